From an optimization exercise on the open Yosys and OpenROAD flow, aimed at small area, a short achievable clock period and few clock cycles per item; shortcuts taken in it are not production practice.
RTL that was checked went through simulation tests only; none was proved equivalent to the original.
The runs stand in the order in which they began. Some may have run side by side, so a run need not build on the results above it, and the first need not be the original design.
Some runs may be left out. An edit can pass the tests and still lose a function that they never use.
Only the layout flow was run in runs 4 to 7, 15, 16, 19, 20, 26, 27, 35, 44, 45, 48 and 49; the RTL was not checked for function there.
Power figures rest on the tool's default switching activity, not on a simulated workload.

==> design.v <==
`timescale 1ns/100ps
package conv_pkg;
    typedef logic signed [7:0] int8_t;
    typedef logic [16-1:0] bf16_t;
    typedef logic [4*16-1:0] chunk_t;
    typedef logic [6-1:0] count_t;
endpackage
`timescale 1ns/100ps
module int8_to_bf16
(
    input  conv_pkg::int8_t value,
    output conv_pkg::bf16_t result
);
    localparam logic [7:0] EXP_BIAS = 8'd127;
    localparam conv_pkg::bf16_t      BF16_ZERO = 16'h0000;
    localparam conv_pkg::bf16_t      BF16_NEG_127 = 16'hC2FE;    
    logic [6:0] mag;
    logic [2:0] msb_pos;
    logic [7:0] aligned;
    assign mag = value[7] ? (~value[6:0] + 7'd1) : value[6:0];
    always_comb begin
        msb_pos = 3'd0;
        for (int i = 0; i < 7; i++) begin
            if (mag[i])
                msb_pos = 3'(i);    
        end
    end
    assign aligned = {1'b0, mag} << (3'd7 - msb_pos);
    always_comb begin
        if (value == 8'sh00)
            result = BF16_ZERO;
        else if (value == 8'sh80)
            result = BF16_NEG_127;
        else
            result = {value[7], EXP_BIAS + 8'(msb_pos), aligned[6:0]};
    end
endmodule
`timescale 1ns/100ps
module line_assembler
(
    input  logic                  half_sel,
    input  logic [64-1:0] mem_data_in,
    output conv_pkg::chunk_t      chunk
);
    logic [64/2-1:0] half;
    assign half = half_sel ? mem_data_in[64-1:64/2]
                           : mem_data_in[64/2-1:0];
    for (genvar i = 0; i < 4; i++) begin : g_lane
        int8_to_bf16 u_conv (
            .value  (half[i*8 +: 8]),
            .result (chunk[i*16 +: 16])
        );
    end
endmodule
`timescale 1ns/100ps
`timescale 1ns/100ps
module tile_word_counter
(
    input  logic                    clk,
    input  logic                    active,
    output logic [6-1:0] word_count,
    output logic                    tile_last
);
    conv_pkg::count_t count;
    always_ff @(posedge clk) begin
        if (!active)
            count <= '0;
        else
            count <= count + 1'b1;
    end
    assign word_count = count;
    assign tile_last  = (count == conv_pkg::count_t'(((16 * 16 * 16) / 64) - 1));
endmodule
`timescale 1ns/100ps
module tile_ctrl_fsm
(
    input  logic     clk,
    input  logic     rst,
    input  logic     comp_enb,
    input  logic     tile_last,
    output logic     active,
    output logic     busy,
    output logic     done
);
    always_ff @(posedge clk) begin
        if (rst)
            active <= 1'b0;
        else if (active)
            active <= !tile_last;
        else
            active <= comp_enb;
    end
    assign busy = active && !tile_last;
    assign done = active && tile_last;    
endmodule
`timescale 1ns/100ps
module tile_convert_top
(
    input  logic                   clk,
    input  logic                   rst,
    input  logic                   comp_enb,
    output logic                   busy,
    output logic                   done,
    output logic [16-1:0] mem_addr,
    output logic                   mem_read_enb,
    input  logic [64-1:0]  mem_data_in,
    output logic [16-1:0] res_addr,
    output logic [64-1:0]  res_data_out,
    output logic                   res_write_enb
);
    logic                    active;
    logic [6-1:0] word_count;
    logic                    tile_last;
    tile_ctrl_fsm u_fsm (
        .clk       (clk),
        .rst       (rst),
        .comp_enb  (comp_enb),
        .tile_last (tile_last),
        .active    (active),
        .busy      (busy),
        .done      (done)
    );
    tile_word_counter u_counter (
        .clk        (clk),
        .active     (active),
        .word_count (word_count),
        .tile_last  (tile_last)
    );
    line_assembler u_assembler (
        .half_sel    (word_count[0]),
        .mem_data_in (mem_data_in),
        .chunk       (res_data_out)
    );
    assign mem_addr      = {{(16 - 6 + 1){1'b0}}, word_count[6-1:1]};
    assign res_addr      = {{(16 - 6){1'b0}}, word_count};
    assign mem_read_enb  = active;
    assign res_write_enb = active;
endmodule
==> run.sh <==
#!/bin/bash
# synth_recipe.tcl (not shown) runs the flow's synth.tcl, then flattens the netlist and writes it again
# the make line also repeats each setting of config.mk as NAME=value (left out here)
make -C /OpenROAD-flow-scripts/flow DESIGN_CONFIG=/design/flow/config.mk WORK_HOME=/design/flow/orfs CLKGATE_MAP_FILE= SYNTH_SCRIPT=/design/flow/synth_recipe.tcl finish
==> config.mk <==
export PLATFORM = sky130hd
export DESIGN_NAME = tile_convert_top
export DESIGN_NICKNAME = tile_convert_top
export VERILOG_FILES = /design/flow/design.v
export SDC_FILE = /design/flow/constraint.sdc
export NUM_CORES = 4
export LEC_CHECK = 0
export CAP_MARGIN = 20
export CORE_MARGIN = 2
export CORE_UTILIZATION = 40
export SLEW_MARGIN = 20
==> constraint.sdc <==
create_clock -name core_clock -period 8.0 [get_ports {clk}]
set_input_delay 1.6000 -clock core_clock [delete_from_list [all_inputs] [get_ports {clk}]]
set_output_delay 1.6000 -clock core_clock [all_outputs]
set_load 0.01 [all_outputs]
==> results of run 1 <==
power groups by stage:
stage                     clock network [mW]  registers [mW]  logic, mW
after global routing                  0.0537          0.0447      0.568
final                                 0.0499          0.0439      0.522
after global placement                     0          0.0444      0.518
after detailed placement                   0          0.0446      0.519
after floorplan                            0          0.0383      0.330
after CTS                             0.0512          0.0440      0.522
stage by stage:
step,cells,area [um^2],power (mW)
after global placement,688,4790,0.5623
after CTS,692,4835,0.6170
after detailed placement,688,4790,0.5634
after floorplan,490,3659,0.3681
after global routing,692,4835,0.6667
final,692,4835,0.6153
cells in the mapped netlist, types with 6 or more instances:
cell,number
nand2_1,38
and2_1,12
nor3_1,18
nor3b_1,14
mux2_2,6
buf_4,42
o22ai_1,11
ha_1,13
mux2i_2,12
o31ai_1,7
a21oi_1,29
o21ai_1,6
xor2_1,8
xnor2_1,18
o21ai_0,19
nor2_1,36
inv_1,12
nand3_1,7
dfxtp_1,7
mux2i_1,27
cell families (layout without fill, tap and decap cells):
group / count (synthesis) / count (layout) / share of synthesized area, %
fa+ha+maj: 13 / 13 / 4.558
flops: 7 / 7 / 3.927
xor+xnor: 31 / 31 / 8.977
simple gates: 161 / 161 / 24.65
compound gates: 133 / 133 / 27.21
mux: 50 / 50 / 16.72
buf+inv: 70 / 164 / 13.85
other cells: 1 / 25 / 0.1051
routing by layer:
layer | global-route usage (%) | part of all wire, %
met4 | 1.475 | 0.23
met2 | 34.22 | 47
met3 | 3.262 | 6.2
met5 | 0 | 0
met1 | 27.72 | 47
final cells by class:
class,instances,share of cell area (%)
Multi-Input combinational cell,413,62.55
Timing Repair Buffer,142,29.35
Sequential cell,7,2.976
Tap cell,108,2.795
Inverter,18,1.398
Clock buffer,4,0.9317
sequential cells by signal (all words and copies together), names as in the netlist:
register	count
u_counter.count	6
u_fsm.active	1
critical path, delay by kind of cell:
family / cells / cell delay, ns
mux: 2 / 0.50
buf+inv: 3 / 1.06
simple gates: 2 / 0.29
compound gates: 3 / 0.62
xor+xnor: 1 / 0.18
fa+ha+maj: 3 / 0.79
layout by cell type (no fill, tap or decap), types with 3 or more instances in the layout:
cell type	n
xnor2_1	18
a221oi_1	4
nor4_2	3
nor4_1	4
a21o_1	4
a21oi_1	29
mux2i_2	12
or3_1	5
xor2_1	8
conb_1	25
a21oi_4	3
inv_2	4
and2_1	12
o21ai_1	6
nand2b_1	3
xnor2_2	3
dfxtp_1	6
a31oi_1	5
o31ai_1	7
o211ai_1	3
a211oi_1	4
o21ai_0	19
mux2i_4	3
o22ai_1	11
clkbuf_8	3
mux2_2	6
clkdlybuf4s50_1	141
mux2i_1	27
ha_1	13
nand3_1	7
nor2b_1	3
nor3b_1	14
nand2_1	38
inv_1	12
nor3_1	18
nor2_1	36
worst max path at each step:
stage / start / end / slack, ns / cells after the start
after detailed placement: mem_data_in[56] / res_data_out[53] / 1.35 / 11
after global routing: mem_data_in[24] / res_data_out[57] / 1.02 / 14
after floorplan: mem_data_in[56] / res_data_out[53] / 2.55 / 9
after global placement: mem_data_in[24] / res_data_out[53] / 1.46 / 11
final: mem_data_in[56] / res_data_out[57] / 1.36 / 14
after CTS: mem_data_in[56] / res_data_out[53] / 1.34 / 11
==> impl_results.md, run 1 <==
* Status: finished clean
* Post-Route WL at about 10,000 um
* Skew final at slightly below 0.008 ns
* Maximum vdd drop at approximately 0.14 mV
* Combinational power share at 84.8%
* P_leak at between 1.5 and 2 nW
* Post-synth top flop: dfxtp_1
* Worst Min Path Start: u_fsm.active
* DRC errors left at 0
* Vias in the first global route at about 3,600
* Die area at 9692 um^2
* Hold EP: u_counter.count[1]
* Worst path required time at ~6.4 ns
* # IOs at 167
* Register area share after synthesis at between 3 and 4%
* Clock transition at path regs at around 0.04 ns
* FFs w/ async S/R, synth at 0%
* Vias at 3,752
* Worst Path Class, Setup: in2out
* RSZ-0062 raised after global routing: false
* Grt ovf at 0
* Resize count post-CTS at 0
* Die span in x at 98.45 um
* Chip height at roughly 98 um
* FF/Latch Area at between 100 and 150 um^2
* WL/cell at approximately 14 um
* Post-synthesis cell area at approximately 3600 um^2
* Power per cell area at about 130 nW/um^2
* CP arrival at ~5 ns
* Gp weighted congestion at between 0.9 and 1
* Final ANT Viol Nets at 0
* Setup repair bufs after CTS at 0
* Synth top area share at about 8.8%
* Largest cells by area after synthesis: buf_4 8.8%, mux2i_1 7.6%, mux2i_2 4.6%
* Post-synth cell types at 88
* Global-route wire length before repair at roughly 17,000 um
* DRT iter0 DRCs at 87
* CTS Buffer Depth at 2
* Synth Instances at around 470
* # setup viols final at 0
* Synth area leader: buf_4
* Fin Hold WS at ~0.54 ns
* Reg power frac at around 7%
* Rows at 34
* Reg-to-reg critical path endpoint: u_fsm.active
* Clk sink count at 7
* Nets@finish at 665
* Crit path capture type: primary output
* Reg2reg start: u_counter.count[0]
* P_int at between 300 and 400 uW
* Initial core utilization at slightly above 40%
* Net Sw Power at between 200 and 300 uW
* Clk network pwr share at 8.1%
* Slowest CP cell: clkdlybuf4s50_1
* ANT cells at 0
* Fmax at roughly 0.15 GHz
* Final critical-path setup slack at ~1.4 ns
* Clock tree root buffer cell: clkbuf_8
* CTS tree: done
* Core area at slightly below 9000 um^2
* Total track usage at about a fifth
* Final HPWL DP at 8420 um
* Worst Hold Path Cells at 1
* Setup WS pre-CTS at 1.347 ns
* Least-Margin Pin Slew at around 0.79 ns
* Multi-input gate area at approximately 3000 um^2
* H-tree levels at 1
* Crit-path max FO at 5
* Crit-path max cell delay at between 0.5 and 0.6 ns
* Share of layout cells above drive strength 1 at between 10% and 20%
* Vias/cell at ~5.4
* Number of max-cap violations at 0
* Hold Crit Class: reg2reg
* Hold buffers post-CTS at 0
* PortBufs at approximately 140
* Initial DRT Pass Iterations at 5
* Final hold violations at 0
* Yosys reg bits at 7
* Worst skew pair latency at 0.23 ns
* Reg2reg setup slack at 6.36 ns
* EDFF count, synth at 0
* Final Core Density at a little under three fifths
* Fin crit period at around 6.6 ns
* CTS buffer count at 3
* Largest net degree at the start of global routing at between 40 and 50
* FILL cells at between 800 and 900
* Crit path cell chain: clkdlybuf4s50_1 -> mux2i_1 -> ha_1 -> nor2b_1 -> xnor2_1 -> mux2i_1 -> o21ai_0 -> a21boi_2 -> nor2_2 -> inv_1 -> ha_1 -> ha_1 -> a21oi_1 -> clkdlybuf4s50_1
* Final TNS setup at 0 ns
* Slew HR at a little under half
* Area added between synthesis and finish at 35.48%
* Initial antenna violation count at 0
* Crit-path most repeated cell: ha_1
* FF-to-FF path depth at 5
* Slew Limit Fails at 0
* Final Cycle Share at between 80 and 90%
* Yosys warning count at 3
* Syn avg cell area at 7.658 um^2
* Sw Share at 45.14%
* Worst setup SP type: input port
Testbench counts, summed over its fixed seeds: cycles 4,160, tiles 64.
==> inputs of run 2 (changes only) <==
==> flow/run.sh (new file) <==
#!/bin/bash
# Standard layout, with the port buffers made from the smallest buffer cell.
set -euo pipefail
export BUFFER_PORTS_ARGS="-buffer_cell sky130_fd_sc_hd__buf_1"
bash standard.sh finish > standard.log 2>&1
==> standard.sh (new file) <==
#!/bin/bash
# synth_recipe.tcl (not shown) runs the flow's synth.tcl, then flattens the netlist and writes it again
# the make line also repeats each setting of config.mk as NAME=value (left out here)
make -C /OpenROAD-flow-scripts/flow DESIGN_CONFIG=/design/flow/config.mk WORK_HOME=/design/flow/orfs CLKGATE_MAP_FILE= SYNTH_SCRIPT=/design/flow/synth_recipe.tcl "${@:-finish}"
--- a/config.mk
+++ b/config.mk
@@ -5,6 +5,7 @@
 export SDC_FILE = /design/flow/constraint.sdc
 export NUM_CORES = 4
 export LEC_CHECK = 0
+export ABC_AREA = 1
 export CAP_MARGIN = 20
 export CORE_MARGIN = 2
 export CORE_UTILIZATION = 40
removed: run.sh
==> impl_results.md, run 2 <==
* Synth area leader: nand2_1
* # IOs at between 150 and 200
* Maximum vdd drop at just over 0.1 mV
* CP arrival at between 4 and 5 ns
* Least-Margin Pin Slew at 0.7307 ns
* Worst Path Class, Setup: in2out
* Largest net degree at the start of global routing at 51
* Worst path required time at 6.40 ns
* Worst Hold Path Cells at 2
* P_leak at 1.955 nW
* Multi-input gate area at 2569 um^2
* Vias in the first global route at about 3,400
* Post-synth top flop: dfxtp_1
* Met3 usage at approximately 1.0%
* Adder-cell share of the synthesized area at 4.831%
* DRC errors left at 0
* Post-synthesis compound-gate area fraction at about a tenth
* Chip height at around 96 um
* Yosys reg bits at 7
* Largest regs: u_counter.count: 6 flops, u_fsm.active: 1 flops
* Finished Layout Cells at 830
* Post-synth cell types at 45
* Number of max-cap violations at 0
* Clk sink count at 7
* Largest cells by area after synthesis: nand2_1 19%, nand3_1 12%, buf_4 9.6%
* DP Cell Count at roughly 830
* Skew final at between 0.0015 and 0.002 ns
* CTS buffer count at 3
* Largest register FFs at 6
* Xor/xnor share of the synthesized area at between 1.5 and 2%
* Slew HR at 50.96%
* Worst Min Path Start: u_fsm.active
* Synth top area share at about a fifth
* Largest family of logic cells by synthesized area: simple AND/OR/NAND/NOR gates
* Post-Route WL at around 8700 um
* Rows at 33
* Setup repair bufs after CTS at 0
* Grt met2 use at a little under a third
* Vias at roughly 4,000
* FILL cells at 914
* Grt peak-use layer: met2
* Register area share after synthesis at under 10%
* Hold Crit Class: reg2reg
* WL/cell at around 10 um
* Nets@finish at roughly 810
* Vias/cell at around 4.9
* Final Cycle Share at between 70% and 80%
* FF-to-FF path depth at 10
* Final ANT Viol Nets at 0
* Clock transition at path regs at 0.04 ns
* Simple-gate share of the synthesized area at 55.41%
* Die span in x at 95.75 um
* Share of layout cells above drive strength 1 at between 10% and 20%
* Hold buffers post-CTS at 0
* Yosys warning count at 3
* Initial antenna violation count at 0
* Commonest non-fill, non-tap cell in the layout: nand2_1
* Worst setup SP type: input port
* Crit-path max FO at 11
* Hold EP: u_counter.count[1]
* Grt ovf at 0
* Slew Limit Fails at 0
* PortBufs at roughly 140
* EDFF count, synth at 0
* Final TNS setup at 0 ns
* H-tree levels at 1
* Area added between synthesis and finish at 11.71%
* RSZ-0062 raised after global routing: false
* Post-synthesis cell area at 3367 um^2
* GR Util met1 at about a quarter
* Fmax at 0.1693 GHz
* Leading cell types in the layout, fill and taps excluded: 169 x nand2_1, 141 x buf_1, 81 x nand3_1
* Worst skew pair latency at between 0.2 and 0.25 ns
* Initial DRT Pass Iterations at 4
* Clock tree root buffer cell: clkbuf_8
* Resize count post-CTS at 0
* Gp weighted congestion at roughly 0.91
* Reg-to-reg critical path endpoint: u_fsm.active
* Syn avg cell area at 5.538 um^2
* CTS Buffer Depth at 2
* Total track usage at roughly 18%
* Fin crit period at just under 6 ns
* Core area at a little over 8000 um^2
* Power per cell area at roughly 150 nW/um^2
* Reg2reg setup slack at slightly above 6 ns
* Crit path capture type: primary output
* DRT iter0 DRCs at 124
* FFs w/ async S/R, synth at 0%
* Status: finished clean
* Initial core utilization at approximately 40%
* FF/Latch Area at roughly 140 um^2
* Die area at 9167 um^2
* Reg2reg start: u_counter.count[0]
* CTS tree: done
* Multiplexer share of the synthesized area at less than 1%
* # setup viols final at 0
* Final HPWL DP at approximately 7200 um
* Global-route wire length before repair at between 10,000 and 15,000 um
* Largest Register: u_counter.count
* Final hold violations at 0
* Final Core Density at about 46%
* Count leader, synth: nand2_1
* ANT cells at 0
* Synth top cells by count: 169 x nand2_1, 81 x nand3_1, 78 x inv_1
* Synth Instances at ~610
* Setup crit start: mem_data_in[8]
run 2: area by class of cell:
cell class | count | area share (%)
flip-flops and latches | 7 | 3.759
multi-input cells | 482 | 68.30
well taps | 105 | 3.493
clock buffers | 4 | 1.198
repair buffers | 142 | 14.27
inverters | 90 | 8.982
run 2: worst max path at each step:
stage                             endpoint  depth (start not counted)
after floorplan           res_data_out[25]                         15
after global placement    res_data_out[24]                         15
after detailed placement  res_data_out[24]                         15
after CTS                 res_data_out[24]                         15
after global routing      res_data_out[24]                         15
final                     res_data_out[24]                         15
run 2: worst max-delay path: stages:
cell	delay, ns
buf_1	0.07
nand2_1	0.06
and2_0	0.35
ha_1	0.24
nand3_1	0.09
inv_1	0.09
nand3_2	0.09
nand2_2	0.09
xor2_2	0.49
inv_1	0.21
nor2_4	0.21
ha_1	0.25
or2_2	0.29
inv_1	0.05
buf_1	0.14
run 2: stage by stage:
step	hold WS (ns)	setup slack, ns	cell area, um^2	power (mW)
finish	0.5249	2.092	3761	0.5511
global route	0.5707	1.819	3761	0.6182
CTS	0.5320	2.068	3761	0.5519
detailed placement	0.5267	2.078	3716	0.4982
global placement	0.5176	2.180	3716	0.4939
floorplan	0.5182	2.846	3457	0.4031
run 2: where the power goes:
group          leakage, nW  internal (mW)  switching [mW]
sequential          0.0574         0.0363         0.00139
combinational         1.87          0.155           0.307
clock               0.0228         0.0346          0.0165
total                 1.95          0.226           0.325
run 2: cell families (layout without fill, tap and decap cells):
group | count (synthesis) | count (layout)
AO/OA/AOI/OAI | 59 | 59
XOR/XNOR | 4 | 4
adder cells (fa/ha/maj) | 13 | 13
buffers and inverters | 143 | 236
flip-flops | 7 | 7
multiplexers | 3 | 3
other | 1 | 25
AND/OR/NAND/NOR | 378 | 378
run 2: metal layers:
metal	vias up	routed length, um
li1	2118	-
met1	1757	4036
met2	155	4009
met3	13	545
met4	0	99
met5	-	0
==> inputs of run 3 (changes only) <==
--- a/config.mk
+++ b/config.mk
@@ -5,7 +5,6 @@
 export SDC_FILE = /design/flow/constraint.sdc
 export NUM_CORES = 4
 export LEC_CHECK = 0
-export ABC_AREA = 1
 export CAP_MARGIN = 20
 export CORE_MARGIN = 2
 export CORE_UTILIZATION = 40
==> impl_results.md, run 3 <==
* Status: finished clean
* Largest Register: u_counter.count
* Clk network pwr share at around a tenth
* Vias at 3,807
* CTS Buffer Depth at 2
* Reg2reg start: u_counter.count[0]
* Multi-input gate area at 3024 um^2
* H-tree levels at 1
* Clock tree root buffer cell: clkbuf_8
* Combinational power share at between 80% and 90%
* Die area at 9692 um^2
* # IOs at between 150 and 200
* Hold Crit Class: reg2reg
* Nets@finish at 665
* Vias in the first global route at roughly 3,400
* RSZ-0062 raised after global routing: false
* Routed wl met3 at roughly 500 um
* Largest cells by area after synthesis: buf_4 8.8%, mux2i_1 7.6%, mux2i_2 4.6%
* Worst Path Class, Setup: in2out
* Post-Route WL at roughly 9300 um
* Post-synth cell types at a little under 90
* Resize count post-CTS at 0
* Fin crit period at just under 6 ns
* PortBufs at roughly 140
* DR WL met2 at approximately 4600 um
* Sw Share at 53.64%
* Crit-path max FO at 5
* Final TNS setup at 0 ns
* FILL cells at about 900
* Synth top cells by count: 42 x buf_4, 38 x nand2_1, 36 x nor2_1
* Worst Min Path Start: u_fsm.active
* Clk sink count at 7
* Vias/cell at 5.501
* Largest regs: u_counter.count: 6 flops, u_fsm.active: 1 flops
* Hold buffers post-CTS at 0
* Global-route wire length before repair at 15,470 um
* Final ANT Viol Nets at 0
* Initial DRT Pass Iterations at 5
* Register area share after synthesis at slightly below 4%
* ANT cells at 0
* Final HPWL DP at about 7700 um
* Leading cell types in the layout, fill and taps excluded: 141 x buf_1, 38 x nand2_1, 36 x nor2_1
* Synth Instances at around 470
* Setup crit start: mem_data_in[56]
* Final Core Density at between 40 and 50%
* FFs w/ async S/R, synth at 0%
* Largest register FFs at 6
* Post-synth top flop: dfxtp_1
* Slew Limit Fails at 0
* Syn avg cell area at roughly 7.7 um^2
* Reg power frac at under 10%
* Worst skew pair latency at around 0.23 ns
* Commonest non-fill, non-tap cell in the layout: buf_1
* Gp weighted congestion at between 0.9 and 1
* CTS buffer count at 3
* Synth area leader: buf_4
* Net Sw Power at ~270 uW
* Initial antenna violation count at 0
* P_leak at ~1.4 nW
* DRT iter0 DRCs at 73
* Slew HR at between 40% and 50%
* Clock transition at path regs at around 0.04 ns
* Skew final at between 0.005 and 0.006 ns
* Final Cycle Share at 74.35%
* Post-Route M1 WL at roughly 4200 um
* CTS tree: done
* Rows at 34
* Yosys warning count at 3
* Grt ovf at 0
* Final hold violations at 0
* Maximum vdd drop at around 0.062 mV
* Initial core utilization at between 40% and 50%
* Crit path capture type: primary output
* Area added between synthesis and finish at 10.76%
* Setup repair bufs after CTS at 0
* Post-synthesis cell area at 3568 um^2
* Count leader, synth: buf_4
* CP arrival at 4.35 ns
* Die span in x at 98.45 um
* Core area at roughly 8700 um^2
* Yosys reg bits at 7
* FF/Latch Area at 143.9 um^2
* DR top layer: met4
* # setup viols final at 0
* Total track usage at between 10% and 20%
* Largest net degree at the start of global routing at 40
* P_int at between 200 and 250 uW
* WL/cell at 13.47 um
* EDFF count, synth at 0
* Power per cell area at around 130 nW/um^2
* Synth top area share at 8.836%
* Number of max-cap violations at 0
* Share of layout cells above drive strength 1 at around 11%
* Worst path required time at 6.40 ns
* Fmax at around 0.17 GHz
* Chip height at 98.45 um
* Worst setup SP type: input port
* DRC errors left at 0
* Least-Margin Pin Slew at 0.7946 ns
run 3: logic make-up (layout without fill, tap and decap cells):
family	Yosys count	after routing	synth area share, %
simple gates	161	161	24.65
mux	50	50	16.72
fa+ha+maj	13	13	4.558
xor+xnor	31	31	8.977
flops	7	7	3.927
compound gates	133	133	27.21
buf+inv	70	164	13.85
other cells	1	25	0.1051
run 3: cell type report:
class | instances | area share, %
Inverter | 18 | 1.709
Sequential cell | 7 | 3.640
Clock buffer | 4 | 1.140
Timing Repair Buffer | 142 | 13.58
Tap cell | 108 | 3.419
Multi-Input combinational cell | 413 | 76.51
run 3: through the flow:
stage / cells / area, um^2 / setup slack, ns / hold slack (ns) / total power, mW
finish: 692 / 3953 / 2.052 / 0.5265 / 0.5105
global route: 692 / 3953 / 1.804 / 0.5440 / 0.5611
floorplan: 490 / 3659 / 2.552 / 0.5357 / 0.3681
global placement: 688 / 3908 / 2.208 / 0.5080 / 0.4539
detailed placement: 688 / 3908 / 2.081 / 0.5218 / 0.4582
CTS: 692 / 3953 / 2.056 / 0.5277 / 0.5105
run 3: worst paths after layout:
| path | to | slack [ns] | cells after the start |
|---|---|---|---|
| worst max-delay path | res_data_out[57] | 2.05 | 14 |
| worst min-delay path | u_counter.count[1] | 0.53 | 1 |
| worst max register to register | u_fsm.active | 5.84 | 6 |
| worst min register to register | u_counter.count[1] | 0.53 | 1 |
run 3: power groups by stage:
stage	clock network (mW)	logic, mW	registers (mW)
global placement	0	0.411	0.0433
detailed placement	0	0.415	0.0435
finish	0.0496	0.418	0.0429
global route	0.0527	0.465	0.0435
floorplan	0	0.330	0.0383
CTS	0.0502	0.417	0.0429
run 3: routing by layer:
layer / vias up / track usage [%]
met5: - / 0
met4: 0 / 3.056
met3: 10 / 1.773
met2: 140 / 32.44
met1: 1749 / 23.82
li1: 1908 / -
run 3: critical path, cell delays in order:
cell and delay (ns):
buf_1 0.10, mux2i_1 0.35, ha_1 0.33, nor2b_1 0.09
xnor2_1 0.18, mux2i_1 0.14, o21ai_0 0.35, a21boi_2 0.16
nor2_2 0.22, inv_1 0.07, ha_1 0.20, ha_1 0.27
a21oi_1 0.12, buf_1 0.16
==> inputs of run 4 (changes only) <==
==> design.v (replaced) <==
`timescale 1ns/100ps
package conv_pkg;
    typedef logic signed [7:0] int8_t;
    typedef logic [16-1:0] bf16_t;
    typedef logic [7:0] smag_t;
    typedef logic [4*16-1:0] chunk_t;
endpackage
`timescale 1ns/100ps
module int8_to_smag
(
    input  conv_pkg::int8_t value,
    output conv_pkg::smag_t smag
);
    logic [6:0] mag;
    assign mag = value[7] ? ((value[6:0] == 7'd0) ? 7'h7F : (~value[6:0] + 7'd1))
                          : value[6:0];
    assign smag = {value[7], mag};
endmodule
module smag_to_bf16
(
    input  conv_pkg::smag_t smag,
    output conv_pkg::bf16_t result
);
    localparam logic [7:0] EXP_BIAS = 8'd127;
    logic [6:0] mag;
    logic [2:0] msb_pos;
    logic [7:0] aligned;
    assign mag = smag[6:0];
    always_comb begin
        msb_pos = 3'd0;
        for (int i = 0; i < 7; i++) begin
            if (mag[i])
                msb_pos = 3'(i);    
        end
    end
    assign aligned = {1'b0, mag} << (3'd7 - msb_pos);
    assign result = (mag == 7'd0) ? 16'h0000
                                  : {smag[7], EXP_BIAS + 8'(msb_pos), aligned[6:0]};
endmodule
`timescale 1ns/100ps
module line_assembler
(
    input  logic                  half_sel,
    input  logic [64-1:0] mem_data_in,
    output conv_pkg::smag_t [3:0] smag
);
    logic [64/2-1:0] half;
    assign half = half_sel ? mem_data_in[64-1:64/2]
                           : mem_data_in[64/2-1:0];
    for (genvar i = 0; i < 4; i++) begin : g_lane
        int8_to_smag u_smag (
            .value (half[i*8 +: 8]),
            .smag  (smag[i])
        );
    end
endmodule
`timescale 1ns/100ps
module tile_buffer
(
    input  logic                  clk,
    input  conv_pkg::smag_t [3:0] smag_in,
    output logic [64-1:0] res_data_out
);
    conv_pkg::smag_t [3:0] smag_q;
    always_ff @(posedge clk)
        smag_q <= smag_in;
    for (genvar i = 0; i < 4; i++) begin : g_lane
        smag_to_bf16 u_conv (
            .smag   (smag_q[i]),
            .result (res_data_out[i*16 +: 16])
        );
    end
endmodule
`timescale 1ns/100ps
module tile_word_counter
(
    input  logic       clk,
    input  logic       rd_active,
    output logic [5:0] rd_word,
    output logic [5:0] wr_word,
    output logic       rd_last
);
    logic [6:0] seq;
    logic       fb;
    assign fb = seq[5] ^ seq[4] ^ (seq[4:0] == 5'd0);
    always_ff @(posedge clk) begin
        if (!rd_active)
            seq <= '0;
        else
            seq <= {seq[5:0], fb};
    end
    assign rd_word = seq[5:0];
    assign wr_word = seq[6:1];
    assign rd_last = (seq[5:0] == 6'b100000);
endmodule
`timescale 1ns/100ps
module tile_ctrl_fsm
(
    input  logic     clk,
    input  logic     rst,
    input  logic     comp_enb,
    input  logic     rd_last,
    output logic     rd_active,
    output logic     wr_active,
    output logic     busy,
    output logic     done
);
    always_ff @(posedge clk) begin
        if (rst) begin
            rd_active <= 1'b0;
            wr_active <= 1'b0;
        end else begin
            if (rd_active)
                rd_active <= !rd_last;
            else
                rd_active <= comp_enb && !wr_active;    
            wr_active <= rd_active;
        end
    end
    assign busy = rd_active;
    assign done = wr_active && !rd_active;    
endmodule
`timescale 1ns/100ps
module tile_convert_top
(
    input  logic                   clk,
    input  logic                   rst,
    input  logic                   comp_enb,
    output logic                   busy,
    output logic                   done,
    output logic [16-1:0] mem_addr,
    output logic                   mem_read_enb,
    input  logic [64-1:0]  mem_data_in,
    output logic [16-1:0] res_addr,
    output logic [64-1:0]  res_data_out,
    output logic                   res_write_enb
);
    logic                  rd_active;
    logic                  wr_active;
    logic                  rd_last;
    logic [5:0]            rd_word;
    logic [5:0]            wr_word;
    conv_pkg::smag_t [3:0] smag;
    tile_ctrl_fsm u_fsm (
        .clk       (clk),
        .rst       (rst),
        .comp_enb  (comp_enb),
        .rd_last   (rd_last),
        .rd_active (rd_active),
        .wr_active (wr_active),
        .busy      (busy),
        .done      (done)
    );
    tile_word_counter u_counter (
        .clk       (clk),
        .rd_active (rd_active),
        .rd_word   (rd_word),
        .wr_word   (wr_word),
        .rd_last   (rd_last)
    );
    line_assembler u_assembler (
        .half_sel    (rd_word[0]),
        .mem_data_in (mem_data_in),
        .smag        (smag)
    );
    tile_buffer u_buffer (
        .clk          (clk),
        .smag_in      (smag),
        .res_data_out (res_data_out)
    );
    assign mem_addr      = {11'd0, rd_word[5:1]};
    assign res_addr      = {10'd0, wr_word};
    assign mem_read_enb  = rd_active;
    assign res_write_enb = wr_active;
endmodule
--- a/config.mk
+++ b/config.mk
@@ -5,6 +5,7 @@
 export SDC_FILE = /design/flow/constraint.sdc
 export NUM_CORES = 4
 export LEC_CHECK = 0
+export ABC_AREA = 1
 export CAP_MARGIN = 20
 export CORE_MARGIN = 2
 export CORE_UTILIZATION = 40
==> impl_results.md, run 4 <==
* Final ANT Viol Nets at 0
* Clock transition at path regs at 0.08 ns
* Synth top area share at 22.86%
* Core area at 8721 um^2
* Share of layout cells above drive strength 1 at under 10%
* Post-synth cell types at 30
* H-tree levels at 2
* Post-synth top flop: dfxtp_1
* Worst path required time at around 6.4 ns
* PortBufs at between 100 and 150
* Crit path capture type: primary output
* Vias at between 3,000 and 4,000
* Global-route wire length before repair at roughly 14,000 um
* Hold Crit Class: reg2reg
* CTS Buffer Depth at 2
* Reg2reg setup slack at ~5.6 ns
* Reg-to-reg critical path endpoint: u_buffer.smag_q[13]
* Crit-path max FO at 8
* Slew HR at 44.37%
* Power per cell area at 221.5 nW/um^2
* Area added between synthesis and finish at 14.18%
* Chip height at between 90 and 100 um
* DRT iter0 DRCs at around 130
* DRC errors left at 0
* # setup viols final at 0
* WP buf/inv at 2
* FF-to-FF path depth at 11
* CTS buffer count at 5
* EDFF count, synth at 0
* ANT cells at 0
* Largest cells by area after synthesis: dfxtp_1 23%, nand2_1 15%, inv_1 9.2%
* Worst Min Path Start: u_counter.seq[4]
* Reg2reg start: u_counter.seq[0]
* Synth area leader: dfxtp_1
* Least-Margin Pin Slew at about 0.83 ns
* Clock tree root buffer cell: clkbuf_8
* Final HPWL DP at a little over 7000 um
* Die span in x at 98.75 um
* P_leak at about 2.1 nW
* Dpl cell area at between 3000 and 4000 um^2
* Worst setup SP type: flop
* WP depth at 10
* Nets@finish at about 800
* Leading cell types in the layout, fill and taps excluded: 141 x nand2_1, 141 x buf_1, 88 x inv_1
* Final hold violations at 0
* Initial DRT Pass Iterations at 5
* Yosys warning count at 4
* Setup repair bufs after CTS at 0
* Slew Limit Fails at 0
* Rows at 34
* Fmax at 0.2754 GHz
* Final TNS setup at 0 ns
* Largest Register: u_buffer.smag_q
* Worst Path Class, Setup: reg2out
* Largest delay share family, worst path: simple AND/OR/NAND/NOR gates
* Worst Hold Path Cells at 2
* CTS tree: done
* CP arrival at between 2 and 2.5 ns
* Status: finished clean
* # IOs at approximately 170
* Worst skew pair latency at roughly 0.29 ns
* Skew final at 0.008189 ns
* Initial antenna violation count at 0
* DP Cell Count at ~820
* Number of max-cap violations at 0
* Count leader, synth: nand2_1
* Setup crit start: u_buffer.smag_q[26]
* Finished Layout Cells at about 800
* Post-Route WL at between 8000 and 9000 um
* Total track usage at ~17%
* Gp weighted congestion at approximately 0.9
* Largest net degree at the start of global routing at 37
* Crit path cell chain: inv_1 -> nand2_1 -> nand2_1 -> nand2_1 -> nand2_1 -> nand2_1 -> ha_1 -> ha_1 -> nor2_1 -> buf_1
* Vias/cell at 4.714
* Synth top cells by count: 141 x nand2_1, 88 x inv_1, 57 x nand3_1
* Tot Pwr at roughly 900 uW
* FILL cells at a little under 1,000
* Fin Hold WS at ~0.47 ns
* Setup WS pre-CTS at 4.685 ns
* Final critical-path setup slack at between 4 and 5 ns
* Final Core Density at approximately 47%
* Register area share after synthesis at a little under a quarter
* Maximum vdd drop at ~0.08 mV
* Hold EP: u_counter.seq[5]
* Largest regs: u_buffer.smag_q: 32 flops, u_counter.seq: 7 flops
* Vias in the first global route at between 3,000 and 4,000
* Post-synthesis cell area at between 3000 and 4000 um^2
* FFs w/ async S/R, synth at 0%
* WL/cell at between 10 and 15 um
* Yosys reg bits at 41
* Final Cycle Share at between 40% and 50%
* Synth Instances at around 590
* Hold buffers post-CTS at 0
* Largest register FFs at 32
* Die area at between 9000 and 10,000 um^2
* Final instance area at ~4100 um^2
* Initial core utilization at roughly 40%
* Fin crit period at 3.632 ns
* Resize count post-CTS at 0
* Crit-path max cell delay at roughly 0.32 ns
* Grt ovf at 0
* Crit-path most repeated cell: nand2_1
* Syn avg cell area at a little over 6 um^2
* Slowest CP cell: dfxtp_1
* RSZ-0062 raised after global routing: false
* Clk sink count at 41
run 4: changes by cell type after synthesis, moves of 11 or more:
cell     before  now
and2_1       12    0
dfxtp_1       7   41
inv_1        12   88
mux2i_1      27    0
mux2i_2      12    0
nand2_1      38  141
nand3_1       7   57
nor2_1       36   56
nor3_1       18    1
nor3b_1      14    0
o21ai_2       1   15
o22ai_1      11    0
or2_1         1   13
xnor2_1      18    0
run 4: metal layers:
layer	track usage [%]	routed length, um	vias to the layer above
met5	0	0	-
met4	3.899	67	0
met3	2.837	557	9
met2	31.08	4122	152
met1	21.52	3790	1649
li1	-	-	2074
run 4: cell type report:
class	count	area [um^2]	share of cell area [%]
repair buffers	142	536.8	13.09
well taps	108	135.1	3.296
clock inverters	2	37.54	0.9155
multi-input cells	433	2142	52.24
flip-flops and latches	41	820.8	20.02
inverters	92	345.3	8.422
clock buffers	6	82.58	2.014
run 4: power by group:
group	total, mW	internal, mW	switching (mW)
clock network	0.172	0.101	0.0706
registers	0.265	0.238	0.0275
logic	0.471	0.161	0.310
run 4: logic make-up (layout without fill, tap and decap cells):
logic type / Yosys count / after routing / share of synthesized area (%)
adders and majority gates: 13 / 13 / 4.530
AOI/OAI and AO/OA: 92 / 92 / 15.16
buffers and inverters: 143 / 242 / 20.00
other: 1 / 25 / 0.1044
and+or+nand+nor: 303 / 303 / 37.35
DFF: 41 / 41 / 22.86
run 4: worst max path at each step:
stage	end
6_report	res_data_out[57]
5_1_grt	res_data_out[27]
4_1_cts	res_data_out[27]
3_5_place_dp	res_data_out[27]
3_3_place_gp	res_data_out[27]
2_1_floorplan	res_data_out[28]
run 4: worst min-delay path, stage by stage (launching register included):
cell and delay (ns):
dfxtp_1 0.34, nand2_1 0.06, inv_1 0.03
==> inputs of run 5 (changes only) <==
--- a/design.v
+++ b/design.v
@@ -11,10 +11,7 @@
     input  conv_pkg::int8_t value,
     output conv_pkg::smag_t smag
 );
-    logic [6:0] mag;
-    assign mag = value[7] ? ((value[6:0] == 7'd0) ? 7'h7F : (~value[6:0] + 7'd1))
-                          : value[6:0];
-    assign smag = {value[7], mag};
+    assign smag = value;
 endmodule
 module smag_to_bf16
 (
@@ -25,7 +22,8 @@
     logic [6:0] mag;
     logic [2:0] msb_pos;
     logic [7:0] aligned;
-    assign mag = smag[6:0];
+    assign mag = smag[7] ? ((smag[6:0] == 7'd0) ? 7'h7F : (~smag[6:0] + 7'd1))
+                         : smag[6:0];
     always_comb begin
         msb_pos = 3'd0;
         for (int i = 0; i < 7; i++) begin
==> impl_results.md, run 5 <==
* # IOs at between 150 and 200
* Multi-input gate area at about 2400 um^2
* Initial core utilization at 41.48%
* Syn avg cell area at about 6.6 um^2
* Largest Register: u_buffer.smag_q
* # setup viols final at 0
* Maximum vdd drop at between 0.08 and 0.09 mV
* FF/Latch Area at between 800 and 900 um^2
* CP arrival at 2.61 ns
* Worst skew pair latency at roughly 0.28 ns
* Status: finished clean
* Yosys warning count at 4
* Post-Route WL at between 8000 and 9000 um
* Synth top area share at a little over a fifth
* Largest regs: u_buffer.smag_q: 32 flops, u_counter.seq: 7 flops
* Resize count post-CTS at 0
* Fin crit period at 4.210 ns
* DRC errors left at 0
* Final Cycle Share at between 50% and 60%
* Crit path capture type: primary output
* Core area at roughly 9300 um^2
* Hold buffers post-CTS at 0
* Number of max-cap violations at 0
* Tot Pwr at ~980 uW
* Final TNS setup at 0 ns
* Crit path cell chain: inv_1 -> ha_1 -> nand3_1 -> inv_1 -> nand3_1 -> nand2_1 -> nor2_1 -> nand3_1 -> nand2_1 -> inv_2 -> ha_1 -> ha_1 -> nor2_1 -> buf_1
* Power per cell area at roughly 220 nW/um^2
* Clk sink count at 41
* Initial antenna violation count at 0
* CTS tree: done
* EDFF count, synth at 0
* Chip height at a little over 100 um
* Final ANT Viol Nets at 0
* Setup repair bufs after CTS at 0
* Nets@finish at 789
* Fmax at approximately 0.24 GHz
* P_leak at approximately 2.2 nW
* Post-synthesis cell area at between 3000 and 4000 um^2
* CTS Buffer Depth at 2
* FILL cells at between 900 and 1,000
* Share of layout cells above drive strength 1 at between 10% and 20%
* Crit-path max FO at 8
* Skew final at roughly 0.0054 ns
* Largest delay share family, worst path: simple AND/OR/NAND/NOR gates
* Slew HR at around 45%
* Yosys reg bits at 41
* Least-Margin Pin Slew at just over 0.8 ns
* Total track usage at between 10% and 20%
* DRT iter0 DRCs at 97
* Crit-path max cell delay at between 0.3 and 0.4 ns
* Worst setup SP type: flop
* Hold Crit Class: reg2reg
* WP buf/inv at 4
* Synth area leader: dfxtp_1
* Synth top cells by count: 130 x nand2_1, 77 x inv_1, 70 x nand3_1
* Post-synth cell types at 38
* DR top layer: met4
* Global-route wire length before repair at roughly 13,000 um
* Slowest CP cell: dfxtp_1
* Initial DRT Pass Iterations at 4
* CTS buffer count at 5
* Commonest non-fill, non-tap cell in the layout: buf_1
* Final hold violations at 0
* Slew Limit Fails at 0
* Post-synth top flop: dfxtp_1
* Die span in x at between 100 and 150 um
* Worst Path Class, Setup: reg2out
* Largest cells by area after synthesis: dfxtp_1 21%, nand2_1 13%, mux2_2 9.4%
* Synth Instances at about 590
* Vias in the first global route at between 3,000 and 4,000
* Vias/cell at 4.617
* FFs w/ async S/R, synth at 0%
* Gp weighted congestion at about 0.9
* Die area at roughly 10,000 um^2
* Final HPWL DP at 6903 um
* RSZ-0062 raised after global routing: false
* Count leader, synth: nand2_1
* Routed wl met3 at 581 um
* Rows at 35
* WL/cell at 10.01 um
* Grt ovf at 0
* Leading cell types in the layout, fill and taps excluded: 141 x buf_1, 130 x nand2_1, 77 x inv_1
* Area added between synthesis and finish at 13.48%
* H-tree levels at 2
* PortBufs at around 140
* ANT cells at 0
* Largest net degree at the start of global routing at 35
* Clock transition at path regs at 0.08 ns
* Worst path required time at 6.40 ns
* Vias at 3,874
* Register area share after synthesis at 21.31%
* Largest register FFs at 32
* Post-Route M1 WL at between 3000 and 4000 um
* Clock tree root buffer cell: clkbuf_8
* DR WL met2 at around 3900 um
-- run 5: cell count changes in the layout (fill, tap and decap cells not counted), sizes merged, moves of 15 or more --
cell / before / now
a21oi: 37 / 15
mux2: 0 / 32
nand3: 57 / 77
nor2: 58 / 73
o21ai: 44 / 18
or2: 24 / 1
-- run 5: final timing paths --
path / slack, ns / depth (start not counted) / startpoint / end
worst min register to register: 0.47 / 2 / u_counter.seq[4] / u_counter.seq[5]
worst max-delay path: 3.79 / 14 / u_buffer.smag_q[8] / res_data_out[25]
worst max register to register: 6.49 / 4 / u_counter.seq[0] / u_counter.seq[0]
worst min-delay path: 0.47 / 2 / u_counter.seq[4] / u_counter.seq[5]
-- run 5: logic make-up after synthesis --
logic type,count (synthesis),synth area share [%]
compound gates,36,5.718
xor+xnor,3,0.6824
fa+ha+maj,13,4.224
buf+inv,137,17.71
flops,41,21.31
mux,32,9.357
other cells,1,0.09737
simple gates,322,40.90
-- run 5: per-layer routing --
layer,vias to the layer above,global-route usage (%)
met4,0,2.974
li1,2043,-
met2,136,27.38
met5,-,0
met1,1689,20.18
met3,6,2.804
-- run 5: cell type report --
| class | instances | share of cell area (%) |
|---|---|---|
| Timing Repair Buffer | 141 | 12.11 |
| Sequential cell | 41 | 18.81 |
| Tap cell | 129 | 3.693 |
| Clock inverter | 2 | 0.2290 |
| Clock buffer | 6 | 1.660 |
| Inverter | 89 | 7.701 |
| Multi-Input combinational cell | 431 | 55.80 |
-- run 5: through the flow --
| step | instance area (um^2) | hold slack, ns | cells | util, % | setup WS (ns) |
|---|---|---|---|---|---|
| 2_1_floorplan | 3941 | 0.4756 | 609 | - | 4.326 |
| 3_3_place_gp | 4288 | 0.4523 | 831 | 46.19 | 4.159 |
| 3_5_place_dp | 4288 | 0.4579 | 831 | 46.19 | 4.093 |
| 4_1_cts | 4370 | 0.4726 | 839 | 47.08 | 3.766 |
| 5_1_grt | 4370 | 0.4914 | 839 | 47.08 | 3.521 |
| 6_report | 4370 | 0.4679 | 839 | 47.08 | 3.790 |
-- run 5: worst register-to-register path, delay by kind of cell, from the launching register on --
| family | cells | cell delay, ns |
|---|---|---|
| AND/OR/NAND/NOR | 2 | 0.60 |
| AO/OA/AOI/OAI | 2 | 0.23 |
| flip-flops | 1 | 0.58 |
-- run 5: power by group --
part / internal (mW) / switching [mW]
sequential: 0.229 / 0.0341
clock: 0.0605 / 0.0692
combinational: 0.212 / 0.371
total: 0.501 / 0.475
==> inputs of run 6 (changes only) <==
--- a/design.v
+++ b/design.v
@@ -11,7 +11,10 @@
     input  conv_pkg::int8_t value,
     output conv_pkg::smag_t smag
 );
-    assign smag = value;
+    logic [6:0] mag;
+    assign mag = value[7] ? ((value[6:0] == 7'd0) ? 7'h7F : (~value[6:0] + 7'd1))
+                          : value[6:0];
+    assign smag = {value[7], mag};
 endmodule
 module smag_to_bf16
 (
@@ -22,8 +25,7 @@
     logic [6:0] mag;
     logic [2:0] msb_pos;
     logic [7:0] aligned;
-    assign mag = smag[7] ? ((smag[6:0] == 7'd0) ? 7'h7F : (~smag[6:0] + 7'd1))
-                         : smag[6:0];
+    assign mag = smag[6:0];
     always_comb begin
         msb_pos = 3'd0;
         for (int i = 0; i < 7; i++) begin
==> flow/run.sh (replaced) <==
#!/bin/bash
# Standard layout with two changes:
#  - after the standard synthesis, its combinational logic is mapped again
#    by ABC with an area-oriented script (resyn.tcl, abc.script); registers,
#    their cells and names are kept as the standard synthesis made them;
#  - the port buffers are made from the smallest buffer cell.
# Each tool's output goes to a log of its own in this folder.
set -euo pipefail
here=$(pwd)
res=$here/orfs/results/$FLOW_PLATFORM/tile_convert_top/base
lib=$FLOW_HOME/platforms/$FLOW_PLATFORM/lib/sky130_fd_sc_hd__tt_025C_1v80.lib

bash standard.sh synth > synth.log 2>&1

cp $res/1_2_yosys.v $here/standard_synth.v
du=$(grep -oE 'cell \("?sky130_fd_sc_hd__(lpflow_\w+|probe\w*)' $lib | sed 's/cell ("\?//' | sort -u | sed 's/^/-dont_use /' | tr '\n' ' ')
LIB=$lib TOP=$FLOW_TOP IN=$here/standard_synth.v OUT=$res/1_2_yosys.v \
  ABC_SCRIPT=$here/flow/abc.script ABC_DU="$du" \
  yosys -c flow/resyn.tcl > resyn.log 2>&1
rm -f $res/1_synth.odb

export BUFFER_PORTS_ARGS="-buffer_cell sky130_fd_sc_hd__buf_1"
bash standard.sh finish > standard.log 2>&1
==> flow/abc.script (new file) <==
strash
dch -f
map -a
==> flow/resyn.tcl (new file) <==
# Re-map the combinational logic of the standard synthesis netlist.
# Registers are kept as they are (same cells, same instance names).
set lib $::env(LIB)
yosys read_liberty -overwrite -ignore_miss_func -setattr liberty_cell $lib
yosys read_verilog -overwrite $::env(IN)
yosys hierarchy -top $::env(TOP)
# flip-flops stay as cells
foreach m [list sky130_fd_sc_hd__dfxtp_1 sky130_fd_sc_hd__dfxtp_2 sky130_fd_sc_hd__dfxtp_4 sky130_fd_sc_hd__dfrtp_1 sky130_fd_sc_hd__edfxtp_1 sky130_fd_sc_hd__dfstp_2] {
  catch { yosys blackbox $m }
}
yosys flatten
yosys opt_clean -purge
yosys stat -liberty $lib
yosys techmap
yosys opt -fast
yosys abc -script $::env(ABC_SCRIPT) -liberty $lib {*}$::env(ABC_DU)
yosys opt_clean -purge
yosys hilomap -singleton -hicell sky130_fd_sc_hd__conb_1 HI -locell sky130_fd_sc_hd__conb_1 LO
yosys splitnets
yosys opt_clean -purge
yosys stat -liberty $lib
yosys write_verilog -noattr -nohex -nodec $::env(OUT)
--- a/config.mk
+++ b/config.mk
@@ -5,7 +5,6 @@
 export SDC_FILE = /design/flow/constraint.sdc
 export NUM_CORES = 4
 export LEC_CHECK = 0
-export ABC_AREA = 1
 export CAP_MARGIN = 20
 export CORE_MARGIN = 2
 export CORE_UTILIZATION = 40
==> impl_results.md, run 6 <==
* Status: finished clean
* Reg2reg start: u_counter.seq[0]
* Post-synthesis cell area at 2952 um^2
* Least-Margin Pin Slew at 0.8479 ns
* Crit path capture type: primary output
* Hold Crit Class: reg2reg
* FF-to-FF path depth at 8
* Initial DRT Pass Iterations at 4
* Worst skew pair latency at ~0.30 ns
* Final Core Density at between 50 and 60%
* Worst setup SP type: flop
* Hold buffers post-CTS at 0
* DRT iter0 DRCs at between 150 and 200
* P_leak at between 1 and 1.5 nW
* Crit-path max FO at 5
* Post-Route WL at roughly 8300 um
* Worst Path Class, Setup: reg2out
* Largest net degree at the start of global routing at between 50 and 60
* Gp weighted congestion at 0.9772
* Power per cell area at around 220 nW/um^2
* Commonest non-fill, non-tap cell in the layout: buf_1
* Crit path cell chain: clkinv_1 -> nor2_1 -> clkinv_1 -> a31oi_1 -> clkinv_1 -> a311oi_1 -> nand3_1 -> o21ai_0 -> buf_1
* Leading cell types in the layout, fill and taps excluded: 141 x buf_1, 108 x nor2_1, 77 x clkinv_1
* Skew final at approximately 0.0098 ns
* Final ANT Viol Nets at 0
* Fmax at 0.2703 GHz
* Vias at 3,727
* Slew Limit Fails at 0
* Final Cycle Share at ~46%
* # IOs at 167
* CP arrival at approximately 2.1 ns
* Clk sink count at 41
* Rows at 31
* Largest Register: u_buffer.smag_q
* Reg-to-reg critical path endpoint: u_buffer.smag_q[20]
* Global-route wire length before repair at about 14,000 um
* Resize count post-CTS at 0
* Crit-path most repeated cell: clkinv_1
* Largest regs: u_buffer.smag_q: 32 flops, u_counter.seq: 7 flops
* ANT cells at 0
* Nets@finish at approximately 700
* Largest delay share family, worst path: compound AO/OA/AOI/OAI gates
* Share of layout cells above drive strength 1 at under 10%
* Fin crit period at approximately 3.7 ns
* Crit-path max cell delay at ~0.41 ns
* Syn avg cell area at between 6 and 7 um^2
* Clock transition at path regs at 0.09 ns
* PortBufs at around 140
* WP depth at 9
* Fin Hold WS at 0.4526 ns
* Dpl cell area at 3689 um^2
* Vias/cell at between 4 and 5
* Hold EP: u_counter.seq[2]
* Slew HR at 42.88%
* Core area at 7214 um^2
* Initial core utilization at between 40% and 50%
* Worst Hold Path Cells at 2
* Reg2reg setup slack at slightly above 5 ns
* Worst Min Path Start: u_counter.seq[1]
* DRC errors left at 0
* Total track usage at 20.26%
* Chip height at around 90 um
* Slowest CP cell: dfxtp_1
* CTS Buffer Depth at 2
* RSZ-0062 raised after global routing: false
* # setup viols final at 0
* Final instance area at ~3800 um^2
* Area added between synthesis and finish at 28.87%
* Die area at slightly above 8000 um^2
* Yosys warning count at 4
* Die span in x at approximately 90 um
* Maximum vdd drop at 0.09019 mV
* Final hold violations at 0
* CTS tree: done
* Largest register FFs at 32
* Final TNS setup at 0 ns
* Worst path required time at roughly 6.4 ns
* Clock tree root buffer cell: clkbuf_8
* H-tree levels at 2
* Grt ovf at 0
* Initial antenna violation count at 0
* Tot Pwr at between 800 and 900 uW
* Synth Instances at around 480
* Vias in the first global route at approximately 3,200
* Number of max-cap violations at 0
* WL/cell at 11.10 um
* Final HPWL DP at between 6000 and 7000 um
* CTS buffer count at 5
* WP buf/inv at 4
* Setup repair bufs after CTS at 0
## run 6: power breakdown
group	leakage, nW	total (mW)	internal [mW]	switching (mW)
sequential	0.344	0.281	0.238	0.0431
combinational	1.02	0.389	0.140	0.250
clock	0.0543	0.166	0.0933	0.0728
## run 6: worst register-to-register path, cell delays in order, from the launching register on
cell,delay [ns]
dfxtp_2,0.32
buf_4,0.47
clkinv_1,0.56
or2_2,0.43
o21ai_0,0.33
clkinv_1,0.30
o21ai_0,0.17
xnor2_1,0.14
nand2_1,0.07
## run 6: worst max path at each step
| stage | to | slack [ns] | startpoint |
|---|---|---|---|
| after global routing | res_data_out[38] | 3.90 | u_buffer.smag_q[20] |
| after global placement | res_data_out[22] | 4.68 | u_buffer.smag_q[9] |
| after CTS | res_data_out[38] | 4.29 | u_buffer.smag_q[20] |
| after detailed placement | res_data_out[22] | 4.63 | u_buffer.smag_q[9] |
| after floorplan | res_data_out[59] | 4.65 | u_buffer.smag_q[29] |
| final | res_data_out[38] | 4.30 | u_buffer.smag_q[20] |
## run 6: per-layer routing
metal	part of all wire (%)	track usage, %	wire length [um]
met1	43	24.39	3592
met2	49	37.31	4131
met3	5.5	2.934	462
met4	1.9	6.026	160
met5	0	0	0
## run 6: cell type report
class                      instances  area (um^2)
fill                             790         3411
multi-input combinational        385         1917
sequential                        41        822.0
timing repair buffer             142        536.8
inverter                          77        289.0
tap                               99        123.9
clock buffer                       5        68.82
clock inverter                     3        46.29
## run 6: per-stage QoR
stage	instances	setup WS (ns)
floorplan	507	4.653
global placement	744	4.677
detailed placement	744	4.633
CTS	752	4.288
global route	752	3.897
finish	752	4.300
==> inputs of run 7 (changes only) <==
==> flow/abc.script (replaced) <==
strash
dch -f
amap
==> impl_results.md, run 7 <==
* Post-Route M1 WL at roughly 3400 um
* Status: finished clean
* Largest net degree at the start of global routing at between 40 and 50
* Routed wl met3 at ~670 um
* Least-Margin Pin Slew at between 0.6 and 0.7 ns
* Clock transition at path regs at about 0.080 ns
* Skew final at approximately 0.009 ns
* Crit path cell chain: nor2_1 -> a311oi_1 -> clkinv_1 -> o22ai_1 -> nor2_1 -> a2111oi_0 -> buf_1
* Final Cycle Share at approximately half
* # IOs at approximately 170
* Fmax at roughly 0.25 GHz
* Number of max-cap violations at 0
* WP depth at 7
* Syn avg cell area at roughly 6.5 um^2
* Worst skew pair latency at 0.30 ns
* Largest regs: u_buffer.smag_q: 32 flops, u_counter.seq: 7 flops
* H-tree levels at 2
* Die span in x at approximately 87 um
* Hold Crit Class: reg2reg
* Die area at roughly 7600 um^2
* Reg2reg setup slack at 5.34 ns
* Crit-path max FO at 9
* Area added between synthesis and finish at 30.06%
* Yosys warning count at 4
* WP buf/inv at 2
* Core area at roughly 6800 um^2
* Slew Limit Fails at 0
* Clock tree root buffer cell: clkbuf_8
* FF-to-FF path depth at 8
* Rows at 30
* Slowest CP cell: a311oi_1
* Setup crit start: u_buffer.smag_q[30]
* Final instance area at ~3600 um^2
* Maximum vdd drop at slightly below 0.08 mV
* Post-synthesis cell area at 2776 um^2
* Commonest non-fill, non-tap cell in the layout: buf_1
* WL/cell at roughly 12 um
* Tot Pwr at 803.7 uW
* Vias/cell at ~5.4
* Initial DRT Pass Iterations at 5
* # setup viols final at 0
* Hold buffers post-CTS at 0
* Fin Hold WS at 0.4817 ns
* Power per cell area at roughly 220 nW/um^2
* Total track usage at roughly a fifth
* Crit-path most repeated cell: nor2_1
* Post-Route WL at ~8200 um
* Critical path endpoint: res_data_out[53]
* Global-route wire length before repair at 12,880 um
* Largest delay share family, worst path: compound AO/OA/AOI/OAI gates
* Final HPWL DP at 6540 um
* PortBufs at around 140
* Share of layout cells above drive strength 1 at about 1.7%
* Grt ovf at 0
* DRT iter0 DRCs at approximately 150
* Worst Path Class, Setup: reg2out
* Largest register FFs at 32
* RSZ-0062 raised after global routing: false
* Crit path capture type: primary output
* ANT cells at 0
* Vias in the first global route at 3,035
* Fin crit period at roughly 4.0 ns
* Reg2reg start: u_counter.seq[0]
* Clk sink count at 41
* Slew HR at 58.76%
* CP arrival at ~2.4 ns
* Initial antenna violation count at 0
* DR top layer: met4
* Chip height at 87.31 um
* Initial core utilization at approximately two fifths
* Dpl cell area at ~3500 um^2
* CTS tree: done
* Nets@finish at between 600 and 700
* Gp weighted congestion at between 0.9 and 1
* CTS Buffer Depth at 2
* Worst setup SP type: flop
* Leading cell types in the layout, fill and taps excluded: 141 x buf_1, 91 x nor2_1, 54 x clkinv_1
* Resize count post-CTS at 0
* Reg-to-reg critical path endpoint: u_buffer.smag_q[28]
* Setup repair bufs after CTS at 0
* Crit-path max cell delay at roughly 0.56 ns
* Worst path required time at between 6 and 7 ns
* Final TNS setup at 0 ns
* P_leak at about 1.3 nW
* DR WL met2 at around 4000 um
* Vias at roughly 3,700
* Largest Register: u_buffer.smag_q
* Final hold violations at 0
* Final ANT Viol Nets at 0
* Synth Instances at ~430
* DRC errors left at 0
* CTS buffer count at 5
run 7: cell count changes in the layout (fill, tap and decap cells not counted), moves of 8 or more:
cell / change
o22ai_1: +30
mux2i_1: -8
nand2_1: -27
o21ai_0: -19
or2_0: +11
xnor2_1: -8
nor2_1: -17
clkinv_1: -23
nor2b_1: +8
run 7: tightest hold or removal path: cells and delay by family (launching register included):
kind / cells / cell delay (ns)
buffers and inverters: 1 / 0.06
flip-flops: 1 / 0.35
AND/OR/NAND/NOR: 1 / 0.03
run 7: how the worst min path moves through the flow:
| stage | startpoint | end | cells past startpoint |
|---|---|---|---|
| 2_1_floorplan | u_counter.seq[4] | u_counter.seq[5] | 2 |
| 3_3_place_gp | u_counter.seq[4] | u_counter.seq[5] | 2 |
| 3_5_place_dp | u_counter.seq[4] | u_counter.seq[5] | 2 |
| 4_1_cts | u_counter.seq[4] | u_counter.seq[5] | 2 |
| 5_1_grt | u_counter.seq[2] | u_counter.seq[3] | 1 |
| 6_report | u_counter.seq[4] | u_counter.seq[5] | 2 |
run 7: area by class of cell:
class	count	area [um^2]
multi-input combinational	350	1828
timing repair buffer	143	544.3
clock inverter	3	46.29
tap	80	100.1
sequential	41	820.8
fill	681	3146
inverter	54	202.7
clock buffer	5	68.82
run 7: metrics by stage:
stage | cells | util [%] | setup WS [ns]
after floorplan | 449 | - | 4.396
after global placement | 668 | 51.74 | 4.379
after detailed placement | 668 | 51.74 | 4.346
after CTS | 676 | 53.44 | 4.017
after global routing | 676 | 53.44 | 3.697
final | 676 | 53.44 | 3.983
run 7: per-layer routing:
| metal | up-vias | track usage, % |
|---|---|---|
| met1 | 1615 | 24.00 |
| met5 | - | 0 |
| met3 | 18 | 4.265 |
| met4 | 0 | 8.252 |
| li1 | 1861 | - |
| met2 | 169 | 35.74 |
run 7: power by group:
group / leakage (nW) / total [mW] / internal [mW] / switching (mW)
registers: 0.343 / 0.276 / 0.235 / 0.0411
clock network: 0.0543 / 0.165 / 0.0933 / 0.0713
logic: 0.872 / 0.363 / 0.133 / 0.230
total: 1.27 / 0.804 / 0.461 / 0.342
==> inputs of run 8 (changes only) <==
--- a/design.v
+++ b/design.v
@@ -2,40 +2,62 @@
 package conv_pkg;
     typedef logic signed [7:0] int8_t;
     typedef logic [16-1:0] bf16_t;
-    typedef logic [7:0] smag_t;
+    typedef logic [9:0] smag_t;
     typedef logic [4*16-1:0] chunk_t;
+    function automatic smag_t step1(input logic [7:0] v);
+        logic [6:0] m;
+        m = v[7] ? ((v[6:0] == 7'd0) ? 7'h7F : (~v[6:0] + 7'd1)) : v[6:0];
+        step1 = {2'b00, v[7], m};
+    endfunction
+    function automatic smag_t step2(input smag_t t);
+        logic z4;
+        z4 = (t[6:3] == 4'd0);
+        step2 = {1'b0, z4, t[7], z4 ? {t[2:0], 4'd0} : t[6:0]};
+    endfunction
+    function automatic smag_t step3(input smag_t t);
+        logic z2;
+        z2 = (t[6:5] == 2'd0);
+        step3 = {z2, t[8], t[7], z2 ? {t[4:0], 2'd0} : t[6:0]};
+    endfunction
+    function automatic smag_t step4(input smag_t t);
+        logic z1;
+        z1 = !t[6];
+        step4 = {t[9], t[8], t[7], z1, z1 ? {t[4:0], 1'b0} : t[5:0]};
+    endfunction
+    function automatic bf16_t finish(input smag_t t);
+        logic z4, z2, z1, s;
+        logic [7:0] e;
+        z2 = t[9]; z4 = t[8]; s = t[7]; z1 = t[6];
+        e[7]   = !(z4 && z2);
+        e[6:3] = {4{z4 && z2 && !z1}};
+        e[2]   = !(z4 ^ z2) && !(z4 && z2 && z1);
+        e[1]   = z2 && !(z4 && z1);
+        e[0]   = !z1;
+        finish = {s, e, t[5:0], 1'b0};
+    endfunction
+    function automatic smag_t steps(input smag_t t, input int from, input int to);
+        smag_t r;
+        r = t;
+        if (from < 2 && to >= 2) r = step2(r);
+        if (from < 3 && to >= 3) r = step3(r);
+        if (from < 4 && to >= 4) r = step4(r);
+        steps = r;
+    endfunction
 endpackage
 `timescale 1ns/100ps
-module int8_to_smag
+module int8_to_smag #(parameter int CUT = 2)
 (
     input  conv_pkg::int8_t value,
     output conv_pkg::smag_t smag
 );
-    logic [6:0] mag;
-    assign mag = value[7] ? ((value[6:0] == 7'd0) ? 7'h7F : (~value[6:0] + 7'd1))
-                          : value[6:0];
-    assign smag = {value[7], mag};
+    assign smag = conv_pkg::steps(conv_pkg::step1(value), 1, CUT);
 endmodule
-module smag_to_bf16
+module smag_to_bf16 #(parameter int CUT = 2)
 (
     input  conv_pkg::smag_t smag,
     output conv_pkg::bf16_t result
 );
-    localparam logic [7:0] EXP_BIAS = 8'd127;
-    logic [6:0] mag;
-    logic [2:0] msb_pos;
-    logic [7:0] aligned;
-    assign mag = smag[6:0];
-    always_comb begin
-        msb_pos = 3'd0;
-        for (int i = 0; i < 7; i++) begin
-            if (mag[i])
-                msb_pos = 3'(i);    
-        end
-    end
-    assign aligned = {1'b0, mag} << (3'd7 - msb_pos);
-    assign result = (mag == 7'd0) ? 16'h0000
-                                  : {smag[7], EXP_BIAS + 8'(msb_pos), aligned[6:0]};
+    assign result = conv_pkg::finish(conv_pkg::steps(smag, CUT, 4));
 endmodule
 `timescale 1ns/100ps
 module line_assembler
==> impl_results.md, run 8 <==
* Status: finished clean
* Largest regs: u_buffer.smag_q: 36 flops, u_counter.seq: 7 flops
* Least-Margin Pin Slew at between 0.8 and 0.9 ns
* ANT cells at 0
* Final critical-path setup slack at ~4.5 ns
* Global-route wire length before repair at approximately 13,000 um
* Vias at ~3,600
* Worst skew pair latency at between 0.2 and 0.3 ns
* Clock tree root buffer cell: clkbuf_8
* Fin Hold WS at slightly below 0.5 ns
* Final Cycle Share at 43.55%
* Syn avg cell area at about 6.7 um^2
* CTS Buffer Depth at 2
* PortBufs at ~140
* Reg-to-reg critical path endpoint: u_buffer.smag_q[11]
* Initial antenna violation count at 0
* Fmax at around 0.29 GHz
* DRC errors left at 0
* Largest net degree at the start of global routing at 38
* Final hold violations at 0
* Final HPWL DP at ~6800 um
* Commonest non-fill, non-tap cell in the layout: buf_1
* Post-synthesis cell area at roughly 2900 um^2
* Vias in the first global route at 2,967
* Clk sink count at 45
* Crit path capture type: primary output
* Initial DRT Pass Iterations at 4
* FF-to-FF path depth at 9
* Die span in x at slightly below 90 um
* Core area at 6869 um^2
* Vias/cell at 5.187
* CP arrival at about 1.9 ns
* Maximum vdd drop at ~0.1 mV
* Share of layout cells above drive strength 1 at approximately 1.5%
* # IOs at between 150 and 200
* Largest register FFs at 36
* RSZ-0062 raised after global routing: false
* Die area at approximately 7800 um^2
* Gp weighted congestion at roughly 0.90
* Setup crit start: u_buffer.smag_q[25]
* Nets@finish at 670
* Critical path endpoint: res_data_out[36]
* Resize count post-CTS at 0
* Hold Crit Class: reg2reg
* Setup repair bufs after CTS at 0
* Reg2reg start: u_counter.seq[0]
* Post-Route WL at approximately 8300 um
* Yosys warning count at 5
* Clock transition at path regs at roughly 0.080 ns
* Hold buffers post-CTS at 0
* Rows at 30
* Worst Path Class, Setup: reg2out
* Final TNS setup at 0 ns
* Final ANT Viol Nets at 0
* Area added between synthesis and finish at 30.02%
* Chip height at about 89 um
* Reg2reg setup slack at 4.90 ns
* Leading cell types in the layout, fill and taps excluded: 141 x buf_1, 99 x nor2_1, 64 x clkinv_1
* Worst setup SP type: flop
* Setup WS pre-CTS at between 4 and 5 ns
* Tot Pwr at slightly above 800 uW
* Finished Layout Cells at around 700
* Power per cell area at between 200 and 250 nW/um^2
* Worst Min Path Start: u_counter.seq[5]
* WL/cell at 11.83 um
* Skew final at 0.005842 ns
* Number of max-cap violations at 0
* Grt ovf at 0
* Total track usage at 19.88%
* CTS buffer count at 5
* Slew Limit Fails at 0
* CTS tree: done
* H-tree levels at 2
* Slew HR at 42.01%
* DRT iter0 DRCs at 167
* Largest Register: u_buffer.smag_q
* Initial core utilization at 41.62%
* # setup viols final at 0
* P_leak at 1.289 nW
* Crit-path max FO at 10
* Synth Instances at ~430
* Worst path required time at roughly 6.4 ns
* Fin crit period at about 3.5 ns
* DP Cell Count at between 600 and 700
-- run 8: worst min path at each step --
| stage | slack [ns] | depth (start not counted) | to |
|---|---|---|---|
| after CTS | 0.48 | 2 | u_counter.seq[6] |
| after floorplan | 0.54 | 2 | u_counter.seq[5] |
| after global routing | 0.51 | 2 | u_counter.seq[6] |
| after detailed placement | 0.47 | 2 | u_counter.seq[6] |
| final | 0.48 | 2 | u_counter.seq[6] |
| after global placement | 0.47 | 2 | u_counter.seq[6] |
-- run 8: through the flow --
stage                     instance area, um^2  utilization (%)
after floorplan                          2949                -
after global placement                   3613            52.60
final                                    3717            54.12
after global routing                     3717            54.12
after CTS                                3717            54.12
after detailed placement                 3613            52.60
-- run 8: where the power goes --
part	internal, mW	switching [mW]	leakage, nW
sequential	0.261	0.0373	0.376
combinational	0.125	0.223	0.860
clock	0.0907	0.0700	0.0540
-- run 8: per-layer routing --
layer	global-route usage, %	vias up	wire, um
li1	-	1882	-
met1	25.63	1599	3784
met2	32.95	127	3815
met3	3.545	18	474
met4	7.989	0	194
met5	0	-	0
-- run 8: critical path, cell delays in order, from the launching register on --
cell      delay (ns)
dfxtp_1         0.53
nor2_1          0.11
nor2_1          0.16
clkinv_1        0.10
a221oi_1        0.29
a21oi_1         0.06
o22ai_1         0.17
buf_1           0.18
-- run 8: cell type report --
| cell class | instances | area, um^2 |
|---|---|---|
| clock buffer | 5 | 68.82 |
| clock inverter | 2 | 35.03 |
| fill | 738 | 3152 |
| inverter | 64 | 240.2 |
| multi-input combinational | 344 | 1808 |
| sequential | 45 | 900.9 |
| tap | 96 | 120.1 |
| timing repair buffer | 143 | 544.3 |
Testbench counts for the RTL of run 8, summed over its fixed seeds: cycles 4,224, tiles 64.
==> inputs of run 9 (changes only) <==
==> flow/abc.script (replaced) <==
strash
dch -f
map -a
==> impl_results.md, run 9 <==
* Resize count post-CTS at 0
* CTS tree: done
* PortBufs at between 100 and 150
* # setup viols final at 0
* Initial antenna violation count at 0
* Clk network pwr share at approximately 18%
* Vias in the first global route at roughly 3,200
* P_leak at ~1.5 nW
* Maximum vdd drop at approximately 0.096 mV
* Reg2reg setup slack at between 4 and 5 ns
* Final Cycle Share at between 40% and 50%
* Crit path capture type: flop
* Vias at ~3,800
* CTS buffer count at 5
* Skew final at approximately 0.0023 ns
* Vias/cell at just under 5
* Fmax at 0.2912 GHz
* Slowest CP cell: o21ai_0
* Final TNS setup at 0 ns
* Chip height at 90.86 um
* Share of layout cells above drive strength 1 at between 3 and 4%
* Sw Share at a little over two fifths
* Worst path required time at slightly above 8 ns
* Worst setup SP type: flop
* Syn avg cell area at approximately 6.1 um^2
* Area added between synthesis and finish at 27.86%
* # IOs at 167
* Grt ovf at 0
* Clk sink count at 45
* Crit-path max cell delay at approximately 0.86 ns
* Setup repair bufs after CTS at 0
* Rows at 31
* Hold buffers post-CTS at 0
* Die span in x at a little over 90 um
* Largest net degree at the start of global routing at 37
* Clock transition at path regs at ~0.080 ns
* RSZ-0062 raised after global routing: false
* Least-Margin Pin Slew at between 0.9 and 1 ns
* CTS Buffer Depth at 2
* Largest delay share family, worst path: buffers and inverters
* ANT cells at 0
* H-tree levels at 2
* Net Sw Power at roughly 340 uW
* WP buf/inv at 3
* Crit path cell chain: clkinv_1 -> o21ai_0 -> clkinv_1 -> nand2_1 -> clkinv_1 -> nor3_1 -> nand2_1 -> nor2_1 -> o21ai_0
* Yosys warning count at 5
* DRC errors left at 0
* Gp weighted congestion at 0.9179
* Combinational power share at 44.2%
* Clock tree root buffer cell: clkbuf_8
* Post-synthesis cell area at about 3000 um^2
* Fin crit period at between 3 and 4 ns
* Status: finished clean
* Final ANT Viol Nets at 0
* Largest register FFs at 36
* Global-route wire length before repair at between 10,000 and 15,000 um
* Worst Path Class, Setup: reg2reg
* Final Core Density at approximately 53%
* Slew HR at a little under two fifths
* Crit-path most repeated cell: clkinv_1
* Reg power frac at between 30% and 40%
* Initial DRT Pass Iterations at 4
* Power per cell area at a little over 200 nW/um^2
* Total track usage at roughly 20%
* Final HPWL DP at between 7000 and 8000 um
* Synth Instances at between 400 and 500
* Commonest non-fill, non-tap cell in the layout: buf_1
* CP arrival at between 3 and 4 ns
* Nets@finish at 733
* WL/cell at about 11 um
* DRT iter0 DRCs at 90
* Crit-path max FO at 32
* Hold Crit Class: reg2reg
* P_int at 454.1 uW
* Number of max-cap violations at 0
* Largest regs: u_buffer.smag_q: 36 flops, u_counter.seq: 7 flops
* Final hold violations at 0
* Post-Route WL at roughly 8600 um
* Slew Limit Fails at 0
* Worst skew pair latency at between 0.2 and 0.3 ns
* Initial core utilization at approximately 41%
* Leading cell types in the layout, fill and taps excluded: 141 x buf_1, 104 x nor2_1, 83 x clkinv_1
* Largest Register: u_buffer.smag_q
* Die area at just over 8000 um^2
* Core area at ~7300 um^2
==> run 9: layout make-up <==
type / count / area [um^2]
Clock inverter: 1 / 7.507
Clock buffer: 6 / 82.58
Sequential cell: 45 / 900.9
Fill cell: 795 / 3433
Inverter: 83 / 311.5
Multi-Input combinational cell: 389 / 1896
Timing Repair Buffer: 142 / 536.8
Tap cell: 99 / 123.9
==> run 9: final timing paths <==
check                             end  cells after the start              from
setup / recovery  u_buffer.smag_q[20]                      9  u_counter.seq[0]
hold / removal       u_counter.seq[3]                      2  u_counter.seq[2]
setup reg to reg  u_buffer.smag_q[20]                      9  u_counter.seq[0]
hold reg to reg      u_counter.seq[3]                      2  u_counter.seq[2]
==> run 9: metrics by stage <==
stage               hold WS (ns)  power (mW)  setup slack [ns]  cell area (um^2)  cells
finish                    0.4588      0.7893             4.566              3859    765
floorplan                 0.5030      0.5427             4.585              3108    517
global route              0.4766      0.8533             4.102              3859    765
global placement          0.4395      0.6525             4.502              3769    758
CTS                       0.4604      0.7935             4.527              3859    765
detailed placement        0.4488      0.6542             4.284              3769    758
==> run 9: worst min-delay path, stage by stage, from the launching register on <==
cell,delay (ns)
dfxtp_1,0.34
clkinv_1,0.05
nor2_1,0.03
==> run 9: layer usage <==
layer	up-vias	wire, um	global-route usage [%]
li1	1983	-	-
met4	0	165	6.944
met5	-	0	0
met1	1614	3678	22.83
met2	156	4216	36.69
met3	16	514	2.671
==> run 9: power groups by stage <==
stage	Clock (mW)	Sequential (mW)	Combinational, mW
finish	0.138	0.302	0.349
global route	0.152	0.306	0.395
CTS	0.143	0.301	0.349
detailed placement	0	0.306	0.348
global placement	0	0.306	0.346
floorplan	0	0.302	0.240
==> inputs of run 10 (changes only) <==
==> flow/run.sh (replaced) <==
#!/bin/bash
# Standard layout with three changes:
#  - synthesis maps the logic with ABC's area script replaced by abc.script,
#    and without the adder extraction (ADDER_MAP_FILE empty); everything else,
#    register names included, is the standard synthesis; the run stops with
#    an error if its registers differ from the standard synthesis's;
#  - the port buffers are made from the smallest buffer cell.
# Each tool's output goes to a log of its own in this folder.
set -euo pipefail
here=$(pwd)
res=$here/orfs/results/$FLOW_PLATFORM/tile_convert_top/base

# The standard synthesis, kept for its registers
bash standard.sh synth > synth_standard.log 2>&1
cp $res/1_2_yosys.v $here/standard_synth.v
rm -rf $here/orfs

# ORFS's scripts with the area ABC script replaced
cp -r $FLOW_HOME/scripts $here/scripts
cp $here/flow/abc.script $here/scripts/abc_area.script
bash standard.sh synth SCRIPTS_DIR=$here/scripts ABC_AREA=1 ADDER_MAP_FILE= > synth.log 2>&1
python3 $here/flow/sameregs.py $here/standard_synth.v $res/1_2_yosys.v > sameregs.log 2>&1

export BUFFER_PORTS_ARGS="-buffer_cell sky130_fd_sc_hd__buf_1"
bash standard.sh finish > standard.log 2>&1
==> flow/abc.script (replaced) <==
strash
dch -f
amap
==> flow/sameregs.py (new file) <==
# sameregs.py A.v B.v: exit 0 when both netlists hold the same flip-flops
# (instance names and cell types), else 1.
import re, sys
def regs(path):
    text = open(path).read()
    return sorted(re.findall(r'^\s*(sky130_fd_sc_hd__(?:df|edf|sdf|dl)\w*)\s+(\\\S+|\w+)\s*\(', text, re.M), key=lambda t: t[1])
a, b = regs(sys.argv[1]), regs(sys.argv[2])
print(f"{len(a)} registers in {sys.argv[1]}, {len(b)} in {sys.argv[2]}")
if a != b:
    for x in sorted(set(a) ^ set(b))[:20]:
        print("differs:", x)
    sys.exit(1)
print("same registers")
removed: flow/resyn.tcl
==> impl_results.md, run 10 <==
* Vias/cell at 5.046
* Fin crit period at 3.945 ns
* Rows at 30
* Post-synthesis compound-gate area fraction at about a third
* Largest delay share family, worst path: buffers and inverters
* Register area share after synthesis at approximately 33%
* EDFF count, synth at 0
* Setup repair bufs after CTS at 0
* Worst path required time at 8.24 ns
* Yosys reg bits at 45
* Least-Margin Pin Slew at 0.8854 ns
* Final ANT Viol Nets at 0
* Crit path cell chain: clkinv_1 -> o22ai_1 -> and2_0 -> and3_1 -> and3_1 -> nand2_1 -> nor2_1 -> clkinv_1 -> o211ai_1 -> nor2_1 -> nand3_1 -> clkinv_1 -> a21oi_1
* Xor/xnor share of the synthesized area at 0%
* Setup crit start: u_counter.seq[0]
* CTS Buffer Depth at 2
* Critical path endpoint: u_buffer.smag_q[30]
* Clock tree root buffer cell: clkbuf_8
* Hold Crit Class: reg2reg
* FF/Latch Area at ~900 um^2
* Synth top cells by count: 65 x nor2_1, 47 x buf_4, 45 x dfxtp_1
* Reg power frac at between 30% and 40%
* Total track usage at between 10% and 20%
* Post-synthesis cell area at ~2700 um^2
* Sw Share at 38.81%
* CTS tree: done
* P_leak at roughly 1.2 nW
* Largest regs: u_buffer.smag_q: 36 flops, u_counter.seq: 7 flops
* Slowest CP cell: clkinv_1
* Largest Register: u_buffer.smag_q
* Slew Limit Fails at 0
* Final HPWL DP at 5245 um
* Synth top area share at between 30% and 40%
* Gp weighted congestion at around 0.83
* Finished Layout Cells at between 500 and 600
* ANT cells at 0
* Slew HR at about 41%
* WL/cell at between 10 and 15 um
* Clk sink count at 45
* CTS buffer count at 5
* Chip height at just under 90 um
* Share of layout cells above drive strength 1 at under 10%
* Combinational power share at between 40% and 50%
* Reg2reg setup slack at just over 4 ns
* DRC errors left at 0
* Tot Pwr at ~800 uW
* WP depth at 13
* Hold buffers post-CTS at 0
* WP buf/inv at 3
* RSZ-0062 raised after global routing: false
* Final Cycle Share at about half
* Simple-gate share of the synthesized area at between 10% and 20%
* Global-route wire length before repair at roughly 10,000 um
* Commonest non-fill, non-tap cell in the layout: buf_1
* # setup viols final at 0
* Post-Route WL at 6463 um
* Core area at around 6700 um^2
* Post-synth top flop: dfxtp_1
* Clock transition at path regs at approximately 0.09 ns
* FILL cells at between 700 and 800
* Maximum vdd drop at about 0.096 mV
* # IOs at 167
* Reg-to-reg critical path endpoint: u_buffer.smag_q[30]
* Synth Instances at about 370
* Initial antenna violation count at 0
* Multiplexer share of the synthesized area at 0%
* Final Core Density at 47.86%
* Reg2reg start: u_counter.seq[0]
* FFs w/ async S/R, synth at 0%
* Worst setup SP type: flop
* Die span in x at approximately 87 um
* Initial core utilization at 40.67%
* Worst Hold Path Cells at 1
* P_int at approximately 490 uW
* Largest family of logic cells by synthesized area: compound AO/OA/AOI/OAI gates
* Fmax at between 0.2 and 0.3 GHz
* Adder-cell share of the synthesized area at 0%
* Crit-path most repeated cell: clkinv_1
* Count leader, synth: nor2_1
* Number of max-cap violations at 0
* Vias at roughly 2,900
* Post-synth cell types at 28
* DRT iter0 DRCs at 90
* Die area at 7509 um^2
* PortBufs at between 100 and 150
* Synth area leader: dfxtp_1
* Syn avg cell area at 7.487 um^2
* CP arrival at 4.18 ns
* Crit-path max cell delay at 0.90 ns
* Largest register FFs at 36
* Largest net degree at the start of global routing at 35
* H-tree levels at 2
* Area added between synthesis and finish at 17.67%
* Net Sw Power at between 300 and 400 uW
* Grt ovf at 0
* DP Cell Count at about 560
* Nets@finish at between 500 and 600
* Status: finished clean
* Leading cell types in the layout, fill and taps excluded: 141 x buf_1, 65 x nor2_1, 44 x dfxtp_1
* Final hold violations at 0
* Final TNS setup at 0 ns
* Worst skew pair latency at around 0.30 ns
* Power per cell area at ~250 nW/um^2
* Largest cells by area after synthesis: dfxtp_1 33%, buf_4 13%, o22a_1 9.0%
* Worst Path Class, Setup: reg2reg
* Yosys warning count at 5
* Clk network pwr share at 21.4%
* Vias in the first global route at about 2,400
* Resize count post-CTS at 0
* Crit-path max FO at 34
* FF-to-FF path depth at 13
* Multi-input gate area at 1441 um^2
* Crit path capture type: flop
* Skew final at 0.01286 ns
* Initial DRT Pass Iterations at 4
==> run 10: cell type report <==
type | count | area share (%)
Multi-Input combinational cell | 263 | 44.82
Inverter | 34 | 3.969
Clock buffer | 5 | 2.140
Sequential cell | 45 | 28.05
Timing Repair Buffer | 141 | 16.46
Clock inverter | 3 | 1.440
Tap cell | 80 | 3.113
==> run 10: layer usage <==
layer  wire length (um)  track usage, %  vias up
met5                  0               0        -
met4                100           5.256        0
met3                352           3.048        8
met2               3160           29.79      103
met1               2850           20.46     1266
li1                   -               -     1504
==> run 10: through the flow <==
stage	hold slack [ns]	setup slack, ns	cell area [um^2]
after floorplan	0.5040	4.512	2823
after global placement	0.4896	3.763	3099
after detailed placement	0.4943	3.572	3099
after CTS	0.5092	3.526	3214
after global routing	0.5234	3.463	3216
final	0.5075	4.055	3216
==> run 10: worst min path at each step <==
| stage | to | slack [ns] | from |
|---|---|---|---|
| after floorplan | u_counter.seq[6] | 0.50 | u_counter.seq[5] |
| after global placement | u_counter.seq[6] | 0.49 | u_counter.seq[5] |
| after detailed placement | u_counter.seq[4] | 0.49 | u_counter.seq[3] |
| after CTS | u_counter.seq[3] | 0.51 | u_counter.seq[2] |
| after global routing | u_counter.seq[4] | 0.52 | u_counter.seq[3] |
| final | u_counter.seq[4] | 0.51 | u_counter.seq[3] |
==> run 10: cells by family after synthesis <==
logic type	Yosys count
other cells	1
buf+inv	81
compound gates	131
simple gates	107
flops	45
==> run 10: power groups by stage <==
stage	logic, mW	clock network, mW	registers, mW
2_1_floorplan	0.264	0	0.284
3_3_place_gp	0.338	0	0.290
3_5_place_dp	0.341	0	0.290
4_1_cts	0.342	0.175	0.285
5_1_grt	0.383	0.187	0.290
6_report	0.342	0.170	0.285
==> inputs of run 11 (changes only) <==
--- a/config.mk
+++ b/config.mk
@@ -8,4 +8,5 @@
 export CAP_MARGIN = 20
 export CORE_MARGIN = 2
 export CORE_UTILIZATION = 40
+export SETUP_SLACK_MARGIN = 5
 export SLEW_MARGIN = 20
==> impl_results.md, run 11 <==
* CTS tree: done
* Synth area leader: dfxtp_1
* Skew final at approximately 0.0096 ns
* Final Core Density at between 60% and 70%
* Vias in the first global route at between 2,000 and 2,500
* Final Cycle Share at 38.76%
* Multi-input gate area at 1958 um^2
* ANT cells at 0
* Initial core utilization at 40.67%
* EDFF count, synth at 0
* P_leak at around 1.7 nW
* FF/Latch Area at between 900 and 1000 um^2
* Crit path capture type: primary output
* Global-route wire length before repair at roughly 11,000 um
* Post-synthesis cell area at 2733 um^2
* P_int at ~560 uW
* Worst Path Class, Setup: reg2out
* Final TNS setup at 0 ns
* GR Util met1 at around a fifth
* FILL cells at between 500 and 600
* CTS Buffer Depth at 2
* Power per cell area at between 200 and 250 nW/um^2
* Die area at around 7500 um^2
* Yosys reg bits at 45
* Leading cell types in the layout, fill and taps excluded: 101 x buf_1, 49 x nor2_1, 36 x dfxtp_1
* Met3 usage at 3.619%
* Worst skew pair latency at about 0.30 ns
* Largest regs: u_buffer.smag_q: 36 flops, u_counter.seq: 7 flops
* Rows at 30
* Die span in x at ~87 um
* Number of max-cap violations at 0
* Largest register FFs at 36
* RSZ-0062 raised after global routing: true
* Grt peak-use layer: met2
* Slew HR at roughly three fifths
* Initial DRT Pass Iterations at 4
* Sw Share at between 40% and 50%
* Combinational power share at about 53%
* Largest net degree at the start of global routing at 35
* Largest Register: u_buffer.smag_q
* WL/cell at approximately 13 um
* PortBufs at 141
* Reg power frac at between 30% and 40%
* Largest cells by area after synthesis: dfxtp_1 33%, buf_4 13%, o22a_1 9.0%
* Vias/cell at 5.227
* Maximum vdd drop at approximately 0.092 mV
* Synth top cells by count: 65 x nor2_1, 47 x buf_4, 45 x dfxtp_1
* Share of layout cells above drive strength 1 at a little over a third
* Nets@finish at between 500 and 600
* Post-synth top flop: dfxtp_1
* Hold buffers post-CTS at 0
* Net Sw Power at about 390 uW
* Post-synth cell types at 28
* Final ANT Viol Nets at 0
* Least-Margin Pin Slew at around 0.57 ns
* Commonest non-fill, non-tap cell in the layout: buf_1
* DRC errors left at 0
* Clock tree root buffer cell: clkbuf_8
* Synth top area share at between 30% and 40%
* Status: finished clean
* Register area share after synthesis at between 30 and 40%
* CTS buffer count at 5
* Synth Instances at 365
* Area added between synthesis and finish at 54.62%
* Crit-path max FO at 7
* Fin crit period at just over 3 ns
* Worst setup SP type: flop
* Syn avg cell area at between 7 and 8 um^2
* Core area at around 6700 um^2
* Count leader, synth: nor2_1
* # IOs at ~170
* Fmax at 0.3225 GHz
* Total track usage at 17.85%
* Grt met2 use at about a third
* Final hold violations at 0
* H-tree levels at 2
* # setup viols final at 0
* Post-Route WL at slightly above 8000 um
* FFs w/ async S/R, synth at 0%
* Initial antenna violation count at 0
* Hold Crit Class: reg2reg
* Grt ovf at 0
* Gp weighted congestion at ~0.84
* Clock transition at path regs at about 0.09 ns
* Final HPWL DP at around 5200 um
* Vias at 3,199
* Clk sink count at 45
* Slew Limit Fails at 0
* Chip height at 86.66 um
* CP arrival at ~1.5 ns
* Yosys warning count at 5
* Worst path required time at ~6.4 ns
* DRT iter0 DRCs at slightly above 60
* Fin Hold WS at 0.4890 ns
* Clk network pwr share at 15.2%
run 11: timing repair:
item | 4_1_cts | 5_1_grt
gates cloned | 1 | 0
gates resized for setup | 57 | 139
pin swaps | 13 | 34
setup buffers | 24 | 16
setup endpoints to repair | 84 | 71
run 11: cell families (layout without fill, tap and decap cells):
logic type	count (synthesis)	in the layout	share of synthesized area [%]
compound gates	131	131	32.60
simple gates	107	107	16.71
buf+inv	81	224	17.58
flops	45	45	32.97
other cells	1	25	0.1372
run 11: layout make-up:
class,instances,area share [%]
Multi-Input combinational cell,263,46.34
Clock buffer,5,1.629
Sequential cell,45,21.88
Clock inverter,3,0.5922
Tap cell,80,2.369
Inverter,34,3.702
Timing Repair Buffer,182,23.48
run 11: final timing paths:
path | from | end | slack, ns | cells after the start
worst max-delay path | u_buffer.smag_q[26] | res_data_out[38] | 4.90 | 5
worst min-delay path | u_counter.seq[5] | u_counter.seq[6] | 0.49 | 2
worst max register to register | u_counter.seq[0] | u_buffer.smag_q[0] | 5.12 | 12
worst min register to register | u_counter.seq[5] | u_counter.seq[6] | 0.49 | 2
run 11: power groups by stage:
stage | clock network (mW) | logic [mW] | registers (mW)
after floorplan | 0 | 0.276 | 0.287
after global placement | 0 | 0.354 | 0.293
after detailed placement | 0 | 0.356 | 0.294
after CTS | 0.148 | 0.416 | 0.299
after global routing | 0.160 | 0.541 | 0.306
final | 0.144 | 0.502 | 0.302
run 11: metal layers:
layer / vias to the layer above / share of wire, %
li1: 1596 / -
met4: 0 / 1.1
met1: 1472 / 40
met5: - / 0
met3: 10 / 4.7
met2: 121 / 54
run 11: metrics by stage:
step | instances | cell area [um^2] | total power [mW] | worst slack, ns
floorplan | 389 | 2972 | 0.5631 | 4.886
global placement | 563 | 3248 | 0.6468 | 4.524
detailed placement | 563 | 3248 | 0.6497 | 4.512
CTS | 596 | 3689 | 0.8627 | 4.936
global route | 612 | 4225 | 1.007 | 4.855
finish | 612 | 4225 | 0.9483 | 4.899
run 11: critical path: stages, from the launching register on:
cell     delay (ns)
dfxtp_4        0.36
nor2_4         0.19
a21oi_4        0.10
buf_6          0.15
o32a_1         0.27
buf_2          0.14
==> inputs of run 12 (changes only) <==
--- a/config.mk
+++ b/config.mk
@@ -8,5 +8,5 @@
 export CAP_MARGIN = 20
 export CORE_MARGIN = 2
 export CORE_UTILIZATION = 40
-export SETUP_SLACK_MARGIN = 5
+export SETUP_SLACK_MARGIN = 4.5
 export SLEW_MARGIN = 20
==> impl_results.md, run 12 <==
* Status: finished clean
* Worst Hold Path Cells at 1
* FFs w/ async S/R, synth at 0%
* CTS buffer count at 5
* Synth area leader: dfxtp_1
* Slowest CP cell: a21oi_2
* Grt met2 use at 29.86%
* Reg2reg start: u_counter.seq[0]
* Reg-to-reg critical path endpoint: u_buffer.smag_q[10]
* Crit-path max cell delay at about 0.38 ns
* FILL cells at roughly 700
* Post-synthesis cell area at approximately 2700 um^2
* DRT iter0 DRCs at 69
* Yosys reg bits at 45
* Crit path capture type: primary output
* P_leak at 1.189 nW
* Dpl cell area at just over 3000 um^2
* Synth Instances at ~370
* Final TNS setup at 0 ns
* EDFF count, synth at 0
* Final ANT Viol Nets at 0
* Vias at about 2,900
* # IOs at roughly 170
* Setup repair bufs after CTS at 0
* FF/Latch Area at 902.1 um^2
* Multi-input gate area at between 1500 and 2000 um^2
* Grt ovf at 0
* CTS tree: done
* ANT cells at 0
* Final hold violations at 0
* # setup viols final at 0
* Hold Crit Class: reg2reg
* Initial DRT Pass Iterations at 4
* Die area at about 7500 um^2
* WL/cell at about 11 um
* Final Cycle Share at 41.69%
* Grt peak-use layer: met2
* Slew Limit Fails at 0
* Crit-path max FO at 11
* Worst skew pair latency at around 0.30 ns
* CTS Buffer Depth at 2
* GR Util met1 at roughly a fifth
* Maximum vdd drop at about 0.095 mV
* Die span in x at roughly 87 um
* Worst Path Class, Setup: reg2out
* FF-to-FF path depth at 11
* Post-Route WL at ~6500 um
* Post-synth cell types at 28
* Synth top area share at about a third
* Global-route wire length before repair at between 10,000 and 15,000 um
* Fin crit period at roughly 3.3 ns
* Total track usage at 16.85%
* Clock tree root buffer cell: clkbuf_8
* Rows at 30
* Syn avg cell area at 7.487 um^2
* Initial antenna violation count at 0
* Largest delay share family, worst path: compound AO/OA/AOI/OAI gates
* Slew HR at between 50% and 60%
* Share of layout cells above drive strength 1 at under 10%
* Area added between synthesis and finish at 20.51%
* Count leader, synth: nor2_1
* PortBufs at between 100 and 150
* Yosys warning count at 5
* Clock transition at path regs at around 0.090 ns
* Fmax at roughly 0.3 GHz
* Worst setup SP type: flop
* Largest net degree at the start of global routing at 35
* Least-Margin Pin Slew at roughly 0.69 ns
* Crit path cell chain: nor2_2 -> a21oi_2 -> clkinv_1 -> o22a_1 -> buf_1
* Skew final at between 0.01 and 0.015 ns
* Hold EP: u_counter.seq[4]
* Largest regs: u_buffer.smag_q: 36 flops, u_counter.seq: 7 flops
* Power per cell area at around 250 nW/um^2
* Final instance area at between 3000 and 4000 um^2
* Largest cells by area after synthesis: dfxtp_1 33%, buf_4 13%, o22a_1 9.0%
* Final HPWL DP at approximately 5200 um
* DRC errors left at 0
* Synth top cells by count: 65 x nor2_1, 47 x buf_4, 45 x dfxtp_1
* Vias in the first global route at between 2,000 and 2,500
* Register area share after synthesis at 32.97%
* Worst path required time at around 6.4 ns
* Gp weighted congestion at 0.8267
* WP buf/inv at 2
* H-tree levels at 2
* Largest register FFs at 36
* Vias/cell at ~5
* Nets@finish at roughly 560
* Chip height at 86.66 um
* Core area at 6719 um^2
* Met3 usage at slightly above 3%
* RSZ-0062 raised after global routing: true
* Leading cell types in the layout, fill and taps excluded: 141 x buf_1, 60 x nor2_1, 44 x dfxtp_1
* Clk sink count at 45
* Reg2reg setup slack at around 5.0 ns
* Commonest non-fill, non-tap cell in the layout: buf_1
* Largest Register: u_buffer.smag_q
* Post-synth top flop: dfxtp_1
* Number of max-cap violations at 0
* CP arrival at 1.74 ns
* Worst Min Path Start: u_counter.seq[3]
* Initial core utilization at approximately two fifths
==> run 12: cell types whose count changed in the layout (fill, tap and decap cells not counted), sizes merged <==
cell    delta
buf       -28
clkbuf    -13
clkinv    +12
inv       -13
bufinv     +1
==> run 12: how the worst max path moves through the flow <==
stage / startpoint / end / slack [ns] / cells after the start
after floorplan: u_counter.seq[0] / u_buffer.smag_q[30] / 4.51 / 13
after detailed placement: u_counter.seq[0] / u_buffer.smag_q[30] / 3.57 / 13
after CTS: u_buffer.smag_q[15] / res_data_out[20] / 4.51 / 5
after global placement: u_counter.seq[0] / u_buffer.smag_q[30] / 3.76 / 13
after global routing: mem_data_in[24] / u_buffer.smag_q[30] / 4.44 / 13
final: u_buffer.smag_q[36] / res_data_out[51] / 4.66 / 5
==> run 12: logic make-up (layout without fill, tap and decap cells) <==
group / Yosys count / in the layout / synth area share, %
flip-flops: 45 / 45 / 32.97
AO/OA/AOI/OAI: 131 / 131 / 32.60
AND/OR/NAND/NOR: 107 / 107 / 16.71
other: 1 / 25 / 0.1372
buffers and inverters: 81 / 183 / 17.58
==> run 12: repair_timing <==
item	in CTS	in global routing
setup endpoints to repair	48	55
hold buffers	0	0
resized for setup	7	15
pin swaps	0	0
==> run 12: per-layer routing <==
metal	vias up	share of wire (%)
met5	-	0
met4	0	1.5
met3	8	5.3
met2	96	49
met1	1259	44
li1	1508	-
==> run 12: final cells by class <==
cell class                 instances  share of cell area [%]
multi-input combinational        263                   46.05
sequential                        45                   27.39
timing repair buffer             141                   16.07
inverter                          34                   3.951
tap                               80                   3.040
clock buffer                       5                   2.090
clock inverter                     3                   1.406
==> run 12: per-stage QoR <==
step / util [%] / power [mW] / hold WS (ns) / setup slack [ns] / instances
global placement: 46.13 / 0.6286 / 0.4896 / 3.763 / 563
global route: 49.01 / 0.8746 / 0.5234 / 4.438 / 571
CTS: 48.14 / 0.8074 / 0.5092 / 4.514 / 571
finish: 49.01 / 0.8125 / 0.5071 / 4.665 / 571
floorplan: - / 0.5480 / 0.5040 / 4.512 / 389
detailed placement: 46.13 / 0.6311 / 0.4943 / 3.572 / 563
==> run 12: worst register-to-register path, stage by stage, from the launching register on <==
cell      delay [ns]
dfxtp_2         0.77
inv_4           0.29
o22ai_1         0.36
nor2b_1         0.27
nand3_1         0.17
nor3_1          0.22
nand3_1         0.20
o211ai_1        0.16
nor2_1          0.06
nand3_1         0.16
clkinv_1        0.14
a21oi_1         0.15
==> run 12: power by group <==
part	switching (mW)	internal, mW	total (mW)
clock	0.0770	0.0934	0.170
sequential	0.0298	0.262	0.292
combinational	0.212	0.138	0.350
==> inputs of run 13 (changes only) <==
--- a/flow/run.sh
+++ b/flow/run.sh
@@ -22,4 +22,5 @@
 python3 $here/flow/sameregs.py $here/standard_synth.v $res/1_2_yosys.v > sameregs.log 2>&1
 
 export BUFFER_PORTS_ARGS="-buffer_cell sky130_fd_sc_hd__buf_1"
+export CTS_ARGS="-sink_clustering_enable -repair_clock_nets -dont_use_dummy_load"
 bash standard.sh finish > standard.log 2>&1
==> impl_results.md, run 13 <==
* Maximum vdd drop at 0.09544 mV
* Final ANT Viol Nets at 0
* Share of layout cells above drive strength 1 at roughly 4.5%
* ANT cells at 0
* Largest regs: u_buffer.smag_q: 36 flops, u_counter.seq: 7 flops
* Skew final at a little under 0.03 ns
* Post-synth top flop: dfxtp_1
* Largest net degree at the start of global routing at 35
* Final TNS setup at 0 ns
* Core area at ~6700 um^2
* Yosys warning count at 5
* Worst skew pair latency at about 0.30 ns
* Worst path required time at ~6.4 ns
* Largest register FFs at 36
* DRT iter0 DRCs at 69
* Final Cycle Share at between 40% and 50%
* Crit-path max FO at 11
* Die span in x at ~87 um
* P_leak at about 1.2 nW
* Leading cell types in the layout, fill and taps excluded: 141 x buf_1, 59 x nor2_1, 44 x dfxtp_1
* EDFF count, synth at 0
* Commonest non-fill, non-tap cell in the layout: buf_1
* Chip height at 86.66 um
* Gp weighted congestion at 0.8267
* CTS buffer count at 5
* Syn avg cell area at approximately 7.5 um^2
* Crit path capture type: primary output
* Finished Layout Cells at 568
* Worst Min Path Start: u_counter.seq[3]
* CP arrival at between 1.5 and 2 ns
* Die area at roughly 7500 um^2
* DRC errors left at 0
* Post-synthesis cell area at about 2700 um^2
* Vias in the first global route at ~2,400
* Clk sink count at 45
* Area added between synthesis and finish at 19.09%
* Vias at 2,871
* Final instance area at roughly 3300 um^2
* Nets@finish at about 560
* Number of max-cap violations at 0
* Dpl cell area at 3099 um^2
* Post-synth cell types at 28
* Power per cell area at between 200 and 250 nW/um^2
* RSZ-0062 raised after global routing: true
* Reg2reg start: u_counter.seq[0]
* H-tree levels at 2
* Initial antenna violation count at 0
* Initial DRT Pass Iterations at 4
* PortBufs at approximately 140
* Vias/cell at just over 5
* DP Cell Count at 563
* Worst setup SP type: flop
* Slew Limit Fails at 0
* CTS Buffer Depth at 2
* Final HPWL DP at between 5000 and 6000 um
* FFs w/ async S/R, synth at 0%
* Largest cells by area after synthesis: dfxtp_1 33%, buf_4 13%, o22a_1 9.0%
* Yosys reg bits at 45
* Register area share after synthesis at between 30 and 40%
* Final hold violations at 0
* Clock transition at path regs at approximately 0.090 ns
* CTS tree: done
* Least-Margin Pin Slew at 0.7755 ns
* Setup crit start: u_buffer.smag_q[36]
* Synth Instances at 365
* # setup viols final at 0
* WL/cell at approximately 11 um
* # IOs at 167
* Grt ovf at 0
* Fmax at between 0.3 and 0.4 GHz
* Hold Crit Class: reg2reg
* Synth top cells by count: 65 x nor2_1, 47 x buf_4, 45 x dfxtp_1
* Status: finished clean
* Post-Route WL at between 6000 and 7000 um
* Synth top area share at about a third
* Worst Path Class, Setup: reg2out
* Slew HR at between 40% and 50%
* Largest Register: u_buffer.smag_q
* Total track usage at 16.75%
* Global-route wire length before repair at between 10,000 and 15,000 um
* Fin crit period at ~3.3 ns
* Rows at 30
* Clock tree root buffer cell: clkbuf_8
* Initial core utilization at 40.67%
* Synth area leader: dfxtp_1
* Count leader, synth: nor2_1
==> run 13: cell types whose count changed in the layout (fill, tap and decap cells not counted), sizes merged <==
cell	previous run	this run
clkinv	34	33
bufinv	1	0
clkinvlp	1	0
==> run 13: worst paths after layout <==
path / to / slack, ns / cells after the start
min reg2reg: u_counter.seq[4] / 0.50 / 1
min: u_counter.seq[4] / 0.50 / 1
max reg2reg: u_buffer.smag_q[10] / 4.95 / 11
max: res_data_out[51] / 4.68 / 5
==> run 13: report_power, final <==
group	total [mW]	leakage (nW)	switching, mW	internal, mW
clock network	0.121	0.0359	0.0649	0.0563
logic	0.351	0.758	0.212	0.138
registers	0.292	0.376	0.0298	0.262
==> run 13: worst max-delay path: stages, from the launching register on <==
cell      delay [ns]
dfxtp_1         0.36
nor2_2          0.10
a21oi_2         0.38
clkinv_1        0.25
o22a_1          0.22
buf_1           0.13
==> run 13: kinds of logic after synthesis <==
logic type | after synthesis | share of synthesized area, %
other cells | 1 | 0.1372
buf+inv | 81 | 17.58
simple gates | 107 | 16.71
flops | 45 | 32.97
compound gates | 131 | 32.60
==> run 13: metal layers <==
| layer | GRT usage, % | share of wire, % |
|---|---|---|
| met1 | 20.46 | 44 |
| met2 | 29.72 | 49 |
| met3 | 3.048 | 5.7 |
| met4 | 5.256 | 1.5 |
| met5 | 0 | 0 |
==> run 13: cell type report <==
cell class                 instances  area, um^2
fill                             722        3465
multi-input combinational        263        1524
sequential                        45       902.1
timing repair buffer             141       529.3
inverter                          34       130.1
tap                               80       100.1
clock buffer                       5       68.82
==> run 13: timing repair <==
item | CTS | global route
setup endpoints to repair | 48 | 49
hold buffers | 0 | 0
gates resized for setup | 7 | 19
pin swaps | 0 | 0
cloned | 0 | 0
setup buffers | 0 | 0
==> run 13: through the flow <==
step                setup slack (ns)  util (%)  hold slack [ns]  power (mW)
global placement               3.763     46.13           0.4896      0.6286
detailed placement             3.572     46.13           0.4943      0.6311
finish                         4.680     48.44           0.5043      0.7641
global route                   4.461     48.44           0.5234      0.8242
CTS                            4.514     47.45           0.5092      0.7576
floorplan                      4.512         -           0.5040      0.5480
==> inputs of run 14 (changes only) <==
--- a/flow/run.sh
+++ b/flow/run.sh
@@ -22,5 +22,5 @@
 python3 $here/flow/sameregs.py $here/standard_synth.v $res/1_2_yosys.v > sameregs.log 2>&1
 
 export BUFFER_PORTS_ARGS="-buffer_cell sky130_fd_sc_hd__buf_1"
-export CTS_ARGS="-sink_clustering_enable -repair_clock_nets -dont_use_dummy_load"
+export CTS_ARGS="-sink_clustering_enable -repair_clock_nets -dont_use_dummy_load -sink_clustering_size 50 -sink_clustering_max_diameter 300"
 bash standard.sh finish > standard.log 2>&1
==> impl_results.md, run 14 <==
* PortBufs at approximately 140
* Clock transition at path regs at ~0.09 ns
* Number of max-cap violations at 0
* Crit path cell chain: nor2_2 -> a21oi_2 -> clkinv_1 -> o22a_1 -> buf_1
* Largest Register: u_buffer.smag_q
* Largest cells by area after synthesis: dfxtp_1 33%, buf_4 13%, o22a_1 9.0%
* Adder-cell share of the synthesized area at 0%
* Clk sink count at 45
* Rows at 30
* Setup repair bufs after CTS at 0
* Die span in x at around 87 um
* Status: finished clean
* Worst setup SP type: flop
* Vias/cell at just over 5
* ANT cells at 0
* Worst Path Class, Setup: reg2out
* Vias in the first global route at 2,423
* FILL cells at roughly 720
* Power per cell area at between 200 and 250 nW/um^2
* Least-Margin Pin Slew at between 0.7 and 0.8 ns
* Syn avg cell area at around 7.5 um^2
* Tot Pwr at between 700 and 800 uW
* Grt ovf at 0
* # setup viols final at 0
* Initial antenna violation count at 0
* Hold Crit Class: reg2reg
* Fin Hold WS at between 0.5 and 0.6 ns
* Die area at 7509 um^2
* Post-synth cell types at 28
* Initial DRT Pass Iterations at 4
* Gp weighted congestion at roughly 0.83
* DRT iter0 DRCs at between 60 and 70
* CTS buffer count at 5
* Post-synthesis compound-gate area fraction at roughly a third
* Initial core utilization at between 40% and 50%
* H-tree levels at 2
* Leading cell types in the layout, fill and taps excluded: 141 x buf_1, 59 x nor2_1, 44 x dfxtp_1
* Crit-path max cell delay at about 0.38 ns
* Final Core Density at 48.44%
* Post-synthesis cell area at roughly 2700 um^2
* Nets@finish at roughly 560
* Final ANT Viol Nets at 0
* Slew HR at around half
* DP Cell Count at roughly 560
* Maximum vdd drop at around 0.095 mV
* Crit-path max FO at 11
* Synth Instances at between 300 and 400
* Vias at 2,871
* CTS tree: done
* Chip height at 86.66 um
* Multiplexer share of the synthesized area at 0%
* Count leader, synth: nor2_1
* Synth top area share at approximately a third
* DRC errors left at 0
* Clock tree root buffer cell: clkbuf_8
* # IOs at 167
* Global-route wire length before repair at just over 10,000 um
* Net Sw Power at 307.1 uW
* Reg power frac at roughly two fifths
* P_int at between 400 and 500 uW
* Largest net degree at the start of global routing at 35
* Final Cycle Share at ~41%
* Worst path required time at about 6.4 ns
* Yosys reg bits at 45
* Post-synth top flop: dfxtp_1
* Crit path capture type: primary output
* Skew final at 0.02917 ns
* Slowest CP cell: a21oi_2
* Total track usage at 16.75%
* Commonest non-fill, non-tap cell in the layout: buf_1
* Largest regs: u_buffer.smag_q: 36 flops, u_counter.seq: 7 flops
* CP arrival at approximately 1.7 ns
* Slew Limit Fails at 0
* EDFF count, synth at 0
* Largest family of logic cells by synthesized area: compound AO/OA/AOI/OAI gates
* Register area share after synthesis at 32.97%
* Fin crit period at 3.320 ns
* P_leak at roughly 1.2 nW
* Xor/xnor share of the synthesized area at 0%
* CTS Buffer Depth at 2
* Sw Share at between 40% and 50%
* Final hold violations at 0
* FFs w/ async S/R, synth at 0%
* Yosys warning count at 5
* Share of layout cells above drive strength 1 at ~4.5%
* WL/cell at 11.43 um
* Largest register FFs at 36
* Finished Layout Cells at ~570
* Core area at about 6700 um^2
* Final TNS setup at 0 ns
* Reg2reg setup slack at ~5.0 ns
* Final HPWL DP at roughly 5200 um
* Synth area leader: dfxtp_1
* Clk network pwr share at between 10% and 20%
* Simple-gate share of the synthesized area at between 15 and 20%
* Area added between synthesis and finish at 19.09%
* Fmax at 0.3012 GHz
* Synth top cells by count: 65 x nor2_1, 47 x buf_4, 45 x dfxtp_1
* Worst skew pair latency at about 0.3 ns
* Combinational power share at a little under half
* RSZ-0062 raised after global routing: true
* Post-Route WL at 6493 um
==> run 14: cells by family (layout without fill, tap and decap cells) <==
| logic type | after synthesis | count (layout) |
|---|---|---|
| other | 1 | 25 |
| AOI/OAI and AO/OA | 131 | 131 |
| buffers and inverters | 81 | 180 |
| DFF | 45 | 45 |
| and+or+nand+nor | 107 | 107 |
==> run 14: per-stage QoR <==
stage                     setup WS, ns  cell area (um^2)
after floorplan                  4.512              2823
after global placement           3.763              3099
after detailed placement         3.572              3099
after CTS                        4.514              3188
after global routing             4.461              3254
final                            4.680              3254
==> run 14: worst max-delay path: cells and delay by family, from the launching register on <==
family	cells	cell delay, ns
compound gates	2	0.60
buf+inv	2	0.38
flops	1	0.36
simple gates	1	0.10
==> run 14: what timing repair did <==
| item | CTS | global route |
|---|---|---|
| endpoints found under the setup margin | 48 | 49 |
| hold buffers | 0 | 0 |
| gates resized for setup | 7 | 19 |
==> run 14: metal layers <==
metal,vias up,GRT usage [%],routed length (um)
met5,-,0,0
met4,0,5.256,100
met3,8,3.048,367
met2,103,29.72,3180
met1,1257,20.46,2844
li1,1503,-,-
==> run 14: worst paths after layout <==
kind | endpoint | from | cells after the start
max | res_data_out[51] | u_buffer.smag_q[36] | 5
min | u_counter.seq[4] | u_counter.seq[3] | 1
max reg2reg | u_buffer.smag_q[10] | u_counter.seq[0] | 11
min reg2reg | u_counter.seq[4] | u_counter.seq[3] | 1
==> run 14: power by group through the flow <==
stage | combinational [mW] | clock, mW | sequential [mW]
final | 0.351 | 0.121 | 0.292
after global routing | 0.392 | 0.135 | 0.297
after CTS | 0.345 | 0.125 | 0.288
after detailed placement | 0.341 | 0 | 0.290
after global placement | 0.338 | 0 | 0.290
after floorplan | 0.264 | 0 | 0.284
==> run 14: final cells by class <==
type | count | area, um^2 | share of cell area (%)
clock buffers | 5 | 68.82 | 2.115
inverters | 34 | 130.1 | 3.998
multi-input cells | 263 | 1524 | 46.83
flip-flops and latches | 45 | 902.1 | 27.72
well taps | 80 | 100.1 | 3.076
repair buffers | 141 | 529.3 | 16.26
==> inputs of run 15 (changes only) <==
==> design.v (replaced) <==
`timescale 1ns/100ps
package conv_pkg;
    typedef logic signed [7:0] int8_t;
    typedef logic [16-1:0] bf16_t;
    typedef logic [7:0] smag_t;
    typedef logic [11:0] bf16_reg_t;
endpackage
`timescale 1ns/100ps
module int8_to_smag
(
    input  conv_pkg::int8_t value,
    output conv_pkg::smag_t smag
);
    logic       s;
    logic [6:0] x;
    logic [6:0] below;    
    assign s = value[7];
    assign x = {value[6:1], value[0] | (s & ~|value[6:1])};
    assign below[0] = 1'b0;
    for (genvar i = 1; i < 7; i++) begin : g_below
        assign below[i] = below[i-1] | x[i-1];
    end
    assign smag = {s, x ^ ({7{s}} & below)};
endmodule
module smag_to_bf16
(
    input  conv_pkg::smag_t     smag,
    output conv_pkg::bf16_reg_t result
);
    logic       s, z4, z2, z1;
    logic [6:0] m, a, b;
    logic [5:0] c;
    logic [7:0] e;
    assign {s, m} = smag;
    assign z4 = (m[6:3] == 4'd0);
    assign a  = z4 ? {m[2:0], 4'd0} : m;
    assign z2 = (a[6:5] == 2'd0);
    assign b  = z2 ? {a[4:0], 2'd0} : a;
    assign z1 = !b[6];
    assign c  = z1 ? {b[4:0], 1'b0} : b[5:0];
    assign e[7]   = !(z4 && z2);
    assign e[6:3] = {4{z4 && z2 && !z1}};
    assign e[2]   = !(z4 ^ z2) && !(z4 && z2 && z1);
    assign e[1]   = z2 && !(z4 && z1);
    assign e[0]   = !z1;
    assign result = {s, e[7], e[3], e[2:0], c};
endmodule
`timescale 1ns/100ps
module line_assembler
(
    input  logic                  clk,
    input  logic                  half_sel,
    input  logic [64-1:0] mem_data_in,
    output conv_pkg::smag_t [3:0] smag_q
);
    logic [64/2-1:0] word_half;
    conv_pkg::smag_t [3:0]   smag;
    assign word_half = half_sel ? mem_data_in[64-1:64/2]
                                : mem_data_in[64/2-1:0];
    for (genvar i = 0; i < 4; i++) begin : g_lane
        int8_to_smag u_smag (
            .value (word_half[i*8 +: 8]),
            .smag  (smag[i])
        );
    end
    always_ff @(posedge clk)
        smag_q <= smag;
endmodule
`timescale 1ns/100ps
module tile_buffer
(
    input  logic                  clk,
    input  conv_pkg::smag_t [3:0] smag_q,
    output logic [64-1:0] res_data_out
);
    conv_pkg::bf16_reg_t [3:0] conv;
    conv_pkg::bf16_reg_t [3:0] conv_q;
    for (genvar i = 0; i < 4; i++) begin : g_lane
        smag_to_bf16 u_conv (
            .smag   (smag_q[i]),
            .result (conv[i])
        );
        assign res_data_out[i*16 +: 16] =
            {conv_q[i][11:10], {4{conv_q[i][9]}}, conv_q[i][8:0], 1'b0};
    end
    always_ff @(posedge clk)
        conv_q <= conv;
endmodule
`timescale 1ns/100ps
module tile_word_counter
(
    input  logic       clk,
    input  logic       rd_active,
    input  logic       cv_active,
    output logic [5:0] rd_word,
    output logic [5:0] wr_word,
    output logic       rd_last
);
    logic [7:0] seq;
    logic       fb;
    assign fb = seq[5] ^ seq[4] ^ (seq[4:0] == 5'd0);
    always_ff @(posedge clk) begin
        if (!rd_active && !cv_active)
            seq <= '0;
        else
            seq <= {seq[6:0], fb};
    end
    assign rd_word = seq[5:0];
    assign wr_word = seq[7:2];
    assign rd_last = (seq[5:0] == 6'b100000);
endmodule
`timescale 1ns/100ps
module tile_ctrl_fsm
(
    input  logic     clk,
    input  logic     rst,
    input  logic     comp_enb,
    input  logic     rd_last,
    output logic     rd_active,
    output logic     cv_active,
    output logic     wr_active,
    output logic     busy,
    output logic     done
);
    always_ff @(posedge clk) begin
        if (rst) begin
            rd_active <= 1'b0;
            cv_active <= 1'b0;
            wr_active <= 1'b0;
        end else begin
            if (rd_active)
                rd_active <= !rd_last;
            else
                rd_active <= comp_enb && !cv_active && !wr_active;    
            cv_active <= rd_active;
            wr_active <= cv_active;
        end
    end
    assign busy = rd_active || cv_active;
    assign done = wr_active && !cv_active;    
endmodule
`timescale 1ns/100ps
module tile_convert_top
(
    input  logic                   clk,
    input  logic                   rst,
    input  logic                   comp_enb,
    output logic                   busy,
    output logic                   done,
    output logic [16-1:0] mem_addr,
    output logic                   mem_read_enb,
    input  logic [64-1:0]  mem_data_in,
    output logic [16-1:0] res_addr,
    output logic [64-1:0]  res_data_out,
    output logic                   res_write_enb
);
    logic                  rd_active;
    logic                  cv_active;
    logic                  wr_active;
    logic                  rd_last;
    logic [5:0]            rd_word;
    logic [5:0]            wr_word;
    conv_pkg::smag_t [3:0] smag_q;
    tile_ctrl_fsm u_fsm (
        .clk       (clk),
        .rst       (rst),
        .comp_enb  (comp_enb),
        .rd_last   (rd_last),
        .rd_active (rd_active),
        .cv_active (cv_active),
        .wr_active (wr_active),
        .busy      (busy),
        .done      (done)
    );
    tile_word_counter u_counter (
        .clk       (clk),
        .rd_active (rd_active),
        .cv_active (cv_active),
        .rd_word   (rd_word),
        .wr_word   (wr_word),
        .rd_last   (rd_last)
    );
    line_assembler u_assembler (
        .clk         (clk),
        .half_sel    (rd_word[0]),
        .mem_data_in (mem_data_in),
        .smag_q      (smag_q)
    );
    tile_buffer u_buffer (
        .clk          (clk),
        .smag_q       (smag_q),
        .res_data_out (res_data_out)
    );
    assign mem_addr      = {11'd0, rd_word[5:1]};
    assign res_addr      = {10'd0, wr_word};
    assign mem_read_enb  = rd_active;
    assign res_write_enb = wr_active;
endmodule
--- a/flow/run.sh
+++ b/flow/run.sh
@@ -22,5 +22,5 @@
 python3 $here/flow/sameregs.py $here/standard_synth.v $res/1_2_yosys.v > sameregs.log 2>&1
 
 export BUFFER_PORTS_ARGS="-buffer_cell sky130_fd_sc_hd__buf_1"
-export CTS_ARGS="-sink_clustering_enable -repair_clock_nets -dont_use_dummy_load -sink_clustering_size 50 -sink_clustering_max_diameter 300"
+export CTS_ARGS="-sink_clustering_enable -repair_clock_nets -dont_use_dummy_load"
 bash standard.sh finish > standard.log 2>&1
--- a/config.mk
+++ b/config.mk
@@ -8,5 +8,5 @@
 export CAP_MARGIN = 20
 export CORE_MARGIN = 2
 export CORE_UTILIZATION = 40
-export SETUP_SLACK_MARGIN = 4.5
+export SETUP_SLACK_MARGIN = 5
 export SLEW_MARGIN = 20
==> impl_results.md, run 15 <==
* Worst Path Class, Setup: in2reg
* Reg2reg setup slack at roughly 5.3 ns
* Post-synth top flop: dfxtp_1
* Setup WS pre-CTS at approximately 4.5 ns
* Crit path capture type: flop
* Combinational power at roughly 780 uW
* Initial antenna violation count at 0
* Synth area leader: dfxtp_1
* Total track usage at between 10% and 20%
* Clk network pwr share at a little over an eighth
* Final ANT Viol Nets at 0
* Register area share after synthesis at around half
* Largest Register: u_buffer.conv_q
* H-tree levels at 3
* Syn avg cell area at between 8 and 9 um^2
* DRT iter0 DRCs at 86
* Global-route wire length before repair at around 13,000 um
* Initial DRT Pass Iterations at 4
* Slew HR at 39.24%
* Crit path cell chain: buf_1 -> o22ai_2 -> clkinv_2 -> o41ai_4 -> nand2_1 -> o21a_1 -> o21ai_2 -> clkinv_1 -> o21ai_1 -> nor2_1 -> a21oi_1
* Yosys warning count at 4
* Hold buffers post-CTS at 0
* RSZ-0062 raised after global routing: true
* Die span in x at between 90 and 100 um
* Gp weighted congestion at 0.8764
* Vias at approximately 3,300
* Clock tree root buffer cell: clkbuf_8
* Crit-path max cell delay at ~0.37 ns
* P_leak at between 1.5 and 2 nW
* Reg2reg start: u_assembler.smag_q[22]
* Synth top area share at around half
* Grt ovf at 0
* Largest register FFs at 48
* Worst Min Path Start: u_assembler.smag_q[7]
* Hold Crit Class: reg2reg
* CP arrival at around 3.2 ns
* Largest delay share family, worst path: compound AO/OA/AOI/OAI gates
* Final HPWL DP at a little under 6000 um
* Worst Hold Path Cells at 0
* Leading cell types in the layout, fill and taps excluded: 140 x buf_1, 90 x dfxtp_1, 55 x nor2_1
* P_seq at ~740 uW
* WP buf/inv at 3
* Slowest CP cell: o41ai_4
* ANT cells at 0
* Final critical-path setup slack at around 5.1 ns
* Final hold violations at 0
* Worst setup SP type: input port
* Power per cell area at 389.4 nW/um^2
* Post-Route WL at slightly above 8000 um
* Final TNS setup at 0 ns
* FFs w/ async S/R, synth at 0%
* Sw Share at ~41%
* Yosys reg bits at 91
* Worst skew pair latency at roughly 0.35 ns
* Die area at 9667 um^2
* Net Sw Power at between 700 and 800 uW
* Count leader, synth: dfxtp_1
* Clock transition at path regs at around 0.08 ns
* Reg power frac at 42.0%
* Share of layout cells above drive strength 1 at 11.62%
* Hold EP: u_buffer.conv_q[11]
* P_int at around 1.0 mW
* Worst path required time at between 8 and 9 ns
* Synth Instances at just over 400
* Combinational power share at between 40% and 50%
* Initial core utilization at between 40% and 50%
* Fmax at 0.3399 GHz
* Vias in the first global route at about 2,800
* Clk sink count at 91
* CTS buffer count at 9
* Crit-path max FO at 3
* EDFF count, synth at 0
* WL/cell at roughly 12 um
* Maximum vdd drop at 0.1212 mV
* Least-Margin Pin Slew at between 0.9 and 1 ns
* Top Consumer: combinational logic
* Post-synthesis cell area at approximately 3600 um^2
* Clk. pwr at between 200 and 250 uW
* Chip height at between 90 and 100 um
* PortBufs at 141
* # setup viols final at 0
* Fin crit period at slightly below 3 ns
* Status: finished clean
* Core area at between 8000 and 9000 um^2
* CTS tree: done
* Final Cycle Share at ~37%
* Nets@finish at 620
* Number of max-cap violations at 0
* FF-to-FF path depth at 5
* Post-synth cell types at 24
* Largest cells by area after synthesis: dfxtp_1 51%, buf_4 8.6%, o22ai_1 6.3%
* DRC errors left at 0
* Area added between synthesis and finish at 26.34%
* CTS Buffer Depth at 2
* Commonest non-fill, non-tap cell in the layout: buf_1
* Skew final at approximately 0.014 ns
* Slew Limit Fails at 0
* Synth top cells by count: 91 x dfxtp_1, 57 x nor2_1, 41 x buf_4
* Reg-to-reg critical path endpoint: u_buffer.conv_q[28]
* Largest net degree at the start of global routing at 35
* Largest regs: u_buffer.conv_q: 48 flops, u_assembler.smag_q: 32 flops, u_counter.seq: 8 flops
* Rows at 34
* Vias/cell at 4.947
* # IOs at between 150 and 200
## run 15: changes by cell type in the layout (fill, tap and decap cells not counted), moves of 8 or more
cell,before,now
o22ai_1,32,19
a211oi_1,10,1
dfxtp_1,44,90
o22ai_2,3,12
a21oi_1,20,40
clkinv_1,33,25
o21ai_0,15,24
o22a_1,28,17
buf_4,0,9
## run 15: worst max path at each step
stage / depth (start not counted) / from / slack [ns] / to
final: 11 / mem_data_in[11] / 5.06 / u_assembler.smag_q[12]
after global routing: 11 / mem_data_in[15] / 4.92 / u_assembler.smag_q[14]
after CTS: 11 / mem_data_in[31] / 4.95 / u_assembler.smag_q[30]
after detailed placement: 11 / u_counter.seq[0] / 4.51 / u_assembler.smag_q[30]
after global placement: 11 / u_counter.seq[0] / 4.52 / u_assembler.smag_q[30]
after floorplan: 13 / mem_data_in[4] / 4.93 / u_assembler.smag_q[6]
## run 15: repair_timing
| item | in CTS | in global routing |
|---|---|---|
| endpoints found under the setup margin | 22 | 20 |
| pin swaps | 0 | 10 |
| setup buffers | 0 | 9 |
| gates cloned | 0 | 0 |
| resized for setup | 4 | 40 |
## run 15: cell type report
type / instances / area [um^2]
Clock buffer: 9 / 123.9
Fill cell: 835 / 4183
Inverter: 35 / 143.9
Multi-Input combinational cell: 265 / 1658
Sequential cell: 91 / 1826
Tap cell: 108 / 135.1
Timing Repair Buffer: 151 / 609.3
## run 15: kinds of logic after synthesis
family | Yosys count | synth area share [%]
compound gates | 140 | 24.30
buf+inv | 76 | 12.34
flops | 91 | 51.20
other cells | 1 | 0.1054
simple gates | 100 | 12.06
## run 15: layer usage
layer | share of wire [%] | vias to the layer above | track usage (%)
met5 | 0 | - | 0
met4 | 1.5 | 0 | 7.482
met3 | 7.6 | 13 | 4.009
met2 | 48 | 131 | 26.27
met1 | 43 | 1446 | 19.68
li1 | - | 1670 | -
## run 15: through the flow
| step | area, um^2 | cells | power, mW | util (%) | hold WS (ns) |
|---|---|---|---|---|---|
| after global placement | 4085 | 640 | 1.446 | 47.07 | 0.3150 |
| after global routing | 4496 | 659 | 1.897 | 51.80 | 0.3342 |
| final | 4496 | 659 | 1.751 | 51.80 | 0.3223 |
| after floorplan | 3729 | 432 | 1.260 | - | 0.3096 |
| after detailed placement | 4085 | 640 | 1.451 | 47.07 | 0.3143 |
| after CTS | 4223 | 649 | 1.688 | 48.66 | 0.3274 |
==> inputs of run 16 (changes only) <==
--- a/config.mk
+++ b/config.mk
@@ -8,5 +8,4 @@
 export CAP_MARGIN = 20
 export CORE_MARGIN = 2
 export CORE_UTILIZATION = 40
-export SETUP_SLACK_MARGIN = 5
 export SLEW_MARGIN = 20
==> impl_results.md, run 16 <==
* Status: finished clean
* Final Core Density at around 48%
* Synth top cells by count: 91 x dfxtp_1, 57 x nor2_1, 41 x buf_4
* H-tree levels at 3
* FFs w/ async S/R, synth at 0%
* Largest cells by area after synthesis: dfxtp_1 51%, buf_4 8.6%, o22ai_1 6.3%
* Sw Share at between 30% and 40%
* DR top layer: met4
* Multi-input gate area at around 1400 um^2
* Fin crit period at ~3.7 ns
* Syn avg cell area at around 8.7 um^2
* Maximum vdd drop at ~0.11 mV
* Post-synthesis cell area at about 3600 um^2
* Post-Route WL at 7929 um
* Leading cell types in the layout, fill and taps excluded: 141 x buf_1, 91 x dfxtp_1, 57 x nor2_1
* Register area share after synthesis at about half
* Dpl cell area at 4013 um^2
* Worst path required time at 8.19 ns
* Final ANT Viol Nets at 0
* Resize count post-CTS at 0
* Finished Layout Cells at 650
* Number of max-cap violations at 0
* Vias/cell at about 4.9
* Core area at between 8000 and 9000 um^2
* Share of layout cells above drive strength 1 at 1.845%
* Slowest CP cell: clkinv_1
* Final instance area at a little over 4000 um^2
* Final hold violations at 0
* CTS tree: done
* Setup repair bufs after CTS at 0
* Synth area leader: dfxtp_1
* Largest delay share family, worst path: buffers and inverters
* Reg2reg start: u_counter.seq[0]
* PortBufs at between 100 and 150
* Die area at 9667 um^2
* Nets@finish at ~610
* Clk network pwr share at around 14%
* Largest register FFs at 48
* Worst Min Path Start: u_assembler.smag_q[31]
* Post-Route M1 WL at about 3500 um
* P_leak at ~1.5 nW
* DRC errors left at 0
* Total track usage at between 10% and 20%
* Count leader, synth: dfxtp_1
* Post-synth top flop: dfxtp_1
* Skew final at 0.03217 ns
* Final Cycle Share at approximately 46%
* # setup viols final at 0
* DRT iter0 DRCs at between 60 and 70
* Die span in x at 98.32 um
* P_int at approximately 990 uW
* # IOs at 167
* Crit-path max cell delay at ~0.83 ns
* WP buf/inv at 5
* Area added between synthesis and finish at 16.24%
* Worst Path Class, Setup: reg2reg
* Clock transition at path regs at 0.06 ns
* Largest regs: u_buffer.conv_q: 48 flops, u_assembler.smag_q: 32 flops, u_counter.seq: 8 flops
* Global-route wire length before repair at between 10,000 and 15,000 um
* Net Sw Power at between 600 and 700 uW
* Grt ovf at 0
* Vias in the first global route at roughly 2,800
* Rows at 34
* Chip height at between 90 and 100 um
* Routed wl met3 at roughly 520 um
* Combinational power share at between 40 and 50%
* Synth Instances at slightly above 400
* Yosys reg bits at approximately 90
* Crit-path max FO at 34
* Initial antenna violation count at 0
* Final HPWL DP at 6113 um
* Gp weighted congestion at around 0.84
* Final TNS setup at 0 ns
* WL/cell at approximately 12 um
* Vias at between 3,000 and 4,000
* Hold buffers post-CTS at 0
* Synth top area share at between 50% and 60%
* Clk sink count at 91
* EDFF count, synth at 0
* Initial DRT Pass Iterations at 4
* Crit path cell chain: buf_4 -> clkinv_1 -> o22ai_1 -> clkinv_1 -> nor2_1 -> nand3_1 -> nor3_1 -> a222oi_1 -> nand2_1 -> nand2_1 -> o21ai_0 -> clkinv_1 -> o21ai_0 -> clkinv_1 -> o21ai_0 -> o22ai_1
* Fin Hold WS at around 0.33 ns
* CTS Buffer Depth at 2
* Power per cell area at about 400 nW/um^2
* Setup crit start: u_counter.seq[0]
* CP arrival at around 4 ns
* FILL cells at approximately 900
* Worst setup SP type: flop
* Fmax at about 0.27 GHz
* Slew HR at between 30 and 40%
* DR WL met2 at 3712 um
* CTS buffer count at 9
* Worst skew pair latency at 0.35 ns
* Largest Register: u_buffer.conv_q
* Slew Limit Fails at 0
* Least-Margin Pin Slew at 0.9955 ns
* ANT cells at 0
* Commonest non-fill, non-tap cell in the layout: buf_1
* Clock tree root buffer cell: clkbuf_8
* DP Cell Count at ~640
* Largest net degree at the start of global routing at 35
* RSZ-0062 raised after global routing: false
* Initial core utilization at about two fifths
* FF/Latch Area at between 1500 and 2000 um^2
* Reg power frac at a little over two fifths
* Yosys warning count at 4
* Hold Crit Class: reg2reg
* Post-synth cell types at 24
* Crit path capture type: flop
* Crit-path most repeated cell: clkinv_1
-- run 16: cell counts after synthesis --
No cell type changed its count.
-- run 16: cell families (layout without fill, tap and decap cells) --
| logic type | count (synthesis) | count (layout) | share of synthesized area, % |
|---|---|---|---|
| AOI/OAI and AO/OA | 140 | 140 | 24.30 |
| DFF | 91 | 91 | 51.20 |
| other | 1 | 25 | 0.1054 |
| buffers and inverters | 76 | 186 | 12.34 |
| and+or+nand+nor | 100 | 100 | 12.06 |
-- run 16: layer usage --
metal  GRT usage, %  up-vias
met5              0        -
met4          6.744        0
met3          3.078       16
met2          26.95      130
met1          20.31     1399
li1               -     1648
-- run 16: layout make-up --
| cell class | count | share of cell area [%] |
|---|---|---|
| Sequential cell | 91 | 44.04 |
| Multi-Input combinational cell | 265 | 33.55 |
| Timing Repair Buffer | 142 | 12.98 |
| Tap cell | 108 | 3.267 |
| Inverter | 35 | 3.176 |
| Clock buffer | 9 | 2.995 |
-- run 16: metrics by stage --
| step | setup WS [ns] | power (mW) |
|---|---|---|
| global route | 3.711 | 1.798 |
| finish | 4.305 | 1.656 |
| floorplan | 4.578 | 1.241 |
| detailed placement | 4.324 | 1.430 |
| CTS | 4.301 | 1.669 |
| global placement | 4.504 | 1.422 |
-- run 16: path summary, 6_finish.rpt --
kind / end / slack [ns] / cells past startpoint
max reg2reg: u_assembler.smag_q[6] / 4.31 / 16
min: u_buffer.conv_q[47] / 0.33 / 0
max: u_assembler.smag_q[6] / 4.31 / 16
min reg2reg: u_buffer.conv_q[47] / 0.33 / 0
-- run 16: power by group through the flow --
stage / Clock [mW] / Sequential (mW) / Combinational [mW]
final: 0.232 / 0.709 / 0.714
after global routing: 0.259 / 0.728 / 0.810
after CTS: 0.245 / 0.709 / 0.715
after detailed placement: 0 / 0.720 / 0.710
after global placement: 0 / 0.718 / 0.704
after floorplan: 0 / 0.771 / 0.471
==> inputs of run 17 (changes only) <==
==> design.v: back to that of run 8 <==
--- a/config.mk
+++ b/config.mk
@@ -8,4 +8,5 @@
 export CAP_MARGIN = 20
 export CORE_MARGIN = 2
 export CORE_UTILIZATION = 40
+export SETUP_SLACK_MARGIN = 4.7
 export SLEW_MARGIN = 20
==> impl_results.md, run 17 <==
* Hold Crit Class: reg2reg
* P_leak at roughly 1.3 nW
* Post-synth top flop: dfxtp_1
* FILL cells at ~700
* Global-route wire length before repair at between 9000 and 10,000 um
* H-tree levels at 2
* WL/cell at approximately 11 um
* Post-Route WL at ~6500 um
* ANT cells at 0
* Maximum vdd drop at between 0.08 and 0.09 mV
* Number of max-cap violations at 0
* Crit-path max FO at 8
* Final HPWL DP at ~5000 um
* Syn avg cell area at around 7.5 um^2
* Slew Limit Fails at 0
* Reg-to-reg critical path endpoint: u_buffer.smag_q[0]
* Total track usage at between 10% and 20%
* Clk sink count at 45
* Synth top cells by count: 65 x nor2_1, 47 x buf_4, 45 x dfxtp_1
* Reg2reg start: u_counter.seq[0]
* Final TNS setup at 0 ns
* Largest net degree at the start of global routing at 35
* Leading cell types in the layout, fill and taps excluded: 141 x buf_1, 59 x nor2_1, 45 x dfxtp_1
* RSZ-0062 raised after global routing: true
* Crit path capture type: primary output
* DRT iter0 DRCs at 78
* Final Cycle Share at 39.91%
* FF-to-FF path depth at 13
* CTS tree: done
* Synth top area share at approximately a third
* Final instance area at around 3400 um^2
* Initial antenna violation count at 0
* Post-synthesis cell area at 2733 um^2
* Yosys warning count at 5
* Initial DRT Pass Iterations at 4
* FFs w/ async S/R, synth at 0%
* Hold buffers post-CTS at 0
* Worst Path Class, Setup: reg2out
* Nets@finish at 566
* Worst Hold Path Cells at 2
* # IOs at approximately 170
* Worst path required time at between 6 and 7 ns
* WP buf/inv at 2
* Vias in the first global route at around 2,300
* Skew final at 0.01592 ns
* Vias/cell at between 4 and 5
* Final Core Density at about half
* CP arrival at around 1.6 ns
* Worst skew pair latency at between 0.2 and 0.3 ns
* Slew HR at 45.46%
* Largest register FFs at 36
* DRC errors left at 0
* Commonest non-fill, non-tap cell in the layout: buf_1
* Largest cells by area after synthesis: dfxtp_1 33%, buf_4 13%, o22a_1 9.0%
* EDFF count, synth at 0
* Slowest CP cell: dfxtp_1
* Rows at 30
* Final hold violations at 0
* CTS buffer count at 5
* Dpl cell area at 3110 um^2
* Largest delay share family, worst path: compound AO/OA/AOI/OAI gates
* Final ANT Viol Nets at 0
* Area added between synthesis and finish at 25.32%
* Status: finished clean
* Worst Min Path Start: u_counter.seq[5]
* # setup viols final at 0
* Largest regs: u_buffer.smag_q: 36 flops, u_counter.seq: 7 flops
* Die span in x at slightly below 90 um
* Largest Register: u_buffer.smag_q
* Core area at roughly 6700 um^2
* Initial core utilization at approximately two fifths
* Clock tree root buffer cell: clkbuf_8
* CTS Buffer Depth at 2
* Crit path cell chain: nor2_4 -> a21oi_4 -> buf_4 -> o32a_1 -> buf_1
* Worst setup SP type: flop
* Gp weighted congestion at approximately 0.81
* Synth area leader: dfxtp_1
* Count leader, synth: nor2_1
* Reg2reg setup slack at roughly 5.3 ns
* PortBufs at approximately 140
* Clock transition at path regs at about 0.08 ns
* Register area share after synthesis at around 33%
* Chip height at 86.66 um
* Fmax at ~0.31 GHz
* Fin crit period at 3.193 ns
* Die area at 7509 um^2
* Vias at between 2,000 and 3,000
* Crit-path max cell delay at ~0.37 ns
* Least-Margin Pin Slew at approximately 0.82 ns
* Post-synth cell types at 28
* Power per cell area at 231.1 nW/um^2
* Fin Hold WS at slightly below 0.5 ns
* Grt ovf at 0
* Share of layout cells above drive strength 1 at 9.658%
* Hold EP: u_counter.seq[6]
* Yosys reg bits at 45
* Synth Instances at ~370
## run 17: cell count changes after synthesis, moves of 8 or more
cell and delta:
o22a_1 +11, a21oi_1 -16, dfxtp_1 -46, nor2_1 +8, o21ai_0 -14, a211oi_1 +9
## run 17: kinds of logic after synthesis
group	share of synthesized area, %
AOI/OAI and AO/OA	32.60
and+or+nand+nor	16.71
buffers and inverters	17.58
other	0.1372
DFF	32.97
## run 17: worst reg2reg max path, delay by kind of cell, from the launching register on
kind	cells	cell delay [ns]
buffers and inverters	4	0.87
AOI/OAI and AO/OA	4	0.53
and+or+nand+nor	5	0.89
DFF	1	0.31
## run 17: power by group
group,internal [mW],total (mW),switching (mW)
clock network,0.0562,0.119,0.0628
registers,0.262,0.291,0.0282
logic,0.155,0.382,0.226
total,0.474,0.791,0.317
## run 17: worst max path at each step
stage	cells after the start	end	startpoint
after floorplan	12	u_buffer.smag_q[30]	mem_data_in[24]
after global placement	11	u_buffer.smag_q[10]	mem_data_in[8]
after detailed placement	12	u_buffer.smag_q[0]	mem_data_in[0]
after CTS	12	u_buffer.smag_q[0]	mem_data_in[0]
after global routing	11	u_buffer.smag_q[10]	mem_data_in[8]
final	5	res_data_out[54]	u_buffer.smag_q[36]
## run 17: timing repair
| action | 4_1_cts | 5_1_grt |
|---|---|---|
| setup buffers | 0 | 8 |
| endpoints found under the setup margin | 47 | 44 |
| resized for setup | 16 | 31 |
| pin swaps | 0 | 5 |
## run 17: layout make-up
class                           count  area, um^2  share of cell area [%]
Multi-Input combinational cell    263        1628                   47.53
Sequential cell                    45       900.9                   26.31
Timing Repair Buffer              150       596.8                   17.43
Inverter                           34       130.1                   3.800
Tap cell                           80       100.1                   2.923
Clock buffer                        5       68.82                   2.010
## run 17: metrics by stage
| stage | std cells | total power, mW | setup slack (ns) |
|---|---|---|---|
| finish | 577 | 0.7914 | 4.807 |
| detailed placement | 564 | 0.6322 | 4.425 |
| global route | 577 | 0.8573 | 4.657 |
| global placement | 564 | 0.6301 | 4.418 |
| floorplan | 389 | 0.5483 | 4.738 |
| CTS | 569 | 0.7714 | 4.701 |
## run 17: routing by layer
layer  vias up  part of all wire [%]  GRT usage (%)
met1      1249                    46          20.93
li1       1520                     -              -
met3         6                   4.9          2.762
met4         0                   1.1          5.398
met5         -                     0              0
met2        96                    48          27.27
Testbench counts for the RTL of run 17, summed over its fixed seeds: cycles 4,224, tiles 64.
==> inputs of run 18 (changes only) <==
--- a/config.mk
+++ b/config.mk
@@ -8,5 +8,5 @@
 export CAP_MARGIN = 20
 export CORE_MARGIN = 2
 export CORE_UTILIZATION = 40
-export SETUP_SLACK_MARGIN = 4.7
+export SETUP_SLACK_MARGIN = 4.85
 export SLEW_MARGIN = 20
==> impl_results.md, run 18 <==
* Leading cell types in the layout, fill and taps excluded: 136 x buf_1, 56 x nor2_1, 40 x dfxtp_1
* Area added between synthesis and finish at 32.69%
* Fin crit period at 3.113 ns
* Clock transition at path regs at roughly 0.09 ns
* WL/cell at between 10 and 15 um
* Maximum vdd drop at between 0.06 and 0.07 mV
* Final hold violations at 0
* Synth top cells by count: 65 x nor2_1, 47 x buf_4, 45 x dfxtp_1
* Register area share after synthesis at approximately 33%
* CTS tree: done
* DRT iter0 DRCs at between 50 and 60
* PortBufs at between 100 and 150
* Reg2reg setup slack at about 5.2 ns
* Largest register FFs at 36
* Initial DRT Pass Iterations at 4
* Clock tree root buffer cell: clkbuf_8
* Share of layout cells above drive strength 1 at between 10% and 20%
* Vias at approximately 3,000
* Syn avg cell area at 7.487 um^2
* FFs w/ async S/R, synth at 0%
* Power per cell area at around 230 nW/um^2
* Post-synthesis cell area at 2733 um^2
* Grt ovf at 0
* Hold buffers post-CTS at 0
* FILL cells at ~670
* Final HPWL DP at roughly 5200 um
* Crit path cell chain: nor2_4 -> a21oi_4 -> buf_6 -> o32a_1 -> buf_2
* Largest cells by area after synthesis: dfxtp_1 33%, buf_4 13%, o22a_1 9.0%
* Commonest non-fill, non-tap cell in the layout: buf_1
* Chip height at about 87 um
* Final ANT Viol Nets at 0
* Post-Route WL at just over 7000 um
* Crit-path max cell delay at between 0.3 and 0.4 ns
* Grt peak-use layer: met2
* CTS Buffer Depth at 2
* Worst Min Path Start: u_counter.seq[5]
* Rows at 30
* Tot Pwr at 832.6 uW
* Crit-path max FO at 6
* Largest regs: u_buffer.smag_q: 36 flops, u_counter.seq: 7 flops
* Synth top area share at 32.97%
* Slowest CP cell: dfxtp_4
* Clk sink count at between 40 and 50
* Worst path required time at around 6.4 ns
* Largest Register: u_buffer.smag_q
* Post-synth top flop: dfxtp_1
* Worst setup SP type: flop
* Initial antenna violation count at 0
* Synth Instances at between 300 and 400
* Status: finished clean
* Core area at about 6700 um^2
* Vias in the first global route at ~2,600
* Vias/cell at just over 5
* Setup crit start: u_buffer.smag_q[16]
* Yosys reg bits at 45
* CTS buffer count at 5
* FF-to-FF path depth at 11
* Reg-to-reg critical path endpoint: u_buffer.smag_q[21]
* Post-synth cell types at 28
* Least-Margin Pin Slew at 0.8512 ns
* Nets@finish at 578
* GR Util met1 at roughly a fifth
* RSZ-0062 raised after global routing: true
* Gp weighted congestion at around 0.8
* Met3 usage at 3.714%
* WP buf/inv at 2
* Final Cycle Share at between 30 and 40%
* Crit path capture type: primary output
* Slew HR at between 40% and 50%
* Largest net degree at the start of global routing at 35
* Final TNS setup at 0 ns
* Initial core utilization at roughly two fifths
* # IOs at 167
* WP depth at 5
* DRC errors left at 0
* Grt met2 use at between 30% and 40%
* Fmax at between 0.3 and 0.4 GHz
* CP arrival at ~1.5 ns
* Number of max-cap violations at 0
* H-tree levels at 2
* Yosys warning count at 5
* Worst Hold Path Cells at 2
* Worst skew pair latency at ~0.3 ns
* EDFF count, synth at 0
* Synth area leader: dfxtp_1
* # setup viols final at 0
* Count leader, synth: nor2_1
* Total track usage at 17.83%
* P_leak at 1.354 nW
* Skew final at between 0.015 and 0.02 ns
* Slew Limit Fails at 0
* Critical path endpoint: res_data_out[22]
* ANT cells at 0
* Fin Hold WS at 0.4870 ns
* Largest delay share family, worst path: compound AO/OA/AOI/OAI gates
* Die span in x at slightly below 90 um
* Reg2reg start: u_counter.seq[0]
* Global-route wire length before repair at around 11,000 um
* Worst Path Class, Setup: reg2out
* Hold Crit Class: reg2reg
* Die area at roughly 7500 um^2
==> run 18: layout make-up <==
class                      instances  area (um^2)  area share, %
timing repair buffer             162        698.2          19.25
sequential                        45        912.1          25.16
tap                               80        100.1          2.761
multi-input combinational        263         1705          47.03
clock buffer                       5        68.82          1.898
inverter                          34        141.4          3.899
==> run 18: worst min path at each step <==
stage | to | slack [ns]
after floorplan | u_counter.seq[6] | 0.50
after global placement | u_counter.seq[6] | 0.47
after global routing | u_counter.seq[6] | 0.51
after CTS | u_counter.seq[6] | 0.49
after detailed placement | u_counter.seq[6] | 0.48
final | u_counter.seq[6] | 0.49
==> run 18: kinds of logic after synthesis <==
group / share of synthesized area [%]
simple gates: 16.71
other cells: 0.1372
flops: 32.97
compound gates: 32.60
buf+inv: 17.58
==> run 18: metrics by stage <==
stage          std cells  instance area [um^2]  util, %  setup WS, ns
4_1_cts              575                  3401    50.61         4.833
3_3_place_gp         563                  3167    47.13         4.491
5_1_grt              589                  3626    53.97         4.812
3_5_place_dp         563                  3167    47.13         4.452
2_1_floorplan        389                  2890        -         4.847
6_report             589                  3626    53.97         4.887
==> run 18: tightest hold or removal path, delay by kind of cell, from the launching register on <==
family | cells | cell delay, ns
simple gates | 1 | 0.05
flops | 1 | 0.33
buf+inv | 1 | 0.08
==> run 18: layer usage <==
metal,wire [um],up-vias
met5,0,-
met2,3795,117
met4,57,0
met3,410,6
li1,-,1542
met1,2876,1353
==> run 18: power by group <==
group / switching (mW) / internal [mW]
Clock: 0.0664 / 0.0563
Combinational: 0.234 / 0.178
Sequential: 0.0340 / 0.264
Total: 0.335 / 0.498
==> run 18: timing repair <==
item,CTS,global route
pin swaps,5,13
setup buffers,7,13
gates resized for setup,26,43
gates cloned,0,1
endpoints found under the setup margin,80,64
==> inputs of run 19 (changes only) <==
==> design.v (replaced) <==
`timescale 1ns/100ps
package conv_pkg;
    typedef logic signed [7:0] int8_t;
    typedef logic [16-1:0] bf16_t;
    typedef logic [8:0] half_t;
endpackage
`timescale 1ns/100ps
module int8_to_bf16_front
(
    input  conv_pkg::int8_t value,
    output conv_pkg::half_t half
);
    logic       s;
    logic [6:0] x;
    logic       sat;
    logic [6:0] below;    
    logic [6:0] m;
    logic       z4;
    assign s   = value[7];
    assign x   = value[6:0];
    assign sat = s && (x == 7'd0);    
    for (genvar i = 0; i < 7; i++) begin : g_below
        assign below[i] = (i == 0) ? 1'b0 : |x[(i == 0 ? 0 : i-1):0];
    end
    assign m = sat ? 7'h7F : (x ^ ({7{s}} & below));
    assign z4   = s ? (&x[6:3] && |x[2:0]) : (x[6:3] == 4'd0);
    assign half = {z4, s, z4 ? {m[2:0], 4'd0} : m};
endmodule
module int8_to_bf16_back
(
    input  conv_pkg::half_t half,
    output conv_pkg::bf16_t result
);
    logic       z4, z2, z1, s;
    logic [6:0] a, b;
    logic [5:0] c;
    logic [7:0] e;
    assign {z4, s, a} = half;
    assign z2 = (a[6:5] == 2'd0);
    assign b  = z2 ? {a[4:0], 2'd0} : a;
    assign z1 = !b[6];
    assign c  = z1 ? {b[4:0], 1'b0} : b[5:0];
    assign e[7]   = !(z4 && z2);
    assign e[6:3] = {4{z4 && z2 && !z1}};
    assign e[2]   = !(z4 ^ z2) && !(z4 && z2 && z1);
    assign e[1]   = z2 && !(z4 && z1);
    assign e[0]   = !z1;
    assign result = {s, e, c, 1'b0};
endmodule
`timescale 1ns/100ps
module line_assembler
(
    input  logic                  half_sel,
    input  logic [64-1:0] mem_data_in,
    output conv_pkg::half_t [3:0] halves
);
    logic [64/2-1:0] word_half;
    assign word_half = half_sel ? mem_data_in[64-1:64/2]
                                : mem_data_in[64/2-1:0];
    for (genvar i = 0; i < 4; i++) begin : g_lane
        int8_to_bf16_front u_front (
            .value (word_half[i*8 +: 8]),
            .half  (halves[i])
        );
    end
endmodule
`timescale 1ns/100ps
module tile_buffer
(
    input  logic                  clk,
    input  conv_pkg::half_t [3:0] halves_in,
    output logic [64-1:0] res_data_out
);
    conv_pkg::half_t [3:0] halves_q;
    always_ff @(posedge clk)
        halves_q <= halves_in;
    for (genvar i = 0; i < 4; i++) begin : g_lane
        int8_to_bf16_back u_back (
            .half   (halves_q[i]),
            .result (res_data_out[i*16 +: 16])
        );
    end
endmodule
`timescale 1ns/100ps
module tile_word_counter
(
    input  logic       clk,
    input  logic       rd_active,
    output logic [5:0] rd_word,
    output logic [5:0] wr_word,
    output logic       rd_last
);
    logic [6:0] seq;
    logic       fb;
    assign fb = seq[5] ^ seq[4] ^ (seq[4:0] == 5'd0);
    always_ff @(posedge clk) begin
        if (!rd_active)
            seq <= '0;
        else
            seq <= {seq[5:0], fb};
    end
    assign rd_word = seq[5:0];
    assign wr_word = seq[6:1];
    assign rd_last = (seq[5:0] == 6'b100000);
endmodule
`timescale 1ns/100ps
module tile_ctrl_fsm
(
    input  logic     clk,
    input  logic     rst,
    input  logic     comp_enb,
    input  logic     rd_last,
    output logic     rd_active,
    output logic     wr_active,
    output logic     busy,
    output logic     done
);
    always_ff @(posedge clk) begin
        if (rst) begin
            rd_active <= 1'b0;
            wr_active <= 1'b0;
        end else begin
            if (rd_active)
                rd_active <= !rd_last;
            else
                rd_active <= comp_enb && !wr_active;    
            wr_active <= rd_active;
        end
    end
    assign busy = rd_active;
    assign done = wr_active && !rd_active;    
endmodule
`timescale 1ns/100ps
module tile_convert_top
(
    input  logic                   clk,
    input  logic                   rst,
    input  logic                   comp_enb,
    output logic                   busy,
    output logic                   done,
    output logic [16-1:0] mem_addr,
    output logic                   mem_read_enb,
    input  logic [64-1:0]  mem_data_in,
    output logic [16-1:0] res_addr,
    output logic [64-1:0]  res_data_out,
    output logic                   res_write_enb
);
    logic                  rd_active;
    logic                  wr_active;
    logic                  rd_last;
    logic [5:0]            rd_word;
    logic [5:0]            wr_word;
    conv_pkg::half_t [3:0] halves;
    tile_ctrl_fsm u_fsm (
        .clk       (clk),
        .rst       (rst),
        .comp_enb  (comp_enb),
        .rd_last   (rd_last),
        .rd_active (rd_active),
        .wr_active (wr_active),
        .busy      (busy),
        .done      (done)
    );
    tile_word_counter u_counter (
        .clk       (clk),
        .rd_active (rd_active),
        .rd_word   (rd_word),
        .wr_word   (wr_word),
        .rd_last   (rd_last)
    );
    line_assembler u_assembler (
        .half_sel    (rd_word[0]),
        .mem_data_in (mem_data_in),
        .halves      (halves)
    );
    tile_buffer u_buffer (
        .clk          (clk),
        .halves_in    (halves),
        .res_data_out (res_data_out)
    );
    assign mem_addr      = {11'd0, rd_word[5:1]};
    assign res_addr      = {10'd0, wr_word};
    assign mem_read_enb  = rd_active;
    assign res_write_enb = wr_active;
endmodule
--- a/config.mk
+++ b/config.mk
@@ -8,5 +8,5 @@
 export CAP_MARGIN = 20
 export CORE_MARGIN = 2
 export CORE_UTILIZATION = 40
-export SETUP_SLACK_MARGIN = 4.85
+export SETUP_SLACK_MARGIN = 4.5
 export SLEW_MARGIN = 20
==> impl_results.md, run 19 <==
* Status: finished clean
* Synth top cells by count: 65 x nor2_1, 48 x clkinv_1, 47 x buf_4
* Yosys warning count at 3
* Initial antenna violation count at 0
* FF-to-FF path depth at 8
* H-tree levels at 2
* Vias/cell at 4.975
* Worst Hold Path Cells at 2
* RSZ-0062 raised after global routing: false
* Clock transition at path regs at roughly 0.09 ns
* CP arrival at approximately 1.8 ns
* Nets@finish at between 500 and 600
* Yosys reg bits at 45
* Final hold violations at 0
* Clock tree root buffer cell: clkbuf_8
* Setup WS pre-CTS at 4.438 ns
* Post-Route WL at 7115 um
* Post-synthesis cell area at roughly 2800 um^2
* Synth top area share at roughly a third
* Routed wl met3 at 461 um
* ANT cells at 0
* Xor/xnor share of the synthesized area at 0.3110%
* Initial core utilization at around two fifths
* CTS Buffer Depth at 2
* Worst Path Class, Setup: reg2out
* DRT iter0 DRCs at between 100 and 150
* Power per cell area at around 270 nW/um^2
* PortBufs at between 100 and 150
* Post-synth cell types at 32
* Final TNS setup at 0 ns
* Worst path required time at 6.40 ns
* Final critical-path setup slack at between 4 and 5 ns
* Rows at 30
* Largest regs: u_buffer.halves_q: 36 flops, u_counter.seq: 7 flops
* # setup viols final at 0
* Worst setup SP type: flop
* Slew Limit Fails at 0
* Synth Instances at 382
* P_leak at approximately 1.2 nW
* Final ANT Viol Nets at 0
* Fin crit period at approximately 3.4 ns
* Hold buffers post-CTS at 0
* Number of max-cap violations at 0
* Initial DRT Pass Iterations at 6
* Largest net degree at the start of global routing at 34
* Least-Margin Pin Slew at approximately 0.69 ns
* Register area share after synthesis at a little under a third
* Skew final at about 0.019 ns
* Vias in the first global route at roughly 2,400
* Simple-gate share of the synthesized area at between 10% and 20%
* Chip height at just under 90 um
* Count leader, synth: nor2_1
* Fmax at 0.2967 GHz
* Crit-path max FO at 11
* Crit path capture type: primary output
* Leading cell types in the layout, fill and taps excluded: 141 x buf_1, 61 x nor2_1, 47 x clkinv_1
* Syn avg cell area at 7.373 um^2
* Largest Register: u_buffer.halves_q
* Vias at between 2,000 and 3,000
* Core area at roughly 6800 um^2
* Multiplexer share of the synthesized area at 0%
* CTS tree: done
* DR WL met2 at 3530 um
* Final HPWL DP at roughly 5600 um
* Largest family of logic cells by synthesized area: compound AO/OA/AOI/OAI gates
* DRC errors left at 0
* Largest register FFs at 36
* Maximum vdd drop at between 0.1 and 0.15 mV
* FFs w/ async S/R, synth at 0%
* Commonest non-fill, non-tap cell in the layout: buf_1
* WL/cell at 11.82 um
* Slew HR at between 50% and 60%
* Post-synth top flop: dfxtp_1
* Clk sink count at 45
* Hold Crit Class: reg2reg
* Total track usage at between 15 and 20%
* Worst skew pair latency at just under 0.3 ns
* DR top layer: met4
* # IOs at between 150 and 200
* Largest cells by area after synthesis: dfxtp_1 32%, buf_4 13%, nor2_1 8.7%
* Share of layout cells above drive strength 1 at under 10%
* Adder-cell share of the synthesized area at 0%
* Post-Route M1 WL at 3102 um
* Die area at slightly below 8000 um^2
* CTS buffer count at 5
* Reg2reg setup slack at 5.01 ns
* Gp weighted congestion at 0.8810
* Post-synthesis compound-gate area fraction at 31.63%
* Area added between synthesis and finish at 18.35%
* EDFF count, synth at 0
* Synth area leader: dfxtp_1
* Die span in x at approximately 90 um
* Grt ovf at 0
* Global-route wire length before repair at around 11,000 um
* Final Cycle Share at 42.13%
## run 19: cell types whose count changed after synthesis, sizes merged, moves of 4 or more
cell    change
o221ai      +4
clkinv     +14
nor3        +8
o22a        -6
a31oi       +4
## run 19: path summary, 6_finish.rpt
path,start,end
worst max register to register,u_counter.seq[0],u_buffer.halves_q[6]
worst max-delay path,u_buffer.halves_q[33],res_data_out[53]
worst min register to register,u_counter.seq[5],u_counter.seq[6]
worst min-delay path,u_counter.seq[5],u_counter.seq[6]
## run 19: report_power, final
group / internal, mW / switching [mW]
Combinational: 0.184 / 0.302
Clock: 0.0564 / 0.0666
Sequential: 0.274 / 0.0323
Total: 0.514 / 0.400
## run 19: layer usage
metal  global-route usage [%]  up-vias
met5                        0        -
met4                    3.776        0
met3                    4.053        2
met2                    30.85      113
met1                    21.07     1305
li1                         -     1575
## run 19: final cells by class
cell class	instances	area, um^2
Sequential cell	45	900.9
Inverter	48	183.9
Tap cell	96	120.1
Fill cell	701	3461
Timing Repair Buffer	142	536.8
Multi-Input combinational cell	266	1523
Clock buffer	5	68.82
## run 19: per-stage QoR
stage,power (mW),hold slack (ns),instances,util (%),instance area (um^2)
global route,0.9912,0.5233,602,49.06,3333
finish,0.9147,0.4839,602,49.06,3333
global placement,0.7735,0.4746,597,47.26,3211
detailed placement,0.7777,0.4766,597,47.26,3211
floorplan,0.6588,0.5012,406,-,2907
CTS,0.9096,0.4899,602,48.56,3299
## run 19: cells by family after synthesis
family | after synthesis
AO/OA/AOI/OAI | 129
buffers and inverters | 95
other | 1
AND/OR/NAND/NOR | 111
XOR/XNOR | 1
flip-flops | 45
## run 19: critical path, stage by stage, from the launching register on
cell      delay (ns)
dfxtp_1         0.36
nor2_2          0.10
a21oi_2         0.40
clkinv_1        0.26
o22a_1          0.24
buf_1           0.13
## run 19: what timing repair did
| item | 4_1_cts | 5_1_grt |
|---|---|---|
| resized for setup | 6 | 8 |
| setup endpoints to repair | 19 | 37 |
| setup buffers | 0 | 0 |
==> inputs of run 20 (changes only) <==
--- a/config.mk
+++ b/config.mk
@@ -8,5 +8,5 @@
 export CAP_MARGIN = 20
 export CORE_MARGIN = 2
 export CORE_UTILIZATION = 40
-export SETUP_SLACK_MARGIN = 4.5
+export SETUP_SLACK_MARGIN = 4.7
 export SLEW_MARGIN = 20
==> impl_results.md, run 20 <==
* Largest cells by area after synthesis: dfxtp_1 32%, buf_4 13%, nor2_1 8.7%
* Grt ovf at 0
* Largest net degree at the start of global routing at 34
* Clock transition at path regs at approximately 0.090 ns
* Worst Path Class, Setup: reg2out
* Synth Instances at 382
* # setup viols final at 0
* Final Cycle Share at a little over 40%
* Synth top cells by count: 65 x nor2_1, 48 x clkinv_1, 47 x buf_4
* Vias in the first global route at approximately 2,400
* Largest register FFs at 36
* Post-synth top flop: dfxtp_1
* CTS tree: done
* Die area at about 7700 um^2
* Synth area leader: dfxtp_1
* Clk sink count at 45
* Total track usage at roughly 17%
* Skew final at around 0.018 ns
* Commonest non-fill, non-tap cell in the layout: buf_1
* Largest Register: u_buffer.halves_q
* Core area at between 6000 and 7000 um^2
* Final TNS setup at 0 ns
* DRT iter0 DRCs at 127
* Worst path required time at 6.40 ns
* Setup WS pre-CTS at 4.473 ns
* # IOs at around 170
* FF-to-FF path depth at 8
* Status: finished clean
* Number of max-cap violations at 0
* Register area share after synthesis at approximately a third
* Initial antenna violation count at 0
* Largest regs: u_buffer.halves_q: 36 flops, u_counter.seq: 7 flops
* Final hold violations at 0
* Global-route wire length before repair at 10,610 um
* Initial DRT Pass Iterations at 6
* Gp weighted congestion at ~0.82
* Post-Route WL at 7179 um
* Dpl cell area at around 3200 um^2
* CTS buffer count at 5
* Chip height at just under 90 um
* Leading cell types in the layout, fill and taps excluded: 141 x buf_1, 61 x nor2_1, 45 x dfxtp_1
* Worst Hold Path Cells at 2
* Final critical-path setup slack at roughly 4.8 ns
* FILL cells at between 600 and 700
* Vias at 3,057
* DRC errors left at 0
* CTS Buffer Depth at 2
* Clock tree root buffer cell: clkbuf_8
* Die span in x at about 90 um
* ANT cells at 0
* Hold buffers post-CTS at 0
* Crit-path max FO at 8
* Yosys warning count at 3
* Maximum vdd drop at ~0.11 mV
* Count leader, synth: nor2_1
* P_leak at between 1 and 1.5 nW
* Fin crit period at 3.222 ns
* Syn avg cell area at around 7.4 um^2
* Hold Crit Class: reg2reg
* Post-synthesis cell area at around 2800 um^2
* Rows at 30
* Fin Hold WS at 0.4934 ns
* FFs w/ async S/R, synth at 0%
* Worst setup SP type: flop
* Final instance area at 3481 um^2
* PortBufs at ~140
* Least-Margin Pin Slew at between 0.6 and 0.7 ns
* Fmax at around 0.31 GHz
* Initial core utilization at ~41%
* Post-synth cell types at 32
* Final ANT Viol Nets at 0
* Yosys reg bits at 45
* CP arrival at roughly 1.6 ns
* Vias/cell at 4.995
* Crit path capture type: primary output
* Area added between synthesis and finish at 23.59%
* Slew Limit Fails at 0
* WL/cell at around 12 um
* Synth top area share at between 30% and 40%
* Share of layout cells above drive strength 1 at under 10%
* EDFF count, synth at 0
* Worst skew pair latency at ~0.3 ns
* RSZ-0062 raised after global routing: true
* Slew HR at between 50% and 60%
* Final HPWL DP at roughly 5600 um
* H-tree levels at 2
* Power per cell area at 274.5 nW/um^2
* Nets@finish at 585
## run 20: power breakdown
part,leakage [nW],switching [mW],internal (mW)
combinational,0.829,0.312,0.207
sequential,0.376,0.0375,0.274
clock,0.0359,0.0684,0.0564
total,1.24,0.418,0.538
## run 20: worst max-delay path, cell delays in order (launching register included)
cell,delay (ns)
dfxtp_1,0.36
nor2_4,0.23
clkinv_1,0.20
o22a_1,0.23
o22a_1,0.20
buf_1,0.12
## run 20: final timing paths
path                                            start                     to  slack (ns)
worst max-delay path            u_buffer.halves_q[15]       res_data_out[21]        4.78
worst min-delay path                 u_counter.seq[5]       u_counter.seq[6]        0.49
worst max register to register       u_counter.seq[0]  u_buffer.halves_q[29]        5.35
worst min register to register       u_counter.seq[5]       u_counter.seq[6]        0.49
## run 20: cell type report
class / instances / area, um^2 / area share, %
clock buffers: 5 / 68.82 / 1.977
multi-input cells: 267 / 1605 / 46.12
flip-flops and latches: 45 / 900.9 / 25.88
inverters: 48 / 181.4 / 5.212
repair buffers: 151 / 604.3 / 17.36
well taps: 96 / 120.1 / 3.451
## run 20: logic make-up (layout without fill, tap and decap cells)
| kind of cell | Yosys count | after routing | synth area share (%) |
|---|---|---|---|
| compound gates | 129 | 130 | 31.63 |
| flops | 45 | 45 | 31.99 |
| buf+inv | 95 | 204 | 18.92 |
| xor+xnor | 1 | 1 | 0.3110 |
| simple gates | 111 | 111 | 17.02 |
| other cells | 1 | 25 | 0.1331 |
## run 20: what timing repair did
| item | 4_1_cts | 5_1_grt |
|---|---|---|
| gates resized for setup | 16 | 13 |
| setup endpoints to repair | 48 | 37 |
| pin swaps | 1 | 5 |
| gates cloned | 0 | 1 |
| setup buffers | 0 | 9 |
## run 20: per-stage QoR
| stage | total power [mW] | std cells | util, % |
|---|---|---|---|
| after floorplan | 0.6590 | 406 | - |
| after global placement | 0.7741 | 597 | 47.27 |
| after detailed placement | 0.7756 | 597 | 47.27 |
| after CTS | 0.9257 | 602 | 49.39 |
| after global routing | 1.034 | 612 | 51.23 |
| final | 0.9556 | 612 | 51.23 |
## run 20: routing by layer
layer / wire [um] / GRT usage (%)
met3: 515 / 4.807
met5: 0 / 0
met2: 3440 / 29.34
met1: 3176 / 21.77
met4: 48 / 4.056
==> inputs of run 21 (changes only) <==
==> design.v: back to that of run 8 <==
--- a/flow/run.sh
+++ b/flow/run.sh
@@ -1,10 +1,12 @@
 #!/bin/bash
-# Standard layout with three changes:
+# Standard layout with these changes:
 #  - synthesis maps the logic with ABC's area script replaced by abc.script,
 #    and without the adder extraction (ADDER_MAP_FILE empty); everything else,
 #    register names included, is the standard synthesis; the run stops with
 #    an error if its registers differ from the standard synthesis's;
-#  - the port buffers are made from the smallest buffer cell.
+#  - the port buffers are made from the smallest buffer cell;
+#  - clock tree synthesis inserts no dummy loads and uses clkbuf_4 only;
+#  - one tie cell drives all constant outputs.
 # Each tool's output goes to a log of its own in this folder.
 set -euo pipefail
 here=$(pwd)
@@ -22,5 +24,6 @@
 python3 $here/flow/sameregs.py $here/standard_synth.v $res/1_2_yosys.v > sameregs.log 2>&1
 
 export BUFFER_PORTS_ARGS="-buffer_cell sky130_fd_sc_hd__buf_1"
-export CTS_ARGS="-sink_clustering_enable -repair_clock_nets -dont_use_dummy_load"
+export CTS_ARGS="-sink_clustering_enable -repair_clock_nets -dont_use_dummy_load -buf_list sky130_fd_sc_hd__clkbuf_4"
+export SKIP_REPAIR_TIE_FANOUT=1
 bash standard.sh finish > standard.log 2>&1
--- a/config.mk
+++ b/config.mk
@@ -8,5 +8,5 @@
 export CAP_MARGIN = 20
 export CORE_MARGIN = 2
 export CORE_UTILIZATION = 40
-export SETUP_SLACK_MARGIN = 4.7
+export SETUP_SLACK_MARGIN = 4.5
 export SLEW_MARGIN = 20
==> impl_results.md, run 21 <==
* Status: finished clean
* Register area share after synthesis at about a third
* Rows at 30
* Share of layout cells above drive strength 1 at under 10%
* Final instance area at about 3100 um^2
* Largest net degree at the start of global routing at 34
* Slowest CP cell: dfxtp_1
* Leading cell types in the layout, fill and taps excluded: 141 x buf_1, 60 x nor2_1, 45 x dfxtp_1
* Crit-path max FO at 11
* Yosys reg bits at between 40 and 50
* Synth top area share at between 30% and 40%
* Largest Register: u_buffer.smag_q
* Reg power frac at between 30% and 40%
* Final hold violations at 0
* Area added between synthesis and finish at 15.16%
* Combinational power share at between 40% and 50%
* Net Sw Power at 310.5 uW
* Dpl cell area at 3017 um^2
* Final TNS setup at 0 ns
* Fin Hold WS at 0.5125 ns
* Initial core utilization at between 40 and 50%
* CTS Buffer Depth at 2
* DR WL met2 at 3240 um
* WL/cell at between 10 and 15 um
* Grt ovf at 0
* Clock tree root buffer cell: clkbuf_4
* Multi-input gate area at around 1400 um^2
* Final ANT Viol Nets at 0
* Power per cell area at 236.2 nW/um^2
* Die area at ~7500 um^2
* Vias/cell at 5.119
* Routed wl met3 at around 320 um
* Synth top cells by count: 65 x nor2_1, 47 x buf_4, 45 x dfxtp_1
* Post-synth top flop: dfxtp_1
* Global-route wire length before repair at 10,480 um
* Worst Path Class, Setup: reg2out
* Final Cycle Share at 41.93%
* Slew Limit Fails at 0
* DR top layer: met4
* Post-synth cell types at 28
* CTS buffer count at 5
* Chip height at approximately 87 um
* Core area at approximately 6700 um^2
* Hold buffers post-CTS at 0
* Hold Crit Class: reg2reg
* Count leader, synth: nor2_1
* Fin crit period at ~3.4 ns
* Clk network pwr share at approximately an eighth
* DRC errors left at 0
* P_int at 432.7 uW
* # setup viols final at 0
* Worst setup SP type: flop
* Worst path required time at about 6.4 ns
* WP buf/inv at 2
* Crit path cell chain: nor2_4 -> a21oi_4 -> clkinv_1 -> o22a_1 -> buf_1
* Initial antenna violation count at 0
* Vias in the first global route at 2,382
* Synth Instances at 365
* Vias at approximately 2,800
* Slew HR at between 50% and 60%
* Post-Route WL at between 6000 and 7000 um
* DP Cell Count at 540
* CTS tree: done
* PortBufs at ~140
* Post-synthesis cell area at 2733 um^2
* FILL cells at 718
* Setup repair bufs after CTS at 0
* ANT cells at 0
* DRT iter0 DRCs at a little over 60
* Syn avg cell area at between 7 and 8 um^2
* Yosys warning count at 5
* RSZ-0062 raised after global routing: false
* Fmax at approximately 0.30 GHz
* Finished Layout Cells at between 500 and 600
* Largest regs: u_buffer.smag_q: 36 flops, u_counter.seq: 7 flops
* Nets@finish at roughly 540
* Worst skew pair latency at between 0.3 and 0.4 ns
* Number of max-cap violations at 0
* Maximum vdd drop at about 0.071 mV
* Post-Route M1 WL at around 2800 um
* EDFF count, synth at 0
* Clk sink count at 45
* Initial DRT Pass Iterations at 4
* Skew final at 0.009552 ns
* Crit-path max cell delay at 0.45 ns
* Synth area leader: dfxtp_1
* P_leak at 1.087 nW
* Final HPWL DP at 5130 um
* Clock transition at path regs at roughly 0.12 ns
* Gp weighted congestion at ~0.86
* CP arrival at 1.75 ns
* Least-Margin Pin Slew at 0.7212 ns
* H-tree levels at 2
* FFs w/ async S/R, synth at 0%
* FF/Latch Area at 900.9 um^2
* Total track usage at about 17%
* Die span in x at between 80 and 90 um
* Largest cells by area after synthesis: dfxtp_1 33%, buf_4 13%, o22a_1 9.0%
* Crit path capture type: primary output
* Largest register FFs at 36
* Commonest non-fill, non-tap cell in the layout: buf_1
* Sw Share at a little over two fifths
* Largest delay share family, worst path: compound AO/OA/AOI/OAI gates
* # IOs at ~170
-- run 21: changes by cell type after synthesis, moves of 3 or more --
cell,previous run,this run
a21oi_1,21,24
a31oi_1,4,0
clkinv_1,48,34
nor3_1,12,4
o21ai_0,14,17
o221ai_1,4,0
o22a_1,22,28
o22ai_1,38,35
-- run 21: kinds of logic after synthesis --
family | share of synthesized area, %
AO/OA/AOI/OAI | 32.60
buffers and inverters | 17.58
flip-flops | 32.97
other | 0.1372
AND/OR/NAND/NOR | 16.71
-- run 21: area by class of cell --
type,instances,share of cell area (%)
clock buffer,5,1.193
tap,80,3.181
inverter,34,4.056
timing repair buffer,143,17.53
sequential,45,28.63
multi-input combinational,239,45.41
-- run 21: final timing paths --
kind / start / end / slack (ns) / depth (start not counted)
max: u_buffer.smag_q[16] / res_data_out[20] / 4.65 / 5
min: u_counter.seq[5] / u_counter.seq[6] / 0.51 / 2
max reg2reg: u_counter.seq[0] / u_buffer.smag_q[0] / 4.90 / 13
min reg2reg: u_counter.seq[5] / u_counter.seq[6] / 0.51 / 2
-- run 21: timing repair --
action | in CTS | in global routing
endpoints found under the setup margin | 26 | 26
hold endpoints to repair | 0 | 0
gates resized for setup | 8 | 10
-- run 21: power groups by stage --
stage                     clock (mW)  combinational, mW  sequential, mW
after global routing           0.106              0.405           0.295
after floorplan                    0              0.264           0.284
after CTS                     0.0968              0.357           0.283
after global placement             0              0.350           0.285
final                         0.0917              0.362           0.289
after detailed placement           0              0.352           0.285
-- run 21: worst min-delay path: cells and delay by family (launching register included) --
family,cells,cell delay (ns)
buffers and inverters,1,0.09
DFF,1,0.35
and+or+nand+nor,1,0.05
-- run 21: metal layers --
metal	track usage, %	vias to the layer above
met5	0	-
met4	5.966	0
met3	2.667	8
met2	30.28	91
met1	21.23	1212
li1	-	1484
-- run 21: per-stage QoR --
stage	setup WS (ns)	util, %	total power, mW
finish	4.646	46.83	0.7433
CTS	4.539	45.83	0.7365
detailed placement	4.331	44.90	0.6366
global route	4.495	46.83	0.8060
global placement	4.379	44.90	0.6349
floorplan	4.512	-	0.5480
Testbench counts for the RTL of run 21, summed over its fixed seeds: cycles 4,224, tiles 64.
==> inputs of run 22 (changes only) <==
--- a/config.mk
+++ b/config.mk
@@ -7,6 +7,6 @@
 export LEC_CHECK = 0
 export CAP_MARGIN = 20
 export CORE_MARGIN = 2
-export CORE_UTILIZATION = 40
+export CORE_UTILIZATION = 65
 export SETUP_SLACK_MARGIN = 4.5
 export SLEW_MARGIN = 20
==> impl_results.md, run 22 <==
* WL/cell at 12.70 um
* Fin crit period at 3.338 ns
* Slowest CP cell: dfxtp_1
* DRT iter0 DRCs at between 150 and 200
* Post-Route WL at ~6500 um
* Hold EP: u_counter.seq[6]
* Crit path capture type: primary output
* Slew Limit Fails at 0
* Final instance area at around 3100 um^2
* Die area at between 4000 and 5000 um^2
* Worst path required time at about 6.4 ns
* Skew final at between 0.01 and 0.015 ns
* Vias/cell at 5.656
* Setup WS pre-CTS at around 4.3 ns
* Synth top area share at 32.97%
* Largest delay share family, worst path: compound AO/OA/AOI/OAI gates
* Final Cycle Share at between 40% and 50%
* Status: finished clean
* Setup repair bufs after CTS at 0
* Grt ovf at 0
* Vias in the first global route at 2,297
* Yosys reg bits at 45
* Count leader, synth: nor2_1
* Multi-input gate area at between 1000 and 1500 um^2
* CTS tree: done
* Final ANT Viol Nets at 0
* Area added between synthesis and finish at 13.97%
* Final critical-path setup slack at 4.662 ns
* Worst Path Class, Setup: reg2out
* Share of layout cells above drive strength 1 at 4.301%
* Global-route wire length before repair at ~10000 um
* Commonest non-fill, non-tap cell in the layout: buf_1
* # IOs at 167
* Final Core Density at 77.30%
* Worst setup SP type: flop
* P_leak at 1.083 nW
* Nets@finish at 534
* Crit-path max cell delay at approximately 0.46 ns
* Vias at 2,913
* Number of max-cap violations at 0
* CP arrival at about 1.7 ns
* Synth area leader: dfxtp_1
* Least-Margin Pin Slew at just under 0.7 ns
* Hold Crit Class: reg2reg
* Crit-path max FO at 11
* Worst skew pair latency at approximately 0.35 ns
* Total track usage at 27.86%
* Syn avg cell area at 7.487 um^2
* Reg2reg setup slack at around 5 ns
* Worst Hold Path Cells at 2
* WP buf/inv at 2
* Largest Register: u_buffer.smag_q
* Fmax at roughly 0.30 GHz
* FILL cells at roughly 340
* ANT cells at 0
* Largest cells by area after synthesis: dfxtp_1 33%, buf_4 13%, o22a_1 9.0%
* Final HPWL DP at ~5100 um
* Clk sink count at 45
* Largest net degree at the start of global routing at 34
* FFs w/ async S/R, synth at 0%
* DRC errors left at 0
* Post-synthesis compound-gate area fraction at between 30% and 40%
* DP Cell Count at 510
* Adder-cell share of the synthesized area at 0%
* Initial antenna violation count at 0
* H-tree levels at 2
* Clock transition at path regs at 0.10 ns
* Slew HR at between 50% and 60%
* Tot Pwr at 744.5 uW
* CTS Buffer Depth at 2
* Finished Layout Cells at between 500 and 600
* Reg2reg start: u_counter.seq[0]
* Maximum vdd drop at 0.1527 mV
* Largest family of logic cells by synthesized area: compound AO/OA/AOI/OAI gates
* Register area share after synthesis at roughly a third
* Gp weighted congestion at slightly above 0.9
* Final TNS setup at 0 ns
* FF/Latch Area at 900.9 um^2
* Chip height at between 60 and 70 um
* Yosys warning count at 5
* Die span in x at just under 70 um
* FF-to-FF path depth at 12
* Fin Hold WS at roughly 0.50 ns
* Crit path cell chain: nor2_4 -> a21oi_4 -> clkinv_1 -> o22a_1 -> buf_1
* Reg-to-reg critical path endpoint: u_buffer.smag_q[1]
* Initial DRT Pass Iterations at 4
* Xor/xnor share of the synthesized area at 0%
* Largest register FFs at 36
* Largest regs: u_buffer.smag_q: 36 flops, u_counter.seq: 7 flops
* Post-synth cell types at 28
* Power per cell area at approximately 240 nW/um^2
* Initial core utilization at between 60% and 70%
* Dpl cell area at roughly 3000 um^2
* # setup viols final at 0
* EDFF count, synth at 0
* Post-synth top flop: dfxtp_1
* Synth top cells by count: 65 x nor2_1, 47 x buf_4, 45 x dfxtp_1
* Multiplexer share of the synthesized area at 0%
* Clock tree root buffer cell: clkbuf_4
* Post-synthesis cell area at around 2700 um^2
* Worst Min Path Start: u_counter.seq[5]
* Final hold violations at 0
* Core area at around 4000 um^2
* Synth Instances at 365
* Simple-gate share of the synthesized area at around 17%
* RSZ-0062 raised after global routing: false
* PortBufs at between 100 and 150
* CTS buffer count at 5
* Rows at 23
* Leading cell types in the layout, fill and taps excluded: 141 x buf_1, 60 x nor2_1, 45 x dfxtp_1
[run 22: cell counts after synthesis]
No cell type changed its count.
[run 22: power breakdown]
part / leakage (nW) / switching [mW] / total, mW / internal [mW]
Clock: 0.0230 / 0.0611 / 0.0905 / 0.0294
Sequential: 0.376 / 0.0296 / 0.292 / 0.262
Combinational: 0.685 / 0.222 / 0.362 / 0.140
Total: 1.08 / 0.313 / 0.745 / 0.432
[run 22: cell families (layout without fill, tap and decap cells)]
| group | Yosys count | count (layout) |
|---|---|---|
| simple gates | 107 | 107 |
| compound gates | 131 | 131 |
| flops | 45 | 45 |
| other cells | 1 | 1 |
| buf+inv | 81 | 181 |
[run 22: cell type report]
class / count / share of cell area, %
tap: 50 / 2.009
sequential: 45 / 28.93
clock buffer: 5 / 1.205
inverter: 34 / 4.219
timing repair buffer: 142 / 17.24
multi-input combinational: 239 / 46.40
[run 22: worst reg2reg max path, delay by kind of cell, from the launching register on]
family | cells | cell delay (ns)
flops | 1 | 0.39
compound gates | 3 | 0.62
simple gates | 6 | 1.14
buf+inv | 3 | 0.78
[run 22: worst max-delay path by stage]
| stage | slack [ns] | cells after the start | startpoint | to |
|---|---|---|---|---|
| after CTS | 4.58 | 5 | u_buffer.smag_q[6] | res_data_out[5] |
| after global placement | 4.40 | 13 | mem_data_in[24] | u_buffer.smag_q[30] |
| after floorplan | 4.51 | 13 | u_counter.seq[0] | u_buffer.smag_q[30] |
| final | 4.66 | 5 | u_buffer.smag_q[36] | res_data_out[53] |
| after detailed placement | 4.33 | 13 | mem_data_in[24] | u_buffer.smag_q[30] |
| after global routing | 4.50 | 5 | u_buffer.smag_q[16] | res_data_out[20] |
[run 22: timing repair]
action / in CTS / in global routing
gates resized for setup: 8 / 14
setup endpoints to repair: 24 / 44
pin swaps: 0 / 1
hold buffers: 0 / 0
[run 22: layer usage]
| layer | up-vias | global-route usage (%) | wire length (um) |
|---|---|---|---|
| met5 | - | 0 | 0 |
| met4 | 0 | 12.99 | 182 |
| met3 | 16 | 5.682 | 440 |
| met2 | 134 | 48.68 | 3298 |
| met1 | 1283 | 32.59 | 2618 |
| li1 | 1480 | - | - |
==> inputs of run 23 (changes only) <==
--- a/flow/run.sh
+++ b/flow/run.sh
@@ -24,6 +24,6 @@
 python3 $here/flow/sameregs.py $here/standard_synth.v $res/1_2_yosys.v > sameregs.log 2>&1
 
 export BUFFER_PORTS_ARGS="-buffer_cell sky130_fd_sc_hd__buf_1"
-export CTS_ARGS="-sink_clustering_enable -repair_clock_nets -dont_use_dummy_load -buf_list sky130_fd_sc_hd__clkbuf_4"
+export CTS_ARGS="-sink_clustering_enable -repair_clock_nets -dont_use_dummy_load -buf_list sky130_fd_sc_hd__clkbuf_4 -sink_clustering_size 8 -sink_clustering_max_diameter 40"
 export SKIP_REPAIR_TIE_FANOUT=1
 bash standard.sh finish > standard.log 2>&1
--- a/config.mk
+++ b/config.mk
@@ -7,6 +7,6 @@
 export LEC_CHECK = 0
 export CAP_MARGIN = 20
 export CORE_MARGIN = 2
-export CORE_UTILIZATION = 65
+export CORE_UTILIZATION = 40
 export SETUP_SLACK_MARGIN = 4.5
 export SLEW_MARGIN = 20
==> impl_results.md, run 23 <==
* Status: finished clean
* Final Cycle Share at between 40% and 50%
* Area added between synthesis and finish at 15.16%
* CTS buffer count at 5
* Worst skew pair latency at around 0.34 ns
* Fin crit period at around 3.4 ns
* Number of max-cap violations at 0
* Clock tree root buffer cell: clkbuf_4
* Clock transition at path regs at around 0.12 ns
* Share of layout cells above drive strength 1 at 3.433%
* Crit path cell chain: nor2_4 -> a21oi_4 -> clkinv_1 -> o22a_1 -> buf_1
* Largest register FFs at 36
* Vias at 2,795
* Grt ovf at 0
* Clk sink count at between 40 and 50
* DRC errors left at 0
* Largest net degree at the start of global routing at 34
* Initial antenna violation count at 0
* CP arrival at approximately 1.8 ns
* Synth Instances at between 300 and 400
* Least-Margin Pin Slew at approximately 0.72 ns
* Hold Crit Class: reg2reg
* Commonest non-fill, non-tap cell in the layout: buf_1
* # IOs at around 170
* Worst path required time at 6.40 ns
* DP Cell Count at 540
* Nets@finish at about 540
* P_leak at 1.087 nW
* Total track usage at around 17%
* Global-route wire length before repair at 10,480 um
* ANT cells at 0
* PortBufs at 141
* Final Core Density at 46.83%
* Die area at 7509 um^2
* # setup viols final at 0
* WL/cell at around 12 um
* Final HPWL DP at 5130 um
* Yosys warning count at 5
* Skew final at 0.009552 ns
* EDFF count, synth at 0
* Worst Path Class, Setup: reg2out
* Crit-path max cell delay at approximately 0.45 ns
* H-tree levels at 2
* Yosys reg bits at 45
* Slew HR at between 50 and 60%
* CTS Buffer Depth at 2
* Final ANT Viol Nets at 0
* Post-Route WL at 6502 um
* Post-synth top flop: dfxtp_1
* Die span in x at approximately 87 um
* Core area at approximately 6700 um^2
* Syn avg cell area at 7.487 um^2
* CTS tree: done
* Initial core utilization at approximately two fifths
* Largest regs: u_buffer.smag_q: 36 flops, u_counter.seq: 7 flops
* Largest Register: u_buffer.smag_q
* Largest cells by area after synthesis: dfxtp_1 33%, buf_4 13%, o22a_1 9.0%
* Fmax at between 0.2 and 0.3 GHz
* Initial DRT Pass Iterations at 4
* Final hold violations at 0
* Post-synthesis cell area at ~2700 um^2
* Power per cell area at approximately 240 nW/um^2
* RSZ-0062 raised after global routing: false
* Count leader, synth: nor2_1
* Crit path capture type: primary output
* Final TNS setup at 0 ns
* Vias in the first global route at 2,382
* FFs w/ async S/R, synth at 0%
* Vias/cell at 5.119
* Leading cell types in the layout, fill and taps excluded: 141 x buf_1, 60 x nor2_1, 45 x dfxtp_1
* Register area share after synthesis at about a third
* Finished Layout Cells at 546
* Synth top cells by count: 65 x nor2_1, 47 x buf_4, 45 x dfxtp_1
* Post-synth cell types at 28
* Slew Limit Fails at 0
* Synth area leader: dfxtp_1
* Rows at 30
* Gp weighted congestion at 0.8619
* Worst setup SP type: flop
* Crit-path max FO at 11
* Setup repair bufs after CTS at 0
* DRT iter0 DRCs at between 60 and 70
* Maximum vdd drop at about 0.071 mV
* Chip height at roughly 87 um
* Synth top area share at between 30% and 40%
* Slowest CP cell: dfxtp_1
[run 23: cell counts after synthesis]
Identical to the previous run, type by type.
[run 23: cells by family after synthesis]
family	count (synthesis)	synth area share, %
buf+inv	81	17.58
other cells	1	0.1372
simple gates	107	16.71
compound gates	131	32.60
flops	45	32.97
[run 23: worst max-delay path, delay by kind of cell, from the launching register on]
kind                   cells  cell delay [ns]
DFF                        1             0.45
AOI/OAI and AO/OA          2             0.51
and+or+nand+nor            1             0.10
buffers and inverters      2             0.35
[run 23: area by class of cell]
class	instances	area, um^2
sequential	45	900.9
multi-input combinational	239	1429
inverter	34	127.6
clock buffer	5	37.54
tap	80	100.1
timing repair buffer	143	551.8
fill	718	3572
[run 23: where the power goes]
part	internal [mW]	leakage [nW]	switching, mW	total (mW)
sequential	0.262	0.376	0.0272	0.289
combinational	0.141	0.689	0.221	0.362
clock	0.0295	0.0230	0.0622	0.0917
total	0.433	1.09	0.311	0.743
[run 23: path summary, 6_finish.rpt]
check | from | depth (start not counted) | slack, ns | endpoint
min | u_counter.seq[5] | 2 | 0.51 | u_counter.seq[6]
max reg2reg | u_counter.seq[0] | 13 | 4.90 | u_buffer.smag_q[0]
min reg2reg | u_counter.seq[5] | 2 | 0.51 | u_counter.seq[6]
max | u_buffer.smag_q[16] | 5 | 4.65 | res_data_out[20]
[run 23: layer usage]
layer	vias up	GRT usage, %	routed length, um
li1	1484	-	-
met1	1212	21.23	2843
met2	91	30.28	3240
met3	8	2.667	321
met4	0	5.966	96
met5	-	0	0
[run 23: metrics by stage]
| stage | hold WS [ns] | setup slack (ns) | total power [mW] | cell area, um^2 |
|---|---|---|---|---|
| floorplan | 0.5040 | 4.512 | 0.5480 | 2733 |
| global placement | 0.4886 | 4.379 | 0.6349 | 3017 |
| detailed placement | 0.4936 | 4.331 | 0.6366 | 3017 |
| CTS | 0.5114 | 4.539 | 0.7365 | 3079 |
| global route | 0.5305 | 4.495 | 0.8060 | 3147 |
| finish | 0.5125 | 4.646 | 0.7433 | 3147 |
[run 23: what timing repair did]
action,CTS,global route
setup endpoints to repair,26,26
hold endpoints to repair,0,0
resized for setup,8,10
hold buffers,0,0
==> inputs of run 24 (changes only) <==
--- a/flow/run.sh
+++ b/flow/run.sh
@@ -24,6 +24,6 @@
 python3 $here/flow/sameregs.py $here/standard_synth.v $res/1_2_yosys.v > sameregs.log 2>&1
 
 export BUFFER_PORTS_ARGS="-buffer_cell sky130_fd_sc_hd__buf_1"
-export CTS_ARGS="-sink_clustering_enable -repair_clock_nets -dont_use_dummy_load -buf_list sky130_fd_sc_hd__clkbuf_4 -sink_clustering_size 8 -sink_clustering_max_diameter 40"
+export CTS_ARGS="-sink_clustering_enable -repair_clock_nets -dont_use_dummy_load -buf_list sky130_fd_sc_hd__clkbuf_4 sky130_fd_sc_hd__clkbuf_8"
 export SKIP_REPAIR_TIE_FANOUT=1
 bash standard.sh finish > standard.log 2>&1
==> impl_results.md, run 24 <==
* Status: did not finish
* Halt Stage: 4_1_cts
* Stop Error: [ERROR STA-0564] clock_tree_synthesis positional arguments not supported.
* Yosys warning count at 5
* Rows at 30
* Initial core utilization at 40.67%
* Chip height at between 80 and 90 um
* Multiplexer share of the synthesized area at 0%
* Post-synthesis cell area at around 2700 um^2
* FFs w/ async S/R, synth at 0%
* Setup WS pre-CTS at roughly 4.3 ns
* PortBufs at about 140
* Adder-cell share of the synthesized area at 0%
* Die span in x at 86.66 um
* Yosys reg bits at 45
* Syn avg cell area at between 7 and 8 um^2
* # IOs at approximately 170
* Synth top area share at between 30% and 40%
* Post-synth top flop: dfxtp_1
* DP Cell Count at 540
* Post-synthesis compound-gate area fraction at 32.60%
* Register area share after synthesis at 32.97%
* Synth top cells by count: 65 x nor2_1, 47 x buf_4, 45 x dfxtp_1
* Simple-gate share of the synthesized area at roughly 17%
* Gp weighted congestion at ~0.86
* Xor/xnor share of the synthesized area at 0%
* Largest family of logic cells by synthesized area: compound AO/OA/AOI/OAI gates
* Final HPWL DP at around 5100 um
* Largest cells by area after synthesis: dfxtp_1 33%, buf_4 13%, o22a_1 9.0%
* EDFF count, synth at 0
* Post-synth cell types at 28
* Synth area leader: dfxtp_1
* Count leader, synth: nor2_1
* Synth Instances at about 370
==> run 24: cell counts after synthesis <==
No cell type changed its count.
==> run 24: through the flow <==
stage               cell area [um^2]  hold WS, ns  utilization [%]
detailed placement              3017       0.4936            44.90
global placement                3017       0.4886            44.90
floorplan                       2733       0.5040                -
==> run 24: cell families after synthesis <==
logic type | after synthesis
compound gates | 131
buf+inv | 81
flops | 45
other cells | 1
simple gates | 107
==> run 24: worst max path at each step <==
| stage | from | endpoint | slack (ns) |
|---|---|---|---|
| detailed placement | mem_data_in[24] | u_buffer.smag_q[30] | 4.33 |
| global placement | mem_data_in[24] | u_buffer.smag_q[30] | 4.38 |
| floorplan | u_counter.seq[0] | u_buffer.smag_q[30] | 4.51 |
==> run 24: power groups by stage <==
| stage | Clock, mW | Sequential, mW | Combinational (mW) |
|---|---|---|---|
| after floorplan | 0 | 0.284 | 0.264 |
| after global placement | 0 | 0.285 | 0.350 |
| after detailed placement | 0 | 0.285 | 0.352 |
==> inputs of run 25 (changes only) <==
--- a/flow/run.sh
+++ b/flow/run.sh
@@ -24,6 +24,6 @@
 python3 $here/flow/sameregs.py $here/standard_synth.v $res/1_2_yosys.v > sameregs.log 2>&1
 
 export BUFFER_PORTS_ARGS="-buffer_cell sky130_fd_sc_hd__buf_1"
-export CTS_ARGS="-sink_clustering_enable -repair_clock_nets -dont_use_dummy_load -buf_list sky130_fd_sc_hd__clkbuf_4 sky130_fd_sc_hd__clkbuf_8"
+export CTS_ARGS="-sink_clustering_enable -repair_clock_nets -dont_use_dummy_load -buf_list {sky130_fd_sc_hd__clkbuf_4 sky130_fd_sc_hd__clkbuf_8}"
 export SKIP_REPAIR_TIE_FANOUT=1
 bash standard.sh finish > standard.log 2>&1
==> impl_results.md, run 25 <==
* FF-to-FF path depth at 12
* Power per cell area at approximately 240 nW/um^2
* Initial antenna violation count at 0
* Worst setup SP type: flop
* DRC errors left at 0
* Vias in the first global route at roughly 2,400
* P_leak at about 1.1 nW
* Vias/cell at roughly 5.1
* Commonest non-fill, non-tap cell in the layout: buf_1
* Clk sink count at between 40 and 50
* Area added between synthesis and finish at 16.53%
* Yosys reg bits at between 40 and 50
* Syn avg cell area at around 7.5 um^2
* Tot Pwr at roughly 770 uW
* DRT iter0 DRCs at 53
* Yosys warning count at 5
* Least-Margin Pin Slew at approximately 0.73 ns
* Synth area leader: dfxtp_1
* Final TNS setup at 0 ns
* Initial core utilization at approximately two fifths
* Setup crit start: u_buffer.smag_q[26]
* Worst Path Class, Setup: reg2out
* CTS buffer count at 5
* WL/cell at roughly 12 um
* Clock tree root buffer cell: clkbuf_8
* Die span in x at just under 90 um
* Post-Route WL at about 6600 um
* Hold EP: u_counter.seq[4]
* Count leader, synth: nor2_1
* Crit path capture type: primary output
* Routed wl met3 at 315 um
* Total track usage at around 17%
* Global-route wire length before repair at roughly 10,000 um
* Worst skew pair latency at around 0.29 ns
* Status: finished clean
* EDFF count, synth at 0
* Chip height at slightly below 90 um
* ANT cells at 0
* Hold buffers post-CTS at 0
* Largest register FFs at 36
* Worst Hold Path Cells at 1
* Register area share after synthesis at between 30 and 40%
* Largest Register: u_buffer.smag_q
* Fmax at a little over 0.3 GHz
* Finished Layout Cells at between 500 and 600
* Number of max-cap violations at 0
* Final Core Density at between 40 and 50%
* Crit-path max cell delay at ~0.37 ns
* Largest cells by area after synthesis: dfxtp_1 33%, buf_4 13%, o22a_1 9.0%
* Nets@finish at 535
* Rows at 30
* Vias at 2,791
* Reg-to-reg critical path endpoint: u_buffer.smag_q[22]
* Post-Route M1 WL at about 2900 um
* DR WL met2 at 3271 um
* Reg2reg setup slack at ~5 ns
* PortBufs at 141
* CP arrival at 1.71 ns
* Slew HR at 51.50%
* RSZ-0062 raised after global routing: false
* Clock transition at path regs at around 0.080 ns
* CTS tree: done
* Synth top area share at about 33%
* FFs w/ async S/R, synth at 0%
* Skew final at roughly 0.0067 ns
* Crit-path max FO at 11
* Hold Crit Class: reg2reg
* Initial DRT Pass Iterations at 4
* DP Cell Count at 540
* Share of layout cells above drive strength 1 at under 10%
* Synth Instances at 365
* Slowest CP cell: a21oi_2
* CTS Buffer Depth at 2
* Largest net degree at the start of global routing at 34
* Synth top cells by count: 65 x nor2_1, 47 x buf_4, 45 x dfxtp_1
* Crit path cell chain: nor2_2 -> a21oi_2 -> clkinv_1 -> o32a_1 -> buf_1
* Leading cell types in the layout, fill and taps excluded: 141 x buf_1, 60 x nor2_1, 45 x dfxtp_1
* Final Cycle Share at 41.39%
* Final ANT Viol Nets at 0
* Die area at between 7000 and 8000 um^2
* Post-synth cell types at 28
* Final critical-path setup slack at 4.689 ns
* Post-synth top flop: dfxtp_1
* Worst Min Path Start: u_counter.seq[3]
* Gp weighted congestion at approximately 0.86
* Grt ovf at 0
* Setup repair bufs after CTS at 0
* # setup viols final at 0
* DR top layer: met4
* Fin crit period at between 3 and 4 ns
* Largest regs: u_buffer.smag_q: 36 flops, u_counter.seq: 7 flops
* Final hold violations at 0
* # IOs at about 170
* Reg2reg start: u_counter.seq[0]
* Post-synthesis cell area at ~2700 um^2
* H-tree levels at 2
* Maximum vdd drop at between 0.07 and 0.08 mV
* Worst path required time at ~6.4 ns
* Setup WS pre-CTS at roughly 4.3 ns
* Core area at between 6000 and 7000 um^2
* Final HPWL DP at approximately 5100 um
* Slew Limit Fails at 0
==> run 25: stage by stage <==
stage                     hold WS, ns  area, um^2
after global placement         0.4886        3017
after global routing           0.5247        3184
after floorplan                0.5040        2733
final                          0.5006        3184
after detailed placement       0.4936        3017
after CTS                      0.5051        3103
==> run 25: cell type report <==
| cell class | count | area, um^2 |
|---|---|---|
| Fill cell | 723 | 3535 |
| Multi-Input combinational cell | 239 | 1435 |
| Sequential cell | 45 | 900.9 |
| Timing Repair Buffer | 143 | 551.8 |
| Inverter | 34 | 127.6 |
| Tap cell | 80 | 100.1 |
| Clock buffer | 5 | 68.82 |
==> run 25: logic make-up after synthesis <==
kind of cell    share of synthesized area [%]
other cells                            0.1372
flops                                   32.97
simple gates                            16.71
buf+inv                                 17.58
compound gates                          32.60
==> run 25: timing repair <==
item | 4_1_cts | 5_1_grt
hold endpoints to repair | 0 | 0
cloned | 0 | 0
resized for setup | 5 | 15
setup endpoints to repair | 21 | 44
==> run 25: worst max path at each step <==
stage	slack, ns	depth (start not counted)	endpoint
final	4.69	5	res_data_out[38]
after global routing	4.51	5	res_data_out[53]
after CTS	4.52	5	res_data_out[53]
after detailed placement	4.33	13	u_buffer.smag_q[30]
after global placement	4.38	13	u_buffer.smag_q[30]
after floorplan	4.51	13	u_buffer.smag_q[30]
==> run 25: layer usage <==
layer  GRT usage [%]  vias to the layer above
li1                -                     1486
met1           21.17                     1203
met2           30.28                       92
met3           2.667                       10
met4           5.540                        0
met5               0                        -
==> run 25: critical path: cells and delay by family (launching register included) <==
family                 cells  cell delay (ns)
buffers and inverters      2             0.37
AND/OR/NAND/NOR            1             0.10
flip-flops                 1             0.36
AO/OA/AOI/OAI              2             0.59
==> run 25: power by group <==
part,total [mW],leakage (nW),internal [mW],switching [mW]
Clock,0.122,0.0359,0.0563,0.0654
Combinational,0.363,0.694,0.140,0.223
Sequential,0.287,0.376,0.262,0.0244
Total,0.772,1.11,0.459,0.313
==> inputs of run 26 (changes only) <==
==> design.v (replaced) <==
`timescale 1ns/100ps
package conv_pkg;
    typedef logic signed [7:0] int8_t;
    typedef logic [16-1:0] bf16_t;
    typedef logic [8:0] half_t;
endpackage
`timescale 1ns/100ps
module int8_to_bf16_front
(
    input  conv_pkg::int8_t value,
    output conv_pkg::half_t half
);
    logic       s;
    logic [6:0] x;
    logic [6:0] below;    
    logic [6:0] m;
    logic       z4;
    assign s = value[7];
    assign x = {value[6:1], value[0] | (s & ~|value[6:1])};
    assign below[0] = 1'b0;
    for (genvar i = 1; i < 7; i++) begin : g_below
        assign below[i] = below[i-1] | x[i-1];
    end
    assign m = x ^ ({7{s}} & below);
    assign z4   = (m[6:3] == 4'd0);
    assign half = {z4, s, z4 ? {m[2:0], 4'd0} : m};
endmodule
module int8_to_bf16_back
(
    input  conv_pkg::half_t half,
    output conv_pkg::bf16_t result
);
    logic       z4, z2, z1, s;
    logic [6:0] a, b;
    logic [5:0] c;
    logic [7:0] e;
    assign {z4, s, a} = half;
    assign z2 = (a[6:5] == 2'd0);
    assign b  = z2 ? {a[4:0], 2'd0} : a;
    assign z1 = !b[6];
    assign c  = z1 ? {b[4:0], 1'b0} : b[5:0];
    assign e[7]   = !(z4 && z2);
    assign e[6:3] = {4{z4 && z2 && !z1}};
    assign e[2]   = !(z4 ^ z2) && !(z4 && z2 && z1);
    assign e[1]   = z2 && !(z4 && z1);
    assign e[0]   = !z1;
    assign result = {s, e, c, 1'b0};
endmodule
`timescale 1ns/100ps
module line_assembler
(
    input  logic                  half_sel,
    input  logic [64-1:0] mem_data_in,
    output conv_pkg::half_t [3:0] halves
);
    logic [64/2-1:0] word_half;
    assign word_half = half_sel ? mem_data_in[64-1:64/2]
                                : mem_data_in[64/2-1:0];
    for (genvar i = 0; i < 4; i++) begin : g_lane
        int8_to_bf16_front u_front (
            .value (word_half[i*8 +: 8]),
            .half  (halves[i])
        );
    end
endmodule
`timescale 1ns/100ps
module tile_buffer
(
    input  logic                  clk,
    input  conv_pkg::half_t [3:0] halves_in,
    output logic [64-1:0] res_data_out
);
    conv_pkg::half_t [3:0] halves_q;
    always_ff @(posedge clk)
        halves_q <= halves_in;
    for (genvar i = 0; i < 4; i++) begin : g_lane
        int8_to_bf16_back u_back (
            .half   (halves_q[i]),
            .result (res_data_out[i*16 +: 16])
        );
    end
endmodule
`timescale 1ns/100ps
module tile_word_counter
(
    input  logic       clk,
    input  logic       rd_active,
    output logic [5:0] rd_word,
    output logic [5:0] wr_word,
    output logic       rd_last
);
    logic [6:0] seq;
    logic       fb;
    assign fb = seq[5] ^ seq[4] ^ (seq[4:0] == 5'd0);
    always_ff @(posedge clk) begin
        if (!rd_active)
            seq <= '0;
        else
            seq <= {seq[5:0], fb};
    end
    assign rd_word = seq[5:0];
    assign wr_word = seq[6:1];
    assign rd_last = (seq[5:0] == 6'b100000);
endmodule
`timescale 1ns/100ps
module tile_ctrl_fsm
(
    input  logic     clk,
    input  logic     rst,
    input  logic     comp_enb,
    input  logic     rd_last,
    output logic     rd_active,
    output logic     wr_active,
    output logic     busy,
    output logic     done
);
    always_ff @(posedge clk) begin
        if (rst) begin
            rd_active <= 1'b0;
            wr_active <= 1'b0;
        end else begin
            if (rd_active)
                rd_active <= !rd_last;
            else
                rd_active <= comp_enb && !wr_active;    
            wr_active <= rd_active;
        end
    end
    assign busy = rd_active;
    assign done = wr_active && !rd_active;    
endmodule
`timescale 1ns/100ps
module tile_convert_top
(
    input  logic                   clk,
    input  logic                   rst,
    input  logic                   comp_enb,
    output logic                   busy,
    output logic                   done,
    output logic [16-1:0] mem_addr,
    output logic                   mem_read_enb,
    input  logic [64-1:0]  mem_data_in,
    output logic [16-1:0] res_addr,
    output logic [64-1:0]  res_data_out,
    output logic                   res_write_enb
);
    logic                  rd_active;
    logic                  wr_active;
    logic                  rd_last;
    logic [5:0]            rd_word;
    logic [5:0]            wr_word;
    conv_pkg::half_t [3:0] halves;
    tile_ctrl_fsm u_fsm (
        .clk       (clk),
        .rst       (rst),
        .comp_enb  (comp_enb),
        .rd_last   (rd_last),
        .rd_active (rd_active),
        .wr_active (wr_active),
        .busy      (busy),
        .done      (done)
    );
    tile_word_counter u_counter (
        .clk       (clk),
        .rd_active (rd_active),
        .rd_word   (rd_word),
        .wr_word   (wr_word),
        .rd_last   (rd_last)
    );
    line_assembler u_assembler (
        .half_sel    (rd_word[0]),
        .mem_data_in (mem_data_in),
        .halves      (halves)
    );
    tile_buffer u_buffer (
        .clk          (clk),
        .halves_in    (halves),
        .res_data_out (res_data_out)
    );
    assign mem_addr      = {11'd0, rd_word[5:1]};
    assign res_addr      = {10'd0, wr_word};
    assign mem_read_enb  = rd_active;
    assign res_write_enb = wr_active;
endmodule
==> flow/abc.script (replaced) <==
&get -n
&deepsyn -T 60
&put
dch -f
amap
==> impl_results.md, run 26 <==
* H-tree levels at 2
* Post-synth top flop: dfxtp_1
* Chip height at about 85 um
* Rows at 29
* FFs w/ async S/R, synth at 0%
* Net Sw Power at 333.8 uW
* Vias in the first global route at 2,707
* Die area at 7276 um^2
* Largest cells by area after synthesis: dfxtp_1 34%, buf_4 13%, nor2_1 9.5%
* CTS tree: done
* Gp weighted congestion at between 0.9 and 1
* CTS Buffer Depth at 2
* Clk network pwr share at 14.7%
* ANT cells at 0
* Crit-path max FO at 4
* # setup viols final at 0
* Final Cycle Share at ~48%
* Nets@finish at a little under 600
* Skew final at between 0.02 and 0.03 ns
* Largest regs: u_buffer.halves_q: 36 flops, u_counter.seq: 7 flops
* Post-synthesis cell area at ~2600 um^2
* Finished Layout Cells at slightly above 600
* RSZ-0062 raised after global routing: true
* Commonest non-fill, non-tap cell in the layout: buf_1
* Register area share after synthesis at between 30% and 40%
* Final TNS setup at 0 ns
* Share of layout cells above drive strength 1 at around a quarter
* DRT iter0 DRCs at 138
* Clock transition at path regs at around 0.090 ns
* Die span in x at ~85 um
* Least-Margin Pin Slew at 0.5322 ns
* Initial core utilization at approximately two fifths
* DRC errors left at 0
* Core area at 6386 um^2
* Clock tree root buffer cell: clkbuf_8
* Yosys warning count at 3
* P_int at slightly below 500 uW
* Vias/cell at a little over 5
* P_leak at 1.437 nW
* Initial antenna violation count at 0
* PortBufs at about 140
* Leading cell types in the layout, fill and taps excluded: 140 x buf_1, 61 x buf_4, 49 x nor2_1
* Post-Route WL at between 7000 and 8000 um
* FF/Latch Area at 900.9 um^2
* Slew Limit Fails at 0
* Number of max-cap violations at 0
* Maximum vdd drop at ~0.12 mV
* Sw Share at between 40% and 50%
* Clk sink count at between 40 and 50
* EDFF count, synth at 0
* Hold buffers post-CTS at 0
* Reg power frac at ~35%
* Slew HR at ~64%
* Final hold violations at 0
* Largest register FFs at 36
* Worst setup SP type: input port
* Post-synth cell types at 24
* Synth top area share at between 30% and 40%
* Global-route wire length before repair at about 12,000 um
* Total track usage at approximately a fifth
* Hold Crit Class: reg2reg
* Worst path required time at just over 8 ns
* Count leader, synth: nor2_1
* Final ANT Viol Nets at 0
* Synth Instances at about 370
* FILL cells at 641
* Grt ovf at 0
* Status: finished clean
* Fmax at between 0.2 and 0.3 GHz
* Initial DRT Pass Iterations at 4
* Worst Path Class, Setup: in2reg
* Area added between synthesis and finish at 38.43%
* Largest Register: u_buffer.halves_q
* CTS buffer count at 5
* CP arrival at ~4.1 ns
* Crit path capture type: flop
* Synth top cells by count: 67 x nor2_1, 47 x buf_4, 45 x dfxtp_1
* Worst skew pair latency at 0.30 ns
* Combinational power share at about 50%
* Syn avg cell area at a little over 7 um^2
* WL/cell at roughly 13 um
* DP Cell Count at 540
* Yosys reg bits at 45
* Vias at 3,074
* Largest net degree at the start of global routing at 34
* Fin crit period at a little under 4 ns
* Synth area leader: dfxtp_1
* Final HPWL DP at around 5300 um
* # IOs at between 150 and 200
* Multi-input gate area at between 1000 and 1500 um^2
* Power per cell area at about 230 nW/um^2
==> run 26: logic make-up after synthesis <==
| kind of cell | synth area share [%] |
|---|---|
| buf+inv | 18.74 |
| flops | 34.07 |
| other cells | 0.1418 |
| compound gates | 29.11 |
| simple gates | 17.94 |
==> run 26: critical path, cell delays in order <==
cell and delay (ns):
buf_1 0.07, o22a_2 0.27, nor3_4 0.21, a41oi_2 0.16
nor2_2 0.23, nor2_2 0.08, nor2_2 0.17, nor2_2 0.07
nor2_2 0.15, o21ai_2 0.09, nand2_1 0.11, nand2_2 0.08
nand2_2 0.09, nand2_2 0.05, a21oi_2 0.16, nand4b_1 0.24
o21ai_1 0.22
==> run 26: cell type report <==
class                           count  area share (%)
Multi-Input combinational cell    238           39.79
Inverter                           38           4.068
Clock buffer                        5           1.880
Sequential cell                    45           24.62
Timing Repair Buffer              202           27.01
Tap cell                           77           2.632
==> run 26: per-stage QoR <==
stage | instance area, um^2 | hold WS, ns | total power [mW] | setup slack, ns | util (%)
floorplan | 2704 | 0.5040 | 0.5273 | 4.422 | -
CTS | 3411 | 0.4822 | 0.7798 | 4.428 | 53.41
detailed placement | 2984 | 0.4914 | 0.6153 | 4.027 | 46.73
finish | 3660 | 0.4851 | 0.8243 | 4.131 | 57.31
global placement | 2984 | 0.4875 | 0.6129 | 4.038 | 46.73
global route | 3660 | 0.4993 | 0.8852 | 4.012 | 57.31
==> run 26: worst paths after layout <==
check | slack, ns | cells past startpoint | start | end
min | 0.49 | 1 | u_counter.seq[2] | u_counter.seq[3]
max reg2reg | 4.53 | 17 | u_counter.seq[0] | u_buffer.halves_q[15]
min reg2reg | 0.49 | 1 | u_counter.seq[2] | u_counter.seq[3]
max | 4.13 | 17 | mem_data_in[9] | u_buffer.halves_q[15]
==> run 26: power by group through the flow <==
stage	clock [mW]	sequential [mW]	combinational, mW
6_report	0.122	0.285	0.418
5_1_grt	0.134	0.289	0.462
4_1_cts	0.123	0.285	0.372
3_5_place_dp	0	0.290	0.326
3_3_place_gp	0	0.290	0.323
2_1_floorplan	0	0.288	0.240
==> run 26: timing repair <==
| item | CTS | global route |
|---|---|---|
| pin swaps | 32 | 39 |
| resized for setup | 16 | 45 |
| setup buffers | 42 | 18 |
| endpoints found under the setup margin | 28 | 30 |
==> run 26: layer usage <==
metal | vias up | share of wire [%] | global-route usage (%)
met1 | 1373 | 42 | 23.28
met2 | 121 | 50 | 33.88
met4 | 0 | 1.1 | 7.648
li1 | 1572 | - | -
met3 | 8 | 6.5 | 3.502
met5 | - | 0 | 0
==> inputs of run 27 (changes only) <==
==> flow/abc.script (replaced) <==
strash
dch -f
amap
--- a/config.mk
+++ b/config.mk
@@ -7,6 +7,6 @@
 export LEC_CHECK = 0
 export CAP_MARGIN = 20
 export CORE_MARGIN = 2
-export CORE_UTILIZATION = 40
+export CORE_UTILIZATION = 50
 export SETUP_SLACK_MARGIN = 4.5
 export SLEW_MARGIN = 20
==> impl_results.md, run 27 <==
* Status: finished clean
* PortBufs at 141
* Reg-to-reg critical path endpoint: u_buffer.halves_q[29]
* Largest net degree at the start of global routing at 35
* Dpl cell area at 3038 um^2
* Nets@finish at 549
* Share of layout cells above drive strength 1 at ~18%
* # setup viols final at 0
* Post-Route WL at just under 7000 um
* Hold Crit Class: reg2reg
* H-tree levels at 2
* Worst setup SP type: input port
* Fmax at about 0.29 GHz
* Die span in x at about 77 um
* DRC errors left at 0
* Final instance area at 3462 um^2
* FFs w/ async S/R, synth at 0%
* Initial antenna violation count at 0
* Die area at approximately 6000 um^2
* Clock transition at path regs at 0.08 ns
* Fin crit period at ~3.4 ns
* Final HPWL DP at 5009 um
* Hold buffers post-CTS at 0
* Power per cell area at about 250 nW/um^2
* Rows at 26
* Gp weighted congestion at approximately 0.91
* Final Cycle Share at between 40 and 50%
* Crit-path most repeated cell: nor2_2
* Worst Hold Path Cells at 2
* Vias/cell at 5.269
* Crit-path max cell delay at 0.31 ns
* Reg2reg setup slack at 4.81 ns
* Yosys warning count at 3
* Number of max-cap violations at 0
* RSZ-0062 raised after global routing: true
* Synth Instances at 362
* Worst Min Path Start: u_counter.seq[5]
* # IOs at 167
* Chip height at 77.21 um
* WL/cell at 12.59 um
* Fin Hold WS at ~0.5 ns
* Largest Register: u_buffer.halves_q
* Clock tree root buffer cell: clkbuf_8
* Register area share after synthesis at between 30% and 40%
* Syn avg cell area at between 7 and 8 um^2
* Post-synth top flop: dfxtp_1
* Maximum vdd drop at ~0.14 mV
* Vias in the first global route at approximately 2,400
* CP arrival at approximately 3.7 ns
* CTS Buffer Depth at 2
* EDFF count, synth at 0
* Largest cells by area after synthesis: dfxtp_1 34%, buf_4 13%, nor2_1 9.4%
* Post-synthesis cell area at roughly 2700 um^2
* Final TNS setup at 0 ns
* DP Cell Count at around 530
* Total track usage at between 20% and 30%
* Setup WS pre-CTS at approximately 4 ns
* P_leak at around 1.2 nW
* Largest register FFs at 36
* Tot Pwr at between 800 and 900 uW
* Core area at 5140 um^2
* Clk sink count at 45
* Initial DRT Pass Iterations at 5
* Hold EP: u_counter.seq[6]
* Setup crit start: mem_data_in[19]
* Yosys reg bits at 45
* Skew final at approximately 0.011 ns
* FILL cells at between 400 and 500
* Crit path cell chain: buf_1 -> o22ai_2 -> and2_4 -> nand3_2 -> nor2_2 -> a222oi_1 -> nand2_1 -> o21ai_2 -> o21ai_2 -> o21bai_4 -> nor2_2 -> a21oi_2 -> nand4b_1 -> clkinv_2 -> nor2_2
* Count leader, synth: nor2_1
* Synth top area share at roughly a third
* Final critical-path setup slack at approximately 4.6 ns
* Final hold violations at 0
* Area added between synthesis and finish at 29.18%
* Global-route wire length before repair at between 10,000 and 15,000 um
* Crit path capture type: flop
* Crit-path max FO at 4
* CTS tree: done
* Slowest CP cell: a222oi_1
* Synth area leader: dfxtp_1
* Post-synth cell types at 24
* Worst skew pair latency at approximately 0.28 ns
* Finished Layout Cells at 550
* Synth top cells by count: 67 x nor2_1, 47 x buf_4, 45 x dfxtp_1
* Grt ovf at 0
* Initial core utilization at a little over half
* FF-to-FF path depth at 14
* Commonest non-fill, non-tap cell in the layout: buf_1
* ANT cells at 0
* CTS buffer count at 5
* Vias at roughly 2,900
* Worst Path Class, Setup: in2reg
* Final Core Density at roughly 67%
* Slew Limit Fails at 0
* Reg2reg start: u_counter.seq[0]
* Leading cell types in the layout, fill and taps excluded: 140 x buf_1, 55 x nor2_1, 44 x dfxtp_1
* Worst path required time at around 8.2 ns
* Final ANT Viol Nets at 0
* DRT iter0 DRCs at 76
* Largest regs: u_buffer.halves_q: 36 flops, u_counter.seq: 7 flops
[run 27: changes by cell type after synthesis, sizes merged, moves of 3 or more]
cell	delta
a41oi	-3
nand3	+3
clkinv	-7
o32a	+3
nor2b	+4
nand2	-17
o21bai	+3
a21o	-5
a21oi	+15
o21ai	-9
o22a	+7
a222oi	+4
[run 27: cell type report]
type                       instances  area [um^2]  share of cell area (%)
multi-input combinational        239         1598                   46.15
clock buffer                       5        68.82                   1.988
tap                               70        87.58                   2.530
sequential                        45        904.6                   26.13
inverter                          31        130.1                   3.759
timing repair buffer             160        673.1                   19.44
[run 27: cell families (layout without fill, tap and decap cells)]
group	count (synthesis)	count (layout)	synth area share (%)
and+or+nand+nor	105	105	16.90
AOI/OAI and AO/OA	133	133	31.84
other	1	1	0.1399
DFF	45	45	33.61
buffers and inverters	78	196	17.51
[run 27: power breakdown]
group,internal (mW),leakage (nW),switching [mW]
Clock,0.0563,0.0359,0.0652
Sequential,0.265,0.376,0.0363
Combinational,0.182,0.827,0.263
Total,0.503,1.24,0.364
[run 27: worst max path at each step]
stage	to	slack, ns	cells past startpoint
after floorplan	u_buffer.halves_q[18]	4.49	13
after global placement	u_buffer.halves_q[9]	3.97	12
after detailed placement	u_buffer.halves_q[9]	4.00	12
after CTS	res_data_out[21]	4.52	5
after global routing	u_buffer.halves_q[1]	4.37	15
final	u_buffer.halves_q[19]	4.55	15
[run 27: routing by layer]
metal,GRT usage [%],vias up,wire [um]
met5,0,-,0
met4,7.679,0,75
met3,3.882,8,463
met2,35.65,119,3290
met1,29.19,1273,3098
li1,-,1498,-
[run 27: what timing repair did]
item                                   CTS  global route
setup buffers                            4            15
endpoints found under the hold margin    0             0
setup endpoints to repair               46            45
gates resized for setup                  7            55
pin swaps                                5            30
[run 27: worst max-delay path: cells and delay by family]
kind | cells | cell delay [ns]
simple gates | 7 | 0.89
compound gates | 6 | 0.96
buf+inv | 2 | 0.24
==> inputs of run 28 (changes only) <==
==> design.v: back to that of run 8 <==
==> flow/abc.script (replaced) <==
strash
dch -f
amap
strash
dch -f
amap
--- a/config.mk
+++ b/config.mk
@@ -7,6 +7,6 @@
 export LEC_CHECK = 0
 export CAP_MARGIN = 20
 export CORE_MARGIN = 2
-export CORE_UTILIZATION = 50
+export CORE_UTILIZATION = 40
 export SETUP_SLACK_MARGIN = 4.5
 export SLEW_MARGIN = 20
==> impl_results.md, run 28 <==
* Maximum vdd drop at 0.1186 mV
* Least-Margin Pin Slew at just over 0.6 ns
* Core area at between 6000 and 7000 um^2
* WL/cell at between 10 and 15 um
* Slew Limit Fails at 0
* CTS Buffer Depth at 2
* Clock transition at path regs at ~0.090 ns
* DRC errors left at 0
* Setup repair bufs after CTS at 0
* Nets@finish at 530
* Clk sink count at 45
* Crit path cell chain: nor2_2 -> a21oi_2 -> clkinv_1 -> o22ai_1 -> buf_1
* Synth area leader: dfxtp_1
* Post-Route WL at approximately 6300 um
* H-tree levels at 2
* Worst skew pair latency at 0.30 ns
* Final hold violations at 0
* Leading cell types in the layout, fill and taps excluded: 141 x buf_1, 58 x nor2_1, 50 x o22ai_1
* Slew HR at about three fifths
* Post-synth cell types at 28
* Die area at 7296 um^2
* Post-synth top flop: dfxtp_1
* Xor/xnor share of the synthesized area at 0%
* Initial core utilization at ~42%
* Tot Pwr at between 700 and 800 uW
* Power per cell area at around 240 nW/um^2
* Fin Hold WS at between 0.4 and 0.5 ns
* Synth Instances at between 300 and 400
* Largest net degree at the start of global routing at 35
* Die span in x at between 80 and 90 um
* Initial DRT Pass Iterations at 4
* Hold Crit Class: reg2reg
* Crit path capture type: primary output
* Initial antenna violation count at 0
* Adder-cell share of the synthesized area at 0%
* Simple-gate share of the synthesized area at 17.13%
* Synth top cells by count: 62 x nor2_1, 52 x o22ai_1, 47 x buf_4
* Count leader, synth: nor2_1
* Skew final at approximately 0.025 ns
* PortBufs at ~140
* Total track usage at 15.98%
* RSZ-0062 raised after global routing: false
* Vias/cell at a little over 5
* CP arrival at 1.76 ns
* Routed wl met3 at 426 um
* Largest family of logic cells by synthesized area: compound AO/OA/AOI/OAI gates
* Gp weighted congestion at around 0.85
* Crit-path max cell delay at about 0.37 ns
* Status: finished clean
* DR WL met2 at around 3000 um
* Post-synthesis compound-gate area fraction at about a third
* Commonest non-fill, non-tap cell in the layout: buf_1
* Number of max-cap violations at 0
* Largest Register: u_buffer.smag_q
* Share of layout cells above drive strength 1 at 4.121%
* Syn avg cell area at 7.344 um^2
* Vias at between 2,000 and 3,000
* ANT cells at 0
* Chip height at roughly 85 um
* CTS buffer count at 5
* # setup viols final at 0
* Crit-path max FO at 10
* Largest cells by area after synthesis: dfxtp_1 34%, buf_4 13%, o22ai_1 12%
* Multiplexer share of the synthesized area at 0%
* Register area share after synthesis at about a third
* Post-synthesis cell area at between 2000 and 3000 um^2
* Reg2reg setup slack at 5.12 ns
* Synth top area share at approximately 34%
* Fmax at approximately 0.30 GHz
* Largest regs: u_buffer.smag_q: 36 flops, u_counter.seq: 7 flops
* Slowest CP cell: dfxtp_1
* FF-to-FF path depth at 11
* # IOs at 167
* Worst path required time at roughly 6.4 ns
* FILL cells at between 600 and 700
* Worst setup SP type: flop
* Area added between synthesis and finish at 16.14%
* Final ANT Viol Nets at 0
* Rows at 29
* Reg2reg start: u_counter.seq[0]
* CTS tree: done
* Final TNS setup at 0 ns
* Clock tree root buffer cell: clkbuf_8
* Final Cycle Share at 42.02%
* Hold buffers post-CTS at 0
* DR top layer: met4
* Vias in the first global route at around 2,200
* Worst Path Class, Setup: reg2out
* P_leak at between 1 and 1.5 nW
* EDFF count, synth at 0
* Fin crit period at 3.362 ns
* Largest register FFs at 36
* Worst Hold Path Cells at 2
* Finished Layout Cells at about 540
* Yosys warning count at 5
* Final HPWL DP at about 5000 um
* FFs w/ async S/R, synth at 0%
* Post-Route M1 WL at 2845 um
* Reg-to-reg critical path endpoint: u_buffer.smag_q[30]
* DRT iter0 DRCs at between 50 and 60
* DP Cell Count at roughly 530
* Worst Min Path Start: u_counter.seq[5]
* Global-route wire length before repair at 9528 um
* Hold EP: u_counter.seq[6]
* Yosys reg bits at between 40 and 50
* Grt ovf at 0
[run 28: cell count changes in the layout (fill, tap and decap cells not counted), sizes merged, moves of 4 or more]
| cell | before | now |
|---|---|---|
| a211oi | 1 | 9 |
| a21oi | 36 | 29 |
| a222oi | 4 | 0 |
| a22o | 0 | 8 |
| buf | 159 | 142 |
| inv | 5 | 1 |
| nand2 | 15 | 22 |
| nor2 | 67 | 62 |
| o22a | 23 | 2 |
| o22ai | 34 | 52 |
[run 28: critical path: cells and delay by family (launching register included)]
kind            cells  cell delay [ns]
compound gates      2             0.58
buf+inv             2             0.42
flops               1             0.37
simple gates        1             0.10
[run 28: cell type report]
| class | count | area, um^2 | share of cell area [%] |
|---|---|---|---|
| multi-input cells | 241 | 1369 | 44.45 |
| repair buffers | 142 | 536.8 | 17.43 |
| flip-flops and latches | 45 | 900.9 | 29.26 |
| inverters | 28 | 107.6 | 3.495 |
| well taps | 77 | 96.34 | 3.129 |
| clock buffers | 5 | 68.82 | 2.235 |
[run 28: power breakdown]
part	switching, mW	total, mW	internal, mW
Combinational	0.217	0.337	0.120
Sequential	0.0255	0.288	0.263
Clock	0.0663	0.123	0.0563
[run 28: kinds of logic (layout without fill, tap and decap cells)]
group | Yosys count | count (layout)
buf+inv | 75 | 175
simple gates | 106 | 106
compound gates | 134 | 134
other cells | 1 | 1
flops | 45 | 45
[run 28: worst max-delay path by stage]
stage	from	to	slack [ns]	cells after the start
after floorplan	mem_data_in[8]	u_buffer.smag_q[12]	4.57	9
after global placement	mem_data_in[8]	u_buffer.smag_q[11]	4.24	10
after detailed placement	mem_data_in[8]	u_buffer.smag_q[11]	4.17	10
after CTS	u_buffer.smag_q[16]	res_data_out[18]	4.57	5
after global routing	mem_data_in[8]	u_buffer.smag_q[10]	4.50	10
final	u_buffer.smag_q[6]	res_data_out[4]	4.64	5
[run 28: timing repair]
| action | in CTS | in global routing |
|---|---|---|
| pin swaps | 0 | 2 |
| gates resized for setup | 5 | 12 |
| setup endpoints to repair | 23 | 42 |
[run 28: per-layer routing]
layer / global-route usage, % / vias up
met2: 27.41 / 91
met1: 19.84 / 1192
li1: - / 1482
met3: 2.918 / 7
met5: 0 / -
met4: 6.061 / 0
[run 28: metrics by stage]
step           area (um^2)  setup slack (ns)  util, %
6_report              3079             4.638    48.22
2_1_floorplan         2653             4.566        -
4_1_cts               3023             4.574    47.34
5_1_grt               3079             4.501    48.22
3_5_place_dp          2933             4.170    45.92
3_3_place_gp          2933             4.236    45.92
Testbench counts for the RTL of run 28, summed over its fixed seeds: cycles 4,224, tiles 64.
==> inputs of run 29 (changes only) <==
==> flow/abc.script (replaced) <==
strash
dch -f
amap
--- a/config.mk
+++ b/config.mk
@@ -8,5 +8,5 @@
 export CAP_MARGIN = 20
 export CORE_MARGIN = 2
 export CORE_UTILIZATION = 40
-export SETUP_SLACK_MARGIN = 4.5
+export SETUP_SLACK_MARGIN = 4.3
 export SLEW_MARGIN = 20
==> impl_results.md, run 29 <==
* Slew Limit Fails at 0
* Fin Hold WS at between 0.5 and 0.6 ns
* Largest net degree at the start of global routing at 34
* Vias in the first global route at roughly 2,400
* Die area at 7509 um^2
* DR WL met2 at 3179 um
* H-tree levels at 2
* Status: finished clean
* Reg2reg setup slack at 4.89 ns
* Final critical-path setup slack at around 4.6 ns
* Fmax at 0.2902 GHz
* Largest regs: u_buffer.smag_q: 36 flops, u_counter.seq: 7 flops
* Syn avg cell area at between 7 and 8 um^2
* Slew HR at about 55%
* Worst Hold Path Cells at 1
* DR top layer: met4
* Count leader, synth: nor2_1
* FFs w/ async S/R, synth at 0%
* Yosys reg bits at 45
* CTS Buffer Depth at 2
* CTS buffer count at 5
* Number of max-cap violations at 0
* Hold buffers post-CTS at 0
* Initial antenna violation count at 0
* Initial core utilization at about two fifths
* Commonest non-fill, non-tap cell in the layout: buf_1
* Post-synthesis cell area at ~2700 um^2
* Chip height at approximately 87 um
* Tot Pwr at about 760 uW
* Post-synth top flop: dfxtp_1
* Routed wl met3 at 297 um
* Power per cell area at between 200 and 250 nW/um^2
* Clock transition at path regs at 0.08 ns
* Synth top area share at 32.97%
* Largest Register: u_buffer.smag_q
* Maximum vdd drop at around 0.074 mV
* Share of layout cells above drive strength 1 at 3.004%
* RSZ-0062 raised after global routing: false
* Largest cells by area after synthesis: dfxtp_1 33%, buf_4 13%, o22a_1 9.0%
* Synth Instances at between 300 and 400
* Die span in x at around 87 um
* Vias/cell at ~5
* CTS tree: done
* Skew final at 0.006955 ns
* Gp weighted congestion at 0.8619
* Hold Crit Class: reg2reg
* Core area at 6719 um^2
* Post-Route WL at approximately 6500 um
* Setup WS pre-CTS at ~4.3 ns
* Largest register FFs at 36
* Nets@finish at 535
* Leading cell types in the layout, fill and taps excluded: 141 x buf_1, 62 x nor2_1, 45 x dfxtp_1
* Rows at 30
* Register area share after synthesis at between 30% and 40%
* Worst Path Class, Setup: reg2out
* CP arrival at 1.85 ns
* Crit-path max FO at 9
* Final ANT Viol Nets at 0
* Clock tree root buffer cell: clkbuf_8
* Final Core Density at ~46%
* Setup repair bufs after CTS at 0
* DRT iter0 DRCs at 64
* Final TNS setup at 0 ns
* Area added between synthesis and finish at 14.29%
* Worst path required time at 6.40 ns
* EDFF count, synth at 0
* # IOs at roughly 170
* ANT cells at 0
* Synth area leader: dfxtp_1
* # setup viols final at 0
* Least-Margin Pin Slew at between 0.6 and 0.7 ns
* Final hold violations at 0
* Post-synth cell types at 28
* Worst skew pair latency at 0.29 ns
* P_leak at approximately 1.1 nW
* Final Cycle Share at roughly 43%
* Global-route wire length before repair at around 10,000 um
* Yosys warning count at 5
* Synth top cells by count: 65 x nor2_1, 47 x buf_4, 45 x dfxtp_1
* Initial DRT Pass Iterations at 5
* Crit path capture type: primary output
* Fin crit period at roughly 3.4 ns
* Vias at 2,782
* PortBufs at between 100 and 150
* Worst setup SP type: flop
* Total track usage at between 10% and 20%
* Final HPWL DP at around 5000 um
* Clk sink count at 45
* DRC errors left at 0
* Post-Route M1 WL at approximately 2900 um
* WL/cell at ~12 um
* Grt ovf at 0
* FF-to-FF path depth at 13
run 29: final timing paths:
path                         to          startpoint
min reg2reg    u_counter.seq[4]    u_counter.seq[3]
max reg2reg  u_buffer.smag_q[0]    u_counter.seq[0]
max             res_data_out[4]  u_buffer.smag_q[6]
min            u_counter.seq[4]    u_counter.seq[3]
run 29: worst max-delay path, cell delays in order, from the launching register on:
cell and delay [ns]:
dfxtp_1 0.33, nor2_1 0.42, clkinv_1 0.26, o22a_1 0.24, o22a_1 0.20, buf_1 0.12
run 29: cell type report:
class                      count  area (um^2)
sequential                    45        900.9
fill                         727         3596
inverter                      34        127.6
clock buffer                   5        68.82
multi-input combinational    239         1374
timing repair buffer         143        551.8
tap                           80        100.1
run 29: cells by family after synthesis:
logic type             synth area share [%]
other                                0.1372
and+or+nand+nor                       16.71
AOI/OAI and AO/OA                     32.60
buffers and inverters                 17.58
DFF                                   32.97
run 29: what timing repair did:
item,CTS,global route
setup endpoints to repair,2,17
gates resized for setup,1,6
gates cloned,0,0
run 29: per-layer routing:
layer	up-vias	global-route usage, %
met5	-	0
met4	0	5.540
met3	10	2.667
met2	88	30.14
met1	1197	21.29
li1	1487	-
run 29: where the power goes:
part           internal, mW  leakage [nW]  switching (mW)
sequential            0.262         0.376          0.0205
combinational         0.136         0.679           0.220
clock                0.0563        0.0359          0.0654
run 29: through the flow:
step,area [um^2],std cells
finish,3123,546
global route,3123,546
CTS,3089,545
detailed placement,3017,540
global placement,3017,540
floorplan,2733,365
==> inputs of run 30 (changes only) <==
==> flow/abc.script (replaced) <==
strash
dch -f
amap
strash
dch -f
amap
strash
dch -f
amap
--- a/config.mk
+++ b/config.mk
@@ -8,5 +8,5 @@
 export CAP_MARGIN = 20
 export CORE_MARGIN = 2
 export CORE_UTILIZATION = 40
-export SETUP_SLACK_MARGIN = 4.3
+export SETUP_SLACK_MARGIN = 4.5
 export SLEW_MARGIN = 20
==> impl_results.md, run 30 <==
* Met3 usage at approximately 3.5%
* Crit path cell chain: buf_1 -> o22ai_2 -> and2_0 -> and3_1 -> nand3_1 -> nor3_2 -> a311o_1 -> nor4b_4 -> clkinv_1 -> o21bai_1
* Total track usage at 16.83%
* Fin Hold WS at 0.4886 ns
* Rows at 30
* # IOs at roughly 170
* Largest net degree at the start of global routing at 35
* Vias/cell at between 5 and 6
* Hold Crit Class: reg2reg
* Slowest CP cell: a311o_1
* Die span in x at slightly below 90 um
* DP Cell Count at 558
* Clock tree root buffer cell: clkbuf_8
* Largest regs: u_buffer.smag_q: 36 flops, u_counter.seq: 7 flops
* Final ANT Viol Nets at 0
* Clock transition at path regs at about 0.070 ns
* Final instance area at approximately 3200 um^2
* Clk sink count at between 40 and 50
* Synth top area share at between 30% and 40%
* Post-synth cell types at 30
* Gp weighted congestion at around 0.9
* Final Core Density at between 40% and 50%
* Largest register FFs at 36
* Maximum vdd drop at roughly 0.11 mV
* Least-Margin Pin Slew at between 0.6 and 0.7 ns
* Largest Register: u_buffer.smag_q
* Crit path capture type: flop
* Crit-path max FO at 5
* Grt ovf at 0
* Die area at roughly 7600 um^2
* RSZ-0062 raised after global routing: true
* Synth top cells by count: 73 x nor2_1, 47 x buf_4, 45 x dfxtp_1
* Share of layout cells above drive strength 1 at just under 5%
* Finished Layout Cells at between 500 and 600
* Post-synthesis cell area at around 2800 um^2
* Yosys reg bits at 45
* WL/cell at approximately 12 um
* Count leader, synth: nor2_1
* Worst setup SP type: input port
* Status: finished clean
* Post-synth top flop: dfxtp_1
* Yosys warning count at 5
* Grt peak-use layer: met2
* Final Cycle Share at around 42%
* Worst skew pair latency at ~0.29 ns
* CTS tree: done
* Final TNS setup at 0 ns
* Grt met2 use at between 20% and 30%
* # setup viols final at 0
* GR Util met1 at a little over a fifth
* PortBufs at between 100 and 150
* Skew final at about 0.011 ns
* Crit-path max cell delay at about 0.4 ns
* H-tree levels at 2
* Initial core utilization at between 40% and 50%
* Area added between synthesis and finish at 17.55%
* Vias at between 2,000 and 3,000
* Slew HR at approximately 56%
* DRC errors left at 0
* Multi-input gate area at ~1500 um^2
* Syn avg cell area at 7.185 um^2
* P_leak at 1.159 nW
* Leading cell types in the layout, fill and taps excluded: 141 x buf_1, 69 x nor2_1, 44 x dfxtp_1
* Commonest non-fill, non-tap cell in the layout: buf_1
* Synth Instances at between 300 and 400
* Hold buffers post-CTS at 0
* Fin crit period at about 3.4 ns
* Vias in the first global route at approximately 2,500
* Synth area leader: dfxtp_1
* CTS buffer count at 5
* Worst path required time at roughly 8.2 ns
* Dpl cell area at roughly 3000 um^2
* DRT iter0 DRCs at 66
* EDFF count, synth at 0
* Nets@finish at approximately 550
* Fmax at approximately 0.30 GHz
* FILL cells at 706
* CP arrival at around 3.6 ns
* Power per cell area at 239.7 nW/um^2
* Initial antenna violation count at 0
* ANT cells at 0
* Final HPWL DP at between 5000 and 6000 um
* Worst Path Class, Setup: in2reg
* FF/Latch Area at 902.1 um^2
* Core area at between 6000 and 7000 um^2
* Final hold violations at 0
* Chip height at 87.05 um
* Slew Limit Fails at 0
* Initial DRT Pass Iterations at 4
* CTS Buffer Depth at 2
* Largest cells by area after synthesis: dfxtp_1 33%, buf_4 13%, nor2_1 9.9%
* Number of max-cap violations at 0
* Post-Route WL at around 6600 um
* Register area share after synthesis at 32.65%
* Global-route wire length before repair at between 10,000 and 15,000 um
* FFs w/ async S/R, synth at 0%
[run 30: per-stage QoR]
stage / setup slack (ns) / total power, mW
2_1_floorplan: 4.551 / 0.5500
3_3_place_gp: 4.059 / 0.6363
3_5_place_dp: 3.831 / 0.6384
4_1_cts: 4.504 / 0.7693
5_1_grt: 4.430 / 0.8444
6_report: 4.619 / 0.7773
[run 30: area by class of cell]
class / count / share of cell area [%]
clock buffers: 5 / 2.122
inverters: 34 / 4.090
multi-input cells: 258 / 46.33
flip-flops and latches: 45 / 27.82
well taps: 80 / 3.086
repair buffers: 142 / 16.55
[run 30: critical path, delay by kind of cell]
kind                   cells  cell delay [ns]
buffers and inverters      2             0.25
and+or+nand+nor            5             1.04
AOI/OAI and AO/OA          3             0.68
[run 30: worst paths after layout]
path / from / depth (start not counted) / to / slack [ns]
max: mem_data_in[16] / 10 / u_buffer.smag_q[25] / 4.62
min: u_counter.seq[5] / 2 / u_counter.seq[6] / 0.49
min reg2reg: u_counter.seq[5] / 2 / u_counter.seq[6] / 0.49
max reg2reg: u_counter.seq[0] / 10 / u_buffer.smag_q[25] / 4.81
[run 30: cells by family after synthesis]
kind of cell           count (synthesis)  share of synthesized area [%]
AOI/OAI and AO/OA                    127                          29.80
buffers and inverters                 81                          17.41
DFF                                   45                          32.65
other                                  1                         0.1359
and+or+nand+nor                      130                          20.00
[run 30: timing repair]
item / 4_1_cts / 5_1_grt
setup buffers: 0 / 1
endpoints found under the hold margin: 0 / 0
pin swaps: 0 / 1
gates resized for setup: 10 / 15
setup endpoints to repair: 48 / 37
[run 30: per-layer routing]
layer	vias to the layer above	routed length (um)
li1	1526	-
met1	1254	3000
met2	96	3050
met3	8	397
met4	0	113
met5	-	0
[run 30: power breakdown]
part	internal [mW]	leakage [nW]	total (mW)	switching, mW
clock	0.0563	0.0359	0.120	0.0640
sequential	0.263	0.376	0.295	0.0317
combinational	0.137	0.747	0.362	0.225
==> inputs of run 31 (changes only) <==
==> flow/abc.script (replaced) <==
strash
dch -f
amap
strash
dch -f
amap
--- a/config.mk
+++ b/config.mk
@@ -8,5 +8,5 @@
 export CAP_MARGIN = 20
 export CORE_MARGIN = 2
 export CORE_UTILIZATION = 40
-export SETUP_SLACK_MARGIN = 4.5
+export SETUP_SLACK_MARGIN = 5
 export SLEW_MARGIN = 20
==> impl_results.md, run 31 <==
* Status: finished clean
* Hold Crit Class: reg2reg
* Final ANT Viol Nets at 0
* Worst Path Class, Setup: reg2out
* Clk sink count at 45
* Grt ovf at 0
* Synth top cells by count: 62 x nor2_1, 52 x o22ai_1, 47 x buf_4
* Slew Limit Fails at 0
* Largest cells by area after synthesis: dfxtp_1 34%, buf_4 13%, o22ai_1 12%
* Synth area leader: dfxtp_1
* Worst path required time at 6.40 ns
* CP arrival at 1.46 ns
* Clock transition at path regs at approximately 0.080 ns
* CTS buffer count at 5
* EDFF count, synth at 0
* Final TNS setup at 0 ns
* Crit-path max FO at 8
* Dpl cell area at around 3000 um^2
* Tot Pwr at approximately 970 uW
* Final critical-path setup slack at just under 5 ns
* Synth top area share at around 34%
* Post-synth cell types at 28
* Largest register FFs at 36
* Final hold violations at 0
* ANT cells at 0
* Post-Route M1 WL at around 3300 um
* Yosys warning count at 5
* Maximum vdd drop at around 0.17 mV
* DRC errors left at 0
* Crit path capture type: primary output
* Post-Route WL at 8088 um
* Share of layout cells above drive strength 1 at 42.32%
* Gp weighted congestion at around 0.84
* CTS Buffer Depth at 2
* RSZ-0062 raised after global routing: true
* Rows at 29
* Vias at ~3,100
* Die span in x at roughly 85 um
* PortBufs at 141
* Finished Layout Cells at around 600
* Synth Instances at approximately 360
* Worst skew pair latency at approximately 0.29 ns
* Initial core utilization at between 40% and 50%
* H-tree levels at 2
* Number of max-cap violations at 0
* Skew final at 0.02040 ns
* Worst setup SP type: flop
* Core area at roughly 6400 um^2
* Routed wl met3 at 424 um
* Initial antenna violation count at 0
* Post-synthesis cell area at approximately 2700 um^2
* DR WL met2 at roughly 4200 um
* Vias in the first global route at approximately 2,600
* FFs w/ async S/R, synth at 0%
* Setup WS pre-CTS at roughly 4.6 ns
* Nets@finish at ~580
* Commonest non-fill, non-tap cell in the layout: buf_1
* DRT iter0 DRCs at 52
* Largest Register: u_buffer.smag_q
* Fin crit period at slightly above 3 ns
* Vias/cell at approximately 5.2
* Power per cell area at approximately 230 nW/um^2
* Die area at between 7000 and 8000 um^2
* Slowest CP cell: dfxtp_4
* P_leak at about 1.7 nW
* CTS tree: done
* Global-route wire length before repair at between 10,000 and 15,000 um
* Largest net degree at the start of global routing at 35
* # setup viols final at 0
* Crit path cell chain: nor2_4 -> a21oi_4 -> buf_6 -> a21oi_2 -> buf_2
* DR top layer: met4
* Area added between synthesis and finish at 59.18%
* Count leader, synth: nor2_1
* Largest regs: u_buffer.smag_q: 36 flops, u_counter.seq: 7 flops
* DP Cell Count at between 500 and 600
* Final HPWL DP at about 5100 um
* Final instance area at 4220 um^2
* # IOs at 167
* WL/cell at 13.83 um
* Fmax at between 0.3 and 0.4 GHz
* Final Cycle Share at a little under two fifths
* Initial DRT Pass Iterations at 4
* Register area share after synthesis at approximately 34%
* Yosys reg bits at 45
* Total track usage at a little under a fifth
* Crit-path max cell delay at 0.36 ns
* Clock tree root buffer cell: clkbuf_8
* Syn avg cell area at about 7.3 um^2
* Leading cell types in the layout, fill and taps excluded: 97 x buf_1, 46 x nor2_1, 38 x dfxtp_1
* Post-synth top flop: dfxtp_1
* Chip height at 85.42 um
==> run 31: cell types whose count changed after synthesis, sizes merged, moves of 2 or more <==
| cell | delta |
|---|---|
| o211ai | +2 |
| a21oi | -2 |
| o22a | -16 |
| nand2 | -9 |
| a22oi | +2 |
| clkinv | -6 |
| o22ai | +20 |
| nor2 | -11 |
| and3 | -3 |
| a311o | -4 |
| a22o | +5 |
| nand4b | +3 |
| o21bai | -3 |
| a311oi | +2 |
==> run 31: critical path: cells and delay by family, from the launching register on <==
kind,cells,cell delay (ns)
buffers and inverters,2,0.30
AOI/OAI and AO/OA,2,0.25
and+or+nand+nor,1,0.25
DFF,1,0.36
==> run 31: final timing paths <==
kind         slack (ns)            endpoint                start  cells past startpoint
max                4.94    res_data_out[56]  u_buffer.smag_q[36]                      5
min                0.49    u_counter.seq[6]     u_counter.seq[5]                      2
max reg2reg        5.30  u_buffer.smag_q[0]     u_counter.seq[0]                     15
min reg2reg        0.49    u_counter.seq[6]     u_counter.seq[5]                      2
==> run 31: final cells by class <==
class	instances	area (um^2)
clock buffer	5	68.82
fill	540	2166
inverter	28	131.4
multi-input combinational	241	1924
sequential	45	917.1
tap	77	96.34
timing repair buffer	189	1082
==> run 31: metrics by stage <==
| stage | utilization, % | hold WS (ns) |
|---|---|---|
| finish | 66.09 | 0.4914 |
| global route | 66.09 | 0.5189 |
| CTS | 54.21 | 0.4968 |
| detailed placement | 47.67 | 0.4829 |
| global placement | 47.67 | 0.4815 |
| floorplan | - | 0.5040 |
==> run 31: power breakdown <==
group	internal (mW)	switching (mW)	leakage, nW
combinational	0.244	0.294	1.26
clock	0.0563	0.0660	0.0359
sequential	0.265	0.0417	0.377
==> run 31: what timing repair did <==
action | 4_1_cts | 5_1_grt
setup endpoints to repair | 70 | 75
setup buffers | 28 | 18
hold buffers | 0 | 0
gates resized for setup | 54 | 196
pin swaps | 18 | 41
gates cloned | 0 | 1
==> run 31: kinds of logic (layout without fill, tap and decap cells) <==
group	count (synthesis)	after routing	synth area share [%]
AOI/OAI and AO/OA	134	134	31.48
buffers and inverters	75	222	17.27
DFF	45	45	33.98
other	1	1	0.1414
and+or+nand+nor	106	106	17.13
==> run 31: per-layer routing <==
layer | up-vias | global-route usage [%]
li1 | 1564 | -
met1 | 1395 | 22.96
met2 | 97 | 32.67
met3 | 9 | 4.280
met4 | 0 | 5.772
met5 | - | 0
==> inputs of run 32 (changes only) <==
--- a/config.mk
+++ b/config.mk
@@ -8,5 +8,5 @@
 export CAP_MARGIN = 20
 export CORE_MARGIN = 2
 export CORE_UTILIZATION = 40
-export SETUP_SLACK_MARGIN = 5
+export SETUP_SLACK_MARGIN = 4.8
 export SLEW_MARGIN = 20
==> impl_results.md, run 32 <==
* Status: finished clean
* Core area at approximately 6400 um^2
* GR Util met1 at roughly a fifth
* Syn avg cell area at about 7.3 um^2
* Total track usage at 16.50%
* FFs w/ async S/R, synth at 0%
* EDFF count, synth at 0
* CTS Buffer Depth at 2
* Chip height at ~85 um
* CTS tree: done
* Worst skew pair latency at approximately 0.30 ns
* CP arrival at about 1.5 ns
* Share of layout cells above drive strength 1 at about an eighth
* Setup crit start: u_buffer.smag_q[6]
* Post-synth top flop: dfxtp_1
* Hold Crit Class: reg2reg
* Simple-gate share of the synthesized area at 17.13%
* Met3 usage at between 3 and 4%
* Post-synthesis compound-gate area fraction at a little under a third
* Rows at 29
* # setup viols final at 0
* Crit-path max FO at 6
* Die span in x at roughly 85 um
* RSZ-0062 raised after global routing: false
* H-tree levels at 2
* Grt peak-use layer: met2
* Synth Instances at about 360
* P_leak at between 1 and 1.5 nW
* Worst Path Class, Setup: reg2out
* Adder-cell share of the synthesized area at 0%
* Post-synthesis cell area at 2651 um^2
* Initial core utilization at ~42%
* Largest family of logic cells by synthesized area: compound AO/OA/AOI/OAI gates
* Tot Pwr at roughly 800 uW
* Synth area leader: dfxtp_1
* Initial DRT Pass Iterations at 4
* Nets@finish at approximately 540
* Grt met2 use at about 28%
* Leading cell types in the layout, fill and taps excluded: 141 x buf_1, 55 x nor2_1, 45 x dfxtp_1
* Clock tree root buffer cell: clkbuf_8
* Vias in the first global route at 2,369
* Area added between synthesis and finish at 23.83%
* Yosys reg bits at 45
* Largest regs: u_buffer.smag_q: 36 flops, u_counter.seq: 7 flops
* Final Cycle Share at 38.98%
* PortBufs at 141
* Reg2reg start: u_counter.seq[0]
* Final HPWL DP at 4970 um
* FILL cells at between 600 and 700
* Largest register FFs at 36
* Fin crit period at 3.119 ns
* Register area share after synthesis at between 30% and 40%
* Fmax at 0.3207 GHz
* ANT cells at 0
* Clk sink count at 45
* Yosys warning count at 5
* Crit path capture type: primary output
* Largest cells by area after synthesis: dfxtp_1 34%, buf_4 13%, o22ai_1 12%
* Final ANT Viol Nets at 0
* # IOs at around 170
* Slowest CP cell: dfxtp_1
* Crit-path max cell delay at between 0.3 and 0.4 ns
* Grt ovf at 0
* Worst Min Path Start: u_counter.seq[5]
* WL/cell at about 12 um
* Die area at ~7300 um^2
* Largest net degree at the start of global routing at 34
* DRT iter0 DRCs at between 50 and 60
* Count leader, synth: nor2_1
* Synth top cells by count: 62 x nor2_1, 52 x o22ai_1, 47 x buf_4
* Commonest non-fill, non-tap cell in the layout: buf_1
* Largest Register: u_buffer.smag_q
* Power per cell area at around 240 nW/um^2
* Xor/xnor share of the synthesized area at 0%
* Post-Route WL at about 6400 um
* Final TNS setup at 0 ns
* Final hold violations at 0
* Least-Margin Pin Slew at about 0.5 ns
* Skew final at 0.02164 ns
* CTS buffer count at 5
* Crit path cell chain: nor2_4 -> buf_4 -> o22ai_1 -> a22oi_1 -> buf_1
* Initial antenna violation count at 0
* Worst setup SP type: flop
* Number of max-cap violations at 0
* Clock transition at path regs at around 0.090 ns
* DRC errors left at 0
* Maximum vdd drop at around 0.12 mV
* Worst path required time at around 6.4 ns
* Slew HR at 66.54%
* Vias/cell at between 5 and 6
* Post-synth cell types at 28
* Vias at between 2,000 and 3,000
* Slew Limit Fails at 0
* Global-route wire length before repair at a little under 10,000 um
* Gp weighted congestion at roughly 0.87
* Multiplexer share of the synthesized area at 0%
* Synth top area share at 33.98%
==> run 32: layout make-up <==
cell class                      count  area, um^2  area share (%)
Clock buffer                        5       68.82           2.096
Inverter                           28       107.6           3.277
Multi-Input combinational cell    241        1490           45.39
Sequential cell                    45       900.9           27.44
Tap cell                           77       96.34           2.934
Timing Repair Buffer              153       619.3           18.86
==> run 32: critical path: cells and delay by family, from the launching register on <==
family	cells	cell delay [ns]
DFF	1	0.37
buffers and inverters	2	0.33
and+or+nand+nor	1	0.20
AOI/OAI and AO/OA	2	0.32
==> run 32: final timing paths <==
| kind | end | slack (ns) | cells past startpoint |
|---|---|---|---|
| max | res_data_out[6] | 4.88 | 5 |
| min | u_counter.seq[6] | 0.49 | 2 |
| max reg2reg | u_buffer.smag_q[5] | 5.42 | 9 |
| min reg2reg | u_counter.seq[6] | 0.49 | 2 |
==> run 32: logic make-up (layout without fill, tap and decap cells) <==
logic type | after synthesis | in the layout
AO/OA/AOI/OAI | 134 | 134
AND/OR/NAND/NOR | 106 | 106
buffers and inverters | 75 | 186
flip-flops | 45 | 45
other | 1 | 1
==> run 32: per-layer routing <==
layer  up-vias  wire length (um)
met4         0               119
met2       103              3033
li1       1493                 -
met1      1217              2793
met3        10               489
met5         -                 0
==> run 32: repair_timing <==
action                                  in CTS  in global routing
setup buffers                                6                  5
endpoints found under the hold margin        0                  0
hold buffers                                 0                  0
resized for setup                           15                 37
endpoints found under the setup margin      59                 58
pin swaps                                    5                  6
==> run 32: where the power goes <==
part | switching [mW] | internal (mW) | total, mW
clock network | 0.0657 | 0.0563 | 0.122
logic | 0.225 | 0.138 | 0.362
registers | 0.0295 | 0.263 | 0.292
==> run 32: per-stage QoR <==
| stage | instances | utilization (%) | hold WS [ns] | setup slack [ns] | instance area (um^2) |
|---|---|---|---|---|---|
| 6_report | 549 | 51.41 | 0.4902 | 4.881 | 3283 |
| 4_1_cts | 544 | 48.98 | 0.4950 | 4.799 | 3128 |
| 5_1_grt | 549 | 51.41 | 0.5209 | 4.777 | 3283 |
| 2_1_floorplan | 361 | - | 0.5040 | 4.800 | 2673 |
| 3_5_place_dp | 533 | 46.24 | 0.4811 | 4.437 | 2953 |
| 3_3_place_gp | 533 | 46.24 | 0.4750 | 4.487 | 2953 |
==> inputs of run 33 (changes only) <==
--- a/config.mk
+++ b/config.mk
@@ -8,5 +8,5 @@
 export CAP_MARGIN = 20
 export CORE_MARGIN = 2
 export CORE_UTILIZATION = 40
-export SETUP_SLACK_MARGIN = 4.8
+export SETUP_SLACK_MARGIN = 4.65
 export SLEW_MARGIN = 20
==> impl_results.md, run 33 <==
* Synth top cells by count: 62 x nor2_1, 52 x o22ai_1, 47 x buf_4
* RSZ-0062 raised after global routing: true
* Crit path cell chain: nor2_4 -> a21oi_4 -> inv_2 -> o22ai_1 -> buf_1
* P_int at between 400 and 500 uW
* Vias in the first global route at around 2,400
* Hold Crit Class: reg2reg
* Status: finished clean
* Commonest non-fill, non-tap cell in the layout: buf_1
* Register area share after synthesis at between 30% and 40%
* Global-route wire length before repair at 10,180 um
* Fin crit period at approximately 3.2 ns
* Vias at between 2,000 and 3,000
* # setup viols final at 0
* P_leak at roughly 1.1 nW
* Area added between synthesis and finish at 19.63%
* Final Cycle Share at between 30% and 40%
* Xor/xnor share of the synthesized area at 0%
* Fmax at 0.3164 GHz
* Crit path capture type: primary output
* Post-synthesis compound-gate area fraction at approximately a third
* Post-synthesis cell area at approximately 2700 um^2
* Initial DRT Pass Iterations at 4
* Largest regs: u_buffer.smag_q: 36 flops, u_counter.seq: 7 flops
* Dpl cell area at between 2000 and 3000 um^2
* H-tree levels at 2
* Yosys reg bits at 45
* Initial core utilization at approximately two fifths
* Slew Limit Fails at 0
* Crit-path max cell delay at about 0.42 ns
* FILL cells at 650
* CP arrival at around 1.6 ns
* Slowest CP cell: dfxtp_1
* Final instance area at around 3200 um^2
* Post-synth top flop: dfxtp_1
* Die area at 7296 um^2
* Tot Pwr at ~760 uW
* Maximum vdd drop at between 0.1 and 0.15 mV
* Chip height at about 85 um
* Initial antenna violation count at 0
* Total track usage at about 17%
* Largest cells by area after synthesis: dfxtp_1 34%, buf_4 13%, o22ai_1 12%
* # IOs at about 170
* Final ANT Viol Nets at 0
* Rows at 29
* Grt ovf at 0
* Core area at around 6400 um^2
* CTS Buffer Depth at 2
* Worst path required time at 6.40 ns
* Final Core Density at approximately half
* Reg2reg setup slack at 5.35 ns
* Synth top area share at between 30% and 40%
* Nets@finish at roughly 530
* Clock transition at path regs at ~0.08 ns
* Hold buffers post-CTS at 0
* CTS tree: done
* Share of layout cells above drive strength 1 at 7.328%
* DRC errors left at 0
* Largest net degree at the start of global routing at 34
* Post-synth cell types at 28
* Crit-path max FO at 10
* Synth Instances at 361
* Reg-to-reg critical path endpoint: u_buffer.smag_q[21]
* Yosys warning count at 5
* WL/cell at around 12 um
* ANT cells at 0
* Final TNS setup at 0 ns
* EDFF count, synth at 0
* Largest Register: u_buffer.smag_q
* Final HPWL DP at between 5000 and 6000 um
* Largest register FFs at 36
* Worst setup SP type: flop
* Worst Path Class, Setup: reg2out
* Adder-cell share of the synthesized area at 0%
* Net Sw Power at 311.7 uW
* Simple-gate share of the synthesized area at around 17%
* Count leader, synth: nor2_1
* Vias/cell at between 5 and 6
* Combinational power share at between 40% and 50%
* Final hold violations at 0
* Least-Margin Pin Slew at roughly 0.61 ns
* Largest family of logic cells by synthesized area: compound AO/OA/AOI/OAI gates
* PortBufs at roughly 140
* Largest delay share family, worst path: compound AO/OA/AOI/OAI gates
* Skew final at about 0.019 ns
* FF-to-FF path depth at 12
* Post-Route WL at approximately 6400 um
* Worst Min Path Start: u_counter.seq[5]
* Reg power frac at approximately 39%
* Hold EP: u_counter.seq[6]
* Die span in x at approximately 85 um
* Gp weighted congestion at roughly 0.85
* DRT iter0 DRCs at 76
* Leading cell types in the layout, fill and taps excluded: 141 x buf_1, 55 x nor2_1, 47 x o22ai_1
* Worst Hold Path Cells at 2
* Clk sink count at between 40 and 50
* Sw Share at roughly two fifths
* Number of max-cap violations at 0
* Power per cell area at around 240 nW/um^2
* Synth area leader: dfxtp_1
* Reg2reg start: u_counter.seq[0]
* WP buf/inv at 2
* CTS buffer count at 5
* Clock tree root buffer cell: clkbuf_8
* Syn avg cell area at ~7.3 um^2
* Worst skew pair latency at approximately 0.29 ns
* Multiplexer share of the synthesized area at 0%
* Clk network pwr share at between 15 and 20%
* Slew HR at between 50 and 60%
* FFs w/ async S/R, synth at 0%
[run 33: cell types whose count changed in the layout (fill, tap and decap cells not counted), sizes merged]
cell / previous run / this run
inv: 8 / 3
clkinv: 20 / 25
buf: 153 / 145
[run 33: repair_timing]
item,CTS,global route
setup buffers,1,2
gates resized for setup,9,26
setup endpoints to repair,34,56
pin swaps,2,3
[run 33: cells by family after synthesis]
family	Yosys count
DFF	45
buffers and inverters	75
and+or+nand+nor	106
other	1
AOI/OAI and AO/OA	134
[run 33: how the worst max path moves through the flow]
stage / from / to / slack [ns] / cells past startpoint
floorplan: mem_data_in[8] / u_buffer.smag_q[12] / 4.72 / 9
detailed placement: mem_data_in[8] / u_buffer.smag_q[10] / 4.36 / 10
CTS: u_buffer.smag_q[26] / res_data_out[38] / 4.65 / 5
finish: u_buffer.smag_q[6] / res_data_out[3] / 4.84 / 5
global route: mem_data_in[17] / u_buffer.smag_q[20] / 4.59 / 12
global placement: mem_data_in[0] / u_buffer.smag_q[1] / 4.36 / 12
[run 33: power by group through the flow]
stage / Sequential (mW) / Combinational, mW / Clock, mW
after floorplan: 0.286 / 0.244 / 0
after global placement: 0.288 / 0.325 / 0
after detailed placement: 0.288 / 0.326 / 0
after CTS: 0.287 / 0.335 / 0.126
after global routing: 0.296 / 0.388 / 0.134
final: 0.291 / 0.346 / 0.120
[run 33: layout make-up]
type                    instances  area (um^2)  area share (%)
clock buffers                   5        68.82           2.170
inverters                      28        106.4           3.353
multi-input cells             241         1440           45.40
flip-flops and latches         45        900.9           28.40
well taps                      77        96.34           3.037
repair buffers                145        559.3           17.63
[run 33: through the flow]
| stage | setup slack, ns | hold slack, ns | cells |
|---|---|---|---|
| finish | 4.839 | 0.4916 | 541 |
| floorplan | 4.724 | 0.5040 | 361 |
| global route | 4.591 | 0.5275 | 541 |
| global placement | 4.359 | 0.4783 | 533 |
| detailed placement | 4.357 | 0.4854 | 533 |
| CTS | 4.652 | 0.4991 | 539 |
[run 33: metal layers]
metal / wire, um / GRT usage (%)
met1: 2871 / 21.65
met2: 3004 / 29.05
met3: 382 / 2.626
met4: 107 / 5.339
met5: 0 / 0
[run 33: worst min-delay path, cell delays in order (launching register included)]
cell	delay [ns]
dfxtp_1	0.33
clkinv_1	0.08
nor2_1	0.05
==> inputs of run 34 (changes only) <==
--- a/config.mk
+++ b/config.mk
@@ -7,6 +7,6 @@
 export LEC_CHECK = 0
 export CAP_MARGIN = 20
 export CORE_MARGIN = 2
-export CORE_UTILIZATION = 40
+export CORE_UTILIZATION = 55
 export SETUP_SLACK_MARGIN = 4.65
 export SLEW_MARGIN = 20
==> impl_results.md, run 34 <==
* Status: finished clean
* Final hold violations at 0
* Clock transition at path regs at approximately 0.07 ns
* Power per cell area at ~240 nW/um^2
* Chip height at 73.43 um
* CTS tree: done
* Fmax at between 0.3 and 0.4 GHz
* Reg-to-reg critical path endpoint: u_buffer.smag_q[1]
* Final Cycle Share at between 40% and 50%
* Gp weighted congestion at approximately 0.91
* Rows at 25
* Register area share after synthesis at 33.98%
* Core area at roughly 4700 um^2
* Post-synth top flop: dfxtp_1
* Largest net degree at the start of global routing at 34
* Vias at around 2,900
* P_int at about 450 uW
* Worst path required time at 8.23 ns
* Initial antenna violation count at 0
* CP arrival at around 3.5 ns
* Least-Margin Pin Slew at ~0.52 ns
* Hold buffers post-CTS at 0
* Worst setup SP type: input port
* Worst Path Class, Setup: in2reg
* Nets@finish at 537
* DRC errors left at 0
* Syn avg cell area at around 7.3 um^2
* Grt ovf at 0
* Crit-path max FO at 6
* Largest register FFs at 36
* Clk network pwr share at 15.8%
* Vias/cell at 5.619
* Post-Route WL at around 6500 um
* CTS Buffer Depth at 2
* Worst Hold Path Cells at 2
* Sw Share at 41.09%
* Synth Instances at approximately 360
* Hold Crit Class: reg2reg
* Final ANT Viol Nets at 0
* EDFF count, synth at 0
* Number of max-cap violations at 0
* Synth area leader: dfxtp_1
* Total track usage at 22.22%
* Slew Limit Fails at 0
* PortBufs at about 140
* Fin crit period at approximately 3.2 ns
* Reg2reg start: u_counter.seq[0]
* Count leader, synth: nor2_1
* FFs w/ async S/R, synth at 0%
* Synth top area share at around a third
* Commonest non-fill, non-tap cell in the layout: buf_1
* DRT iter0 DRCs at 106
* CTS buffer count at 5
* Vias in the first global route at 2,288
* Post-synth cell types at 28
* Yosys reg bits at 45
* # setup viols final at 0
* Die area at between 5000 and 6000 um^2
* Reg power frac at 38.2%
* Clk sink count at 45
* Die span in x at 73.43 um
* Largest cells by area after synthesis: dfxtp_1 34%, buf_4 13%, o22ai_1 12%
* FF-to-FF path depth at 12
* Final critical-path setup slack at 4.778 ns
* Largest regs: u_buffer.smag_q: 36 flops, u_counter.seq: 7 flops
* Yosys warning count at 5
* Clock tree root buffer cell: clkbuf_8
* Global-route wire length before repair at 9528 um
* Area added between synthesis and finish at 18.69%
* Largest Register: u_buffer.smag_q
* Reg2reg setup slack at around 5.3 ns
* Net Sw Power at approximately 310 uW
* Combinational power share at a little under half
* Share of layout cells above drive strength 1 at roughly 7.5%
* Worst skew pair latency at between 0.2 and 0.3 ns
* Maximum vdd drop at 0.1318 mV
* Final TNS setup at 0 ns
* Worst Min Path Start: u_counter.seq[5]
* Slew HR at approximately two thirds
* Initial core utilization at around 57%
* Initial DRT Pass Iterations at 4
* Hold EP: u_counter.seq[6]
* Skew final at 0.007553 ns
* Post-synthesis cell area at approximately 2700 um^2
* H-tree levels at 2
* Setup WS pre-CTS at around 4.3 ns
* Crit path capture type: flop
* WL/cell at around 12 um
* # IOs at 167
* Leading cell types in the layout, fill and taps excluded: 141 x buf_1, 56 x nor2_1, 47 x o22ai_1
* Synth top cells by count: 62 x nor2_1, 52 x o22ai_1, 47 x buf_4
* ANT cells at 0
* RSZ-0062 raised after global routing: true
* P_leak at about 1.1 nW
* Final HPWL DP at ~5000 um
==> run 34: through the flow <==
stage          utilization, %  area [um^2]  instances  hold slack [ns]  power, mW
6_report                67.07         3147        522           0.4943     0.7594
5_1_grt                 67.07         3147        522           0.5121     0.8171
3_3_place_gp            62.03         2910        510           0.4804     0.6110
2_1_floorplan               -         2659        361           0.5040     0.5304
4_1_cts                 64.77         3039        517           0.5002     0.7494
3_5_place_dp            62.03         2910        510           0.4809     0.6147
==> run 34: worst max-delay path, cell delays in order <==
cell and delay, ns:
buf_1 0.08, o22ai_2 0.22, clkinv_1 0.14, nor2_2 0.14
nand3_1 0.18, nor3_2 0.21, and3_4 0.25, a21oi_1 0.05
o21ai_0 0.10, nand4b_1 0.21, clkinv_1 0.14, nor2_1 0.13
==> run 34: timing repair <==
action                                  4_1_cts  5_1_grt
resized for setup                            10       18
pin swaps                                     2        4
endpoints found under the setup margin       38       57
setup buffers                                 2        5
endpoints found under the hold margin         0        0
==> run 34: worst max-delay path by stage <==
stage,endpoint,cells past startpoint,startpoint
global placement,u_buffer.smag_q[0],12,mem_data_in[0]
finish,u_buffer.smag_q[1],12,mem_data_in[0]
global route,u_buffer.smag_q[22],12,mem_data_in[17]
detailed placement,u_buffer.smag_q[1],12,mem_data_in[0]
floorplan,u_buffer.smag_q[12],9,mem_data_in[8]
CTS,u_buffer.smag_q[1],12,mem_data_in[0]
==> run 34: metal layers <==
layer / global-route usage, % / vias up / share of wire, %
li1: - / 1491 / -
met1: 25.62 / 1310 / 41
met2: 41.14 / 122 / 51
met3: 4.664 / 10 / 6.4
met4: 6.263 / 0 / 1.5
met5: 0 / - / 0
==> run 34: cell families after synthesis <==
kind of cell    count (synthesis)  synth area share [%]
flops                          45                 33.98
other cells                     1                0.1414
buf+inv                        75                 17.27
simple gates                  106                 17.13
compound gates                134                 31.48
==> run 34: power by group through the flow <==
stage / sequential (mW) / combinational [mW] / clock (mW)
5_1_grt: 0.295 / 0.390 / 0.132
3_5_place_dp: 0.288 / 0.326 / 0
3_3_place_gp: 0.288 / 0.323 / 0
2_1_floorplan: 0.286 / 0.244 / 0
6_report: 0.290 / 0.349 / 0.120
4_1_cts: 0.287 / 0.337 / 0.126
==> run 34: final cells by class <==
class,instances,area (um^2)
Tap cell,54,67.56
Clock buffer,5,68.82
Inverter,28,106.4
Timing Repair Buffer,149,589.3
Fill cell,476,1545
Sequential cell,45,900.9
Multi-Input combinational cell,241,1414
==> inputs of run 35 (changes only) <==
--- a/design.v
+++ b/design.v
@@ -6,7 +6,7 @@
     typedef logic [4*16-1:0] chunk_t;
     function automatic smag_t step1(input logic [7:0] v);
         logic [6:0] m;
-        m = v[7] ? ((v[6:0] == 7'd0) ? 7'h7F : (~v[6:0] + 7'd1)) : v[6:0];
+        m = (v == 8'h80) ? 7'h7F : 7'(v[7] ? -v : v);
         step1 = {2'b00, v[7], m};
     endfunction
     function automatic smag_t step2(input smag_t t);
--- a/config.mk
+++ b/config.mk
@@ -7,6 +7,6 @@
 export LEC_CHECK = 0
 export CAP_MARGIN = 20
 export CORE_MARGIN = 2
-export CORE_UTILIZATION = 55
+export CORE_UTILIZATION = 40
 export SETUP_SLACK_MARGIN = 4.65
 export SLEW_MARGIN = 20
==> impl_results.md, run 35 <==
* Status: finished clean
* Fin Hold WS at between 0.5 and 0.6 ns
* DR WL met2 at just over 3000 um
* FF-to-FF path depth at 13
* Largest register FFs at 36
* Synth top cells by count: 71 x nor2_1, 50 x o22ai_1, 47 x buf_4
* Initial antenna violation count at 0
* Synth top area share at 33.79%
* H-tree levels at 2
* Power per cell area at ~240 nW/um^2
* Vias in the first global route at approximately 2,300
* # IOs at ~170
* Worst Path Class, Setup: reg2out
* Clk sink count at 45
* Critical path endpoint: res_data_out[6]
* Post-synth top flop: dfxtp_1
* Commonest non-fill, non-tap cell in the layout: buf_1
* Grt ovf at 0
* P_leak at ~1.1 nW
* Worst path required time at about 6.4 ns
* Skew final at a little under 0.03 ns
* Post-Route WL at approximately 6300 um
* Total track usage at between 10% and 20%
* Final TNS setup at 0 ns
* Fmax at just over 0.3 GHz
* Die area at 7335 um^2
* RSZ-0062 raised after global routing: false
* Die span in x at 85.65 um
* Finished Layout Cells at 551
* DRT iter0 DRCs at 107
* DR top layer: met4
* Global-route wire length before repair at approximately 10000 um
* Largest net degree at the start of global routing at 35
* Setup crit start: u_buffer.smag_q[6]
* Yosys warning count at 5
* Number of max-cap violations at 0
* CTS tree: done
* Initial core utilization at roughly two fifths
* Post-synthesis cell area at about 2700 um^2
* Syn avg cell area at ~7.3 um^2
* Reg2reg setup slack at 5.27 ns
* Reg-to-reg critical path endpoint: u_buffer.smag_q[30]
* Chip height at ~86 um
* Area added between synthesis and finish at 20.08%
* Final instance area at 3202 um^2
* Post-Route M1 WL at about 2800 um
* Final Cycle Share at between 40% and 50%
* Rows at 29
* Maximum vdd drop at ~0.12 mV
* Worst setup SP type: flop
* Worst skew pair latency at 0.30 ns
* ANT cells at 0
* DP Cell Count at between 500 and 600
* Dpl cell area at 2953 um^2
* Hold Crit Class: reg2reg
* Tot Pwr at around 780 uW
* Share of layout cells above drive strength 1 at under 10%
* Fin crit period at ~3.3 ns
* FILL cells at between 600 and 700
* Clock tree root buffer cell: clkbuf_8
* Least-Margin Pin Slew at 0.6857 ns
* Final HPWL DP at 4861 um
* Core area at about 6400 um^2
* Slew HR at between 50% and 60%
* Final hold violations at 0
* EDFF count, synth at 0
* CTS buffer count at 5
* Vias/cell at between 5 and 6
* DRC errors left at 0
* CTS Buffer Depth at 2
* FFs w/ async S/R, synth at 0%
* # setup viols final at 0
* Largest cells by area after synthesis: dfxtp_1 34%, buf_4 13%, o22ai_1 12%
* CP arrival at 1.66 ns
* Register area share after synthesis at roughly 34%
* Leading cell types in the layout, fill and taps excluded: 141 x buf_1, 65 x nor2_1, 46 x o22ai_1
* Vias at about 2,800
* WL/cell at between 10 and 15 um
* Reg2reg start: u_counter.seq[0]
* Post-synth cell types at 24
* Nets@finish at about 540
* Largest Register: u_buffer.smag_q
* Slew Limit Fails at 0
* Synth Instances at between 300 and 400
* Clock transition at path regs at 0.09 ns
* Crit path capture type: primary output
* Final ANT Viol Nets at 0
* Largest regs: u_buffer.smag_q: 36 flops, u_counter.seq: 7 flops
* Crit-path max FO at 8
* Yosys reg bits at between 40 and 50
* PortBufs at ~140
* Synth area leader: dfxtp_1
* Initial DRT Pass Iterations at 4
* Count leader, synth: nor2_1
* Gp weighted congestion at approximately 0.82
* Routed wl met3 at 402 um
## run 35: cell type report
cell class                 instances  area (um^2)  area share [%]
sequential                        45        900.9           28.14
inverter                          28        107.6           3.361
clock buffer                       5        68.82           2.149
timing repair buffer             149        589.3           18.41
multi-input combinational        247         1439           44.94
tap                               77        96.34           3.009
## run 35: repair_timing
action                     4_1_cts  5_1_grt
gates resized for setup          7       28
setup buffers                    2        5
hold endpoints to repair         0        0
setup endpoints to repair       27       56
pin swaps                        1        2
hold buffers                     0        0
## run 35: worst min-delay path by stage
stage	startpoint	cells past startpoint	slack, ns	to
2_1_floorplan	u_counter.seq[5]	2	0.50	u_counter.seq[6]
3_3_place_gp	u_counter.seq[2]	1	0.49	u_counter.seq[3]
3_5_place_dp	u_counter.seq[3]	1	0.50	u_counter.seq[4]
4_1_cts	u_counter.seq[2]	1	0.51	u_counter.seq[3]
5_1_grt	u_counter.seq[2]	1	0.52	u_counter.seq[3]
6_report	u_counter.seq[3]	1	0.51	u_counter.seq[4]
## run 35: critical path, cell delays in order, from the launching register on
cell      delay [ns]
dfxtp_1         0.33
nor2_2          0.32
clkinv_1        0.24
o22ai_1         0.23
a22oi_1         0.12
buf_1           0.14
## run 35: metal layers
layer,vias to the layer above,global-route usage (%)
met5,-,0
met4,0,4.762
met3,5,3.561
met2,97,27.91
met1,1221,20.49
li1,1495,-
## run 35: cell families after synthesis
group	count (synthesis)	share of synthesized area (%)
AO/OA/AOI/OAI	132	30.88
AND/OR/NAND/NOR	114	18.02
buffers and inverters	75	17.18
flip-flops	45	33.79
other	1	0.1406
## run 35: stage by stage
stage / worst slack (ns) / utilization, %
global placement: 4.355 / 46.24
global route: 4.602 / 50.14
floorplan: 4.776 / -
CTS: 4.660 / 47.98
finish: 4.743 / 50.14
detailed placement: 4.363 / 46.24
## run 35: power by group
group	total [mW]	internal, mW	switching (mW)	leakage (nW)
registers	0.292	0.264	0.0285	0.376
clock network	0.120	0.0563	0.0640	0.0359
logic	0.364	0.135	0.229	0.725
total	0.776	0.455	0.321	1.14
==> inputs of run 36 (changes only) <==
--- a/design.v
+++ b/design.v
@@ -6,7 +6,7 @@
     typedef logic [4*16-1:0] chunk_t;
     function automatic smag_t step1(input logic [7:0] v);
         logic [6:0] m;
-        m = (v == 8'h80) ? 7'h7F : 7'(v[7] ? -v : v);
+        m = v[7] ? ((v[6:0] == 7'd0) ? 7'h7F : (~v[6:0] + 7'd1)) : v[6:0];
         step1 = {2'b00, v[7], m};
     endfunction
     function automatic smag_t step2(input smag_t t);
==> flow/abc.script (replaced) <==
&get -n
&deepsyn -T 60
&put
dch -f
amap
==> impl_results.md, run 36 <==
* Fmax at a little over 0.3 GHz
* Synth area leader: dfxtp_1
* Post-synth top flop: dfxtp_1
* Gp weighted congestion at between 0.8 and 0.9
* Largest cells by area after synthesis: dfxtp_1 33%, buf_4 13%, nor2_1 9.8%
* CTS buffer count at 5
* FFs w/ async S/R, synth at 0%
* Power per cell area at ~240 nW/um^2
* Initial antenna violation count at 0
* Final Core Density at about 47%
* Multi-input gate area at ~1400 um^2
* Skew final at approximately 0.0043 ns
* Crit-path max FO at 5
* Initial DRT Pass Iterations at 4
* Commonest non-fill, non-tap cell in the layout: buf_1
* Yosys warning count at 5
* Fin crit period at ~3.3 ns
* Reg2reg start: u_counter.seq[0]
* Grt ovf at 0
* CTS Buffer Depth at 2
* Hold Crit Class: reg2reg
* Worst skew pair latency at about 0.28 ns
* Share of layout cells above drive strength 1 at under 10%
* RSZ-0062 raised after global routing: true
* Die span in x at 87.20 um
* Final hold violations at 0
* Initial core utilization at between 40% and 50%
* Area added between synthesis and finish at 14.91%
* FF/Latch Area at 900.9 um^2
* Final Cycle Share at about 41%
* Nets@finish at between 500 and 600
* Reg-to-reg critical path endpoint: u_buffer.smag_q[14]
* Clk sink count at 45
* Reg2reg setup slack at roughly 5.3 ns
* Yosys reg bits at 45
* Worst Hold Path Cells at 2
* Post-synth cell types at 20
* Vias in the first global route at 2,398
* Synth top cells by count: 72 x nor2_1, 47 x buf_4, 45 x dfxtp_1
* Crit path capture type: flop
* Largest net degree at the start of global routing at 34
* Final HPWL DP at about 5300 um
* Slew HR at between 60% and 70%
* Worst Path Class, Setup: in2reg
* Vias at between 2,000 and 3,000
* Synth top area share at roughly 33%
* Rows at 30
* # IOs at about 170
* H-tree levels at 2
* Worst setup SP type: input port
* Slew Limit Fails at 0
* Worst path required time at roughly 8.2 ns
* Largest register FFs at 36
* ANT cells at 0
* DRT iter0 DRCs at 110
* Syn avg cell area at 7.010 um^2
* DRC errors left at 0
* P_leak at 1.105 nW
* PortBufs at roughly 140
* Synth Instances at approximately 400
* Die area at between 7000 and 8000 um^2
* Clock tree root buffer cell: clkbuf_8
* Leading cell types in the layout, fill and taps excluded: 141 x buf_1, 69 x nor2_1, 45 x dfxtp_1
* Clock transition at path regs at around 0.080 ns
* Global-route wire length before repair at approximately 10,000 um
* Post-Route WL at approximately 6600 um
* FF-to-FF path depth at 11
* Resize count post-CTS at 4
* WL/cell at approximately 12 um
* Core area at 6756 um^2
* Number of max-cap violations at 0
* # setup viols final at 0
* EDFF count, synth at 0
* Least-Margin Pin Slew at a little under 0.6 ns
* Worst Min Path Start: u_counter.seq[4]
* Maximum vdd drop at about 0.12 mV
* CP arrival at 3.48 ns
* Setup repair bufs after CTS at 0
* Hold buffers post-CTS at 0
* Hold EP: u_counter.seq[5]
* Total track usage at 17.07%
* Status: finished clean
* Largest Register: u_buffer.smag_q
* Final TNS setup at 0 ns
* CTS tree: done
* Post-synthesis cell area at 2769 um^2
* Register area share after synthesis at 32.54%
* Chip height at approximately 87 um
* Count leader, synth: nor2_1
* Largest regs: u_buffer.smag_q: 36 flops, u_counter.seq: 7 flops
* FILL cells at 692
* Final ANT Viol Nets at 0
* Vias/cell at around 5.0
==> run 36: cell count changes in the layout (fill, tap and decap cells not counted), sizes merged, moves of 9 or more <==
cell    delta
clkinv    +15
o22a      +11
nand2     +14
o22ai     -11
a22o      -10
a21oi      +9
==> run 36: how the worst max path moves through the flow <==
| stage | cells past startpoint | start | endpoint |
|---|---|---|---|
| final | 11 | mem_data_in[8] | u_buffer.smag_q[14] |
| after global placement | 10 | mem_data_in[0] | u_buffer.smag_q[4] |
| after CTS | 6 | u_buffer.smag_q[16] | res_data_out[22] |
| after floorplan | 10 | mem_data_in[16] | u_buffer.smag_q[24] |
| after detailed placement | 10 | mem_data_in[0] | u_buffer.smag_q[4] |
| after global routing | 11 | mem_data_in[8] | u_buffer.smag_q[15] |
==> run 36: per-layer routing <==
layer / GRT usage [%] / part of all wire [%] / wire [um]
met1: 22.43 / 45 / 3007
met2: 28.24 / 48 / 3181
met3: 3.318 / 5.5 / 366
met4: 5.455 / 1.1 / 75
met5: 0 / 0 / 0
==> run 36: logic make-up (layout without fill, tap and decap cells) <==
logic type / Yosys count / in the layout / synth area share [%]
simple gates: 131 / 131 / 20.02
other cells: 1 / 1 / 0.1354
compound gates: 131 / 131 / 29.15
buf+inv: 87 / 187 / 18.17
flops: 45 / 45 / 32.53
==> run 36: worst max-delay path, cell delays in order <==
cell and delay, ns:
buf_1 0.07, o22ai_1 0.28, nor2b_1 0.26, and3_1 0.22
nand2_1 0.08, nand2_1 0.10, o21a_1 0.16, nand3b_1 0.16
nor3_4 0.25, clkinv_1 0.12, o211ai_1 0.18
==> run 36: through the flow <==
step | instance area (um^2) | hold WS, ns | setup slack, ns | std cells | power, mW
floorplan | 2770 | 0.4853 | 4.749 | 395 | 0.5506
global placement | 3054 | 0.4710 | 4.290 | 570 | 0.6428
detailed placement | 3054 | 0.4706 | 4.277 | 570 | 0.6440
CTS | 3143 | 0.4839 | 4.714 | 575 | 0.7674
global route | 3182 | 0.5061 | 4.523 | 575 | 0.8374
finish | 3182 | 0.4800 | 4.730 | 575 | 0.7702
==> run 36: final cells by class <==
cell class / count / area share, %
well taps: 80 / 3.146
multi-input cells: 263 / 44.75
flip-flops and latches: 45 / 28.31
repair buffers: 142 / 16.87
inverters: 40 / 4.758
clock buffers: 5 / 2.163
==> run 36: power by group <==
part | leakage [nW] | internal, mW | switching, mW
logic | 0.694 | 0.129 | 0.230
clock network | 0.0359 | 0.0563 | 0.0643
registers | 0.376 | 0.264 | 0.0271
Testbench counts for the RTL of run 36, summed over its fixed seeds: cycles 4,224, tiles 64.
==> inputs of run 37 (changes only) <==
==> flow/abc.script (replaced) <==
strash
dch -f
amap
strash
dch -f
amap
--- a/config.mk
+++ b/config.mk
@@ -8,5 +8,6 @@
 export CAP_MARGIN = 20
 export CORE_MARGIN = 2
 export CORE_UTILIZATION = 40
+export PLACE_DENSITY = 0.7
 export SETUP_SLACK_MARGIN = 4.65
 export SLEW_MARGIN = 20
==> impl_results.md, run 37 <==
* Skew final at roughly 0.023 ns
* Vias at between 2,000 and 3,000
* Crit-path max FO at 8
* Largest cells by area after synthesis: dfxtp_1 34%, buf_4 13%, o22ai_1 12%
* Largest regs: u_buffer.smag_q: 36 flops, u_counter.seq: 7 flops
* Initial core utilization at 41.52%
* Final HPWL DP at around 5200 um
* Status: finished clean
* Slew Limit Fails at 0
* Finished Layout Cells at between 500 and 600
* Slowest CP cell: dfxtp_1
* Reg2reg start: u_counter.seq[0]
* Largest net degree at the start of global routing at 35
* Final critical-path setup slack at around 4.8 ns
* Nets@finish at ~540
* Xor/xnor share of the synthesized area at 0%
* CP arrival at 1.62 ns
* Initial DRT Pass Iterations at 4
* FFs w/ async S/R, synth at 0%
* WL/cell at 12.20 um
* WP buf/inv at 2
* DP Cell Count at around 530
* Rows at 29
* Commonest non-fill, non-tap cell in the layout: buf_1
* Maximum vdd drop at approximately 0.11 mV
* Vias/cell at ~5.2
* Fmax at slightly above 0.3 GHz
* Hold EP: u_counter.seq[3]
* Post-synthesis compound-gate area fraction at a little under a third
* Register area share after synthesis at about a third
* Least-Margin Pin Slew at 0.6247 ns
* Final Cycle Share at around two fifths
* Post-Route WL at ~6600 um
* Hold Crit Class: reg2reg
* Reg-to-reg critical path endpoint: u_buffer.smag_q[4]
* Initial antenna violation count at 0
* Post-synthesis cell area at 2651 um^2
* H-tree levels at 2
* Synth area leader: dfxtp_1
* Clk sink count at 45
* Die span in x at roughly 85 um
* Syn avg cell area at around 7.3 um^2
* DRC errors left at 0
* Post-synth cell types at 28
* Worst path required time at 6.40 ns
* FILL cells at between 600 and 700
* Clock tree root buffer cell: clkbuf_8
* Largest register FFs at 36
* Clock transition at path regs at ~0.080 ns
* Grt ovf at 0
* Fin Hold WS at around 0.51 ns
* DRT iter0 DRCs at 77
* Crit path capture type: primary output
* # IOs at around 170
* ANT cells at 0
* P_leak at between 1 and 1.5 nW
* Power per cell area at 238.9 nW/um^2
* Global-route wire length before repair at 10,420 um
* CTS buffer count at 5
* Tot Pwr at ~760 uW
* Final Core Density at about half
* Worst Min Path Start: u_counter.seq[2]
* Chip height at between 80 and 90 um
* Hold buffers post-CTS at 0
* Synth top area share at approximately a third
* Final TNS setup at 0 ns
* PortBufs at roughly 140
* Fin crit period at 3.217 ns
* Slew HR at about three fifths
* Gp weighted congestion at ~0.92
* Worst skew pair latency at around 0.29 ns
* FF-to-FF path depth at 8
* Adder-cell share of the synthesized area at 0%
* Worst setup SP type: flop
* Crit path cell chain: nor2_4 -> clkinv_1 -> o22ai_1 -> o22ai_1 -> buf_1
* Simple-gate share of the synthesized area at 17.13%
* Vias in the first global route at between 2,000 and 2,500
* EDFF count, synth at 0
* Dpl cell area at around 2900 um^2
* Yosys warning count at 5
* Worst Hold Path Cells at 1
* Crit-path max cell delay at 0.36 ns
* Yosys reg bits at 45
* Multiplexer share of the synthesized area at 0%
* Worst Path Class, Setup: reg2out
* Final instance area at about 3200 um^2
* Largest Register: u_buffer.smag_q
* Count leader, synth: nor2_1
* Die area at about 7300 um^2
* Area added between synthesis and finish at 20.25%
* RSZ-0062 raised after global routing: false
* Largest delay share family, worst path: buffers and inverters
* Number of max-cap violations at 0
* Final ANT Viol Nets at 0
* # setup viols final at 0
* CTS Buffer Depth at 2
* Setup WS pre-CTS at between 4 and 5 ns
* Reg2reg setup slack at 5.30 ns
* Total track usage at ~17%
* Post-synth top flop: dfxtp_1
* Share of layout cells above drive strength 1 at slightly below 8%
* Core area at 6386 um^2
* Final hold violations at 0
* Synth top cells by count: 62 x nor2_1, 52 x o22ai_1, 47 x buf_4
* Leading cell types in the layout, fill and taps excluded: 141 x buf_1, 57 x nor2_1, 46 x o22ai_1
* CTS tree: done
* Crit-path most repeated cell: o22ai_1
* Synth Instances at about 360
* Largest family of logic cells by synthesized area: compound AO/OA/AOI/OAI gates
[run 37: metal layers]
layer | vias to the layer above | track usage [%] | wire length (um) | part of all wire, %
met5 | - | 0 | 0 | 0
met4 | 0 | 4.040 | 57 | 0.86
met3 | 5 | 3.405 | 370 | 5.6
met2 | 98 | 32.39 | 3364 | 51
met1 | 1263 | 19.92 | 2846 | 43
li1 | 1488 | - | - | -
[run 37: worst max-delay path by stage]
stage	from	end	slack (ns)	cells after the start
finish	u_buffer.smag_q[6]	res_data_out[5]	4.78	5
global route	mem_data_in[0]	u_buffer.smag_q[0]	4.64	12
CTS	u_buffer.smag_q[6]	res_data_out[6]	4.65	5
detailed placement	mem_data_in[8]	u_buffer.smag_q[10]	4.36	10
global placement	mem_data_in[8]	u_buffer.smag_q[12]	4.45	10
floorplan	mem_data_in[8]	u_buffer.smag_q[12]	4.72	9
[run 37: area by class of cell]
type,instances,area [um^2],share of cell area [%]
multi-input cells,241,1433,44.94
inverters,28,107.6,3.375
clock buffers,5,68.82,2.159
well taps,77,96.34,3.022
repair buffers,148,581.8,18.25
flip-flops and latches,45,900.9,28.26
[run 37: cell families after synthesis]
kind of cell | Yosys count
other | 1
AO/OA/AOI/OAI | 134
flip-flops | 45
buffers and inverters | 75
AND/OR/NAND/NOR | 106
[run 37: repair_timing]
item                                    4_1_cts  5_1_grt
pin swaps                                     1        3
endpoints found under the setup margin       32       47
resized for setup                            10       25
setup buffers                                 2        4
[run 37: worst register-to-register path, delay by kind of cell (launching register included)]
kind	cells	cell delay (ns)
compound gates	3	0.98
simple gates	2	0.47
flops	1	0.31
buf+inv	3	0.85
[run 37: power breakdown]
group | internal [mW] | switching [mW]
sequential | 0.263 | 0.0286
combinational | 0.129 | 0.221
clock | 0.0563 | 0.0635
==> inputs of run 38 (changes only) <==
--- a/config.mk
+++ b/config.mk
@@ -8,6 +8,5 @@
 export CAP_MARGIN = 20
 export CORE_MARGIN = 2
 export CORE_UTILIZATION = 40
-export PLACE_DENSITY = 0.7
-export SETUP_SLACK_MARGIN = 4.65
+export SETUP_SLACK_MARGIN = 4.6
 export SLEW_MARGIN = 20
==> impl_results.md, run 38 <==
* Status: finished clean
* Largest cells by area after synthesis: dfxtp_1 34%, buf_4 13%, o22ai_1 12%
* Number of max-cap violations at 0
* Vias/cell at approximately 5.3
* # setup viols final at 0
* Initial core utilization at between 40% and 50%
* Die area at approximately 7300 um^2
* Maximum vdd drop at ~0.12 mV
* Hold Crit Class: reg2reg
* Initial antenna violation count at 0
* Slew HR at 58.21%
* Largest register FFs at 36
* Post-Route WL at 6412 um
* Grt peak-use layer: met2
* EDFF count, synth at 0
* Final hold violations at 0
* Commonest non-fill, non-tap cell in the layout: buf_1
* CTS buffer count at 5
* ANT cells at 0
* Slew Limit Fails at 0
* Met3 usage at 2.626%
* DRC errors left at 0
* # IOs at roughly 170
* Area added between synthesis and finish at 18.97%
* Multi-input gate area at 1430 um^2
* Largest Register: u_buffer.smag_q
* Post-synthesis cell area at roughly 2700 um^2
* CP arrival at approximately 1.7 ns
* Clock tree root buffer cell: clkbuf_8
* Global-route wire length before repair at between 10,000 and 15,000 um
* Nets@finish at 532
* Vias in the first global route at 2,359
* GR Util met1 at between 20% and 30%
* Final ANT Viol Nets at 0
* Post-synth top flop: dfxtp_1
* Final HPWL DP at ~5000 um
* Worst skew pair latency at slightly below 0.3 ns
* FFs w/ async S/R, synth at 0%
* Skew final at approximately 0.019 ns
* Synth top cells by count: 62 x nor2_1, 52 x o22ai_1, 47 x buf_4
* Final Cycle Share at 41.07%
* Crit path capture type: primary output
* Tot Pwr at 754.2 uW
* Clock transition at path regs at 0.08 ns
* Worst path required time at between 6 and 7 ns
* FF/Latch Area at between 900 and 1000 um^2
* Worst Path Class, Setup: reg2out
* Worst setup SP type: flop
* Final TNS setup at 0 ns
* Synth area leader: dfxtp_1
* H-tree levels at 2
* Fmax at 0.3044 GHz
* Power per cell area at 239.1 nW/um^2
* Fin crit period at roughly 3.3 ns
* Crit-path max FO at 10
* FILL cells at approximately 650
* Syn avg cell area at 7.344 um^2
* Synth Instances at between 300 and 400
* Least-Margin Pin Slew at roughly 0.63 ns
* Clk sink count at 45
* Initial DRT Pass Iterations at 4
* Grt met2 use at 28.69%
* Yosys reg bits at 45
* CTS tree: done
* Register area share after synthesis at 33.98%
* Count leader, synth: nor2_1
* Post-synth cell types at 28
* DRT iter0 DRCs at 75
* Vias at approximately 2,800
* Synth top area share at between 30% and 40%
* Largest net degree at the start of global routing at 34
* Largest regs: u_buffer.smag_q: 36 flops, u_counter.seq: 7 flops
* Grt ovf at 0
* Chip height at 85.42 um
* Leading cell types in the layout, fill and taps excluded: 141 x buf_1, 55 x nor2_1, 49 x o22ai_1
* Final instance area at about 3200 um^2
* RSZ-0062 raised after global routing: true
* CTS Buffer Depth at 2
* Dpl cell area at roughly 2900 um^2
* Total track usage at ~17%
* Rows at 29
* Share of layout cells above drive strength 1 at between 6 and 7%
* Die span in x at between 80 and 90 um
* Gp weighted congestion at between 0.8 and 0.9
* Core area at 6386 um^2
* PortBufs at around 140
* Yosys warning count at 5
* P_leak at about 1.1 nW
* WL/cell at about 12 um
run 38: cell counts after synthesis:
Identical to the previous run, type by type.
run 38: final timing paths:
| kind | start | endpoint | slack (ns) | cells past startpoint |
|---|---|---|---|---|
| setup reg to reg | u_counter.seq[0] | u_buffer.smag_q[21] | 5.31 | 12 |
| hold reg to reg | u_counter.seq[5] | u_counter.seq[6] | 0.49 | 2 |
| setup / recovery | u_buffer.smag_q[6] | res_data_out[3] | 4.71 | 5 |
| hold / removal | u_counter.seq[5] | u_counter.seq[6] | 0.49 | 2 |
run 38: what timing repair did:
item                       4_1_cts  5_1_grt
cloned                           0        0
gates resized for setup          4       27
setup buffers                    0        2
pin swaps                        0        2
setup endpoints to repair       22       56
hold buffers                     0        0
run 38: layer usage:
metal / vias to the layer above / wire length, um
met5: - / 0
met3: 8 / 410
met1: 1242 / 2847
met2: 105 / 3063
li1: 1480 / -
met4: 0 / 91
run 38: cells by family (layout without fill, tap and decap cells):
group	Yosys count	after routing	synth area share, %
simple gates	106	106	17.13
buf+inv	75	177	17.27
compound gates	134	134	31.48
flops	45	45	33.98
other cells	1	1	0.1414
run 38: per-stage QoR:
stage / instances / hold WS [ns] / setup slack, ns / util (%)
floorplan: 361 / 0.5040 / 4.724 / -
global placement: 533 / 0.4783 / 4.359 / 46.02
detailed placement: 533 / 0.4854 / 4.357 / 46.02
CTS: 538 / 0.4991 / 4.600 / 47.34
global route: 540 / 0.5275 / 4.551 / 49.39
finish: 540 / 0.4920 / 4.715 / 49.39
run 38: power breakdown:
part	switching (mW)	internal (mW)
clock network	0.0642	0.0562
registers	0.0286	0.263
logic	0.219	0.123
run 38: area by class of cell:
class	count	share of cell area, %
multi-input combinational	241	45.34
sequential	45	28.56
timing repair buffer	144	17.49
inverter	28	3.372
tap	77	3.054
clock buffer	5	2.182
run 38: critical path, stage by stage (launching register included):
cell      delay, ns
dfxtp_1        0.42
nor2_4         0.10
a21oi_4        0.27
clkinv_1       0.21
o22ai_1        0.22
buf_1          0.17
==> inputs of run 39 (changes only) <==
--- a/config.mk
+++ b/config.mk
@@ -8,5 +8,5 @@
 export CAP_MARGIN = 20
 export CORE_MARGIN = 2
 export CORE_UTILIZATION = 40
-export SETUP_SLACK_MARGIN = 4.6
+export SETUP_SLACK_MARGIN = 4.7
 export SLEW_MARGIN = 20
==> impl_results.md, run 39 <==
* Status: finished clean
* PortBufs at about 140
* # setup viols final at 0
* Initial core utilization at 41.52%
* Vias at 2,854
* DRT iter0 DRCs at between 80 and 90
* Slew Limit Fails at 0
* Crit-path max FO at 10
* Reg power frac at 38.2%
* Tot Pwr at around 760 uW
* Share of layout cells above drive strength 1 at ~8.6%
* Final Cycle Share at between 30% and 40%
* Total track usage at around 17%
* Rows at 29
* Clk network pwr share at between 10% and 20%
* Worst skew pair latency at 0.29 ns
* CTS buffer count at 5
* ANT cells at 0
* Initial antenna violation count at 0
* RSZ-0062 raised after global routing: true
* Final ANT Viol Nets at 0
* # IOs at ~170
* Die span in x at around 85 um
* Post-synth top flop: dfxtp_1
* Post-synth cell types at 28
* Largest register FFs at 36
* WL/cell at 11.81 um
* Count leader, synth: nor2_1
* Core area at 6386 um^2
* Slew HR at between 60% and 70%
* Slowest CP cell: dfxtp_1
* Largest cells by area after synthesis: dfxtp_1 34%, buf_4 13%, o22ai_1 12%
* Number of max-cap violations at 0
* Sw Share at 41.06%
* Final hold violations at 0
* EDFF count, synth at 0
* Worst Min Path Start: u_counter.seq[5]
* Maximum vdd drop at 0.1137 mV
* Grt ovf at 0
* Reg2reg start: u_counter.seq[0]
* H-tree levels at 2
* Net Sw Power at 312.0 uW
* Crit-path max cell delay at 0.42 ns
* Syn avg cell area at 7.344 um^2
* Commonest non-fill, non-tap cell in the layout: buf_1
* Area added between synthesis and finish at 20.43%
* Largest regs: u_buffer.smag_q: 36 flops, u_counter.seq: 7 flops
* Synth area leader: dfxtp_1
* Combinational power share at between 40% and 50%
* Die area at roughly 7300 um^2
* Leading cell types in the layout, fill and taps excluded: 141 x buf_1, 55 x nor2_1, 45 x o22ai_1, 45 x dfxtp_1, 25 x a21oi_1
* CTS Buffer Depth at 2
* Largest Register: u_buffer.smag_q
* Vias/cell at between 5 and 6
* Reg2reg setup slack at approximately 5.4 ns
* Initial DRT Pass Iterations at 4
* Final TNS setup at 0 ns
* Clock tree root buffer cell: clkbuf_8
* CTS tree: done
* Largest delay share family, worst path: compound AO/OA/AOI/OAI gates
* Clk sink count at 45
* Power per cell area at 237.9 nW/um^2
* Synth Instances at 361
* WP buf/inv at 2
* Register area share after synthesis at between 30 and 40%
* Largest net degree at the start of global routing at 34
* Chip height at ~85 um
* Worst Hold Path Cells at 2
* Combinational power at around 350 uW
* Final HPWL DP at approximately 5000 um
* Clk. pwr at roughly 120 uW
* Fin crit period at 3.152 ns
* Clock transition at path regs at around 0.08 ns
* Yosys reg bits at 45
* Worst Path Class, Setup: reg2out
* Reg-to-reg critical path endpoint: u_buffer.smag_q[1]
* Fmax at roughly 0.32 GHz
* P_leak at 1.116 nW
* DRC errors left at 0
* Crit path cell chain: nor2_4 -> a21oi_4 -> inv_2 -> o22ai_1 -> buf_1
* Least-Margin Pin Slew at ~0.51 ns
* Skew final at between 0.015 and 0.02 ns
* CP arrival at about 1.6 ns
* Crit path capture type: primary output
* Worst path required time at ~6.4 ns
* Hold Crit Class: reg2reg
* Global-route wire length before repair at about 10,000 um
* Hold buffers post-CTS at 0
* Nets@finish at between 500 and 600
* P_seq at 291 uW
* Post-synthesis cell area at around 2700 um^2
* Post-Route WL at 6413 um
* FFs w/ async S/R, synth at 0%
* Top Consumer: combinational logic
* Gp weighted congestion at about 0.85
* Worst setup SP type: flop
* FF-to-FF path depth at 10
* Hold EP: u_counter.seq[6]
* Yosys warning count at 5
* Synth top area share at 33.98%
* Vias in the first global route at roughly 2,400
* Synth top cells by count: 62 x nor2_1, 52 x o22ai_1, 47 x buf_4
* P_int at approximately 450 uW
-- run 39: worst max-delay path by stage --
stage / startpoint / to / slack, ns / cells past startpoint
after global placement: mem_data_in[0] / u_buffer.smag_q[1] / 4.36 / 12
after CTS: u_buffer.smag_q[26] / res_data_out[36] / 4.70 / 5
final: u_buffer.smag_q[6] / res_data_out[3] / 4.85 / 5
after floorplan: mem_data_in[8] / u_buffer.smag_q[12] / 4.72 / 9
after detailed placement: mem_data_in[8] / u_buffer.smag_q[10] / 4.36 / 10
after global routing: mem_data_in[8] / u_buffer.smag_q[10] / 4.66 / 10
-- run 39: kinds of logic (layout without fill, tap and decap cells) --
kind of cell	Yosys count	after routing	share of synthesized area [%]
flops	45	45	33.98
simple gates	106	106	17.13
compound gates	134	134	31.48
other cells	1	1	0.1414
buf+inv	75	180	17.27
-- run 39: stage by stage --
| step | hold WS (ns) | instance area (um^2) | cells | setup WS (ns) | util (%) |
|---|---|---|---|---|---|
| after floorplan | 0.5040 | 2659 | 361 | 4.724 | - |
| after global placement | 0.4783 | 2939 | 533 | 4.359 | 46.02 |
| after detailed placement | 0.4854 | 2939 | 533 | 4.357 | 46.02 |
| after CTS | 0.4991 | 3077 | 540 | 4.700 | 48.18 |
| after global routing | 0.5275 | 3193 | 543 | 4.656 | 50.00 |
| final | 0.4920 | 3193 | 543 | 4.848 | 50.00 |
-- run 39: cell type report --
| type | instances | area, um^2 |
|---|---|---|
| inverters | 28 | 106.4 |
| fillers | 641 | 3193 |
| multi-input cells | 241 | 1446 |
| well taps | 77 | 96.34 |
| clock buffers | 5 | 68.82 |
| repair buffers | 147 | 574.3 |
| flip-flops and latches | 45 | 900.9 |
-- run 39: routing by layer --
metal | routed length (um) | share of wire (%) | vias to the layer above | GRT usage, %
met3 | 451 | 7.0 | 8 | 2.626
li1 | - | - | 1488 | -
met2 | 3046 | 47 | 109 | 28.91
met5 | 0 | 0 | - | 0
met4 | 91 | 1.4 | 0 | 5.339
met1 | 2824 | 44 | 1249 | 21.59
-- run 39: worst register-to-register path, cell delays in order, from the launching register on --
cell      delay [ns]
dfxtp_1         0.35
clkinv_2        0.42
o22ai_1         0.50
nand3_2         0.19
nor3_2          0.24
and3_4          0.25
a21oi_1         0.05
o21ai_0         0.11
nand4b_1        0.20
clkinv_1        0.14
nor2_1          0.11
-- run 39: repair_timing --
| item | 4_1_cts | 5_1_grt |
|---|---|---|
| cloned | 0 | 0 |
| gates resized for setup | 12 | 26 |
| setup buffers | 2 | 3 |
| pin swaps | 2 | 3 |
| endpoints found under the setup margin | 51 | 51 |
==> inputs of run 40 (changes only) <==
--- a/flow/run.sh
+++ b/flow/run.sh
@@ -5,7 +5,8 @@
 #    register names included, is the standard synthesis; the run stops with
 #    an error if its registers differ from the standard synthesis's;
 #  - the port buffers are made from the smallest buffer cell;
-#  - clock tree synthesis inserts no dummy loads and uses clkbuf_4 only;
+#  - clock tree synthesis inserts no dummy loads and picks its buffers
+#    from clkbuf_4 and clkbuf_8;
 #  - one tie cell drives all constant outputs.
 # Each tool's output goes to a log of its own in this folder.
 set -euo pipefail
--- a/config.mk
+++ b/config.mk
@@ -8,5 +8,5 @@
 export CAP_MARGIN = 20
 export CORE_MARGIN = 2
 export CORE_UTILIZATION = 40
-export SETUP_SLACK_MARGIN = 4.7
+export SETUP_SLACK_MARGIN = 4.65
 export SLEW_MARGIN = 20
==> impl_results.md, run 40 <==
* Nets@finish at about 530
* Synth Instances at 361
* H-tree levels at 2
* Post-Route WL at 6366 um
* Commonest non-fill, non-tap cell in the layout: buf_1
* Final Cycle Share at between 30 and 40%
* Initial DRT Pass Iterations at 4
* Worst Path Class, Setup: reg2out
* Skew final at 0.01864 ns
* Chip height at approximately 85 um
* Clock tree root buffer cell: clkbuf_8
* Worst setup SP type: flop
* PortBufs at ~140
* Maximum vdd drop at roughly 0.12 mV
* Post-synth top flop: dfxtp_1
* Die span in x at 85.42 um
* Worst path required time at 6.40 ns
* Area added between synthesis and finish at 19.63%
* RSZ-0062 raised after global routing: true
* Final hold violations at 0
* Power per cell area at 238.8 nW/um^2
* Yosys warning count at 5
* EDFF count, synth at 0
* Reg2reg setup slack at 5.35 ns
* Hold Crit Class: reg2reg
* Fmax at ~0.32 GHz
* ANT cells at 0
* Slew Limit Fails at 0
* # setup viols final at 0
* DR top layer: met4
* Tot Pwr at between 700 and 800 uW
* Slew HR at between 50% and 60%
* Largest net degree at the start of global routing at 34
* Worst skew pair latency at slightly below 0.3 ns
* DRC errors left at 0
* FILL cells at 650
* Synth area leader: dfxtp_1
* Largest cells by area after synthesis: dfxtp_1 34%, buf_4 13%, o22ai_1 12%
* Synth top cells by count: 62 x nor2_1, 52 x o22ai_1, 47 x buf_4
* CTS tree: done
* Leading cell types in the layout, fill and taps excluded: 141 x buf_1, 55 x nor2_1, 47 x o22ai_1
* Multi-input gate area at about 1400 um^2
* Vias in the first global route at around 2,400
* CTS buffer count at 5
* Crit-path max FO at 10
* Initial antenna violation count at 0
* Post-synthesis cell area at 2651 um^2
* Least-Margin Pin Slew at roughly 0.6 ns
* Clock transition at path regs at roughly 0.08 ns
* Final ANT Viol Nets at 0
* Dpl cell area at between 2000 and 3000 um^2
* Die area at roughly 7300 um^2
* Initial core utilization at between 40% and 50%
* Rows at 29
* Register area share after synthesis at roughly 34%
* Yosys reg bits at 45
* WL/cell at roughly 12 um
* CTS Buffer Depth at 2
* DR WL met2 at roughly 3000 um
* Fin crit period at 3.161 ns
* Largest Register: u_buffer.smag_q
* Number of max-cap violations at 0
* Setup WS pre-CTS at between 4 and 5 ns
* Crit path capture type: primary output
* Core area at between 6000 and 7000 um^2
* Final critical-path setup slack at roughly 4.8 ns
* Gp weighted congestion at about 0.85
* DRT iter0 DRCs at 76
* FF/Latch Area at between 900 and 1000 um^2
* # IOs at approximately 170
* Post-Route M1 WL at approximately 2900 um
* Total track usage at 16.89%
* Final HPWL DP at roughly 5000 um
* CP arrival at between 1.5 and 2 ns
* Grt ovf at 0
* Count leader, synth: nor2_1
* Routed wl met3 at roughly 380 um
* DP Cell Count at between 500 and 600
* Hold buffers post-CTS at 0
* Syn avg cell area at 7.344 um^2
* Vias/cell at roughly 5.2
* Finished Layout Cells at between 500 and 600
* Share of layout cells above drive strength 1 at roughly 7.3%
* Largest register FFs at 36
* Clk sink count at 45
* Global-route wire length before repair at 10,180 um
* Synth top area share at between 30% and 40%
* Status: finished clean
* P_leak at between 1 and 1.5 nW
* Largest regs: u_buffer.smag_q: 36 flops, u_counter.seq: 7 flops
* FFs w/ async S/R, synth at 0%
* Final instance area at 3172 um^2
* Final TNS setup at 0 ns
* Vias at 2,837
* Post-synth cell types at 28
run 40: cell counts after synthesis:
No cell type changed its count.
run 40: worst paths after layout:
kind | cells past startpoint | to | startpoint
min reg2reg | 2 | u_counter.seq[6] | u_counter.seq[5]
max reg2reg | 12 | u_buffer.smag_q[21] | u_counter.seq[0]
min | 2 | u_counter.seq[6] | u_counter.seq[5]
max | 5 | res_data_out[3] | u_buffer.smag_q[6]
run 40: routing by layer:
layer,track usage [%],vias up
met5,0,-
met4,5.339,0
met3,2.626,10
met2,29.05,99
met1,21.65,1241
li1,-,1487
run 40: kinds of logic (layout without fill, tap and decap cells):
logic type / after synthesis / count (layout) / synth area share, %
AO/OA/AOI/OAI: 134 / 134 / 31.48
AND/OR/NAND/NOR: 106 / 106 / 17.13
buffers and inverters: 75 / 178 / 17.27
flip-flops: 45 / 45 / 33.98
other: 1 / 1 / 0.1414
run 40: layout make-up:
class,count,share of cell area (%)
Multi-Input combinational cell,241,45.40
Sequential cell,45,28.40
Inverter,28,3.353
Tap cell,77,3.037
Clock buffer,5,2.170
Timing Repair Buffer,145,17.63
run 40: critical path: stages, from the launching register on:
cell     delay (ns)
dfxtp_1        0.42
nor2_4         0.10
a21oi_4        0.27
inv_2          0.10
o22ai_1        0.20
buf_1          0.18
run 40: power by group:
| part | switching, mW | total [mW] | leakage, nW | internal (mW) |
|---|---|---|---|---|
| clock network | 0.0637 | 0.120 | 0.0359 | 0.0562 |
| registers | 0.0285 | 0.291 | 0.376 | 0.263 |
| logic | 0.220 | 0.346 | 0.694 | 0.127 |
run 40: what timing repair did:
| item | in CTS | in global routing |
|---|---|---|
| hold endpoints to repair | 0 | 0 |
| pin swaps | 2 | 3 |
| setup buffers | 1 | 2 |
| resized for setup | 9 | 26 |
| setup endpoints to repair | 34 | 56 |
run 40: per-stage QoR:
step | utilization (%) | hold slack (ns)
6_report | 49.67 | 0.4916
3_3_place_gp | 46.02 | 0.4783
4_1_cts | 47.90 | 0.4991
2_1_floorplan | - | 0.5040
3_5_place_dp | 46.02 | 0.4854
5_1_grt | 49.67 | 0.5275
==> inputs of run 41 (changes only) <==
--- a/flow/run.sh
+++ b/flow/run.sh
@@ -25,6 +25,6 @@
 python3 $here/flow/sameregs.py $here/standard_synth.v $res/1_2_yosys.v > sameregs.log 2>&1
 
 export BUFFER_PORTS_ARGS="-buffer_cell sky130_fd_sc_hd__buf_1"
-export CTS_ARGS="-sink_clustering_enable -repair_clock_nets -dont_use_dummy_load -buf_list {sky130_fd_sc_hd__clkbuf_4 sky130_fd_sc_hd__clkbuf_8}"
+export CTS_ARGS="-sink_clustering_enable -repair_clock_nets -dont_use_dummy_load -buf_list {sky130_fd_sc_hd__clkbuf_8 sky130_fd_sc_hd__clkbuf_16} -sink_clustering_size 50 -sink_clustering_max_diameter 1000 -sink_buffer_max_cap_derate 3"
 export SKIP_REPAIR_TIE_FANOUT=1
 bash standard.sh finish > standard.log 2>&1
==> impl_results.md, run 41 <==
* Simple-gate share of the synthesized area at between 10% and 20%
* Post-synthesis compound-gate area fraction at a little under a third
* Chip height at ~85 um
* Largest family of logic cells by synthesized area: compound AO/OA/AOI/OAI gates
* Initial core utilization at approximately two fifths
* Largest cells by area after synthesis: dfxtp_1 34%, buf_4 13%, o22ai_1 12%
* Status: did not finish
* Setup WS pre-CTS at 4.357 ns
* Multiplexer share of the synthesized area at 0%
* EDFF count, synth at 0
* Xor/xnor share of the synthesized area at 0%
* Count leader, synth: nor2_1
* Post-synth top flop: dfxtp_1
* Synth Instances at ~360
* Halt Stage: 4_1_cts
* Post-synthesis cell area at between 2000 and 3000 um^2
* Final HPWL DP at roughly 5000 um
* Post-synth cell types at 28
* Yosys reg bits at 45
* Yosys warning count at 5
* Register area share after synthesis at between 30% and 40%
* Syn avg cell area at between 7 and 8 um^2
* FFs w/ async S/R, synth at 0%
* Adder-cell share of the synthesized area at 0%
* Stop Error: [ERROR CTS-0109] sink_buffer_max_cap_derate needs to be between 0 and 1.0.
* Synth top cells by count: 62 x nor2_1, 52 x o22ai_1, 47 x buf_4
* DP Cell Count at 533
* Synth top area share at around 34%
* # IOs at 167
* Die span in x at ~85 um
* Rows at 29
* Dpl cell area at 2939 um^2
* PortBufs at 141
* Gp weighted congestion at 0.8483
* Synth area leader: dfxtp_1
run 41: cell counts after synthesis:
No cell type changed its count.
run 41: worst max-delay path by stage:
stage                                      to
after floorplan           u_buffer.smag_q[12]
after global placement     u_buffer.smag_q[1]
after detailed placement  u_buffer.smag_q[10]
run 41: cells by family after synthesis:
| kind of cell | count (synthesis) |
|---|---|
| compound gates | 134 |
| simple gates | 106 |
| buf+inv | 75 |
| flops | 45 |
| other cells | 1 |
run 41: power by group through the flow:
stage,Sequential (mW),Clock (mW),Combinational [mW]
global placement,0.288,0,0.325
floorplan,0.286,0,0.244
detailed placement,0.288,0,0.326
==> inputs of run 42 (changes only) <==
--- a/flow/run.sh
+++ b/flow/run.sh
@@ -25,6 +25,6 @@
 python3 $here/flow/sameregs.py $here/standard_synth.v $res/1_2_yosys.v > sameregs.log 2>&1
 
 export BUFFER_PORTS_ARGS="-buffer_cell sky130_fd_sc_hd__buf_1"
-export CTS_ARGS="-sink_clustering_enable -repair_clock_nets -dont_use_dummy_load -buf_list {sky130_fd_sc_hd__clkbuf_8 sky130_fd_sc_hd__clkbuf_16} -sink_clustering_size 50 -sink_clustering_max_diameter 1000 -sink_buffer_max_cap_derate 3"
+export CTS_ARGS="-sink_clustering_enable -repair_clock_nets -dont_use_dummy_load -buf_list {sky130_fd_sc_hd__clkbuf_8 sky130_fd_sc_hd__clkbuf_16} -sink_clustering_size 50 -sink_clustering_max_diameter 1000"
 export SKIP_REPAIR_TIE_FANOUT=1
 bash standard.sh finish > standard.log 2>&1
==> impl_results.md, run 42 <==
* Slowest CP cell: dfxtp_1
* Synth area leader: dfxtp_1
* Chip height at 85.42 um
* Grt ovf at 0
* Global-route wire length before repair at slightly above 10,000 um
* Commonest non-fill, non-tap cell in the layout: buf_1
* Vias in the first global route at ~2,400
* Clk sink count at 45
* # IOs at roughly 170
* ANT cells at 0
* CTS buffer count at 5
* Multi-input gate area at between 1000 and 1500 um^2
* WL/cell at between 10 and 15 um
* Power per cell area at 238.8 nW/um^2
* # setup viols final at 0
* Number of max-cap violations at 0
* Nets@finish at around 530
* Worst setup SP type: flop
* Largest Register: u_buffer.smag_q
* Clock transition at path regs at about 0.080 ns
* Synth top area share at approximately 34%
* Final critical-path setup slack at between 4 and 5 ns
* FF/Latch Area at 900.9 um^2
* Slew Limit Fails at 0
* Final TNS setup at 0 ns
* Gp weighted congestion at 0.8483
* Count leader, synth: nor2_1
* Fin Hold WS at 0.4916 ns
* FFs w/ async S/R, synth at 0%
* Initial DRT Pass Iterations at 4
* Vias at 2,837
* Die span in x at approximately 85 um
* Largest register FFs at 36
* Finished Layout Cells at ~540
* Final Cycle Share at between 30% and 40%
* DRT iter0 DRCs at 76
* Yosys warning count at 5
* Register area share after synthesis at between 30% and 40%
* Crit path cell chain: nor2_4 -> a21oi_4 -> inv_2 -> o22ai_1 -> buf_1
* Maximum vdd drop at ~0.12 mV
* Final HPWL DP at between 5000 and 6000 um
* Worst skew pair latency at roughly 0.29 ns
* Skew final at 0.01864 ns
* Final ANT Viol Nets at 0
* Leading cell types in the layout, fill and taps excluded: 141 x buf_1, 55 x nor2_1, 47 x o22ai_1
* Slew HR at around three fifths
* P_leak at around 1.1 nW
* RSZ-0062 raised after global routing: true
* Total track usage at between 15 and 20%
* Core area at between 6000 and 7000 um^2
* Vias/cell at 5.244
* PortBufs at between 100 and 150
* Initial antenna violation count at 0
* Clock tree root buffer cell: clkbuf_8
* DP Cell Count at approximately 530
* Share of layout cells above drive strength 1 at 7.328%
* DRC errors left at 0
* Synth top cells by count: 62 x nor2_1, 52 x o22ai_1, 47 x buf_4
* Area added between synthesis and finish at 19.63%
* Post-synth cell types at 28
* Largest net degree at the start of global routing at 34
* Yosys reg bits at 45
* Least-Margin Pin Slew at just over 0.6 ns
* H-tree levels at 2
* Die area at about 7300 um^2
* Crit path capture type: primary output
* Hold Crit Class: reg2reg
* Post-Route WL at ~6400 um
* Crit-path max cell delay at approximately 0.42 ns
* Post-synth top flop: dfxtp_1
* Reg2reg setup slack at between 5 and 6 ns
* CTS tree: done
* Syn avg cell area at ~7.3 um^2
* Fin crit period at around 3.2 ns
* Fmax at about 0.32 GHz
* Initial core utilization at between 40% and 50%
* Largest regs: u_buffer.smag_q: 36 flops, u_counter.seq: 7 flops
* Worst Path Class, Setup: reg2out
* Rows at 29
* Synth Instances at between 300 and 400
* WP buf/inv at 2
* EDFF count, synth at 0
* Status: finished clean
* Post-synthesis cell area at 2651 um^2
* Tot Pwr at between 700 and 800 uW
* Crit-path max FO at 10
* FILL cells at 650
* Largest cells by area after synthesis: dfxtp_1 34%, buf_4 13%, o22ai_1 12%
* Largest delay share family, worst path: compound AO/OA/AOI/OAI gates
* CTS Buffer Depth at 2
* CP arrival at around 1.6 ns
* Setup WS pre-CTS at between 4 and 5 ns
* Final hold violations at 0
* Worst path required time at around 6.4 ns
run 42: cell counts after synthesis:
No cell type changed its count.
run 42: final timing paths:
kind / from / end / cells after the start
setup / recovery: u_buffer.smag_q[6] / res_data_out[3] / 5
hold / removal: u_counter.seq[5] / u_counter.seq[6] / 2
setup reg to reg: u_counter.seq[0] / u_buffer.smag_q[21] / 12
hold reg to reg: u_counter.seq[5] / u_counter.seq[6] / 2
run 42: cells by family (layout without fill, tap and decap cells):
kind of cell / Yosys count / count (layout) / share of synthesized area, %
flip-flops: 45 / 45 / 33.98
other: 1 / 1 / 0.1414
buffers and inverters: 75 / 178 / 17.27
AND/OR/NAND/NOR: 106 / 106 / 17.13
AO/OA/AOI/OAI: 134 / 134 / 31.48
run 42: metal layers:
metal	GRT usage [%]	up-vias	part of all wire, %	wire, um
met5	0	-	0	0
met4	5.339	0	1.7	107
met3	2.626	10	6.0	382
met2	29.05	99	47	3004
met1	21.65	1241	45	2871
li1	-	1487	-	-
run 42: timing repair:
item                       in CTS  in global routing
pin swaps                       2                  3
hold buffers                    0                  0
setup endpoints to repair      34                 56
gates resized for setup         9                 26
setup buffers                   1                  2
run 42: final cells by class:
cell class	count	share of cell area [%]
Clock buffer	5	2.170
Inverter	28	3.353
Multi-Input combinational cell	241	45.40
Sequential cell	45	28.40
Tap cell	77	3.037
Timing Repair Buffer	145	17.63
run 42: power breakdown:
group	leakage [nW]	internal [mW]	switching, mW
combinational	0.694	0.127	0.220
sequential	0.376	0.263	0.0285
clock	0.0359	0.0562	0.0637
run 42: per-stage QoR:
step / cell area (um^2) / utilization [%]
5_1_grt: 3172 / 49.67
3_5_place_dp: 2939 / 46.02
6_report: 3172 / 49.67
2_1_floorplan: 2659 / -
3_3_place_gp: 2939 / 46.02
4_1_cts: 3059 / 47.90
run 42: worst register-to-register path, cell delays in order (launching register included):
cell,delay [ns]
dfxtp_1,0.35
clkinv_2,0.40
o22ai_1,0.36
and2_0,0.22
nand3_1,0.18
nor3_2,0.21
nand2_1,0.14
clkinv_1,0.11
a21oi_1,0.04
o21ai_0,0.09
nand4b_1,0.19
clkinv_1,0.14
a21oi_1,0.14
==> inputs of run 43 (changes only) <==
--- a/flow/run.sh
+++ b/flow/run.sh
@@ -25,6 +25,6 @@
 python3 $here/flow/sameregs.py $here/standard_synth.v $res/1_2_yosys.v > sameregs.log 2>&1
 
 export BUFFER_PORTS_ARGS="-buffer_cell sky130_fd_sc_hd__buf_1"
-export CTS_ARGS="-sink_clustering_enable -repair_clock_nets -dont_use_dummy_load -buf_list {sky130_fd_sc_hd__clkbuf_8 sky130_fd_sc_hd__clkbuf_16} -sink_clustering_size 50 -sink_clustering_max_diameter 1000"
+export CTS_ARGS="-sink_clustering_enable -repair_clock_nets -dont_use_dummy_load -buf_list {sky130_fd_sc_hd__clkbuf_4 sky130_fd_sc_hd__clkbuf_8}"
 export SKIP_REPAIR_TIE_FANOUT=1
 bash standard.sh finish > standard.log 2>&1
==> flow/abc.script (replaced) <==
strash
dch -f
map -a
==> impl_results.md, run 43 <==
* Status: finished clean
* Vias at ~3,300
* Setup repair bufs after CTS at 0
* Tot Pwr at slightly below 800 uW
* Register area share after synthesis at between 20% and 30%
* Initial DRT Pass Iterations at 4
* Least-Margin Pin Slew at about 0.6 ns
* Yosys warning count at 5
* PortBufs at 141
* Initial antenna violation count at 0
* # setup viols final at 0
* Grt ovf at 0
* Slowest CP cell: dfxtp_1
* Power per cell area at between 200 and 250 nW/um^2
* Crit path capture type: primary output
* Final HPWL DP at around 5900 um
* Hold buffers post-CTS at 0
* Combinational power share at between 40% and 50%
* Final TNS setup at 0 ns
* Chip height at 91.40 um
* Crit-path max FO at 11
* Hold Crit Class: reg2reg
* WP buf/inv at 2
* WL/cell at around 11 um
* Skew final at approximately 0.014 ns
* Final hold violations at 0
* Worst path required time at around 6.4 ns
* Gp weighted congestion at about 0.85
* Multi-input gate area at roughly 1700 um^2
* Vias in the first global route at between 2,000 and 3,000
* Largest register FFs at 36
* Final Cycle Share at roughly two fifths
* Final ANT Viol Nets at 0
* DRC errors left at 0
* CP arrival at roughly 1.6 ns
* Total track usage at 17.53%
* P_int at 441.7 uW
* Slew Limit Fails at 0
* Largest delay share family, worst path: flip-flops
* Yosys reg bits at 45
* Net Sw Power at about 330 uW
* CTS tree: done
* Crit path cell chain: nor2_4 -> a21oi_4 -> clkinv_1 -> o21ai_0 -> buf_1
* Leading cell types in the layout, fill and taps excluded: 143 x nand2_1, 141 x buf_1, 62 x clkinv_1, 62 x nor2_1, 44 x dfxtp_1
* Post-synth cell types at 26
* Number of max-cap violations at 0
* # IOs at 167
* Clock tree root buffer cell: clkbuf_8
* Die area at 8354 um^2
* Reg power frac at approximately two fifths
* Reg2reg setup slack at 5.26 ns
* Largest cells by area after synthesis: dfxtp_1 29%, nand2_1 18%, buf_4 12%
* Die span in x at 91.40 um
* Synth area leader: dfxtp_1
* Count leader, synth: nand2_1
* Largest net degree at the start of global routing at 34
* Largest Register: u_buffer.smag_q
* Core area at ~7300 um^2
* Share of layout cells above drive strength 1 at just over 4%
* DRT iter0 DRCs at 85
* CTS Buffer Depth at 2
* Sw Share at between 40% and 50%
* Global-route wire length before repair at about 12,000 um
* Crit-path max cell delay at 0.44 ns
* Slew HR at about 59%
* Post-synth top flop: dfxtp_1
* FF/Latch Area at between 900 and 1000 um^2
* FILL cells at 790
* Synth top cells by count: 144 x nand2_1, 70 x nor2_1, 65 x clkinv_1
* Synth Instances at 504
* FFs w/ async S/R, synth at 0%
* Syn avg cell area at slightly above 6 um^2
* Synth top area share at 29.48%
* Area added between synthesis and finish at 15.52%
* Clock transition at path regs at approximately 0.070 ns
* Post-synthesis cell area at 3055 um^2
* Fmax at 0.3107 GHz
* Commonest non-fill, non-tap cell in the layout: nand2_1
* Initial core utilization at a little over two fifths
* Worst Path Class, Setup: reg2out
* H-tree levels at 2
* Clk sink count at 45
* Fin crit period at roughly 3.2 ns
* Worst setup SP type: flop
* CTS buffer count at 5
* Vias/cell at about 4.7
* Maximum vdd drop at around 0.1 mV
* ANT cells at 0
* Clk network pwr share at about 16%
* Largest regs: u_buffer.smag_q: 36 flops, u_counter.seq: 7 flops
* RSZ-0062 raised after global routing: false
* Nets@finish at between 600 and 700
* Post-Route WL at around 7400 um
* EDFF count, synth at 0
* P_leak at around 1.4 nW
* Worst skew pair latency at 0.29 ns
* Rows at 31
[run 43: cell types whose count changed after synthesis, sizes merged, moves of 7 or more]
cell | previous run | this run
o22ai | 52 | 0
nand3 | 4 | 12
nand2 | 22 | 144
nor3 | 3 | 18
nor2 | 62 | 70
a22o | 8 | 0
clkinv | 28 | 65
o21bai | 0 | 7
o21ai | 22 | 40
[run 43: stage by stage]
| stage | setup slack, ns | std cells | instance area (um^2) | utilization (%) | hold slack, ns |
|---|---|---|---|---|---|
| floorplan | 4.729 | 504 | 3055 | - | 0.4688 |
| global placement | 4.555 | 698 | 3363 | 45.88 | 0.4392 |
| detailed placement | 4.401 | 698 | 3363 | 45.88 | 0.4499 |
| CTS | 4.666 | 703 | 3457 | 47.16 | 0.4609 |
| global route | 4.641 | 703 | 3530 | 48.15 | 0.4848 |
| finish | 4.782 | 703 | 3530 | 48.15 | 0.4634 |
[run 43: worst min-delay path, cell delays in order (launching register included)]
cell	delay (ns)
dfxtp_1	0.34
clkinv_1	0.05
nor2_1	0.03
[run 43: repair_timing]
action | CTS | global route
pin swaps | 0 | 1
resized for setup | 8 | 18
endpoints found under the setup margin | 40 | 39
[run 43: area by class of cell]
type | instances | area share [%]
clock buffers | 5 | 1.950
inverters | 65 | 7.019
multi-input cells | 347 | 46.76
flip-flops and latches | 45 | 25.56
well taps | 99 | 3.509
repair buffers | 142 | 15.21
[run 43: power by group through the flow]
stage	Clock [mW]	Combinational, mW	Sequential (mW)
2_1_floorplan	0	0.258	0.287
3_3_place_gp	0	0.345	0.288
3_5_place_dp	0	0.348	0.288
4_1_cts	0.126	0.352	0.287
5_1_grt	0.133	0.409	0.298
6_report	0.121	0.357	0.294
[run 43: per-layer routing]
layer | share of wire, % | routed length, um | up-vias | GRT usage, %
met5 | 0 | 0 | - | 0
met4 | 1.0 | 76 | 0 | 4.167
met3 | 5.5 | 408 | 7 | 3.237
met2 | 48 | 3546 | 103 | 31.74
met1 | 46 | 3390 | 1394 | 21.27
li1 | - | - | 1767 | -
[run 43: cell families (layout without fill, tap and decap cells)]
kind of cell	after synthesis	in the layout	synth area share (%)
simple gates	254	254	33.46
other cells	1	1	0.1227
xor+xnor	7	7	2.007
flops	45	45	29.48
compound gates	85	85	15.40
buf+inv	112	212	19.53
[run 43: final timing paths]
path | startpoint | to | cells after the start
worst min-delay path | u_counter.seq[1] | u_counter.seq[2] | 2
worst max register to register | u_counter.seq[0] | u_buffer.smag_q[30] | 16
worst max-delay path | u_buffer.smag_q[16] | res_data_out[19] | 5
worst min register to register | u_counter.seq[1] | u_counter.seq[2] | 2
==> inputs of run 44 (changes only) <==
--- a/design.v
+++ b/design.v
@@ -6,12 +6,14 @@
     typedef logic [4*16-1:0] chunk_t;
     function automatic smag_t step1(input logic [7:0] v);
         logic [6:0] m;
+        logic z4;
         m = v[7] ? ((v[6:0] == 7'd0) ? 7'h7F : (~v[6:0] + 7'd1)) : v[6:0];
-        step1 = {2'b00, v[7], m};
+        z4 = v[7] ? (&v[6:3] && |v[2:0]) : (v[6:3] == 4'd0);
+        step1 = {1'b0, z4, v[7], m};
     endfunction
     function automatic smag_t step2(input smag_t t);
         logic z4;
-        z4 = (t[6:3] == 4'd0);
+        z4 = t[8];
         step2 = {1'b0, z4, t[7], z4 ? {t[2:0], 4'd0} : t[6:0]};
     endfunction
     function automatic smag_t step3(input smag_t t);
==> flow/abc.script (replaced) <==
strash
dch -f
amap
strash
dch -f
amap
==> impl_results.md, run 44 <==
* CTS Buffer Depth at 2
* Largest regs: u_buffer.smag_q: 36 flops, u_counter.seq: 7 flops
* Post-synth cell types at 27
* Worst Path Class, Setup: reg2out
* Largest net degree at the start of global routing at 34
* Final critical-path setup slack at about 4.8 ns
* Slew HR at 54.91%
* Slowest CP cell: dfxtp_1
* Count leader, synth: nor2_1
* Worst setup SP type: flop
* CP arrival at between 1.5 and 2 ns
* Largest register FFs at 36
* Post-synth top flop: dfxtp_1
* Clock tree root buffer cell: clkbuf_8
* Synth area leader: dfxtp_1
* Fmax at 0.3103 GHz
* Clock transition at path regs at 0.09 ns
* Global-route wire length before repair at 10,160 um
* Setup WS pre-CTS at about 4.5 ns
* Syn avg cell area at between 7 and 8 um^2
* Die span in x at 86.75 um
* Gp weighted congestion at around 0.9
* P_leak at about 1.1 nW
* Initial antenna violation count at 0
* Post-Route WL at 6622 um
* Total track usage at 16.59%
* Number of max-cap violations at 0
* Vias/cell at just over 5
* Rows at 30
* Fin Hold WS at 0.4737 ns
* H-tree levels at 2
* CTS tree: done
* Share of layout cells above drive strength 1 at roughly 4.5%
* Final hold violations at 0
* Chip height at ~87 um
* Clk sink count at 45
* FILL cells at a little over 700
* Core area at about 6700 um^2
* Fin crit period at about 3.2 ns
* Crit path cell chain: nor2_4 -> a21oi_4 -> clkinv_1 -> o22ai_1 -> buf_1
* CTS buffer count at 5
* Vias at 2,892
* DRC errors left at 0
* Slew Limit Fails at 0
* Skew final at between 0.02 and 0.025 ns
* Grt ovf at 0
* Register area share after synthesis at approximately 33%
* RSZ-0062 raised after global routing: true
* # IOs at about 170
* ANT cells at 0
* Largest cells by area after synthesis: dfxtp_1 33%, o22ai_1 14%, buf_4 13%
* Tot Pwr at approximately 730 uW
* Vias in the first global route at between 2,000 and 2,500
* Final ANT Viol Nets at 0
* WL/cell at between 10 and 15 um
* Die area at approximately 7500 um^2
* Final HPWL DP at ~5100 um
* Synth top cells by count: 82 x nor2_1, 61 x o22ai_1, 47 x buf_4
* Yosys warning count at 5
* Largest Register: u_buffer.smag_q
* EDFF count, synth at 0
* Crit path capture type: primary output
* Nets@finish at 560
* Least-Margin Pin Slew at roughly 0.68 ns
* Synth Instances at approximately 400
* Worst skew pair latency at 0.29 ns
* Maximum vdd drop at 0.06789 mV
* FFs w/ async S/R, synth at 0%
* Initial DRT Pass Iterations at 4
* Leading cell types in the layout, fill and taps excluded: 141 x buf_1, 78 x nor2_1, 59 x o22ai_1
* Final Cycle Share at ~40%
* Yosys reg bits at 45
* Initial core utilization at around 41%
* Post-synthesis cell area at between 2000 and 3000 um^2
* Worst path required time at approximately 6.4 ns
* Crit-path max cell delay at roughly 0.4 ns
* Status: finished clean
* Hold Crit Class: reg2reg
* Area added between synthesis and finish at 17.36%
* Commonest non-fill, non-tap cell in the layout: buf_1
* Hold buffers post-CTS at 0
* Final TNS setup at 0 ns
* DRT iter0 DRCs at just under 60
* Synth top area share at 32.89%
* Power per cell area at about 230 nW/um^2
* PortBufs at approximately 140
* # setup viols final at 0
* Crit-path max FO at 10
==> run 44: what timing repair did <==
| item | 4_1_cts | 5_1_grt |
|---|---|---|
| setup buffers | 1 | 0 |
| gates resized for setup | 7 | 13 |
| endpoints found under the setup margin | 29 | 44 |
| pin swaps | 1 | 0 |
==> run 44: cells by family after synthesis <==
| group | after synthesis | share of synthesized area (%) |
|---|---|---|
| AND/OR/NAND/NOR | 134 | 20.28 |
| other | 1 | 0.1369 |
| buffers and inverters | 85 | 18.09 |
| flip-flops | 45 | 32.89 |
| AO/OA/AOI/OAI | 124 | 28.60 |
==> run 44: area by class of cell <==
type,count,area [um^2],share of cell area (%)
multi-input cells,259,1430,44.49
flip-flops and latches,45,900.9,28.03
repair buffers,144,571.8,17.79
inverters,38,142.6,4.438
well taps,80,100.1,3.114
clock buffers,5,68.82,2.141
==> run 44: stage by stage <==
stage / std cells / util, % / instance area, um^2
final: 571 / 47.84 / 3214
after global routing: 571 / 47.84 / 3214
after CTS: 570 / 46.59 / 3131
after detailed placement: 564 / 44.99 / 3023
after global placement: 564 / 44.99 / 3023
after floorplan: 389 / - / 2739
==> run 44: final timing paths <==
path,startpoint,end,slack [ns],cells after the start
max reg2reg,u_counter.seq[0],u_buffer.smag_q[25],5.30,11
min,u_counter.seq[4],u_counter.seq[5],0.47,2
min reg2reg,u_counter.seq[4],u_counter.seq[5],0.47,2
max,u_buffer.smag_q[6],res_data_out[4],4.78,5
==> run 44: worst max-delay path, delay by kind of cell, from the launching register on <==
| kind | cells | cell delay [ns] |
|---|---|---|
| compound gates | 2 | 0.47 |
| flops | 1 | 0.41 |
| buf+inv | 2 | 0.37 |
| simple gates | 1 | 0.10 |
==> run 44: routing by layer <==
| metal | routed length [um] | global-route usage, % | vias to the layer above |
|---|---|---|---|
| li1 | - | - | 1552 |
| met1 | 3103 | 20.09 | 1236 |
| met2 | 3138 | 30.07 | 99 |
| met3 | 323 | 2.952 | 5 |
| met4 | 57 | 4.403 | 0 |
| met5 | 0 | 0 | - |
==> run 44: power by group <==
group | switching, mW | leakage, nW | internal [mW] | total [mW]
clock network | 0.0635 | 0.0359 | 0.0563 | 0.120
registers | 0.0274 | 0.376 | 0.260 | 0.287
logic | 0.205 | 0.718 | 0.118 | 0.323
==> inputs of run 45 (changes only) <==
--- a/config.mk
+++ b/config.mk
@@ -8,5 +8,5 @@
 export CAP_MARGIN = 20
 export CORE_MARGIN = 2
 export CORE_UTILIZATION = 40
-export SETUP_SLACK_MARGIN = 4.65
+export SETUP_SLACK_MARGIN = 4.8
 export SLEW_MARGIN = 20
==> impl_results.md, run 45 <==
* Largest register FFs at 36
* P_int at 447.5 uW
* CP arrival at approximately 1.5 ns
* CTS tree: done
* Skew final at approximately 0.017 ns
* Commonest non-fill, non-tap cell in the layout: buf_1
* Initial core utilization at 40.76%
* Fmax at about 0.32 GHz
* Combinational power share at a little under half
* Syn avg cell area at just over 7 um^2
* Post-Route WL at ~6900 um
* Reg2reg setup slack at approximately 5.5 ns
* Worst Path Class, Setup: reg2out
* Clock transition at path regs at 0.08 ns
* Die span in x at between 80 and 90 um
* Worst path required time at between 6 and 7 ns
* Vias in the first global route at 2,509
* Largest regs: u_buffer.smag_q: 36 flops, u_counter.seq: 7 flops
* Chip height at about 87 um
* RSZ-0062 raised after global routing: true
* Register area share after synthesis at approximately 33%
* Clk network pwr share at approximately 16%
* WP buf/inv at 2
* FILL cells at approximately 660
* WL/cell at ~12 um
* Hold buffers post-CTS at 0
* FFs w/ async S/R, synth at 0%
* Slew HR at 52.58%
* Worst skew pair latency at 0.28 ns
* Crit path cell chain: nor2_4 -> clkinvlp_4 -> o22ai_1 -> a21oi_1 -> buf_1
* PortBufs at 141
* Post-synthesis cell area at approximately 2700 um^2
* Synth top area share at approximately 33%
* Final instance area at 3311 um^2
* Reg-to-reg critical path endpoint: u_buffer.smag_q[35]
* DRT iter0 DRCs at 63
* ANT cells at 0
* Share of layout cells above drive strength 1 at 8.600%
* Synth area leader: dfxtp_1
* Worst Hold Path Cells at 2
* Final HPWL DP at 5188 um
* Initial DRT Pass Iterations at 6
* Rows at 30
* Maximum vdd drop at between 0.07 and 0.08 mV
* Sw Share at roughly two fifths
* Fin crit period at ~3.1 ns
* Crit-path max cell delay at approximately 0.35 ns
* Worst setup SP type: flop
* Final hold violations at 0
* Slowest CP cell: dfxtp_2
* Net Sw Power at 305.0 uW
* Synth Instances at between 300 and 400
* Final ANT Viol Nets at 0
* EDFF count, synth at 0
* Slew Limit Fails at 0
* # setup viols final at 0
* Crit path capture type: primary output
* DRC errors left at 0
* Area added between synthesis and finish at 20.88%
* Dpl cell area at roughly 3000 um^2
* Hold EP: u_counter.seq[5]
* Count leader, synth: nor2_1
* Reg power frac at between 30% and 40%
* Post-synth top flop: dfxtp_1
* Nets@finish at around 570
* # IOs at 167
* Final TNS setup at 0 ns
* Initial antenna violation count at 0
* Final Cycle Share at about 39%
* Largest cells by area after synthesis: dfxtp_1 33%, o22ai_1 14%, buf_4 13%
* Yosys warning count at 5
* Fin Hold WS at between 0.4 and 0.5 ns
* Power per cell area at about 230 nW/um^2
* Global-route wire length before repair at 10,900 um
* Vias/cell at about 5.2
* Reg2reg start: u_counter.seq[0]
* Die area at about 7500 um^2
* Least-Margin Pin Slew at just over 0.7 ns
* Status: finished clean
* Synth top cells by count: 82 x nor2_1, 61 x o22ai_1, 47 x buf_4
* H-tree levels at 2
* FF-to-FF path depth at 6
* P_leak at approximately 1.2 nW
* Total track usage at between 10% and 20%
* Largest Register: u_buffer.smag_q
* Clk sink count at 45
* Largest delay share family, worst path: flip-flops
* Hold Crit Class: reg2reg
* Clock tree root buffer cell: clkbuf_8
* Yosys reg bits at 45
* Number of max-cap violations at 0
* Worst Min Path Start: u_counter.seq[4]
* Largest net degree at the start of global routing at 34
* CTS buffer count at 5
* Gp weighted congestion at 0.8443
* Post-synth cell types at 27
* Core area at about 6700 um^2
* Vias at 3,016
* Crit-path max FO at 6
* Grt ovf at 0
* Leading cell types in the layout, fill and taps excluded: 141 x buf_1, 76 x nor2_1, 57 x o22ai_1
* CTS Buffer Depth at 2
run 45: cell counts after synthesis:
Identical to the previous run, type by type.
run 45: metal layers:
layer	vias to the layer above	share of wire, %	global-route usage, %
li1	1573	-	-
met1	1330	45	22.37
met2	107	49	31.33
met3	6	4.7	2.476
met4	0	0.65	5.398
met5	-	0	0
run 45: worst max path at each step:
stage	to	cells after the start	slack (ns)	start
2_1_floorplan	res_data_out[18]	4	4.85	u_buffer.smag_q[15]
4_1_cts	res_data_out[18]	5	4.80	u_buffer.smag_q[16]
3_5_place_dp	u_buffer.smag_q[26]	6	4.41	mem_data_in[23]
5_1_grt	u_buffer.smag_q[15]	12	4.73	mem_data_in[8]
6_report	res_data_out[22]	5	4.90	u_buffer.smag_q[16]
3_3_place_gp	u_buffer.smag_q[26]	6	4.57	mem_data_in[23]
run 45: cell type report:
| class | count | area [um^2] | area share, % |
|---|---|---|---|
| Multi-Input combinational cell | 259 | 1468 | 44.33 |
| Clock buffer | 5 | 68.82 | 2.079 |
| Timing Repair Buffer | 153 | 619.3 | 18.71 |
| Tap cell | 80 | 100.1 | 3.023 |
| Sequential cell | 45 | 902.1 | 27.25 |
| Inverter | 38 | 152.6 | 4.611 |
run 45: power by group through the flow:
stage	registers, mW	clock network (mW)	logic [mW]
floorplan	0.282	0	0.230
global placement	0.284	0	0.307
detailed placement	0.284	0	0.309
CTS	0.285	0.126	0.324
global route	0.293	0.135	0.387
finish	0.288	0.119	0.346
run 45: worst register-to-register path, stage by stage (launching register included):
cell and delay, ns:
dfxtp_1 0.35, clkinv_2 0.41, o22ai_1 0.73, clkinv_1 0.30
o21ai_1 0.18, a21oi_1 0.09, or3_1 0.38
run 45: timing repair:
item                                    CTS  global route
setup buffers                             5             6
pin swaps                                 3             5
cloned                                    0             0
endpoints found under the setup margin   52            47
gates resized for setup                  14            19
run 45: cells by family after synthesis:
| logic type | count (synthesis) | synth area share, % |
|---|---|---|
| buffers and inverters | 85 | 18.09 |
| other | 1 | 0.1369 |
| AND/OR/NAND/NOR | 134 | 20.28 |
| flip-flops | 45 | 32.89 |
| AO/OA/AOI/OAI | 124 | 28.60 |
run 45: stage by stage:
stage          utilization, %  total power, mW  setup WS, ns  cells
2_1_floorplan               -           0.5125         4.847    389
3_3_place_gp            45.01           0.5912         4.572    564
3_5_place_dp            45.01           0.5931         4.410    564
4_1_cts                 47.47           0.7350         4.803    574
5_1_grt                 49.27           0.8156         4.727    580
6_report                49.27           0.7525         4.896    580
==> inputs of run 46 (changes only) <==
--- a/design.v
+++ b/design.v
@@ -6,14 +6,12 @@
     typedef logic [4*16-1:0] chunk_t;
     function automatic smag_t step1(input logic [7:0] v);
         logic [6:0] m;
-        logic z4;
         m = v[7] ? ((v[6:0] == 7'd0) ? 7'h7F : (~v[6:0] + 7'd1)) : v[6:0];
-        z4 = v[7] ? (&v[6:3] && |v[2:0]) : (v[6:3] == 4'd0);
-        step1 = {1'b0, z4, v[7], m};
+        step1 = {2'b00, v[7], m};
     endfunction
     function automatic smag_t step2(input smag_t t);
         logic z4;
-        z4 = t[8];
+        z4 = (t[6:3] == 4'd0);
         step2 = {1'b0, z4, t[7], z4 ? {t[2:0], 4'd0} : t[6:0]};
     endfunction
     function automatic smag_t step3(input smag_t t);
--- a/config.mk
+++ b/config.mk
@@ -8,5 +8,6 @@
 export CAP_MARGIN = 20
 export CORE_MARGIN = 2
 export CORE_UTILIZATION = 40
-export SETUP_SLACK_MARGIN = 4.8
+export SETUP_SLACK_MARGIN = 4.65
 export SLEW_MARGIN = 20
+export TNS_END_PERCENT = 10
==> impl_results.md, run 46 <==
* Leading cell types in the layout, fill and taps excluded: 141 x buf_1, 56 x nor2_1, 49 x o22ai_1
* Slew Limit Fails at 0
* Crit-path max FO at 10
* Final hold violations at 0
* Final ANT Viol Nets at 0
* Largest regs: u_buffer.smag_q: 36 flops, u_counter.seq: 7 flops
* Worst setup SP type: flop
* Largest cells by area after synthesis: dfxtp_1 34%, buf_4 13%, o22ai_1 12%
* # setup viols final at 0
* P_int at 441.6 uW
* Hold EP: u_counter.seq[6]
* H-tree levels at 2
* Rows at 29
* CTS buffer count at 5
* Fin crit period at ~3.3 ns
* Dpl cell area at 2939 um^2
* Post-Route WL at ~6400 um
* Sw Share at about two fifths
* FILL cells at approximately 650
* Final Core Density at 49.28%
* Clock transition at path regs at roughly 0.08 ns
* Fmax at between 0.3 and 0.4 GHz
* Slew HR at approximately three fifths
* RSZ-0062 raised after global routing: true
* Area added between synthesis and finish at 18.69%
* Core area at 6386 um^2
* Share of layout cells above drive strength 1 at 6.263%
* Hold Crit Class: reg2reg
* Final Cycle Share at 41.00%
* Chip height at between 80 and 90 um
* WP buf/inv at 2
* Vias at roughly 2,800
* ANT cells at 0
* CTS tree: done
* Synth top area share at 33.98%
* Final TNS setup at 0 ns
* DR top layer: met4
* Routed wl met3 at 382 um
* CTS Buffer Depth at 2
* Reg power frac at between 30% and 40%
* Synth Instances at ~360
* Synth top cells by count: 62 x nor2_1, 52 x o22ai_1, 47 x buf_4
* Crit path cell chain: nor2_4 -> a21oi_4 -> clkinv_1 -> o22ai_1 -> buf_1
* Clk sink count at between 40 and 50
* Largest register FFs at 36
* Number of max-cap violations at 0
* Clock tree root buffer cell: clkbuf_8
* Syn avg cell area at around 7.3 um^2
* Count leader, synth: nor2_1
* Initial antenna violation count at 0
* WL/cell at between 10 and 15 um
* FFs w/ async S/R, synth at 0%
* Post-synth cell types at 28
* Die area at roughly 7300 um^2
* Least-Margin Pin Slew at approximately 0.63 ns
* EDFF count, synth at 0
* Maximum vdd drop at around 0.12 mV
* Worst skew pair latency at 0.29 ns
* Total track usage at roughly 17%
* Largest Register: u_buffer.smag_q
* # IOs at approximately 170
* Slowest CP cell: dfxtp_1
* Combinational power share at between 40% and 50%
* Synth area leader: dfxtp_1
* Status: finished clean
* Post-Route M1 WL at around 2900 um
* Vias/cell at 5.207
* Hold buffers post-CTS at 0
* Worst Path Class, Setup: reg2out
* Clk network pwr share at 16.0%
* Post-synth top flop: dfxtp_1
* Worst Min Path Start: u_counter.seq[5]
* Gp weighted congestion at around 0.85
* Register area share after synthesis at approximately 34%
* Reg2reg start: u_counter.seq[0]
* Net Sw Power at 310.8 uW
* CP arrival at ~1.7 ns
* Final HPWL DP at around 5000 um
* Yosys warning count at 5
* FF-to-FF path depth at 12
* Global-route wire length before repair at between 10,000 and 15,000 um
* DRT iter0 DRCs at 76
* PortBufs at 141
* Crit-path max cell delay at ~0.42 ns
* Post-synthesis cell area at ~2700 um^2
* Commonest non-fill, non-tap cell in the layout: buf_1
* Grt ovf at 0
* Finished Layout Cells at 540
* Crit path capture type: primary output
* Initial core utilization at 41.52%
* Final instance area at 3147 um^2
* Skew final at between 0.015 and 0.02 ns
* DR WL met2 at 3031 um
* Worst path required time at about 6.4 ns
* Die span in x at about 85 um
* Reg-to-reg critical path endpoint: u_buffer.smag_q[21]
* DP Cell Count at approximately 530
* DRC errors left at 0
* Nets@finish at between 500 and 600
* Tot Pwr at about 750 uW
* Worst Hold Path Cells at 2
* Vias in the first global route at between 2,000 and 2,500
* Power per cell area at 239.1 nW/um^2
* Largest net degree at the start of global routing at 34
* P_leak at 1.095 nW
* Reg2reg setup slack at between 5 and 6 ns
* Yosys reg bits at 45
* Largest delay share family, worst path: compound AO/OA/AOI/OAI gates
* Initial DRT Pass Iterations at 4
-- run 46: changes by cell type after synthesis, sizes merged, moves of 3 or more --
cell | before | now
o21ai | 18 | 22
a21oi | 15 | 29
a22o | 2 | 8
nand2 | 27 | 22
nor2 | 82 | 62
o22ai | 61 | 52
o32ai | 3 | 0
clkinv | 38 | 28
nand4b | 0 | 4
a31oi | 3 | 0
a311oi | 0 | 3
-- run 46: cell families after synthesis --
logic type	Yosys count	share of synthesized area [%]
compound gates	134	31.48
buf+inv	75	17.27
flops	45	33.98
other cells	1	0.1414
simple gates	106	17.13
-- run 46: metrics by stage --
stage	worst slack, ns	hold WS, ns
floorplan	4.724	0.5040
global placement	4.359	0.4783
detailed placement	4.357	0.4854
CTS	4.600	0.4991
global route	4.551	0.5275
finish	4.720	0.4920
-- run 46: repair_timing --
item	4_1_cts	5_1_grt
cloned	0	0
setup buffers	0	2
resized for setup	6	23
setup endpoints to repair	34	65
pin swaps	0	2
-- run 46: tightest hold or removal path, delay by kind of cell, from the launching register on --
kind / cells / cell delay [ns]
buffers and inverters: 1 / 0.08
AND/OR/NAND/NOR: 1 / 0.05
flip-flops: 1 / 0.33
-- run 46: power by group through the flow --
stage               clock network (mW)  logic, mW  registers (mW)
global placement                     0      0.325           0.288
CTS                              0.126      0.331           0.286
detailed placement                   0      0.326           0.288
finish                           0.120      0.342           0.290
floorplan                            0      0.244           0.286
global route                     0.134      0.383           0.295
-- run 46: worst max-delay path by stage --
stage,startpoint,endpoint,slack (ns),cells past startpoint
CTS,u_buffer.smag_q[6],res_data_out[6],4.60,5
detailed placement,mem_data_in[8],u_buffer.smag_q[10],4.36,10
global placement,mem_data_in[0],u_buffer.smag_q[1],4.36,12
finish,u_buffer.smag_q[6],res_data_out[5],4.72,5
global route,mem_data_in[16],u_buffer.smag_q[20],4.55,12
floorplan,mem_data_in[8],u_buffer.smag_q[12],4.72,9
-- run 46: layout make-up --
cell class / count / area, um^2 / area share [%]
inverters: 28 / 106.4 / 3.380
flip-flops and latches: 45 / 900.9 / 28.63
well taps: 77 / 96.34 / 3.062
multi-input cells: 241 / 1423 / 45.21
clock buffers: 5 / 68.82 / 2.187
repair buffers: 144 / 551.8 / 17.53
-- run 46: layer usage --
metal  vias to the layer above  GRT usage, %
li1                       1477             -
met1                      1228         21.77
met2                        99         28.69
met3                         8         2.626
met4                         0         5.339
met5                         -             0
Testbench counts for the RTL of run 46, summed over its fixed seeds: cycles 4,224, tiles 64.
==> inputs of run 47 (changes only) <==
--- a/config.mk
+++ b/config.mk
@@ -10,4 +10,4 @@
 export CORE_UTILIZATION = 40
 export SETUP_SLACK_MARGIN = 4.65
 export SLEW_MARGIN = 20
-export TNS_END_PERCENT = 10
+export TNS_END_PERCENT = 50
==> impl_results.md, run 47 <==
* Status: finished clean
* Worst Path Class, Setup: reg2out
* Post-synth top flop: dfxtp_1
* Largest cells by area after synthesis: dfxtp_1 34%, buf_4 13%, o22ai_1 12%
* Synth top area share at between 30% and 40%
* Sw Share at around two fifths
* Crit-path most repeated cell: o22ai_1
* H-tree levels at 2
* Largest register FFs at 36
* Crit-path max cell delay at about 0.34 ns
* Number of max-cap violations at 0
* CTS buffer count at 5
* DRC errors left at 0
* Worst Min Path Start: u_counter.seq[5]
* Largest Register: u_buffer.smag_q
* Chip height at 85.42 um
* Area added between synthesis and finish at 18.55%
* Hold EP: u_counter.seq[6]
* Initial antenna violation count at 0
* Clock transition at path regs at approximately 0.08 ns
* RSZ-0062 raised after global routing: true
* FF-to-FF path depth at 10
* Slowest CP cell: dfxtp_1
* Total track usage at roughly 17%
* Slew HR at between 50% and 60%
* Vias at 2,815
* Final Core Density at between 40% and 50%
* Reg-to-reg critical path endpoint: u_buffer.smag_q[12]
* Core area at between 6000 and 7000 um^2
* Die area at 7296 um^2
* Reg2reg start: u_counter.seq[0]
* Clk sink count at 45
* Final instance area at about 3100 um^2
* Reg power frac at 38.5%
* Crit path capture type: primary output
* Hold Crit Class: reg2reg
* Setup WS pre-CTS at between 4 and 5 ns
* Slew Limit Fails at 0
* Reg2reg setup slack at ~5.3 ns
* CP arrival at 1.70 ns
* Worst setup SP type: flop
* Largest delay share family, worst path: buffers and inverters
* EDFF count, synth at 0
* Crit path cell chain: nor2_2 -> clkinv_1 -> o22ai_1 -> o22ai_1 -> buf_1
* Clock tree root buffer cell: clkbuf_8
* PortBufs at 141
* Post-synth cell types at 28
* Maximum vdd drop at ~0.12 mV
* Syn avg cell area at 7.344 um^2
* CTS tree: done
* Fin crit period at between 3 and 4 ns
* Grt ovf at 0
* Dpl cell area at roughly 2900 um^2
* Power per cell area at 239.2 nW/um^2
* Skew final at 0.01857 ns
* Die span in x at approximately 85 um
* Leading cell types in the layout, fill and taps excluded: 141 x buf_1, 55 x nor2_1, 50 x o22ai_1
* Combinational power share at a little under half
* Register area share after synthesis at between 30% and 40%
* Nets@finish at roughly 530
* Synth Instances at 361
* Vias in the first global route at 2,363
* Net Sw Power at 309.5 uW
* Final TNS setup at 0 ns
* Crit-path max FO at 8
* Post-synthesis cell area at approximately 2700 um^2
* Vias/cell at 5.203
* CTS Buffer Depth at 2
* P_leak at approximately 1.1 nW
* Final Cycle Share at between 40% and 50%
* Worst skew pair latency at slightly below 0.3 ns
* Least-Margin Pin Slew at 0.6061 ns
* # setup viols final at 0
* Final HPWL DP at around 5000 um
* Global-route wire length before repair at approximately 10,000 um
* # IOs at about 170
* Final ANT Viol Nets at 0
* Largest net degree at the start of global routing at 34
* Commonest non-fill, non-tap cell in the layout: buf_1
* Yosys reg bits at 45
* DRT iter0 DRCs at 82
* FFs w/ async S/R, synth at 0%
* WP buf/inv at 2
* Gp weighted congestion at around 0.85
* ANT cells at 0
* Clk network pwr share at between 10% and 20%
* Worst Hold Path Cells at 2
* Largest regs: u_buffer.smag_q: 36 flops, u_counter.seq: 7 flops
* Tot Pwr at ~750 uW
* Count leader, synth: nor2_1
* Initial DRT Pass Iterations at 4
* Share of layout cells above drive strength 1 at under 10%
* Final critical-path setup slack at approximately 4.7 ns
* Synth area leader: dfxtp_1
* Final hold violations at 0
* P_int at about 440 uW
* Initial core utilization at 41.52%
* WL/cell at 11.79 um
* Fmax at between 0.3 and 0.4 GHz
* Yosys warning count at 5
* Worst path required time at 6.40 ns
* Rows at 29
* Post-Route WL at ~6400 um
* Synth top cells by count: 62 x nor2_1, 52 x o22ai_1, 47 x buf_4
==> run 47: worst max-delay path by stage <==
stage,to,cells past startpoint,from,slack (ns)
5_1_grt,u_buffer.smag_q[10],10,mem_data_in[8],4.53
2_1_floorplan,u_buffer.smag_q[12],9,mem_data_in[8],4.72
3_5_place_dp,u_buffer.smag_q[10],10,mem_data_in[8],4.36
6_report,res_data_out[3],5,u_buffer.smag_q[6],4.70
4_1_cts,u_buffer.smag_q[10],10,mem_data_in[8],4.64
3_3_place_gp,u_buffer.smag_q[1],12,mem_data_in[0],4.36
==> run 47: power groups by stage <==
stage	Combinational [mW]	Sequential (mW)	Clock, mW
CTS	0.334	0.287	0.126
global placement	0.325	0.288	0
global route	0.383	0.294	0.134
floorplan	0.244	0.286	0
finish	0.342	0.290	0.120
detailed placement	0.326	0.288	0
==> run 47: final cells by class <==
class / instances / area (um^2)
clock buffers: 5 / 68.82
fillers: 649 / 3243
inverters: 28 / 106.4
multi-input cells: 241 / 1411
flip-flops and latches: 45 / 900.9
well taps: 77 / 96.34
repair buffers: 145 / 559.3
==> run 47: kinds of logic (layout without fill, tap and decap cells) <==
family                 Yosys count  count (layout)  synth area share (%)
AO/OA/AOI/OAI                  134             134                 31.48
AND/OR/NAND/NOR                106             106                 17.13
buffers and inverters           75             178                 17.27
flip-flops                      45              45                 33.98
other                            1               1                0.1414
==> run 47: through the flow <==
| step | std cells | hold WS (ns) |
|---|---|---|
| 2_1_floorplan | 361 | 0.5040 |
| 3_3_place_gp | 533 | 0.4783 |
| 3_5_place_dp | 533 | 0.4854 |
| 4_1_cts | 539 | 0.4991 |
| 5_1_grt | 541 | 0.5275 |
| 6_report | 541 | 0.4920 |
==> run 47: metal layers <==
layer	track usage, %	routed length [um]	up-vias	part of all wire [%]
met5	0	0	-	0
met4	5.339	91	0	1.4
met3	2.626	428	8	6.7
met2	28.98	2994	107	47
met1	21.77	2867	1214	45
li1	-	-	1486	-
==> run 47: timing repair <==
item / CTS / global route
hold buffers: 0 / 0
endpoints found under the setup margin: 34 / 56
pin swaps: 2 / 2
setup buffers: 1 / 2
gates resized for setup: 8 / 20
==> run 47: worst reg2reg max path, stage by stage, from the launching register on <==
cell and delay (ns):
dfxtp_1 0.35, clkinv_2 0.38, o22ai_1 0.38, clkinv_1 0.16, nor2_2 0.14, nand3_1 0.21
nor4_4 0.43, a211o_1 0.16, nand4b_1 0.18, clkinv_1 0.15, nor2_1 0.12
==> inputs of run 48 (changes only) <==
--- a/design.v
+++ b/design.v
@@ -45,14 +45,14 @@
     endfunction
 endpackage
 `timescale 1ns/100ps
-module int8_to_smag #(parameter int CUT = 2)
+module int8_to_smag #(parameter int CUT = 1)
 (
     input  conv_pkg::int8_t value,
     output conv_pkg::smag_t smag
 );
     assign smag = conv_pkg::steps(conv_pkg::step1(value), 1, CUT);
 endmodule
-module smag_to_bf16 #(parameter int CUT = 2)
+module smag_to_bf16 #(parameter int CUT = 1)
 (
     input  conv_pkg::smag_t smag,
     output conv_pkg::bf16_t result
--- a/config.mk
+++ b/config.mk
@@ -10,4 +10,3 @@
 export CORE_UTILIZATION = 40
 export SETUP_SLACK_MARGIN = 4.65
 export SLEW_MARGIN = 20
-export TNS_END_PERCENT = 50
==> impl_results.md, run 48 <==
* DRT iter0 DRCs at 83
* Final ANT Viol Nets at 0
* Initial DRT Pass Iterations at 4
* Clk network pwr share at between 10% and 20%
* Clock tree root buffer cell: clkbuf_8
* Worst skew pair latency at just under 0.3 ns
* CTS buffer count at 5
* Register area share after synthesis at between 30% and 40%
* Maximum vdd drop at roughly 0.14 mV
* Largest net degree at the start of global routing at 35
* Worst Path Class, Setup: reg2out
* Yosys warning count at 5
* Power per cell area at 223.2 nW/um^2
* H-tree levels at 2
* Final HPWL DP at roughly 5200 um
* Net Sw Power at between 400 and 500 uW
* CP arrival at slightly above 2 ns
* Global-route wire length before repair at between 10,000 and 15,000 um
* Worst setup SP type: flop
* Share of layout cells above drive strength 1 at 44.32%
* Synth Instances at about 370
* Met3 usage at 4.130%
* Vias in the first global route at between 3,000 and 4,000
* Vias/cell at 5.347
* Number of max-cap violations at 0
* Initial core utilization at between 40% and 50%
* Core area at roughly 6300 um^2
* Crit path capture type: primary output
* P_leak at roughly 1.8 nW
* Area added between synthesis and finish at 73.08%
* Final critical-path setup slack at around 4.4 ns
* # setup viols final at 0
* Largest register FFs at 32
* Largest regs: u_buffer.smag_q: 32 flops, u_counter.seq: 7 flops
* RSZ-0062 raised after global routing: true
* Post-synth top flop: dfxtp_1
* Commonest non-fill, non-tap cell in the layout: buf_1
* Die area at ~7100 um^2
* Count leader, synth: nand2_1
* Largest cells by area after synthesis: dfxtp_1 32%, buf_4 14%, o22ai_1 11%
* Rows at 29
* Yosys reg bits at a little over 40
* Crit-path most repeated cell: buf_4
* Tot Pwr at around 1000 uW
* Chip height at around 84 um
* Total track usage at 23.34%
* Synth top cells by count: 56 x nand2_1, 47 x buf_4, 46 x nor2_1
* Final hold violations at 0
* Grt met2 use at a little under half
* FFs w/ async S/R, synth at 0%
* Fmax at 0.2757 GHz
* Gp weighted congestion at 0.8654
* DRC errors left at 0
* Initial antenna violation count at 0
* Final Core Density at a little under three quarters
* CTS Buffer Depth at 2
* Clock transition at path regs at around 0.080 ns
* EDFF count, synth at 0
* PortBufs at roughly 140
* GR Util met1 at roughly 25%
* Synth area leader: dfxtp_1
* Crit-path max cell delay at roughly 0.34 ns
* Post-synth cell types at 22
* Hold Crit Class: reg2reg
* Post-synthesis cell area at approximately 2600 um^2
* Combinational power share at between 60% and 70%
* Clk sink count at between 40 and 50
* CTS tree: done
* Status: finished clean
* Skew final at ~0.021 ns
* # IOs at 167
* Crit-path max FO at 4
* Final Cycle Share at a little under half
* Crit path cell chain: nor2_4 -> inv_4 -> nor3_4 -> a21oi_2 -> nand2_2 -> buf_4 -> buf_4 -> a32oi_2 -> o22ai_1 -> clkbuf_2
* Sw Share at 42.73%
* Setup WS pre-CTS at ~4.4 ns
* Vias at between 3,000 and 4,000
* Synth top area share at 31.81%
* Worst path required time at 6.40 ns
* Fin crit period at ~3.6 ns
* Reg power frac at between 20% and 30%
* FILL cells at 440
* Hold buffers post-CTS at 0
* Grt peak-use layer: met2
* P_int at between 500 and 600 uW
* Nets@finish at between 600 and 700
* Syn avg cell area at a little over 7 um^2
* Slew Limit Fails at 0
* Leading cell types in the layout, fill and taps excluded: 89 x buf_1, 48 x buf_4, 45 x buf_6
* Final TNS setup at 0 ns
* Post-Route WL at 9438 um
* WL/cell at approximately 15 um
* WP buf/inv at 4
* Grt ovf at 0
* ANT cells at 0
* Slowest CP cell: dfxtp_2
* Largest delay share family, worst path: simple AND/OR/NAND/NOR gates
* Die span in x at between 80 and 90 um
* Largest Register: u_buffer.smag_q
run 48: changes by cell type after synthesis, sizes merged, moves of 6 or more:
cell    change
nand2      +34
nor2       -16
a211oi      -8
a31oi       +8
o22ai       -8
a21oi       -6
o211ai      +6
run 48: worst paths after layout:
path	start	endpoint	slack [ns]	depth (start not counted)
worst min-delay path	u_counter.seq[4]	u_counter.seq[5]	0.49	2
worst max register to register	u_counter.seq[0]	u_buffer.smag_q[11]	5.22	12
worst min register to register	u_counter.seq[4]	u_counter.seq[5]	0.49	2
worst max-delay path	u_buffer.smag_q[6]	res_data_out[5]	4.37	10
run 48: stage by stage:
stage	cells	instance area [um^2]	hold slack, ns
6_report	614	4466	0.4865
5_1_grt	614	4466	0.5274
4_1_cts	594	4079	0.4901
3_5_place_dp	539	2977	0.4789
3_3_place_gp	539	2977	0.4643
2_1_floorplan	366	2689	0.4807
run 48: power groups by stage:
stage / logic [mW] / clock network, mW / registers (mW)
final: 0.599 / 0.118 / 0.280
after global routing: 0.637 / 0.130 / 0.283
after CTS: 0.485 / 0.122 / 0.273
after detailed placement: 0.321 / 0 / 0.264
after global placement: 0.319 / 0 / 0.264
after floorplan: 0.244 / 0 / 0.262
run 48: metal layers:
metal | up-vias | routed length [um]
met4 | 0 | 125
met2 | 124 | 5151
met1 | 1529 | 3678
met5 | - | 0
met3 | 14 | 482
li1 | 1616 | -
run 48: what timing repair did:
| action | CTS | global route |
|---|---|---|
| setup buffers | 49 | 20 |
| resized for setup | 194 | 60 |
| gates cloned | 1 | 0 |
| setup endpoints to repair | 56 | 56 |
| pin swaps | 56 | 29 |
run 48: cell families (layout without fill, tap and decap cells):
family	after synthesis	count (layout)	synth area share, %
buffers and inverters	79	250	18.33
other	1	1	0.1454
AOI/OAI and AO/OA	120	120	29.68
DFF	41	41	31.81
and+or+nand+nor	125	125	20.03
run 48: area by class of cell:
cell class / count / area, um^2 / share of cell area, %
Tap cell: 77 / 96.34 / 2.157
Timing Repair inverter: 1 / 5.005 / 0.1121
Sequential cell: 41 / 840.8 / 18.83
Clock buffer: 5 / 68.82 / 1.541
Inverter: 32 / 186.4 / 4.175
Multi-Input combinational cell: 246 / 1902 / 42.59
Timing Repair Buffer: 212 / 1366 / 30.60
run 48: worst register-to-register path: stages (launching register included):
cell      delay, ns
dfxtp_1        0.31
buf_4          0.34
clkinv_1       0.38
buf_4          0.34
o22ai_1        0.22
clkinv_1       0.14
nor2b_1        0.16
nand2_1        0.09
nor2_1         0.15
and3_1         0.19
nand3_1        0.16
clkinv_1       0.10
a311o_1        0.11
==> inputs of run 49 (changes only) <==
--- a/design.v
+++ b/design.v
@@ -45,14 +45,14 @@
     endfunction
 endpackage
 `timescale 1ns/100ps
-module int8_to_smag #(parameter int CUT = 1)
+module int8_to_smag #(parameter int CUT = 3)
 (
     input  conv_pkg::int8_t value,
     output conv_pkg::smag_t smag
 );
     assign smag = conv_pkg::steps(conv_pkg::step1(value), 1, CUT);
 endmodule
-module smag_to_bf16 #(parameter int CUT = 1)
+module smag_to_bf16 #(parameter int CUT = 3)
 (
     input  conv_pkg::smag_t smag,
     output conv_pkg::bf16_t result
==> impl_results.md, run 49 <==
* Status: finished clean
* Final TNS setup at 0 ns
* Maximum vdd drop at 0.08491 mV
* Area added between synthesis and finish at 50.78%
* Synth top cells by count: 70 x nor2_1, 53 x o22ai_1, 51 x buf_4
* WP buf/inv at 3
* Chip height at 88.93 um
* Crit-path max FO at 6
* Count leader, synth: nor2_1
* Initial core utilization at a little over two fifths
* Commonest non-fill, non-tap cell in the layout: buf_1
* Core area at 6869 um^2
* Crit path cell chain: buf_1 -> a22o_1 -> nor2_4 -> nand2_2 -> nor2_4 -> nor2_1 -> nor2_1 -> a211oi_4 -> nand4_1 -> buf_4 -> o21ai_4 -> nor2_4 -> buf_6 -> nor2_2
* Yosys warning count at 5
* Largest regs: u_buffer.smag_q: 40 flops, u_counter.seq: 7 flops
* CTS buffer count at 5
* Final HPWL DP at ~5500 um
* H-tree levels at 2
* Worst path required time at 8.22 ns
* Hold buffers post-CTS at 0
* Largest cells by area after synthesis: dfxtp_1 34%, buf_4 13%, o22ai_1 11%
* Fin crit period at 3.506 ns
* Die span in x at between 80 and 90 um
* Worst skew pair latency at ~0.30 ns
* FFs w/ async S/R, synth at 0%
* Final ANT Viol Nets at 0
* Worst setup SP type: input port
* Grt ovf at 0
* P_leak at around 1.6 nW
* Die area at 7909 um^2
* Hold Crit Class: reg2reg
* Worst Path Class, Setup: in2reg
* Post-Route WL at around 8500 um
* Dpl cell area at 3344 um^2
* Largest register FFs at 40
* Synth area leader: dfxtp_1
* PortBufs at 141
* Least-Margin Pin Slew at 0.6134 ns
* Initial DRT Pass Iterations at 4
* Multiplexer share of the synthesized area at 0%
* CP arrival at roughly 3.7 ns
* EDFF count, synth at 0
* Simple-gate share of the synthesized area at 17.48%
* Register area share after synthesis at around a third
* Post-synth cell types at 23
* Power per cell area at 224.9 nW/um^2
* Vias at 3,239
* Skew final at between 0.015 and 0.02 ns
* Share of layout cells above drive strength 1 at between 20% and 30%
* Tot Pwr at 978.2 uW
* Gp weighted congestion at around 0.85
* Yosys reg bits at 49
* Crit path capture type: flop
* ANT cells at 0
* Number of max-cap violations at 0
* Syn avg cell area at 7.323 um^2
* Synth Instances at slightly below 400
* Post-synth top flop: dfxtp_1
* Leading cell types in the layout, fill and taps excluded: 141 x buf_1, 52 x nor2_1, 48 x dfxtp_1
* Xor/xnor share of the synthesized area at 0%
* Initial antenna violation count at 0
* Vias in the first global route at 2,896
* # IOs at around 170
* Synth top area share at around 34%
* Slew Limit Fails at 0
* DRT iter0 DRCs at 75
* Clock transition at path regs at roughly 0.090 ns
* Final Core Density at between 60% and 70%
* Vias/cell at 4.983
* Final instance area at 4350 um^2
* # setup viols final at 0
* Post-synthesis compound-gate area fraction at 29.14%
* Fmax at around 0.29 GHz
* CTS tree: done
* Post-synthesis cell area at ~2900 um^2
* Slew HR at between 50% and 60%
* Clk sink count at 49
* WL/cell at roughly 13 um
* Crit-path max cell delay at approximately 0.3 ns
* RSZ-0062 raised after global routing: true
* Global-route wire length before repair at roughly 12,000 um
* Nets@finish at around 620
* DRC errors left at 0
* Final hold violations at 0
* Largest delay share family, worst path: simple AND/OR/NAND/NOR gates
* Adder-cell share of the synthesized area at 0%
* FILL cells at slightly above 600
* Total track usage at 19.62%
* Largest net degree at the start of global routing at 35
* Largest Register: u_buffer.smag_q
* Final Cycle Share at between 40% and 50%
* Clock tree root buffer cell: clkbuf_8
* CTS Buffer Depth at 2
* Slowest CP cell: a211oi_4
* Crit-path most repeated cell: nor2_4
* Largest family of logic cells by synthesized area: compound AO/OA/AOI/OAI gates
* Rows at 30
==> run 49: area by class of cell <==
| class | instances | area (um^2) | share of cell area (%) |
|---|---|---|---|
| Multi-Input combinational cell | 248 | 1882 | 43.26 |
| Timing Repair Buffer | 206 | 1092 | 25.11 |
| Sequential cell | 49 | 984.7 | 22.63 |
| Inverter | 46 | 202.7 | 4.659 |
| Tap cell | 96 | 120.1 | 2.761 |
| Clock buffer | 5 | 68.82 | 1.582 |
==> run 49: logic make-up after synthesis <==
family / Yosys count
other cells: 1
compound gates: 127
simple gates: 120
buf+inv: 97
flops: 49
==> run 49: final timing paths <==
| check | startpoint | slack (ns) | cells past startpoint | endpoint |
|---|---|---|---|---|
| worst max-delay path | mem_data_in[49] | 4.49 | 14 | u_buffer.smag_q[21] |
| worst min-delay path | u_counter.seq[1] | 0.50 | 1 | u_counter.seq[2] |
| worst max register to register | u_counter.seq[0] | 4.69 | 15 | u_buffer.smag_q[21] |
| worst min register to register | u_counter.seq[1] | 0.50 | 1 | u_counter.seq[2] |
==> run 49: what timing repair did <==
| item | CTS | global route |
|---|---|---|
| setup buffers | 52 | 13 |
| pin swaps | 34 | 33 |
| hold endpoints to repair | 0 | 0 |
| endpoints found under the setup margin | 36 | 32 |
| gates resized for setup | 44 | 67 |
==> run 49: power breakdown <==
part	internal, mW	switching (mW)	leakage (nW)	total [mW]
Sequential	0.301	0.0351	0.410	0.336
Combinational	0.217	0.295	1.20	0.512
Clock	0.0565	0.0734	0.0359	0.130
==> run 49: metrics by stage <==
step / worst slack [ns] / std cells / hold slack, ns
2_1_floorplan: 4.435 / 394 / 0.5040
3_3_place_gp: 3.920 / 580 / 0.4926
3_5_place_dp: 3.898 / 580 / 0.4936
4_1_cts: 4.555 / 637 / 0.5108
5_1_grt: 4.416 / 650 / 0.5206
6_report: 4.494 / 650 / 0.5035
==> run 49: layer usage <==
metal	global-route usage (%)	vias to the layer above	part of all wire [%]
li1	-	1665	-
met1	21.57	1470	41
met5	0	-	0
met2	37.18	94	53
met4	7.734	0	1.2
met3	3.416	10	5.2
==> inputs of run 50 (changes only) <==
--- a/design.v
+++ b/design.v
@@ -45,14 +45,14 @@
     endfunction
 endpackage
 `timescale 1ns/100ps
-module int8_to_smag #(parameter int CUT = 3)
+module int8_to_smag #(parameter int CUT = 2)
 (
     input  conv_pkg::int8_t value,
     output conv_pkg::smag_t smag
 );
     assign smag = conv_pkg::steps(conv_pkg::step1(value), 1, CUT);
 endmodule
-module smag_to_bf16 #(parameter int CUT = 3)
+module smag_to_bf16 #(parameter int CUT = 2)
 (
     input  conv_pkg::smag_t smag,
     output conv_pkg::bf16_t result
--- a/config.mk
+++ b/config.mk
@@ -8,5 +8,6 @@
 export CAP_MARGIN = 20
 export CORE_MARGIN = 2
 export CORE_UTILIZATION = 40
+export GPL_TIMING_DRIVEN = 0
 export SETUP_SLACK_MARGIN = 4.65
 export SLEW_MARGIN = 20
==> impl_results.md, run 50 <==
* Clock tree root buffer cell: clkbuf_8
* Nets@finish at about 580
* Largest Register: u_buffer.smag_q
* Final HPWL DP at ~5300 um
* Largest register FFs at 36
* PortBufs at ~140
* Fin Hold WS at a little under 0.5 ns
* FFs w/ async S/R, synth at 0%
* Commonest non-fill, non-tap cell in the layout: buf_1
* Fmax at ~0.3 GHz
* CP arrival at between 1.5 and 2 ns
* Yosys reg bits at 45
* ANT cells at 0
* Clock transition at path regs at about 0.09 ns
* P_int at about 460 uW
* Post-synth cell types at 28
* Grt ovf at 0
* Register area share after synthesis at about a third
* Final hold violations at 0
* Reg2reg setup slack at 5.17 ns
* Slew HR at 58.03%
* Share of layout cells above drive strength 1 at about 16%
* Worst path required time at roughly 6.4 ns
* Chip height at between 80 and 90 um
* Final Cycle Share at approximately two fifths
* Post-synth top flop: dfxtp_1
* Vias at about 3,000
* Crit path capture type: primary output
* Maximum vdd drop at 0.1030 mV
* Crit-path max FO at 8
* Skew final at 0.02690 ns
* Total track usage at approximately 17%
* Largest regs: u_buffer.smag_q: 36 flops, u_counter.seq: 7 flops
* Worst setup SP type: flop
* Combinational power share at a little under half
* Rows at 29
* Hold EP: u_counter.seq[6]
* DRT iter0 DRCs at between 70 and 80
* Reg2reg start: u_counter.seq[0]
* Net Sw Power at around 320 uW
* Power per cell area at about 220 nW/um^2
* Initial antenna violation count at 0
* CTS tree: done
* Worst Hold Path Cells at 2
* Setup repair bufs after CTS at 1
* Yosys warning count at 5
* Hold buffers post-CTS at 0
* Die area at 7296 um^2
* Synth Instances at about 360
* Core area at ~6400 um^2
* Area added between synthesis and finish at 33.18%
* RSZ-0062 raised after global routing: true
* Status: finished clean
* Post-synthesis cell area at approximately 2700 um^2
* # setup viols final at 0
* WL/cell at about 11 um
* Slew Limit Fails at 0
* Clk network pwr share at 15.4%
* Initial core utilization at about two fifths
* Reg-to-reg critical path endpoint: u_buffer.smag_q[20]
* Hold Crit Class: reg2reg
* Synth area leader: dfxtp_1
* Vias/cell at roughly 5.2
* Clk sink count at 45
* Reg power frac at between 30% and 40%
* Synth top area share at 33.98%
* Least-Margin Pin Slew at between 0.6 and 0.7 ns
* CTS buffer count at 5
* Number of max-cap violations at 0
* Final TNS setup at 0 ns
* Final ANT Viol Nets at 0
* EDFF count, synth at 0
* DRC errors left at 0
* CTS Buffer Depth at 2
* Sw Share at between 40% and 50%
* Count leader, synth: nor2_1
* Global-route wire length before repair at between 10,000 and 15,000 um
* # IOs at between 150 and 200
* Leading cell types in the layout, fill and taps excluded: 141 x buf_1, 56 x nor2_1, 53 x buf_4
* Final Core Density at 55.29%
* Worst Path Class, Setup: reg2out
* Resize count post-CTS at 13
* H-tree levels at 2
* Fin crit period at between 3 and 4 ns
* FF-to-FF path depth at 12
* Post-Route WL at between 6000 and 7000 um
* Gp weighted congestion at 0.8504
* Initial DRT Pass Iterations at 6
* Die span in x at around 85 um
* Largest net degree at the start of global routing at 35
* Vias in the first global route at approximately 2,500
* Worst Min Path Start: u_counter.seq[5]
* Largest cells by area after synthesis: dfxtp_1 34%, buf_4 13%, o22ai_1 12%
* Synth top cells by count: 62 x nor2_1, 52 x o22ai_1, 47 x buf_4
* Worst skew pair latency at 0.30 ns
* Syn avg cell area at between 7 and 8 um^2
* P_leak at around 1.4 nW
-- run 50: cell count changes in the layout (fill, tap and decap cells not counted), sizes merged, moves of 4 or more --
cell	delta
a21oi	+20
o21a	-5
dfxtp	-4
or2	-4
nand3	+4
clkinv	-13
inv	-4
buf	-12
o21bai	-8
o21ai	+4
nor2	-8
nand2	-7
a21boi	-4
-- run 50: per-layer routing --
layer / global-route usage, % / up-vias / routed length [um] / part of all wire, %
met5: 0 / - / 0 / 0
met4: 5.051 / 0 / 65 / 0.97
met3: 3.502 / 8 / 571 / 8.5
met2: 30.82 / 121 / 3270 / 49
met1: 20.68 / 1329 / 2827 / 42
li1: - / 1581 / - / -
-- run 50: worst max-delay path by stage --
stage | from | to | slack (ns) | cells after the start
floorplan | mem_data_in[8] | u_buffer.smag_q[12] | 4.72 | 9
global placement | u_counter.seq[0] | u_buffer.smag_q[10] | 3.91 | 10
detailed placement | u_counter.seq[0] | u_buffer.smag_q[12] | 3.88 | 10
CTS | mem_data_in[0] | u_buffer.smag_q[2] | 4.67 | 12
global route | mem_data_in[16] | u_buffer.smag_q[21] | 4.63 | 12
finish | u_buffer.smag_q[16] | res_data_out[18] | 4.76 | 5
-- run 50: logic make-up after synthesis --
logic type | count (synthesis) | share of synthesized area [%]
other | 1 | 0.1414
and+or+nand+nor | 106 | 17.13
buffers and inverters | 75 | 17.27
DFF | 45 | 33.98
AOI/OAI and AO/OA | 134 | 31.48
-- run 50: worst max-delay path, stage by stage (launching register included) --
cell,delay (ns)
dfxtp_1,0.42
nor2_4,0.09
a21oi_4,0.24
clkinv_1,0.20
o22ai_1,0.25
buf_1,0.17
-- run 50: metrics by stage --
step	std cells	power [mW]	instance area (um^2)	setup WS, ns
finish	590	0.7772	3531	4.760
global route	590	0.8369	3531	4.627
CTS	585	0.7634	3413	4.667
detailed placement	579	0.6293	3284	3.875
global placement	579	0.6267	3284	3.908
floorplan	361	0.5304	2659	4.724
-- run 50: final cells by class --
cell class | instances | area (um^2)
Inverter | 28 | 110.1
Buffer | 47 | 352.8
Sequential cell | 45 | 904.6
Tap cell | 77 | 96.34
Timing Repair Buffer | 147 | 574.3
Multi-Input combinational cell | 241 | 1424
Clock buffer | 5 | 68.82
Fill cell | 661 | 2855
-- run 50: power groups by stage --
stage	clock network, mW	registers, mW	logic [mW]
after floorplan	0	0.286	0.244
after global placement	0	0.292	0.334
after detailed placement	0	0.293	0.336
after CTS	0.126	0.292	0.345
after global routing	0.133	0.302	0.402
final	0.120	0.296	0.361
Testbench counts for the RTL of run 50, summed over its fixed seeds: cycles 4,224, tiles 64.
==> inputs of run 51 (changes only) <==
--- a/config.mk
+++ b/config.mk
@@ -7,7 +7,6 @@
 export LEC_CHECK = 0
 export CAP_MARGIN = 20
 export CORE_MARGIN = 2
-export CORE_UTILIZATION = 40
-export GPL_TIMING_DRIVEN = 0
+export CORE_UTILIZATION = 30
 export SETUP_SLACK_MARGIN = 4.65
 export SLEW_MARGIN = 20
==> impl_results.md, run 51 <==
* Reg2reg setup slack at between 5 and 6 ns
* Crit path cell chain: nor2_2 -> a21oi_4 -> clkinv_1 -> o22ai_1 -> buf_1
* Tot Pwr at around 770 uW
* Slew Limit Fails at 0
* Clk network pwr share at 15.9%
* Rows at 34
* H-tree levels at 2
* Syn avg cell area at between 7 and 8 um^2
* Status: finished clean
* Synth top area share at approximately 34%
* Slowest CP cell: dfxtp_1
* Worst skew pair latency at roughly 0.30 ns
* PortBufs at around 140
* Total track usage at between 10% and 20%
* Commonest non-fill, non-tap cell in the layout: buf_1
* Crit path capture type: primary output
* WL/cell at 11.66 um
* Die area at 9606 um^2
* Largest delay share family, worst path: compound AO/OA/AOI/OAI gates
* Grt ovf at 0
* Post-synth top flop: dfxtp_1
* Setup crit start: u_buffer.smag_q[36]
* Core area at between 8000 and 9000 um^2
* Die span in x at a little under 100 um
* Crit-path max cell delay at 0.40 ns
* Gp weighted congestion at slightly below 0.9
* Initial DRT Pass Iterations at 4
* Worst Path Class, Setup: reg2out
* Post-synth cell types at 28
* Largest register FFs at 36
* Chip height at ~98 um
* Fmax at just over 0.3 GHz
* Register area share after synthesis at 33.98%
* Final hold violations at 0
* Yosys reg bits at 45
* Synth Instances at ~360
* Largest regs: u_buffer.smag_q: 36 flops, u_counter.seq: 7 flops
* Largest Register: u_buffer.smag_q
* Largest cells by area after synthesis: dfxtp_1 34%, buf_4 13%, o22ai_1 12%
* Synth area leader: dfxtp_1
* Net Sw Power at around 320 uW
* Global-route wire length before repair at ~11,000 um
* Hold Crit Class: reg2reg
* CTS Buffer Depth at 2
* CTS buffer count at 5
* CP arrival at between 1.5 and 2 ns
* Vias/cell at 5.009
* Vias at around 2,900
* Leading cell types in the layout, fill and taps excluded: 141 x buf_1, 56 x nor2_1, 46 x o22ai_1
* CTS tree: done
* Yosys warning count at 5
* Count leader, synth: nor2_1
* Clock transition at path regs at 0.09 ns
* P_leak at approximately 1.1 nW
* Crit-path max FO at 8
* Reg power frac at 38.0%
* # IOs at roughly 170
* Maximum vdd drop at between 0.07 and 0.08 mV
* Final TNS setup at 0 ns
* DRT iter0 DRCs at 55
* WP buf/inv at 2
* Clock tree root buffer cell: clkbuf_8
* Power per cell area at around 240 nW/um^2
* Slew HR at ~65%
* Share of layout cells above drive strength 1 at between 7 and 8%
* Initial antenna violation count at 0
* DRC errors left at 0
* EDFF count, synth at 0
* Worst path required time at 6.40 ns
* Final HPWL DP at roughly 5200 um
* Number of max-cap violations at 0
* # setup viols final at 0
* Least-Margin Pin Slew at around 0.52 ns
* FILL cells at ~960
* Worst Min Path Start: u_counter.seq[5]
* Hold buffers post-CTS at 0
* ANT cells at 0
* Largest net degree at the start of global routing at 34
* Nets@finish at ~540
* Vias in the first global route at between 2,000 and 2,500
* Area added between synthesis and finish at 21.61%
* FFs w/ async S/R, synth at 0%
* Clk sink count at 45
* Reg2reg start: u_counter.seq[0]
* RSZ-0062 raised after global routing: false
* Synth top cells by count: 62 x nor2_1, 52 x o22ai_1, 47 x buf_4
* Sw Share at 41.44%
* Post-synthesis cell area at between 2000 and 3000 um^2
* Fin crit period at about 3.2 ns
* Skew final at approximately 0.027 ns
* Combinational power share at between 40% and 50%
* Final ANT Viol Nets at 0
* Post-Route WL at ~6700 um
* Final Cycle Share at 40.33%
* Initial core utilization at between 30% and 40%
* Worst setup SP type: flop
* P_int at about 450 uW
-- run 51: cell types whose count changed in the layout (fill, tap and decap cells not counted), moves of 2 or more --
cell      delta
buf_4       -46
clkinv_1     +2
inv_2        -2
o21ai_0      -2
o21ai_1      +2
o22ai_1      -4
o22ai_2      +4
-- run 51: final cells by class --
type | instances | area (um^2) | share of cell area, %
Multi-Input combinational cell | 241 | 1431 | 44.39
Sequential cell | 45 | 900.9 | 27.94
Timing Repair Buffer | 148 | 581.8 | 18.04
Tap cell | 108 | 135.1 | 4.191
Inverter | 28 | 106.4 | 3.298
Clock buffer | 5 | 68.82 | 2.134
-- run 51: what timing repair did --
item	in CTS	in global routing
pin swaps	2	4
resized for setup	8	25
setup buffers	2	4
gates cloned	0	0
setup endpoints to repair	32	56
-- run 51: worst reg2reg max path: stages, from the launching register on --
cell	delay (ns)
dfxtp_1	0.36
clkinv_2	0.42
o22ai_1	0.39
clkinv_1	0.16
nor2_2	0.16
nand3_2	0.16
nor4_4	0.37
a211o_1	0.16
nand4b_1	0.17
clkinv_1	0.14
nor2_1	0.11
-- run 51: power by group through the flow --
stage | clock network, mW | registers, mW | logic [mW]
3_3_place_gp | 0 | 0.288 | 0.327
2_1_floorplan | 0 | 0.286 | 0.244
4_1_cts | 0.128 | 0.287 | 0.339
3_5_place_dp | 0 | 0.288 | 0.329
6_report | 0.122 | 0.291 | 0.353
5_1_grt | 0.138 | 0.296 | 0.396
-- run 51: through the flow --
stage,cell area (um^2),setup WS (ns),instances,utilization (%),hold WS (ns)
2_1_floorplan,2659,4.724,361,-,0.5040
3_3_place_gp,2978,4.437,564,34.48,0.4871
3_5_place_dp,2978,4.380,564,34.48,0.4930
4_1_cts,3097,4.659,571,35.86,0.5068
5_1_grt,3224,4.631,575,37.34,0.5342
6_report,3224,4.774,575,37.34,0.5041
-- run 51: worst paths after layout --
check                        endpoint  depth (start not counted)
setup / recovery     res_data_out[52]                          5
hold / removal       u_counter.seq[6]                          2
setup reg to reg  u_buffer.smag_q[11]                         10
hold reg to reg      u_counter.seq[6]                          2
-- run 51: per-layer routing --
metal,wire length [um],track usage [%]
met3,413,2.792
met5,0,0
met1,2946,15.59
met4,96,4.380
met2,3244,22.92
-- run 51: cell families (layout without fill, tap and decap cells) --
family          Yosys count  after routing  share of synthesized area (%)
compound gates          134            134                          31.48
buf+inv                  75            181                          17.27
flops                    45             45                          33.98
other cells               1              1                         0.1414
simple gates            106            106                          17.13

==> separate check: timing with driven ports <==
The flow's constraints put no driver on any port. The routed layouts listed below were extracted and timed again, unchanged, in two steps.
Step 1 sets driving cells, clkbuf_16 on the clock port and buf_2 on the other inputs (assumed; they add their load-dependent delay and slew).
Step 2 times the ports against the registers' clock, not the clock port: input delays grow and output delays shrink by t, the midpoint of the rising clock arrivals with the driver on.
a / b / c = ideal ports / drivers / drivers and shift; a / b = the first two.
run	shift t [ns]	setup slack, ns	hold WS [ns]	worst setup path at the end
run 1	0.245	1.364 / 1.343 / 1.343	0.543 / 0.543 / 0.543	input to output
run 2	0.246	2.092 / 2.069 / 2.069	0.525 / 0.525 / 0.525	input to output
run 3	0.245	2.052 / 2.026 / 2.026	0.527 / 0.527 / 0.527	input to output
run 4	0.315	4.368 / 4.339 / 4.654	0.467 / 0.467 / 0.467	register to output
run 5	0.314	3.790 / 3.759 / 4.073	0.468 / 0.468 / 0.468	register to output
run 6	0.320	4.300 / 4.271 / 4.591	0.453 / 0.453 / 0.453	register to output
run 7	0.321	3.983 / 3.955 / 4.275	0.482 / 0.482 / 0.482	register to output
run 8	0.314	4.516 / 4.486 / 4.232	0.484 / 0.484 / 0.484	input to register
run 9	0.312	4.566 / 4.566 / 4.266	0.459 / 0.459 / 0.459	input to register
run 10	0.324	4.055 / 4.055 / 4.055	0.507 / 0.507 / 0.507	register to register
run 11	0.321	4.899 / 4.870 / 4.686	0.489 / 0.489 / 0.489	input to register
run 12	0.324	4.665 / 4.636 / 4.418	0.507 / 0.507 / 0.507	input to register
run 13	0.316	4.680 / 4.652 / 4.396	0.504 / 0.504 / 0.504	input to register
run 14	0.316	4.680 / 4.652 / 4.396	0.504 / 0.504 / 0.504	input to register
run 15	0.372	5.058 / 5.066 / 4.694	0.322 / 0.322 / 0.322	input to register
run 16	0.365	4.305 / 4.305 / 4.305	0.326 / 0.326 / 0.326	register to register
run 17	0.311	4.807 / 4.778 / 4.585	0.492 / 0.492 / 0.492	input to register
run 18	0.315	4.887 / 4.859 / 4.650	0.487 / 0.487 / 0.487	input to register
run 19	0.308	4.630 / 4.602 / 4.410	0.484 / 0.484 / 0.484	input to register
run 20	0.318	4.778 / 4.750 / 4.584	0.493 / 0.493 / 0.493	input to register
run 21	0.362	4.646 / 4.620 / 4.406	0.512 / 0.512 / 0.512	input to register
run 22	0.365	4.662 / 4.636 / 4.381	0.497 / 0.497 / 0.497	input to register
run 23	0.362	4.646 / 4.620 / 4.406	0.512 / 0.512 / 0.512	input to register
run 25	0.310	4.689 / 4.662 / 4.425	0.501 / 0.501 / 0.501	input to register
run 26	0.320	4.131 / 4.139 / 3.819	0.485 / 0.485 / 0.485	input to register
run 27	0.314	4.553 / 4.558 / 4.245	0.492 / 0.492 / 0.492	input to register
run 28	0.316	4.638 / 4.610 / 4.393	0.495 / 0.495 / 0.495	input to register
run 29	0.311	4.554 / 4.527 / 4.323	0.501 / 0.501 / 0.501	input to register
run 30	0.307	4.619 / 4.626 / 4.319	0.489 / 0.489 / 0.489	input to register
run 31	0.314	4.942 / 4.913 / 4.653	0.491 / 0.491 / 0.491	input to register
run 32	0.319	4.881 / 4.853 / 4.628	0.490 / 0.490 / 0.490	input to register
run 33	0.310	4.839 / 4.812 / 4.564	0.492 / 0.492 / 0.492	input to register
run 34	0.308	4.778 / 4.783 / 4.475	0.494 / 0.494 / 0.494	input to register
run 35	0.312	4.743 / 4.715 / 4.522	0.505 / 0.505 / 0.505	input to register
run 36	0.309	4.730 / 4.734 / 4.425	0.480 / 0.480 / 0.480	input to register
run 37	0.308	4.783 / 4.754 / 4.577	0.506 / 0.506 / 0.506	input to register
run 38	0.311	4.715 / 4.687 / 4.508	0.492 / 0.492 / 0.492	input to register
run 39	0.311	4.848 / 4.821 / 4.610	0.492 / 0.492 / 0.492	input to register
run 40	0.310	4.839 / 4.812 / 4.564	0.492 / 0.492 / 0.492	input to register
run 42	0.310	4.839 / 4.812 / 4.564	0.492 / 0.492 / 0.492	input to register
run 43	0.313	4.782 / 4.751 / 4.614	0.463 / 0.463 / 0.463	input to register
run 44	0.310	4.778 / 4.749 / 4.664	0.474 / 0.474 / 0.474	input to register
run 45	0.309	4.896 / 4.865 / 4.713	0.480 / 0.480 / 0.480	input to register
run 46	0.311	4.720 / 4.693 / 4.508	0.492 / 0.492 / 0.492	input to register
run 47	0.311	4.704 / 4.676 / 4.481	0.492 / 0.492 / 0.492	input to register
run 48	0.311	4.373 / 4.345 / 4.656	0.486 / 0.486 / 0.486	register to output
run 49	0.322	4.494 / 4.501 / 4.179	0.504 / 0.504 / 0.504	input to register
run 50	0.311	4.760 / 4.732 / 4.514	0.487 / 0.487 / 0.487	input to register
run 51	0.312	4.774 / 4.746 / 4.561	0.504 / 0.504 / 0.504	input to register
After both steps setup and hold are still met in every run listed. The setup slack of run 15, which loses most, moves by +0.008 ns with the drivers and by -0.364 ns with both steps.
